Context: an optimization exercise on an open-source flow, tuned for small area, a short achievable clock period and few clock cycles per item. The choices shown serve that exercise and are no tape-out recipe.
RTL that was checked went through simulation tests only; none was proved equivalent to the original.
The runs stand in the order in which they began. Some may have run side by side, so a run need not build on the results above it, and the first need not be the original design.
The series may have gaps, and a smaller design here may also do less where the tests do not look.
No functional check of the RTL was part of runs 1, 2, 5 to 29, 33 to 42, 45 to 55, 61, 62, 66, 67, 69 to 74 and 77 to 81.
No activity file was given, so power comes from the tool's default toggle rates.

==> design/flow/design.v <==
`timescale 1ns/10ps
module csa_fa (
    input  logic a,
    input  logic b,
    input  logic c,
    output logic s,
    output logic co
);
    assign {co, s} = {1'b0, a} + {1'b0, b} + {1'b0, c};
endmodule
`timescale 1ns/10ps
module binary_neuron (
    input  logic                    clk,
    input  logic                    reset,
    input  logic                    in_valid,
    output logic                    in_ready,
    input  logic [320:0]            in_req,
    output logic                    out_valid,
    input  logic                    out_ready,
    output logic [9:0]              out_sum
);
    wire p1_0 = in_req[318] ^ (~in_req[64] & in_req[317]);
    wire p2_0 = in_req[319] ^ (~in_req[64] & (in_req[317] | in_req[318]));
    wire q3_0 = ~(in_req[320] ^ (~in_req[64] & (in_req[317] | in_req[318] | in_req[319])));
    wire p1_1 = in_req[314] ^ (~in_req[63] & in_req[313]);
    wire p2_1 = in_req[315] ^ (~in_req[63] & (in_req[313] | in_req[314]));
    wire q3_1 = ~(in_req[316] ^ (~in_req[63] & (in_req[313] | in_req[314] | in_req[315])));
    wire p1_2 = in_req[310] ^ (~in_req[62] & in_req[309]);
    wire p2_2 = in_req[311] ^ (~in_req[62] & (in_req[309] | in_req[310]));
    wire q3_2 = ~(in_req[312] ^ (~in_req[62] & (in_req[309] | in_req[310] | in_req[311])));
    wire p1_3 = in_req[306] ^ (~in_req[61] & in_req[305]);
    wire p2_3 = in_req[307] ^ (~in_req[61] & (in_req[305] | in_req[306]));
    wire q3_3 = ~(in_req[308] ^ (~in_req[61] & (in_req[305] | in_req[306] | in_req[307])));
    wire p1_4 = in_req[302] ^ (~in_req[60] & in_req[301]);
    wire p2_4 = in_req[303] ^ (~in_req[60] & (in_req[301] | in_req[302]));
    wire q3_4 = ~(in_req[304] ^ (~in_req[60] & (in_req[301] | in_req[302] | in_req[303])));
    wire p1_5 = in_req[298] ^ (~in_req[59] & in_req[297]);
    wire p2_5 = in_req[299] ^ (~in_req[59] & (in_req[297] | in_req[298]));
    wire q3_5 = ~(in_req[300] ^ (~in_req[59] & (in_req[297] | in_req[298] | in_req[299])));
    wire p1_6 = in_req[294] ^ (~in_req[58] & in_req[293]);
    wire p2_6 = in_req[295] ^ (~in_req[58] & (in_req[293] | in_req[294]));
    wire q3_6 = ~(in_req[296] ^ (~in_req[58] & (in_req[293] | in_req[294] | in_req[295])));
    wire p1_7 = in_req[290] ^ (~in_req[57] & in_req[289]);
    wire p2_7 = in_req[291] ^ (~in_req[57] & (in_req[289] | in_req[290]));
    wire q3_7 = ~(in_req[292] ^ (~in_req[57] & (in_req[289] | in_req[290] | in_req[291])));
    wire p1_8 = in_req[286] ^ (~in_req[56] & in_req[285]);
    wire p2_8 = in_req[287] ^ (~in_req[56] & (in_req[285] | in_req[286]));
    wire q3_8 = ~(in_req[288] ^ (~in_req[56] & (in_req[285] | in_req[286] | in_req[287])));
    wire p1_9 = in_req[282] ^ (~in_req[55] & in_req[281]);
    wire p2_9 = in_req[283] ^ (~in_req[55] & (in_req[281] | in_req[282]));
    wire q3_9 = ~(in_req[284] ^ (~in_req[55] & (in_req[281] | in_req[282] | in_req[283])));
    wire p1_10 = in_req[278] ^ (~in_req[54] & in_req[277]);
    wire p2_10 = in_req[279] ^ (~in_req[54] & (in_req[277] | in_req[278]));
    wire q3_10 = ~(in_req[280] ^ (~in_req[54] & (in_req[277] | in_req[278] | in_req[279])));
    wire p1_11 = in_req[274] ^ (~in_req[53] & in_req[273]);
    wire p2_11 = in_req[275] ^ (~in_req[53] & (in_req[273] | in_req[274]));
    wire q3_11 = ~(in_req[276] ^ (~in_req[53] & (in_req[273] | in_req[274] | in_req[275])));
    wire p1_12 = in_req[270] ^ (~in_req[52] & in_req[269]);
    wire p2_12 = in_req[271] ^ (~in_req[52] & (in_req[269] | in_req[270]));
    wire q3_12 = ~(in_req[272] ^ (~in_req[52] & (in_req[269] | in_req[270] | in_req[271])));
    wire p1_13 = in_req[266] ^ (~in_req[51] & in_req[265]);
    wire p2_13 = in_req[267] ^ (~in_req[51] & (in_req[265] | in_req[266]));
    wire q3_13 = ~(in_req[268] ^ (~in_req[51] & (in_req[265] | in_req[266] | in_req[267])));
    wire p1_14 = in_req[262] ^ (~in_req[50] & in_req[261]);
    wire p2_14 = in_req[263] ^ (~in_req[50] & (in_req[261] | in_req[262]));
    wire q3_14 = ~(in_req[264] ^ (~in_req[50] & (in_req[261] | in_req[262] | in_req[263])));
    wire p1_15 = in_req[258] ^ (~in_req[49] & in_req[257]);
    wire p2_15 = in_req[259] ^ (~in_req[49] & (in_req[257] | in_req[258]));
    wire q3_15 = ~(in_req[260] ^ (~in_req[49] & (in_req[257] | in_req[258] | in_req[259])));
    wire p1_16 = in_req[254] ^ (~in_req[48] & in_req[253]);
    wire p2_16 = in_req[255] ^ (~in_req[48] & (in_req[253] | in_req[254]));
    wire q3_16 = ~(in_req[256] ^ (~in_req[48] & (in_req[253] | in_req[254] | in_req[255])));
    wire p1_17 = in_req[250] ^ (~in_req[47] & in_req[249]);
    wire p2_17 = in_req[251] ^ (~in_req[47] & (in_req[249] | in_req[250]));
    wire q3_17 = ~(in_req[252] ^ (~in_req[47] & (in_req[249] | in_req[250] | in_req[251])));
    wire p1_18 = in_req[246] ^ (~in_req[46] & in_req[245]);
    wire p2_18 = in_req[247] ^ (~in_req[46] & (in_req[245] | in_req[246]));
    wire q3_18 = ~(in_req[248] ^ (~in_req[46] & (in_req[245] | in_req[246] | in_req[247])));
    wire p1_19 = in_req[242] ^ (~in_req[45] & in_req[241]);
    wire p2_19 = in_req[243] ^ (~in_req[45] & (in_req[241] | in_req[242]));
    wire q3_19 = ~(in_req[244] ^ (~in_req[45] & (in_req[241] | in_req[242] | in_req[243])));
    wire p1_20 = in_req[238] ^ (~in_req[44] & in_req[237]);
    wire p2_20 = in_req[239] ^ (~in_req[44] & (in_req[237] | in_req[238]));
    wire q3_20 = ~(in_req[240] ^ (~in_req[44] & (in_req[237] | in_req[238] | in_req[239])));
    wire p1_21 = in_req[234] ^ (~in_req[43] & in_req[233]);
    wire p2_21 = in_req[235] ^ (~in_req[43] & (in_req[233] | in_req[234]));
    wire q3_21 = ~(in_req[236] ^ (~in_req[43] & (in_req[233] | in_req[234] | in_req[235])));
    wire p1_22 = in_req[230] ^ (~in_req[42] & in_req[229]);
    wire p2_22 = in_req[231] ^ (~in_req[42] & (in_req[229] | in_req[230]));
    wire q3_22 = ~(in_req[232] ^ (~in_req[42] & (in_req[229] | in_req[230] | in_req[231])));
    wire p1_23 = in_req[226] ^ (~in_req[41] & in_req[225]);
    wire p2_23 = in_req[227] ^ (~in_req[41] & (in_req[225] | in_req[226]));
    wire q3_23 = ~(in_req[228] ^ (~in_req[41] & (in_req[225] | in_req[226] | in_req[227])));
    wire p1_24 = in_req[222] ^ (~in_req[40] & in_req[221]);
    wire p2_24 = in_req[223] ^ (~in_req[40] & (in_req[221] | in_req[222]));
    wire q3_24 = ~(in_req[224] ^ (~in_req[40] & (in_req[221] | in_req[222] | in_req[223])));
    wire p1_25 = in_req[218] ^ (~in_req[39] & in_req[217]);
    wire p2_25 = in_req[219] ^ (~in_req[39] & (in_req[217] | in_req[218]));
    wire q3_25 = ~(in_req[220] ^ (~in_req[39] & (in_req[217] | in_req[218] | in_req[219])));
    wire p1_26 = in_req[214] ^ (~in_req[38] & in_req[213]);
    wire p2_26 = in_req[215] ^ (~in_req[38] & (in_req[213] | in_req[214]));
    wire q3_26 = ~(in_req[216] ^ (~in_req[38] & (in_req[213] | in_req[214] | in_req[215])));
    wire p1_27 = in_req[210] ^ (~in_req[37] & in_req[209]);
    wire p2_27 = in_req[211] ^ (~in_req[37] & (in_req[209] | in_req[210]));
    wire q3_27 = ~(in_req[212] ^ (~in_req[37] & (in_req[209] | in_req[210] | in_req[211])));
    wire p1_28 = in_req[206] ^ (~in_req[36] & in_req[205]);
    wire p2_28 = in_req[207] ^ (~in_req[36] & (in_req[205] | in_req[206]));
    wire q3_28 = ~(in_req[208] ^ (~in_req[36] & (in_req[205] | in_req[206] | in_req[207])));
    wire p1_29 = in_req[202] ^ (~in_req[35] & in_req[201]);
    wire p2_29 = in_req[203] ^ (~in_req[35] & (in_req[201] | in_req[202]));
    wire q3_29 = ~(in_req[204] ^ (~in_req[35] & (in_req[201] | in_req[202] | in_req[203])));
    wire p1_30 = in_req[198] ^ (~in_req[34] & in_req[197]);
    wire p2_30 = in_req[199] ^ (~in_req[34] & (in_req[197] | in_req[198]));
    wire q3_30 = ~(in_req[200] ^ (~in_req[34] & (in_req[197] | in_req[198] | in_req[199])));
    wire p1_31 = in_req[194] ^ (~in_req[33] & in_req[193]);
    wire p2_31 = in_req[195] ^ (~in_req[33] & (in_req[193] | in_req[194]));
    wire q3_31 = ~(in_req[196] ^ (~in_req[33] & (in_req[193] | in_req[194] | in_req[195])));
    wire p1_32 = in_req[190] ^ (~in_req[32] & in_req[189]);
    wire p2_32 = in_req[191] ^ (~in_req[32] & (in_req[189] | in_req[190]));
    wire q3_32 = ~(in_req[192] ^ (~in_req[32] & (in_req[189] | in_req[190] | in_req[191])));
    wire p1_33 = in_req[186] ^ (~in_req[31] & in_req[185]);
    wire p2_33 = in_req[187] ^ (~in_req[31] & (in_req[185] | in_req[186]));
    wire q3_33 = ~(in_req[188] ^ (~in_req[31] & (in_req[185] | in_req[186] | in_req[187])));
    wire p1_34 = in_req[182] ^ (~in_req[30] & in_req[181]);
    wire p2_34 = in_req[183] ^ (~in_req[30] & (in_req[181] | in_req[182]));
    wire q3_34 = ~(in_req[184] ^ (~in_req[30] & (in_req[181] | in_req[182] | in_req[183])));
    wire p1_35 = in_req[178] ^ (~in_req[29] & in_req[177]);
    wire p2_35 = in_req[179] ^ (~in_req[29] & (in_req[177] | in_req[178]));
    wire q3_35 = ~(in_req[180] ^ (~in_req[29] & (in_req[177] | in_req[178] | in_req[179])));
    wire p1_36 = in_req[174] ^ (~in_req[28] & in_req[173]);
    wire p2_36 = in_req[175] ^ (~in_req[28] & (in_req[173] | in_req[174]));
    wire q3_36 = ~(in_req[176] ^ (~in_req[28] & (in_req[173] | in_req[174] | in_req[175])));
    wire p1_37 = in_req[170] ^ (~in_req[27] & in_req[169]);
    wire p2_37 = in_req[171] ^ (~in_req[27] & (in_req[169] | in_req[170]));
    wire q3_37 = ~(in_req[172] ^ (~in_req[27] & (in_req[169] | in_req[170] | in_req[171])));
    wire p1_38 = in_req[166] ^ (~in_req[26] & in_req[165]);
    wire p2_38 = in_req[167] ^ (~in_req[26] & (in_req[165] | in_req[166]));
    wire q3_38 = ~(in_req[168] ^ (~in_req[26] & (in_req[165] | in_req[166] | in_req[167])));
    wire p1_39 = in_req[162] ^ (~in_req[25] & in_req[161]);
    wire p2_39 = in_req[163] ^ (~in_req[25] & (in_req[161] | in_req[162]));
    wire q3_39 = ~(in_req[164] ^ (~in_req[25] & (in_req[161] | in_req[162] | in_req[163])));
    wire p1_40 = in_req[158] ^ (~in_req[24] & in_req[157]);
    wire p2_40 = in_req[159] ^ (~in_req[24] & (in_req[157] | in_req[158]));
    wire q3_40 = ~(in_req[160] ^ (~in_req[24] & (in_req[157] | in_req[158] | in_req[159])));
    wire p1_41 = in_req[154] ^ (~in_req[23] & in_req[153]);
    wire p2_41 = in_req[155] ^ (~in_req[23] & (in_req[153] | in_req[154]));
    wire q3_41 = ~(in_req[156] ^ (~in_req[23] & (in_req[153] | in_req[154] | in_req[155])));
    wire p1_42 = in_req[150] ^ (~in_req[22] & in_req[149]);
    wire p2_42 = in_req[151] ^ (~in_req[22] & (in_req[149] | in_req[150]));
    wire q3_42 = ~(in_req[152] ^ (~in_req[22] & (in_req[149] | in_req[150] | in_req[151])));
    wire p1_43 = in_req[146] ^ (~in_req[21] & in_req[145]);
    wire p2_43 = in_req[147] ^ (~in_req[21] & (in_req[145] | in_req[146]));
    wire q3_43 = ~(in_req[148] ^ (~in_req[21] & (in_req[145] | in_req[146] | in_req[147])));
    wire p1_44 = in_req[142] ^ (~in_req[20] & in_req[141]);
    wire p2_44 = in_req[143] ^ (~in_req[20] & (in_req[141] | in_req[142]));
    wire q3_44 = ~(in_req[144] ^ (~in_req[20] & (in_req[141] | in_req[142] | in_req[143])));
    wire p1_45 = in_req[138] ^ (~in_req[19] & in_req[137]);
    wire p2_45 = in_req[139] ^ (~in_req[19] & (in_req[137] | in_req[138]));
    wire q3_45 = ~(in_req[140] ^ (~in_req[19] & (in_req[137] | in_req[138] | in_req[139])));
    wire p1_46 = in_req[134] ^ (~in_req[18] & in_req[133]);
    wire p2_46 = in_req[135] ^ (~in_req[18] & (in_req[133] | in_req[134]));
    wire q3_46 = ~(in_req[136] ^ (~in_req[18] & (in_req[133] | in_req[134] | in_req[135])));
    wire p1_47 = in_req[130] ^ (~in_req[17] & in_req[129]);
    wire p2_47 = in_req[131] ^ (~in_req[17] & (in_req[129] | in_req[130]));
    wire q3_47 = ~(in_req[132] ^ (~in_req[17] & (in_req[129] | in_req[130] | in_req[131])));
    wire p1_48 = in_req[126] ^ (~in_req[16] & in_req[125]);
    wire p2_48 = in_req[127] ^ (~in_req[16] & (in_req[125] | in_req[126]));
    wire q3_48 = ~(in_req[128] ^ (~in_req[16] & (in_req[125] | in_req[126] | in_req[127])));
    wire p1_49 = in_req[122] ^ (~in_req[15] & in_req[121]);
    wire p2_49 = in_req[123] ^ (~in_req[15] & (in_req[121] | in_req[122]));
    wire q3_49 = ~(in_req[124] ^ (~in_req[15] & (in_req[121] | in_req[122] | in_req[123])));
    wire p1_50 = in_req[118] ^ (~in_req[14] & in_req[117]);
    wire p2_50 = in_req[119] ^ (~in_req[14] & (in_req[117] | in_req[118]));
    wire q3_50 = ~(in_req[120] ^ (~in_req[14] & (in_req[117] | in_req[118] | in_req[119])));
    wire p1_51 = in_req[114] ^ (~in_req[13] & in_req[113]);
    wire p2_51 = in_req[115] ^ (~in_req[13] & (in_req[113] | in_req[114]));
    wire q3_51 = ~(in_req[116] ^ (~in_req[13] & (in_req[113] | in_req[114] | in_req[115])));
    wire p1_52 = in_req[110] ^ (~in_req[12] & in_req[109]);
    wire p2_52 = in_req[111] ^ (~in_req[12] & (in_req[109] | in_req[110]));
    wire q3_52 = ~(in_req[112] ^ (~in_req[12] & (in_req[109] | in_req[110] | in_req[111])));
    wire p1_53 = in_req[106] ^ (~in_req[11] & in_req[105]);
    wire p2_53 = in_req[107] ^ (~in_req[11] & (in_req[105] | in_req[106]));
    wire q3_53 = ~(in_req[108] ^ (~in_req[11] & (in_req[105] | in_req[106] | in_req[107])));
    wire p1_54 = in_req[102] ^ (~in_req[10] & in_req[101]);
    wire p2_54 = in_req[103] ^ (~in_req[10] & (in_req[101] | in_req[102]));
    wire q3_54 = ~(in_req[104] ^ (~in_req[10] & (in_req[101] | in_req[102] | in_req[103])));
    wire p1_55 = in_req[98] ^ (~in_req[9] & in_req[97]);
    wire p2_55 = in_req[99] ^ (~in_req[9] & (in_req[97] | in_req[98]));
    wire q3_55 = ~(in_req[100] ^ (~in_req[9] & (in_req[97] | in_req[98] | in_req[99])));
    wire p1_56 = in_req[94] ^ (~in_req[8] & in_req[93]);
    wire p2_56 = in_req[95] ^ (~in_req[8] & (in_req[93] | in_req[94]));
    wire q3_56 = ~(in_req[96] ^ (~in_req[8] & (in_req[93] | in_req[94] | in_req[95])));
    wire p1_57 = in_req[90] ^ (~in_req[7] & in_req[89]);
    wire p2_57 = in_req[91] ^ (~in_req[7] & (in_req[89] | in_req[90]));
    wire q3_57 = ~(in_req[92] ^ (~in_req[7] & (in_req[89] | in_req[90] | in_req[91])));
    wire p1_58 = in_req[86] ^ (~in_req[6] & in_req[85]);
    wire p2_58 = in_req[87] ^ (~in_req[6] & (in_req[85] | in_req[86]));
    wire q3_58 = ~(in_req[88] ^ (~in_req[6] & (in_req[85] | in_req[86] | in_req[87])));
    wire p1_59 = in_req[82] ^ (~in_req[5] & in_req[81]);
    wire p2_59 = in_req[83] ^ (~in_req[5] & (in_req[81] | in_req[82]));
    wire q3_59 = ~(in_req[84] ^ (~in_req[5] & (in_req[81] | in_req[82] | in_req[83])));
    wire p1_60 = in_req[78] ^ (~in_req[4] & in_req[77]);
    wire p2_60 = in_req[79] ^ (~in_req[4] & (in_req[77] | in_req[78]));
    wire q3_60 = ~(in_req[80] ^ (~in_req[4] & (in_req[77] | in_req[78] | in_req[79])));
    wire p1_61 = in_req[74] ^ (~in_req[3] & in_req[73]);
    wire p2_61 = in_req[75] ^ (~in_req[3] & (in_req[73] | in_req[74]));
    wire q3_61 = ~(in_req[76] ^ (~in_req[3] & (in_req[73] | in_req[74] | in_req[75])));
    wire p1_62 = in_req[70] ^ (~in_req[2] & in_req[69]);
    wire p2_62 = in_req[71] ^ (~in_req[2] & (in_req[69] | in_req[70]));
    wire q3_62 = ~(in_req[72] ^ (~in_req[2] & (in_req[69] | in_req[70] | in_req[71])));
    wire p1_63 = in_req[66] ^ (~in_req[1] & in_req[65]);
    wire p2_63 = in_req[67] ^ (~in_req[1] & (in_req[65] | in_req[66]));
    wire q3_63 = ~(in_req[68] ^ (~in_req[1] & (in_req[65] | in_req[66] | in_req[67])));
    logic r_s147;
    logic r_s149;
    logic r_c64;
    logic r_s151;
    logic r_s153;
    logic r_s155;
    logic r_s245;
    logic r_c152;
    logic r_c154;
    logic r_c156;
    logic r_s247;
    logic r_s249;
    logic r_s251;
    logic r_s253;
    logic r_s255;
    logic r_s257;
    logic r_s259;
    logic r_c250;
    logic r_s349;
    logic r_c252;
    logic r_c254;
    logic r_c256;
    logic r_s351;
    logic r_s353;
    logic r_s355;
    logic r_s357;
    logic r_s359;
    logic r_s361;
    logic r_s363;
    logic r_c258;
    logic r_c260;
    logic r_s365;
    logic r_s367;
    logic r_s369;
    logic r_s407;
    logic r_s409;
    logic r_c360;
    logic r_c362;
    logic r_c364;
    logic r_s411;
    logic r_s413;
    logic r_s415;
    logic r_s417;
    logic r_s419;
    logic r_c366;
    logic r_c368;
    logic r_s421;
    logic r_c370;
    logic r_s423;
    logic r_s425;
    logic r_s453;
    logic r_s455;
    logic r_c422;
    logic r_c424;
    logic r_c426;
    logic r_s457;
    logic r_s459;
    logic r_s461;
    logic r_c458;
    logic r_c460;
    logic r_c462;
    logic r_s483;
    logic r_c484;
    logic r_s63;
    wire s1 = ~(in_req[317] ^ in_req[313]);
    wire c2 = in_req[317] | in_req[313];
    wire s3, c4;
    csa_fa u_s3 (.a(in_req[309]), .b(in_req[305]), .c(in_req[301]), .s(s3), .co(c4));
    wire s5, c6;
    csa_fa u_s5 (.a(in_req[297]), .b(in_req[293]), .c(in_req[289]), .s(s5), .co(c6));
    wire s7, c8;
    csa_fa u_s7 (.a(in_req[285]), .b(in_req[281]), .c(in_req[277]), .s(s7), .co(c8));
    wire s9, c10;
    csa_fa u_s9 (.a(in_req[273]), .b(in_req[269]), .c(in_req[265]), .s(s9), .co(c10));
    wire s11, c12;
    csa_fa u_s11 (.a(in_req[261]), .b(in_req[257]), .c(in_req[253]), .s(s11), .co(c12));
    wire s13, c14;
    csa_fa u_s13 (.a(in_req[249]), .b(in_req[245]), .c(in_req[241]), .s(s13), .co(c14));
    wire s15, c16;
    csa_fa u_s15 (.a(in_req[237]), .b(in_req[233]), .c(in_req[229]), .s(s15), .co(c16));
    wire s17, c18;
    csa_fa u_s17 (.a(in_req[225]), .b(in_req[221]), .c(in_req[217]), .s(s17), .co(c18));
    wire s19, c20;
    csa_fa u_s19 (.a(in_req[213]), .b(in_req[209]), .c(in_req[205]), .s(s19), .co(c20));
    wire s21, c22;
    csa_fa u_s21 (.a(in_req[201]), .b(in_req[197]), .c(in_req[193]), .s(s21), .co(c22));
    wire s23, c24;
    csa_fa u_s23 (.a(in_req[189]), .b(in_req[185]), .c(in_req[181]), .s(s23), .co(c24));
    wire s25, c26;
    csa_fa u_s25 (.a(in_req[177]), .b(in_req[173]), .c(in_req[169]), .s(s25), .co(c26));
    wire s27, c28;
    csa_fa u_s27 (.a(in_req[165]), .b(in_req[161]), .c(in_req[157]), .s(s27), .co(c28));
    wire s29, c30;
    csa_fa u_s29 (.a(in_req[153]), .b(in_req[149]), .c(in_req[145]), .s(s29), .co(c30));
    wire s31, c32;
    csa_fa u_s31 (.a(in_req[141]), .b(in_req[137]), .c(in_req[133]), .s(s31), .co(c32));
    wire s33, c34;
    csa_fa u_s33 (.a(in_req[129]), .b(in_req[125]), .c(in_req[121]), .s(s33), .co(c34));
    wire s35, c36;
    csa_fa u_s35 (.a(in_req[117]), .b(in_req[113]), .c(in_req[109]), .s(s35), .co(c36));
    wire s37, c38;
    csa_fa u_s37 (.a(in_req[105]), .b(in_req[101]), .c(in_req[97]), .s(s37), .co(c38));
    wire s39, c40;
    csa_fa u_s39 (.a(in_req[93]), .b(in_req[89]), .c(in_req[85]), .s(s39), .co(c40));
    wire s41, c42;
    csa_fa u_s41 (.a(in_req[81]), .b(in_req[77]), .c(in_req[73]), .s(s41), .co(c42));
    wire s43, c44;
    csa_fa u_s43 (.a(in_req[69]), .b(in_req[65]), .c(s1), .s(s43), .co(c44));
    wire s45, c46;
    csa_fa u_s45 (.a(s3), .b(s5), .c(s7), .s(s45), .co(c46));
    wire s47, c48;
    csa_fa u_s47 (.a(s9), .b(s11), .c(s13), .s(s47), .co(c48));
    wire s49, c50;
    csa_fa u_s49 (.a(s15), .b(s17), .c(s19), .s(s49), .co(c50));
    wire s51, c52;
    csa_fa u_s51 (.a(s21), .b(s23), .c(s25), .s(s51), .co(c52));
    wire s53, c54;
    csa_fa u_s53 (.a(s27), .b(s29), .c(s31), .s(s53), .co(c54));
    wire s55, c56;
    csa_fa u_s55 (.a(s33), .b(s35), .c(s37), .s(s55), .co(c56));
    wire s57, c58;
    csa_fa u_s57 (.a(s39), .b(s41), .c(s43), .s(s57), .co(c58));
    wire s59, c60;
    csa_fa u_s59 (.a(s45), .b(s47), .c(s49), .s(s59), .co(c60));
    wire s61, c62;
    csa_fa u_s61 (.a(s51), .b(s53), .c(s55), .s(s61), .co(c62));
    wire s63, c64;
    csa_fa u_s63 (.a(s57), .b(s59), .c(s61), .s(s63), .co(c64));
    wire s65 = ~(in_req[0] ^ p1_0);
    wire c66 = in_req[0] | p1_0;
    wire s67, c68;
    csa_fa u_s67 (.a(p1_1), .b(p1_2), .c(p1_3), .s(s67), .co(c68));
    wire s69, c70;
    csa_fa u_s69 (.a(p1_4), .b(p1_5), .c(p1_6), .s(s69), .co(c70));
    wire s71, c72;
    csa_fa u_s71 (.a(p1_7), .b(p1_8), .c(p1_9), .s(s71), .co(c72));
    wire s73, c74;
    csa_fa u_s73 (.a(p1_10), .b(p1_11), .c(p1_12), .s(s73), .co(c74));
    wire s75, c76;
    csa_fa u_s75 (.a(p1_13), .b(p1_14), .c(p1_15), .s(s75), .co(c76));
    wire s77, c78;
    csa_fa u_s77 (.a(p1_16), .b(p1_17), .c(p1_18), .s(s77), .co(c78));
    wire s79, c80;
    csa_fa u_s79 (.a(p1_19), .b(p1_20), .c(p1_21), .s(s79), .co(c80));
    wire s81, c82;
    csa_fa u_s81 (.a(p1_22), .b(p1_23), .c(p1_24), .s(s81), .co(c82));
    wire s83, c84;
    csa_fa u_s83 (.a(p1_25), .b(p1_26), .c(p1_27), .s(s83), .co(c84));
    wire s85, c86;
    csa_fa u_s85 (.a(p1_28), .b(p1_29), .c(p1_30), .s(s85), .co(c86));
    wire s87, c88;
    csa_fa u_s87 (.a(p1_31), .b(p1_32), .c(p1_33), .s(s87), .co(c88));
    wire s89, c90;
    csa_fa u_s89 (.a(p1_34), .b(p1_35), .c(p1_36), .s(s89), .co(c90));
    wire s91, c92;
    csa_fa u_s91 (.a(p1_37), .b(p1_38), .c(p1_39), .s(s91), .co(c92));
    wire s93, c94;
    csa_fa u_s93 (.a(p1_40), .b(p1_41), .c(p1_42), .s(s93), .co(c94));
    wire s95, c96;
    csa_fa u_s95 (.a(p1_43), .b(p1_44), .c(p1_45), .s(s95), .co(c96));
    wire s97, c98;
    csa_fa u_s97 (.a(p1_46), .b(p1_47), .c(p1_48), .s(s97), .co(c98));
    wire s99, c100;
    csa_fa u_s99 (.a(p1_49), .b(p1_50), .c(p1_51), .s(s99), .co(c100));
    wire s101, c102;
    csa_fa u_s101 (.a(p1_52), .b(p1_53), .c(p1_54), .s(s101), .co(c102));
    wire s103, c104;
    csa_fa u_s103 (.a(p1_55), .b(p1_56), .c(p1_57), .s(s103), .co(c104));
    wire s105, c106;
    csa_fa u_s105 (.a(p1_58), .b(p1_59), .c(p1_60), .s(s105), .co(c106));
    wire s107, c108;
    csa_fa u_s107 (.a(p1_61), .b(p1_62), .c(p1_63), .s(s107), .co(c108));
    wire s109, c110;
    csa_fa u_s109 (.a(c2), .b(c4), .c(c6), .s(s109), .co(c110));
    wire s111, c112;
    csa_fa u_s111 (.a(c8), .b(c10), .c(c12), .s(s111), .co(c112));
    wire s113, c114;
    csa_fa u_s113 (.a(c14), .b(c16), .c(c18), .s(s113), .co(c114));
    wire s115, c116;
    csa_fa u_s115 (.a(c20), .b(c22), .c(c24), .s(s115), .co(c116));
    wire s117, c118;
    csa_fa u_s117 (.a(c26), .b(c28), .c(c30), .s(s117), .co(c118));
    wire s119, c120;
    csa_fa u_s119 (.a(c32), .b(c34), .c(c36), .s(s119), .co(c120));
    wire s121, c122;
    csa_fa u_s121 (.a(c38), .b(c40), .c(c42), .s(s121), .co(c122));
    wire s123, c124;
    csa_fa u_s123 (.a(s65), .b(s67), .c(s69), .s(s123), .co(c124));
    wire s125, c126;
    csa_fa u_s125 (.a(s71), .b(s73), .c(s75), .s(s125), .co(c126));
    wire s127, c128;
    csa_fa u_s127 (.a(s77), .b(s79), .c(s81), .s(s127), .co(c128));
    wire s129, c130;
    csa_fa u_s129 (.a(s83), .b(s85), .c(s87), .s(s129), .co(c130));
    wire s131, c132;
    csa_fa u_s131 (.a(s89), .b(s91), .c(s93), .s(s131), .co(c132));
    wire s133, c134;
    csa_fa u_s133 (.a(s95), .b(s97), .c(s99), .s(s133), .co(c134));
    wire s135, c136;
    csa_fa u_s135 (.a(s101), .b(s103), .c(s105), .s(s135), .co(c136));
    wire s137, c138;
    csa_fa u_s137 (.a(s107), .b(c44), .c(c46), .s(s137), .co(c138));
    wire s139, c140;
    csa_fa u_s139 (.a(c48), .b(c50), .c(c52), .s(s139), .co(c140));
    wire s141, c142;
    csa_fa u_s141 (.a(c54), .b(c56), .c(s109), .s(s141), .co(c142));
    wire s143, c144;
    csa_fa u_s143 (.a(s111), .b(s113), .c(s115), .s(s143), .co(c144));
    wire s145, c146;
    csa_fa u_s145 (.a(s117), .b(s119), .c(s121), .s(s145), .co(c146));
    wire s147, c148;
    csa_fa u_s147 (.a(s123), .b(s125), .c(s127), .s(s147), .co(c148));
    wire s149, c150;
    csa_fa u_s149 (.a(s129), .b(s131), .c(s133), .s(s149), .co(c150));
    wire s151, c152;
    csa_fa u_s151 (.a(s135), .b(c58), .c(c60), .s(s151), .co(c152));
    wire s153, c154;
    csa_fa u_s153 (.a(c62), .b(s137), .c(s139), .s(s153), .co(c154));
    wire s155, c156;
    csa_fa u_s155 (.a(s141), .b(s143), .c(s145), .s(s155), .co(c156));
    wire s157, c158;
    csa_fa u_s157 (.a(r_s147), .b(r_s149), .c(r_c64), .s(s157), .co(c158));
    wire s159, c160;
    csa_fa u_s159 (.a(r_s151), .b(r_s153), .c(r_s155), .s(s159), .co(c160));
    wire s161 = ~(p2_0 ^ p2_1);
    wire c162 = p2_0 | p2_1;
    wire s163, c164;
    csa_fa u_s163 (.a(p2_2), .b(p2_3), .c(p2_4), .s(s163), .co(c164));
    wire s165, c166;
    csa_fa u_s165 (.a(p2_5), .b(p2_6), .c(p2_7), .s(s165), .co(c166));
    wire s167, c168;
    csa_fa u_s167 (.a(p2_8), .b(p2_9), .c(p2_10), .s(s167), .co(c168));
    wire s169, c170;
    csa_fa u_s169 (.a(p2_11), .b(p2_12), .c(p2_13), .s(s169), .co(c170));
    wire s171, c172;
    csa_fa u_s171 (.a(p2_14), .b(p2_15), .c(p2_16), .s(s171), .co(c172));
    wire s173, c174;
    csa_fa u_s173 (.a(p2_17), .b(p2_18), .c(p2_19), .s(s173), .co(c174));
    wire s175, c176;
    csa_fa u_s175 (.a(p2_20), .b(p2_21), .c(p2_22), .s(s175), .co(c176));
    wire s177, c178;
    csa_fa u_s177 (.a(p2_23), .b(p2_24), .c(p2_25), .s(s177), .co(c178));
    wire s179, c180;
    csa_fa u_s179 (.a(p2_26), .b(p2_27), .c(p2_28), .s(s179), .co(c180));
    wire s181, c182;
    csa_fa u_s181 (.a(p2_29), .b(p2_30), .c(p2_31), .s(s181), .co(c182));
    wire s183, c184;
    csa_fa u_s183 (.a(p2_32), .b(p2_33), .c(p2_34), .s(s183), .co(c184));
    wire s185, c186;
    csa_fa u_s185 (.a(p2_35), .b(p2_36), .c(p2_37), .s(s185), .co(c186));
    wire s187, c188;
    csa_fa u_s187 (.a(p2_38), .b(p2_39), .c(p2_40), .s(s187), .co(c188));
    wire s189, c190;
    csa_fa u_s189 (.a(p2_41), .b(p2_42), .c(p2_43), .s(s189), .co(c190));
    wire s191, c192;
    csa_fa u_s191 (.a(p2_44), .b(p2_45), .c(p2_46), .s(s191), .co(c192));
    wire s193, c194;
    csa_fa u_s193 (.a(p2_47), .b(p2_48), .c(p2_49), .s(s193), .co(c194));
    wire s195, c196;
    csa_fa u_s195 (.a(p2_50), .b(p2_51), .c(p2_52), .s(s195), .co(c196));
    wire s197, c198;
    csa_fa u_s197 (.a(p2_53), .b(p2_54), .c(p2_55), .s(s197), .co(c198));
    wire s199, c200;
    csa_fa u_s199 (.a(p2_56), .b(p2_57), .c(p2_58), .s(s199), .co(c200));
    wire s201, c202;
    csa_fa u_s201 (.a(p2_59), .b(p2_60), .c(p2_61), .s(s201), .co(c202));
    wire s203, c204;
    csa_fa u_s203 (.a(p2_62), .b(p2_63), .c(c66), .s(s203), .co(c204));
    wire s205, c206;
    csa_fa u_s205 (.a(c68), .b(c70), .c(c72), .s(s205), .co(c206));
    wire s207, c208;
    csa_fa u_s207 (.a(c74), .b(c76), .c(c78), .s(s207), .co(c208));
    wire s209, c210;
    csa_fa u_s209 (.a(c80), .b(c82), .c(c84), .s(s209), .co(c210));
    wire s211, c212;
    csa_fa u_s211 (.a(c86), .b(c88), .c(c90), .s(s211), .co(c212));
    wire s213, c214;
    csa_fa u_s213 (.a(c92), .b(c94), .c(c96), .s(s213), .co(c214));
    wire s215, c216;
    csa_fa u_s215 (.a(c98), .b(c100), .c(c102), .s(s215), .co(c216));
    wire s217, c218;
    csa_fa u_s217 (.a(c104), .b(c106), .c(c108), .s(s217), .co(c218));
    wire s219, c220;
    csa_fa u_s219 (.a(c110), .b(c112), .c(c114), .s(s219), .co(c220));
    wire s221, c222;
    csa_fa u_s221 (.a(c116), .b(c118), .c(c120), .s(s221), .co(c222));
    wire s223, c224;
    csa_fa u_s223 (.a(c122), .b(s161), .c(s163), .s(s223), .co(c224));
    wire s225, c226;
    csa_fa u_s225 (.a(s165), .b(s167), .c(s169), .s(s225), .co(c226));
    wire s227, c228;
    csa_fa u_s227 (.a(s171), .b(s173), .c(s175), .s(s227), .co(c228));
    wire s229, c230;
    csa_fa u_s229 (.a(s177), .b(s179), .c(s181), .s(s229), .co(c230));
    wire s231, c232;
    csa_fa u_s231 (.a(s183), .b(s185), .c(s187), .s(s231), .co(c232));
    wire s233, c234;
    csa_fa u_s233 (.a(s189), .b(s191), .c(s193), .s(s233), .co(c234));
    wire s235, c236;
    csa_fa u_s235 (.a(s195), .b(s197), .c(s199), .s(s235), .co(c236));
    wire s237, c238;
    csa_fa u_s237 (.a(s201), .b(s203), .c(s205), .s(s237), .co(c238));
    wire s239, c240;
    csa_fa u_s239 (.a(s207), .b(s209), .c(s211), .s(s239), .co(c240));
    wire s241, c242;
    csa_fa u_s241 (.a(s213), .b(s215), .c(s217), .s(s241), .co(c242));
    wire s243, c244;
    csa_fa u_s243 (.a(c124), .b(c126), .c(c128), .s(s243), .co(c244));
    wire s245, c246;
    csa_fa u_s245 (.a(c130), .b(c132), .c(c134), .s(s245), .co(c246));
    wire s247, c248;
    csa_fa u_s247 (.a(c136), .b(c138), .c(c140), .s(s247), .co(c248));
    wire s249, c250;
    csa_fa u_s249 (.a(c142), .b(c144), .c(c146), .s(s249), .co(c250));
    wire s251, c252;
    csa_fa u_s251 (.a(s219), .b(s221), .c(s223), .s(s251), .co(c252));
    wire s253, c254;
    csa_fa u_s253 (.a(s225), .b(s227), .c(s229), .s(s253), .co(c254));
    wire s255, c256;
    csa_fa u_s255 (.a(s231), .b(s233), .c(s235), .s(s255), .co(c256));
    wire s257, c258;
    csa_fa u_s257 (.a(s237), .b(s239), .c(s241), .s(s257), .co(c258));
    wire s259, c260;
    csa_fa u_s259 (.a(c148), .b(c150), .c(s243), .s(s259), .co(c260));
    wire s261, c262;
    csa_fa u_s261 (.a(r_s245), .b(r_c152), .c(r_c154), .s(s261), .co(c262));
    wire s263, c264;
    csa_fa u_s263 (.a(r_c156), .b(r_s247), .c(r_s249), .s(s263), .co(c264));
    wire s265, c266;
    csa_fa u_s265 (.a(r_s251), .b(r_s253), .c(r_s255), .s(s265), .co(c266));
    wire s267, c268;
    csa_fa u_s267 (.a(r_s257), .b(r_s259), .c(c158), .s(s267), .co(c268));
    wire s269, c270;
    csa_fa u_s269 (.a(c160), .b(s261), .c(s263), .s(s269), .co(c270));
    wire s271, c272;
    csa_fa u_s271 (.a(s265), .b(s267), .c(s269), .s(s271), .co(c272));
    wire s273 = ~(q3_0 ^ q3_1);
    wire c274 = q3_0 | q3_1;
    wire s275, c276;
    csa_fa u_s275 (.a(q3_2), .b(q3_3), .c(q3_4), .s(s275), .co(c276));
    wire s277, c278;
    csa_fa u_s277 (.a(q3_5), .b(q3_6), .c(q3_7), .s(s277), .co(c278));
    wire s279, c280;
    csa_fa u_s279 (.a(q3_8), .b(q3_9), .c(q3_10), .s(s279), .co(c280));
    wire s281, c282;
    csa_fa u_s281 (.a(q3_11), .b(q3_12), .c(q3_13), .s(s281), .co(c282));
    wire s283, c284;
    csa_fa u_s283 (.a(q3_14), .b(q3_15), .c(q3_16), .s(s283), .co(c284));
    wire s285, c286;
    csa_fa u_s285 (.a(q3_17), .b(q3_18), .c(q3_19), .s(s285), .co(c286));
    wire s287, c288;
    csa_fa u_s287 (.a(q3_20), .b(q3_21), .c(q3_22), .s(s287), .co(c288));
    wire s289, c290;
    csa_fa u_s289 (.a(q3_23), .b(q3_24), .c(q3_25), .s(s289), .co(c290));
    wire s291, c292;
    csa_fa u_s291 (.a(q3_26), .b(q3_27), .c(q3_28), .s(s291), .co(c292));
    wire s293, c294;
    csa_fa u_s293 (.a(q3_29), .b(q3_30), .c(q3_31), .s(s293), .co(c294));
    wire s295, c296;
    csa_fa u_s295 (.a(q3_32), .b(q3_33), .c(q3_34), .s(s295), .co(c296));
    wire s297, c298;
    csa_fa u_s297 (.a(q3_35), .b(q3_36), .c(q3_37), .s(s297), .co(c298));
    wire s299, c300;
    csa_fa u_s299 (.a(q3_38), .b(q3_39), .c(q3_40), .s(s299), .co(c300));
    wire s301, c302;
    csa_fa u_s301 (.a(q3_41), .b(q3_42), .c(q3_43), .s(s301), .co(c302));
    wire s303, c304;
    csa_fa u_s303 (.a(q3_44), .b(q3_45), .c(q3_46), .s(s303), .co(c304));
    wire s305, c306;
    csa_fa u_s305 (.a(q3_47), .b(q3_48), .c(q3_49), .s(s305), .co(c306));
    wire s307, c308;
    csa_fa u_s307 (.a(q3_50), .b(q3_51), .c(q3_52), .s(s307), .co(c308));
    wire s309, c310;
    csa_fa u_s309 (.a(q3_53), .b(q3_54), .c(q3_55), .s(s309), .co(c310));
    wire s311, c312;
    csa_fa u_s311 (.a(q3_56), .b(q3_57), .c(q3_58), .s(s311), .co(c312));
    wire s313, c314;
    csa_fa u_s313 (.a(q3_59), .b(q3_60), .c(q3_61), .s(s313), .co(c314));
    wire s315, c316;
    csa_fa u_s315 (.a(q3_62), .b(q3_63), .c(c162), .s(s315), .co(c316));
    wire s317, c318;
    csa_fa u_s317 (.a(c164), .b(c166), .c(c168), .s(s317), .co(c318));
    wire s319, c320;
    csa_fa u_s319 (.a(c170), .b(c172), .c(c174), .s(s319), .co(c320));
    wire s321, c322;
    csa_fa u_s321 (.a(c176), .b(c178), .c(c180), .s(s321), .co(c322));
    wire s323, c324;
    csa_fa u_s323 (.a(c182), .b(c184), .c(c186), .s(s323), .co(c324));
    wire s325, c326;
    csa_fa u_s325 (.a(c188), .b(c190), .c(c192), .s(s325), .co(c326));
    wire s327, c328;
    csa_fa u_s327 (.a(c194), .b(c196), .c(c198), .s(s327), .co(c328));
    wire s329, c330;
    csa_fa u_s329 (.a(c200), .b(c202), .c(s273), .s(s329), .co(c330));
    wire s331, c332;
    csa_fa u_s331 (.a(s275), .b(s277), .c(s279), .s(s331), .co(c332));
    wire s333, c334;
    csa_fa u_s333 (.a(s281), .b(s283), .c(s285), .s(s333), .co(c334));
    wire s335, c336;
    csa_fa u_s335 (.a(s287), .b(s289), .c(s291), .s(s335), .co(c336));
    wire s337, c338;
    csa_fa u_s337 (.a(s293), .b(s295), .c(s297), .s(s337), .co(c338));
    wire s339, c340;
    csa_fa u_s339 (.a(s299), .b(s301), .c(s303), .s(s339), .co(c340));
    wire s341, c342;
    csa_fa u_s341 (.a(s305), .b(s307), .c(s309), .s(s341), .co(c342));
    wire s343, c344;
    csa_fa u_s343 (.a(s311), .b(s313), .c(c204), .s(s343), .co(c344));
    wire s345, c346;
    csa_fa u_s345 (.a(c206), .b(c208), .c(c210), .s(s345), .co(c346));
    wire s347, c348;
    csa_fa u_s347 (.a(c212), .b(c214), .c(c216), .s(s347), .co(c348));
    wire s349, c350;
    csa_fa u_s349 (.a(c218), .b(c220), .c(c222), .s(s349), .co(c350));
    wire s351, c352;
    csa_fa u_s351 (.a(c224), .b(c226), .c(c228), .s(s351), .co(c352));
    wire s353, c354;
    csa_fa u_s353 (.a(c230), .b(c232), .c(c234), .s(s353), .co(c354));
    wire s355, c356;
    csa_fa u_s355 (.a(c236), .b(s315), .c(s317), .s(s355), .co(c356));
    wire s357, c358;
    csa_fa u_s357 (.a(s319), .b(s321), .c(s323), .s(s357), .co(c358));
    wire s359, c360;
    csa_fa u_s359 (.a(s325), .b(s327), .c(s329), .s(s359), .co(c360));
    wire s361, c362;
    csa_fa u_s361 (.a(s331), .b(s333), .c(s335), .s(s361), .co(c362));
    wire s363, c364;
    csa_fa u_s363 (.a(s337), .b(s339), .c(s341), .s(s363), .co(c364));
    wire s365, c366;
    csa_fa u_s365 (.a(c238), .b(c240), .c(c242), .s(s365), .co(c366));
    wire s367, c368;
    csa_fa u_s367 (.a(c244), .b(c246), .c(s343), .s(s367), .co(c368));
    wire s369, c370;
    csa_fa u_s369 (.a(s345), .b(s347), .c(c248), .s(s369), .co(c370));
    wire s371, c372;
    csa_fa u_s371 (.a(r_c250), .b(r_s349), .c(r_c252), .s(s371), .co(c372));
    wire s373, c374;
    csa_fa u_s373 (.a(r_c254), .b(r_c256), .c(r_s351), .s(s373), .co(c374));
    wire s375, c376;
    csa_fa u_s375 (.a(r_s353), .b(r_s355), .c(r_s357), .s(s375), .co(c376));
    wire s377, c378;
    csa_fa u_s377 (.a(r_s359), .b(r_s361), .c(r_s363), .s(s377), .co(c378));
    wire s379, c380;
    csa_fa u_s379 (.a(r_c258), .b(r_c260), .c(r_s365), .s(s379), .co(c380));
    wire s381, c382;
    csa_fa u_s381 (.a(r_s367), .b(c262), .c(c264), .s(s381), .co(c382));
    wire s383, c384;
    csa_fa u_s383 (.a(r_s369), .b(c266), .c(s371), .s(s383), .co(c384));
    wire s385, c386;
    csa_fa u_s385 (.a(s373), .b(s375), .c(s377), .s(s385), .co(c386));
    wire s387, c388;
    csa_fa u_s387 (.a(s379), .b(c268), .c(c270), .s(s387), .co(c388));
    wire s389, c390;
    csa_fa u_s389 (.a(s381), .b(s383), .c(s385), .s(s389), .co(c390));
    wire s391, c392;
    csa_fa u_s391 (.a(c272), .b(s387), .c(s389), .s(s391), .co(c392));
    wire s393 = ~(c274 ^ c276);
    wire c394 = c274 | c276;
    wire s395, c396;
    csa_fa u_s395 (.a(c278), .b(c280), .c(c282), .s(s395), .co(c396));
    wire s397, c398;
    csa_fa u_s397 (.a(c284), .b(c286), .c(c288), .s(s397), .co(c398));
    wire s399, c400;
    csa_fa u_s399 (.a(c290), .b(c292), .c(c294), .s(s399), .co(c400));
    wire s401, c402;
    csa_fa u_s401 (.a(c296), .b(c298), .c(c300), .s(s401), .co(c402));
    wire s403, c404;
    csa_fa u_s403 (.a(c302), .b(c304), .c(c306), .s(s403), .co(c404));
    wire s405, c406;
    csa_fa u_s405 (.a(c308), .b(c310), .c(c312), .s(s405), .co(c406));
    wire s407, c408;
    csa_fa u_s407 (.a(c314), .b(c316), .c(c318), .s(s407), .co(c408));
    wire s409, c410;
    csa_fa u_s409 (.a(c320), .b(c322), .c(c324), .s(s409), .co(c410));
    wire s411, c412;
    csa_fa u_s411 (.a(c326), .b(c328), .c(c330), .s(s411), .co(c412));
    wire s413, c414;
    csa_fa u_s413 (.a(c332), .b(c334), .c(c336), .s(s413), .co(c414));
    wire s415, c416;
    csa_fa u_s415 (.a(c338), .b(c340), .c(c342), .s(s415), .co(c416));
    wire s417, c418;
    csa_fa u_s417 (.a(s393), .b(s395), .c(s397), .s(s417), .co(c418));
    wire s419, c420;
    csa_fa u_s419 (.a(s399), .b(s401), .c(s403), .s(s419), .co(c420));
    wire s421, c422;
    csa_fa u_s421 (.a(s405), .b(c344), .c(c346), .s(s421), .co(c422));
    wire s423, c424;
    csa_fa u_s423 (.a(c348), .b(c350), .c(c352), .s(s423), .co(c424));
    wire s425, c426;
    csa_fa u_s425 (.a(c354), .b(c356), .c(c358), .s(s425), .co(c426));
    wire s427, c428;
    csa_fa u_s427 (.a(r_s407), .b(r_s409), .c(r_c360), .s(s427), .co(c428));
    wire s429, c430;
    csa_fa u_s429 (.a(r_c362), .b(r_c364), .c(r_s411), .s(s429), .co(c430));
    wire s431, c432;
    csa_fa u_s431 (.a(r_s413), .b(r_s415), .c(r_s417), .s(s431), .co(c432));
    wire s433, c434;
    csa_fa u_s433 (.a(r_s419), .b(r_c366), .c(r_c368), .s(s433), .co(c434));
    wire s435, c436;
    csa_fa u_s435 (.a(r_s421), .b(r_c370), .c(c372), .s(s435), .co(c436));
    wire s437, c438;
    csa_fa u_s437 (.a(c374), .b(c376), .c(r_s423), .s(s437), .co(c438));
    wire s439, c440;
    csa_fa u_s439 (.a(r_s425), .b(c378), .c(s427), .s(s439), .co(c440));
    wire s441, c442;
    csa_fa u_s441 (.a(s429), .b(s431), .c(c380), .s(s441), .co(c442));
    wire s443, c444;
    csa_fa u_s443 (.a(s433), .b(c382), .c(c384), .s(s443), .co(c444));
    wire s445, c446;
    csa_fa u_s445 (.a(s435), .b(s437), .c(c386), .s(s445), .co(c446));
    wire s447, c448;
    csa_fa u_s447 (.a(s439), .b(s441), .c(c388), .s(s447), .co(c448));
    wire s449, c450;
    csa_fa u_s449 (.a(s443), .b(c390), .c(s445), .s(s449), .co(c450));
    wire s451, c452;
    csa_fa u_s451 (.a(s447), .b(c392), .c(s449), .s(s451), .co(c452));
    wire s453 = ~(c394 ^ c396);
    wire c454 = c394 | c396;
    wire s455, c456;
    csa_fa u_s455 (.a(c398), .b(c400), .c(c402), .s(s455), .co(c456));
    wire s457, c458;
    csa_fa u_s457 (.a(c404), .b(c406), .c(c408), .s(s457), .co(c458));
    wire s459, c460;
    csa_fa u_s459 (.a(c410), .b(c412), .c(c414), .s(s459), .co(c460));
    wire s461, c462;
    csa_fa u_s461 (.a(c416), .b(c418), .c(c420), .s(s461), .co(c462));
    wire s463, c464;
    csa_fa u_s463 (.a(r_s453), .b(r_s455), .c(r_c422), .s(s463), .co(c464));
    wire s465, c466;
    csa_fa u_s465 (.a(r_c424), .b(r_c426), .c(r_s457), .s(s465), .co(c466));
    wire s467, c468;
    csa_fa u_s467 (.a(c428), .b(c430), .c(c432), .s(s467), .co(c468));
    wire s469, c470;
    csa_fa u_s469 (.a(r_s459), .b(r_s461), .c(c434), .s(s469), .co(c470));
    wire s471, c472;
    csa_fa u_s471 (.a(s463), .b(c436), .c(c438), .s(s471), .co(c472));
    wire s473, c474;
    csa_fa u_s473 (.a(s465), .b(c440), .c(s467), .s(s473), .co(c474));
    wire s475, c476;
    csa_fa u_s475 (.a(c442), .b(s469), .c(c444), .s(s475), .co(c476));
    wire s477, c478;
    csa_fa u_s477 (.a(s471), .b(c446), .c(s473), .s(s477), .co(c478));
    wire s479, c480;
    csa_fa u_s479 (.a(c448), .b(s475), .c(c450), .s(s479), .co(c480));
    wire s481, c482;
    csa_fa u_s481 (.a(s477), .b(s479), .c(c452), .s(s481), .co(c482));
    wire s483 = ~(c454 ^ c456);
    wire c484 = c454 | c456;
    wire s485, c486;
    csa_fa u_s485 (.a(r_c458), .b(r_c460), .c(r_c462), .s(s485), .co(c486));
    wire s487, c488;
    csa_fa u_s487 (.a(r_s483), .b(c464), .c(c466), .s(s487), .co(c488));
    wire s489, c490;
    csa_fa u_s489 (.a(c468), .b(s485), .c(c470), .s(s489), .co(c490));
    wire s491, c492;
    csa_fa u_s491 (.a(c472), .b(s487), .c(c474), .s(s491), .co(c492));
    wire s493, c494;
    csa_fa u_s493 (.a(s489), .b(c476), .c(c478), .s(s493), .co(c494));
    wire s495, c496;
    csa_fa u_s495 (.a(s491), .b(c480), .c(s493), .s(s495), .co(c496));
    wire s497 = ~(r_c484 ^ c486);
    wire c498 = r_c484 | c486;
    wire s499, c500;
    csa_fa u_s499 (.a(c488), .b(s497), .c(c490), .s(s499), .co(c500));
    wire s501, c502;
    csa_fa u_s501 (.a(c492), .b(s499), .c(c494), .s(s501), .co(c502));
    wire s503 = ~(c498 ^ c500);
    wire c504 = c498 | c500;
    wire [9:0] row_a = {c504, s503, c496, s495, s481, s451, s391, s271, s157, r_s63};
    wire [9:0] row_b = {1'b0, c502, s501, c482, 1'b0, 1'b0, 1'b0, 1'b0, s159, 1'b0};
    wire [9:0] total = row_a + row_b;
    logic s1_valid;
    logic out_free;
    assign out_free = !out_valid || out_ready;
    assign in_ready = !s1_valid || out_free;
    always_ff @(posedge clk) begin
        if (reset) begin
            s1_valid <= 1'b0;
        end else if (in_ready) begin
            s1_valid <= in_valid;
        end
    end
    always_ff @(posedge clk) begin
        if (in_valid && in_ready) begin
            r_s147 <= s147;
            r_s149 <= s149;
            r_c64 <= c64;
            r_s151 <= s151;
            r_s153 <= s153;
            r_s155 <= s155;
            r_s245 <= s245;
            r_c152 <= c152;
            r_c154 <= c154;
            r_c156 <= c156;
            r_s247 <= s247;
            r_s249 <= s249;
            r_s251 <= s251;
            r_s253 <= s253;
            r_s255 <= s255;
            r_s257 <= s257;
            r_s259 <= s259;
            r_c250 <= c250;
            r_s349 <= s349;
            r_c252 <= c252;
            r_c254 <= c254;
            r_c256 <= c256;
            r_s351 <= s351;
            r_s353 <= s353;
            r_s355 <= s355;
            r_s357 <= s357;
            r_s359 <= s359;
            r_s361 <= s361;
            r_s363 <= s363;
            r_c258 <= c258;
            r_c260 <= c260;
            r_s365 <= s365;
            r_s367 <= s367;
            r_s369 <= s369;
            r_s407 <= s407;
            r_s409 <= s409;
            r_c360 <= c360;
            r_c362 <= c362;
            r_c364 <= c364;
            r_s411 <= s411;
            r_s413 <= s413;
            r_s415 <= s415;
            r_s417 <= s417;
            r_s419 <= s419;
            r_c366 <= c366;
            r_c368 <= c368;
            r_s421 <= s421;
            r_c370 <= c370;
            r_s423 <= s423;
            r_s425 <= s425;
            r_s453 <= s453;
            r_s455 <= s455;
            r_c422 <= c422;
            r_c424 <= c424;
            r_c426 <= c426;
            r_s457 <= s457;
            r_s459 <= s459;
            r_s461 <= s461;
            r_c458 <= c458;
            r_c460 <= c460;
            r_c462 <= c462;
            r_s483 <= s483;
            r_c484 <= c484;
            r_s63 <= s63;
        end
    end
    always_ff @(posedge clk) begin
        if (reset) begin
            out_valid <= 1'b0;
        end else if (out_free) begin
            out_valid <= s1_valid;
        end
    end
    always_ff @(posedge clk) begin
        if (s1_valid && out_free) begin
            out_sum <= total;
        end
    end
endmodule
==> design/flow/run.sh <==
#!/bin/bash
# synth_recipe.tcl (not shown) runs the flow's synth.tcl, then flattens the netlist and writes it again
# the make line also repeats each setting of config.mk as NAME=value (left out here)
make -C /OpenROAD-flow-scripts/flow DESIGN_CONFIG=/design/flow/config.mk WORK_HOME=/design/flow/orfs CLKGATE_MAP_FILE= SYNTH_SCRIPT=/design/flow/synth_recipe.tcl finish
==> design/flow/config.mk <==
export PLATFORM = sky130hd
export DESIGN_NAME = binary_neuron
export DESIGN_NICKNAME = binary_neuron
export VERILOG_FILES = /design/flow/design.v
export SDC_FILE = /design/flow/constraint.sdc
export NUM_CORES = 4
export LEC_CHECK = 0
export CAP_MARGIN = 20
export CORE_MARGIN = 2
export CORE_UTILIZATION = 40
export SLEW_MARGIN = 20
export SYNTH_HIERARCHICAL = 1
export SYNTH_MINIMUM_KEEP_SIZE = 0
==> design/flow/constraint.sdc <==
create_clock -name core_clock -period 6.0 [get_ports {clk}]
set_input_delay 1.2000 -clock core_clock [delete_from_list [all_inputs] [get_ports {clk}]]
set_output_delay 1.2000 -clock core_clock [all_outputs]
set_load 0.01 [all_outputs]
==> results of run 1 <==
==> power by group through the flow <==
| stage | combinational [µW] | sequential (µW) | clock, µW |
|---|---|---|---|
| floorplan | 6430 | 1680 | 0 |
| global placement | 8220 | 1690 | 0 |
| detailed placement | 8450 | 1710 | 0 |
| CTS | 8480 | 1690 | 602 |
| global route | 9300 | 1670 | 621 |
| finish | 8370 | 1690 | 594 |
==> final cells by class <==
class / instances / area (µm²)
inverter: 24 / 90.09
timing repair buffer: 337 / 3371
tap: 335 / 419.2
sequential: 76 / 2262
multi-input combinational: 797 / 8363
antenna: 1 / 2.502
fill: 2234 / 11300
clock buffer: 10 / 229.0
clock inverter: 6 / 95.09
==> through the flow <==
step	instance area (µm²)	worst slack, ns	hold WS [ns]	cells
2_1_floorplan	10700	1.090	0.4003	897
3_3_place_gp	14510	1.529	0.4070	1569
3_5_place_dp	14510	1.497	0.4173	1569
4_1_cts	14830	1.690	0.4327	1585
5_1_grt	14830	1.541	0.4532	1586
6_report	14830	1.704	0.4278	1586
==> worst max path at each step <==
stage	from	end	slack, ns	depth (start not counted)
2_1_floorplan	out_ready	r_c152	1.09	2
3_3_place_gp	in_req[201]	r_s461	1.53	8
3_5_place_dp	in_req[177]	r_s461	1.50	8
4_1_cts	r_c254	out_sum[9]	1.69	10
5_1_grt	r_c254	out_sum[9]	1.54	10
6_report	r_c254	out_sum[9]	1.70	10
==> synthesized netlist by cell type <==
cell type and count:
a21oi_1 3, and3_2 1, dfxtp_1 2, edfxtp_1 74, fa_1 243, ha_1 14
inv_1 24, nand2_1 2, nand2b_1 64, nand3_1 2, nand3_2 1, nand4_1 1
nor2_1 195, nor2b_1 2, nor3_1 65, nor3_2 1, o2111a_1 1, o21ai_1 1
o21bai_1 1, o221ai_1 1, or3b_1 1, xnor2_1 130, xor2_1 68
==> routing by layer <==
layer,vias up,wire [µm],track usage
met1,3689,14100,0.3229
met4,0,393,0.04008
met5,-,0,0
met2,232,17310,0.4317
met3,23,1789,0.03663
li1,3568,-,-
==> per-module statistics from Yosys (local to each module, per instance) <==
module         times used  cell area [µm²]
binary_neuron           1             5839
csa_fa                243            20.02
==> kinds of logic (layout without fill, tap and decap cells) <==
group	count (synthesis)	in the layout	synth area share
AND/OR/NAND/NOR	335	335	0.1430
adder cells (fa/ha/maj)	257	257	0.4708
XOR/XNOR	198	198	0.1620
flip-flops	76	76	0.2113
buffers and inverters	24	377	0.008416
AO/OA/AOI/OAI	7	7	0.004441
other	0	1	0
==> impl_metrics.ini, run 1 <==
[clock_network]
ctsResizeCount = 0
clk-insertion-delay-late_ns = 0.34
cts-buffers-inserted = 9
clockRootBuffer = clkbuf_16
holdBufCountCts = 0
cts_setup_buffers = 0
cts_sinks = 76
cts_tree = built
path_clk_slew_ns = 0.06
cts.path.max_buffers = 2
htree_num_levels = 3

[worst_setup_path]
worstReg2RegStart = r_c254
end_kind = flip-flop
crit_slowest_cell = fa_1
crit_path_start_kind = flip-flop
crit_family = adder cells
worstReg2RegEnd = out_sum[9]
critPathBufInv = 0
ff2ff_path_depth = 10
critPathMaxFanout = 3
rrSetupSlack_ns = 1.70
required_ns = 6.19
worstPathArrival_ns = 4.49
path_cells = fa_1, fa_1, fa_1, fa_1, fa_1, fa_1, ha_1, nand3_1, o2111a_1, nor3_2
worst_path_most_repeated_cell = fa_1
slowest_delay_ns = 0.51
crit_type = flip-flop to flip-flop

[yosys]
netlist_instances = 897
synth_area_um2 = 10700
synth_top_area_frac = 0.4545
ys_warn_count = 7
ys_types = 23
syn_nets = 1479
synthTopCellsByArea = fa_1 45%, edfxtp_1 21%, xnor2_1 11%, nor2_1 6.8%, xor2_1 5.6%
yosysTopAreaCell = fa_1
ys_seq_elements = 76
synth.avg_cell_area_um2 = 11.93
yosysSeqAreaShare = 0.2113

[placed_design]
dp_hpwl_um = 31580
place.gp.congestion = 0.8938
portBuffers = 336

[floorplanning]
dieArea_um2 = 28080
start_util = 0.4096
coreArea_um2 = 26130
die_w_um = 167.6
die_h_um = 167.6
rows = 59
ios = 337

[layout]
nets = 1827
area_growth_pct = 38.56
regMostFlops = out_sum
final_layout_size_suffix_gt1_frac = 0.01600
largest_reg_flops = 10
final_common_cell = clkdlybuf4s50_1
postLayoutCoreUtil = 0.5676
final_cell_mix = 336 x clkdlybuf4s50_1, 243 x fa_1, 195 x nor2_1

[detailed_routing]
drt_iter0_drc = 431
drt-wirelength-per-cell_um = 21.18
firstDrtPassIters = 4
dr_total_vias = 7512
drcViolationCount = 0
drt_wl_total_um = 33600
viasPerCell = 4.736
ant_nets = 0

[global_route]
grt_max_degree = 37
gr-total-overflow = 0
grt_pass1_vias = 8243
antenna_found_initial = 1
grt_pass1_wl_um = 49090
track_usage = 0.2433

[pwr]
ir_drop_mv = 1.466
powerDensity_nw_per_um2 = 717.8
switching_share = 0.4470
seq_power_share = 0.158
clkPwrFrac = 0.056
power.leakage_uw = 0.005410
p_sw_uw = 4759
totalPowerFinal_uw = 10650
p_comb_frac = 0.786
p_int_uw = 5887

[run]
drv_cap = 0

[timing]
period_share = 0.7160
fmaxAchievable_ghz = 0.2328
slew_viol_final = 0
slew_headroom = 0.3331
finalCriticalPeriod_ns = 4.296
finClkSkew_ns = 0.009454
finalSetupViolations = 0
hold_viol_final = 0
tns_ns = 0
rsz0062_at_grt = no
worst_slew_pin_slew_ns = 0.9981

[worst_hold_path]
min_path_cells = 0
hp-class = flip-flop to flip-flop
worstHoldEndpoint = out_sum[0]
min_from = r_s63

[run_status]
status = complete, no violations
--- run 2: outline of the changes from run 1 ---
design/flow/design.v: 876 -> 888 lines; modules unchanged: 1
  binary_neuron: edited, 865 -> 877 lines, shown in part
==> module binary_neuron, changes in run 2, first 33 of 611 lines <==
@@ -200,70 +200,8 @@
     wire p1_63 = in_req[66] ^ (~in_req[1] & in_req[65]);
     wire p2_63 = in_req[67] ^ (~in_req[1] & (in_req[65] | in_req[66]));
     wire q3_63 = ~(in_req[68] ^ (~in_req[1] & (in_req[65] | in_req[66] | in_req[67])));
-    logic r_s147;
-    logic r_s149;
-    logic r_c64;
-    logic r_s151;
-    logic r_s153;
-    logic r_s155;
-    logic r_s245;
-    logic r_c152;
-    logic r_c154;
-    logic r_c156;
-    logic r_s247;
-    logic r_s249;
-    logic r_s251;
-    logic r_s253;
-    logic r_s255;
-    logic r_s257;
-    logic r_s259;
-    logic r_c250;
-    logic r_s349;
-    logic r_c252;
-    logic r_c254;
-    logic r_c256;
-    logic r_s351;
-    logic r_s353;
-    logic r_s355;
-    logic r_s357;
-    logic r_s359;
-    logic r_s361;
-    logic r_s363;
==> run 2 against run 1 <==
Net effect:
- clock-buffer cell count increased by 9
- synthesized cell count increased by 8.0%
- final area increased by 17%
- first-iteration DRC count decreased by 26%
- highest routed layer unchanged
==> impl_metrics.ini, run 2 <==
[run_status]
status = complete, no violations

[yosys]
ys_types = 24
synth_fa_ha_area_frac = 0.3926
ys.flop_type = edfxtp_1
yosysSeqAreaShare = 0.3415
syn_nets = 1551
ys_seq_elements = 147
synth.most_common_cell = fa_1

[pwr]
seq_power_uw = 2580
powerClk_uw = 1050
switching_share = 0.3837
power_combinational_uw = 5320
powerDensity_nw_per_um2 = 516.8
largestPowerGroup = combinational logic
p_comb_frac = 0.595
power.leakage_uw = 0.006365

[worst_setup_path]
path_cells = clkdlybuf4s50_1, nand2b_4, clkdlybuf4s50_1
worst_path_most_repeated_cell = clkdlybuf4s50_1
required_ns = 4.80
critPathMaxFanout = 2
end_kind = output port
crit_slowest_cell = clkdlybuf4s50_1

[timing]
finalSetupViolations = 0
worst_slew_pin_slew_ns = 1.011
tns_ns = 0
period_share = 0.5855

[layout]
regArea_um2 = 4384
n_fill_cell = 2712
multi_input_area_um2 = 8364
final_layout_size_suffix_gt1_frac = 0.02319
nets = 1908
regMostFlops = out_sum
final_cell_mix = 336 x clkdlybuf4s50_1, 243 x fa_1, 195 x nor2_1

[detailed_routing]
wl_met3_um = 1728
ant_nets = 0
dr_total_vias = 8094
wl_met1_um = 13620
viasPerCell = 4.654
routed.top_layer = met4

[placed_design]
dp_hpwl_um = 28590

[clock_network]
ctsResizeCount = 0
cts_tree = built
holdBufCountCts = 0

[floorplanning]
start_util = 0.4069
rows = 65

[worst_hold_path]
hp-class = flip-flop to flip-flop

[global_route]
grt_pass1_wl_um = 49290
use_met2 = 0.3533
top_usage_layer = met2
-- run 2: stage by stage --
| step | instances | worst slack, ns | cell area [µm²] | total power, µW | hold WS, ns |
|---|---|---|---|---|---|
| 2_1_floorplan | 969 | 1.673 | 12840 | 6013 | 0.4003 |
| 3_3_place_gp | 1709 | 2.187 | 16730 | 7870 | 0.4064 |
| 3_5_place_dp | 1709 | 2.188 | 16730 | 7988 | 0.4236 |
| 4_1_cts | 1739 | 2.474 | 17300 | 9076 | 0.4411 |
| 5_1_grt | 1739 | 2.455 | 17300 | 9921 | 0.4689 |
| 6_report | 1739 | 2.487 | 17300 | 8940 | 0.4366 |
-- run 2: worst paths after layout --
check / from / to / slack [ns] / depth (start not counted)
setup / recovery: out_ready / in_ready / 2.49 / 3
hold / removal: r2_s63 / out_sum[0] / 0.44 / 0
setup reg to reg: r1_c130 / r2_s489 / 3.01 / 5
hold reg to reg: r2_s63 / out_sum[0] / 0.44 / 0
-- run 2: area by class of cell --
class	instances	share of cell area
clock inverter	11	0.007957
multi-input combinational	796	0.4835
clock buffer	19	0.02503
timing repair buffer	338	0.1953
tap	402	0.02908
inverter	26	0.005642
sequential	147	0.2535
==> inputs of run 3 (changes only) <==
--- a/design/flow/design.v
+++ b/design/flow/design.v
@@ -720,169 +720,203 @@
     wire [9:0] row_a = {c504, s503, c496, s495, s481, s451, s391, r2_s271, r2_s157, r2_s63};
     wire [9:0] row_b = {1'b0, c502, s501, c482, 1'b0, 1'b0, 1'b0, 1'b0, r2_s159, 1'b0};
     wire [9:0] total = row_a + row_b;
-    logic advance;
-    assign advance  = !out_valid || out_ready;
-    assign in_ready = advance;
+    logic [2:0] pending;         
+    logic        accept, pop;
+    assign in_ready = (pending != 3'd4);
+    assign accept   = in_valid && in_ready;
+    assign pop      = out_valid && out_ready;
+    always_ff @(posedge clk) begin
+        if (reset) begin
+            pending <= '0;
+        end else if (accept && !pop) begin
+            pending <= pending + 1'b1;
+        end else if (pop && !accept) begin
+            pending <= pending - 1'b1;
+        end
+    end
     logic [2:1] stage_valid;
     always_ff @(posedge clk) begin
         if (reset) begin
             stage_valid <= '0;
-        end else if (advance) begin
-            stage_valid <= {stage_valid, in_valid};
+        end else begin
+            stage_valid <= {stage_valid[2:1], accept};
         end
     end
     always_ff @(posedge clk) begin
-        if (advance) begin
-            r1_s57 <= s57;
-            r1_s59 <= s59;
-            r1_s61 <= s61;
-            r1_s123 <= s123;
-            r1_s125 <= s125;
-            r1_s127 <= s127;
-            r1_s129 <= s129;
-            r1_s131 <= s131;
-            r1_s133 <= s133;
-            r1_s135 <= s135;
-            r1_c58 <= c58;
-            r1_c60 <= c60;
-            r1_c62 <= c62;
-            r1_s137 <= s137;
-            r1_s139 <= s139;
-            r1_s141 <= s141;
-            r1_s143 <= s143;
-            r1_s145 <= s145;
-            r1_s201 <= s201;
-            r1_s203 <= s203;
-            r1_s205 <= s205;
-            r1_s207 <= s207;
-            r1_s209 <= s209;
-            r1_s211 <= s211;
-            r1_s213 <= s213;
-            r1_s215 <= s215;
-            r1_s217 <= s217;
-            r1_c124 <= c124;
-            r1_c126 <= c126;
-            r1_c128 <= c128;
-            r1_c130 <= c130;
-            r1_c132 <= c132;
-            r1_c134 <= c134;
-            r1_c136 <= c136;
-            r1_c138 <= c138;
-            r1_c140 <= c140;
-            r1_c142 <= c142;
-            r1_c144 <= c144;
-            r1_c146 <= c146;
-            r1_s219 <= s219;
-            r1_s221 <= s221;
-            r1_s223 <= s223;
-            r1_s225 <= s225;
-            r1_s227 <= s227;
-            r1_s229 <= s229;
-            r1_s231 <= s231;
-            r1_s233 <= s233;
-            r1_s235 <= s235;
-            r1_c218 <= c218;
-            r1_c220 <= c220;
-            r1_c222 <= c222;
-            r1_c224 <= c224;
-            r1_c226 <= c226;
-            r1_c228 <= c228;
-            r1_c230 <= c230;
-            r1_c232 <= c232;
-            r1_c234 <= c234;
-            r1_c236 <= c236;
-            r1_s315 <= s315;
-            r1_s317 <= s317;
-            r1_s319 <= s319;
-            r1_s321 <= s321;
-            r1_s323 <= s323;
-            r1_s325 <= s325;
-            r1_s327 <= s327;
-            r1_s329 <= s329;
-            r1_s331 <= s331;
-            r1_s333 <= s333;
-            r1_s335 <= s335;
-            r1_s337 <= s337;
-            r1_s339 <= s339;
-            r1_s341 <= s341;
-            r1_s343 <= s343;
-            r1_s345 <= s345;
-            r1_s347 <= s347;
-            r1_c314 <= c314;
-            r1_c316 <= c316;
-            r1_c318 <= c318;
-            r1_c320 <= c320;
-            r1_c322 <= c322;
-            r1_c324 <= c324;
-            r1_c326 <= c326;
-            r1_c328 <= c328;
-            r1_c330 <= c330;
-            r1_c332 <= c332;
-            r1_c334 <= c334;
-            r1_c336 <= c336;
-            r1_c338 <= c338;
-            r1_c340 <= c340;
-            r1_c342 <= c342;
-            r1_s393 <= s393;
-            r1_s395 <= s395;
-            r1_s397 <= s397;
-            r1_s399 <= s399;
-            r1_s401 <= s401;
-            r1_s403 <= s403;
-            r1_s405 <= s405;
-            r1_c344 <= c344;
-            r1_c346 <= c346;
-            r1_c348 <= c348;
-            r1_c394 <= c394;
-            r1_c396 <= c396;
-            r1_c398 <= c398;
-            r1_c400 <= c400;
-            r1_c402 <= c402;
-            r1_c404 <= c404;
-            r1_c406 <= c406;
-        end
+        r1_s57 <= s57;
+        r1_s59 <= s59;
+        r1_s61 <= s61;
+        r1_s123 <= s123;
+        r1_s125 <= s125;
+        r1_s127 <= s127;
+        r1_s129 <= s129;
+        r1_s131 <= s131;
+        r1_s133 <= s133;
+        r1_s135 <= s135;
+        r1_c58 <= c58;
+        r1_c60 <= c60;
+        r1_c62 <= c62;
+        r1_s137 <= s137;
+        r1_s139 <= s139;
+        r1_s141 <= s141;
+        r1_s143 <= s143;
+        r1_s145 <= s145;
+        r1_s201 <= s201;
+        r1_s203 <= s203;
+        r1_s205 <= s205;
+        r1_s207 <= s207;
+        r1_s209 <= s209;
+        r1_s211 <= s211;
+        r1_s213 <= s213;
+        r1_s215 <= s215;
+        r1_s217 <= s217;
+        r1_c124 <= c124;
+        r1_c126 <= c126;
+        r1_c128 <= c128;
+        r1_c130 <= c130;
+        r1_c132 <= c132;
+        r1_c134 <= c134;
+        r1_c136 <= c136;
+        r1_c138 <= c138;
+        r1_c140 <= c140;
+        r1_c142 <= c142;
+        r1_c144 <= c144;
+        r1_c146 <= c146;
+        r1_s219 <= s219;
+        r1_s221 <= s221;
+        r1_s223 <= s223;
+        r1_s225 <= s225;
+        r1_s227 <= s227;
+        r1_s229 <= s229;
+        r1_s231 <= s231;
+        r1_s233 <= s233;
+        r1_s235 <= s235;
+        r1_c218 <= c218;
+        r1_c220 <= c220;
+        r1_c222 <= c222;
+        r1_c224 <= c224;
+        r1_c226 <= c226;
+        r1_c228 <= c228;
+        r1_c230 <= c230;
+        r1_c232 <= c232;
+        r1_c234 <= c234;
+        r1_c236 <= c236;
+        r1_s315 <= s315;
+        r1_s317 <= s317;
+        r1_s319 <= s319;
+        r1_s321 <= s321;
+        r1_s323 <= s323;
+        r1_s325 <= s325;
+        r1_s327 <= s327;
+        r1_s329 <= s329;
+        r1_s331 <= s331;
+        r1_s333 <= s333;
+        r1_s335 <= s335;
+        r1_s337 <= s337;
+        r1_s339 <= s339;
+        r1_s341 <= s341;
+        r1_s343 <= s343;
+        r1_s345 <= s345;
+        r1_s347 <= s347;
+        r1_c314 <= c314;
+        r1_c316 <= c316;
+        r1_c318 <= c318;
+        r1_c320 <= c320;
+        r1_c322 <= c322;
+        r1_c324 <= c324;
+        r1_c326 <= c326;
+        r1_c328 <= c328;
+        r1_c330 <= c330;
+        r1_c332 <= c332;
+        r1_c334 <= c334;
+        r1_c336 <= c336;
+        r1_c338 <= c338;
+        r1_c340 <= c340;
+        r1_c342 <= c342;
+        r1_s393 <= s393;
+        r1_s395 <= s395;
+        r1_s397 <= s397;
+        r1_s399 <= s399;
+        r1_s401 <= s401;
+        r1_s403 <= s403;
+        r1_s405 <= s405;
+        r1_c344 <= c344;
+        r1_c346 <= c346;
+        r1_c348 <= c348;
+        r1_c394 <= c394;
+        r1_c396 <= c396;
+        r1_c398 <= c398;
+        r1_c400 <= c400;
+        r1_c402 <= c402;
+        r1_c404 <= c404;
+        r1_c406 <= c406;
     end
     always_ff @(posedge clk) begin
-        if (advance) begin
-            r2_c272 <= c272;
-            r2_s387 <= s387;
-            r2_s389 <= s389;
-            r2_s439 <= s439;
-            r2_s441 <= s441;
-            r2_c388 <= c388;
-            r2_s443 <= s443;
-            r2_c390 <= c390;
-            r2_s445 <= s445;
-            r2_c442 <= c442;
-            r2_s469 <= s469;
-            r2_c444 <= c444;
-            r2_s471 <= s471;
-            r2_c446 <= c446;
-            r2_s473 <= s473;
-            r2_c472 <= c472;
-            r2_s487 <= s487;
-            r2_c474 <= c474;
-            r2_s489 <= s489;
-            r2_c488 <= c488;
-            r2_s497 <= s497;
-            r2_c490 <= c490;
-            r2_c498 <= c498;
-            r2_s63 <= s63;
-            r2_s157 <= s157;
-            r2_s271 <= s271;
-            r2_s159 <= s159;
+        r2_c272 <= c272;
+        r2_s387 <= s387;
+        r2_s389 <= s389;
+        r2_s439 <= s439;
+        r2_s441 <= s441;
+        r2_c388 <= c388;
+        r2_s443 <= s443;
+        r2_c390 <= c390;
+        r2_s445 <= s445;
+        r2_c442 <= c442;
+        r2_s469 <= s469;
+        r2_c444 <= c444;
+        r2_s471 <= s471;
+        r2_c446 <= c446;
+        r2_s473 <= s473;
+        r2_c472 <= c472;
+        r2_s487 <= s487;
+        r2_c474 <= c474;
+        r2_s489 <= s489;
+        r2_c488 <= c488;
+        r2_s497 <= s497;
+        r2_c490 <= c490;
+        r2_c498 <= c498;
+        r2_s63 <= s63;
+        r2_s157 <= s157;
+        r2_s271 <= s271;
+        r2_s159 <= s159;
+    end
+    logic [9:0]    q_data [0:2];
+    logic [1:0]  q_wr, q_rd;
+    logic [2:0]  q_count;
+    logic          q_empty;
+    logic          result;          
+    logic          head_load;       
+    logic          q_push, q_pull;
+    assign result    = stage_valid[2];
+    assign q_empty   = (q_count == '0);
+    assign head_load = !out_valid || out_ready;
+    assign q_pull    = head_load && !q_empty;
+    assign q_push    = result && !(head_load && q_empty);
+    always_ff @(posedge clk) begin
+        if (reset) begin
+            q_wr    <= '0;
+            q_rd    <= '0;
+            q_count <= '0;
+        end else begin
+            if (q_push) q_wr <= (q_wr == 2'd2) ? '0 : q_wr + 1'b1;
+            if (q_pull) q_rd <= (q_rd == 2'd2) ? '0 : q_rd + 1'b1;
+            if (q_push && !q_pull) q_count <= q_count + 1'b1;
+            else if (q_pull && !q_push) q_count <= q_count - 1'b1;
         end
     end
     always_ff @(posedge clk) begin
+        if (q_push) q_data[q_wr] <= total;
+    end
+    always_ff @(posedge clk) begin
         if (reset) begin
             out_valid <= 1'b0;
-        end else if (advance) begin
-            out_valid <= stage_valid[2];
+        end else if (head_load) begin
+            out_valid <= !q_empty || result;
         end
     end
     always_ff @(posedge clk) begin
-        if (advance) begin
-            out_sum <= total;
+        if (head_load) begin
+            out_sum <= q_empty ? total : q_data[q_rd];
         end
     end
 endmodule
==> run 3 against run 2 <==
Net effect:
- sequential power up 5%
- still clean
- clock skew up 0.0047 ns
- largest cell class unchanged
- total power up 9.2%
- area after synthesis up 3.1%
- register-to-register slack worse by 0.19 ns
- setup slack better by 0.20 ns
- first-iteration DRC count down 11%
- largest power group unchanged
- non-clock buffer count down 1
- hold slack better by 0.013 ns
- highest routed layer unchanged
==> impl_metrics.ini, run 3 <==
[run_status]
status = complete, no violations

[global_route]
grt_use_met3 = 0.03248
grt_pass1_vias = 9398
gr-total-overflow = 0
grt_max_degree = 21
gr-usage-met1 = 0.2458

[yosys]
ys_seq_elements = 189
synth_common_cells = 245 x fa_1, 204 x nor2_1, 149 x dfxtp_1
synth_compound_area_frac = 0.01163
synth_simple_gate_area_frac = 0.1269
syn_nets = 1695
yosysSeqAreaShare = 0.3161
synth_fa_ha_area_frac = 0.3856
ys_warn_count = 7
synth_xor_xnor_area_share = 0.1343

[pwr]
p_sw_uw = 3986
powerDensity_nw_per_um2 = 550.2
totalPowerFinal_uw = 9761
seq_power_share = 0.277

[floorplanning]
ios = 337
start_util = 0.4069

[worst_setup_path]
worst_path_most_repeated_cell = inv_1
crit_slowest_cell = clkdlybuf4s50_1
cp.depth = 10
required_ns = 6.35
worstReg2RegStart = r2_c442
path_cells = clkdlybuf4s50_1, and2b_1, inv_1, nand2_1, ha_1, inv_1, fa_1, xor2_1, or3_2, a21oi_1

[worst_hold_path]
hp-class = flip-flop to flip-flop
min_from = stage_valid[1]

[clock_network]
holdBufCountCts = 0
clockRootBuffer = clkbuf_16
htree_num_levels = 4
cts_sinks = 189
ctsResizeCount = 0

[layout]
regMostFlops = q_data
nets = 2045

[timing]
fmaxAchievable_ghz = 0.3021
finalSetupViolations = 0
slew_headroom = 0.4380

[detailed_routing]
firstDrtPassIters = 5
drcViolationCount = 0
drt_wl_total_um = 33630
drt_iter0_drc = 281
wl_met3_um = 1312
wl_met1_um = 13700
routed.top_layer = met4

[run]
drv_cap = 0

[placed_design]
dpl_cell_area_um2 = 17140
portBuffers = 336
==> run 3: cell count changes after synthesis, moves of 4 or more <==
cell | previous run | this run
nand2_1 | 1 | 26
o21ai_0 | 0 | 12
dfxtp_1 | 3 | 149
edfxtp_1 | 144 | 40
a21oi_1 | 2 | 7
inv_1 | 26 | 32
nor2_1 | 195 | 204
mux2i_1 | 2 | 14
mux2_2 | 0 | 4
==> run 3: power groups by stage <==
| stage | clock, µW | combinational (µW) | sequential [µW] |
|---|---|---|---|
| after global placement | 0 | 5890 | 2730 |
| final | 1130 | 5930 | 2700 |
| after global routing | 1200 | 6790 | 2760 |
| after floorplan | 0 | 3990 | 2600 |
| after CTS | 1150 | 6010 | 2710 |
| after detailed placement | 0 | 5950 | 2740 |
==> run 3: layout make-up <==
type,instances,area (µm²)
clock buffers,19,475.5
clock inverters,13,125.1
fillers,2874,14800
inverters,32,120.1
multi-input cells,882,8912
flip-flops and latches,189,4184
well taps,442,553.0
repair buffers,337,3371
==> run 3: modules after synthesis (local to each module, per instance) <==
module | cell area, µm² | cells | flip-flops and latches | copies in the design
binary_neuron | 8373 | 866 | 189 | 1
csa_fa | 20.02 | 1 | 0 | 243
Testbench counts for the RTL of run 3, summed over its fixed seeds: cycles 3,224, items 3,200.
==> inputs of run 4 (changes only) <==
==> design/flow/flow/run.sh (new file) <==
#!/bin/bash
# The standard layout (standard.sh: ORFS synthesis to final layout), with
# one change: the input and output ports are buffered with the smallest
# buffer, sky130_fd_sc_hd__buf_1, instead of the cell buffer_ports picks by
# default (clkdlybuf4s50_1).  Later repair steps may still resize them.
set -euo pipefail
export BUFFER_PORTS_ARGS="-buffer_cell sky130_fd_sc_hd__buf_1"
bash standard.sh > standard_flow.log 2>&1
==> design/flow/standard.sh (new file) <==
#!/bin/bash
# synth_recipe.tcl (not shown) runs the flow's synth.tcl, then flattens the netlist and writes it again
# the make line also repeats each setting of config.mk as NAME=value (left out here)
make -C /OpenROAD-flow-scripts/flow DESIGN_CONFIG=/design/flow/config.mk WORK_HOME=/design/flow/orfs CLKGATE_MAP_FILE= SYNTH_SCRIPT=/design/flow/synth_recipe.tcl "${@:-finish}"
removed: design/flow/run.sh
==> run 4 against run 3 <==
Net effect:
- utilization shrank 6.4 points
- via count decreased by 0.14%
- clock power barely moved
- first-iteration DRC count down 7.8%
- highest routed layer unchanged
- setup slack gained 0.15 ns
- global-route usage fell by 0.98 points
- sequential cell count unchanged
- clock skew fell by 0.00086 ns
- hold slack worse by 0.0066 ns
- still clean
- critical path type is now flip-flop to flip-flop
==> impl_metrics.ini, run 4 <==
[run_status]
status = complete, no violations

[clock_network]
clockRootBuffer = clkbuf_16
path_clk_slew_ns = 0.07
cts-buffers-inserted = 17
cts_sinks = 189
cts_setup_buffers = 0
cts_tree = built

[timing]
fin_ws_ns = 2.838
slew_viol_final = 0
finalSetupViolations = 0
slew_headroom = 0.3823
whs_ns = 0.4425

[yosys]
synthMuxAreaShare = 0.01399
synth-edff-count = 40
synth_common_cells = 245 x fa_1, 204 x nor2_1, 149 x dfxtp_1
yosysSeqAreaShare = 0.3161
synth_area_um2 = 13240
synth.avg_cell_area_um2 = 11.94
synth_comb_area_leader = adder cells
yosysTopAreaCell = fa_1
synth_compound_area_frac = 0.01163

[worst_setup_path]
path_cells = fa_1, fa_1, fa_1, ha_1, and3_1, a31oi_1, xnor2_1, mux2_2
critPathBufInv = 0
critPathMaxFanout = 4
worstReg2RegEnd = out_sum[7]
end_kind = flip-flop
slowest_delay_ns = 0.56

[placed_design]
place.gp.congestion = 0.8624
portBuffers = 336
placedCellCount = 1882
dp_hpwl_um = 28710
pre_cts_slack_ns = 2.600

[layout]
final_cell_mix = 336 x buf_1, 245 x fa_1, 204 x nor2_1
largest_reg_flops = 30
postLayoutCoreUtil = 0.4809
instances_no_fill = 1913
area_growth_pct = 18.20

[detailed_routing]
routed.top_layer = met4
drt_iter0_drc = 259
dr_total_vias = 8666
wl_met3_um = 943
wl_met1_um = 12790

[worst_hold_path]
hp-class = flip-flop to flip-flop
min_path_cells = 1

[floorplanning]
ios = 337
die_h_um = 185.9
start_util = 0.4069

[global_route]
gr-total-overflow = 0
gr-usage-met1 = 0.2265
## run 4: cell types whose count changed in the layout (fill, tap and decap cells not counted), sizes merged
cell	before	now
buf	1	337
clkdlybuf4s50	336	0
bufinv	1	2
clkinv	5	3
## run 4: layout make-up
| class | count | share of cell area |
|---|---|---|
| clock buffers | 19 | 0.02903 |
| clock inverters | 12 | 0.009836 |
| inverters | 32 | 0.007677 |
| multi-input cells | 882 | 0.5696 |
| flip-flops and latches | 189 | 0.2674 |
| well taps | 442 | 0.03535 |
| repair buffers | 337 | 0.08109 |
## run 4: worst max path at each step
stage	from	end	slack [ns]	cells past startpoint
CTS	r2_c442	out_sum[7]	2.83	8
finish	r2_c442	out_sum[7]	2.84	8
global placement	out_ready	q_count[2]	2.65	10
floorplan	out_ready	q_count[2]	2.86	9
detailed placement	out_ready	q_count[2]	2.60	10
global route	r2_c442	out_sum[7]	2.70	8
## run 4: where the power goes
part / switching, µW / leakage, µW / total, µW / internal (µW)
registers: 356 / 0.00163 / 2700 / 2340
clock network: 494 / 0.000292 / 1140 / 650
logic: 3140 / 0.00386 / 5780 / 2630
==> run 5: too many edits to list; what changed since run 4 <==
design/flow/design.v: 922 -> 977 lines; modules unchanged: 1
  binary_neuron: edited, 911 -> 966 lines, shown in part
==> module binary_neuron, changes in run 5, first 4 of 617 lines <==
@@ -200,8 +200,9 @@
     wire p1_63 = in_req[66] ^ (~in_req[1] & in_req[65]);
     wire p2_63 = in_req[67] ^ (~in_req[1] & (in_req[65] | in_req[66]));
     wire q3_63 = ~(in_req[68] ^ (~in_req[1] & (in_req[65] | in_req[66] | in_req[67])));
==> run 5 against run 4 <==
Net effect:
- first-iteration DRC count rose by 3.5%
- final area rose by 11%
- sequential power rose by 14%
- utilization fell by 0.21 points
- critical endpoint is now q_count[2]
- largest cell class unchanged
- largest power group unchanged
- highest routed layer unchanged
==> impl_metrics.ini, run 5 <==
[layout]
regMostFlops = q_data
largestClassByArea = multi-input combinational cells
final_common_cell = buf_1
largest_reg_flops = 40
clock_cell_area_share = 0.05256

[yosys]
ys_types = 34
netlist_instances = 1163
yosysTopAreaCell = fa_1
synth_area_um2 = 14670
ys.flop_type = dfxtp_1
yosysSeqAreaShare = 0.3686
async_flop_share = 0
synth.avg_cell_area_um2 = 12.61
synth_comb_area_leader = adder cells
synth_compound_area_frac = 0.006996
ys_warn_count = 7

[pwr]
powerDensity_nw_per_um2 = 523.4
p_comb_frac = 0.479
clkPwrFrac = 0.183
powerClk_uw = 1670

[detailed_routing]
drcViolationCount = 0
drt_iter0_drc = 268
wl_met2_um = 18290
dr_total_vias = 9059
wl_met3_um = 1155

[clock_network]
cts_setup_buffers = 0

[worst_hold_path]
worstHoldEndpoint = r3_s63
hp-class = flip-flop to flip-flop
min_path_cells = 0

[timing]
period_share = 0.4896
finalCriticalPeriod_ns = 2.938
rsz0062_at_grt = no
fmaxAchievable_ghz = 0.3404

[global_route]
antenna_found_initial = 0
gr-usage-met1 = 0.2293
top_usage_layer = met2
gr-total-overflow = 0

[worst_setup_path]
end_kind = flip-flop
critPathMaxFanout = 13
crit_slowest_cell = a21oi_2
rrSetupSlack_ns = 3.28
ff2ff_path_depth = 7
slowest_delay_ns = 0.43

[floorplanning]
dieArea_um2 = 38210
die_w_um = 195.5
die_h_um = 195.5

[run_status]
status = complete, no violations

[run]
drv_cap = 0

[placed_design]
dp_hpwl_um = 29810
[run 5: metrics by stage]
stage / power [µW] / cell area [µm²] / util / instances
final: 9108 / 17400 / 0.4788 / 2010
after global routing: 10000 / 17400 / 0.4788 / 2010
after CTS: 9291 / 17400 / 0.4788 / 2010
after detailed placement: 7585 / 16490 / 0.4536 / 1963
after global placement: 7415 / 16490 / 0.4536 / 1963
after floorplan: 5874 / 14670 / - / 1163
[run 5: per-module statistics from Yosys (local to each module, per instance)]
module,times used,cells inside,area (µm²),flip-flops and latches
binary_neuron,1,920,9801,245
csa_fa,243,1,20.02,0
[run 5: worst max path at each step]
stage | end | slack (ns) | from | cells past startpoint
after global routing | q_count[2] | 2.88 | out_ready | 9
after global placement | q_count[2] | 2.54 | out_ready | 9
after detailed placement | q_count[2] | 2.50 | out_ready | 9
final | q_count[2] | 3.06 | out_ready | 9
after floorplan | q_count[2] | 2.85 | out_ready | 8
after CTS | q_count[2] | 3.06 | out_ready | 9
--- run 6: outline of the changes from run 5 ---
design/flow/design.v: 977 -> 1015 lines; modules unchanged: 1
  binary_neuron: edited, 966 -> 1004 lines, shown in part
==> module binary_neuron, changes in run 6, first 4 of 550 lines <==
@@ -200,9 +200,9 @@
     wire p1_63 = in_req[66] ^ (~in_req[1] & in_req[65]);
     wire p2_63 = in_req[67] ^ (~in_req[1] & (in_req[65] | in_req[66]));
     wire q3_63 = ~(in_req[68] ^ (~in_req[1] & (in_req[65] | in_req[66] | in_req[67])));
==> run 6 against run 5 <==
Net effect:
- die area rose by 5.1%
- fmax up 4.5%
- clock-buffer cell count is 7 higher
- sequential cell count up 38
- clock skew fell by 0.012 ns
- synthesized cell count is 3.2% higher
- combinational power increased by 2%
- critical path depth is 2 lower
- first-iteration DRC count rose by 31%
- clock power is 14% higher
- critical endpoint is now out_sum[9]
- largest power group unchanged
- highest routed layer unchanged
==> impl_metrics.ini, run 6 <==
[pwr]
switching_share = 0.3689
clkPwrFrac = 0.195
powerClk_uw = 1900
ir_drop_mv = 0.3601
p_sw_uw = 3584
totalPowerFinal_uw = 9713
seq_power_uw = 3370
largestPowerGroup = combinational logic

[worst_setup_path]
crit_slowest_cell = fa_1
critPathMaxFanout = 5
required_ns = 6.30
worstPathArrival_ns = 3.11
worst_path_most_repeated_cell = fa_1
crit_family = adder cells

[global_route]
grt_pass1_vias = 10255
grt_pass1_wl_um = 56100
grt_max_degree = 16

[detailed_routing]
drcViolationCount = 0
viasPerCell = 4.470

[floorplanning]
start_util = 0.4076
die_w_um = 200.4
ios = 337
die_h_um = 200.4

[layout]
final_layout_size_suffix_gt1_frac = 0.04405
nonClockInverterCount = 33
num-clock-buffers = 45
multi_input_area_um2 = 9106
buffers = 336
buf_share = 0.06877
diodes = 0

[yosys]
yosysSeqAreaShare = 0.3997
synth_top_area_frac = 0.3167
ys_warn_count = 7
netlist_instances = 1200
synth_comb_area_leader = adder cells
synth_fa_ha_area_frac = 0.3345

[clock_network]
clockRootBuffer = clkbuf_16
path_clk_slew_ns = 0.06
ctsResizeCount = 0

[placed_design]
dp_hpwl_um = 31160

[worst_hold_path]
min_from = r2_s159
hp-class = flip-flop to flip-flop
min_path_cells = 0

[timing]
finalSetupViolations = 0
worst_slew_pin_slew_ns = 0.6594
hold_viol_final = 0
tns_ns = 0

[run_status]
status = complete, no violations

[run]
drv_cap = 0
==> run 6: changes by cell type in the layout (fill, tap and decap cells not counted), sizes merged <==
cell / previous run / this run
inv: 35 / 36
clkinv: 5 / 6
and2: 5 / 4
clkbuf: 38 / 45
clkinvlp: 0 / 1
dfxtp: 195 / 233
nand3: 6 / 7
nand2b: 64 / 63
bufinv: 3 / 2
or2b: 0 / 1
==> run 6: through the flow <==
stage / hold slack (ns) / std cells / util / worst slack [ns] / cell area (µm²)
5_1_grt: 0.3320 / 2100 / 0.4846 / 3.008 / 18340
4_1_cts: 0.3296 / 2100 / 0.4846 / 3.162 / 18340
3_3_place_gp: 0.3132 / 2043 / 0.4571 / 2.700 / 17300
2_1_floorplan: 0.3096 / 1200 / - / 2.941 / 15430
6_report: 0.3275 / 2100 / 0.4846 / 3.190 / 18340
3_5_place_dp: 0.3168 / 2043 / 0.4571 / 2.634 / 17300
==> run 6: worst register-to-register path, stage by stage, from the launching register on <==
cell	delay [ns]
dfxtp_1	0.31
fa_1	0.56
fa_1	0.44
ha_1	0.39
nand4_1	0.13
o2111ai_2	0.19
xnor2_1	0.20
mux2_2	0.33
==> inputs of run 7 (changes only) <==
==> design/flow/design.v: back to that of run 5 <==
--- a/design/flow/config.mk
+++ b/design/flow/config.mk
@@ -8,6 +8,7 @@
 export CAP_MARGIN = 20
 export CORE_MARGIN = 2
 export CORE_UTILIZATION = 40
+export SETUP_SLACK_MARGIN = 3.6
 export SLEW_MARGIN = 20
 export SYNTH_HIERARCHICAL = 1
 export SYNTH_MINIMUM_KEEP_SIZE = 0
==> run 7 against run 6 <==
Net effect:
- register-to-register slack better by 0.17 ns
- total power is 1.2% higher
- hold slack better by 0.0050 ns
- final cell count is 3.7% lower
- critical path type unchanged
- synthesized cell count is 3.1% lower
- via count is 1.2% lower
- critical path depth stayed put
- combinational power is 17% higher
- highest routed layer unchanged
- still clean
- sequential share of layout area is 5.4 points lower
==> impl_metrics.ini, run 7 <==
[layout]
clock_cell_area_share = 0.04320
buf_share = 0.08815
area_growth_pct = 30.94
num-multi-input-gates = 880
nets = 2126
num-clock-buffers = 38
seq_cells = 245
largest_reg_flops = 40
final_cell_mix = 216 x buf_1, 191 x dfxtp_1, 185 x nor2_1

[yosys]
ys_types = 34
ys_warn_count = 7
synth.most_common_cell = fa_1
ys.flop_type = dfxtp_1
yosysSeqAreaShare = 0.3686

[worst_hold_path]
hp-class = flip-flop to flip-flop
worstHoldEndpoint = r3_s63
min_from = r2_s63

[detailed_routing]
drcViolationCount = 0
drt_wl_total_um = 35200
ant_nets = 0
drt_iter0_drc = 238
firstDrtPassIters = 4

[worst_setup_path]
startpoint = r3_s489
worstPathArrival_ns = 2.91
path_cells = fa_1, fa_2, ha_4, nand4_1, o2111ai_2, xnor2_2, mux2_2
crit_type = flip-flop to flip-flop
slowest_delay_ns = 0.57
crit_path_start_kind = flip-flop
rrSetupSlack_ns = 3.36
worstReg2RegEnd = out_sum[9]
critPathBufInv = 0

[timing]
tns_ns = 0
period_share = 0.4399
slew_viol_final = 0
finalSetupViolations = 0

[clock_network]
cts_tree = built
ctsResizeCount = 98
cts.path.max_buffers = 3

[global_route]
antenna_found_initial = 0
gr-total-overflow = 0
track_usage = 0.1869

[floorplanning]
die_w_um = 195.5
coreArea_um2 = 36350
die_h_um = 195.5
start_util = 0.4035

[run_status]
status = complete, no violations

[placed_design]
place.gp.congestion = 0.8491

[pwr]
power.leakage_uw = 0.007521

[run]
drv_cap = 0
## run 7: metal layers
layer | track usage | wire [µm] | vias to the layer above
met5 | 0 | 0 | -
met4 | 0.03675 | 665 | 0
met3 | 0.02073 | 1333 | 49
met2 | 0.3460 | 19000 | 243
met1 | 0.2366 | 14210 | 4537
li1 | - | - | 4447
## run 7: logic make-up after synthesis
kind of cell / Yosys count / share of synthesized area
fa+ha+maj: 266 / 0.3518
xor+xnor: 203 / 0.1212
flops: 245 / 0.3686
compound gates: 15 / 0.006997
simple gates: 377 / 0.1165
buf+inv: 38 / 0.01032
mux: 19 / 0.02449
## run 7: power breakdown
part,total (µW),internal [µW],switching (µW)
Combinational,5210,2590,2620
Clock,1550,908,639
Sequential,3070,2670,405
## run 7: per-stage QoR
step                      utilization  instance area (µm²)  std cells
after floorplan                     -                15540       1163
after global placement         0.4776                17360       1963
after detailed placement       0.4776                17360       1963
after CTS                      0.5089                18500       2014
after global routing           0.5283                19200       2022
final                          0.5283                19200       2022
## run 7: modules after synthesis (local to each module, per instance)
module,flops+latches,times used
binary_neuron,245,1
csa_fa,0,243
==> inputs of run 8 (changes only) <==
==> design/flow/design.v: back to that of run 6 <==
==> run 8 against run 7 <==
Net effect:
- fmax is 1.1% lower
- critical path depth did not move
- setup slack worse by 0.029 ns
- via count up 1.7%
- clock skew decreased by 0.0018 ns
- hold slack lost 0.0059 ns
- clock power rose by 19%
- wire length rose by 1.5%
- sequential cell count increased by 38
- synthesized cell count grew 3.2%
- die area increased by 5.1%
- critical path type unchanged
==> impl_metrics.ini, run 8 <==
[pwr]
power_combinational_uw = 4990
p_int_uw = 6436
p_sw_uw = 3754
ir_drop_mv = 0.3717
switching_share = 0.3684
seq_power_share = 0.330
seq_power_uw = 3360

[layout]
area_growth_pct = 23.55
instances_no_fill = 2104
nets = 2161
design_area_um2 = 19060
final_layout_size_suffix_gt1_frac = 0.1231
postLayoutCoreUtil = 0.5036
final_cell_mix = 334 x buf_1, 231 x dfxtp_1, 213 x fa_1
largest_reg_flops = 40
final_common_cell = buf_1

[worst_setup_path]
rrSetupSlack_ns = 3.33
crit_slowest_cell = fa_1
slowest_delay_ns = 0.56
startpoint = r3_s489
critPathMaxFanout = 4
ff2ff_path_depth = 7
critPathCapture = out_sum[9]

[detailed_routing]
drcViolationCount = 0
routed.top_layer = met4
ant_nets = 0

[global_route]
gr-usage-met1 = 0.2297
grt_pass1_vias = 10305
grt_max_degree = 16
gr-total-overflow = 0
top_usage_layer = met2
grt_use_met3 = 0.02197

[clock_network]
cts_sinks = 283
clockRootBuffer = clkbuf_16
path_clk_slew_ns = 0.06
cts-buffers-inserted = 29
cts.path.max_buffers = 3
htree_num_levels = 1

[worst_hold_path]
hp-class = flip-flop to flip-flop

[floorplanning]
ios = 337
coreArea_um2 = 37840

[yosys]
yosysSeqAreaShare = 0.3997
async_flop_share = 0
synth.avg_cell_area_um2 = 12.86
synthTopCellsByArea = fa_1 32%, dfxtp_1 30%, edfxtp_1 9.7%, xnor2_1 7.6%, nor2_1 4.9%
ys_seq_elements = 283

[timing]
slew_viol_final = 0
finalSetupViolations = 0

[run_status]
status = complete, no violations
-- run 8: cell count changes after synthesis, moves of 3 or more --
cell | previous run | this run
dfxtp_1 | 195 | 233
mux2_2 | 5 | 2
mux2_4 | 0 | 3
mux4_1 | 10 | 4
mux4_2 | 0 | 6
-- run 8: cell type report --
cell class / count / area (µm²)
antenna: 1 / 2.502
clock buffer: 41 / 884.6
clock inverter: 12 / 118.9
fill: 3436 / 18780
inverter: 33 / 123.9
multi-input combinational: 880 / 9806
sequential: 283 / 6168
tap: 511 / 639.4
timing repair buffer: 343 / 1316
-- run 8: cell families (layout without fill, tap and decap cells) --
kind of cell,after synthesis,after routing,share of synthesized area
buffers and inverters,37,429,0.009977
AND/OR/NAND/NOR,377,377,0.1114
AO/OA/AOI/OAI,15,15,0.006652
adder cells (fa/ha/maj),266,266,0.3345
XOR/XNOR,203,203,0.1153
multiplexers,19,19,0.02255
other,0,1,0
flip-flops,283,283,0.3997
-- run 8: per-module statistics from Yosys (local to each module, per instance) --
module | area [µm²] | cells | flip-flops and latches
binary_neuron | 10560 | 957 | 283
csa_fa | 20.02 | 1 | 0
==> run 9: too many edits to list; what changed since run 8 <==
design/flow/design.v: 1015 -> 943 lines; modules unchanged: 1
  binary_neuron: edited, 1004 -> 932 lines, shown in part
==> module binary_neuron as of run 9, first 12 of 932 lines <==
module binary_neuron (
    input  logic                    clk,
    input  logic                    reset,
    input  logic                    in_valid,
    output logic                    in_ready,
    input  logic [320:0]            in_req,
    output logic                    out_valid,
    input  logic                    out_ready,
    output logic [9:0]              out_sum
);
    wire p1_0 = in_req[318] ^ (~in_req[64] & in_req[317]);
    wire p2_0 = in_req[319] ^ (~in_req[64] & (in_req[317] | in_req[318]));
--- a/design/flow/config.mk
+++ b/design/flow/config.mk
@@ -8,7 +8,6 @@
 export CAP_MARGIN = 20
 export CORE_MARGIN = 2
 export CORE_UTILIZATION = 40
-export SETUP_SLACK_MARGIN = 3.6
 export SLEW_MARGIN = 20
 export SYNTH_HIERARCHICAL = 1
 export SYNTH_MINIMUM_KEEP_SIZE = 0
==> run 9 against run 8 <==
Net effect:
- critical path depth is 1 higher
- non-clock buffer count down 7
- largest power group unchanged
- critical path type unchanged
- clock-buffer cell count decreased by 22
- utilization decreased by 2.5 points
- setup slack worse by 0.58 ns
- sequential power is 18% lower
- highest routed layer unchanged
- final area down 18%
- first-iteration DRC count fell by 5.9%
==> impl_metrics.ini, run 9 <==
[run_status]
status = complete, no violations

[pwr]
seq_power_share = 0.276
p_int_uw = 5818
p_sw_uw = 4154
power.leakage_uw = 0.005775
p_comb_frac = 0.610
totalPowerFinal_uw = 9971

[detailed_routing]
dr_total_vias = 8608
routed.top_layer = met4
wl_met2_um = 17310
drt-wirelength-per-cell_um = 16.78
ant_nets = 0
drcViolationCount = 0

[run]
drv_cap = 0

[floorplanning]
die_h_um = 186.0
ios = 337
dieArea_um2 = 34600

[worst_setup_path]
required_ns = 6.19
rrSetupSlack_ns = 2.75
crit_slowest_cell = fa_1
worstReg2RegEnd = out_sum[9]
cp.depth = 8
worstPathArrival_ns = 3.44
critPathMaxFanout = 4

[layout]
num-multi-input-gates = 868
seq-cell-share = 0.2754
final_common_cell = buf_1
multi_input_area_share = 0.5626
multi_input_area_um2 = 8792
largestClassByArea = multi-input combinational cells
regArea_um2 = 4304

[yosys]
synth.most_common_cell = fa_1
async_flop_share = 0
syn_nets = 1689
yosysTopAreaCell = fa_1
synth_common_cells = 243 x fa_1, 217 x nor2_1, 155 x dfxtp_1

[global_route]
track_usage = 0.1946
use_met2 = 0.3622
top_usage_layer = met2

[clock_network]
path_clk_slew_ns = 0.07
clockRootBuffer = clkbuf_16
cts-buffers-inserted = 17

[worst_hold_path]
min_from = stage_valid[1]
min_path_cells = 1

[timing]
period_share = 0.5416
tns_ns = 0
slew_viol_final = 0
whs_ns = 0.4528

[placed_design]
placedCellCount = 1874
run 9: cell count changes in the layout (fill, tap and decap cells not counted), sizes merged, moves of 6 or more:
| cell | delta |
|---|---|
| buf | -6 |
| a21oi | +7 |
| a222oi | +10 |
| nand2 | -18 |
| clkbuf | -23 |
| dfxtp | -78 |
| edfxtp | -10 |
| mux4 | -10 |
| nor2 | +16 |
run 9: cells by family after synthesis:
| family | share of synthesized area |
|---|---|
| xor gates and xnor gates | 0.1315 |
| muxes | 0.002266 |
| buffers and inverters | 0.01171 |
| and+or+nand+nor | 0.1251 |
| adders and majority gates | 0.3832 |
| DFF | 0.3248 |
| AOI/OAI and AO/OA | 0.02143 |
run 9: per-module statistics from Yosys (local to each module, per instance):
module	cell area, µm²	flip-flops and latches	cells	copies in the design
csa_fa	20.02	0	1	243
binary_neuron	8387	195	861	1
run 9: power groups by stage:
stage | Clock, µW | Sequential (µW) | Combinational (µW)
floorplan | 0 | 2660 | 4200
detailed placement | 0 | 2790 | 6150
global route | 1210 | 2810 | 6950
finish | 1130 | 2750 | 6090
global placement | 0 | 2790 | 6020
CTS | 1160 | 2770 | 6190
==> inputs of run 10 (changes only) <==
--- a/design/flow/design.v
+++ b/design/flow/design.v
@@ -721,25 +721,24 @@
     wire [9:0] row_b = {1'b0, c502, c496, c482, 1'b0, 1'b0, 1'b0, 1'b0, r2_s159, 1'b0};
     wire [9:0] total = row_a + row_b;
     logic         accept, pop;
-    logic [3:0] pending, pending_next;
+    logic [2:0] pending, pending_next;
     assign accept = in_valid && in_ready;
     assign pop    = out_valid && out_ready;
     always_comb begin
         case ({accept, pop})
-            2'b10:   pending_next = {pending[2:0], 1'b1};
-            2'b01:   pending_next = {1'b0, pending[3:1]};
+            2'b10:   pending_next = {pending[1:0], 1'b1};
+            2'b01:   pending_next = {1'b0, pending[2:1]};
             default: pending_next = pending;
         endcase
     end
     always_ff @(posedge clk) begin
         if (reset) begin
-            pending  <= '0;
-            in_ready <= 1'b1;
+            pending <= '0;
         end else begin
-            pending  <= pending_next;
-            in_ready <= !pending_next[3];
+            pending <= pending_next;
         end
     end
+    assign in_ready = !pending[2] || pop;
     logic [2:1] stage_valid;
     always_ff @(posedge clk) begin
         if (reset) begin
@@ -890,8 +889,8 @@
         r2_s271 <= s271;
         r2_s159 <= s159;
     end
-    logic [9:0]      q_data [0:2];
-    logic [2:0]    q_wr, q_rd, q_occ;
+    logic [9:0]      q_data [0:1];
+    logic [1:0]    q_wr, q_rd, q_occ;
     logic [9:0]      q_head;
     logic            q_empty;
     logic            result;        
@@ -904,27 +903,27 @@
     assign q_push    = result && !(head_load && q_empty);
     always_ff @(posedge clk) begin
         if (reset) begin
-            q_wr  <= 3'd1;
-            q_rd  <= 3'd1;
+            q_wr  <= 2'd1;
+            q_rd  <= 2'd1;
             q_occ <= '0;
         end else begin
-            if (q_push) q_wr <= {q_wr[1:0], q_wr[2]};
-            if (q_pull) q_rd <= {q_rd[1:0], q_rd[2]};
+            if (q_push) q_wr <= {q_wr[0:0], q_wr[1]};
+            if (q_pull) q_rd <= {q_rd[0:0], q_rd[1]};
             case ({q_push, q_pull})
-                2'b10:   q_occ <= {q_occ[1:0], 1'b1};
-                2'b01:   q_occ <= {1'b0, q_occ[2:1]};
+                2'b10:   q_occ <= {q_occ[0:0], 1'b1};
+                2'b01:   q_occ <= {1'b0, q_occ[1:1]};
                 default: ;
             endcase
         end
     end
     always_ff @(posedge clk) begin
-        for (int i = 0; i < 3; i++) begin
+        for (int i = 0; i < 2; i++) begin
             if (q_push && q_wr[i]) q_data[i] <= total;
         end
     end
     always_comb begin
         q_head = '0;
-        for (int i = 0; i < 3; i++) begin
+        for (int i = 0; i < 2; i++) begin
             q_head = q_head | (q_data[i] & {10{q_rd[i]}});
         end
     end
==> run 10 against run 9 <==
Net effect:
- clock power is 5% lower
- setup slack better by 0.073 ns
- die area fell by 3.8%
- global-route usage shrank 0.24 points
- fmax grew 2.3%
- clock-buffer cell count is 1 higher
- final cell count shrank 3.8%
- utilization is 0.14 points lower
- critical path type unchanged
- largest power group unchanged
==> impl_metrics.ini, run 10 <==
[pwr]
powerDensity_nw_per_um2 = 644.7
power.leakage_uw = 0.005588
ir_drop_mv = 0.6060

[timing]
period_share = 0.5293
fmaxAchievable_ghz = 0.3149
rsz0062_at_grt = no
finalSetupViolations = 0

[yosys]
synth_common_cells = 243 x fa_1, 215 x nor2_1, 150 x dfxtp_1
yosysTopAreaCell = fa_1
synth-edff-count = 30
synth.avg_cell_area_um2 = 11.91
synth.most_common_cell = fa_1
ys.flop_type = dfxtp_1

[global_route]
grt_max_degree = 17
antenna_found_initial = 0
grt_pass1_vias = 9082
grt_use_met3 = 0.03173
top_usage_layer = met2

[placed_design]
dpl_cell_area_um2 = 14480
placedCellCount = 1802
pre_cts_slack_ns = 2.819

[layout]
instances_no_fill = 1833
regMostFlops = q_data
postLayoutCoreUtil = 0.4778
multi_input_area_um2 = 8695
num-clock-buffers = 20
regArea_um2 = 3904
diodes = 0
multi_input_area_share = 0.5782
design_area_um2 = 15040
largestClassByArea = multi-input combinational cells
num-multi-input-gates = 854

[worst_hold_path]
hp-class = flip-flop to flip-flop
min_path_cells = 1

[worst_setup_path]
startpoint = r2_c468
worst_path_most_repeated_cell = fa_1
critPathCapture = out_sum[9]
crit_family = adder cells
cp.depth = 8

[clock_network]
ctsResizeCount = 0
htree_num_levels = 4
cts_setup_buffers = 0
cts.path.max_buffers = 2
path_clk_slew_ns = 0.07

[detailed_routing]
drcViolationCount = 0
wl_met2_um = 16890
dr_total_vias = 8433

[run_status]
status = complete, no violations

[floorplanning]
die_h_um = 182.4
-- run 10: cell count changes after synthesis, moves of 3 or more --
cell / before / now
nand2_1: 9 / 4
a222oi_1: 10 / 0
dfxtp_1: 155 / 150
inv_1: 33 / 30
a221oi_1: 1 / 6
a22oi_1: 2 / 5
edfxtp_1: 40 / 30
a21oi_1: 14 / 7
-- run 10: power by group --
| group | internal, µW | leakage [µW] | total (µW) | switching, µW |
|---|---|---|---|---|
| registers | 2190 | 0.00155 | 2520 | 330 |
| clock network | 592 | 0.000281 | 1070 | 482 |
| logic | 2830 | 0.00376 | 6100 | 3270 |
| total | 5610 | 0.00559 | 9690 | 4090 |
-- run 10: kinds of logic (layout without fill, tap and decap cells) --
logic type,count (synthesis),after routing,share of synthesized area
and+or+nand+nor,365,365,0.1302
adders and majority gates,259,259,0.3979
xor gates and xnor gates,198,198,0.1362
AOI/OAI and AO/OA,30,30,0.01710
buffers and inverters,35,397,0.01032
DFF,180,180,0.3067
muxes,2,2,0.001573
-- run 10: Yosys stat by module (local to each module, per instance) --
module         cells  times used  cell area [µm²]  flip-flops and latches
csa_fa             1         243            20.02                       0
binary_neuron    826           1             7865                     180
## Run 11: large edit since run 10, in outline
design/flow/design.v: 942 -> 900 lines; modules unchanged: 1
  binary_neuron: edited, 931 -> 889 lines, shown in part
==> module binary_neuron, changes in run 11, first 4 of 532 lines <==
@@ -200,8 +200,8 @@
     wire p1_63 = in_req[66] ^ (~in_req[1] & in_req[65]);
     wire p2_63 = in_req[67] ^ (~in_req[1] & (in_req[65] | in_req[66]));
     wire q3_63 = ~(in_req[68] ^ (~in_req[1] & (in_req[65] | in_req[66] | in_req[67])));
==> run 11 against run 10 <==
Net effect:
- final cell count decreased by 2.8%
- clock skew about the same
- critical path type is now primary input to flip-flop
- utilization up 0.30 points
==> impl_metrics.ini, run 11 <==
[layout]
clock_cell_area_share = 0.03893
num-multi-input-gates = 854
seq_cells = 138
regMostFlops = q_data
num-clock-buffers = 19
design_area_um2 = 14170
instances_no_fill = 1781
buf_share = 0.08898
final_cell_mix = 336 x buf_1, 243 x fa_1, 215 x nor2_1
regArea_um2 = 3063
final_common_cell = buf_1
multi_input_area_um2 = 8695
final_layout_size_suffix_gt1_frac = 0.02518
area_growth_pct = 19.22
nets = 1961
postLayoutCoreUtil = 0.4808

[detailed_routing]
viasPerCell = 4.645
ant_nets = 0
wl_met3_um = 1081
drcViolationCount = 0
dr_total_vias = 8273

[yosys]
ys_types = 34
synth.most_common_cell = fa_1
synth-edff-count = 30
netlist_instances = 1027
yosysSeqAreaShare = 0.2576
ys_seq_elements = 138
async_flop_share = 0
ys.flop_type = dfxtp_1
synth_top_area_frac = 0.4092
ys_warn_count = 8

[clock_network]
cts_setup_buffers = 0
htree_num_levels = 4
cts.path.max_buffers = 2
clk-insertion-delay-late_ns = 0.42
cts-buffers-inserted = 17
holdBufCountCts = 0

[pwr]
power.leakage_uw = 0.005220
powerDensity_nw_per_um2 = 559.2
ir_drop_mv = 0.4113
clkPwrFrac = 0.123

[floorplanning]
die_w_um = 176.4
ios = 337
well_tap_count = 390
start_util = 0.4033
die_h_um = 176.4

[timing]
fin_ws_ns = 2.775
rsz0062_at_grt = no
fmaxAchievable_ghz = 0.3101
worst_slew_pin_slew_ns = 0.9678
slew_headroom = 0.3524
whs_ns = 0.3726
period_share = 0.5375

[run]
drv_cap = 0

[worst_hold_path]
worstHoldEndpoint = r2_s63
min_from = r1_s63
hp-class = flip-flop to flip-flop

[global_route]
grt_max_degree = 17
antenna_found_initial = 0
use_met2 = 0.4008
gr-usage-met1 = 0.2429
grt_pass1_vias = 8998
top_usage_layer = met2

[placed_design]
dp_hpwl_um = 28390
place.gp.congestion = 0.8655
pre_cts_slack_ns = 2.335
portBuffers = 336
placedCellCount = 1748

[run_status]
status = complete, no violations

[worst_setup_path]
worstReg2RegStart = r2_c488
startpoint = in_req[197]
[run 11: how the worst max path moves through the flow]
stage | endpoint | cells past startpoint
finish | r1_s63 | 5
global route | r1_s63 | 5
CTS | r1_s63 | 5
detailed placement | r1_s63 | 5
global placement | r1_s63 | 5
floorplan | r1_s63 | 4
[run 11: per-module statistics from Yosys (local to each module, per instance)]
module         area (µm²)  copies in the design  cells  flip-flops and latches
binary_neuron        7024                     1    784                     138
csa_fa              20.02                   243      1                       0
[run 11: critical path, stage by stage]
cell	delay [ns]
buf_1	0.19
fa_1	0.49
fa_1	0.55
fa_1	0.65
fa_1	0.43
[run 11: cell families after synthesis]
logic type	count (synthesis)	share of synthesized area
adders and majority gates	259	0.4260
AOI/OAI and AO/OA	30	0.01831
xor gates and xnor gates	198	0.1459
and+or+nand+nor	365	0.1394
muxes	2	0.001684
DFF	138	0.2576
buffers and inverters	35	0.01105
[run 11: power by group through the flow]
stage	Clock [µW]	Sequential, µW	Combinational [µW]
floorplan	0	1860	3340
global placement	0	1970	4960
detailed placement	0	1960	5060
CTS	992	1950	5090
global route	1040	1980	5710
finish	976	1940	5010
==> run 12: too many edits to list; what changed since run 11 <==
design/flow/design.v: 900 -> 930 lines; modules unchanged: 1
  binary_neuron: edited, 889 -> 919 lines, shown in part
==> module binary_neuron, changes in run 12, first 4 of 455 lines <==
@@ -200,8 +200,8 @@
     wire p1_63 = in_req[66] ^ (~in_req[1] & in_req[65]);
     wire p2_63 = in_req[67] ^ (~in_req[1] & (in_req[65] | in_req[66]));
     wire q3_63 = ~(in_req[68] ^ (~in_req[1] & (in_req[65] | in_req[66] | in_req[67])));
==> run 12 against run 11 <==
Net effect:
- fmax increased by 0.39%
- via count decreased by 0.18%
- global-route usage decreased by 1.5 points
- critical endpoint is now out_sum[9]
- first-iteration DRC count decreased by 23%
- largest power group unchanged
- setup slack improved by 0.012 ns
- clock-buffer cell count decreased by 1
- still clean
- sequential cell count increased by 30
- wire length decreased by 2.6%
- critical path depth increased by 3
- highest routed layer unchanged
==> impl_metrics.ini, run 12 <==
[placed_design]
dp_hpwl_um = 27380
placedCellCount = 1784
dpl_cell_area_um2 = 14230
place.gp.congestion = 0.8242

[layout]
nets = 1991
design_area_um2 = 14850
final_cell_mix = 336 x buf_1, 243 x fa_1, 215 x nor2_1

[global_route]
antenna_found_initial = 0
use_met2 = 0.3580
grt_use_met3 = 0.03568
gr-usage-met1 = 0.2295

[clock_network]
cts-buffers-inserted = 17
clockRootBuffer = clkbuf_16
ctsResizeCount = 0
cts_sinks = 168

[yosys]
synth_fa_ha_area_frac = 0.4055
ys_warn_count = 8
synthTopCellsByArea = fa_1 39%, dfxtp_1 22%, xnor2_1 9.3%, edfxtp_1 7.2%, nor2_1 6.5%
synthMuxAreaShare = 0.001603
ys.flop_type = dfxtp_1
synth.avg_cell_area_um2 = 11.82
synth_simple_gate_area_frac = 0.1327
synth_xor_xnor_area_share = 0.1388
synth.most_common_cell = fa_1
synth_compound_area_frac = 0.01743
synth_area_um2 = 12490

[pwr]
seq_power_share = 0.258
switching_share = 0.4181
power_combinational_uw = 5610
powerDensity_nw_per_um2 = 612.5
p_int_uw = 5292
clkPwrFrac = 0.126
powerClk_uw = 1150

[timing]
period_share = 0.5354
worst_slew_pin_slew_ns = 0.9097
tns_ns = 0
finClkSkew_ns = 0.01025

[detailed_routing]
wl_met2_um = 16390
ant_nets = 0
viasPerCell = 4.547
drcViolationCount = 0
wl_met1_um = 12320

[floorplanning]
rows = 64
ios = 337
dieArea_um2 = 32650

[worst_setup_path]
path_cells = fa_1, fa_1, fa_1, ha_1, nand4_1, nor2_2, or4_4, a31oi_1
crit_type = flip-flop to flip-flop

[run]
drv_cap = 0

[run_status]
status = complete, no violations
run 12: cell count changes after synthesis:
cell	delta
dfxtp_1	+30
run 12: Yosys stat by module, one instance, submodules excluded:
module         copies in the design  flip-flops and latches  cells  area (µm²)
csa_fa                          243                       0      1       20.02
binary_neuron                     1                     168    814        7625
run 12: final cells by class:
class                      instances  area [µm²]  area share
clock buffer                      18       439.2     0.02957
clock inverter                    14       183.9     0.01239
inverter                          30       112.6    0.007583
multi-input combinational        854        8695      0.5855
sequential                       168        3664      0.2467
tap                              396       495.5     0.03336
timing repair buffer             336        1261     0.08493
run 12: final timing paths:
| kind | start | end | slack, ns | depth (start not counted) |
|---|---|---|---|---|
| worst min-delay path | stage_valid[1] | stage_valid[2] | 0.45 | 1 |
| worst max register to register | r2_c472 | out_sum[9] | 2.79 | 8 |
| worst max-delay path | r2_c472 | out_sum[9] | 2.79 | 8 |
| worst min register to register | stage_valid[1] | stage_valid[2] | 0.45 | 1 |
==> run 13: too many edits to list; what changed since run 12 <==
design/flow/design.v: 930 -> 907 lines; modules unchanged: 1
  binary_neuron: edited, 919 -> 896 lines, shown in part
==> module binary_neuron, changes in run 13, first 4 of 367 lines <==
@@ -200,8 +200,8 @@
     wire p1_63 = in_req[66] ^ (~in_req[1] & in_req[65]);
     wire p2_63 = in_req[67] ^ (~in_req[1] & (in_req[65] | in_req[66]));
     wire q3_63 = ~(in_req[68] ^ (~in_req[1] & (in_req[65] | in_req[66] | in_req[67])));
==> run 13 against run 12 <==
Net effect:
- register-to-register slack gained 0.34 ns
- fmax grew 4.8%
- area after synthesis shrank 3.7%
- final area shrank 3.5%
- total power shrank 13%
- setup slack gained 0.15 ns
- non-clock buffer count is the same
- global-route usage grew 0.95 points
- largest cell class unchanged
- critical path depth shrank 1
- synthesized cell count shrank 2.2%
- die area shrank 3.6%
- still clean on timing, DRC and antenna
==> impl_metrics.ini, run 13 <==
[global_route]
grt_pass1_wl_um = 46770
gr-total-overflow = 0
track_usage = 0.2001

[worst_setup_path]
path_cells = buf_1, nor2_1, nor2_1, xor2_1, fa_1, fa_1, fa_1
crit_slowest_cell = fa_1
critPathBufInv = 1
worst_path_most_repeated_cell = fa_1
worstPathArrival_ns = 3.35
end_kind = flip-flop
required_ns = 6.29

[timing]
finalSetupViolations = 0
whs_ns = 0.4447
tns_ns = 0
rsz0062_at_grt = no

[detailed_routing]
viasPerCell = 4.598
ant_nets = 0
dr_total_vias = 8217
drcViolationCount = 0

[floorplanning]
dieArea_um2 = 31480
die_h_um = 177.4
die_w_um = 177.4
start_util = 0.4059

[yosys]
synth_area_um2 = 12030
synth_top_area_frac = 0.4044
synth_simple_gate_area_frac = 0.1378
synth_compound_area_frac = 0.01810
synth.most_common_cell = fa_1
synth-edff-count = 30
synth_fa_ha_area_frac = 0.4211
yosysSeqAreaShare = 0.2663
synth_xor_xnor_area_share = 0.1442
ys.flop_type = dfxtp_1

[layout]
regMostFlops = q_data
regArea_um2 = 3203
design_area_um2 = 14330
final_cell_mix = 336 x buf_1, 243 x fa_1, 215 x nor2_1
final_common_cell = buf_1
diodes = 0

[placed_design]
dpl_cell_area_um2 = 13760

[pwr]
switching_share = 0.4169
seq_power_uw = 2000
powerClk_uw = 1010

[clock_network]
holdBufCountCts = 0
cts.path.max_buffers = 2
clk-insertion-delay-late_ns = 0.42
ctsResizeCount = 0
cts_sinks = 145

[worst_hold_path]
worstHoldEndpoint = stage_valid[2]

[run_status]
status = complete, no violations
## run 13: cell types whose count changed in the layout (fill, tap and decap cells not counted)
cell       before  now
dfxtp_1       138  115
clkinv_2        1    6
bufinv_16       3    1
inv_6           3    1
inv_8           2    0
clkbuf_16      17   18
## run 13: cell type report
type / instances / share of cell area
well taps: 390 / 0.03405
inverters: 30 / 0.007857
multi-input cells: 854 / 0.6066
clock inverters: 13 / 0.007595
clock buffers: 19 / 0.03239
flip-flops and latches: 145 / 0.2235
repair buffers: 336 / 0.08800
## run 13: worst max path at each step
| stage | startpoint | end | slack (ns) | depth (start not counted) |
|---|---|---|---|---|
| floorplan | in_req[234] | r1_s361 | 2.82 | 6 |
| global route | in_req[309] | r1_s359 | 2.83 | 7 |
| global placement | in_req[201] | r1_s249 | 2.49 | 7 |
| detailed placement | in_req[201] | r1_s249 | 2.48 | 7 |
| CTS | in_req[137] | r1_s353 | 2.91 | 7 |
| finish | in_req[201] | r1_s249 | 2.93 | 7 |
## run 13: metal layers
metal	track usage	wire [µm]
met1	0.2463	12300
met4	0.04337	339
met5	0	0
met3	0.03063	1235
met2	0.3690	16380
==> run 14: too many edits to list; what changed since run 13 <==
design/flow/design.v: 907 -> 937 lines; modules unchanged: 1
  binary_neuron: edited, 896 -> 926 lines, shown in part
==> module binary_neuron, changes in run 14, first 4 of 444 lines <==
@@ -200,8 +200,8 @@
     wire p1_63 = in_req[66] ^ (~in_req[1] & in_req[65]);
     wire p2_63 = in_req[67] ^ (~in_req[1] & (in_req[65] | in_req[66]));
     wire q3_63 = ~(in_req[68] ^ (~in_req[1] & (in_req[65] | in_req[66] | in_req[67])));
==> run 14 against run 13 <==
Net effect:
- largest cell class unchanged
- clock power grew 4%
- first-iteration DRC count grew 0.39%
- register-to-register slack lost 0.12 ns
- final cell count grew 2.2%
- total power grew 20%
==> impl_metrics.ini, run 14 <==
[timing]
hold_viol_final = 0
finalSetupViolations = 0

[worst_hold_path]
hp-class = flip-flop to flip-flop
min_from = stage_valid[1]

[clock_network]
path_clk_slew_ns = 0.07
htree_num_levels = 4
cts_setup_buffers = 0
clockRootBuffer = clkbuf_16

[floorplanning]
die_w_um = 181.7
ios = 337
well_tap_count = 402
die_h_um = 181.7

[yosys]
synth-edff-count = 30
ys.flop_type = dfxtp_1
synth_area_um2 = 12630
ys_types = 34
netlist_instances = 1064
async_flop_share = 0
syn_nets = 1648
synth_common_cells = 243 x fa_1, 215 x nor2_1, 145 x dfxtp_1

[worst_setup_path]
worstPathArrival_ns = 3.25
critPathMaxFanout = 4
required_ns = 6.26
ff2ff_path_depth = 8
critPathCapture = out_sum[9]
worstReg2RegStart = r2_s443

[pwr]
clkPwrFrac = 0.110
largestPowerGroup = combinational logic
switching_share = 0.4225
power.leakage_uw = 0.005535
ir_drop_mv = 0.5921
seq_power_share = 0.248
powerDensity_nw_per_um2 = 637.1

[layout]
clock_cell_area_share = 0.03729
num-multi-input-gates = 854
nets = 1998
regArea_um2 = 3804
regMostFlops = q_data
seq_cells = 175
buffers = 336
largestClassByArea = multi-input combinational cells
buf_share = 0.08446

[global_route]
grt_pass1_vias = 9003
grt_max_degree = 17
grt_pass1_wl_um = 48340

[run_status]
status = complete, no violations

[placed_design]
place.gp.congestion = 0.8561

[detailed_routing]
dr_total_vias = 8285
viasPerCell = 4.535
-- run 14: cell types whose count changed after synthesis --
| cell | delta |
|---|---|
| dfxtp_1 | +30 |
-- run 14: through the flow --
step           std cells  cell area [µm²]    util  total power, µW  hold slack, ns
2_1_floorplan       1064            12630       -             6403          0.4138
3_3_place_gp        1797            14380  0.4591             8422          0.4195
3_5_place_dp        1797            14380  0.4591             8538          0.4323
4_1_cts             1827            14930  0.4769             9622          0.4473
5_1_grt             1827            14930  0.4769            10530          0.4681
6_report            1827            14930  0.4769             9514          0.4426
-- run 14: metal layers --
metal / track usage / routed length [µm] / part of all wire
met2: 0.3721 / 16930 / 0.54
met4: 0.03122 / 320 / 0.010
met5: 0 / 0 / 0
met1: 0.2382 / 12900 / 0.41
met3: 0.03450 / 1152 / 0.037
-- run 14: cells by family after synthesis --
| logic type | share of synthesized area |
|---|---|
| buf+inv | 0.01040 |
| mux | 0.001585 |
| simple gates | 0.1313 |
| xor+xnor | 0.1373 |
| flops | 0.3012 |
| compound gates | 0.01724 |
| fa+ha+maj | 0.4010 |
==> inputs of run 15 (changes only) <==
==> design/flow/design.v: back to that of run 13 <==
--- a/design/flow/config.mk
+++ b/design/flow/config.mk
@@ -8,6 +8,7 @@
 export CAP_MARGIN = 20
 export CORE_MARGIN = 2
 export CORE_UTILIZATION = 40
+export CTS_BUF_LIST = sky130_fd_sc_hd__clkbuf_4 sky130_fd_sc_hd__clkbuf_8
 export SLEW_MARGIN = 20
 export SYNTH_HIERARCHICAL = 1
 export SYNTH_MINIMUM_KEEP_SIZE = 0
==> run 15 against run 14 <==
Net effect:
- register-to-register slack gained 0.11 ns
- via count shrank 1.3%
- area after synthesis shrank 4.8%
- synthesized cell count shrank 2.8%
- total power shrank 20%
- combinational power shrank about 20%
- largest power group unchanged
==> impl_metrics.ini, run 15 <==
[worst_setup_path]
worstPathArrival_ns = 3.35
critPathMaxFanout = 4
path_cells = buf_1, nor2_1, nor2_1, xor2_1, fa_1, fa_1, fa_1
critPathCapture = r1_s249
crit_type = primary input to flip-flop

[detailed_routing]
wl_met1_um = 12180
firstDrtPassIters = 4
drt_wl_total_um = 29980
ant_nets = 0
viasPerCell = 4.575

[yosys]
ys_seq_elements = 145
synth_common_cells = 243 x fa_1, 215 x nor2_1, 132 x xnor2_1
ys.flop_type = dfxtp_1
synth.avg_cell_area_um2 = 11.63
syn_nets = 1618
yosysTopAreaCell = fa_1
synth_area_um2 = 12030
ys_types = 34

[pwr]
powerDensity_nw_per_um2 = 538.9
power.leakage_uw = 0.005213
power_combinational_uw = 4880
switching_share = 0.4256
ir_drop_mv = 0.5099
clkPwrFrac = 0.098

[layout]
num-multi-input-gates = 854
final_common_cell = buf_1
nonClockInverterCount = 30
regArea_um2 = 3203
buffers = 336
num-clock-buffers = 18
multi_input_area_um2 = 8695
largestClassByArea = multi-input combinational cells
seq-cell-share = 0.2264

[floorplanning]
ios = 337
well_tap_count = 390
rows = 63

[clock_network]
htree_num_levels = 4
cts_tree = built
path_clk_slew_ns = 0.08

[timing]
finalCriticalPeriod_ns = 3.035
worst_slew_pin_slew_ns = 0.9856

[worst_hold_path]
hp-class = flip-flop to flip-flop
min_path_cells = 1
worstHoldEndpoint = stage_valid[2]

[global_route]
top_usage_layer = met2
grt_max_degree = 17
grt_use_met3 = 0.02871
track_usage = 0.1984

[run_status]
status = complete, no violations
==> run 15: changes by cell type after synthesis, sizes merged <==
cell and change:
dfxtp -30
==> run 15: through the flow <==
stage	worst slack (ns)	std cells	hold slack [ns]	utilization	cell area [µm²]
2_1_floorplan	2.825	1034	0.4138	-	12030
3_3_place_gp	2.494	1755	0.4277	0.4642	13760
3_5_place_dp	2.481	1755	0.4324	0.4642	13760
4_1_cts	2.949	1787	0.4516	0.4773	14150
5_1_grt	2.869	1787	0.4658	0.4773	14150
6_report	2.965	1787	0.4492	0.4773	14150
==> run 15: worst max-delay path: cells and delay by family <==
kind	cells	cell delay, ns
adders and majority gates	3	1.49
and+or+nand+nor	2	0.22
xor gates and xnor gates	1	0.22
buffers and inverters	1	0.21
==> run 15: cells by family after synthesis <==
family | Yosys count | synth area share
flops | 145 | 0.2663
xor+xnor | 198 | 0.1442
simple gates | 365 | 0.1378
mux | 2 | 0.001664
fa+ha+maj | 259 | 0.4211
buf+inv | 35 | 0.01092
compound gates | 30 | 0.01810
==> inputs of run 16 (changes only) <==
--- a/design/flow/config.mk
+++ b/design/flow/config.mk
@@ -8,7 +8,7 @@
 export CAP_MARGIN = 20
 export CORE_MARGIN = 2
 export CORE_UTILIZATION = 40
-export CTS_BUF_LIST = sky130_fd_sc_hd__clkbuf_4 sky130_fd_sc_hd__clkbuf_8
+export SETUP_SLACK_MARGIN = 3.2
 export SLEW_MARGIN = 20
 export SYNTH_HIERARCHICAL = 1
 export SYNTH_MINIMUM_KEEP_SIZE = 0
==> run 16 against run 15 <==
Net effect:
- area after synthesis did not move
- sequential cell count unchanged
- critical path depth unchanged
- clock-buffer cell count rose by 1
- highest routed layer unchanged
- global-route usage is 1.2 points higher
- final cell count up 1.4%
- non-clock buffer count rose by 25
- utilization increased by 10 points
- die area unchanged
- still clean
- setup slack gained 0.032 ns
- via count up 3.6%
- hold slack worse by 0.0043 ns
==> impl_metrics.ini, run 16 <==
[run_status]
status = complete, no violations

[timing]
tns_ns = 0
period_share = 0.5004
slew_viol_final = 0
finalSetupViolations = 0
finClkSkew_ns = 0.01319

[floorplanning]
die_w_um = 177.4
rows = 63
coreArea_um2 = 29640

[clock_network]
cts_tree = built
holdBufCountCts = 0
path_clk_slew_ns = 0.06
cts.path.max_buffers = 2

[layout]
final_layout_size_suffix_gt1_frac = 0.3854
largest_reg_flops = 20
n_fill_cell = 2411
final_cell_mix = 180 x buf_1, 150 x nor2_1, 135 x fa_1
area_growth_pct = 43.46

[worst_setup_path]
worstPathArrival_ns = 3.28
required_ns = 6.28
critPathBufInv = 1
crit_path_start_kind = primary input
rrSetupSlack_ns = 3.09
ff2ff_path_depth = 5
path_cells = buf_8, nor3_4, nor2_2, xnor2_1, fa_2, fa_2, fa_2
startpoint = in_req[254]
worst_path_most_repeated_cell = fa_2

[yosys]
synth.avg_cell_area_um2 = 11.63
synth_comb_area_leader = adder cells
ys_warn_count = 8
synth_simple_gate_area_frac = 0.1378
synth_compound_area_frac = 0.01810
synthTopCellsByArea = fa_1 40%, dfxtp_1 19%, xnor2_1 9.6%, edfxtp_1 7.5%, nor2_1 6.7%
synth.most_common_cell = fa_1
ys_types = 34

[pwr]
powerClk_uw = 979
p_int_uw = 4866
powerDensity_nw_per_um2 = 479.2
p_sw_uw = 3404
clkPwrFrac = 0.118

[worst_hold_path]
worstHoldEndpoint = q_data[0][0]
min_from = r2_s63
min_path_cells = 0

[global_route]
grt_max_degree = 17
grt_pass1_wl_um = 49340
antenna_found_initial = 0

[detailed_routing]
dr_total_vias = 8472

[placed_design]
portBuffers = 336
pre_cts_slack_ns = 2.383
## run 16: cell counts after synthesis
No cell type changed its count.
## run 16: per-layer routing
layer  GRT usage  part of all wire
met1      0.2566              0.39
met2      0.3981              0.57
met3     0.02763             0.038
met4     0.03552             0.011
met5           0                 0
## run 16: per-stage QoR
step,instance area [µm²],instances,total power [µW],utilization,hold slack (ns)
2_1_floorplan,12630,1034,5413,-,0.4138
5_1_grt,17260,1812,9311,0.5822,0.4673
3_3_place_gp,14360,1755,6988,0.4844,0.4405
3_5_place_dp,14360,1755,7131,0.4844,0.4395
6_report,17260,1812,8270,0.5822,0.4449
4_1_cts,15850,1799,8239,0.5348,0.4536
## run 16: repair_timing
action | CTS | global route
setup buffers | 12 | 13
endpoints found under the setup margin | 42 | 37
endpoints found under the hold margin | 0 | 0
pin swaps | 164 | 198
gates resized for setup | 297 | 364
## run 16: layout make-up
cell class	instances	area, µm²	area share
flip-flops and latches	145	3207	0.1858
clock inverters	13	110.1	0.006381
well taps	390	488.0	0.02828
clock buffers	19	442.9	0.02567
inverters	30	112.6	0.006526
repair buffers	361	2490	0.1443
multi-input cells	854	10410	0.6030
==> inputs of run 17 (changes only) <==
--- a/design/flow/config.mk
+++ b/design/flow/config.mk
@@ -8,7 +8,9 @@
 export CAP_MARGIN = 20
 export CORE_MARGIN = 2
 export CORE_UTILIZATION = 40
-export SETUP_SLACK_MARGIN = 3.2
+export CTS_BUF_LIST = sky130_fd_sc_hd__clkbuf_8
+export CTS_CLUSTER_DIAMETER = 150
+export CTS_CLUSTER_SIZE = 40
 export SLEW_MARGIN = 20
 export SYNTH_HIERARCHICAL = 1
 export SYNTH_MINIMUM_KEEP_SIZE = 0
==> run 17 against run 16 <==
Net effect:
- combinational power down 7.9%
- wire length fell by 9.1%
- largest cell class unchanged
- via count shrank 3.5%
- sequential share of layout area rose by 4.1 points
- area after synthesis did not move
- critical path type unchanged
- still clean on timing, DRC and antenna
- clock power fell by 23%
==> impl_metrics.ini, run 17 <==
[run_status]
status = complete, no violations

[yosys]
synth-edff-count = 30
synthTopCellsByArea = fa_1 40%, dfxtp_1 19%, xnor2_1 9.6%, edfxtp_1 7.5%, nor2_1 6.7%
synth_xor_xnor_area_share = 0.1442
synth_common_cells = 243 x fa_1, 215 x nor2_1, 132 x xnor2_1
ys_types = 34
async_flop_share = 0
netlist_instances = 1034
syn_nets = 1618
synth_fa_ha_area_frac = 0.4211
synth_comb_area_leader = adder cells

[timing]
worst_slew_pin_slew_ns = 0.9856
slew_headroom = 0.3405
tns_ns = 0
hold_viol_final = 0
whs_ns = 0.4492
slew_viol_final = 0
finalCriticalPeriod_ns = 3.035

[pwr]
largestPowerGroup = combinational logic
powerClk_uw = 749
switching_share = 0.4256
p_comb_frac = 0.640
p_sw_uw = 3245

[clock_network]
cts-buffers-inserted = 17
ctsResizeCount = 0
cts_sinks = 145
htree_num_levels = 4
clk-insertion-delay-late_ns = 0.44
path_clk_slew_ns = 0.08

[detailed_routing]
routed.top_layer = met4
drt-wirelength-per-cell_um = 16.78
ant_nets = 0
wl_met2_um = 16240
drt_wl_total_um = 29980
viasPerCell = 4.575
drt_iter0_drc = 270
dr_total_vias = 8175

[worst_setup_path]
critPathMaxFanout = 4
critPathBufInv = 1
crit_type = primary input to flip-flop
slowest_delay_ns = 0.58
end_kind = flip-flop

[global_route]
grt_pass1_wl_um = 46290
top_usage_layer = met2

[floorplanning]
rows = 63
well_tap_count = 390

[layout]
instances_no_fill = 1787
buffers = 336
clock_cell_area_share = 0.02733
-- run 17: cell count changes in the layout (fill, tap and decap cells not counted), sizes merged --
| cell | change |
|---|---|
| clkbuf | -21 |
| buf | -5 |
| bufinv | +1 |
| inv | -1 |
| clkinv | +1 |
-- run 17: path summary, 6_finish.rpt --
path	startpoint	endpoint	slack, ns	cells after the start
worst max-delay path	in_req[201]	r1_s249	2.97	7
worst min-delay path	stage_valid[1]	stage_valid[2]	0.45	1
worst max register to register	r1_s229	r2_s391	3.12	5
worst min register to register	stage_valid[1]	stage_valid[2]	0.45	1
-- run 17: cell families (layout without fill, tap and decap cells) --
group,after synthesis,in the layout
flip-flops,145,145
buffers and inverters,35,398
AND/OR/NAND/NOR,365,365
XOR/XNOR,198,198
multiplexers,2,2
adder cells (fa/ha/maj),259,259
AO/OA/AOI/OAI,30,30
-- run 17: worst reg2reg max path: stages (launching register included) --
cell,delay [ns]
dfxtp_1,0.36
fa_1,0.52
fa_1,0.46
fa_1,0.56
fa_1,0.43
fa_1,0.43
-- run 17: modules after synthesis, one instance, submodules excluded --
module	cells	flip-flops and latches
binary_neuron	791	145
csa_fa	1	0
==> run 18: too many edits to list; what changed since run 17 <==
design/flow/design.v: 907 -> 984 lines; modules unchanged: 1
  binary_neuron: edited, 896 -> 973 lines, shown in part
==> module binary_neuron, changes in run 18, first 4 of 703 lines <==
@@ -200,8 +200,9 @@
     wire p1_63 = in_req[66] ^ (~in_req[1] & in_req[65]);
     wire p2_63 = in_req[67] ^ (~in_req[1] & (in_req[65] | in_req[66]));
     wire q3_63 = ~(in_req[68] ^ (~in_req[1] & (in_req[65] | in_req[66] | in_req[67])));
--- a/design/flow/config.mk
+++ b/design/flow/config.mk
@@ -8,9 +8,7 @@
 export CAP_MARGIN = 20
 export CORE_MARGIN = 2
 export CORE_UTILIZATION = 40
-export CTS_BUF_LIST = sky130_fd_sc_hd__clkbuf_8
-export CTS_CLUSTER_DIAMETER = 150
-export CTS_CLUSTER_SIZE = 40
+export CTS_BUF_LIST = sky130_fd_sc_hd__clkbuf_4 sky130_fd_sc_hd__clkbuf_8
 export SLEW_MARGIN = 20
 export SYNTH_HIERARCHICAL = 1
 export SYNTH_MINIMUM_KEEP_SIZE = 0
==> run 18 against run 17 <==
Net effect:
- critical endpoint is now out_sum[9]
- via count increased by 14%
- clock-buffer cell count increased by 40
- critical path type is now flip-flop to flip-flop
- sequential power is 48% higher
- total power up 13%
- critical path depth stayed put
- final cell count grew 15%
- largest power group unchanged
- still clean on timing, DRC and antenna
==> impl_metrics.ini, run 18 <==
[clock_network]
cts_sinks = 248
holdBufCountCts = 0
cts_setup_buffers = 0
cts-buffers-inserted = 41
htree_num_levels = 2

[detailed_routing]
routed.top_layer = met4
firstDrtPassIters = 9
wl_met1_um = 14310
drcViolationCount = 0
dr_total_vias = 9331

[layout]
n_fill_cell = 3291
final_cell_mix = 336 x buf_1, 243 x fa_1, 215 x nor2_1
nets = 2141
design_area_um2 = 17270

[floorplanning]
start_util = 0.4077
die_h_um = 194.9

[run_status]
status = complete, no violations

[global_route]
grt_pass1_vias = 10058
grt_use_met3 = 0.02638
grt_max_degree = 27
antenna_found_initial = 1

[worst_setup_path]
required_ns = 6.39
cp.depth = 7
startpoint = r3_s447
end_kind = flip-flop
crit_type = flip-flop to flip-flop
worstReg2RegEnd = out_sum[9]

[yosys]
synth_comb_area_leader = adder cells
ys_types = 33
synth-edff-count = 50
synth_xor_xnor_area_share = 0.1196
synth_simple_gate_area_frac = 0.1167
synth_top_area_frac = 0.3339
yosysSeqAreaShare = 0.3751

[pwr]
ir_drop_mv = 0.2686
seq_power_share = 0.345
seq_power_uw = 2960
p_int_uw = 5341
powerClk_uw = 1580
power.leakage_uw = 0.006452
powerDensity_nw_per_um2 = 497.0
power_combinational_uw = 4040

[worst_hold_path]
min_path_cells = 0
min_from = r2_s157

[timing]
slew_headroom = 0.4027
finalSetupViolations = 0
period_share = 0.4467
slew_viol_final = 0

[placed_design]
placedCellCount = 1974
run 18: changes by cell type after synthesis, moves of 4 or more:
cell / before / now
a21oi_1: 7 / 15
a221oi_1: 6 / 1
a22oi_1: 5 / 23
a31oi_1: 2 / 8
clkbuf_1: 5 / 10
dfxtp_1: 115 / 198
edfxtp_1: 30 / 50
inv_1: 30 / 35
nand2_1: 4 / 13
nand3_1: 4 / 8
run 18: area by class of cell:
type	instances	area, µm²	share of cell area
multi-input cells	893	8927	0.5169
flip-flops and latches	248	5465	0.3165
clock buffers	58	748.2	0.04332
diodes	1	2.502	0.0001449
clock inverters	17	153.9	0.008911
well taps	461	576.8	0.03340
inverters	36	135.1	0.007824
repair buffers	336	1261	0.07303
run 18: worst register-to-register path, stage by stage (launching register included):
cell,delay [ns]
dfxtp_1,0.32
fa_1,0.44
fa_1,0.40
ha_1,0.35
and4_1,0.18
a221oi_2,0.27
xor2_1,0.38
o21a_1,0.19
run 18: per-module statistics from Yosys (local to each module, per instance):
module,cells inside,times used,flip-flops and latches
binary_neuron,945,1,248
csa_fa,1,243,0
## Run 19: large edit since run 18, in outline
design/flow/design.v: 984 -> 973 lines; modules unchanged: 1
  binary_neuron: edited, 973 -> 962 lines, shown in part
==> module binary_neuron, changes in run 19, first 4 of 225 lines <==
@@ -200,9 +200,9 @@
     wire p1_63 = in_req[66] ^ (~in_req[1] & in_req[65]);
     wire p2_63 = in_req[67] ^ (~in_req[1] & (in_req[65] | in_req[66]));
     wire q3_63 = ~(in_req[68] ^ (~in_req[1] & (in_req[65] | in_req[66] | in_req[67])));
==> run 19 against run 18 <==
Net effect:
- final area decreased by 1.7%
- setup slack better by 0.039 ns
- global-route usage is 0.18 points higher
- clock skew is 0.0067 ns lower
- clock power shrank 5%
- wire length fell by 0.92%
- critical path depth fell by 3
==> impl_metrics.ini, run 19 <==
[layout]
nets = 2128
multi_input_area_share = 0.5256
multi_input_area_um2 = 8927
num-multi-input-gates = 893
regMostFlops = q_data
num-clock-buffers = 57
instances_no_fill = 2031
largestClassByArea = multi-input combinational cells
n_fill_cell = 3270
final_layout_size_suffix_gt1_frac = 0.04459
area_growth_pct = 18.35
regArea_um2 = 5245

[timing]
slew_viol_final = 0
whs_ns = 0.3168
tns_ns = 0
worst_slew_pin_slew_ns = 0.8860
finalSetupViolations = 0
fin_ws_ns = 3.359

[detailed_routing]
firstDrtPassIters = 4
drt_iter0_drc = 285
viasPerCell = 4.569
drt_wl_total_um = 34880
drt-wirelength-per-cell_um = 17.17

[clock_network]
clk-insertion-delay-late_ns = 0.53
ctsResizeCount = 0
holdBufCountCts = 0
cts_tree = built
htree_num_levels = 2
cts_setup_buffers = 0

[yosys]
synth_comb_area_leader = adder cells
ys.flop_type = dfxtp_1
synth.most_common_cell = fa_1
synth_area_um2 = 14350
synthTopCellsByArea = fa_1 34%, dfxtp_1 26%, edfxtp_1 10%, xnor2_1 8.0%, nor2_1 5.6%
async_flop_share = 0
synth.avg_cell_area_um2 = 12.19
syn_nets = 1762

[floorplanning]
die_w_um = 193.4
rows = 69
coreArea_um2 = 35480

[worst_hold_path]
hp-class = flip-flop to flip-flop

[worst_setup_path]
crit_type = primary input to flip-flop
path_cells = buf_1, fa_1, fa_1, fa_1
critPathMaxFanout = 4

[pwr]
ir_drop_mv = 0.2593
totalPowerFinal_uw = 8455

[global_route]
track_usage = 0.1890
grt_pass1_vias = 10168

[run_status]
status = complete, no violations
## run 19: cell types whose count changed after synthesis
cell and change:
dfxtp_1 -11
## run 19: logic make-up after synthesis
logic type,after synthesis
xor+xnor,199
fa+ha+maj,260
flops,237
buf+inv,47
simple gates,376
mux,2
compound gates,56
## run 19: final timing paths
| kind | start | end | slack (ns) |
|---|---|---|---|
| setup / recovery | in_req[105] | r1_s145 | 3.36 |
| hold / removal | r2_s159 | r3_s159 | 0.32 |
| setup reg to reg | q_occ[0] | q_occ[0] | 3.59 |
| hold reg to reg | r2_s159 | r3_s159 | 0.32 |
## run 19: critical path, delay by kind of cell
kind	cells	cell delay [ns]
buf+inv	1	0.14
fa+ha+maj	3	1.69
## run 19: power by group
group	internal, µW	switching, µW
logic	1870	2210
registers	2500	375
clock network	866	635
total	5240	3220
## run 19: per-layer routing
layer	GRT usage	up-vias	wire, µm
met2	0.3554	229	18930
met5	0	-	0
met3	0.02650	36	1304
met4	0.03308	0	416
met1	0.2320	4526	14230
li1	-	4489	-
## run 19: modules after synthesis, one instance, submodules excluded
module,copies in the design,flip-flops and latches
csa_fa,243,0
binary_neuron,1,237
## Run 20: large edit since run 19, in outline
design/flow/design.v: 973 -> 899 lines; modules unchanged: 1
  binary_neuron: edited, 962 -> 888 lines, shown in part
==> module binary_neuron, changes in run 20, first 4 of 672 lines <==
@@ -200,9 +200,8 @@
     wire p1_63 = in_req[66] ^ (~in_req[1] & in_req[65]);
     wire p2_63 = in_req[67] ^ (~in_req[1] & (in_req[65] | in_req[66]));
     wire q3_63 = ~(in_req[68] ^ (~in_req[1] & (in_req[65] | in_req[66] | in_req[67])));
--- a/design/flow/config.mk
+++ b/design/flow/config.mk
@@ -8,7 +8,9 @@
 export CAP_MARGIN = 20
 export CORE_MARGIN = 2
 export CORE_UTILIZATION = 40
-export CTS_BUF_LIST = sky130_fd_sc_hd__clkbuf_4 sky130_fd_sc_hd__clkbuf_8
+export CTS_BUF_LIST = sky130_fd_sc_hd__clkbuf_4
+export CTS_CLUSTER_DIAMETER = 100
+export CTS_CLUSTER_SIZE = 30
 export SLEW_MARGIN = 20
 export SYNTH_HIERARCHICAL = 1
 export SYNTH_MINIMUM_KEEP_SIZE = 0
==> run 20 against run 19 <==
Net effect:
- sequential share of layout area fell by 8.9 points
- non-clock buffer count did not move
- sequential cell count fell by 100
- hold slack improved by 0.037 ns
- first-iteration DRC count fell by 11%
- still clean
- largest cell class unchanged
- critical endpoint is now r1_s155
- total power fell by 13%
==> impl_metrics.ini, run 20 <==
[run_status]
status = complete, no violations

[timing]
tns_ns = 0
hold_viol_final = 0
finalCriticalPeriod_ns = 3.170
period_share = 0.5284
worst_slew_pin_slew_ns = 0.9449
slew_headroom = 0.3678
fin_ws_ns = 2.830
whs_ns = 0.3541

[pwr]
powerDensity_nw_per_um2 = 533.3
ir_drop_mv = 0.4091

[layout]
nonClockInverterCount = 30
final_cell_mix = 336 x buf_1, 243 x fa_1, 215 x nor2_1
multi_input_area_share = 0.6281
final_common_cell = buf_1
seq-cell-share = 0.2198
n_fill_cell = 2762
postLayoutCoreUtil = 0.4708
seq_cells = 137
buffers = 336
clock_cell_area_share = 0.01762
design_area_um2 = 13840

[yosys]
synth-edff-count = 30
synth.avg_cell_area_um2 = 11.57
netlist_instances = 1026
ys_types = 34
ys.flop_type = dfxtp_1

[worst_setup_path]
critPathMaxFanout = 4
worstReg2RegEnd = out_sum[9]
required_ns = 6.39
ff2ff_path_depth = 7
worst_path_most_repeated_cell = fa_1
startpoint = in_req[105]
crit_type = primary input to flip-flop
critPathCapture = r1_s155
end_kind = flip-flop

[global_route]
gr-total-overflow = 0
track_usage = 0.2005
grt_max_degree = 17

[detailed_routing]
viasPerCell = 4.567
ant_nets = 0
wl_met3_um = 1410
drt_iter0_drc = 255
dr_total_vias = 8121
wl_met2_um = 16320

[clock_network]
cts-buffers-inserted = 17

[floorplanning]
ios = 337
coreArea_um2 = 29400

[placed_design]
pre_cts_slack_ns = 2.296
## run 20: per-layer routing
layer	up-vias	track usage
li1	3968	-
met3	28	0.03445
met2	232	0.3755
met4	0	0.04993
met5	-	0
met1	3893	0.2378
## run 20: how the worst min path moves through the flow
stage                        end  startpoint  slack, ns  cells after the start
after floorplan           r2_s63      r1_s63       0.31                      0
after global placement    r2_s63      r1_s63       0.36                      0
after detailed placement  r2_s63      r1_s63       0.33                      0
after CTS                 r2_s63      r1_s63       0.36                      0
after global routing      r2_s63      r1_s63       0.37                      0
final                     r2_s63      r1_s63       0.35                      0
## run 20: power by group
| group | total, µW | leakage, µW | internal (µW) | switching [µW] |
|---|---|---|---|---|
| registers | 1900 | 0.00118 | 1630 | 269 |
| clock network | 547 | 0.000137 | 211 | 336 |
| logic | 4940 | 0.00376 | 2290 | 2650 |
| total | 7380 | 0.00508 | 4130 | 3250 |
## run 20: per-module statistics from Yosys, one instance, submodules excluded
| module | cells | copies in the design | area, µm² | flops+latches |
|---|---|---|---|---|
| binary_neuron | 783 | 1 | 7004 | 137 |
| csa_fa | 1 | 243 | 20.02 | 0 |
==> inputs of run 21 (changes only) <==
==> design/flow/design.v: back to that of run 13 <==
--- a/design/flow/config.mk
+++ b/design/flow/config.mk
@@ -8,7 +8,7 @@
 export CAP_MARGIN = 20
 export CORE_MARGIN = 2
 export CORE_UTILIZATION = 40
-export CTS_BUF_LIST = sky130_fd_sc_hd__clkbuf_4
+export CTS_BUF_LIST = sky130_fd_sc_hd__clkbuf_8
 export CTS_CLUSTER_DIAMETER = 100
 export CTS_CLUSTER_SIZE = 30
 export SLEW_MARGIN = 20
==> run 21 against run 20 <==
Net effect:
- sequential cell count up 8
- register-to-register slack worse by 0.11 ns
- clock power up 37%
- die area up 1.3%
- clock-buffer cell count down 1
- via count up 0.66%
- final area up 2.2%
- global-route usage down 0.22 points
- total power up 3.3%
- critical endpoint is now r1_s249
- largest power group unchanged
- highest routed layer unchanged
==> impl_metrics.ini, run 21 <==
[global_route]
antenna_found_initial = 0
grt_use_met3 = 0.02871
track_usage = 0.1984
grt_max_degree = 17
use_met2 = 0.3671
top_usage_layer = met2
grt_pass1_vias = 8792

[pwr]
ir_drop_mv = 0.5099
p_sw_uw = 3245
p_comb_frac = 0.640
powerDensity_nw_per_um2 = 538.9

[layout]
n_fill_cell = 2828
buf_share = 0.08916
final_common_cell = buf_1
area_growth_pct = 17.60
multi_input_area_share = 0.6146
buffers = 336
final_layout_size_suffix_gt1_frac = 0.02649
num-multi-input-gates = 854
nonClockInverterCount = 30
final_cell_mix = 336 x buf_1, 243 x fa_1, 215 x nor2_1

[yosys]
syn_nets = 1618
synth_xor_xnor_area_share = 0.1442
synth_simple_gate_area_frac = 0.1378
synth_fa_ha_area_frac = 0.4211
ys_seq_elements = 145
synth_common_cells = 243 x fa_1, 215 x nor2_1, 132 x xnor2_1

[timing]
worst_slew_pin_slew_ns = 0.9856
period_share = 0.5058
finalSetupViolations = 0
hold_viol_final = 0

[worst_setup_path]
critPathMaxFanout = 4
worstPathArrival_ns = 3.35
crit_type = primary input to flip-flop
crit_path_start_kind = primary input
end_kind = flip-flop

[run_status]
status = complete, no violations

[placed_design]
place.gp.congestion = 0.8535
dp_hpwl_um = 27500
dpl_cell_area_um2 = 13760

[detailed_routing]
wl_met2_um = 16240
firstDrtPassIters = 4
drcViolationCount = 0

[floorplanning]
well_tap_count = 390

[clock_network]
clockRootBuffer = clkbuf_8
clk-insertion-delay-late_ns = 0.44
cts_sinks = 145
path_clk_slew_ns = 0.08

[run]
drv_cap = 0
==> run 21: worst max-delay path, cell delays in order <==
cell	delay [ns]
buf_1	0.21
nor2_1	0.07
nor2_1	0.15
xor2_1	0.22
fa_1	0.48
fa_1	0.58
fa_1	0.43
==> run 21: through the flow <==
stage	setup slack [ns]	std cells	util	hold WS, ns	total power (µW)
final	2.965	1787	0.4773	0.4492	7623
after detailed placement	2.481	1755	0.4642	0.4324	6982
after floorplan	2.825	1034	-	0.4138	5315
after global placement	2.494	1755	0.4642	0.4277	6846
after CTS	2.949	1787	0.4773	0.4516	7751
after global routing	2.869	1787	0.4773	0.4658	8484
==> run 21: worst paths after layout <==
kind | start | end | slack [ns] | cells after the start
max reg2reg | r1_s229 | r2_s391 | 3.12 | 5
max | in_req[201] | r1_s249 | 2.97 | 7
min | stage_valid[1] | stage_valid[2] | 0.45 | 1
min reg2reg | stage_valid[1] | stage_valid[2] | 0.45 | 1
==> run 21: power by group through the flow <==
stage	logic (µW)	clock network, µW	registers, µW
after global placement	4810	0	2030
after detailed placement	4950	0	2030
final	4880	749	2000
after floorplan	3400	0	1910
after global routing	5630	810	2040
after CTS	4980	763	2010
==> inputs of run 22 (changes only) <==
==> design/flow/config.mk (replaced) <==
export PLATFORM = sky130hd
export DESIGN_NAME = binary_neuron
export DESIGN_NICKNAME = binary_neuron
export VERILOG_FILES = /design/flow/design.v
export SDC_FILE = /design/flow/constraint.sdc
export NUM_CORES = 4
export LEC_CHECK = 0
export ABC_CLOCK_PERIOD_IN_PS = 500
export CAP_MARGIN = 20
export CORE_MARGIN = 2
export CORE_UTILIZATION = 40
export CTS_BUF_LIST = sky130_fd_sc_hd__clkbuf_8
export SLEW_MARGIN = 20
export SYNTH_HIERARCHICAL = 1
export SYNTH_MINIMUM_KEEP_SIZE = 0
==> run 22 against run 21 <==
Net effect:
- sequential share of layout area did not move
- clock power barely moved
- via count did not move
- highest routed layer unchanged
- critical path type unchanged
- utilization did not move
- final cell count did not move
- largest power group unchanged
==> impl_metrics.ini, run 22 <==
[run_status]
status = complete, no violations

[timing]
worst_slew_pin_slew_ns = 0.9856
hold_viol_final = 0
fmaxAchievable_ghz = 0.3295
finalSetupViolations = 0
slew_viol_final = 0

[placed_design]
place.gp.congestion = 0.8535
portBuffers = 336
dp_hpwl_um = 27500

[yosys]
synth_common_cells = 243 x fa_1, 215 x nor2_1, 132 x xnor2_1
yosysTopAreaCell = fa_1
syn_nets = 1618
ys_types = 34
synth.avg_cell_area_um2 = 11.63
netlist_instances = 1034
ys_warn_count = 8

[global_route]
top_usage_layer = met2
grt_pass1_wl_um = 46290
grt_use_met3 = 0.02871
grt_max_degree = 17
antenna_found_initial = 0

[clock_network]
holdBufCountCts = 0
htree_num_levels = 4
clk-insertion-delay-late_ns = 0.44
cts.path.max_buffers = 2

[worst_hold_path]
worstHoldEndpoint = stage_valid[2]

[pwr]
powerDensity_nw_per_um2 = 538.9
switching_share = 0.4256
largestPowerGroup = combinational logic
power.leakage_uw = 0.005213
seq_power_share = 0.262
ir_drop_mv = 0.5099
totalPowerFinal_uw = 7623

[detailed_routing]
drt_wl_total_um = 29980
drcViolationCount = 0
routed.top_layer = met4
drt_iter0_drc = 270
wl_met2_um = 16240

[layout]
regArea_um2 = 3203
largest_reg_flops = 20
n_fill_cell = 2828
regMostFlops = q_data
nets = 1968
final_cell_mix = 336 x buf_1, 243 x fa_1, 215 x nor2_1
final_common_cell = buf_1

[worst_setup_path]
crit_family = adder cells
crit_path_start_kind = primary input
ff2ff_path_depth = 5

[floorplanning]
dieArea_um2 = 31480
-- run 22: logic make-up after synthesis --
group           after synthesis  share of synthesized area
simple gates                365                     0.1378
fa+ha+maj                   259                     0.4211
xor+xnor                    198                     0.1442
flops                       145                     0.2663
buf+inv                      35                    0.01092
compound gates               30                    0.01810
mux                           2                   0.001664
-- run 22: through the flow --
step                      utilization  std cells  setup WS, ns  hold slack [ns]  area, µm²
after floorplan                     -       1034         2.825           0.4138      12030
after global placement         0.4642       1755         2.494           0.4277      13760
after detailed placement       0.4642       1755         2.481           0.4324      13760
after CTS                      0.4773       1787         2.949           0.4516      14150
after global routing           0.4773       1787         2.869           0.4658      14150
final                          0.4773       1787         2.965           0.4492      14150
-- run 22: final cells by class --
type                            instances  share of cell area
Sequential cell                       145              0.2264
Multi-Input combinational cell        854              0.6146
Clock inverter                         14            0.009818
Inverter                               30            0.007960
Timing Repair Buffer                  336             0.08916
Clock buffer                           18             0.01751
Tap cell                              390             0.03449
-- run 22: modules after synthesis, one instance, submodules excluded --
module,times used,cell area (µm²),cells inside
binary_neuron,1,7164,791
csa_fa,243,20.02,1
==> inputs of run 23 (changes only) <==
--- a/design/flow/config.mk
+++ b/design/flow/config.mk
@@ -5,7 +5,7 @@
 export SDC_FILE = /design/flow/constraint.sdc
 export NUM_CORES = 4
 export LEC_CHECK = 0
-export ABC_CLOCK_PERIOD_IN_PS = 500
+export ABC_CLOCK_PERIOD_IN_PS = 1500
 export CAP_MARGIN = 20
 export CORE_MARGIN = 2
 export CORE_UTILIZATION = 40
==> run 23 against run 22 <==
Net effect:
- die area unchanged
- fmax unchanged
- final cell count unchanged
- area after synthesis unchanged
- sequential share of layout area unchanged
- wire length unchanged
- first-iteration DRC count unchanged
- synthesized cell count unchanged
- sequential cell count unchanged
- total power unchanged
- clock-buffer cell count unchanged
- non-clock buffer count unchanged
- critical endpoint unchanged
- largest cell class unchanged
==> impl_metrics.ini, run 23 <==
[run_status]
status = complete, no violations

[clock_network]
clockRootBuffer = clkbuf_8
path_clk_slew_ns = 0.08
htree_num_levels = 4
cts_sinks = 145
cts.path.max_buffers = 2
cts_tree = built
cts_setup_buffers = 0

[global_route]
grt_use_met3 = 0.02871
gr-usage-met1 = 0.2453
top_usage_layer = met2

[floorplanning]
start_util = 0.4059
ios = 337
well_tap_count = 390

[timing]
slew_viol_final = 0
period_share = 0.5058
fmaxAchievable_ghz = 0.3295
worst_slew_pin_slew_ns = 0.9856
finalCriticalPeriod_ns = 3.035
slew_headroom = 0.3405

[layout]
diodes = 0
buffers = 336
largest_reg_flops = 20
nonClockInverterCount = 30
largestClassByArea = multi-input combinational cells
num-multi-input-gates = 854
final_cell_mix = 336 x buf_1, 243 x fa_1, 215 x nor2_1
n_fill_cell = 2828
num-clock-buffers = 18
multi_input_area_share = 0.6146
clock_cell_area_share = 0.02733

[placed_design]
portBuffers = 336
dp_hpwl_um = 27500

[worst_setup_path]
worstReg2RegStart = r1_s229
end_kind = flip-flop
crit_path_start_kind = primary input

[pwr]
power_combinational_uw = 4880
ir_drop_mv = 0.5099
largestPowerGroup = combinational logic
seq_power_share = 0.262

[detailed_routing]
drt-wirelength-per-cell_um = 16.78
ant_nets = 0

[yosys]
syn_nets = 1618
synth.avg_cell_area_um2 = 11.63
synth-edff-count = 30
synth_common_cells = 243 x fa_1, 215 x nor2_1, 132 x xnor2_1
synth_top_area_frac = 0.4044
synth_fa_ha_area_frac = 0.4211

[worst_hold_path]
hp-class = flip-flop to flip-flop
-- run 23: worst min-delay path by stage --
stage | start | end | depth (start not counted)
after floorplan | stage_valid[1] | stage_valid[2] | 1
after global placement | stage_valid[1] | stage_valid[2] | 1
after detailed placement | stage_valid[1] | stage_valid[2] | 1
after CTS | stage_valid[1] | stage_valid[2] | 1
after global routing | stage_valid[1] | stage_valid[2] | 1
final | stage_valid[1] | stage_valid[2] | 1
-- run 23: Yosys stat by module, one instance, submodules excluded --
module | flops+latches | copies in the design | cell area (µm²)
binary_neuron | 145 | 1 | 7164
csa_fa | 0 | 243 | 20.02
-- run 23: per-stage QoR --
stage	power [µW]	setup WS (ns)	cell area, µm²
2_1_floorplan	5315	2.825	12030
3_5_place_dp	6982	2.481	13760
5_1_grt	8484	2.869	14150
4_1_cts	7751	2.949	14150
6_report	7623	2.965	14150
3_3_place_gp	6846	2.494	13760
-- run 23: critical path: stages --
cell and delay, ns:
buf_1 0.21, nor2_1 0.07, nor2_1 0.15, xor2_1 0.22
fa_1 0.48, fa_1 0.58, fa_1 0.43
--- run 24: outline of the changes from run 23 ---
design/flow/design.v: 907 -> 959 lines; modules unchanged: 1
  csa_ha: new, 8 lines
  binary_neuron: edited, 896 -> 940 lines, shown in part
==> module csa_ha as of run 24 <==
module csa_ha (
    input  logic a,
    input  logic b,
    output logic s,
    output logic co
);
    assign {co, s} = {1'b0, a} + {1'b0, b};
endmodule
==> module binary_neuron, changes in run 24, first 4 of 411 lines <==
@@ -200,8 +200,8 @@
     wire p1_63 = in_req[66] ^ (~in_req[1] & in_req[65]);
     wire p2_63 = in_req[67] ^ (~in_req[1] & (in_req[65] | in_req[66]));
     wire q3_63 = ~(in_req[68] ^ (~in_req[1] & (in_req[65] | in_req[66] | in_req[67])));
--- a/design/flow/config.mk
+++ b/design/flow/config.mk
@@ -5,7 +5,6 @@
 export SDC_FILE = /design/flow/constraint.sdc
 export NUM_CORES = 4
 export LEC_CHECK = 0
-export ABC_CLOCK_PERIOD_IN_PS = 1500
 export CAP_MARGIN = 20
 export CORE_MARGIN = 2
 export CORE_UTILIZATION = 40
==> run 24 against run 23 <==
Net effect:
- via count rose by 5.4%
- die area rose by 7.8%
- sequential share of layout area rose by 3.6 points
- clock-buffer cell count rose by 1
- global-route usage fell by 0.36 points
- sequential power rose by 21%
- still clean
- largest power group unchanged
- setup slack improved by 0.0091 ns
- synthesized cell count rose by 6.1%
- final cell count rose by 5.8%
==> impl_metrics.ini, run 24 <==
[yosys]
synth_area_um2 = 12990
yosysSeqAreaShare = 0.3051
synth-edff-count = 40
synth_fa_ha_area_frac = 0.3952
synth_comb_area_leader = adder cells
synth.most_common_cell = fa_1
syn_nets = 1686
ys_warn_count = 8
yosysTopAreaCell = fa_1
netlist_instances = 1097
synth_top_area_frac = 0.3759
ys.flop_type = dfxtp_1

[detailed_routing]
routed.top_layer = met5
drt-wirelength-per-cell_um = 16.71
drt_iter0_drc = 376
wl_met1_um = 13190
drt_wl_total_um = 31590
viasPerCell = 4.561
wl_met2_um = 16680
ant_nets = 0

[layout]
n_fill_cell = 3018
diodes = 0
nets = 2033
postLayoutCoreUtil = 0.4748
buf_share = 0.08353
num-multi-input-gates = 872
final_cell_mix = 336 x buf_1, 244 x fa_1, 213 x nor2_1
seq_cells = 178
largestClassByArea = multi-input combinational cells
instances_no_fill = 1890
regMostFlops = q_data
buffers = 336

[worst_setup_path]
critPathMaxFanout = 1
cp.depth = 5
worstPathArrival_ns = 3.35
worstReg2RegEnd = r2_s449
crit_slowest_cell = fa_1
path_cells = fa_1, fa_1, fa_1, fa_1, fa_1
worstReg2RegStart = r1_c314
required_ns = 6.33

[global_route]
grt_max_degree = 28
use_met2 = 0.3532
antenna_found_initial = 1
gr-total-overflow = 0
gr-usage-met1 = 0.2441
grt_use_met3 = 0.03537

[worst_hold_path]
worstHoldEndpoint = stage_valid[2]
min_path_cells = 1
hp-class = flip-flop to flip-flop

[clock_network]
cts-buffers-inserted = 17
clk-insertion-delay-late_ns = 0.45
cts_setup_buffers = 0
clockRootBuffer = clkbuf_8
cts.path.max_buffers = 2
holdBufCountCts = 0

[timing]
slew_headroom = 0.3091
whs_ns = 0.4598
finClkSkew_ns = 0.009593
rsz0062_at_grt = no

[pwr]
switching_share = 0.4357
p_int_uw = 5405
powerDensity_nw_per_um2 = 634.3
totalPowerFinal_uw = 9577

[floorplanning]
ios = 337
coreArea_um2 = 31800
die_w_um = 184.2
well_tap_count = 435
dieArea_um2 = 33940

[run_status]
status = complete, no violations

[placed_design]
pre_cts_slack_ns = 2.397

[run]
drv_cap = 0
run 24: changes by cell type after synthesis, moves of 3 or more:
cell / change
dfxtp_1: +23
a21oi_1: +12
edfxtp_1: +10
nand2_1: +9
a222oi_1: +8
inv_1: +6
a221oi_1: -5
ha_1: +4
inv_2: +3
run 24: power groups by stage:
stage / Clock (µW) / Combinational [µW] / Sequential [µW]
4_1_cts: 747 / 6520 / 2440
6_report: 726 / 6430 / 2420
3_3_place_gp: 0 / 6340 / 2460
3_5_place_dp: 0 / 6510 / 2460
5_1_grt: 793 / 7420 / 2470
2_1_floorplan: 0 / 4410 / 2320
run 24: worst max path at each step:
stage,start,end,slack (ns)
2_1_floorplan,in_req[38],r1_s149,2.92
3_3_place_gp,in_req[97],r1_s241,2.45
3_5_place_dp,in_req[97],r1_s241,2.40
4_1_cts,in_req[97],r1_s241,2.90
5_1_grt,in_req[97],r1_s241,2.85
6_report,r1_c314,r2_s449,2.97
--- run 25: outline of the changes from run 24 ---
design/flow/design.v: 959 -> 971 lines; modules unchanged: 2
  binary_neuron: edited, 940 -> 952 lines, shown in part
==> module binary_neuron, changes in run 25, first 4 of 263 lines <==
@@ -200,8 +200,8 @@
     wire p1_63 = in_req[66] ^ (~in_req[1] & in_req[65]);
     wire p2_63 = in_req[67] ^ (~in_req[1] & (in_req[65] | in_req[66]));
     wire q3_63 = ~(in_req[68] ^ (~in_req[1] & (in_req[65] | in_req[66] | in_req[67])));
==> run 25 against run 24 <==
Net effect:
- still clean on timing, DRC and antenna
- final cell count grew 1.2%
- synthesized cell count increased by 1.1%
- fmax decreased by 3.5%
- hold slack about the same
- combinational power up 3.7%
- total power is 5.4% higher
- first-iteration DRC count is 31% lower
- final area increased by 2.3%
- critical endpoint is now q_data[0][9]
- largest power group unchanged
==> impl_metrics.ini, run 25 <==
[run_status]
status = complete, no violations

[pwr]
powerDensity_nw_per_um2 = 653.6
largestPowerGroup = combinational logic
power.leakage_uw = 0.005698
switching_share = 0.4379
power_combinational_uw = 6670
powerClk_uw = 900

[clock_network]
htree_num_levels = 4
holdBufCountCts = 0
clk-insertion-delay-late_ns = 0.47
cts_sinks = 190
path_clk_slew_ns = 0.11

[placed_design]
portBuffers = 336
place.gp.congestion = 0.8915

[timing]
whs_ns = 0.4596
finalSetupViolations = 0
finalCriticalPeriod_ns = 3.137
fin_ws_ns = 2.863
fmaxAchievable_ghz = 0.3188

[yosys]
synthTopCellsByArea = fa_1 37%, dfxtp_1 23%, edfxtp_1 9.1%, xnor2_1 8.6%, nor2_1 6.0%
synth_common_cells = 244 x fa_1, 213 x nor2_1, 150 x dfxtp_1
synth_area_um2 = 13230
ys_types = 35
netlist_instances = 1109
synth_top_area_frac = 0.3691
synth_comb_area_leader = adder cells
synth_xor_xnor_area_share = 0.1291
synth_fa_ha_area_frac = 0.3880
ys_warn_count = 8
async_flop_share = 0

[layout]
diodes = 0
largest_reg_flops = 30
design_area_um2 = 15450
postLayoutCoreUtil = 0.4749
final_common_cell = buf_1

[global_route]
track_usage = 0.1953
grt_pass1_vias = 9270

[worst_setup_path]
crit_path_start_kind = flip-flop
end_kind = flip-flop
slowest_delay_ns = 0.52
critPathMaxFanout = 3
rrSetupSlack_ns = 2.86

[detailed_routing]
drt_iter0_drc = 261
drt_wl_total_um = 32530
ant_nets = 0
wl_met2_um = 17740

[worst_hold_path]
hp-class = flip-flop to flip-flop

[floorplanning]
rows = 66
start_util = 0.4067
run 25: changes by cell type after synthesis, sizes merged:
cell,previous run,this run
dfxtp,138,150
run 25: worst max path at each step:
| stage | startpoint | end | slack (ns) | cells past startpoint |
|---|---|---|---|---|
| floorplan | r2_s443 | q_data[0][9] | 2.99 | 10 |
| global placement | in_req[105] | r1_s145 | 2.90 | 4 |
| detailed placement | in_req[177] | r1_s145 | 2.87 | 4 |
| CTS | r2_s443 | q_data[0][9] | 2.86 | 10 |
| global route | r2_s443 | q_data[0][9] | 2.72 | 10 |
| finish | r2_s443 | q_data[0][9] | 2.86 | 10 |
run 25: routing by layer:
layer,global-route usage,vias to the layer above
li1,-,4223
met1,0.2388,4254
met2,0.3631,236
met3,0.02896,23
met4,0.04189,0
met5,0,-
run 25: area by class of cell:
class                           instances  area [µm²]  share of cell area
Clock buffer                           17       234.0             0.01514
Timing Repair Buffer                  337        1269             0.08212
Clock inverter                         15       201.4             0.01304
Sequential cell                       190        4204              0.2721
Multi-Input combinational cell        872        8842              0.5723
Tap cell                              442       553.0             0.03580
Inverter                               39       146.4            0.009475
## Run 26: large edit since run 25, in outline
design/flow/design.v: 971 -> 1043 lines; modules unchanged: 2
  binary_neuron: edited, 952 -> 1024 lines, shown in part
==> module binary_neuron, changes in run 26, first 4 of 763 lines <==
@@ -200,8 +200,9 @@
     wire p1_63 = in_req[66] ^ (~in_req[1] & in_req[65]);
     wire p2_63 = in_req[67] ^ (~in_req[1] & (in_req[65] | in_req[66]));
     wire q3_63 = ~(in_req[68] ^ (~in_req[1] & (in_req[65] | in_req[66] | in_req[67])));
==> run 26 against run 25 <==
Net effect:
- still clean on timing, DRC and antenna
- clock-buffer cell count is 41 higher
- utilization is 0.44 points higher
- sequential share of layout area is 6.2 points higher
- combinational power is 33% lower
- die area is 14% higher
- critical path type unchanged
- critical endpoint is now r2_s385
==> impl_metrics.ini, run 26 <==
[run_status]
status = complete, no violations

[pwr]
seq_power_share = 0.332
clkPwrFrac = 0.182
ir_drop_mv = 0.3260
p_comb_frac = 0.485
p_int_uw = 5729
seq_power_uw = 3060
largestPowerGroup = combinational logic
power_combinational_uw = 4480
switching_share = 0.3788

[worst_setup_path]
rrSetupSlack_ns = 3.44
crit_path_start_kind = flip-flop
crit_slowest_cell = fa_1

[global_route]
track_usage = 0.1881
use_met2 = 0.3388
gr-total-overflow = 0
top_usage_layer = met2
antenna_found_initial = 1
grt_pass1_wl_um = 54870
grt_max_degree = 28

[detailed_routing]
firstDrtPassIters = 4
drt-wirelength-per-cell_um = 16.68
wl_met1_um = 14580
drt_wl_total_um = 35590
wl_met3_um = 1627

[layout]
design_area_um2 = 17920
largest_reg_flops = 40
diodes = 0
n_fill_cell = 3402
area_growth_pct = 18.68
final_cell_mix = 336 x buf_1, 244 x fa_1, 224 x dfxtp_1

[clock_network]
cts_sinks = 274
clk-insertion-delay-late_ns = 0.57
clockRootBuffer = clkbuf_8
ctsResizeCount = 0
cts_setup_buffers = 0

[floorplanning]
start_util = 0.4038
die_w_um = 198.3
ios = 337

[yosys]
ys_warn_count = 8
synth_fa_ha_area_frac = 0.3400
ys_seq_elements = 274
async_flop_share = 0
synth_simple_gate_area_frac = 0.1121
synth-edff-count = 50
synth_common_cells = 244 x fa_1, 224 x dfxtp_1, 218 x nor2_1
ys.flop_type = dfxtp_1

[timing]
worst_slew_pin_slew_ns = 0.9670

[placed_design]
portBuffers = 336
-- run 26: changes by cell type in the layout (fill, tap and decap cells not counted), moves of 5 or more --
cell / previous run / this run
clkbuf_8: 17 / 58
a31oi_1: 0 / 7
dfxtp_1: 150 / 224
inv_1: 36 / 49
edfxtp_1: 40 / 50
a22oi_1: 4 / 23
a222oi_1: 8 / 0
nor2_1: 213 / 218
-- run 26: layout make-up --
cell class / count / area, µm² / area share
clock inverters: 25 / 166.4 / 0.009285
inverters: 39 / 148.9 / 0.008307
multi-input cells: 890 / 8924 / 0.4979
well taps: 511 / 639.4 / 0.03567
flip-flops and latches: 274 / 5986 / 0.3340
repair buffers: 336 / 1261 / 0.07037
clock buffers: 58 / 798.3 / 0.04454
-- run 26: final timing paths --
kind                 from  cells after the start  endpoint
setup / recovery  r1_s287                      4   r2_s385
hold / removal     r2_s63                      0    r3_s63
setup reg to reg  r1_s287                      4   r2_s385
hold reg to reg    r2_s63                      0    r3_s63
-- run 26: worst max-delay path, delay by kind of cell (launching register included) --
kind | cells | cell delay (ns)
fa+ha+maj | 4 | 2.12
flops | 1 | 0.32
## Run 27: large edit since run 26, in outline
design/flow/design.v: 1043 -> 1059 lines; modules unchanged: 2
  binary_neuron: edited, 1024 -> 1040 lines, shown in part
==> module binary_neuron, changes in run 27, first 4 of 266 lines <==
@@ -200,8 +200,8 @@
     wire p1_63 = in_req[66] ^ (~in_req[1] & in_req[65]);
     wire p2_63 = in_req[67] ^ (~in_req[1] & (in_req[65] | in_req[66]));
     wire q3_63 = ~(in_req[68] ^ (~in_req[1] & (in_req[65] | in_req[66] | in_req[67])));
==> run 27 against run 26 <==
Net effect:
- clock skew hardly changed
- hold slack worse by 0.0014 ns
- register-to-register slack worse by 0.03 ns
- utilization is 0.42 points higher
- die area is 2.1% higher
- combinational power is 1% higher
- sequential power is 3% higher
- global-route usage is 0.38 points lower
- sequential share of layout area is 1.1 points higher
==> impl_metrics.ini, run 27 <==
[yosys]
ys_warn_count = 8
synth_compound_area_frac = 0.02385
async_flop_share = 0
netlist_instances = 1230
synth_common_cells = 244 x fa_1, 240 x dfxtp_1, 218 x nor2_1
syn_nets = 1819

[detailed_routing]
firstDrtPassIters = 4
ant_nets = 0
drt_wl_total_um = 36390
drt-wirelength-per-cell_um = 16.89
drcViolationCount = 0
drt_iter0_drc = 345

[global_route]
grt_pass1_wl_um = 56650
antenna_found_initial = 0

[worst_setup_path]
crit_family = adder cells
end_kind = flip-flop
crit_slowest_cell = fa_1
slowest_delay_ns = 0.53
worst_path_most_repeated_cell = fa_1
worstPathArrival_ns = 3.00

[floorplanning]
coreArea_um2 = 37840
start_util = 0.4075

[clock_network]
path_clk_slew_ns = 0.06
clk-insertion-delay-late_ns = 0.56
cts_sinks = 290
htree_num_levels = 2
holdBufCountCts = 0

[pwr]
largestPowerGroup = combinational logic
clkPwrFrac = 0.186
seq_power_share = 0.333
powerClk_uw = 1760
seq_power_uw = 3150
power_combinational_uw = 4540

[layout]
num-multi-input-gates = 890
largest_reg_flops = 40
multi_input_area_share = 0.4878
area_growth_pct = 18.62
buf_share = 0.06894
largestClassByArea = multi-input combinational cells
seq_cells = 290

[timing]
slew_headroom = 0.3619
whs_ns = 0.3255
fin_ws_ns = 3.415
finalSetupViolations = 0
worst_slew_pin_slew_ns = 0.9558
period_share = 0.4308
hold_viol_final = 0

[run_status]
status = complete, no violations

[worst_hold_path]
hp-class = flip-flop to flip-flop
## run 27: cell types whose count changed in the layout (fill, tap and decap cells not counted)
cell | previous run | this run
clkinv_1 | 3 | 2
dfxtp_1 | 224 | 240
clkinvlp_4 | 2 | 0
clkinv_4 | 0 | 1
inv_1 | 49 | 51
bufinv_16 | 2 | 1
clkbuf_8 | 58 | 64
## run 27: worst paths after layout
path / end / slack, ns / start
max: r3_g517 / 3.42 / r2_c158
min: r3_g505 / 0.33 / r2_g505
min reg2reg: r3_g505 / 0.33 / r2_g505
max reg2reg: r3_g517 / 3.42 / r2_c158
## run 27: per-stage QoR
stage / cell area, µm² / power (µW)
3_3_place_gp: 17280 / 7676
3_5_place_dp: 17280 / 7845
2_1_floorplan: 15420 / 6085
6_report: 18290 / 9447
4_1_cts: 18290 / 9646
5_1_grt: 18290 / 10500
## run 27: metal layers
metal / GRT usage / share of wire
met5: 0 / 0
met2: 0.3424 / 0.53
met3: 0.02864 / 0.046
met4: 0.03995 / 0.013
met1: 0.2251 / 0.41
## Run 28: large edit since run 27, in outline
design/flow/design.v: 1059 -> 940 lines; modules unchanged: 2
  binary_neuron: edited, 1040 -> 921 lines, shown in part
==> module binary_neuron as of run 28, first 15 of 921 lines <==
module binary_neuron (
    input  logic                    clk,
    input  logic                    reset,
    input  logic                    in_valid,
    output logic                    in_ready,
    input  logic [320:0]            in_req,
    output logic                    out_valid,
    input  logic                    out_ready,
    output logic [9:0]              out_sum
);
    wire p1_0 = in_req[318] ^ (~in_req[64] & in_req[317]);
    wire p2_0 = in_req[319] ^ (~in_req[64] & (in_req[317] | in_req[318]));
    wire q3_0 = ~(in_req[320] ^ (~in_req[64] & (in_req[317] | in_req[318] | in_req[319])));
    wire p1_1 = in_req[314] ^ (~in_req[63] & in_req[313]);
    wire p2_1 = in_req[315] ^ (~in_req[63] & (in_req[313] | in_req[314]));
==> run 28 against run 27 <==
Net effect:
- sequential cell count fell by 145
- total power fell by 16%
- final area fell by 23%
- synthesized cell count fell by 16%
- first-iteration DRC count fell by 34%
- via count fell by 16%
- clock skew fell by 0.023 ns
- utilization fell by 0.51 points
- final cell count fell by 17%
- register-to-register slack got worse by 0.59 ns
- combinational power rose by 14%
- hold slack improved by 0.12 ns
- critical endpoint is now r2_g515
==> impl_metrics.ini, run 28 <==
[run_status]
status = complete, no violations

[detailed_routing]
wl_met3_um = 1110
wl_met2_um = 16700
dr_total_vias = 8176
drt-wirelength-per-cell_um = 16.87
routed.top_layer = met4
firstDrtPassIters = 4

[timing]
slew_headroom = 0.3552
fin_ws_ns = 2.827
finClkSkew_ns = 0.01018
fmaxAchievable_ghz = 0.3152
finalCriticalPeriod_ns = 3.173
finalSetupViolations = 0
hold_viol_final = 0

[floorplanning]
die_h_um = 177.4
dieArea_um2 = 31480

[worst_setup_path]
slowest_delay_ns = 0.57
required_ns = 6.32
worst_path_most_repeated_cell = fa_1
crit_type = flip-flop to flip-flop
end_kind = flip-flop
crit_path_start_kind = flip-flop
critPathMaxFanout = 1
path_cells = fa_1, fa_1, fa_1, fa_1, fa_1, ha_1
worstReg2RegEnd = r2_g515
worstPathArrival_ns = 3.49
rrSetupSlack_ns = 2.83
worstReg2RegStart = r1_c140

[clock_network]
cts_setup_buffers = 0
cts.path.max_buffers = 2
path_clk_slew_ns = 0.08

[placed_design]
dpl_cell_area_um2 = 13750

[pwr]
power.leakage_uw = 0.005261
totalPowerFinal_uw = 7970

[global_route]
use_met2 = 0.3842
antenna_found_initial = 0
gr-usage-met1 = 0.2380
gr-total-overflow = 0
grt_use_met3 = 0.03192
grt_max_degree = 21

[yosys]
synth_top_area_frac = 0.4060
synth.avg_cell_area_um2 = 11.68
synth_common_cells = 244 x fa_1, 215 x nor2_1, 131 x xnor2_1

[layout]
n_fill_cell = 2837
regMostFlops = q_data
design_area_um2 = 14180
diodes = 0
multi_input_area_um2 = 8675
final_cell_mix = 336 x buf_1, 244 x fa_1, 215 x nor2_1
## run 28: worst max-delay path by stage
stage | start | end | slack (ns)
2_1_floorplan | in_req[234] | r1_s361 | 2.82
3_3_place_gp | in_req[197] | r1_s361 | 2.48
3_5_place_dp | in_req[197] | r1_s361 | 2.46
4_1_cts | r1_s229 | r2_g515 | 2.80
5_1_grt | r1_s229 | r2_g515 | 2.72
6_report | r1_c140 | r2_g515 | 2.83
## run 28: power by group
part / switching (µW) / internal (µW) / leakage (µW)
registers: 299 / 1700 / 0.00125
clock network: 355 / 452 / 0.000229
logic: 2730 / 2440 / 0.00378
total: 3380 / 4590 / 0.00526
## run 28: final cells by class
class                      count  share of cell area
tap                          390             0.03442
sequential                   145              0.2259
clock inverter                11            0.009443
clock buffer                  21             0.02039
multi-input combinational    846              0.6119
timing repair buffer         336             0.08896
inverter                      34            0.009002
## run 28: kinds of logic (layout without fill, tap and decap cells)
group           after synthesis  after routing  share of synthesized area
simple gates                355            355                     0.1331
fa+ha+maj                   263            263                     0.4257
buf+inv                      39            402                    0.01279
mux                           2              2                   0.001664
compound gates               31             31                    0.01851
xor+xnor                    195            195                     0.1420
flops                       145            145                     0.2662
==> inputs of run 29 (changes only) <==
--- a/design/flow/design.v
+++ b/design/flow/design.v
@@ -220,7 +220,7 @@
     wire p2_63 = in_req[67] ^ (~in_req[1] & (in_req[65] | in_req[66]));
     wire q3_63 = ~(in_req[68] ^ (~in_req[1] & (in_req[65] | in_req[66] | in_req[67])));
     logic r1_s57, r1_s59, r1_s61, r1_s135, r1_c58, r1_c60, r1_c62, r1_s137, r1_s139, r1_s141, r1_s143, r1_s145, r1_s147, r1_s149, r1_s229, r1_s231, r1_c138, r1_c140, r1_c142, r1_c144, r1_c146, r1_s233, r1_s235, r1_c148, r1_c150, r1_s237, r1_s239, r1_s241, r1_s243, r1_s245, r1_s247, r1_s249, r1_s341, r1_c234, r1_c236, r1_c238, r1_c240, r1_c242, r1_c244, r1_c246, r1_s343, r1_s345, r1_s347, r1_c248, r1_c250, r1_s349, r1_s351, r1_s353, r1_s355, r1_s357, r1_s359, r1_s361, r1_s405, r1_c344, r1_c346, r1_c348, r1_c350, r1_c352, r1_c354, r1_c356, r1_c358, r1_s407, r1_s409, r1_c360, r1_c362, r1_s411, r1_s413, r1_s415, r1_s417, r1_s419, r1_c404, r1_c406, r1_c408, r1_c410, r1_c412, r1_c414, r1_c416, r1_c418, r1_c420, r1_s453, r1_s455, r1_c454, r1_c456;
-    logic r2_s447, r2_c392, r2_s449, r2_c448, r2_s475, r2_c450, r2_s477, r2_s489, r2_c476, r2_s491, r2_c478, r2_c492, r2_s499, r2_c498, r2_c500, r2_g516, r2_s63, r2_g505, r2_g513, r2_g515;
+    logic r2_s447, r2_c392, r2_s449, r2_c448, r2_s475, r2_c450, r2_s477, r2_s489, r2_c476, r2_s491, r2_c478, r2_c492, r2_s499, r2_c498, r2_c500, r2_s63, r2_s157, r2_s271, r2_s391, r2_s159;
     wire s1 = ~(in_req[317] ^ in_req[313]);
     wire c2 = in_req[317] | in_req[313];
     wire s3, c4;
@@ -725,53 +725,29 @@
     csa_fa u_s501 (.a(r2_c492), .b(r2_s499), .c(c494), .s(s501), .co(c502));
     wire s503 = ~(r2_c498 ^ r2_c500);
     wire c504 = r2_c498 | r2_c500;
-    wire g505 = s157 ^ s159;
-    wire g506 = s157 & s159;
-    wire g507 = s495 ^ c482;
-    wire g508 = s495 & c482;
-    wire g509 = s501 ^ c496;
-    wire g510 = s501 & c496;
-    wire g511 = s503 ^ c502;
-    wire g512 = s503 & c502;
-    wire g513 = s271 ^ g506;
-    wire g514 = s271 & g506;
-    wire g515 = s391 ^ g514;
-    wire g516 = s391 & g514;
-    wire g517 = s451 ^ r2_g516;
-    wire g518 = s451 & r2_g516;
-    wire g519 = s481 ^ g518;
-    wire g520 = s481 & g518;
-    wire g521 = g507 ^ g520;
-    wire g522 = g508 | (g507 & g520);
-    wire g523 = g509 ^ g522;
-    wire g524 = g510 | (g509 & g508);
-    wire g525 = g509 & g507;
-    wire g526 = g524 | (g525 & g520);
-    wire g527 = g511 ^ g526;
-    wire g528 = g512 | (g511 & g510);
-    wire g529 = g511 & g509;
-    wire g530 = g528 | (g529 & g522);
-    wire g531 = c504 ^ g530;
-    wire [9:0] total = {g531, g527, g523, g521, g519, g517, r2_g515, r2_g513, r2_g505, r2_s63};
+    wire [9:0] row_a = {c504, s503, s501, s495, s481, s451, r2_s391, r2_s271, r2_s157, r2_s63};
+    wire [9:0] row_b = {1'b0, c502, c496, c482, 1'b0, 1'b0, 1'b0, 1'b0, r2_s159, 1'b0};
+    wire [9:0] total = row_a + row_b;
     logic         accept, pop;
-    logic [2:0] pending, pending_next;
+    logic [3:0] pending, pending_next;
     assign accept = in_valid && in_ready;
     assign pop    = out_valid && out_ready;
     always_comb begin
         case ({accept, pop})
-            2'b10:   pending_next = {pending[1:0], 1'b1};
-            2'b01:   pending_next = {1'b0, pending[2:1]};
+            2'b10:   pending_next = {pending[2:0], 1'b1};
+            2'b01:   pending_next = {1'b0, pending[3:1]};
             default: pending_next = pending;
         endcase
     end
     always_ff @(posedge clk) begin
         if (reset) begin
-            pending <= '0;
+            pending  <= '0;
+            in_ready <= 1'b1;
         end else begin
-            pending <= pending_next;
+            pending  <= pending_next;
+            in_ready <= !pending_next[3];
         end
     end
-    assign in_ready = !pending[2] || pop;
     logic [2:1] stage_valid;
     always_ff @(posedge clk) begin
         if (reset) begin
@@ -881,14 +857,14 @@
         r2_s499 <= s499;
         r2_c498 <= c498;
         r2_c500 <= c500;
-        r2_g516 <= g516;
         r2_s63 <= s63;
-        r2_g505 <= g505;
-        r2_g513 <= g513;
-        r2_g515 <= g515;
+        r2_s157 <= s157;
+        r2_s271 <= s271;
+        r2_s391 <= s391;
+        r2_s159 <= s159;
     end
-    logic [9:0]      q_data [0:1];
-    logic [1:0]    q_wr, q_rd, q_occ;
+    logic [9:0]      q_data [0:2];
+    logic [2:0]    q_wr, q_rd, q_occ;
     logic [9:0]      q_head;
     logic            q_empty;
     logic            result;        
@@ -901,27 +877,27 @@
     assign q_push    = result && !(head_load && q_empty);
     always_ff @(posedge clk) begin
         if (reset) begin
-            q_wr  <= 2'd1;
-            q_rd  <= 2'd1;
+            q_wr  <= 3'd1;
+            q_rd  <= 3'd1;
             q_occ <= '0;
         end else begin
-            if (q_push) q_wr <= {q_wr[0:0], q_wr[1]};
-            if (q_pull) q_rd <= {q_rd[0:0], q_rd[1]};
+            if (q_push) q_wr <= {q_wr[1:0], q_wr[2]};
+            if (q_pull) q_rd <= {q_rd[1:0], q_rd[2]};
             case ({q_push, q_pull})
-                2'b10:   q_occ <= {q_occ[0:0], 1'b1};
-                2'b01:   q_occ <= {1'b0, q_occ[1:1]};
+                2'b10:   q_occ <= {q_occ[1:0], 1'b1};
+                2'b01:   q_occ <= {1'b0, q_occ[2:1]};
                 default: ;
             endcase
         end
     end
     always_ff @(posedge clk) begin
-        for (int i = 0; i < 2; i++) begin
+        for (int i = 0; i < 3; i++) begin
             if (q_push && q_wr[i]) q_data[i] <= total;
         end
     end
     always_comb begin
         q_head = '0;
-        for (int i = 0; i < 2; i++) begin
+        for (int i = 0; i < 3; i++) begin
             q_head = q_head | (q_data[i] & {10{q_rd[i]}});
         end
     end
==> run 29 against run 28 <==
Net effect:
- wire length increased by 4.7%
- combinational power down 6.8%
- hold slack gained 0.0055 ns
- first-iteration DRC count grew 31%
- sequential cell count rose by 15
- critical path type is now primary input to flip-flop
- clock power rose by 3.2%
- largest power group unchanged
- area after synthesis increased by 4.3%
- non-clock buffer count is the same
==> impl_metrics.ini, run 29 <==
[pwr]
power.leakage_uw = 0.005410
seq_power_share = 0.277
powerDensity_nw_per_um2 = 531.0
power_combinational_uw = 4810
p_sw_uw = 3245

[worst_setup_path]
crit_slowest_cell = fa_1
path_cells = buf_1, nor3_1, nor2_1, xnor2_1, fa_1, fa_1, fa_1
worstReg2RegStart = r1_c140
crit_path_start_kind = primary input
crit_type = primary input to flip-flop
end_kind = flip-flop
rrSetupSlack_ns = 3.12
ff2ff_path_depth = 5

[yosys]
synth.most_common_cell = fa_1
synth_area_um2 = 12550
yosysSeqAreaShare = 0.2871
async_flop_share = 0
syn_nets = 1654
yosysTopAreaCell = fa_1
synth_top_area_frac = 0.3876
synth.avg_cell_area_um2 = 11.74
netlist_instances = 1069

[layout]
area_growth_pct = 17.11
design_area_um2 = 14700
final_cell_mix = 336 x buf_1, 243 x fa_1, 217 x nor2_1
multi_input_area_um2 = 8792

[detailed_routing]
viasPerCell = 4.644
drt_wl_total_um = 31490
drt-wirelength-per-cell_um = 17.26
dr_total_vias = 8471
ant_nets = 0

[floorplanning]
die_h_um = 181.1
coreArea_um2 = 30750
start_util = 0.4082

[clock_network]
ctsResizeCount = 0
cts-buffers-inserted = 17
path_clk_slew_ns = 0.08
clockRootBuffer = clkbuf_8
cts_sinks = 160

[timing]
slew_viol_final = 0
fin_ws_ns = 3.002
finClkSkew_ns = 0.009903
slew_headroom = 0.3414
fmaxAchievable_ghz = 0.3336
hold_viol_final = 0

[run_status]
status = complete, no violations

[placed_design]
placedCellCount = 1793

[worst_hold_path]
hp-class = flip-flop to flip-flop

[global_route]
gr-total-overflow = 0
## run 29: logic make-up (layout without fill, tap and decap cells)
group,Yosys count,count (layout),share of synthesized area
simple gates,368,368,0.1321
flops,160,160,0.2871
mux,3,3,0.002393
buf+inv,41,400,0.01236
xor+xnor,199,199,0.1389
compound gates,38,38,0.02263
fa+ha+maj,260,260,0.4045
## run 29: final cells by class
cell class / count / area share
multi-input cells: 868 / 0.5982
repair buffers: 336 / 0.08581
clock buffers: 21 / 0.01966
well taps: 396 / 0.03371
clock inverters: 10 / 0.009024
flip-flops and latches: 160 / 0.2452
inverters: 33 / 0.008428
## run 29: layer usage
layer | up-vias | global-route usage | wire length, µm
met5 | - | 0 | 0
met3 | 16 | 0.02842 | 1202
met1 | 4128 | 0.2377 | 12950
li1 | 4098 | - | -
met2 | 229 | 0.3750 | 17100
met4 | 0 | 0.03740 | 240
## run 29: critical path: cells and delay by family
family                     cells  cell delay, ns
xor gates and xnor gates       1            0.24
adders and majority gates      3            1.51
buffers and inverters          1            0.13
and+or+nand+nor                2            0.25
==> inputs of run 30 (changes only) <==
--- a/design/flow/design.v
+++ b/design/flow/design.v
@@ -729,25 +729,24 @@
     wire [9:0] row_b = {1'b0, c502, c496, c482, 1'b0, 1'b0, 1'b0, 1'b0, r2_s159, 1'b0};
     wire [9:0] total = row_a + row_b;
     logic         accept, pop;
-    logic [3:0] pending, pending_next;
+    logic [2:0] pending, pending_next;
     assign accept = in_valid && in_ready;
     assign pop    = out_valid && out_ready;
     always_comb begin
         case ({accept, pop})
-            2'b10:   pending_next = {pending[2:0], 1'b1};
-            2'b01:   pending_next = {1'b0, pending[3:1]};
+            2'b10:   pending_next = {pending[1:0], 1'b1};
+            2'b01:   pending_next = {1'b0, pending[2:1]};
             default: pending_next = pending;
         endcase
     end
     always_ff @(posedge clk) begin
         if (reset) begin
-            pending  <= '0;
-            in_ready <= 1'b1;
+            pending <= '0;
         end else begin
-            pending  <= pending_next;
-            in_ready <= !pending_next[3];
+            pending <= pending_next;
         end
     end
+    assign in_ready = !pending[2] || pop;
     logic [2:1] stage_valid;
     always_ff @(posedge clk) begin
         if (reset) begin
@@ -863,8 +862,8 @@
         r2_s391 <= s391;
         r2_s159 <= s159;
     end
-    logic [9:0]      q_data [0:2];
-    logic [2:0]    q_wr, q_rd, q_occ;
+    logic [9:0]      q_data [0:1];
+    logic [1:0]    q_wr, q_rd, q_occ;
     logic [9:0]      q_head;
     logic            q_empty;
     logic            result;        
@@ -877,27 +876,27 @@
     assign q_push    = result && !(head_load && q_empty);
     always_ff @(posedge clk) begin
         if (reset) begin
-            q_wr  <= 3'd1;
-            q_rd  <= 3'd1;
+            q_wr  <= 2'd1;
+            q_rd  <= 2'd1;
             q_occ <= '0;
         end else begin
-            if (q_push) q_wr <= {q_wr[1:0], q_wr[2]};
-            if (q_pull) q_rd <= {q_rd[1:0], q_rd[2]};
+            if (q_push) q_wr <= {q_wr[0:0], q_wr[1]};
+            if (q_pull) q_rd <= {q_rd[0:0], q_rd[1]};
             case ({q_push, q_pull})
-                2'b10:   q_occ <= {q_occ[1:0], 1'b1};
-                2'b01:   q_occ <= {1'b0, q_occ[2:1]};
+                2'b10:   q_occ <= {q_occ[0:0], 1'b1};
+                2'b01:   q_occ <= {1'b0, q_occ[1:1]};
                 default: ;
             endcase
         end
     end
     always_ff @(posedge clk) begin
-        for (int i = 0; i < 3; i++) begin
+        for (int i = 0; i < 2; i++) begin
             if (q_push && q_wr[i]) q_data[i] <= total;
         end
     end
     always_comb begin
         q_head = '0;
-        for (int i = 0; i < 3; i++) begin
+        for (int i = 0; i < 2; i++) begin
             q_head = q_head | (q_data[i] & {10{q_rd[i]}});
         end
     end
==> run 30 against run 29 <==
Net effect:
- critical path depth is the same
- fmax shrank 1.2%
- first-iteration DRC count shrank 1.3%
- wire length shrank 4.6%
- register-to-register slack lost 0.02 ns
- non-clock buffer count is the same
- via count shrank 3.3%
- sequential share of layout area shrank 1.9 points
- clock power shrank 5.3%
- largest power group unchanged
- highest routed layer unchanged
==> impl_metrics.ini, run 30 <==
[layout]
multi_input_area_um2 = 8695
design_area_um2 = 14170
n_fill_cell = 2820
nets = 1968
final_layout_size_suffix_gt1_frac = 0.02147

[pwr]
ir_drop_mv = 0.4214
powerDensity_nw_per_um2 = 538.0
powerClk_uw = 788
largestPowerGroup = combinational logic
seq_power_share = 0.262
p_int_uw = 4426
clkPwrFrac = 0.103
switching_share = 0.4193
p_comb_frac = 0.634

[yosys]
netlist_instances = 1034
synth_top_area_frac = 0.4044
synth_area_um2 = 12030
ys_seq_elements = 145
synth.avg_cell_area_um2 = 11.63
async_flop_share = 0
ys.flop_type = dfxtp_1
synth-edff-count = 30

[clock_network]
htree_num_levels = 4
cts_sinks = 145
cts_tree = built
cts-buffers-inserted = 17
cts_setup_buffers = 0

[timing]
finalSetupViolations = 0
fmaxAchievable_ghz = 0.3295
hold_viol_final = 0
tns_ns = 0
whs_ns = 0.4416
finClkSkew_ns = 0.01135

[worst_setup_path]
slowest_delay_ns = 0.57
critPathBufInv = 1
critPathMaxFanout = 4

[floorplanning]
coreArea_um2 = 29640
die_w_um = 177.4
dieArea_um2 = 31480

[detailed_routing]
drt-wirelength-per-cell_um = 16.82
dr_total_vias = 8192
ant_nets = 0
drt_iter0_drc = 297

[placed_design]
dpl_cell_area_um2 = 13760
dp_hpwl_um = 27510

[global_route]
grt_pass1_vias = 8891
grt_max_degree = 17

[worst_hold_path]
hp-class = flip-flop to flip-flop

[run_status]
status = complete, no violations
[run 30: logic make-up after synthesis]
group / share of synthesized area
multiplexers: 0.001664
adder cells (fa/ha/maj): 0.4211
buffers and inverters: 0.01092
XOR/XNOR: 0.1442
AO/OA/AOI/OAI: 0.01810
flip-flops: 0.2663
AND/OR/NAND/NOR: 0.1378
[run 30: per-module statistics from Yosys (local to each module, per instance)]
module | cells | copies in the design | flops+latches | area [µm²]
csa_fa | 1 | 243 | 0 | 20.02
binary_neuron | 791 | 1 | 145 | 7164
[run 30: per-layer routing]
layer,global-route usage,part of all wire
met3,0.03320,0.041
met1,0.2466,0.41
met5,0,0
met4,0.02971,0.0050
met2,0.3735,0.54
[run 30: final timing paths]
check,endpoint,slack [ns],cells after the start
setup / recovery,r1_s361,2.97,7
hold / removal,stage_valid[2],0.44,1
setup reg to reg,r2_s391,3.10,5
hold reg to reg,stage_valid[2],0.44,1
[run 30: area by class of cell]
class	count	area share
inverter	30	0.007948
clock buffer	17	0.01652
timing repair buffer	336	0.08902
multi-input combinational	854	0.6137
tap	390	0.03444
sequential	145	0.2261
clock inverter	15	0.01228
Testbench counts for the RTL of run 30, summed over its fixed seeds: cycles 3,224, items 3,200.
==> inputs of run 31 (changes only) <==
==> design/flow/flow/run.sh (replaced) <==
#!/bin/bash
# The standard layout (standard.sh: ORFS synthesis to final layout), with
# two changes:
#  - the input and output ports are buffered with the smallest buffer,
#    sky130_fd_sc_hd__buf_1, instead of the cell buffer_ports picks by default
#    (clkdlybuf4s50_1); later repair steps may still resize them;
#  - clock tree synthesis adds no dummy loads to the clock tree.
set -euo pipefail
export BUFFER_PORTS_ARGS="-buffer_cell sky130_fd_sc_hd__buf_1"
export CTS_ARGS="-sink_clustering_enable -repair_clock_nets -buf_list sky130_fd_sc_hd__clkbuf_8 -dont_use_dummy_load"
bash standard.sh > standard_flow.log 2>&1
--- a/design/flow/config.mk
+++ b/design/flow/config.mk
@@ -7,7 +7,7 @@
 export LEC_CHECK = 0
 export CAP_MARGIN = 20
 export CORE_MARGIN = 2
-export CORE_UTILIZATION = 40
+export CORE_UTILIZATION = 55
 export CTS_BUF_LIST = sky130_fd_sc_hd__clkbuf_8
 export SLEW_MARGIN = 20
 export SYNTH_HIERARCHICAL = 1
==> run 31 against run 30 <==
Net effect:
- utilization is 16 points higher
- setup slack worse by 0.047 ns
- still clean
- area after synthesis unchanged
- clock skew grew 0.0073 ns
- non-clock buffer count is the same
- critical path depth unchanged
- fmax decreased by 1.5%
- clock-buffer cell count did not move
==> impl_metrics.ini, run 31 <==
[yosys]
yosysTopAreaCell = fa_1
yosysSeqAreaShare = 0.2663
ys_seq_elements = 145
synth_compound_area_frac = 0.01810
async_flop_share = 0
netlist_instances = 1034
synth_area_um2 = 12030

[layout]
regArea_um2 = 3203
final_common_cell = buf_1
clock_cell_area_share = 0.01689
nonClockInverterCount = 30
seq-cell-share = 0.2312
multi_input_area_share = 0.6275
final_layout_size_suffix_gt1_frac = 0.01592
postLayoutCoreUtil = 0.6409

[worst_setup_path]
critPathBufInv = 1
required_ns = 6.30
critPathMaxFanout = 4
cp.depth = 7
crit_slowest_cell = fa_1
crit_path_start_kind = primary input
ff2ff_path_depth = 5
crit_type = primary input to flip-flop
crit_family = adder cells

[pwr]
totalPowerFinal_uw = 7305

[global_route]
gr-total-overflow = 0
track_usage = 0.2532

[detailed_routing]
viasPerCell = 4.894
drt-wirelength-per-cell_um = 16.89
drcViolationCount = 0
firstDrtPassIters = 4

[run_status]
status = complete, no violations

[timing]
rsz0062_at_grt = no
slew_viol_final = 0
finClkSkew_ns = 0.01868
hold_viol_final = 0
tns_ns = 0

[floorplanning]
start_util = 0.5564
ios = 337
dieArea_um2 = 23070
die_h_um = 151.9

[clock_network]
path_clk_slew_ns = 0.07
holdBufCountCts = 0
clockRootBuffer = clkbuf_8

[run]
drv_cap = 0

[placed_design]
dp_hpwl_um = 25740
dpl_cell_area_um2 = 13620
portBuffers = 336

[worst_hold_path]
min_path_cells = 1
-- run 31: routing by layer --
metal	up-vias	global-route usage	wire, µm
met5	-	0	0
met1	3939	0.3214	11580
met3	20	0.04592	1295
met4	0	0.04228	222
li1	3969	-	-
met2	206	0.4618	14970
-- run 31: worst max path at each step --
stage                            from  endpoint  slack [ns]
after detailed placement  in_req[249]   r1_c250        2.44
final                     in_req[249]   r1_c250        2.92
after CTS                 in_req[249]   r1_c250        2.92
after floorplan           in_req[234]   r1_s361        2.82
after global routing      in_req[161]   r1_s361        2.84
after global placement    in_req[249]   r1_c250        2.47
-- run 31: through the flow --
stage,std cells,setup WS (ns)
global placement,1645,2.473
global route,1662,2.838
CTS,1662,2.918
finish,1662,2.918
detailed placement,1645,2.442
floorplan,1034,2.825
-- run 31: where the power goes --
group	total, µW	internal (µW)	switching (µW)
registers	1990	1700	287
logic	4760	2240	2520
clock network	553	249	303
total	7300	4200	3110
-- run 31: modules after synthesis, one instance, submodules excluded --
module,cells,area [µm²],flops+latches
csa_fa,1,20.02,0
binary_neuron,791,7164,145
==> inputs of run 32 (changes only) <==
--- a/design/flow/config.mk
+++ b/design/flow/config.mk
@@ -7,7 +7,7 @@
 export LEC_CHECK = 0
 export CAP_MARGIN = 20
 export CORE_MARGIN = 2
-export CORE_UTILIZATION = 55
+export CORE_UTILIZATION = 65
 export CTS_BUF_LIST = sky130_fd_sc_hd__clkbuf_8
 export SLEW_MARGIN = 20
 export SYNTH_HIERARCHICAL = 1
==> run 32 against run 31 <==
Net effect:
- setup slack better by 0.040 ns
- non-clock buffer count stayed put
- synthesized cell count stayed put
- via count is 3.0% higher
- critical endpoint is now r1_s247
==> impl_metrics.ini, run 32 <==
[run_status]
status = complete, no violations

[yosys]
yosysTopAreaCell = fa_1
synthTopCellsByArea = fa_1 40%, dfxtp_1 19%, xnor2_1 9.6%, edfxtp_1 7.5%, nor2_1 6.7%
netlist_instances = 1034
ys_seq_elements = 145
ys_warn_count = 8
ys_types = 34
yosysSeqAreaShare = 0.2663

[clock_network]
cts-buffers-inserted = 17
clk-insertion-delay-late_ns = 0.44
cts.path.max_buffers = 2

[layout]
postLayoutCoreUtil = 0.7629
area_growth_pct = 14.70

[worst_setup_path]
crit_family = adder cells
critPathCapture = r1_s247
end_kind = flip-flop
startpoint = in_req[269]
crit_type = primary input to flip-flop
required_ns = 6.30
worst_path_most_repeated_cell = fa_1
crit_slowest_cell = fa_1
worstReg2RegStart = r1_s229
path_cells = buf_1, nor2_1, nor2_1, xor2_1, fa_1, fa_1, fa_1

[pwr]
p_int_uw = 4210
seq_power_share = 0.273
p_comb_frac = 0.653
p_sw_uw = 3107
switching_share = 0.4246

[timing]
finClkSkew_ns = 0.01536
tns_ns = 0
hold_viol_final = 0
period_share = 0.5071
finalCriticalPeriod_ns = 3.043

[run]
drv_cap = 0

[worst_hold_path]
worstHoldEndpoint = stage_valid[2]

[placed_design]
portBuffers = 336
pre_cts_slack_ns = 2.505
dp_hpwl_um = 25090

[global_route]
grt_use_met3 = 0.04000
gr-total-overflow = 0
grt_pass1_wl_um = 44020

[floorplanning]
die_h_um = 140.0
start_util = 0.6651
ios = 337

[detailed_routing]
viasPerCell = 5.195
dr_total_vias = 8380
drt_iter0_drc = 305
wl_met1_um = 11120
ant_nets = 0
-- run 32: stage by stage --
step | area (µm²) | cells
3_3_place_gp | 13560 | 1594
3_5_place_dp | 13560 | 1594
5_1_grt | 13800 | 1613
2_1_floorplan | 12030 | 1034
4_1_cts | 13790 | 1611
6_report | 13800 | 1613
-- run 32: final cells by class --
class	instances	share of cell area
multi-input cells	854	0.6302
flip-flops and latches	145	0.2322
repair buffers	336	0.09141
well taps	229	0.02077
clock buffers	17	0.01696
inverters	30	0.008162
diodes	2	0.0003627
-- run 32: cell families (layout without fill, tap and decap cells) --
logic type | after synthesis | after routing | synth area share
compound gates | 30 | 30 | 0.01810
xor+xnor | 198 | 198 | 0.1442
fa+ha+maj | 259 | 259 | 0.4211
buf+inv | 35 | 383 | 0.01092
flops | 145 | 145 | 0.2663
mux | 2 | 2 | 0.001664
other cells | 0 | 2 | 0
simple gates | 365 | 365 | 0.1378
-- run 32: power by group through the flow --
stage	clock network [µW]	registers, µW	logic, µW
3_5_place_dp	0	2020	4820
2_1_floorplan	0	1910	3400
6_report	544	2000	4780
5_1_grt	590	2040	5500
4_1_cts	552	2000	4850
3_3_place_gp	0	2020	4640
==> run 33: too many edits to list; what changed since run 32 <==
design/flow/design.v: 915 -> 1018 lines; modules unchanged: 2
  binary_neuron: edited, 896 -> 999 lines, shown in part
==> module binary_neuron as of run 33, first 11 of 999 lines <==
module binary_neuron (
    input  logic                    clk,
    input  logic                    reset,
    input  logic                    in_valid,
    output logic                    in_ready,
    input  logic [320:0]            in_req,
    output logic                    out_valid,
    input  logic                    out_ready,
    output logic [9:0]              out_sum
);
    wire p1_0 = in_req[318] ^ (~in_req[64] & in_req[317]);
--- a/design/flow/config.mk
+++ b/design/flow/config.mk
@@ -7,7 +7,7 @@
 export LEC_CHECK = 0
 export CAP_MARGIN = 20
 export CORE_MARGIN = 2
-export CORE_UTILIZATION = 65
+export CORE_UTILIZATION = 40
 export CTS_BUF_LIST = sky130_fd_sc_hd__clkbuf_8
 export SLEW_MARGIN = 20
 export SYNTH_HIERARCHICAL = 1
==> run 33 against run 32 <==
Net effect:
- still clean
- clock-buffer cell count up 29
- area after synthesis up 25%
- register-to-register slack better by 0.26 ns
- largest power group unchanged
==> impl_metrics.ini, run 33 <==
[yosys]
yosysSeqAreaShare = 0.3967
ys_warn_count = 8
yosysTopAreaCell = fa_1
ys_types = 33
synth_top_area_frac = 0.3224
syn_nets = 1799

[detailed_routing]
dr_total_vias = 9465
wl_met1_um = 14810
drt_wl_total_um = 35280
drt-wirelength-per-cell_um = 16.83

[pwr]
seq_power_uw = 3070
powerDensity_nw_per_um2 = 501.2
power.leakage_uw = 0.006521
p_comb_frac = 0.503
p_sw_uw = 3372
switching_share = 0.3827

[run_status]
status = complete, no violations

[placed_design]
portBuffers = 336
dpl_cell_area_um2 = 16950
pre_cts_slack_ns = 3.056

[timing]
finalCriticalPeriod_ns = 2.586
tns_ns = 0
whs_ns = 0.3246
slew_viol_final = 0
finClkSkew_ns = 0.06086

[floorplanning]
die_w_um = 198.2
coreArea_um2 = 37400
dieArea_um2 = 39300

[layout]
num-clock-buffers = 46
multi_input_area_share = 0.5078
clock_cell_area_share = 0.03601
regArea_um2 = 5986
multi_input_area_um2 = 8927
final_layout_size_suffix_gt1_frac = 0.03218
seq_cells = 274
final_cell_mix = 336 x buf_1, 243 x fa_1, 224 x dfxtp_1
buffers = 336
nonClockInverterCount = 36
n_fill_cell = 3483

[global_route]
grt_use_met3 = 0.02316
top_usage_layer = met2

[clock_network]
htree_num_levels = 2
path_clk_slew_ns = 0.06
cts-buffers-inserted = 46

[worst_setup_path]
worstPathArrival_ns = 2.99
slowest_delay_ns = 0.66
crit_slowest_cell = fa_1

[worst_hold_path]
hp-class = flip-flop to flip-flop

[run]
drv_cap = 0
## run 33: cell types whose count changed in the layout (fill, tap and decap cells not counted), sizes merged, moves of 7 or more
cell    change
a21oi       +7
a22oi      +18
clkbuf     +29
dfxtp     +109
edfxtp     +20
nand2       +9
## run 33: final timing paths
| path | from | endpoint | slack [ns] | depth (start not counted) |
|---|---|---|---|---|
| min | r2_s159 | r3_s159 | 0.32 | 0 |
| max reg2reg | r1_s287 | r2_s385 | 3.41 | 4 |
| max | r1_s287 | r2_s385 | 3.41 | 4 |
| min reg2reg | r2_s159 | r3_s159 | 0.32 | 0 |
## run 33: kinds of logic (layout without fill, tap and decap cells)
| kind of cell | count (synthesis) | count (layout) |
|---|---|---|
| adder cells (fa/ha/maj) | 260 | 260 |
| AO/OA/AOI/OAI | 56 | 56 |
| AND/OR/NAND/NOR | 376 | 376 |
| XOR/XNOR | 199 | 199 |
| flip-flops | 274 | 274 |
| multiplexers | 2 | 2 |
| buffers and inverters | 47 | 418 |
## run 33: stage by stage
step                  util  total power [µW]
finish              0.4701              8812
global route        0.4701              9687
CTS                 0.4701              8991
detailed placement  0.4532              7642
global placement    0.4532              7517
floorplan                -              5908
## Run 34: large edit since run 33, in outline
design/flow/design.v: 1018 -> 1033 lines; modules unchanged: 2
  binary_neuron: edited, 999 -> 1014 lines, shown in part
==> module binary_neuron, changes in run 34, first 4 of 226 lines <==
@@ -200,7 +200,7 @@
     wire p1_63 = in_req[66] ^ (~in_req[1] & in_req[65]);
     wire p2_63 = in_req[67] ^ (~in_req[1] & (in_req[65] | in_req[66]));
     wire q3_63 = ~(in_req[68] ^ (~in_req[1] & (in_req[65] | in_req[66] | in_req[67])));
==> run 34 against run 33 <==
Net effect:
- still clean
- global-route usage down 0.46 points
- clock power up 3%
- final cell count up 0.86%
- via count grew 1.7%
- clock skew is 0.021 ns higher
- non-clock buffer count unchanged
- final area grew 1.8%
- critical path type unchanged
- highest routed layer unchanged
==> impl_metrics.ini, run 34 <==
[timing]
finClkSkew_ns = 0.08234
rsz0062_at_grt = no
fmaxAchievable_ghz = 0.3901
tns_ns = 0
slew_viol_final = 0
finalSetupViolations = 0
period_share = 0.4272

[pwr]
seq_power_share = 0.349
switching_share = 0.3804
powerDensity_nw_per_um2 = 501.9
p_comb_frac = 0.501
p_sw_uw = 3418
clkPwrFrac = 0.150

[layout]
num-multi-input-gates = 893
seq_cells = 289
regArea_um2 = 6286
nonClockInverterCount = 36
largest_reg_flops = 40
buf_share = 0.07046
final_common_cell = buf_1
nets = 2188

[global_route]
gr-total-overflow = 0
grt_pass1_vias = 10471
track_usage = 0.1814
antenna_found_initial = 2
gr-usage-met1 = 0.2272

[run_status]
status = complete, no violations

[floorplanning]
coreArea_um2 = 37760
well_tap_count = 511
ios = 337
dieArea_um2 = 40060

[yosys]
synth.avg_cell_area_um2 = 12.52
syn_nets = 1814
yosysTopAreaCell = fa_1
netlist_instances = 1229
synth_simple_gate_area_frac = 0.1105
ys.flop_type = dfxtp_1
synth_comb_area_leader = adder cells
synth_compound_area_frac = 0.02512

[worst_setup_path]
required_ns = 6.44
worstPathArrival_ns = 3.00
end_kind = flip-flop
crit_path_start_kind = flip-flop

[placed_design]
pre_cts_slack_ns = 3.118
portBuffers = 336

[detailed_routing]
drt-wirelength-per-cell_um = 16.81
wl_met1_um = 14800
wl_met3_um = 1591

[clock_network]
cts_tree = built
[run 34: cell count changes after synthesis, sizes merged]
| cell | before | now |
|---|---|---|
| dfxtp | 224 | 239 |
[run 34: critical path, stage by stage (launching register included)]
cell     delay [ns]
dfxtp_1        0.31
fa_1           0.53
fa_1           0.68
fa_1           0.48
fa_1           0.45
[run 34: metrics by stage]
step	hold slack (ns)	cell area [µm²]	util	std cells
floorplan	0.3096	15390	-	1229
global placement	0.3143	17250	0.4569	2065
detailed placement	0.3153	17250	0.4569	2065
CTS	0.3273	17900	0.4740	2112
global route	0.3380	17900	0.4741	2114
finish	0.3239	17900	0.4741	2114
[run 34: worst paths after layout]
path	from	end	slack [ns]	depth (start not counted)
setup / recovery	r1_s287	r2_s385	3.44	4
hold / removal	r2_s157	r3_s157	0.32	0
setup reg to reg	r1_s287	r2_s385	3.44	4
hold reg to reg	r2_s157	r3_s157	0.32	0
[run 34: Yosys stat by module, one instance, submodules excluded]
module | flops+latches | copies in the design | cell area, µm² | cells
binary_neuron | 289 | 1 | 10530 | 986
csa_fa | 0 | 243 | 20.02 | 1
--- run 35: outline of the changes from run 34 ---
design/flow/design.v: 1033 -> 991 lines; modules unchanged: 2
  binary_neuron: edited, 1014 -> 972 lines, shown in part
==> module binary_neuron, changes in run 35, first 4 of 519 lines <==
@@ -200,7 +200,7 @@
     wire p1_63 = in_req[66] ^ (~in_req[1] & in_req[65]);
     wire p2_63 = in_req[67] ^ (~in_req[1] & (in_req[65] | in_req[66]));
     wire q3_63 = ~(in_req[68] ^ (~in_req[1] & (in_req[65] | in_req[66] | in_req[67])));
==> run 35 against run 34 <==
Net effect:
- still clean
- hold slack better by 0.0012 ns
- clock power shrank 16%
- clock-buffer cell count fell by 7
- sequential cell count shrank 42
- area after synthesis down 5.5%
- clock skew shrank 0.033 ns
- critical path type is now primary input to flip-flop
- critical endpoint is now r1_s135
- largest power group unchanged
- highest routed layer unchanged
==> impl_metrics.ini, run 35 <==
[run_status]
status = complete, no violations

[clock_network]
clockRootBuffer = clkbuf_8
cts_setup_buffers = 0
htree_num_levels = 2
clk-insertion-delay-late_ns = 0.53
cts.path.max_buffers = 3

[pwr]
power.leakage_uw = 0.006250
powerDensity_nw_per_um2 = 480.2
totalPowerFinal_uw = 8113
ir_drop_mv = 0.2890

[floorplanning]
ios = 337
start_util = 0.4081
die_w_um = 194.7
rows = 69

[yosys]
synth_area_um2 = 14550
synth_top_area_frac = 0.3343
synth.avg_cell_area_um2 = 12.26
ys.flop_type = dfxtp_1
synth.most_common_cell = fa_1
ys_warn_count = 8
ys_seq_elements = 247
synth_common_cells = 243 x fa_1, 215 x nor2_1, 197 x dfxtp_1

[layout]
regArea_um2 = 5445
nets = 2139
final_layout_size_suffix_gt1_frac = 0.02899
n_fill_cell = 3345
final_common_cell = buf_1
design_area_um2 = 16900

[timing]
period_share = 0.4183
whs_ns = 0.3251
fin_ws_ns = 3.490
fmaxAchievable_ghz = 0.3984
hold_viol_final = 0

[worst_setup_path]
crit_path_start_kind = primary input
worstPathArrival_ns = 2.87
required_ns = 6.36

[global_route]
grt_pass1_vias = 10164
antenna_found_initial = 0
grt_pass1_wl_um = 53830
grt_use_met3 = 0.02915

[detailed_routing]
drcViolationCount = 0
drt-wirelength-per-cell_um = 17.22
wl_met1_um = 13970
drt_wl_total_um = 34660
wl_met3_um = 1540
routed.top_layer = met4

[placed_design]
dpl_cell_area_um2 = 16350
placedCellCount = 1973

[run]
drv_cap = 0
[run 35: cell types whose count changed after synthesis, sizes merged]
cell	delta
dfxtp	-42
[run 35: cell families after synthesis]
kind of cell    share of synthesized area
compound gates                    0.02657
xor+xnor                           0.1198
fa+ha+maj                          0.3490
buf+inv                           0.01221
flops                              0.3742
mux                              0.001376
simple gates                       0.1169
[run 35: layout make-up]
type                            count  share of cell area
Multi-Input combinational cell    893              0.5284
Sequential cell                   247              0.3223
Timing Repair Buffer              336             0.07464
Tap cell                          461             0.03414
Clock buffer                       40             0.03258
Inverter                           36            0.007998
[run 35: worst paths after layout]
path,startpoint,to
max,in_req[105],r1_s135
min,r2_s157,r3_s157
max reg2reg,r1_c48,r2_s269
min reg2reg,r2_s157,r3_s157
[run 35: Yosys stat by module (local to each module, per instance)]
module,cells,flops+latches
csa_fa,1,0
binary_neuron,944,247
[run 35: power breakdown]
part	total, µW	internal (µW)	switching, µW
registers	2940	2570	372
clock network	1140	588	556
logic	4030	1850	2180
total	8110	5010	3110
[run 35: critical path, cell delays in order]
cell,delay [ns]
buf_1,0.23
nand2b_1,0.11
xnor2_1,0.27
fa_1,0.56
fa_1,0.50
## Run 36: large edit since run 35, in outline
design/flow/design.v: 991 -> 1000 lines; modules unchanged: 2
  binary_neuron: edited, 972 -> 981 lines, shown in part
==> module binary_neuron, changes in run 36, first 4 of 335 lines <==
@@ -200,9 +200,9 @@
     wire p1_63 = in_req[66] ^ (~in_req[1] & in_req[65]);
     wire p2_63 = in_req[67] ^ (~in_req[1] & (in_req[65] | in_req[66]));
     wire q3_63 = ~(in_req[68] ^ (~in_req[1] & (in_req[65] | in_req[66] | in_req[67])));
==> run 36 against run 35 <==
Net effect:
- clock skew rose by 0.021 ns
- clock power rose by 5%
- fmax fell by 0.60%
- sequential cell count rose by 9
- wire length rose by 1.4%
- total power rose by 4.8%
- combinational power rose by 7.9%
- largest power group unchanged
==> impl_metrics.ini, run 36 <==
[clock_network]
cts_sinks = 256
clockRootBuffer = clkbuf_8
holdBufCountCts = 0
cts-buffers-inserted = 42

[worst_setup_path]
crit_path_start_kind = flip-flop
worstReg2RegStart = r1_s281
required_ns = 6.43
worst_path_most_repeated_cell = fa_1
worstReg2RegEnd = r2_s385
crit_family = adder cells
critPathMaxFanout = 1
critPathCapture = r2_s385
worstPathArrival_ns = 2.95

[layout]
nets = 2149
regArea_um2 = 5625
design_area_um2 = 17110
final_common_cell = buf_1
regMostFlops = q_data
n_fill_cell = 3396

[global_route]
grt_max_degree = 25
gr-total-overflow = 0

[floorplanning]
start_util = 0.4042
rows = 70
die_h_um = 195.9
dieArea_um2 = 38370
ios = 337

[worst_hold_path]
min_from = r2_s157
worstHoldEndpoint = r3_s157

[timing]
tns_ns = 0
slew_viol_final = 0
period_share = 0.4208
whs_ns = 0.3071
hold_viol_final = 0
fin_ws_ns = 3.475

[yosys]
synth-edff-count = 50
synth_area_um2 = 14730
yosysSeqAreaShare = 0.3820
ys_warn_count = 8

[detailed_routing]
viasPerCell = 4.616
dr_total_vias = 9371
ant_nets = 0
drcViolationCount = 0
drt_wl_total_um = 35160

[placed_design]
dp_hpwl_um = 30830
dpl_cell_area_um2 = 16540
place.gp.congestion = 0.8552

[run_status]
status = complete, no violations

[pwr]
power.leakage_uw = 0.006332

[run]
drv_cap = 0
[run 36: where the power goes]
part	total, µW	internal (µW)	switching (µW)
Sequential	2960	2610	346
Combinational	4350	2000	2350
Clock	1200	616	581
[run 36: layer usage]
metal | vias to the layer above | global-route usage | share of wire
li1 | 4535 | - | -
met1 | 4544 | 0.2330 | 0.41
met2 | 248 | 0.3531 | 0.53
met3 | 44 | 0.02802 | 0.044
met4 | 0 | 0.04209 | 0.017
met5 | - | 0 | 0
[run 36: worst reg2reg max path, delay by kind of cell (launching register included)]
kind | cells | cell delay [ns]
adders and majority gates | 4 | 2.10
DFF | 1 | 0.32
[run 36: logic make-up (layout without fill, tap and decap cells)]
kind of cell    Yosys count  in the layout  share of synthesized area
xor+xnor                199            199                     0.1184
mux                       2              2                   0.001359
simple gates            375            375                     0.1155
fa+ha+maj               260            260                     0.3448
compound gates           57             57                    0.02659
buf+inv                  45            413                    0.01147
flops                   256            256                     0.3820
[run 36: final cells by class]
cell class              instances  share of cell area
inverters                      35            0.007677
repair buffers                336             0.07370
flip-flops and latches        256              0.3287
well taps                     468             0.03422
clock buffers                  42             0.03378
multi-input cells             893              0.5219
==> inputs of run 37 (changes only) <==
==> design/flow/design.v: back to that of run 35 <==
--- a/design/flow/config.mk
+++ b/design/flow/config.mk
@@ -9,6 +9,7 @@
 export CORE_MARGIN = 2
 export CORE_UTILIZATION = 40
 export CTS_BUF_LIST = sky130_fd_sc_hd__clkbuf_8
+export SETUP_SLACK_MARGIN = 3.6
 export SLEW_MARGIN = 20
 export SYNTH_HIERARCHICAL = 1
 export SYNTH_MINIMUM_KEEP_SIZE = 0
==> run 37 against run 36 <==
Net effect:
- sequential cell count is 9 lower
- area after synthesis is 1.2% lower
- die area decreased by 1.2%
- clock power about the same
- clock-buffer cell count is 1 higher
- still clean on timing, DRC and antenna
- combinational power down 3%
==> impl_metrics.ini, run 37 <==
[run_status]
status = complete, no violations

[detailed_routing]
viasPerCell = 4.665
firstDrtPassIters = 5
drt-wirelength-per-cell_um = 17.75
drcViolationCount = 0

[timing]
fmaxAchievable_ghz = 0.4139
whs_ns = 0.3274
finClkSkew_ns = 0.05748
slew_viol_final = 0

[layout]
final_layout_size_suffix_gt1_frac = 0.2253
largest_reg_flops = 40
nets = 2145
design_area_um2 = 18230
area_growth_pct = 25.30

[global_route]
gr-usage-met1 = 0.2428
grt_max_degree = 27
antenna_found_initial = 1
gr-total-overflow = 0
use_met2 = 0.3462
grt_use_met3 = 0.02638

[placed_design]
portBuffers = 336
dp_hpwl_um = 31070
dpl_cell_area_um2 = 17050
placedCellCount = 1973
place.gp.congestion = 0.8588

[yosys]
synth_compound_area_frac = 0.02657
syn_nets = 1772
synthMuxAreaShare = 0.001376
async_flop_share = 0
synth.most_common_cell = fa_1
synthTopCellsByArea = fa_1 33%, dfxtp_1 27%, edfxtp_1 10%, xnor2_1 7.9%, nor2_1 5.5%
ys_warn_count = 8
synth_area_um2 = 14550
yosysSeqAreaShare = 0.3742

[clock_network]
cts-buffers-inserted = 43
cts.path.max_buffers = 3
path_clk_slew_ns = 0.05
holdBufCountCts = 0
clockRootBuffer = clkbuf_8
clk-insertion-delay-late_ns = 0.54

[worst_setup_path]
startpoint = in_req[137]
rrSetupSlack_ns = 3.64
critPathCapture = r1_s339
crit_slowest_cell = fa_1

[pwr]
clkPwrFrac = 0.143
p_comb_frac = 0.505
p_int_uw = 5207
largestPowerGroup = combinational logic

[floorplanning]
dieArea_um2 = 37920
## run 37: final cells by class
type / instances / area (µm²)
fill: 3177 / 17420
multi-input combinational: 893 / 9923
sequential: 247 / 5450
timing repair buffer: 339 / 1544
clock buffer: 43 / 591.8
tap: 461 / 576.8
inverter: 36 / 140.1
antenna: 2 / 5.005
## run 37: kinds of logic after synthesis
group                    after synthesis
multiplexers                           2
buffers and inverters                 47
AND/OR/NAND/NOR                      376
XOR/XNOR                             199
flip-flops                           247
adder cells (fa/ha/maj)              260
AO/OA/AOI/OAI                         56
## run 37: how the worst min path moves through the flow
stage            start      end  slack, ns  depth (start not counted)
4_1_cts         r2_s63   r3_s63       0.33                          0
3_5_place_dp   r2_s157  r3_s157       0.31                          0
2_1_floorplan  r2_s157  r3_s157       0.31                          0
5_1_grt         r2_s63   r3_s63       0.34                          0
6_report        r2_s63   r3_s63       0.33                          0
3_3_place_gp   r2_s159  r3_s159       0.31                          0
## run 37: timing repair
item                                    4_1_cts  5_1_grt
resized for setup                            42      194
setup buffers                                 0        3
pin swaps                                    17      111
endpoints found under the setup margin       21       29
==> inputs of run 38 (changes only) <==
--- a/design/flow/config.mk
+++ b/design/flow/config.mk
@@ -9,7 +9,7 @@
 export CORE_MARGIN = 2
 export CORE_UTILIZATION = 40
 export CTS_BUF_LIST = sky130_fd_sc_hd__clkbuf_8
-export SETUP_SLACK_MARGIN = 3.6
+export SETUP_SLACK_MARGIN = 3.5
 export SLEW_MARGIN = 20
 export SYNTH_HIERARCHICAL = 1
 export SYNTH_MINIMUM_KEEP_SIZE = 0
==> run 38 against run 37 <==
Net effect:
- still clean on timing, DRC and antenna
- first-iteration DRC count grew 20%
- critical path depth is the same
- sequential power is essentially flat
- final area shrank 4.3%
- die area is the same
- largest cell class unchanged
==> impl_metrics.ini, run 38 <==
[pwr]
largestPowerGroup = combinational logic
p_int_uw = 5077

[detailed_routing]
wl_met1_um = 14620
wl_met2_um = 18460

[clock_network]
cts_sinks = 247
htree_num_levels = 2

[yosys]
synth_top_area_frac = 0.3343
yosysTopAreaCell = fa_1
synth.avg_cell_area_um2 = 12.26
synth.most_common_cell = fa_1
ys_seq_elements = 247
yosysSeqAreaShare = 0.3742
syn_nets = 1772
ys.flop_type = dfxtp_1
synth_common_cells = 243 x fa_1, 215 x nor2_1, 197 x dfxtp_1
netlist_instances = 1187

[timing]
rsz0062_at_grt = yes
finClkSkew_ns = 0.06483
period_share = 0.4092
worst_slew_pin_slew_ns = 0.8897
finalCriticalPeriod_ns = 2.455
slew_viol_final = 0
fin_ws_ns = 3.545
hold_viol_final = 0

[global_route]
use_met2 = 0.3434
grt_use_met3 = 0.02395
track_usage = 0.1880
grt_pass1_wl_um = 54200
top_usage_layer = met2

[run]
drv_cap = 0

[layout]
nets = 2141
seq-cell-share = 0.3122
multi_input_area_um2 = 9418
seq_cells = 247
num-multi-input-gates = 893
nonClockInverterCount = 36
final_cell_mix = 312 x buf_1, 230 x fa_1, 214 x nor2_1

[worst_setup_path]
crit_type = primary input to flip-flop
required_ns = 6.41
slowest_delay_ns = 0.48

[run_status]
status = complete, no violations

[worst_hold_path]
hp-class = flip-flop to flip-flop

[floorplanning]
dieArea_um2 = 37920
die_h_um = 194.7
ios = 337

[placed_design]
portBuffers = 336
placedCellCount = 1973
dp_hpwl_um = 30520
place.gp.congestion = 0.8372
-- run 38: cell families (layout without fill, tap and decap cells) --
family | after synthesis | count (layout) | synth area share
and+or+nand+nor | 376 | 376 | 0.1169
DFF | 247 | 247 | 0.3742
muxes | 2 | 2 | 0.001376
xor gates and xnor gates | 199 | 199 | 0.1198
adders and majority gates | 260 | 260 | 0.3490
buffers and inverters | 47 | 414 | 0.01221
AOI/OAI and AO/OA | 56 | 56 | 0.02657
-- run 38: path summary, 6_finish.rpt --
| path | cells past startpoint | start | end | slack [ns] |
|---|---|---|---|---|
| hold / removal | 0 | r2_s157 | r3_s157 | 0.32 |
| setup reg to reg | 4 | r1_c116 | r2_s385 | 3.56 |
| setup / recovery | 6 | in_req[189] | r1_s337 | 3.55 |
| hold reg to reg | 0 | r2_s157 | r3_s157 | 0.32 |
-- run 38: what timing repair did --
action | CTS | global route
pin swaps | 1 | 13
endpoints found under the setup margin | 1 | 41
resized for setup | 4 | 35
hold endpoints to repair | 0 | 0
-- run 38: modules after synthesis (local to each module, per instance) --
module | cells inside | flops+latches
binary_neuron | 944 | 247
csa_fa | 1 | 0
==> run 39: too many edits to list; what changed since run 38 <==
design/flow/design.v: 991 -> 894 lines; modules unchanged: 2
  binary_neuron: edited, 972 -> 875 lines, shown in part
==> module binary_neuron as of run 39, first 11 of 875 lines <==
module binary_neuron (
    input  logic                    clk,
    input  logic                    reset,
    input  logic                    in_valid,
    output logic                    in_ready,
    input  logic [320:0]            in_req,
    output logic                    out_valid,
    input  logic                    out_ready,
    output logic [9:0]              out_sum
);
    wire p1_0 = in_req[318] ^ (~in_req[64] & in_req[317]);
--- a/design/flow/config.mk
+++ b/design/flow/config.mk
@@ -9,7 +9,6 @@
 export CORE_MARGIN = 2
 export CORE_UTILIZATION = 40
 export CTS_BUF_LIST = sky130_fd_sc_hd__clkbuf_8
-export SETUP_SLACK_MARGIN = 3.5
 export SLEW_MARGIN = 20
 export SYNTH_HIERARCHICAL = 1
 export SYNTH_MINIMUM_KEEP_SIZE = 0
==> run 39 against run 38 <==
Net effect:
- final area shrank 20%
- clock-buffer cell count decreased by 25
- total power fell by 11%
- clock skew is 0.035 ns lower
- final cell count decreased by 12%
- largest cell class unchanged
- critical endpoint is now r2_s479
- sequential cell count fell by 102
- wire length decreased by 14%
- area after synthesis down 18%
- register-to-register slack worse by 0.76 ns
- largest power group unchanged
==> impl_metrics.ini, run 39 <==
[layout]
nets = 1961
largest_reg_flops = 30
diodes = 0
regMostFlops = q_data
final_layout_size_suffix_gt1_frac = 0.01455

[detailed_routing]
viasPerCell = 4.651
wl_met2_um = 16160
drt_wl_total_um = 29970
firstDrtPassIters = 7
wl_met3_um = 1126
ant_nets = 0

[yosys]
synth_common_cells = 243 x fa_1, 204 x nor2_1, 134 x xnor2_1
syn_nets = 1610
synth_top_area_frac = 0.4056
ys_types = 27
async_flop_share = 0
ys_seq_elements = 145
synth_xor_xnor_area_share = 0.1453
ys_warn_count = 8
synthTopCellsByArea = fa_1 41%, dfxtp_1 19%, xnor2_1 9.8%, edfxtp_1 7.5%, nor2_1 6.4%
synthMuxAreaShare = 0.001669

[pwr]
p_int_uw = 4190
switching_share = 0.4239
powerClk_uw = 552
power.leakage_uw = 0.005109
totalPowerFinal_uw = 7273

[timing]
hold_viol_final = 0
rsz0062_at_grt = no
finalCriticalPeriod_ns = 3.202
worst_slew_pin_slew_ns = 0.5983
slew_viol_final = 0
fin_ws_ns = 2.798

[clock_network]
htree_num_levels = 4
clk-insertion-delay-late_ns = 0.44
cts.path.max_buffers = 2

[floorplanning]
start_util = 0.4058
rows = 63
die_h_um = 177.2
dieArea_um2 = 31390
ios = 337

[global_route]
gr-total-overflow = 0
top_usage_layer = met2

[run_status]
status = complete, no violations

[worst_setup_path]
end_kind = flip-flop
slowest_delay_ns = 0.50
worst_path_most_repeated_cell = fa_1
required_ns = 6.30

[placed_design]
dp_hpwl_um = 27420
placedCellCount = 1748
==> run 39: cell count changes in the layout (fill, tap and decap cells not counted), sizes merged, moves of 4 or more <==
cell	previous run	this run
nor2	215	204
buf	316	336
a22oi	23	0
a21oi	15	11
nand2	13	7
a31oi	8	1
nand3	8	4
clkbuf	62	17
dfxtp	197	115
a222oi	0	10
edfxtp	50	30
==> run 39: path summary, 6_finish.rpt <==
check | cells after the start | startpoint | end | slack [ns]
worst max-delay path | 6 | r1_c138 | r2_s479 | 2.80
worst min-delay path | 1 | stage_valid[1] | stage_valid[2] | 0.44
worst max register to register | 6 | r1_c138 | r2_s479 | 2.80
worst min register to register | 1 | stage_valid[1] | stage_valid[2] | 0.44
==> run 39: cell type report <==
cell class,count,area [µm²]
Sequential cell,145,3203
Fill cell,2797,15600
Multi-Input combinational cell,839,8633
Timing Repair Buffer,336,1261
Inverter,38,142.6
Tap cell,390,488.0
Clock buffer,17,234.0
==> run 39: cells by family after synthesis <==
logic type	Yosys count
AOI/OAI and AO/OA	27
buffers and inverters	42
adders and majority gates	259
muxes	2
xor gates and xnor gates	199
DFF	145
and+or+nand+nor	352
==> inputs of run 40 (changes only) <==
--- a/design/flow/design.v
+++ b/design/flow/design.v
@@ -220,7 +220,7 @@
     wire p2_63 = in_req[67] ^ (~in_req[1] & (in_req[65] | in_req[66]));
     wire q3_63 = ~(in_req[68] ^ (~in_req[1] & (in_req[65] | in_req[66] | in_req[67])));
     logic r1_s57, r1_s59, r1_s61, r1_s135, r1_c58, r1_c60, r1_c62, r1_s137, r1_s139, r1_s141, r1_s143, r1_s145, r1_s147, r1_s149, r1_s229, r1_s231, r1_c138, r1_c140, r1_c142, r1_c144, r1_c146, r1_s233, r1_s235, r1_c148, r1_c150, r1_s237, r1_s239, r1_s241, r1_s243, r1_s245, r1_s247, r1_s249, r1_s341, r1_c234, r1_c236, r1_c238, r1_c240, r1_c242, r1_c244, r1_c246, r1_s343, r1_s345, r1_s347, r1_c248, r1_c250, r1_s349, r1_s351, r1_s353, r1_s355, r1_s357, r1_s359, r1_s361, r1_s405, r1_c344, r1_c346, r1_c348, r1_c350, r1_c352, r1_c354, r1_c356, r1_c358, r1_s407, r1_s409, r1_c360, r1_c362, r1_s411, r1_s413, r1_s415, r1_s417, r1_s419, r1_c404, r1_c406, r1_c408, r1_c410, r1_c412, r1_c414, r1_c416, r1_c418, r1_c420, r1_s453, r1_s455, r1_c454, r1_c456;
-    logic r2_s447, r2_c392, r2_s449, r2_s477, r2_s479, r2_c478, r2_s493, r2_c480, r2_c492, r2_s499, r2_c494, r2_c498, r2_c500, r2_s63, r2_s157, r2_s271, r2_s391, r2_s159;
+    logic r2_s447, r2_c392, r2_s449, r2_c448, r2_s475, r2_c450, r2_s477, r2_s489, r2_c476, r2_s491, r2_c478, r2_c492, r2_s499, r2_c498, r2_c500, r2_s63, r2_s157, r2_s271, r2_s391, r2_s159;
     wire s1 = ~(in_req[317] ^ in_req[313]);
     wire c2 = in_req[317] | in_req[313];
     wire s3, c4;
@@ -700,9 +700,9 @@
     wire s477, c478;
     csa_fa u_s477 (.a(s471), .b(s473), .c(c446), .s(s477), .co(c478));
     wire s479, c480;
-    csa_fa u_s479 (.a(c448), .b(s475), .c(c450), .s(s479), .co(c480));
+    csa_fa u_s479 (.a(r2_c448), .b(r2_s475), .c(r2_c450), .s(s479), .co(c480));
     wire s481, c482;
-    csa_fa u_s481 (.a(r2_s477), .b(c452), .c(r2_s479), .s(s481), .co(c482));
+    csa_fa u_s481 (.a(r2_s477), .b(c452), .c(s479), .s(s481), .co(c482));
     wire s483 = ~(r1_c454 ^ r1_c456);
     wire c484 = r1_c454 | r1_c456;
     wire s485, c486;
@@ -714,15 +714,15 @@
     wire s491, c492;
     csa_fa u_s491 (.a(c472), .b(s487), .c(c474), .s(s491), .co(c492));
     wire s493, c494;
-    csa_fa u_s493 (.a(s489), .b(c476), .c(s491), .s(s493), .co(c494));
+    csa_fa u_s493 (.a(r2_s489), .b(r2_c476), .c(r2_s491), .s(s493), .co(c494));
     wire s495, c496;
-    csa_fa u_s495 (.a(r2_c478), .b(r2_s493), .c(r2_c480), .s(s495), .co(c496));
+    csa_fa u_s495 (.a(r2_c478), .b(s493), .c(c480), .s(s495), .co(c496));
     wire s497 = ~(c484 ^ c486);
     wire c498 = c484 | c486;
     wire s499, c500;
     csa_fa u_s499 (.a(c488), .b(s497), .c(c490), .s(s499), .co(c500));
     wire s501, c502;
-    csa_fa u_s501 (.a(r2_c492), .b(r2_s499), .c(r2_c494), .s(s501), .co(c502));
+    csa_fa u_s501 (.a(r2_c492), .b(r2_s499), .c(c494), .s(s501), .co(c502));
     wire s503 = ~(r2_c498 ^ r2_c500);
     wire c504 = r2_c498 | r2_c500;
     wire [9:0] row_a = {c504, s503, s501, s495, s481, s451, r2_s391, r2_s271, r2_s157, r2_s63};
@@ -844,14 +844,16 @@
         r2_s447 <= s447;
         r2_c392 <= c392;
         r2_s449 <= s449;
+        r2_c448 <= c448;
+        r2_s475 <= s475;
+        r2_c450 <= c450;
         r2_s477 <= s477;
-        r2_s479 <= s479;
+        r2_s489 <= s489;
+        r2_c476 <= c476;
+        r2_s491 <= s491;
         r2_c478 <= c478;
-        r2_s493 <= s493;
-        r2_c480 <= c480;
         r2_c492 <= c492;
         r2_s499 <= s499;
-        r2_c494 <= c494;
         r2_c498 <= c498;
         r2_c500 <= c500;
         r2_s63 <= s63;
==> run 40 against run 39 <==
Net effect:
- area after synthesis increased by 0.33%
- final cell count increased by 0.11%
- global-route usage increased by 0.057 points
- clock power increased by 0.7%
- wire length increased by 1.5%
- total power decreased by 1.7%
- die area increased by 0.33%
- sequential cell count increased by 2
- utilization about the same
- synthesized cell count increased by 0.19%
- via count decreased by 1.4%
- critical path type is now primary input to flip-flop
- critical endpoint is now r1_s361
==> impl_metrics.ini, run 40 <==
[run_status]
status = complete, no violations

[worst_setup_path]
ff2ff_path_depth = 5
critPathBufInv = 1
worst_path_most_repeated_cell = fa_1
required_ns = 6.30
path_cells = buf_1, nor3_1, nor2_1, xnor2_1, fa_1, fa_1, fa_1
critPathMaxFanout = 4
crit_family = adder cells
crit_slowest_cell = fa_1

[global_route]
grt_max_degree = 17
grt_pass1_wl_um = 46530
grt_pass1_vias = 8727
track_usage = 0.2013

[clock_network]
cts_sinks = 147
path_clk_slew_ns = 0.08
cts.path.max_buffers = 2
ctsResizeCount = 0
htree_num_levels = 4
cts-buffers-inserted = 17
holdBufCountCts = 0

[worst_hold_path]
min_path_cells = 1

[pwr]
p_comb_frac = 0.646
clkPwrFrac = 0.078
power_combinational_uw = 4620
p_sw_uw = 3009
power.leakage_uw = 0.005126

[layout]
n_fill_cell = 2859
multi_input_area_um2 = 8633
final_common_cell = buf_1
largest_reg_flops = 30

[yosys]
netlist_instances = 1028
async_flop_share = 0
synthMuxAreaShare = 0.001664
synth_xor_xnor_area_share = 0.1448
synthTopCellsByArea = fa_1 40%, dfxtp_1 19%, xnor2_1 9.8%, edfxtp_1 7.5%, nor2_1 6.4%
syn_nets = 1612
synth-edff-count = 30

[timing]
tns_ns = 0
hold_viol_final = 0
slew_viol_final = 0
fmaxAchievable_ghz = 0.3255

[floorplanning]
ios = 337

[placed_design]
portBuffers = 336
placedCellCount = 1750
dp_hpwl_um = 27820

[detailed_routing]
drcViolationCount = 0
ant_nets = 0
viasPerCell = 4.580
dr_total_vias = 8093
## run 40: cell types whose count changed after synthesis
cell / delta
dfxtp_1: +2
## run 40: stage by stage
| stage | util | worst slack (ns) | hold slack, ns | power (µW) | instance area [µm²] |
|---|---|---|---|---|---|
| after floorplan | - | 2.825 | 0.4138 | 5175 | 12030 |
| after global placement | 0.4645 | 2.505 | 0.4213 | 6620 | 13770 |
| after detailed placement | 0.4645 | 2.457 | 0.4339 | 6707 | 13770 |
| after CTS | 0.4724 | 2.924 | 0.4537 | 7291 | 14000 |
| after global routing | 0.4724 | 2.817 | 0.4768 | 8080 | 14000 |
| final | 0.4724 | 2.928 | 0.4515 | 7147 | 14000 |
## run 40: final cells by class
cell class,instances,area share
multi-input combinational,839,0.6166
timing repair buffer,336,0.09007
clock buffer,17,0.01671
tap,390,0.03485
inverter,38,0.01019
sequential,147,0.2316
## run 40: worst paths after layout
kind,startpoint,end,slack (ns)
max,in_req[193],r1_s361,2.93
max reg2reg,r1_c138,r2_s391,3.09
min reg2reg,stage_valid[1],stage_valid[2],0.45
min,stage_valid[1],stage_valid[2],0.45
--- run 41: outline of the changes from run 40 ---
design/flow/design.v: 896 -> 913 lines; modules unchanged: 2
  binary_neuron: edited, 877 -> 894 lines, shown in part
==> module binary_neuron, changes in run 41, first 4 of 272 lines <==
@@ -200,7 +200,7 @@
     wire p1_63 = in_req[66] ^ (~in_req[1] & in_req[65]);
     wire p2_63 = in_req[67] ^ (~in_req[1] & (in_req[65] | in_req[66]));
     wire q3_63 = ~(in_req[68] ^ (~in_req[1] & (in_req[65] | in_req[66] | in_req[67])));
==> run 41 against run 40 <==
Net effect:
- via count is 1.3% higher
- final cell count increased by 1.3%
- register-to-register slack worse by 0.15 ns
- highest routed layer is now met4
- clock skew up 0.010 ns
- non-clock buffer count unchanged
- sequential power increased by 11%
- global-route usage is 0.75 points lower
- largest cell class unchanged
- final area is 2.5% higher
- hold slack lost 0.0015 ns
==> impl_metrics.ini, run 41 <==
[run_status]
status = complete, no violations

[timing]
finClkSkew_ns = 0.03225
worst_slew_pin_slew_ns = 0.6292
finalCriticalPeriod_ns = 3.057
rsz0062_at_grt = no
hold_viol_final = 0
slew_headroom = 0.5806

[yosys]
synth_simple_gate_area_frac = 0.1289
synth_comb_area_leader = adder cells
synth_common_cells = 243 x fa_1, 204 x nor2_1, 134 x dfxtp_1, 134 x xnor2_1
yosysTopAreaCell = fa_1
ys.flop_type = dfxtp_1
synth.most_common_cell = fa_1
ys_seq_elements = 164
synth_fa_ha_area_frac = 0.4093
yosysSeqAreaShare = 0.2896
syn_nets = 1629

[global_route]
top_usage_layer = met2
grt_max_degree = 17
gr-usage-met1 = 0.2414
grt_pass1_vias = 8959

[detailed_routing]
viasPerCell = 4.581
drt_wl_total_um = 30340
dr_total_vias = 8200
wl_met2_um = 16080
routed.top_layer = met4

[run]
drv_cap = 0

[worst_setup_path]
startpoint = r1_c218
crit_path_start_kind = flip-flop
crit_type = flip-flop to flip-flop
worstPathArrival_ns = 3.37
end_kind = flip-flop
worstReg2RegStart = r1_c218
worst_path_most_repeated_cell = fa_1
crit_slowest_cell = fa_1

[placed_design]
placedCellCount = 1773
pre_cts_slack_ns = 2.550
portBuffers = 336

[floorplanning]
coreArea_um2 = 30510
die_h_um = 179.9

[clock_network]
cts_setup_buffers = 0
ctsResizeCount = 0
holdBufCountCts = 0
cts.path.max_buffers = 2
cts_tree = built

[layout]
regMostFlops = q_data
final_layout_size_suffix_gt1_frac = 0.01435
diodes = 0

[pwr]
power.leakage_uw = 0.005270
[run 41: critical path, delay by kind of cell, from the launching register on]
kind	cells	cell delay, ns
DFF	1	0.34
adders and majority gates	5	2.59
[run 41: power by group]
group / total, µW / switching (µW) / internal (µW)
combinational: 5940 / 3120 / 2820
sequential: 2190 / 297 / 1900
clock: 590 / 340 / 250
total: 8720 / 3760 / 4960
[run 41: final timing paths]
check                                      end  slack, ns
worst max-delay path                   r2_s391       2.94
worst min-delay path            stage_valid[2]       0.45
worst max register to register         r2_s391       2.94
worst min register to register  stage_valid[2]       0.45
[run 41: final cells by class]
type                    count  area [µm²]
clock buffers              17       234.0
fillers                  2874       16160
inverters                  38       142.6
multi-input cells         839        8633
flip-flops and latches    164        3583
well taps                 396       495.5
repair buffers            336        1261
[run 41: through the flow]
stage          power, µW  utilization  area, µm²
3_3_place_gp        8146       0.4627      14120
5_1_grt             9781       0.4703      14350
3_5_place_dp        8253       0.4627      14120
2_1_floorplan       6195            -      12370
4_1_cts             8835       0.4703      14350
6_report            8723       0.4703      14350
## Run 42: large edit since run 41, in outline
design/flow/design.v: 913 -> 905 lines; modules unchanged: 2
  binary_neuron: edited, 894 -> 886 lines, shown in part
==> module binary_neuron, changes in run 42, first 4 of 217 lines <==
@@ -200,8 +200,8 @@
     wire p1_63 = in_req[66] ^ (~in_req[1] & in_req[65]);
     wire p2_63 = in_req[67] ^ (~in_req[1] & (in_req[65] | in_req[66]));
     wire q3_63 = ~(in_req[68] ^ (~in_req[1] & (in_req[65] | in_req[66] | in_req[67])));
==> run 42 against run 41 <==
Net effect:
- global-route usage up 0.68 points
- synthesized cell count down 0.77%
- critical endpoint is now r1_s353
- clock skew down 0.0050 ns
- fmax up 0.41%
- utilization up 0.44 points
- clock-buffer cell count unchanged
- via count down 0.24%
- still clean
- register-to-register slack better by 0.07 ns
==> impl_metrics.ini, run 42 <==
[worst_hold_path]
min_from = stage_valid[1]

[worst_setup_path]
ff2ff_path_depth = 5
critPathMaxFanout = 4
crit_path_start_kind = primary input
rrSetupSlack_ns = 3.01
path_cells = buf_1, nor2_1, nor2_1, xor2_1, fa_1, fa_1, fa_1
worstReg2RegEnd = r2_s449

[clock_network]
path_clk_slew_ns = 0.08
cts_sinks = 156
cts.path.max_buffers = 2
cts_setup_buffers = 0
cts-buffers-inserted = 17

[placed_design]
dpl_cell_area_um2 = 13950
dp_hpwl_um = 27910
portBuffers = 336

[floorplanning]
ios = 337
dieArea_um2 = 31950
rows = 63

[pwr]
powerClk_uw = 566
clkPwrFrac = 0.071
totalPowerFinal_uw = 8021
switching_share = 0.4257

[detailed_routing]
ant_nets = 0
drt_wl_total_um = 30420
firstDrtPassIters = 5
viasPerCell = 4.606

[layout]
final_common_cell = buf_1
largest_reg_flops = 30
postLayoutCoreUtil = 0.4747
diodes = 0
area_growth_pct = 16.11

[yosys]
yosysSeqAreaShare = 0.2803
synth_common_cells = 243 x fa_1, 204 x nor2_1, 134 x xnor2_1
synth-edff-count = 30
yosysTopAreaCell = fa_1
synth_xor_xnor_area_share = 0.1427
async_flop_share = 0
synth.most_common_cell = fa_1
synth_comb_area_leader = adder cells
synth_fa_ha_area_frac = 0.4147
ys.flop_type = dfxtp_1

[timing]
fin_ws_ns = 2.955
slew_headroom = 0.5566
tns_ns = 0
rsz0062_at_grt = no
fmaxAchievable_ghz = 0.3284
worst_slew_pin_slew_ns = 0.6651

[run_status]
status = complete, no violations

[run]
drv_cap = 0
run 42: cell types whose count changed in the layout (fill, tap and decap cells not counted), sizes merged:
cell / delta
dfxtp: -8
run 42: final cells by class:
type | count | share of cell area
Sequential cell | 156 | 0.2414
Multi-Input combinational cell | 839 | 0.6087
Tap cell | 390 | 0.03441
Inverter | 38 | 0.01006
Timing Repair Buffer | 336 | 0.08893
Clock buffer | 17 | 0.01650
run 42: layer usage:
| metal | part of all wire | GRT usage | wire length [µm] |
|---|---|---|---|
| met1 | 0.41 | 0.2485 | 12550 |
| met2 | 0.53 | 0.3731 | 16230 |
| met3 | 0.045 | 0.03265 | 1364 |
| met4 | 0.0091 | 0.03184 | 277 |
| met5 | 0 | 0 | 0 |
run 42: critical path, delay by kind of cell:
| family | cells | cell delay (ns) |
|---|---|---|
| adders and majority gates | 3 | 1.53 |
| and+or+nand+nor | 2 | 0.17 |
| buffers and inverters | 1 | 0.19 |
| xor gates and xnor gates | 1 | 0.25 |
run 42: Yosys stat by module (local to each module, per instance):
module / cells / flops+latches
binary_neuron: 794 / 156
csa_fa: 1 / 0
==> inputs of run 43 (changes only) <==
==> design/flow/design.v: back to that of run 30 <==
==> run 43 against run 42 <==
Net effect:
- still clean on timing, DRC and antenna
- clock skew down 0.0055 ns
- clock-buffer cell count unchanged
- clock power down 3%
- sequential share of layout area down 1.2 points
- critical path type unchanged
==> impl_metrics.ini, run 43 <==
[pwr]
totalPowerFinal_uw = 7397
p_comb_frac = 0.655
powerClk_uw = 547
switching_share = 0.4271
seq_power_uw = 2000
seq_power_share = 0.271
p_int_uw = 4238
power_combinational_uw = 4850
power.leakage_uw = 0.005133
clkPwrFrac = 0.074

[detailed_routing]
firstDrtPassIters = 5
drt-wirelength-per-cell_um = 16.97
wl_met1_um = 12410
routed.top_layer = met4
wl_met2_um = 16280
ant_nets = 0
drcViolationCount = 0
dr_total_vias = 8154

[yosys]
synth_common_cells = 243 x fa_1, 215 x nor2_1, 132 x xnor2_1
synth.avg_cell_area_um2 = 11.63
ys_types = 34
yosysSeqAreaShare = 0.2663

[placed_design]
dp_hpwl_um = 27510
pre_cts_slack_ns = 2.485
portBuffers = 336
dpl_cell_area_um2 = 13760

[worst_setup_path]
critPathMaxFanout = 4
crit_type = primary input to flip-flop
end_kind = flip-flop
crit_path_start_kind = primary input
critPathBufInv = 1
required_ns = 6.31
worst_path_most_repeated_cell = fa_1
crit_family = adder cells

[global_route]
gr-usage-met1 = 0.2466
grt_use_met3 = 0.03063
grt_pass1_wl_um = 46680
gr-total-overflow = 0
grt_max_degree = 17
grt_pass1_vias = 8819

[layout]
design_area_um2 = 13990
area_growth_pct = 16.33
largest_reg_flops = 20
diodes = 0
postLayoutCoreUtil = 0.4721
regMostFlops = q_data
final_common_cell = buf_1
final_layout_size_suffix_gt1_frac = 0.01592
nets = 1968

[clock_network]
path_clk_slew_ns = 0.07
cts_sinks = 145
clockRootBuffer = clkbuf_8
clk-insertion-delay-late_ns = 0.44
htree_num_levels = 4
cts.path.max_buffers = 2
ctsResizeCount = 0
cts_setup_buffers = 0

[run_status]
status = complete, no violations

[floorplanning]
start_util = 0.4059
ios = 337
dieArea_um2 = 31480
die_w_um = 177.4
die_h_um = 177.4

[timing]
fin_ws_ns = 2.961
finalCriticalPeriod_ns = 3.039
hold_viol_final = 0
period_share = 0.5065
worst_slew_pin_slew_ns = 0.9428
slew_headroom = 0.3691
slew_viol_final = 0

[run]
drv_cap = 0
-- run 43: kinds of logic after synthesis --
group / count (synthesis) / synth area share
AOI/OAI and AO/OA: 30 / 0.01810
DFF: 145 / 0.2663
buffers and inverters: 35 / 0.01092
adders and majority gates: 259 / 0.4211
xor gates and xnor gates: 198 / 0.1442
and+or+nand+nor: 365 / 0.1378
muxes: 2 / 0.001664
-- run 43: area by class of cell --
type / instances / area (µm²)
fillers: 2828 / 15650
multi-input cells: 854 / 8695
flip-flops and latches: 145 / 3203
repair buffers: 336 / 1261
well taps: 390 / 488.0
clock buffers: 17 / 234.0
inverters: 30 / 112.6
-- run 43: per-module statistics from Yosys, one instance, submodules excluded --
module         flip-flops and latches  area (µm²)
binary_neuron                     145        7164
csa_fa                              0       20.02
-- run 43: worst paths after layout --
kind	from	end	slack [ns]	depth (start not counted)
min	stage_valid[1]	stage_valid[2]	0.44	1
min reg2reg	stage_valid[1]	stage_valid[2]	0.44	1
max	in_req[237]	r1_s361	2.96	7
max reg2reg	r1_s229	r2_s391	3.09	5
Testbench counts for the RTL of run 43, summed over its fixed seeds: cycles 3,224, items 3,200.
==> inputs of run 44 (changes only) <==
--- a/design/flow/flow/run.sh
+++ b/design/flow/flow/run.sh
@@ -7,5 +7,5 @@
 #  - clock tree synthesis adds no dummy loads to the clock tree.
 set -euo pipefail
 export BUFFER_PORTS_ARGS="-buffer_cell sky130_fd_sc_hd__buf_1"
-export CTS_ARGS="-sink_clustering_enable -repair_clock_nets -buf_list sky130_fd_sc_hd__clkbuf_8 -dont_use_dummy_load"
+export CTS_ARGS="-sink_clustering_enable -repair_clock_nets -buf_list sky130_fd_sc_hd__clkbuf_8 -dont_use_dummy_load -sink_clustering_size 30 -sink_clustering_max_diameter 150"
 bash standard.sh > standard_flow.log 2>&1
==> run 44 against run 43 <==
Net effect:
- wire length is the same
- area after synthesis is the same
- total power is the same
- utilization is the same
- final cell count is the same
- non-clock buffer count is the same
- final area is the same
- fmax is the same
- setup slack is the same
- synthesized cell count is the same
- via count is the same
- die area is the same
- still clean on timing, DRC and antenna
==> impl_metrics.ini, run 44 <==
[run_status]
status = complete, no violations

[run]
drv_cap = 0

[global_route]
grt_pass1_vias = 8819
grt_pass1_wl_um = 46680

[timing]
hold_viol_final = 0
slew_viol_final = 0
finClkSkew_ns = 0.02178
finalSetupViolations = 0
worst_slew_pin_slew_ns = 0.9428

[placed_design]
portBuffers = 336
pre_cts_slack_ns = 2.485

[yosys]
synth_common_cells = 243 x fa_1, 215 x nor2_1, 132 x xnor2_1
synth_compound_area_frac = 0.01810
synth.avg_cell_area_um2 = 11.63
synthMuxAreaShare = 0.001664
synth.most_common_cell = fa_1
synth_xor_xnor_area_share = 0.1442
ys_types = 34
synth_comb_area_leader = adder cells
ys.flop_type = dfxtp_1
synth_area_um2 = 12030
netlist_instances = 1034

[worst_hold_path]
worstHoldEndpoint = stage_valid[2]
min_from = stage_valid[1]

[detailed_routing]
drcViolationCount = 0
drt_wl_total_um = 30070
ant_nets = 0
drt_iter0_drc = 285
firstDrtPassIters = 5

[worst_setup_path]
crit_path_start_kind = primary input
rrSetupSlack_ns = 3.09
critPathMaxFanout = 4
ff2ff_path_depth = 5
path_cells = buf_1, nor3_1, nor2_1, xnor2_1, fa_1, fa_1, fa_1
crit_type = primary input to flip-flop
worstReg2RegEnd = r2_s391
crit_family = adder cells

[pwr]
p_comb_frac = 0.655
totalPowerFinal_uw = 7397
powerDensity_nw_per_um2 = 528.6
ir_drop_mv = 0.4277

[layout]
diodes = 0
instances_no_fill = 1772
nets = 1968
regArea_um2 = 3203

[clock_network]
cts_sinks = 145
cts-buffers-inserted = 17
path_clk_slew_ns = 0.07

[floorplanning]
start_util = 0.4059
-- run 44: cells by family (layout without fill, tap and decap cells) --
family,Yosys count,count (layout)
and+or+nand+nor,365,365
xor gates and xnor gates,198,198
DFF,145,145
buffers and inverters,35,383
AOI/OAI and AO/OA,30,30
muxes,2,2
adders and majority gates,259,259
-- run 44: final cells by class --
class	instances	share of cell area
inverters	30	0.008047
repair buffers	336	0.09013
well taps	390	0.03487
multi-input cells	854	0.6213
flip-flops and latches	145	0.2289
clock buffers	17	0.01672
-- run 44: worst max path at each step --
| stage | to | cells past startpoint | start | slack, ns |
|---|---|---|---|---|
| after floorplan | r1_s361 | 6 | in_req[234] | 2.82 |
| after global placement | r1_s361 | 7 | in_req[201] | 2.52 |
| after detailed placement | r1_s249 | 7 | in_req[177] | 2.49 |
| after CTS | r1_s353 | 7 | in_req[137] | 2.97 |
| after global routing | r1_s361 | 7 | in_req[225] | 2.84 |
| final | r1_s361 | 7 | in_req[237] | 2.96 |
-- run 44: per-layer routing --
metal,vias to the layer above,global-route usage
li1,3957,-
met1,3962,0.2466
met2,217,0.3726
met3,18,0.03063
met4,0,0.03279
met5,-,0
--- run 45: outline of the changes from run 44 ---
design/flow/design.v: 915 -> 985 lines; modules unchanged: 2
  binary_neuron: edited, 896 -> 966 lines, shown in part
==> module binary_neuron, changes in run 45, first 4 of 687 lines <==
@@ -200,8 +200,9 @@
     wire p1_63 = in_req[66] ^ (~in_req[1] & in_req[65]);
     wire p2_63 = in_req[67] ^ (~in_req[1] & (in_req[65] | in_req[66]));
     wire q3_63 = ~(in_req[68] ^ (~in_req[1] & (in_req[65] | in_req[66] | in_req[67])));
--- a/design/flow/flow/run.sh
+++ b/design/flow/flow/run.sh
@@ -7,5 +7,5 @@
 #  - clock tree synthesis adds no dummy loads to the clock tree.
 set -euo pipefail
 export BUFFER_PORTS_ARGS="-buffer_cell sky130_fd_sc_hd__buf_1"
-export CTS_ARGS="-sink_clustering_enable -repair_clock_nets -buf_list sky130_fd_sc_hd__clkbuf_8 -dont_use_dummy_load -sink_clustering_size 30 -sink_clustering_max_diameter 150"
+export CTS_ARGS="-sink_clustering_enable -repair_clock_nets -buf_list sky130_fd_sc_hd__clkbuf_8 -dont_use_dummy_load"
 bash standard.sh > standard_flow.log 2>&1
==> run 45 against run 44 <==
Net effect:
- critical endpoint is now r1_s231
- highest routed layer unchanged
- largest power group unchanged
- sequential cell count is 96 higher
- area after synthesis up 20%
- critical path depth decreased by 1
- setup slack better by 0.51 ns
- sequential power increased by 44%
- critical path type unchanged
- non-clock buffer count stayed put
- global-route usage fell by 1.2 points
- clock skew up 0.032 ns
==> impl_metrics.ini, run 45 <==
[run_status]
status = complete, no violations

[worst_setup_path]
path_cells = buf_1, nor2_1, nor2_1, xor2_1, fa_1, fa_1
rrSetupSlack_ns = 3.50
crit_slowest_cell = fa_1
end_kind = flip-flop
worstPathArrival_ns = 2.91
crit_family = adder cells
worstReg2RegStart = r1_s311
ff2ff_path_depth = 4

[detailed_routing]
wl_met2_um = 18740
ant_nets = 0
drt_wl_total_um = 34660

[global_route]
track_usage = 0.1878
grt_pass1_vias = 10229
antenna_found_initial = 0

[worst_hold_path]
min_path_cells = 0
worstHoldEndpoint = r3_s63

[layout]
final_common_cell = buf_1
postLayoutCoreUtil = 0.4722
final_layout_size_suffix_gt1_frac = 0.02970
area_growth_pct = 16.28
regMostFlops = q_data
largest_reg_flops = 40

[yosys]
synth_area_um2 = 14440
syn_nets = 1768
ys_types = 32
synth.avg_cell_area_um2 = 12.21
synthMuxAreaShare = 0.001386
synthTopCellsByArea = fa_1 34%, dfxtp_1 26%, edfxtp_1 10%, xnor2_1 8.1%, nor2_1 5.6%
ys_seq_elements = 241
ys.flop_type = dfxtp_1
synth_common_cells = 243 x fa_1, 215 x nor2_1, 191 x dfxtp_1

[clock_network]
cts-buffers-inserted = 40
holdBufCountCts = 0
clk-insertion-delay-late_ns = 0.53
ctsResizeCount = 0
path_clk_slew_ns = 0.06

[timing]
slew_viol_final = 0
worst_slew_pin_slew_ns = 0.8805
whs_ns = 0.3259
fin_ws_ns = 3.470

[floorplanning]
die_h_um = 194.0
start_util = 0.4061

[pwr]
p_sw_uw = 3287
p_int_uw = 5122
power.leakage_uw = 0.006176
largestPowerGroup = combinational logic
totalPowerFinal_uw = 8409

[placed_design]
place.gp.congestion = 0.8272
[run 45: cells by family after synthesis]
group	count (synthesis)
AO/OA/AOI/OAI	57
XOR/XNOR	199
adder cells (fa/ha/maj)	260
buffers and inverters	45
flip-flops	241
multiplexers	2
AND/OR/NAND/NOR	379
[run 45: worst reg2reg max path: stages (launching register included)]
cell	delay (ns)
dfxtp_1	0.32
fa_1	0.61
fa_1	0.46
fa_1	0.58
fa_1	0.42
[run 45: worst max-delay path by stage]
| stage | from | endpoint | slack (ns) | cells past startpoint |
|---|---|---|---|---|
| global placement | in_req[101] | r1_c232 | 2.88 | 6 |
| detailed placement | in_req[101] | r1_s231 | 2.89 | 6 |
| global route | in_req[105] | r1_s231 | 3.34 | 6 |
| CTS | in_req[101] | r1_s231 | 3.43 | 6 |
| floorplan | in_req[306] | r1_s331 | 3.34 | 5 |
| finish | in_req[101] | r1_s231 | 3.47 | 6 |
[run 45: area by class of cell]
class	instances	area [µm²]
clock buffer	40	550.5
fill	3351	18770
inverter	35	131.4
multi-input combinational	897	8950
sequential	241	5325
tap	461	576.8
timing repair buffer	336	1261
==> inputs of run 46 (changes only) <==
--- a/design/flow/design.v
+++ b/design/flow/design.v
@@ -220,8 +220,8 @@
     wire p2_63 = in_req[67] ^ (~in_req[1] & (in_req[65] | in_req[66]));
     wire q3_63 = ~(in_req[68] ^ (~in_req[1] & (in_req[65] | in_req[66] | in_req[67])));
     logic r1_s39, r1_s41, r1_s43, r1_s45, r1_s47, r1_s49, r1_s51, r1_s53, r1_s55, r1_s107, r1_c44, r1_c46, r1_c48, r1_c50, r1_c52, r1_c54, r1_c56, r1_s109, r1_s111, r1_s113, r1_s115, r1_s117, r1_s119, r1_s121, r1_s123, r1_s125, r1_s127, r1_s129, r1_s131, r1_s133, r1_s135, r1_c110, r1_c112, r1_c114, r1_c116, r1_c118, r1_c120, r1_c122, r1_c124, r1_c126, r1_c128, r1_c130, r1_c132, r1_c134, r1_c136, r1_s203, r1_s205, r1_s207, r1_s209, r1_s211, r1_s213, r1_s215, r1_s217, r1_s219, r1_s221, r1_s223, r1_s225, r1_s227, r1_s229, r1_s231, r1_s311, r1_s313, r1_c204, r1_c206, r1_c208, r1_c210, r1_c212, r1_c214, r1_c216, r1_c218, r1_c220, r1_c222, r1_c224, r1_c226, r1_c228, r1_c230, r1_c232, r1_s315, r1_s317, r1_s319, r1_s321, r1_s323, r1_s325, r1_s327, r1_s329, r1_s331, r1_s333, r1_s335, r1_s337, r1_s339, r1_s341, r1_c314, r1_c316, r1_c318, r1_c320, r1_c322, r1_c324, r1_c326, r1_c328, r1_c330, r1_c332, r1_c334, r1_c336, r1_c338, r1_c340, r1_c342, r1_s393, r1_s395, r1_s397, r1_s399, r1_s401, r1_s403, r1_s405, r1_c394, r1_c396, r1_c398, r1_c400, r1_c402, r1_c404, r1_c406;
-    logic r2_s265, r2_s267, r2_s269, r2_c270, r2_s383, r2_s385, r2_s387, r2_s437, r2_s439, r2_c384, r2_c386, r2_s441, r2_c388, r2_s443, r2_s465, r2_c440, r2_s467, r2_c442, r2_s469, r2_c444, r2_s471, r2_c468, r2_s485, r2_c470, r2_c472, r2_s487, r2_c488, r2_s497, r2_c498, r2_s63, r2_s157, r2_s159;
-    logic r3_s477, r3_c452, r3_s479, r3_c478, r3_s493, r3_c480, r3_c492, r3_s499, r3_c494, r3_c498, r3_c500, r3_s63, r3_s157, r3_s271, r3_s391, r3_s451, r3_s159;
+    logic r2_s265, r2_s267, r2_s269, r2_c270, r2_s383, r2_s385, r2_s387, r2_s437, r2_s439, r2_c384, r2_c386, r2_s441, r2_c388, r2_s443, r2_c442, r2_s469, r2_c444, r2_s471, r2_s473, r2_c468, r2_s485, r2_c470, r2_c472, r2_s487, r2_c474, r2_c488, r2_s497, r2_c498, r2_s63, r2_s157, r2_s159;
+    logic r3_s477, r3_c452, r3_s479, r3_c478, r3_s493, r3_c480, r3_c492, r3_s499, r3_c494, r3_s63, r3_s157, r3_s271, r3_s391, r3_s451, r3_s503, r3_c504, r3_s159;
     wire s1 = ~(in_req[317] ^ in_req[313]);
     wire c2 = in_req[317] | in_req[313];
     wire s3, c4;
@@ -695,11 +695,11 @@
     wire s471, c472;
     csa_fa u_s471 (.a(c434), .b(c436), .c(c438), .s(s471), .co(c472));
     wire s473, c474;
-    csa_fa u_s473 (.a(r2_s465), .b(r2_c440), .c(r2_s467), .s(s473), .co(c474));
+    csa_fa u_s473 (.a(s465), .b(c440), .c(s467), .s(s473), .co(c474));
     wire s475, c476;
     csa_fa u_s475 (.a(r2_c442), .b(r2_s469), .c(r2_c444), .s(s475), .co(c476));
     wire s477, c478;
-    csa_fa u_s477 (.a(r2_s471), .b(s473), .c(c446), .s(s477), .co(c478));
+    csa_fa u_s477 (.a(r2_s471), .b(r2_s473), .c(c446), .s(s477), .co(c478));
     wire s479, c480;
     csa_fa u_s479 (.a(c448), .b(s475), .c(c450), .s(s479), .co(c480));
     wire s481, c482;
@@ -713,7 +713,7 @@
     wire s489, c490;
     csa_fa u_s489 (.a(r2_c468), .b(r2_s485), .c(r2_c470), .s(s489), .co(c490));
     wire s491, c492;
-    csa_fa u_s491 (.a(r2_c472), .b(r2_s487), .c(c474), .s(s491), .co(c492));
+    csa_fa u_s491 (.a(r2_c472), .b(r2_s487), .c(r2_c474), .s(s491), .co(c492));
     wire s493, c494;
     csa_fa u_s493 (.a(s489), .b(c476), .c(s491), .s(s493), .co(c494));
     wire s495, c496;
@@ -724,9 +724,9 @@
     csa_fa u_s499 (.a(r2_c488), .b(r2_s497), .c(c490), .s(s499), .co(c500));
     wire s501, c502;
     csa_fa u_s501 (.a(r3_c492), .b(r3_s499), .c(r3_c494), .s(s501), .co(c502));
-    wire s503 = ~(r3_c498 ^ r3_c500);
-    wire c504 = r3_c498 | r3_c500;
-    wire [9:0] row_a = {c504, s503, s501, s495, s481, r3_s451, r3_s391, r3_s271, r3_s157, r3_s63};
+    wire s503 = ~(r2_c498 ^ c500);
+    wire c504 = r2_c498 | c500;
+    wire [9:0] row_a = {r3_c504, r3_s503, s501, s495, s481, r3_s451, r3_s391, r3_s271, r3_s157, r3_s63};
     wire [9:0] row_b = {1'b0, c502, c496, c482, 1'b0, 1'b0, 1'b0, 1'b0, r3_s159, 1'b0};
     wire [9:0] total = row_a + row_b;
     logic         accept, pop;
@@ -894,18 +894,17 @@
         r2_s441 <= s441;
         r2_c388 <= c388;
         r2_s443 <= s443;
-        r2_s465 <= s465;
-        r2_c440 <= c440;
-        r2_s467 <= s467;
         r2_c442 <= c442;
         r2_s469 <= s469;
         r2_c444 <= c444;
         r2_s471 <= s471;
+        r2_s473 <= s473;
         r2_c468 <= c468;
         r2_s485 <= s485;
         r2_c470 <= c470;
         r2_c472 <= c472;
         r2_s487 <= s487;
+        r2_c474 <= c474;
         r2_c488 <= c488;
         r2_s497 <= s497;
         r2_c498 <= c498;
@@ -923,13 +922,13 @@
         r3_c492 <= c492;
         r3_s499 <= s499;
         r3_c494 <= c494;
-        r3_c498 <= r2_c498;
-        r3_c500 <= c500;
         r3_s63 <= r2_s63;
         r3_s157 <= r2_s157;
         r3_s271 <= s271;
         r3_s391 <= s391;
         r3_s451 <= s451;
+        r3_s503 <= s503;
+        r3_c504 <= c504;
         r3_s159 <= r2_s159;
     end
     logic [9:0]      q_data [0:3];
==> run 46 against run 45 <==
Net effect:
- global-route usage grew 0.16 points
- sequential power barely moved
- first-iteration DRC count up 0.94%
- clock-buffer cell count is the same
- sequential cell count decreased by 1
- largest cell class unchanged
==> impl_metrics.ini, run 46 <==
[pwr]
powerDensity_nw_per_um2 = 503.4
clkPwrFrac = 0.136
switching_share = 0.3907
totalPowerFinal_uw = 8437
p_int_uw = 5141
power.leakage_uw = 0.006182

[layout]
largest_reg_flops = 40
postLayoutCoreUtil = 0.4724
area_growth_pct = 16.35
design_area_um2 = 16760
n_fill_cell = 3280
nets = 2131
final_layout_size_suffix_gt1_frac = 0.03109

[detailed_routing]
drt-wirelength-per-cell_um = 17.47

[global_route]
grt_pass1_wl_um = 54480
gr-total-overflow = 0
grt_max_degree = 25

[yosys]
synth_top_area_frac = 0.3377
synth_compound_area_frac = 0.02718
ys.flop_type = dfxtp_1
synth_comb_area_leader = adder cells
async_flop_share = 0
ys_types = 33
synth_common_cells = 243 x fa_1, 215 x nor2_1, 190 x dfxtp_1

[placed_design]
portBuffers = 336

[clock_network]
cts_tree = built
clk-insertion-delay-late_ns = 0.53
ctsResizeCount = 0
clockRootBuffer = clkbuf_8
htree_num_levels = 2
holdBufCountCts = 0
cts.path.max_buffers = 3

[worst_setup_path]
end_kind = flip-flop
crit_slowest_cell = fa_1
crit_type = primary input to flip-flop
rrSetupSlack_ns = 3.48
crit_path_start_kind = primary input
critPathBufInv = 1
required_ns = 6.36
slowest_delay_ns = 0.57

[timing]
period_share = 0.4312
finClkSkew_ns = 0.03805
slew_viol_final = 0
hold_viol_final = 0
whs_ns = 0.3317

[run_status]
status = complete, no violations

[run]
drv_cap = 0

[floorplanning]
coreArea_um2 = 35480
dieArea_um2 = 37550
## run 46: cell type report
type,count,area (µm²),share of cell area
Timing Repair Buffer,336,1261,0.07524
Antenna cell,2,5.005,0.0002986
Tap cell,461,576.8,0.03441
Multi-Input combinational cell,893,8932,0.5329
Clock buffer,40,550.5,0.03284
Inverter,35,131.4,0.007838
Sequential cell,240,5305,0.3165
## run 46: power groups by stage
stage	registers, µW	clock network (µW)	logic (µW)
4_1_cts	2890	1190	4520
6_report	2870	1150	4420
2_1_floorplan	2780	0	2900
3_5_place_dp	2910	0	4510
5_1_grt	2930	1260	5080
3_3_place_gp	2910	0	4400
## run 46: worst paths after layout
path	from	endpoint	cells after the start
min	r2_s157	r3_s157	0
max reg2reg	r1_s311	r2_s387	4
max	in_req[101]	r1_c232	6
min reg2reg	r2_s157	r3_s157	0
## run 46: routing by layer
layer / track usage / up-vias / part of all wire
li1: - / 4477 / -
met1: 0.2303 / 4500 / 0.40
met2: 0.3549 / 244 / 0.54
met3: 0.02748 / 35 / 0.043
met4: 0.03930 / 0 / 0.014
met5: 0 / - / 0
## Run 47: large edit since run 46, in outline
design/flow/design.v: 984 -> 924 lines; modules unchanged: 2
  binary_neuron: edited, 965 -> 905 lines, shown in part
==> module binary_neuron, changes in run 47, first 4 of 435 lines <==
@@ -200,9 +200,8 @@
     wire p1_63 = in_req[66] ^ (~in_req[1] & in_req[65]);
     wire p2_63 = in_req[67] ^ (~in_req[1] & (in_req[65] | in_req[66]));
     wire q3_63 = ~(in_req[68] ^ (~in_req[1] & (in_req[65] | in_req[66] | in_req[67])));
==> run 47 against run 46 <==
Net effect:
- register-to-register slack got worse by 0.45 ns
- critical path depth fell by 1
- total power rose by 8.3%
- still clean on timing, DRC and antenna
==> impl_metrics.ini, run 47 <==
[worst_setup_path]
crit_path_start_kind = flip-flop
critPathBufInv = 0
crit_type = flip-flop to flip-flop
path_cells = fa_1, fa_1, fa_1, fa_1, fa_1
slowest_delay_ns = 0.54
worst_path_most_repeated_cell = fa_1
worstReg2RegEnd = r2_s449
startpoint = r1_c316

[clock_network]
cts-buffers-inserted = 17
cts.path.max_buffers = 2
path_clk_slew_ns = 0.09

[placed_design]
placedCellCount = 1784
place.gp.congestion = 0.8454
pre_cts_slack_ns = 2.840
dp_hpwl_um = 27800

[detailed_routing]
wl_met1_um = 12960
drt_iter0_drc = 346
drt-wirelength-per-cell_um = 16.96
wl_met3_um = 1349
dr_total_vias = 8205
drt_wl_total_um = 30540

[yosys]
synth.most_common_cell = fa_1
ys.flop_type = dfxtp_1
ys_seq_elements = 175
async_flop_share = 0
synth-edff-count = 30
synth_area_um2 = 12590
yosysTopAreaCell = fa_1

[worst_hold_path]
min_from = q_wr[0]
hp-class = flip-flop to flip-flop

[pwr]
ir_drop_mv = 0.9287
totalPowerFinal_uw = 9137
powerDensity_nw_per_um2 = 627.1

[timing]
worst_slew_pin_slew_ns = 0.5983
rsz0062_at_grt = no
fmaxAchievable_ghz = 0.3363
hold_viol_final = 0

[floorplanning]
ios = 337
die_h_um = 181.4
die_w_um = 181.4
rows = 64

[layout]
largest_reg_flops = 30
final_common_cell = buf_1
regMostFlops = q_data

[global_route]
gr-total-overflow = 0
grt_pass1_wl_um = 47790
grt_max_degree = 17
top_usage_layer = met2

[run_status]
status = complete, no violations
==> run 47: changes by cell type after synthesis, sizes merged, moves of 3 or more <==
cell    change
a21o        -4
a21oi       -5
a222oi     +10
a22oi      -23
a31oi       -7
clkbuf      -6
dfxtp      -45
edfxtp     -20
inv         +3
nand2       -6
nand3       -3
nor2       -11
==> run 47: power by group <==
group	leakage [µW]	internal, µW	switching, µW
registers	0.00149	2030	291
clock network	0.000122	250	351
logic	0.00375	2970	3250
==> run 47: cell families (layout without fill, tap and decap cells) <==
logic type               count (synthesis)  after routing  share of synthesized area
buffers and inverters                   42            391                    0.01252
AO/OA/AOI/OAI                           27             27                    0.01669
adder cells (fa/ha/maj)                259            259                     0.4021
XOR/XNOR                               199            199                     0.1384
AND/OR/NAND/NOR                        352            352                     0.1267
flip-flops                             175            175                     0.3020
multiplexers                             2              2                   0.001590
==> run 47: area by class of cell <==
class,instances,area [µm²]
clock buffer,17,234.0
inverter,38,142.6
sequential,175,3804
multi-input combinational,839,8633
timing repair buffer,336,1261
fill,2899,16260
tap,396,495.5
==> run 48: too many edits to list; what changed since run 47 <==
design/flow/design.v: 924 -> 914 lines; modules unchanged: 2
  binary_neuron: edited, 905 -> 895 lines, shown in part
==> module binary_neuron, changes in run 48, first 4 of 193 lines <==
@@ -200,7 +200,7 @@
     wire p1_63 = in_req[66] ^ (~in_req[1] & in_req[65]);
     wire p2_63 = in_req[67] ^ (~in_req[1] & (in_req[65] | in_req[66]));
     wire q3_63 = ~(in_req[68] ^ (~in_req[1] & (in_req[65] | in_req[66] | in_req[67])));
==> run 48 against run 47 <==
Net effect:
- hold slack lost 0.0094 ns
- utilization shrank 0.28 points
- sequential cell count shrank 10
- total power shrank 3.1%
- critical endpoint unchanged
- non-clock buffer count is the same
- via count grew 0.40%
- still clean on timing, DRC and antenna
- largest power group unchanged
==> impl_metrics.ini, run 48 <==
[run_status]
status = complete, no violations

[timing]
finClkSkew_ns = 0.02620
whs_ns = 0.4602
rsz0062_at_grt = no
hold_viol_final = 0
fmaxAchievable_ghz = 0.3269
finalSetupViolations = 0
slew_viol_final = 0
tns_ns = 0
slew_headroom = 0.6159

[layout]
instances_no_fill = 1791
design_area_um2 = 14370
largest_reg_flops = 30

[clock_network]
cts_sinks = 165
cts.path.max_buffers = 2
clk-insertion-delay-late_ns = 0.44
path_clk_slew_ns = 0.07

[worst_hold_path]
min_from = r2_s63
min_path_cells = 0

[detailed_routing]
dr_total_vias = 8238
wl_met3_um = 1282
drt_iter0_drc = 324

[worst_setup_path]
required_ns = 6.30
crit_family = adder cells
crit_type = flip-flop to flip-flop
rrSetupSlack_ns = 2.94
worstReg2RegStart = r1_c314
worstReg2RegEnd = r2_s449
end_kind = flip-flop

[global_route]
grt_max_degree = 17
top_usage_layer = met2
antenna_found_initial = 0
gr-usage-met1 = 0.2466
grt_use_met3 = 0.03314
grt_pass1_wl_um = 47770

[run]
drv_cap = 0

[yosys]
synth.avg_cell_area_um2 = 11.85
ys.flop_type = dfxtp_1
syn_nets = 1630
ys_types = 27
yosysTopAreaCell = fa_1
yosysSeqAreaShare = 0.2907
ys_seq_elements = 165
synth.most_common_cell = fa_1
synth_common_cells = 243 x fa_1, 204 x nor2_1, 135 x dfxtp_1

[placed_design]
portBuffers = 336

[pwr]
ir_drop_mv = 0.6915

[floorplanning]
ios = 337
dieArea_um2 = 32410
[run 48: cell count changes after synthesis]
cell | previous run | this run
dfxtp_1 | 145 | 135
[run 48: modules after synthesis (local to each module, per instance)]
module         cell area [µm²]  cells inside
binary_neuron             7530           803
csa_fa                   20.02             1
[run 48: final cells by class]
class                   instances  area, µm²
clock buffers                  17      234.0
multi-input cells             839       8633
repair buffers                336       1261
flip-flops and latches        165       3603
inverters                      38      142.6
well taps                     396      495.5
fillers                      2908      16220
[run 48: cells by family after synthesis]
logic type | after synthesis | synth area share
simple gates | 352 | 0.1287
fa+ha+maj | 259 | 0.4086
compound gates | 27 | 0.01696
buf+inv | 42 | 0.01272
mux | 2 | 0.001615
xor+xnor | 199 | 0.1406
flops | 165 | 0.2907
[run 48: power breakdown]
| part | total (µW) | internal (µW) | switching, µW | leakage, µW |
|---|---|---|---|---|
| clock | 576 | 250 | 326 | 0.000122 |
| combinational | 6050 | 2890 | 3160 | 0.00375 |
| sequential | 2230 | 1930 | 298 | 0.00141 |
| total | 8850 | 5070 | 3790 | 0.00528 |
## Run 49: large edit since run 48, in outline
design/flow/design.v: 914 -> 949 lines; modules unchanged: 2
  binary_neuron: edited, 895 -> 930 lines, shown in part
==> module binary_neuron, changes in run 49, first 4 of 386 lines <==
@@ -200,8 +200,8 @@
     wire p1_63 = in_req[66] ^ (~in_req[1] & in_req[65]);
     wire p2_63 = in_req[67] ^ (~in_req[1] & (in_req[65] | in_req[66]));
     wire q3_63 = ~(in_req[68] ^ (~in_req[1] & (in_req[65] | in_req[66] | in_req[67])));
==> run 49 against run 48 <==
Net effect:
- final cell count is 5.5% higher
- final area increased by 6.0%
- largest cell class unchanged
- highest routed layer unchanged
- via count rose by 4.7%
- die area up 6.4%
- clock skew up 0.012 ns
==> impl_metrics.ini, run 49 <==
[run_status]
status = complete, no violations

[worst_hold_path]
min_from = stage_valid[1]
worstHoldEndpoint = stage_valid[2]
hp-class = flip-flop to flip-flop

[placed_design]
place.gp.congestion = 0.8439
dp_hpwl_um = 28820

[timing]
period_share = 0.5321

[yosys]
async_flop_share = 0
ys_types = 32
synth_common_cells = 243 x fa_1, 215 x nor2_1, 153 x dfxtp_1
yosysTopAreaCell = fa_1
yosysSeqAreaShare = 0.3228
synthTopCellsByArea = fa_1 37%, dfxtp_1 23%, edfxtp_1 9.1%, xnor2_1 8.7%, nor2_1 6.1%
netlist_instances = 1102

[layout]
seq_cells = 193
buf_share = 0.08283
multi_input_area_um2 = 8791
instances_no_fill = 1889
postLayoutCoreUtil = 0.4680
num-clock-buffers = 17
clock_cell_area_share = 0.01537
final_cell_mix = 336 x buf_1, 243 x fa_1, 215 x nor2_1
num-multi-input-gates = 868
diodes = 0
final_common_cell = buf_1

[pwr]
p_sw_uw = 3880
largestPowerGroup = combinational logic
seq_power_share = 0.293
ir_drop_mv = 0.6345
powerDensity_nw_per_um2 = 603.3
power.leakage_uw = 0.005590
switching_share = 0.4223

[global_route]
grt_pass1_wl_um = 49510
gr-usage-met1 = 0.2404
gr-total-overflow = 0
grt_pass1_vias = 9325

[clock_network]
path_clk_slew_ns = 0.10
clockRootBuffer = clkbuf_8
cts_setup_buffers = 0
cts-buffers-inserted = 17
clk-insertion-delay-late_ns = 0.47
ctsResizeCount = 0

[worst_setup_path]
crit_slowest_cell = fa_1
required_ns = 6.19
worstReg2RegEnd = out_sum[9]

[detailed_routing]
viasPerCell = 4.566
firstDrtPassIters = 5
drt_wl_total_um = 32160

[run]
drv_cap = 0
run 49: changes by cell type in the layout (fill, tap and decap cells not counted), moves of 3 or more:
| cell | change |
|---|---|
| xor2_1 | +3 |
| dfxtp_1 | +18 |
| nand2_1 | +3 |
| xnor2_1 | -3 |
| edfxtp_1 | +10 |
| a22oi_1 | +3 |
| nor2_1 | +11 |
| o21a_1 | +4 |
| inv_1 | -5 |
| a21oi_1 | +4 |
run 49: logic make-up after synthesis:
family / Yosys count / synth area share
multiplexers: 2 / 0.001515
XOR/XNOR: 199 / 0.1319
AO/OA/AOI/OAI: 40 / 0.02254
AND/OR/NAND/NOR: 367 / 0.1251
buffers and inverters: 41 / 0.01174
flip-flops: 193 / 0.3228
adder cells (fa/ha/maj): 260 / 0.3844
run 49: layer usage:
| layer | routed length, µm | vias up |
|---|---|---|
| li1 | - | 4187 |
| met1 | 13350 | 4196 |
| met2 | 17250 | 229 |
| met3 | 1283 | 13 |
| met4 | 275 | 0 |
| met5 | 0 | - |
run 49: Yosys stat by module, one instance, submodules excluded:
module | cells inside | cell area, µm² | times used
csa_fa | 1 | 20.02 | 243
binary_neuron | 859 | 8346 | 1
==> inputs of run 50 (changes only) <==
--- a/design/flow/design.v
+++ b/design/flow/design.v
@@ -220,7 +220,7 @@
     wire p2_63 = in_req[67] ^ (~in_req[1] & (in_req[65] | in_req[66]));
     wire q3_63 = ~(in_req[68] ^ (~in_req[1] & (in_req[65] | in_req[66] | in_req[67])));
     logic r1_s57, r1_s59, r1_s61, r1_s123, r1_s125, r1_s127, r1_s129, r1_s131, r1_s133, r1_s135, r1_c58, r1_c60, r1_c62, r1_s137, r1_s139, r1_s141, r1_s143, r1_s145, r1_c122, r1_c124, r1_c126, r1_c128, r1_c130, r1_c132, r1_c134, r1_c136, r1_s203, r1_s205, r1_s207, r1_s209, r1_s211, r1_s213, r1_s215, r1_s217, r1_s219, r1_s221, r1_s223, r1_s225, r1_s227, r1_s229, r1_s231, r1_c138, r1_c140, r1_c142, r1_c144, r1_c146, r1_s233, r1_s235, r1_s311, r1_s313, r1_c204, r1_c206, r1_c208, r1_c210, r1_c212, r1_c214, r1_c216, r1_c218, r1_c220, r1_c222, r1_c224, r1_c226, r1_c228, r1_c230, r1_c232, r1_s315, r1_s317, r1_s319, r1_s321, r1_s323, r1_s325, r1_s327, r1_s329, r1_s331, r1_s333, r1_s335, r1_s337, r1_s339, r1_s341, r1_c234, r1_c236, r1_c314, r1_c316, r1_c318, r1_c320, r1_c322, r1_c324, r1_c326, r1_c328, r1_c330, r1_c332, r1_c334, r1_c336, r1_c338, r1_c340, r1_c342, r1_s393, r1_s395, r1_s397, r1_s399, r1_s401, r1_s403, r1_s405, r1_c394, r1_c396, r1_c398, r1_c400, r1_c402, r1_c404, r1_c406;
-    logic r2_s387, r2_c272, r2_s389, r2_c386, r2_s441, r2_c388, r2_s443, r2_c390, r2_s445, r2_s471, r2_s473, r2_c446, r2_s475, r2_c472, r2_s487, r2_c474, r2_s489, r2_c476, r2_c488, r2_s497, r2_c490, r2_c498, r2_s63, r2_s157, r2_s271, r2_s159;
+    logic r2_s387, r2_c272, r2_s389, r2_s443, r2_c390, r2_s445, r2_s447, r2_c448, r2_s475, r2_s477, r2_s489, r2_c476, r2_s491, r2_c478, r2_c488, r2_s497, r2_c490, r2_c492, r2_c498, r2_s63, r2_s157, r2_s271, r2_s159;
     wire s1 = ~(in_req[317] ^ in_req[313]);
     wire c2 = in_req[317] | in_req[313];
     wire s3, c4;
@@ -668,11 +668,11 @@
     wire s445, c446;
     csa_fa u_s445 (.a(s437), .b(s439), .c(c384), .s(s445), .co(c446));
     wire s447, c448;
-    csa_fa u_s447 (.a(r2_c386), .b(r2_s441), .c(r2_c388), .s(s447), .co(c448));
+    csa_fa u_s447 (.a(c386), .b(s441), .c(c388), .s(s447), .co(c448));
     wire s449, c450;
     csa_fa u_s449 (.a(r2_s443), .b(r2_c390), .c(r2_s445), .s(s449), .co(c450));
     wire s451, c452;
-    csa_fa u_s451 (.a(s447), .b(c392), .c(s449), .s(s451), .co(c452));
+    csa_fa u_s451 (.a(r2_s447), .b(c392), .c(s449), .s(s451), .co(c452));
     wire s453 = ~(r1_c394 ^ r1_c396);
     wire c454 = r1_c394 | r1_c396;
     wire s455, c456;
@@ -698,11 +698,11 @@
     wire s475, c476;
     csa_fa u_s475 (.a(c442), .b(s469), .c(c444), .s(s475), .co(c476));
     wire s477, c478;
-    csa_fa u_s477 (.a(r2_s471), .b(r2_s473), .c(r2_c446), .s(s477), .co(c478));
+    csa_fa u_s477 (.a(s471), .b(s473), .c(c446), .s(s477), .co(c478));
     wire s479, c480;
-    csa_fa u_s479 (.a(c448), .b(r2_s475), .c(c450), .s(s479), .co(c480));
+    csa_fa u_s479 (.a(r2_c448), .b(r2_s475), .c(c450), .s(s479), .co(c480));
     wire s481, c482;
-    csa_fa u_s481 (.a(s477), .b(c452), .c(s479), .s(s481), .co(c482));
+    csa_fa u_s481 (.a(r2_s477), .b(c452), .c(s479), .s(s481), .co(c482));
     wire s483 = ~(c454 ^ c456);
     wire c484 = c454 | c456;
     wire s485, c486;
@@ -712,17 +712,17 @@
     wire s489, c490;
     csa_fa u_s489 (.a(c468), .b(s485), .c(c470), .s(s489), .co(c490));
     wire s491, c492;
-    csa_fa u_s491 (.a(r2_c472), .b(r2_s487), .c(r2_c474), .s(s491), .co(c492));
+    csa_fa u_s491 (.a(c472), .b(s487), .c(c474), .s(s491), .co(c492));
     wire s493, c494;
-    csa_fa u_s493 (.a(r2_s489), .b(r2_c476), .c(s491), .s(s493), .co(c494));
+    csa_fa u_s493 (.a(r2_s489), .b(r2_c476), .c(r2_s491), .s(s493), .co(c494));
     wire s495, c496;
-    csa_fa u_s495 (.a(c478), .b(s493), .c(c480), .s(s495), .co(c496));
+    csa_fa u_s495 (.a(r2_c478), .b(s493), .c(c480), .s(s495), .co(c496));
     wire s497 = ~(c484 ^ c486);
     wire c498 = c484 | c486;
     wire s499, c500;
     csa_fa u_s499 (.a(r2_c488), .b(r2_s497), .c(r2_c490), .s(s499), .co(c500));
     wire s501, c502;
-    csa_fa u_s501 (.a(c492), .b(s499), .c(c494), .s(s501), .co(c502));
+    csa_fa u_s501 (.a(r2_c492), .b(s499), .c(c494), .s(s501), .co(c502));
     wire s503 = ~(r2_c498 ^ c500);
     wire c504 = r2_c498 | c500;
     wire [9:0] row_a = {c504, s503, s501, s495, s481, s451, s391, r2_s271, r2_s157, r2_s63};
@@ -872,24 +872,21 @@
         r2_s387 <= s387;
         r2_c272 <= c272;
         r2_s389 <= s389;
-        r2_c386 <= c386;
-        r2_s441 <= s441;
-        r2_c388 <= c388;
         r2_s443 <= s443;
         r2_c390 <= c390;
         r2_s445 <= s445;
-        r2_s471 <= s471;
-        r2_s473 <= s473;
-        r2_c446 <= c446;
+        r2_s447 <= s447;
+        r2_c448 <= c448;
         r2_s475 <= s475;
-        r2_c472 <= c472;
-        r2_s487 <= s487;
-        r2_c474 <= c474;
+        r2_s477 <= s477;
         r2_s489 <= s489;
         r2_c476 <= c476;
+        r2_s491 <= s491;
+        r2_c478 <= c478;
         r2_c488 <= c488;
         r2_s497 <= s497;
         r2_c490 <= c490;
+        r2_c492 <= c492;
         r2_c498 <= c498;
         r2_s63 <= s63;
         r2_s157 <= s157;
==> run 50 against run 49 <==
Net effect:
- die area is 0.45% lower
- hold slack got worse by 0.0042 ns
- clock skew down 0.0022 ns
- clock-buffer cell count is the same
- still clean on timing, DRC and antenna
- register-to-register slack gained 0.14 ns
- combinational power is 6.3% higher
- setup slack better by 0.14 ns
- critical path depth did not move
- via count shrank 0.85%
- utilization fell by 0.066 points
==> impl_metrics.ini, run 50 <==
[timing]
finClkSkew_ns = 0.03638
fmaxAchievable_ghz = 0.3271
whs_ns = 0.4586
finalSetupViolations = 0
tns_ns = 0
fin_ws_ns = 2.943
rsz0062_at_grt = no

[pwr]
totalPowerFinal_uw = 9421
p_comb_frac = 0.661
p_sw_uw = 4040
power_combinational_uw = 6230
p_int_uw = 5382
largestPowerGroup = combinational logic

[layout]
multi_input_area_um2 = 8791
nets = 2031
area_growth_pct = 15.34
final_common_cell = buf_1
n_fill_cell = 3055
regArea_um2 = 4204
diodes = 0

[worst_setup_path]
slowest_delay_ns = 0.45
end_kind = flip-flop
critPathCapture = out_sum[9]
worstReg2RegEnd = out_sum[9]
crit_type = flip-flop to flip-flop
required_ns = 6.31

[placed_design]
portBuffers = 336
pre_cts_slack_ns = 2.900

[global_route]
grt_max_degree = 29
gr-total-overflow = 0
track_usage = 0.1949
grt_pass1_wl_um = 49110

[floorplanning]
start_util = 0.4052
ios = 337

[yosys]
synth_common_cells = 243 x fa_1, 215 x nor2_1, 150 x dfxtp_1
synth.avg_cell_area_um2 = 11.97
synth-edff-count = 40

[detailed_routing]
ant_nets = 0
drt-wirelength-per-cell_um = 17.01
wl_met2_um = 17220
wl_met3_um = 1244

[worst_hold_path]
min_from = stage_valid[1]
min_path_cells = 1

[run_status]
status = complete, no violations

[clock_network]
clockRootBuffer = clkbuf_8
htree_num_levels = 4
holdBufCountCts = 0
cts_tree = built
ctsResizeCount = 0
==> run 50: cell count changes in the layout (fill, tap and decap cells not counted) <==
| cell | before | now |
|---|---|---|
| dfxtp_1 | 153 | 150 |
==> run 50: worst reg2reg max path, cell delays in order (launching register included) <==
cell	delay, ns
dfxtp_1	0.32
fa_1	0.45
fa_1	0.41
fa_1	0.40
ha_1	0.36
a21o_1	0.22
a221oi_2	0.28
xor2_1	0.32
o21a_1	0.16
==> run 50: cell type report <==
type	count	area share
repair buffers	336	0.08315
multi-input cells	868	0.5796
flip-flops and latches	190	0.2772
inverters	33	0.008167
well taps	442	0.03646
clock buffers	17	0.01543
==> run 50: metal layers <==
metal	GRT usage	vias up
met1	0.2359	4128
met4	0.03683	0
met3	0.03185	19
met5	0	-
met2	0.3649	223
li1	-	4182
==> run 50: logic make-up (layout without fill, tap and decap cells) <==
kind of cell	Yosys count	after routing	synth area share
compound gates	40	40	0.02264
xor+xnor	199	199	0.1325
fa+ha+maj	260	260	0.3861
buf+inv	41	386	0.01180
flops	190	190	0.3197
mux	2	2	0.001522
simple gates	367	367	0.1257
## Run 51: large edit since run 50, in outline
design/flow/design.v: 946 -> 904 lines; modules unchanged: 2
  binary_neuron: edited, 927 -> 885 lines, shown in part
==> module binary_neuron, changes in run 51, first 4 of 553 lines <==
@@ -200,8 +200,8 @@
     wire p1_63 = in_req[66] ^ (~in_req[1] & in_req[65]);
     wire p2_63 = in_req[67] ^ (~in_req[1] & (in_req[65] | in_req[66]));
     wire q3_63 = ~(in_req[68] ^ (~in_req[1] & (in_req[65] | in_req[66] | in_req[67])));
==> run 51 against run 50 <==
Net effect:
- hold slack lost 0.034 ns
- critical path depth shrank 1
- fmax grew 0.73%
- total power fell by 17%
- non-clock buffer count is the same
- global-route usage is 0.13 points higher
- final area is 6.6% lower
- critical path type is now primary input to flip-flop
- largest power group unchanged
- highest routed layer unchanged
==> impl_metrics.ini, run 51 <==
[detailed_routing]
dr_total_vias = 8092
drt-wirelength-per-cell_um = 16.93
ant_nets = 0
drt_wl_total_um = 30050

[clock_network]
cts-buffers-inserted = 17
cts_sinks = 155
ctsResizeCount = 0
path_clk_slew_ns = 0.08
clk-insertion-delay-late_ns = 0.43
htree_num_levels = 4
clockRootBuffer = clkbuf_8

[worst_setup_path]
worstReg2RegEnd = r2_s391
crit_type = primary input to flip-flop
worstReg2RegStart = r1_c146
end_kind = flip-flop
crit_path_start_kind = primary input

[yosys]
synth_compound_area_frac = 0.01724
yosysTopAreaCell = fa_1
synth.avg_cell_area_um2 = 11.77
async_flop_share = 0
synth_area_um2 = 12190
synth.most_common_cell = fa_1
synth-edff-count = 30
ys.flop_type = dfxtp_1
syn_nets = 1620
synth_common_cells = 243 x fa_1, 204 x nor2_1, 134 x xnor2_1

[floorplanning]
rows = 63
coreArea_um2 = 29800

[layout]
multi_input_area_um2 = 8633
final_cell_mix = 336 x buf_1, 243 x fa_1, 204 x nor2_1
nonClockInverterCount = 38
num-multi-input-gates = 839
buf_share = 0.08905
regMostFlops = q_data
num-clock-buffers = 17

[worst_hold_path]
min_from = stage_valid[1]
worstHoldEndpoint = stage_valid[2]

[pwr]
powerDensity_nw_per_um2 = 550.9
power.leakage_uw = 0.005194

[placed_design]
place.gp.congestion = 0.8559
portBuffers = 336

[timing]
slew_headroom = 0.5928
finalSetupViolations = 0
slew_viol_final = 0

[global_route]
grt_max_degree = 17
antenna_found_initial = 0
track_usage = 0.1962
gr-total-overflow = 0

[run_status]
status = complete, no violations
-- run 51: changes by cell type in the layout (fill, tap and decap cells not counted), moves of 4 or more --
cell	delta
o21a_1	-4
a21oi_1	-4
inv_1	+5
edfxtp_1	-10
dfxtp_1	-25
nor2_1	-11
-- run 51: critical path: stages --
cell	delay [ns]
buf_1	0.19
nor2_1	0.06
nor2_1	0.11
xor2_1	0.26
fa_1	0.49
fa_1	0.59
fa_1	0.42
-- run 51: stage by stage --
stage	hold WS, ns	utilization	total power (µW)
floorplan	0.4138	-	5533
global placement	0.4221	0.4675	7278
detailed placement	0.4341	0.4675	7378
CTS	0.4303	0.4753	7933
global route	0.4637	0.4753	8700
finish	0.4249	0.4753	7802
-- run 51: power breakdown --
| group | leakage, µW | internal, µW | switching, µW |
|---|---|---|---|
| clock network | 0.000122 | 250 | 308 |
| logic | 0.00375 | 2460 | 2720 |
| registers | 0.00132 | 1790 | 282 |
| total | 0.00519 | 4490 | 3310 |
-- run 51: metal layers --
metal	vias up	global-route usage	routed length (µm)
met1	3896	0.2404	12150
met2	215	0.3657	16400
li1	3961	-	-
met5	-	0	0
met3	20	0.03346	1209
met4	0	0.03218	291
==> run 52: too many edits to list; what changed since run 51 <==
design/flow/design.v: 904 -> 980 lines; modules unchanged: 2
  binary_neuron: edited, 885 -> 961 lines, shown in part
==> module binary_neuron, changes in run 52, first 4 of 689 lines <==
@@ -200,8 +200,9 @@
     wire p1_63 = in_req[66] ^ (~in_req[1] & in_req[65]);
     wire p2_63 = in_req[67] ^ (~in_req[1] & (in_req[65] | in_req[66]));
     wire q3_63 = ~(in_req[68] ^ (~in_req[1] & (in_req[65] | in_req[66] | in_req[67])));
==> run 52 against run 51 <==
Net effect:
- combinational power decreased by 11%
- fmax grew 7.5%
- global-route usage is 1.1 points lower
- final area rose by 18%
- via count increased by 14%
- sequential cell count is 81 higher
- critical endpoint is now r2_s445
==> impl_metrics.ini, run 52 <==
[run_status]
status = complete, no violations

[detailed_routing]
drt_iter0_drc = 321
drcViolationCount = 0
viasPerCell = 4.619

[clock_network]
clk-insertion-delay-late_ns = 0.52
path_clk_slew_ns = 0.05
htree_num_levels = 2
cts_sinks = 236
cts-buffers-inserted = 40

[placed_design]
pre_cts_slack_ns = 2.810
placedCellCount = 1961
dpl_cell_area_um2 = 16130
place.gp.congestion = 0.8573
portBuffers = 336

[timing]
finalSetupViolations = 0
period_share = 0.4706
tns_ns = 0
finClkSkew_ns = 0.03405

[floorplanning]
ios = 337
coreArea_um2 = 35400
rows = 69

[pwr]
p_sw_uw = 3329
power_combinational_uw = 4590
seq_power_share = 0.326
largestPowerGroup = combinational logic
totalPowerFinal_uw = 8496
clkPwrFrac = 0.133

[layout]
n_fill_cell = 3329
final_cell_mix = 336 x buf_1, 243 x fa_1, 215 x nor2_1
diodes = 0
area_growth_pct = 16.41
final_common_cell = buf_1

[worst_setup_path]
ff2ff_path_depth = 5
critPathCapture = r2_s445
end_kind = flip-flop
crit_path_start_kind = flip-flop
worstPathArrival_ns = 3.20

[yosys]
ys_types = 33
yosysTopAreaCell = fa_1
ys_warn_count = 8
synth_comb_area_leader = adder cells
syn_nets = 1759
synth_compound_area_frac = 0.02734
synth_simple_gate_area_frac = 0.1187
synth_area_um2 = 14330
yosysSeqAreaShare = 0.3647

[global_route]
gr-total-overflow = 0
grt_max_degree = 25
grt_pass1_vias = 10108
run 52: changes by cell type in the layout (fill, tap and decap cells not counted), moves of 10 or more:
cell,change
clkbuf_8,+23
a22oi_1,+23
a222oi_1,-10
edfxtp_1,+20
dfxtp_1,+61
nor2_1,+11
run 52: layout make-up:
cell class              count  area, µm²  area share
clock buffers              40      550.5     0.03301
inverters                  35      131.4    0.007878
multi-input cells         893       8932      0.5356
flip-flops and latches    236       5225      0.3133
well taps                 461      576.8     0.03459
repair buffers            336       1261     0.07562
run 52: how the worst min path moves through the flow:
stage	end	slack, ns	cells past startpoint
after detailed placement	r3_s157	0.31	0
final	r3_s159	0.33	0
after global placement	r3_s157	0.31	0
after floorplan	r3_s157	0.31	0
after CTS	r3_s157	0.33	0
after global routing	r3_s159	0.33	0
run 52: worst max-delay path, stage by stage, from the launching register on:
cell	delay (ns)
dfxtp_1	0.31
fa_1	0.60
fa_1	0.45
fa_1	0.49
fa_1	0.40
fa_1	0.45
run 52: per-layer routing:
layer,track usage,vias up,share of wire
met5,0,-,0
li1,-,4476,-
met4,0.05881,0,0.028
met1,0.2229,4487,0.40
met3,0.02510,46,0.036
met2,0.3421,234,0.54
## Run 53: large edit since run 52, in outline
design/flow/design.v: 980 -> 894 lines; modules unchanged: 2
  binary_neuron: edited, 961 -> 875 lines, shown in part
==> module binary_neuron as of run 53, first 15 of 875 lines <==
module binary_neuron (
    input  logic                    clk,
    input  logic                    reset,
    input  logic                    in_valid,
    output logic                    in_ready,
    input  logic [320:0]            in_req,
    output logic                    out_valid,
    input  logic                    out_ready,
    output logic [9:0]              out_sum
);
    wire p1_0 = in_req[318] ^ (~in_req[64] & in_req[317]);
    wire p2_0 = in_req[319] ^ (~in_req[64] & (in_req[317] | in_req[318]));
    wire q3_0 = ~(in_req[320] ^ (~in_req[64] & (in_req[317] | in_req[318] | in_req[319])));
    wire p1_1 = in_req[314] ^ (~in_req[63] & in_req[313]);
    wire p2_1 = in_req[315] ^ (~in_req[63] & (in_req[313] | in_req[314]));
==> run 53 against run 52 <==
Net effect:
- hold slack improved by 0.11 ns
- wire length decreased by 11%
- utilization up 0.12 points
- still clean on timing, DRC and antenna
==> impl_metrics.ini, run 53 <==
[run_status]
status = complete, no violations

[yosys]
synthMuxAreaShare = 0.003535
ys_seq_elements = 145
netlist_instances = 1028
synth_simple_gate_area_frac = 0.1336
synth.most_common_cell = fa_1
yosysTopAreaCell = fa_1
async_flop_share = 0
synth_area_um2 = 12030
ys.flop_type = dfxtp_1
synth_common_cells = 243 x fa_1, 203 x nor2_1, 130 x xnor2_1

[worst_setup_path]
crit_path_start_kind = primary input
path_cells = buf_1, nor2_1, nor2_1, xor2_1, fa_1, fa_1, fa_1
crit_slowest_cell = fa_1
startpoint = in_req[185]
critPathBufInv = 1
slowest_delay_ns = 0.54
worst_path_most_repeated_cell = fa_1
end_kind = flip-flop
required_ns = 6.32
crit_family = adder cells
worstReg2RegStart = r1_s245
worstReg2RegEnd = r2_s391
rrSetupSlack_ns = 3.16

[timing]
finalCriticalPeriod_ns = 3.115
fmaxAchievable_ghz = 0.3210
tns_ns = 0
period_share = 0.5192
whs_ns = 0.4325
slew_headroom = 0.5929

[detailed_routing]
drt_iter0_drc = 369
drt-wirelength-per-cell_um = 17.16
drt_wl_total_um = 30310
ant_nets = 0
wl_met3_um = 1280
routed.top_layer = met4
drcViolationCount = 0
firstDrtPassIters = 5
dr_total_vias = 8129

[clock_network]
htree_num_levels = 4
holdBufCountCts = 0
cts_tree = built
path_clk_slew_ns = 0.08
clockRootBuffer = clkbuf_8
clk-insertion-delay-late_ns = 0.45
cts_setup_buffers = 0

[floorplanning]
dieArea_um2 = 31490
start_util = 0.4060
die_h_um = 177.4
coreArea_um2 = 29640
rows = 63

[layout]
n_fill_cell = 2858
nets = 1963
final_layout_size_suffix_gt1_frac = 0.01598
diodes = 0
area_growth_pct = 16.34
postLayoutCoreUtil = 0.4723
multi_input_area_um2 = 8662
regMostFlops = q_data

[pwr]
totalPowerFinal_uw = 7245
powerDensity_nw_per_um2 = 517.6

[placed_design]
pre_cts_slack_ns = 2.420
dp_hpwl_um = 27930
placedCellCount = 1750
place.gp.congestion = 0.8654

[global_route]
grt_max_degree = 17
grt_use_met3 = 0.03385
gr-usage-met1 = 0.2535
gr-total-overflow = 0
grt_pass1_wl_um = 46680

[worst_hold_path]
hp-class = flip-flop to flip-flop
run 53: how the worst min path moves through the flow:
stage / start / endpoint / depth (start not counted) / slack [ns]
2_1_floorplan: stage_valid[1] / stage_valid[2] / 1 / 0.41
4_1_cts: stage_valid[1] / stage_valid[2] / 1 / 0.44
6_report: stage_valid[1] / stage_valid[2] / 1 / 0.43
5_1_grt: stage_valid[1] / stage_valid[2] / 1 / 0.45
3_5_place_dp: stage_valid[1] / stage_valid[2] / 1 / 0.43
3_3_place_gp: stage_valid[1] / stage_valid[2] / 1 / 0.42
run 53: layout make-up:
cell class | instances | share of cell area
multi-input cells | 839 | 0.6188
inverters | 40 | 0.01073
repair buffers | 336 | 0.09010
flip-flops and latches | 145 | 0.2288
clock buffers | 17 | 0.01671
well taps | 390 | 0.03486
run 53: power breakdown:
| group | total (µW) | switching, µW | internal (µW) |
|---|---|---|---|
| Sequential | 1930 | 256 | 1670 |
| Clock | 549 | 300 | 249 |
| Combinational | 4770 | 2540 | 2220 |
| Total | 7250 | 3100 | 4150 |
## Run 54: large edit since run 53, in outline
design/flow/design.v: 894 -> 980 lines; modules unchanged: 2
  binary_neuron: edited, 875 -> 961 lines, shown in part
==> module binary_neuron, changes in run 54, first 4 of 716 lines <==
@@ -200,8 +200,9 @@
     wire p1_63 = in_req[66] ^ (~in_req[1] & in_req[65]);
     wire p2_63 = in_req[67] ^ (~in_req[1] & (in_req[65] | in_req[66]));
     wire q3_63 = ~(in_req[68] ^ (~in_req[1] & (in_req[65] | in_req[66] | in_req[67])));
==> run 54 against run 53 <==
Net effect:
- register-to-register slack got worse by 0.04 ns
- largest power group unchanged
- sequential power increased by 46%
- wire length up 15%
- first-iteration DRC count increased by 2.2%
- die area is 19% higher
- final cell count increased by 13%
- clock-buffer cell count is 24 higher
- sequential cell count increased by 91
- clock skew up 0.031 ns
- critical endpoint is now r2_s473
- non-clock buffer count stayed put
- largest cell class unchanged
==> impl_metrics.ini, run 54 <==
[pwr]
switching_share = 0.3914
p_sw_uw = 3291
seq_power_share = 0.335
seq_power_uw = 2810

[detailed_routing]
dr_total_vias = 9212
routed.top_layer = met4
wl_met1_um = 14390
wl_met2_um = 18570
drt_iter0_drc = 377

[global_route]
grt_pass1_vias = 9903
top_usage_layer = met2
gr-usage-met1 = 0.2401

[yosys]
synth.avg_cell_area_um2 = 12.20
synth_compound_area_frac = 0.02734
synth_common_cells = 243 x fa_1, 215 x nor2_1, 186 x dfxtp_1
synth_simple_gate_area_frac = 0.1187
ys.flop_type = dfxtp_1
netlist_instances = 1174
ys_types = 33
synthMuxAreaShare = 0.001397
syn_nets = 1759
synth.most_common_cell = fa_1
synth-edff-count = 50

[worst_hold_path]
min_path_cells = 0
hp-class = flip-flop to flip-flop

[worst_setup_path]
end_kind = flip-flop
cp.depth = 5

[floorplanning]
die_h_um = 193.3
die_w_um = 193.3
rows = 69

[layout]
regArea_um2 = 5225
design_area_um2 = 16690
nets = 2128
multi_input_area_um2 = 8932
largest_reg_flops = 40

[clock_network]
htree_num_levels = 2
ctsResizeCount = 0
holdBufCountCts = 0
cts_sinks = 236
cts_setup_buffers = 0
clockRootBuffer = clkbuf_8

[timing]
finalSetupViolations = 0
period_share = 0.4804
slew_headroom = 0.3998
tns_ns = 0
finClkSkew_ns = 0.05433
slew_viol_final = 0

[placed_design]
place.gp.congestion = 0.8125

[run_status]
status = complete, no violations
run 54: layout make-up:
| class | count | area share |
|---|---|---|
| multi-input combinational | 893 | 0.5352 |
| sequential | 236 | 0.3130 |
| timing repair buffer | 336 | 0.07556 |
| tap | 461 | 0.03456 |
| clock buffer | 41 | 0.03381 |
| inverter | 35 | 0.007871 |
run 54: per-module statistics from Yosys (local to each module, per instance):
module / area [µm²] / flops+latches / copies in the design
csa_fa: 20.02 / 0 / 243
binary_neuron: 9462 / 236 / 1
run 54: metrics by stage:
step                instances  hold WS [ns]  worst slack [ns]  power (µW)    util
floorplan                1174        0.3096             3.225        5668       -
global placement         1961        0.3121             2.959        7199  0.4556
detailed placement       1961        0.3128             2.936        7398  0.4556
CTS                      2002        0.3252             3.122        8572  0.4715
global route             2002        0.3277             3.030        9261  0.4715
finish                   2002        0.3226             3.117        8407  0.4715
run 54: kinds of logic after synthesis:
logic type,after synthesis
adders and majority gates,260
buffers and inverters,45
DFF,236
xor gates and xnor gates,199
and+or+nand+nor,375
AOI/OAI and AO/OA,57
muxes,2
==> run 55: too many edits to list; what changed since run 54 <==
design/flow/design.v: 980 -> 909 lines; modules unchanged: 2
  binary_neuron: edited, 961 -> 890 lines, shown in part
==> module binary_neuron, changes in run 55, first 4 of 678 lines <==
@@ -200,9 +200,8 @@
     wire p1_63 = in_req[66] ^ (~in_req[1] & in_req[65]);
     wire p2_63 = in_req[67] ^ (~in_req[1] & (in_req[65] | in_req[66]));
     wire q3_63 = ~(in_req[68] ^ (~in_req[1] & (in_req[65] | in_req[66] | in_req[67])));
==> run 55 against run 54 <==
Net effect:
- wire length shrank 11%
- critical path type is now primary input to flip-flop
- still clean
- clock skew is 0.023 ns lower
- register-to-register slack better by 0.04 ns
- clock power is about 50% lower
- synthesized cell count fell by 11%
==> impl_metrics.ini, run 55 <==
[layout]
instances_no_fill = 1786
design_area_um2 = 14270
nonClockInverterCount = 38
num-clock-buffers = 17
seq_cells = 160
buffers = 336
regMostFlops = q_data
final_layout_size_suffix_gt1_frac = 0.01439

[run_status]
status = complete, no violations

[yosys]
ys_types = 27
synth_area_um2 = 12290
synth_comb_area_leader = adder cells
synth_top_area_frac = 0.3957
synth_xor_xnor_area_share = 0.1418
synth_compound_area_frac = 0.01710
yosysTopAreaCell = fa_1
synth-edff-count = 30
synthMuxAreaShare = 0.001628
synth.avg_cell_area_um2 = 11.81
yosysSeqAreaShare = 0.2850

[detailed_routing]
drcViolationCount = 0
drt_wl_total_um = 30980
ant_nets = 0

[timing]
fin_ws_ns = 2.929
finalSetupViolations = 0
rsz0062_at_grt = no

[worst_setup_path]
worst_path_most_repeated_cell = fa_1
rrSetupSlack_ns = 3.16
required_ns = 6.30
end_kind = flip-flop
worstPathArrival_ns = 3.37

[pwr]
p_sw_uw = 3265
powerDensity_nw_per_um2 = 539.3
ir_drop_mv = 0.3715
clkPwrFrac = 0.075
totalPowerFinal_uw = 7696
p_int_uw = 4431

[placed_design]
portBuffers = 336
dp_hpwl_um = 28360
place.gp.congestion = 0.8410

[floorplanning]
start_util = 0.4040
rows = 64
well_tap_count = 396
ios = 337

[global_route]
grt_pass1_wl_um = 47030
gr-total-overflow = 0
grt_max_degree = 17

[clock_network]
holdBufCountCts = 0

[worst_hold_path]
hp-class = flip-flop to flip-flop
==> run 55: changes by cell type after synthesis, sizes merged, moves of 3 or more <==
cell    before  now
a21o         4    0
a21oi       16   11
a222oi       0   10
a22oi       23    0
a31oi        8    1
clkbuf      10    4
dfxtp      186  130
edfxtp      50   30
inv         35   38
nand2       13    7
nand3        7    4
nor2       215  204
==> run 55: worst paths after layout <==
path	end	start
min reg2reg	q_data[2][0]	r2_s63
max reg2reg	r2_s477	r1_s129
max	r1_c356	in_req[89]
min	q_data[2][0]	r2_s63
==> run 55: metal layers <==
metal  share of wire  up-vias  GRT usage
met1            0.41     4051     0.2484
met5               0        -          0
li1                -     3984          -
met2            0.54      238     0.3776
met4          0.0048        0    0.03024
met3           0.041       10    0.02735
==> run 55: cells by family (layout without fill, tap and decap cells) <==
family / after synthesis / count (layout)
AOI/OAI and AO/OA: 27 / 27
xor gates and xnor gates: 199 / 199
muxes: 2 / 2
buffers and inverters: 42 / 391
and+or+nand+nor: 352 / 352
adders and majority gates: 259 / 259
DFF: 160 / 160
==> run 55: per-module statistics from Yosys, one instance, submodules excluded <==
module         cells  flip-flops and latches
binary_neuron    798                     160
csa_fa             1                       0
==> run 56: too many edits to list; what changed since run 55 <==
design/flow/design.v: 909 -> 1000 lines; modules unchanged: 2
  binary_neuron: edited, 890 -> 981 lines, shown in part
==> module binary_neuron as of run 56, first 7 of 981 lines <==
module binary_neuron (
    input  logic                    clk,
    input  logic                    reset,
    input  logic                    in_valid,
    output logic                    in_ready,
    input  logic [320:0]            in_req,
    output logic                    out_valid,
--- a/design/flow/flow/run.sh
+++ b/design/flow/flow/run.sh
@@ -7,5 +7,5 @@
 #  - clock tree synthesis adds no dummy loads to the clock tree.
 set -euo pipefail
 export BUFFER_PORTS_ARGS="-buffer_cell sky130_fd_sc_hd__buf_1"
-export CTS_ARGS="-sink_clustering_enable -repair_clock_nets -buf_list sky130_fd_sc_hd__clkbuf_8 -dont_use_dummy_load"
+export CTS_ARGS="-sink_clustering_enable -repair_clock_nets -buf_list sky130_fd_sc_hd__clkbuf_8 -dont_use_dummy_load -sink_buffer_max_cap_derate 0.3"
 bash standard.sh > standard_flow.log 2>&1
==> run 56 against run 55 <==
Net effect:
- setup slack better by 0.61 ns
- clock skew is 0.011 ns higher
- hold slack worse by 0.15 ns
- first-iteration DRC count is 35% lower
- clock-buffer cell count is 26 higher
==> impl_metrics.ini, run 56 <==
[detailed_routing]
drt_wl_total_um = 35560
drt-wirelength-per-cell_um = 17.51
firstDrtPassIters = 4
ant_nets = 0
drcViolationCount = 0
viasPerCell = 4.641

[floorplanning]
ios = 337
die_h_um = 195.9

[layout]
final_layout_size_suffix_gt1_frac = 0.03263
n_fill_cell = 3396
postLayoutCoreUtil = 0.4701
final_common_cell = buf_1
regMostFlops = q_data

[timing]
finalSetupViolations = 0
finalCriticalPeriod_ns = 2.466
slew_viol_final = 0
fmaxAchievable_ghz = 0.4055
hold_viol_final = 0
finClkSkew_ns = 0.04222
worst_slew_pin_slew_ns = 0.9064

[worst_setup_path]
worst_path_most_repeated_cell = fa_1
critPathBufInv = 0
required_ns = 6.42
crit_family = adder cells
path_cells = fa_1, fa_1, fa_1, fa_1
end_kind = flip-flop
critPathMaxFanout = 1
crit_slowest_cell = fa_1

[yosys]
synth_fa_ha_area_frac = 0.3448
ys_types = 33
synth_compound_area_frac = 0.02659
synth_area_um2 = 14730
synth_top_area_frac = 0.3303
synth_comb_area_leader = adder cells
yosysSeqAreaShare = 0.3820
ys.flop_type = dfxtp_1
synthMuxAreaShare = 0.001359

[global_route]
grt_pass1_wl_um = 56060
gr-total-overflow = 0

[clock_network]
htree_num_levels = 2
cts.path.max_buffers = 3
holdBufCountCts = 0

[run]
drv_cap = 0

[placed_design]
dpl_cell_area_um2 = 16540
placedCellCount = 1988
pre_cts_slack_ns = 3.015
portBuffers = 336

[pwr]
power.leakage_uw = 0.006339

[run_status]
status = complete, no violations
==> run 56: path summary, 6_finish.rpt <==
| kind | to | slack [ns] | cells past startpoint |
|---|---|---|---|
| worst max-delay path | r2_s385 | 3.53 | 4 |
| worst min-delay path | r3_s157 | 0.32 | 0 |
| worst max register to register | r2_s385 | 3.53 | 4 |
| worst min register to register | r3_s157 | 0.32 | 0 |
==> run 56: layer usage <==
| metal | vias up | share of wire | GRT usage |
|---|---|---|---|
| met4 | 2 | 0.017 | 0.04405 |
| met3 | 49 | 0.039 | 0.02699 |
| met5 | - | 0.00037 | 0 |
| met1 | 4588 | 0.41 | 0.2378 |
| li1 | 4540 | - | - |
| met2 | 246 | 0.53 | 0.3586 |
==> run 56: worst register-to-register path, cell delays in order (launching register included) <==
cell     delay [ns]
dfxtp_1        0.32
fa_1           0.54
fa_1           0.48
fa_1           0.60
fa_1           0.43
==> run 56: area by class of cell <==
| cell class | count | share of cell area |
|---|---|---|
| clock buffers | 43 | 0.03455 |
| inverters | 35 | 0.007670 |
| multi-input cells | 893 | 0.5215 |
| flip-flops and latches | 256 | 0.3284 |
| well taps | 468 | 0.03419 |
| repair buffers | 336 | 0.07364 |
Testbench counts for the RTL of run 56, summed over its fixed seeds: cycles 3,232, items 3,200.
==> inputs of run 57 (changes only) <==
--- a/design/flow/flow/run.sh
+++ b/design/flow/flow/run.sh
@@ -7,5 +7,5 @@
 #  - clock tree synthesis adds no dummy loads to the clock tree.
 set -euo pipefail
 export BUFFER_PORTS_ARGS="-buffer_cell sky130_fd_sc_hd__buf_1"
-export CTS_ARGS="-sink_clustering_enable -repair_clock_nets -buf_list sky130_fd_sc_hd__clkbuf_8 -dont_use_dummy_load -sink_buffer_max_cap_derate 0.3"
+export CTS_ARGS="-sink_clustering_enable -repair_clock_nets -buf_list sky130_fd_sc_hd__clkbuf_8 -dont_use_dummy_load -sink_buffer_max_cap_derate 0.6"
 bash standard.sh > standard_flow.log 2>&1
==> run 57 against run 56 <==
Net effect:
- sequential cell count unchanged
- clock skew did not move
- clock power barely moved
- non-clock buffer count is the same
- utilization stayed put
- clock-buffer cell count unchanged
- register-to-register slack hardly changed
- critical path depth unchanged
- hold slack did not move
- critical path type unchanged
- largest cell class unchanged
- largest power group unchanged
==> impl_metrics.ini, run 57 <==
[timing]
whs_ns = 0.3185
period_share = 0.4110
finClkSkew_ns = 0.04222
slew_viol_final = 0
slew_headroom = 0.3957

[layout]
postLayoutCoreUtil = 0.4701
regMostFlops = q_data
area_growth_pct = 16.30
n_fill_cell = 3396
largest_reg_flops = 40

[pwr]
ir_drop_mv = 0.2666
power.leakage_uw = 0.006339
p_comb_frac = 0.508
p_int_uw = 5213
clkPwrFrac = 0.146
powerDensity_nw_per_um2 = 497.1

[yosys]
synth.most_common_cell = fa_1
synth-edff-count = 50
synth_compound_area_frac = 0.02659
netlist_instances = 1194

[run_status]
status = complete, no violations

[worst_hold_path]
hp-class = flip-flop to flip-flop
min_path_cells = 0
worstHoldEndpoint = r3_s157

[worst_setup_path]
worstReg2RegEnd = r2_s385
crit_family = adder cells
path_cells = fa_1, fa_1, fa_1, fa_1
critPathMaxFanout = 1
worstPathArrival_ns = 2.89
crit_type = flip-flop to flip-flop
rrSetupSlack_ns = 3.53
cp.depth = 4
slowest_delay_ns = 0.60

[detailed_routing]
dr_total_vias = 9425
viasPerCell = 4.641
wl_met2_um = 18900
drt-wirelength-per-cell_um = 17.51
drt_wl_total_um = 35560
firstDrtPassIters = 4

[floorplanning]
die_w_um = 195.9
start_util = 0.4042
ios = 337
dieArea_um2 = 38370
die_h_um = 195.9

[run]
drv_cap = 0

[clock_network]
cts_sinks = 256
holdBufCountCts = 0
cts.path.max_buffers = 3

[placed_design]
portBuffers = 336
-- run 57: modules after synthesis (local to each module, per instance) --
module	cell area (µm²)	flip-flops and latches	cells inside
csa_fa	20.02	0	1
binary_neuron	9862	256	951
-- run 57: power groups by stage --
stage / Sequential [µW] / Combinational [µW] / Clock (µW)
after detailed placement: 3000 / 4430 / 0
after global routing: 3010 / 5050 / 1360
after CTS: 2970 / 4440 / 1290
final: 2950 / 4320 / 1250
after global placement: 2990 / 4250 / 0
after floorplan: 2870 / 2830 / 0
-- run 57: through the flow --
step / cells / power, µW / worst slack (ns)
after floorplan: 1194 / 5700 / 3.369
after global placement: 1988 / 7240 / 3.036
after detailed placement: 1988 / 7428 / 3.015
after CTS: 2031 / 8696 / 3.518
after global routing: 2031 / 9414 / 3.457
final: 2031 / 8514 / 3.534
-- run 57: area by class of cell --
| class | count | share of cell area |
|---|---|---|
| clock buffer | 43 | 0.03455 |
| inverter | 35 | 0.007670 |
| multi-input combinational | 893 | 0.5215 |
| sequential | 256 | 0.3284 |
| timing repair buffer | 336 | 0.07364 |
| tap | 468 | 0.03419 |
==> inputs of run 58 (changes only) <==
--- a/design/flow/flow/run.sh
+++ b/design/flow/flow/run.sh
@@ -7,5 +7,5 @@
 #  - clock tree synthesis adds no dummy loads to the clock tree.
 set -euo pipefail
 export BUFFER_PORTS_ARGS="-buffer_cell sky130_fd_sc_hd__buf_1"
-export CTS_ARGS="-sink_clustering_enable -repair_clock_nets -buf_list sky130_fd_sc_hd__clkbuf_8 -dont_use_dummy_load -sink_buffer_max_cap_derate 0.6"
+export CTS_ARGS="-sink_clustering_enable -repair_clock_nets -buf_list sky130_fd_sc_hd__clkbuf_16 -dont_use_dummy_load"
 bash standard.sh > standard_flow.log 2>&1
==> run 58 against run 57 <==
Net effect:
- non-clock buffer count unchanged
- largest power group unchanged
- combinational power hardly changed
- highest routed layer unchanged
- synthesized cell count unchanged
- sequential cell count unchanged
- utilization grew 0.23 points
==> impl_metrics.ini, run 58 <==
[run_status]
status = complete, no violations

[yosys]
async_flop_share = 0
synth.avg_cell_area_um2 = 12.33
yosysSeqAreaShare = 0.3820
synth-edff-count = 50
synthTopCellsByArea = fa_1 33%, dfxtp_1 28%, edfxtp_1 10%, xnor2_1 7.9%, nor2_1 5.5%
synth_area_um2 = 14730
syn_nets = 1779

[layout]
final_layout_size_suffix_gt1_frac = 0.02262
final_common_cell = buf_1
n_fill_cell = 3390

[worst_setup_path]
startpoint = r1_s189
worstReg2RegEnd = r2_s385
ff2ff_path_depth = 4
path_cells = fa_1, fa_1, fa_1, fa_1
crit_type = flip-flop to flip-flop
cp.depth = 4

[pwr]
seq_power_share = 0.341
p_comb_frac = 0.500
powerClk_uw = 1380
p_int_uw = 5364
power_combinational_uw = 4320
seq_power_uw = 2950

[placed_design]
dp_hpwl_um = 30790

[detailed_routing]
ant_nets = 0
dr_total_vias = 9320
firstDrtPassIters = 4
drt_iter0_drc = 263
wl_met1_um = 14460
drt_wl_total_um = 35230
wl_met2_um = 18750

[worst_hold_path]
worstHoldEndpoint = r3_s63
min_from = r2_s63
min_path_cells = 0
hp-class = flip-flop to flip-flop

[timing]
whs_ns = 0.3254
hold_viol_final = 0
worst_slew_pin_slew_ns = 0.8927
fmaxAchievable_ghz = 0.4021
finClkSkew_ns = 0.04331

[global_route]
gr-usage-met1 = 0.2373
grt_use_met3 = 0.02252
grt_max_degree = 25

[floorplanning]
die_h_um = 195.9
die_w_um = 195.9

[clock_network]
path_clk_slew_ns = 0.06
cts_tree = built
clk-insertion-delay-late_ns = 0.54
holdBufCountCts = 0
[run 58: changes by cell type in the layout (fill, tap and decap cells not counted), sizes merged]
| cell | before | now |
|---|---|---|
| clkbuf | 43 | 27 |
[run 58: logic make-up after synthesis]
family                     count (synthesis)
and+or+nand+nor                          375
adders and majority gates                260
DFF                                      256
xor gates and xnor gates                 199
AOI/OAI and AO/OA                         57
buffers and inverters                     45
muxes                                      2
[run 58: modules after synthesis, one instance, submodules excluded]
module,cells,area [µm²],flip-flops and latches,times used
binary_neuron,951,9862,256,1
csa_fa,1,20.02,0,243
[run 58: metrics by stage]
step | util | cell area [µm²]
after detailed placement | 0.4538 | 16540
after CTS | 0.4724 | 17210
after global placement | 0.4538 | 16540
after global routing | 0.4724 | 17210
after floorplan | - | 14730
final | 0.4724 | 17210
[run 58: area by class of cell]
| type | count | area (µm²) | area share |
|---|---|---|---|
| inverters | 35 | 131.4 | 0.007633 |
| well taps | 468 | 585.6 | 0.03402 |
| clock buffers | 27 | 675.6 | 0.03926 |
| repair buffers | 336 | 1261 | 0.07328 |
| multi-input cells | 893 | 8932 | 0.5190 |
| flip-flops and latches | 256 | 5625 | 0.3268 |
==> inputs of run 59 (changes only) <==
--- a/design/flow/flow/run.sh
+++ b/design/flow/flow/run.sh
@@ -7,5 +7,5 @@
 #  - clock tree synthesis adds no dummy loads to the clock tree.
 set -euo pipefail
 export BUFFER_PORTS_ARGS="-buffer_cell sky130_fd_sc_hd__buf_1"
-export CTS_ARGS="-sink_clustering_enable -repair_clock_nets -buf_list sky130_fd_sc_hd__clkbuf_16 -dont_use_dummy_load"
+export CTS_ARGS="-repair_clock_nets -buf_list sky130_fd_sc_hd__clkbuf_8 -dont_use_dummy_load"
 bash standard.sh > standard_flow.log 2>&1
==> run 59 against run 58 <==
Net effect:
- still clean
- non-clock buffer count stayed put
- clock power decreased by 4%
- global-route usage is 0.41 points higher
- first-iteration DRC count is 0.38% lower
- hold slack worse by 0.0019 ns
- critical path depth did not move
- fmax down 1.1%
- clock-buffer cell count grew 22
- critical endpoint unchanged
==> impl_metrics.ini, run 59 <==
[layout]
postLayoutCoreUtil = 0.4724
diodes = 0
final_common_cell = buf_1
nets = 2156
final_layout_size_suffix_gt1_frac = 0.03633
regMostFlops = q_data

[global_route]
grt_pass1_wl_um = 56090
gr-usage-met1 = 0.2363
gr-total-overflow = 0
grt_pass1_vias = 10370
grt_use_met3 = 0.03129

[yosys]
synthTopCellsByArea = fa_1 33%, dfxtp_1 28%, edfxtp_1 10%, xnor2_1 7.9%, nor2_1 5.5%
ys_warn_count = 8
synth.most_common_cell = fa_1
synth_common_cells = 243 x fa_1, 215 x nor2_1, 206 x dfxtp_1
ys.flop_type = dfxtp_1

[clock_network]
clockRootBuffer = clkbuf_8
cts.path.max_buffers = 3
cts_tree = built
ctsResizeCount = 0
path_clk_slew_ns = 0.09

[placed_design]
placedCellCount = 1988
portBuffers = 336
dpl_cell_area_um2 = 16540
pre_cts_slack_ns = 3.015
place.gp.congestion = 0.8539

[pwr]
ir_drop_mv = 0.2939

[detailed_routing]
firstDrtPassIters = 4
ant_nets = 0
viasPerCell = 4.611
drt_iter0_drc = 262
dr_total_vias = 9393
drcViolationCount = 0
wl_met2_um = 19060
drt-wirelength-per-cell_um = 17.42

[worst_setup_path]
path_cells = fa_1, fa_1, fa_1, fa_1
crit_type = flip-flop to flip-flop
rrSetupSlack_ns = 3.49

[run_status]
status = complete, no violations

[timing]
fmaxAchievable_ghz = 0.3976
worst_slew_pin_slew_ns = 0.9439
finClkSkew_ns = 0.04467
hold_viol_final = 0
rsz0062_at_grt = no
tns_ns = 0

[run]
drv_cap = 0

[floorplanning]
dieArea_um2 = 38370
die_h_um = 195.9
start_util = 0.4042
-- run 59: layout make-up --
cell class	count	area [µm²]	share of cell area
inverter	35	131.4	0.007634
timing repair buffer	336	1261	0.07328
clock buffer	49	674.4	0.03919
multi-input combinational	893	8932	0.5190
sequential	256	5625	0.3269
tap	468	585.6	0.03402
-- run 59: where the power goes --
part / leakage, µW / internal, µW / switching (µW)
clock network: 0.000352 / 718 / 609
registers: 0.00219 / 2590 / 352
logic: 0.00384 / 1990 / 2330
total: 0.00638 / 5300 / 3290
-- run 59: final timing paths --
check | startpoint | to | depth (start not counted)
worst max-delay path | r1_c128 | r2_s385 | 4
worst min-delay path | r2_s63 | r3_s63 | 0
worst max register to register | r1_c128 | r2_s385 | 4
worst min register to register | r2_s63 | r3_s63 | 0
-- run 59: logic make-up (layout without fill, tap and decap cells) --
group | after synthesis | count (layout) | synth area share
xor+xnor | 199 | 199 | 0.1184
mux | 2 | 2 | 0.001359
simple gates | 375 | 375 | 0.1155
fa+ha+maj | 260 | 260 | 0.3448
compound gates | 57 | 57 | 0.02659
buf+inv | 45 | 420 | 0.01147
flops | 256 | 256 | 0.3820
==> inputs of run 60 (changes only) <==
--- a/design/flow/flow/run.sh
+++ b/design/flow/flow/run.sh
@@ -7,5 +7,5 @@
 #  - clock tree synthesis adds no dummy loads to the clock tree.
 set -euo pipefail
 export BUFFER_PORTS_ARGS="-buffer_cell sky130_fd_sc_hd__buf_1"
-export CTS_ARGS="-repair_clock_nets -buf_list sky130_fd_sc_hd__clkbuf_8 -dont_use_dummy_load"
+export CTS_ARGS="-sink_clustering_enable -repair_clock_nets -buf_list sky130_fd_sc_hd__clkbuf_8 -dont_use_dummy_load"
 bash standard.sh > standard_flow.log 2>&1
==> run 60 against run 59 <==
Net effect:
- still clean on timing, DRC and antenna
- hold slack lost 0.0049 ns
- total power down 0.90%
- highest routed layer unchanged
- global-route usage decreased by 0.21 points
- sequential power about the same
- fmax grew 2.0%
==> impl_metrics.ini, run 60 <==
[clock_network]
cts_tree = built
clk-insertion-delay-late_ns = 0.54
ctsResizeCount = 0
path_clk_slew_ns = 0.06

[timing]
rsz0062_at_grt = no
worst_slew_pin_slew_ns = 0.9064
fin_ws_ns = 3.534

[worst_setup_path]
critPathCapture = r2_s385
crit_type = flip-flop to flip-flop
end_kind = flip-flop
critPathBufInv = 0
required_ns = 6.42
rrSetupSlack_ns = 3.53
crit_path_start_kind = flip-flop
worstReg2RegStart = r1_s189

[pwr]
p_int_uw = 5213
seq_power_share = 0.346
ir_drop_mv = 0.2666
powerDensity_nw_per_um2 = 497.1
totalPowerFinal_uw = 8514
switching_share = 0.3876
p_comb_frac = 0.508

[layout]
instances_no_fill = 2031
final_layout_size_suffix_gt1_frac = 0.03263
final_common_cell = buf_1
area_growth_pct = 16.30
nets = 2150
design_area_um2 = 17130
diodes = 0

[yosys]
yosysTopAreaCell = fa_1
synth.avg_cell_area_um2 = 12.33
synth_area_um2 = 14730
syn_nets = 1779

[placed_design]
place.gp.congestion = 0.8539
dp_hpwl_um = 30790
pre_cts_slack_ns = 3.015

[global_route]
gr-usage-met1 = 0.2378
antenna_found_initial = 1
track_usage = 0.1932
grt_pass1_vias = 10346

[floorplanning]
dieArea_um2 = 38370

[detailed_routing]
drt_iter0_drc = 234
wl_met3_um = 1392
drt_wl_total_um = 35560
wl_met2_um = 18900
firstDrtPassIters = 4
viasPerCell = 4.641

[run_status]
status = complete, no violations

[worst_hold_path]
hp-class = flip-flop to flip-flop
[run 60: cell counts after synthesis]
No cell type changed its count.
[run 60: power groups by stage]
stage	combinational (µW)	clock, µW	sequential (µW)
2_1_floorplan	2830	0	2870
3_3_place_gp	4250	0	2990
3_5_place_dp	4430	0	3000
4_1_cts	4440	1290	2970
5_1_grt	5050	1360	3010
6_report	4320	1250	2950
[run 60: logic make-up (layout without fill, tap and decap cells)]
logic type,count (synthesis),after routing,share of synthesized area
AOI/OAI and AO/OA,57,57,0.02659
xor gates and xnor gates,199,199,0.1184
adders and majority gates,260,260,0.3448
buffers and inverters,45,414,0.01147
DFF,256,256,0.3820
muxes,2,2,0.001359
and+or+nand+nor,375,375,0.1155
[run 60: per-module statistics from Yosys (local to each module, per instance)]
| module | cells inside | flops+latches |
|---|---|---|
| binary_neuron | 951 | 256 |
| csa_fa | 1 | 0 |
[run 60: cell type report]
cell class	count	area, µm²
fillers	3396	19310
flip-flops and latches	256	5625
well taps	468	585.6
clock buffers	43	591.8
inverters	35	131.4
repair buffers	336	1261
multi-input cells	893	8932
--- run 61: outline of the changes from run 60 ---
design/flow/design.v: 1000 -> 1008 lines; modules unchanged: 2
  binary_neuron: edited, 981 -> 989 lines, shown in part
==> module binary_neuron, changes in run 61, first 3 of 200 lines <==
@@ -201,8 +201,8 @@
     wire p2_63 = in_req[67] ^ (~in_req[1] & (in_req[65] | in_req[66]));
     wire q3_63 = ~(in_req[68] ^ (~in_req[1] & (in_req[65] | in_req[66] | in_req[67])));
==> run 61 against run 60 <==
Net effect:
- register-to-register slack worse by 0.23 ns
- non-clock buffer count is the same
- hold slack better by 0.0055 ns
- wire length is 2.9% lower
- die area grew 1.1%
- sequential cell count up 8
- combinational power shrank 5%
- sequential share of layout area is 0.60 points higher
- area after synthesis increased by 1.1%
- highest routed layer is now met4
- critical path depth increased by 3
- total power down 0.58%
==> impl_metrics.ini, run 61 <==
[pwr]
p_comb_frac = 0.487
switching_share = 0.3788
p_sw_uw = 3206
power.leakage_uw = 0.006414

[worst_setup_path]
worst_path_most_repeated_cell = fa_1
crit_slowest_cell = fa_1
slowest_delay_ns = 0.49
worstReg2RegStart = r3_c448
critPathMaxFanout = 5
crit_family = adder cells
rrSetupSlack_ns = 3.31
worstReg2RegEnd = out_sum[9]
required_ns = 6.23
crit_type = flip-flop to flip-flop

[layout]
largest_reg_flops = 40
final_layout_size_suffix_gt1_frac = 0.03308
n_fill_cell = 3333
design_area_um2 = 17300

[yosys]
async_flop_share = 0
synth.most_common_cell = fa_1
synth_comb_area_leader = adder cells
synth_fa_ha_area_frac = 0.3411
ys_warn_count = 8

[detailed_routing]
drt_wl_total_um = 34530
drt-wirelength-per-cell_um = 16.93
viasPerCell = 4.631
dr_total_vias = 9448

[floorplanning]
ios = 337
dieArea_um2 = 38780
start_util = 0.4066

[worst_hold_path]
min_path_cells = 0
worstHoldEndpoint = r3_s159
hp-class = flip-flop to flip-flop

[placed_design]
dpl_cell_area_um2 = 16700
pre_cts_slack_ns = 2.925
place.gp.congestion = 0.8579
portBuffers = 336
dp_hpwl_um = 29920

[run_status]
status = complete, no violations

[timing]
tns_ns = 0
finalSetupViolations = 0
finalCriticalPeriod_ns = 2.693
slew_headroom = 0.4095
period_share = 0.4489
slew_viol_final = 0

[clock_network]
cts_setup_buffers = 0
cts_tree = built
cts_sinks = 264
holdBufCountCts = 0
## run 61: changes by cell type after synthesis, sizes merged
| cell | change |
|---|---|
| dfxtp | +8 |
## run 61: per-layer routing
| layer | vias up | wire (µm) | track usage |
|---|---|---|---|
| met2 | 230 | 18950 | 0.3493 |
| met3 | 38 | 1329 | 0.02550 |
| met1 | 4623 | 13790 | 0.2160 |
| met5 | - | 0 | 0 |
| li1 | 4557 | - | - |
| met4 | 0 | 459 | 0.03732 |
## run 61: worst max-delay path by stage
stage | from | end | slack, ns | cells after the start
2_1_floorplan | out_ready | q_occ[0] | 3.37 | 8
3_3_place_gp | in_req[97] | r1_s135 | 3.01 | 5
3_5_place_dp | in_req[97] | r1_s135 | 2.93 | 5
4_1_cts | r3_c448 | out_sum[9] | 3.31 | 7
5_1_grt | r3_c448 | out_sum[9] | 3.20 | 7
6_report | r3_c448 | out_sum[9] | 3.31 | 7
## run 61: layout make-up
cell class	count	area [µm²]	area share
multi-input cells	893	8932	0.5163
flip-flops and latches	264	5786	0.3344
repair buffers	336	1261	0.07290
clock buffers	44	605.6	0.03500
well taps	468	585.6	0.03384
inverters	35	131.4	0.007593
==> run 62: too many edits to list; what changed since run 61 <==
design/flow/design.v: 1008 -> 1017 lines; modules unchanged: 2
  binary_neuron: edited, 989 -> 998 lines, shown in part
==> module binary_neuron, changes in run 62, first 4 of 527 lines <==
@@ -200,9 +200,9 @@
     wire p1_63 = in_req[66] ^ (~in_req[1] & in_req[65]);
     wire p2_63 = in_req[67] ^ (~in_req[1] & (in_req[65] | in_req[66]));
     wire q3_63 = ~(in_req[68] ^ (~in_req[1] & (in_req[65] | in_req[66] | in_req[67])));
==> run 62 against run 61 <==
Net effect:
- still clean
- non-clock buffer count unchanged
- critical path depth is 3 lower
- largest cell class unchanged
- critical endpoint is now r2_s441
- fmax is 6.7% higher
==> impl_metrics.ini, run 62 <==
[yosys]
ys_types = 33
synth_top_area_frac = 0.3229
ys.flop_type = dfxtp_1
async_flop_share = 0
synthTopCellsByArea = fa_1 32%, dfxtp_1 30%, edfxtp_1 10%, xnor2_1 7.7%, nor2_1 5.4%
synth-edff-count = 50
synth.most_common_cell = fa_1
synth_area_um2 = 15070
netlist_instances = 1211

[run_status]
status = complete, no violations

[detailed_routing]
drt_iter0_drc = 301
routed.top_layer = met4
dr_total_vias = 9474
wl_met3_um = 1630
drcViolationCount = 0
firstDrtPassIters = 4

[floorplanning]
start_util = 0.4029
coreArea_um2 = 37400
rows = 71
die_h_um = 198.1

[timing]
fmaxAchievable_ghz = 0.3960
slew_viol_final = 0
finClkSkew_ns = 0.07686
finalCriticalPeriod_ns = 2.525

[global_route]
antenna_found_initial = 0
gr-usage-met1 = 0.2280
grt_pass1_wl_um = 55040
grt_max_degree = 25
track_usage = 0.1884
gr-total-overflow = 0

[clock_network]
ctsResizeCount = 0
clockRootBuffer = clkbuf_8
htree_num_levels = 2

[worst_setup_path]
worst_path_most_repeated_cell = fa_1
slowest_delay_ns = 0.54
worstPathArrival_ns = 2.94
critPathBufInv = 0
path_cells = fa_1, fa_1, fa_1, fa_1
crit_slowest_cell = fa_1

[layout]
final_cell_mix = 336 x buf_1, 243 x fa_1, 223 x dfxtp_1
final_layout_size_suffix_gt1_frac = 0.03289
instances_no_fill = 2092
final_common_cell = buf_1
design_area_um2 = 17540
nets = 2168
largest_reg_flops = 40

[pwr]
totalPowerFinal_uw = 8820
ir_drop_mv = 0.3365

[placed_design]
dp_hpwl_um = 30750
-- run 62: final cells by class --
type                    count  area (µm²)  area share
multi-input cells         893        8932      0.5094
flip-flops and latches    273        5966      0.3402
repair buffers            336        1261     0.07192
well taps                 511       639.4     0.03646
clock buffers              44       605.6     0.03453
inverters                  35       131.4    0.007492
-- run 62: power by group --
part           leakage [µW]  switching, µW  internal (µW)
sequential          0.00234            334           2730
clock              0.000316            631            646
combinational       0.00384           2440           2040
total               0.00649           3400           5420
-- run 62: final timing paths --
kind | from | endpoint | cells after the start
setup / recovery | r1_s187 | r2_s441 | 4
hold / removal | r2_s63 | r3_s63 | 0
setup reg to reg | r1_s187 | r2_s441 | 4
hold reg to reg | r2_s63 | r3_s63 | 0
-- run 62: cell families (layout without fill, tap and decap cells) --
family / after synthesis / after routing / synth area share
adders and majority gates: 260 / 260 / 0.3370
AOI/OAI and AO/OA: 57 / 57 / 0.02599
DFF: 273 / 273 / 0.3959
buffers and inverters: 45 / 415 / 0.01121
and+or+nand+nor: 375 / 375 / 0.1129
muxes: 2 / 2 / 0.001329
xor gates and xnor gates: 199 / 199 / 0.1157
==> inputs of run 63 (changes only) <==
==> design/flow/design.v: back to that of run 56 <==
--- a/design/flow/flow/run.sh
+++ b/design/flow/flow/run.sh
@@ -7,5 +7,5 @@
 #  - clock tree synthesis adds no dummy loads to the clock tree.
 set -euo pipefail
 export BUFFER_PORTS_ARGS="-buffer_cell sky130_fd_sc_hd__buf_1"
-export CTS_ARGS="-sink_clustering_enable -repair_clock_nets -buf_list sky130_fd_sc_hd__clkbuf_8 -dont_use_dummy_load"
+export CTS_ARGS="-sink_clustering_enable -repair_clock_nets -buf_list sky130_fd_sc_hd__clkbuf_8 -dont_use_dummy_load -sink_clustering_size 18 -sink_clustering_max_diameter 90"
 bash standard.sh > standard_flow.log 2>&1
==> run 63 against run 62 <==
Net effect:
- die area decreased by 2.2%
- critical path depth unchanged
- sequential share of layout area decreased by 0.50 points
- final cell count decreased by 4.1%
==> impl_metrics.ini, run 63 <==
[worst_hold_path]
hp-class = flip-flop to flip-flop
min_from = r2_s159
min_path_cells = 0

[yosys]
synth_common_cells = 243 x fa_1, 215 x nor2_1, 206 x dfxtp_1
synth_area_um2 = 14730
ys.flop_type = dfxtp_1
netlist_instances = 1194
synth_top_area_frac = 0.3303
synth-edff-count = 50
yosysSeqAreaShare = 0.3820

[worst_setup_path]
critPathBufInv = 0
cp.depth = 4
path_cells = fa_1, fa_1, fa_1, fa_1
required_ns = 6.43
worst_path_most_repeated_cell = fa_1
end_kind = flip-flop
critPathCapture = r2_s385
worstReg2RegEnd = r2_s385

[clock_network]
cts_tree = built
htree_num_levels = 1
cts_sinks = 256
clockRootBuffer = clkbuf_8

[placed_design]
pre_cts_slack_ns = 3.015
dp_hpwl_um = 30790
portBuffers = 336

[floorplanning]
dieArea_um2 = 38370
die_w_um = 195.9
ios = 337
coreArea_um2 = 36430

[layout]
area_growth_pct = 13.97
postLayoutCoreUtil = 0.4606
design_area_um2 = 16780
regMostFlops = q_data
final_layout_size_suffix_gt1_frac = 0.01691
final_common_cell = buf_1

[timing]
finalSetupViolations = 0
period_share = 0.4139
finalCriticalPeriod_ns = 2.484

[global_route]
use_met2 = 0.3571
grt_max_degree = 25
top_usage_layer = met2

[detailed_routing]
wl_met1_um = 14800
viasPerCell = 4.602
drt_iter0_drc = 289
routed.top_layer = met5
drt-wirelength-per-cell_um = 17.55

[run_status]
status = complete, no violations

[pwr]
totalPowerFinal_uw = 8054
seq_power_share = 0.365
==> run 63: cell types whose count changed in the layout (fill, tap and decap cells not counted) <==
cell	before	now
clkbuf_8	44	18
dfxtp_1	223	206
==> run 63: cells by family after synthesis <==
group | Yosys count | share of synthesized area
and+or+nand+nor | 375 | 0.1155
adders and majority gates | 260 | 0.3448
DFF | 256 | 0.3820
xor gates and xnor gates | 199 | 0.1184
AOI/OAI and AO/OA | 57 | 0.02659
buffers and inverters | 45 | 0.01147
muxes | 2 | 0.001359
==> run 63: Yosys stat by module (local to each module, per instance) <==
module	cell area, µm²	copies in the design	flops+latches
binary_neuron	9862	1	256
csa_fa	20.02	243	0
==> run 63: cell type report <==
class	count	area, µm²
Fill cell	3428	19650
Multi-Input combinational cell	893	8932
Sequential cell	256	5625
Timing Repair Buffer	336	1261
Tap cell	468	585.6
Clock buffer	18	247.7
Inverter	35	131.4
==> run 63: worst reg2reg max path: stages, from the launching register on <==
cell	delay, ns
dfxtp_1	0.34
fa_1	0.54
fa_1	0.48
fa_1	0.59
fa_1	0.43
Testbench counts for the RTL of run 63, summed over its fixed seeds: cycles 3,232, items 3,200.
==> inputs of run 64 (changes only) <==
--- a/design/flow/flow/run.sh
+++ b/design/flow/flow/run.sh
@@ -7,5 +7,5 @@
 #  - clock tree synthesis adds no dummy loads to the clock tree.
 set -euo pipefail
 export BUFFER_PORTS_ARGS="-buffer_cell sky130_fd_sc_hd__buf_1"
-export CTS_ARGS="-sink_clustering_enable -repair_clock_nets -buf_list sky130_fd_sc_hd__clkbuf_8 -dont_use_dummy_load -sink_clustering_size 18 -sink_clustering_max_diameter 90"
+export CTS_ARGS="-sink_clustering_enable -repair_clock_nets -buf_list sky130_fd_sc_hd__clkbuf_16 -dont_use_dummy_load -sink_clustering_size 25 -sink_clustering_max_diameter 100"
 bash standard.sh > standard_flow.log 2>&1
==> run 64 against run 63 <==
Net effect:
- sequential cell count is the same
- highest routed layer unchanged
- still clean
- critical endpoint unchanged
- total power rose by 1.7%
- critical path depth unchanged
- largest cell class unchanged
==> impl_metrics.ini, run 64 <==
[pwr]
powerDensity_nw_per_um2 = 485.2

[layout]
regArea_um2 = 5625
n_fill_cell = 3411
num-multi-input-gates = 893
final_layout_size_suffix_gt1_frac = 0.01434
regMostFlops = q_data
multi_input_area_um2 = 8932
buffers = 336
diodes = 0
postLayoutCoreUtil = 0.4635
largestClassByArea = multi-input combinational cells
largest_reg_flops = 40
buf_share = 0.07469

[floorplanning]
dieArea_um2 = 38370
start_util = 0.4042
well_tap_count = 468

[timing]
slew_headroom = 0.3977
rsz0062_at_grt = no
hold_viol_final = 0
worst_slew_pin_slew_ns = 0.9034
fin_ws_ns = 3.507
finalCriticalPeriod_ns = 2.493

[yosys]
yosysSeqAreaShare = 0.3820
ys_types = 33
synth_top_area_frac = 0.3303
ys_seq_elements = 256
synth-edff-count = 50
syn_nets = 1779
synth.avg_cell_area_um2 = 12.33
ys.flop_type = dfxtp_1
synth.most_common_cell = fa_1
synth_area_um2 = 14730
yosysTopAreaCell = fa_1

[detailed_routing]
drt_wl_total_um = 35050
dr_total_vias = 9210
drt_iter0_drc = 305

[clock_network]
holdBufCountCts = 0
cts_tree = built
cts.path.max_buffers = 3
clk-insertion-delay-late_ns = 0.48
cts_setup_buffers = 0
htree_num_levels = 1

[worst_setup_path]
end_kind = flip-flop
required_ns = 6.36
path_cells = fa_1, fa_1, fa_1, fa_1
worstPathArrival_ns = 2.85

[global_route]
grt_pass1_vias = 10076

[placed_design]
placedCellCount = 1988

[run_status]
status = complete, no violations
[run 64: cell counts after synthesis]
Identical to the previous run, type by type.
[run 64: final timing paths]
check	from	endpoint	slack, ns	cells past startpoint
max	r1_s193	r2_s385	3.51	4
min	r2_s159	r3_s159	0.34	0
max reg2reg	r1_s193	r2_s385	3.51	4
min reg2reg	r2_s159	r3_s159	0.34	0
[run 64: report_power, final]
part,switching (µW),total [µW],internal [µW]
clock,528,948,420
sequential,350,2940,2590
combinational,2330,4310,1980
total,3200,8190,4990
[run 64: per-layer routing]
layer	part of all wire	wire [µm]	global-route usage
met5	0.00037	13	0
met4	0.013	441	0.02694
met3	0.038	1326	0.02166
met2	0.54	18780	0.3582
met1	0.41	14480	0.2384
[run 64: logic make-up after synthesis]
logic type,count (synthesis),share of synthesized area
adders and majority gates,260,0.3448
xor gates and xnor gates,199,0.1184
muxes,2,0.001359
AOI/OAI and AO/OA,57,0.02659
and+or+nand+nor,375,0.1155
DFF,256,0.3820
buffers and inverters,45,0.01147
[run 64: worst max-delay path: cells and delay by family (launching register included)]
family | cells | cell delay, ns
adder cells (fa/ha/maj) | 4 | 1.99
flip-flops | 1 | 0.38
==> inputs of run 65 (changes only) <==
--- a/design/flow/flow/run.sh
+++ b/design/flow/flow/run.sh
@@ -7,5 +7,5 @@
 #  - clock tree synthesis adds no dummy loads to the clock tree.
 set -euo pipefail
 export BUFFER_PORTS_ARGS="-buffer_cell sky130_fd_sc_hd__buf_1"
-export CTS_ARGS="-sink_clustering_enable -repair_clock_nets -buf_list sky130_fd_sc_hd__clkbuf_16 -dont_use_dummy_load -sink_clustering_size 25 -sink_clustering_max_diameter 100"
+export CTS_ARGS="-sink_clustering_enable -repair_clock_nets -buf_list sky130_fd_sc_hd__clkbuf_8 -dont_use_dummy_load -sink_clustering_size 15 -sink_clustering_max_diameter 75"
 bash standard.sh > standard_flow.log 2>&1
==> run 65 against run 64 <==
Net effect:
- first-iteration DRC count decreased by 29%
- sequential cell count stayed put
- wire length up 0.26%
- combinational power about the same
- sequential power is essentially flat
- highest routed layer unchanged
- global-route usage grew 0.072 points
==> impl_metrics.ini, run 65 <==
[placed_design]
placedCellCount = 1988
pre_cts_slack_ns = 3.015
portBuffers = 336
place.gp.congestion = 0.8539

[global_route]
grt_pass1_wl_um = 55440
antenna_found_initial = 1
gr-total-overflow = 0
grt_pass1_vias = 10125
grt_max_degree = 25

[worst_setup_path]
slowest_delay_ns = 0.56
end_kind = flip-flop
worst_path_most_repeated_cell = fa_1
crit_path_start_kind = flip-flop
startpoint = r1_c54
worstReg2RegStart = r1_c54
crit_type = flip-flop to flip-flop
rrSetupSlack_ns = 3.51
crit_slowest_cell = fa_1

[floorplanning]
die_w_um = 195.9
coreArea_um2 = 36430

[run]
drv_cap = 0

[detailed_routing]
viasPerCell = 4.609
drt_wl_total_um = 35140
drt_iter0_drc = 217

[layout]
area_growth_pct = 14.25
instances_no_fill = 2009
largest_reg_flops = 40
design_area_um2 = 16820

[yosys]
yosysSeqAreaShare = 0.3820
synth_xor_xnor_area_share = 0.1184
ys_types = 33
async_flop_share = 0
ys.flop_type = dfxtp_1
yosysTopAreaCell = fa_1
synth_area_um2 = 14730

[clock_network]
cts_tree = built
clk-insertion-delay-late_ns = 0.56
holdBufCountCts = 0
ctsResizeCount = 0
cts_setup_buffers = 0

[timing]
period_share = 0.4143
slew_viol_final = 0
worst_slew_pin_slew_ns = 0.9068
finClkSkew_ns = 0.05228
finalSetupViolations = 0
fin_ws_ns = 3.514

[run_status]
status = complete, no violations

[worst_hold_path]
worstHoldEndpoint = r3_s63
min_from = r2_s63
## run 65: cell counts after synthesis
Identical to the previous run, type by type.
## run 65: worst max-delay path: cells and delay by family, from the launching register on
kind / cells / cell delay, ns
adders and majority gates: 4 / 1.95
DFF: 1 / 0.37
## run 65: metal layers
metal,GRT usage,wire length [µm],vias up
li1,-,-,4494
met1,0.2365,14560,4518
met2,0.3589,18800,212
met3,0.02338,1287,34
met4,0.03283,476,2
met5,0,13,-
## run 65: power by group
group          switching, µW  internal (µW)  total [µW]
Sequential               351           2590        2940
Clock                    530            314         844
Combinational           2320           1980        4300
## run 65: layout make-up
type / instances / area (µm²)
fillers: 3418 / 19610
multi-input cells: 893 / 8932
flip-flops and latches: 256 / 5625
repair buffers: 336 / 1261
well taps: 468 / 585.6
clock buffers: 21 / 289.0
inverters: 35 / 131.4
## run 65: through the flow
| step | hold slack, ns | util |
|---|---|---|
| finish | 0.3268 | 0.4618 |
| global route | 0.3411 | 0.4618 |
| CTS | 0.3290 | 0.4618 |
| detailed placement | 0.3121 | 0.4538 |
| global placement | 0.3126 | 0.4538 |
| floorplan | 0.3096 | - |
==> inputs of run 66 (changes only) <==
--- a/design/flow/design.v
+++ b/design/flow/design.v
@@ -959,19 +959,26 @@
     assign head_load = !out_valid || out_ready;
     assign q_pull    = head_load && !q_empty;
     assign q_push    = result && !(head_load && q_empty);
+    logic [3:0]    q_occ_next;
+    logic            q_empty_sel;   
+    always_comb begin
+        case ({q_push, q_pull})
+            2'b10:   q_occ_next = {q_occ[2:0], 1'b1};
+            2'b01:   q_occ_next = {1'b0, q_occ[3:1]};
+            default: q_occ_next = q_occ;
+        endcase
+    end
     always_ff @(posedge clk) begin
         if (reset) begin
-            q_wr  <= 4'd1;
-            q_rd  <= 4'd1;
-            q_occ <= '0;
+            q_wr        <= 4'd1;
+            q_rd        <= 4'd1;
+            q_occ       <= '0;
+            q_empty_sel <= 1'b1;
         end else begin
             if (q_push) q_wr <= {q_wr[2:0], q_wr[3]};
             if (q_pull) q_rd <= {q_rd[2:0], q_rd[3]};
-            case ({q_push, q_pull})
-                2'b10:   q_occ <= {q_occ[2:0], 1'b1};
-                2'b01:   q_occ <= {1'b0, q_occ[3:1]};
-                default: ;
-            endcase
+            q_occ       <= q_occ_next;
+            q_empty_sel <= !q_occ_next[0];
         end
     end
     always_ff @(posedge clk) begin
@@ -994,7 +1001,7 @@
     end
     always_ff @(posedge clk) begin
         if (head_load) begin
-            out_sum <= q_empty ? total : q_head;
+            out_sum <= q_empty_sel ? total : q_head;
         end
     end
 endmodule
==> design/flow/flow/run.sh (replaced) <==
#!/bin/bash
# The standard layout (standard.sh: ORFS synthesis to final layout), with
# two changes:
#  - the input and output ports are buffered with the smallest buffer,
#    sky130_fd_sc_hd__buf_1, instead of the cell buffer_ports picks by default
#    (clkdlybuf4s50_1); later repair steps may still resize them;
#  - clock tree synthesis adds no dummy loads to the clock tree, and groups
#    the flip-flops into clusters of up to 15 within 75 um for its leaf
#    buffers (instead of searching for a clustering itself).
set -euo pipefail
export BUFFER_PORTS_ARGS="-buffer_cell sky130_fd_sc_hd__buf_1"
export CTS_ARGS="-sink_clustering_enable -repair_clock_nets -buf_list sky130_fd_sc_hd__clkbuf_8 -dont_use_dummy_load -sink_clustering_size 15 -sink_clustering_max_diameter 75"
bash standard.sh > standard_flow.log 2>&1
==> run 66 against run 65 <==
Net effect:
- still clean
- sequential cell count grew 1
- hold slack gained 0.0072 ns
- clock power shrank 1%
- wire length shrank 1.7%
- register-to-register slack is essentially flat
- critical path depth grew 1
- sequential power is essentially flat
- utilization grew 0.078 points
- largest cell class unchanged
- highest routed layer is now met4
==> impl_metrics.ini, run 66 <==
[pwr]
clkPwrFrac = 0.103
power_combinational_uw = 4290
powerDensity_nw_per_um2 = 477.3
ir_drop_mv = 0.2941
powerClk_uw = 833
switching_share = 0.3950
seq_power_share = 0.365
totalPowerFinal_uw = 8063
p_comb_frac = 0.532

[worst_setup_path]
worstPathArrival_ns = 2.90
crit_family = adder cells
critPathMaxFanout = 4
critPathBufInv = 1
ff2ff_path_depth = 4
crit_type = primary input to flip-flop
worstReg2RegStart = r1_c200
rrSetupSlack_ns = 3.50

[floorplanning]
start_util = 0.4051
rows = 70
dieArea_um2 = 38550
die_h_um = 196.3

[timing]
rsz0062_at_grt = no
worst_slew_pin_slew_ns = 0.9052
tns_ns = 0
hold_viol_final = 0

[clock_network]
cts_sinks = 257
holdBufCountCts = 0
cts-buffers-inserted = 21
clk-insertion-delay-late_ns = 0.54
cts_setup_buffers = 0

[yosys]
synth_simple_gate_area_frac = 0.1175
synth_area_um2 = 14800
synth_common_cells = 243 x fa_1, 214 x nor2_1, 207 x dfxtp_1
synthTopCellsByArea = fa_1 33%, dfxtp_1 28%, edfxtp_1 10%, xnor2_1 7.9%, nor2_1 5.4%
synth_compound_area_frac = 0.02588

[detailed_routing]
wl_met2_um = 18660
drcViolationCount = 0
wl_met3_um = 1224
viasPerCell = 4.557

[worst_hold_path]
min_from = r2_s157
hp-class = flip-flop to flip-flop

[layout]
design_area_um2 = 16890
area_growth_pct = 14.17
regArea_um2 = 5645

[global_route]
antenna_found_initial = 0
gr-total-overflow = 0

[run_status]
status = complete, no violations

[placed_design]
dpl_cell_area_um2 = 16600
place.gp.congestion = 0.8400
[run 66: cell types whose count changed after synthesis, sizes merged, moves of 3 or more]
| cell | previous run | this run |
|---|---|---|
| a21o | 4 | 1 |
| nand3 | 7 | 11 |
| nand4 | 0 | 3 |
| nand2 | 13 | 18 |
| o21a | 2 | 5 |
| and3 | 3 | 0 |
[run 66: how the worst max path moves through the flow]
| stage | cells after the start | slack (ns) | endpoint | from |
|---|---|---|---|---|
| after detailed placement | 5 | 2.85 | r1_s135 | in_req[97] |
| after global placement | 5 | 2.82 | r1_s135 | in_req[97] |
| after CTS | 5 | 3.40 | r1_s135 | in_req[97] |
| final | 5 | 3.50 | r1_s135 | in_req[97] |
| after floorplan | 7 | 3.30 | q_empty_sel | out_ready |
| after global routing | 5 | 3.34 | r1_s135 | in_req[97] |
[run 66: cell type report]
class	instances	area share
sequential	257	0.3342
tap	468	0.03466
multi-input combinational	902	0.5312
inverter	37	0.008221
timing repair buffer	336	0.07466
clock buffer	21	0.01711
[run 66: per-module statistics from Yosys, one instance, submodules excluded]
module,cell area (µm²),flip-flops and latches,copies in the design,cells inside
binary_neuron,9932,257,1,963
csa_fa,20.02,0,243,1
## Run 67: large edit since run 66, in outline
design/flow/design.v: 1007 -> 1033 lines; modules unchanged: 2
  binary_neuron: edited, 988 -> 1014 lines, shown in part
==> module binary_neuron, changes in run 67, first 4 of 548 lines <==
@@ -200,9 +200,9 @@
     wire p1_63 = in_req[66] ^ (~in_req[1] & in_req[65]);
     wire p2_63 = in_req[67] ^ (~in_req[1] & (in_req[65] | in_req[66]));
     wire q3_63 = ~(in_req[68] ^ (~in_req[1] & (in_req[65] | in_req[66] | in_req[67])));
==> run 67 against run 66 <==
Net effect:
- hold slack worse by 0.00094 ns
- largest cell class unchanged
- non-clock buffer count unchanged
- clock-buffer cell count up 2
- combinational power up 1%
- first-iteration DRC count up 35%
- global-route usage about the same
==> impl_metrics.ini, run 67 <==
[layout]
num-clock-buffers = 23
multi_input_area_um2 = 8941
design_area_um2 = 17460
nonClockInverterCount = 37
instances_no_fill = 2086
final_cell_mix = 336 x buf_1, 243 x fa_1, 233 x dfxtp_1
area_growth_pct = 14.25
regArea_um2 = 6166
largest_reg_flops = 40
clock_cell_area_share = 0.01813
seq_cells = 283
buf_share = 0.07222
num-multi-input-gates = 896
seq-cell-share = 0.3531

[clock_network]
path_clk_slew_ns = 0.09
cts_setup_buffers = 0
cts_tree = built
htree_num_levels = 1

[timing]
tns_ns = 0
worst_slew_pin_slew_ns = 0.9190
whs_ns = 0.3330
finalSetupViolations = 0
finClkSkew_ns = 0.07764

[global_route]
top_usage_layer = met2
antenna_found_initial = 0
gr-usage-met1 = 0.2337
grt_max_degree = 22
use_met2 = 0.3350
gr-total-overflow = 0

[placed_design]
place.gp.congestion = 0.8253

[worst_setup_path]
crit_type = flip-flop to flip-flop
worst_path_most_repeated_cell = fa_1
worstReg2RegEnd = out_sum[9]
worstReg2RegStart = r3_c476
critPathBufInv = 0

[worst_hold_path]
min_from = r2_s63
worstHoldEndpoint = r3_s63

[yosys]
async_flop_share = 0
synth.most_common_cell = fa_1
ys_types = 32
synthTopCellsByArea = fa_1 32%, dfxtp_1 31%, edfxtp_1 9.8%, xnor2_1 7.5%, nor2_1 5.3%

[floorplanning]
well_tap_count = 511
coreArea_um2 = 37670

[detailed_routing]
ant_nets = 0
drcViolationCount = 0
drt_wl_total_um = 35640
dr_total_vias = 9414
wl_met3_um = 1413

[run_status]
status = complete, no violations
## run 67: cells by family after synthesis
| family | after synthesis | share of synthesized area |
|---|---|---|
| adder cells (fa/ha/maj) | 261 | 0.3330 |
| flip-flops | 283 | 0.4034 |
| AO/OA/AOI/OAI | 56 | 0.02521 |
| AND/OR/NAND/NOR | 379 | 0.1120 |
| multiplexers | 1 | 0.0007367 |
| buffers and inverters | 47 | 0.01162 |
| XOR/XNOR | 199 | 0.1140 |
## run 67: report_power, final
| group | leakage (µW) | switching, µW | internal, µW |
|---|---|---|---|
| Combinational | 0.00387 | 2410 | 1930 |
| Clock | 0.000165 | 579 | 343 |
| Sequential | 0.00242 | 334 | 2900 |
| Total | 0.00645 | 3330 | 5170 |
## run 67: worst max path at each step
stage                         start  depth (start not counted)  slack, ns     endpoint
final                       r3_c476                          7       3.09   out_sum[9]
after detailed placement  out_ready                          7       3.13  q_empty_sel
after CTS                   r3_c476                          7       3.10   out_sum[9]
after global routing        r3_c476                          7       2.97   out_sum[9]
after floorplan           out_ready                          7       3.30  q_empty_sel
after global placement    out_ready                          7       3.14  q_empty_sel
==> inputs of run 68 (changes only) <==
==> design/flow/design.v: back to that of run 56 <==
==> run 68 against run 67 <==
Net effect:
- still clean on timing, DRC and antenna
- critical path depth down 3
- hold slack worse by 0.0062 ns
- setup slack better by 0.42 ns
- final area down 3.7%
- synthesized cell count down 2.6%
- fmax up 17%
- utilization down 0.18 points
==> impl_metrics.ini, run 68 <==
[run_status]
status = complete, no violations

[detailed_routing]
drt-wirelength-per-cell_um = 17.49
drt_wl_total_um = 35140
wl_met1_um = 14560
dr_total_vias = 9260
wl_met3_um = 1287
drcViolationCount = 0

[pwr]
power.leakage_uw = 0.006181
switching_share = 0.3961
clkPwrFrac = 0.104
largestPowerGroup = combinational logic
p_sw_uw = 3201
seq_power_uw = 2940

[run]
drv_cap = 0

[clock_network]
cts.path.max_buffers = 3
cts_tree = built
htree_num_levels = 1
clk-insertion-delay-late_ns = 0.56

[timing]
tns_ns = 0
period_share = 0.4143
hold_viol_final = 0
slew_headroom = 0.3954
rsz0062_at_grt = no

[worst_hold_path]
min_path_cells = 0
hp-class = flip-flop to flip-flop

[worst_setup_path]
critPathCapture = r2_s269
rrSetupSlack_ns = 3.51
crit_type = flip-flop to flip-flop
critPathMaxFanout = 1
startpoint = r1_c54
end_kind = flip-flop

[floorplanning]
rows = 70
ios = 337

[global_route]
gr-total-overflow = 0
antenna_found_initial = 1
use_met2 = 0.3589

[layout]
final_cell_mix = 336 x buf_1, 243 x fa_1, 215 x nor2_1
area_growth_pct = 14.25
design_area_um2 = 16820
largest_reg_flops = 40

[placed_design]
placedCellCount = 1988

[yosys]
ys_seq_elements = 256
netlist_instances = 1194
synthTopCellsByArea = fa_1 33%, dfxtp_1 28%, edfxtp_1 10%, xnor2_1 7.9%, nor2_1 5.5%
synth_fa_ha_area_frac = 0.3448
ys_warn_count = 8
synth.most_common_cell = fa_1
yosysSeqAreaShare = 0.3820
synth_common_cells = 243 x fa_1, 215 x nor2_1, 206 x dfxtp_1
## run 68: kinds of logic after synthesis
kind of cell | count (synthesis)
adder cells (fa/ha/maj) | 260
XOR/XNOR | 199
AO/OA/AOI/OAI | 57
flip-flops | 256
AND/OR/NAND/NOR | 375
multiplexers | 2
buffers and inverters | 45
## run 68: stage by stage
step                      hold slack, ns  power [µW]    util
after floorplan                   0.3096        5700       -
after detailed placement          0.3121        7428  0.4538
final                             0.3268        8082  0.4618
after global routing              0.3411        8991  0.4618
after global placement            0.3126        7240  0.4538
after CTS                         0.3290        8285  0.4618
## run 68: final cells by class
class                      instances  area (µm²)  area share
multi-input combinational        893        8932      0.5309
sequential                       256        5625      0.3343
timing repair buffer             336        1261     0.07496
tap                              468       585.6     0.03480
clock buffer                      21       289.0     0.01718
inverter                          35       131.4    0.007808
## run 68: worst max-delay path, stage by stage (launching register included)
cell	delay (ns)
dfxtp_1	0.37
fa_1	0.52
fa_1	0.46
fa_1	0.56
fa_1	0.41
## run 68: Yosys stat by module, one instance, submodules excluded
module | area, µm² | flip-flops and latches | times used | cells
csa_fa | 20.02 | 0 | 243 | 1
binary_neuron | 9862 | 256 | 1 | 951
Testbench counts for the RTL of run 68, summed over its fixed seeds: cycles 3,232, items 3,200.
## Run 69: large edit since run 68, in outline
design/flow/design.v: 1000 -> 1017 lines; modules unchanged: 2
  binary_neuron: edited, 981 -> 998 lines, shown in part
==> module binary_neuron, changes in run 69, first 3 of 275 lines <==
@@ -201,8 +201,8 @@
     wire p2_63 = in_req[67] ^ (~in_req[1] & (in_req[65] | in_req[66]));
     wire q3_63 = ~(in_req[68] ^ (~in_req[1] & (in_req[65] | in_req[66] | in_req[67])));
==> run 69 against run 68 <==
Net effect:
- final area increased by 2.4%
- still clean
- critical path depth increased by 3
- clock skew increased by 0.0066 ns
- wire length increased by 0.56%
- die area increased by 2.4%
- sequential cell count increased by 14
- critical path type unchanged
- combinational power decreased by 3%
- setup slack got worse by 0.24 ns
- final cell count increased by 3.3%
- largest power group unchanged
- fmax decreased by 9.0%
==> impl_metrics.ini, run 69 <==
[placed_design]
dp_hpwl_um = 30890
place.gp.congestion = 0.8579
placedCellCount = 2053
dpl_cell_area_um2 = 16920
pre_cts_slack_ns = 2.979

[floorplanning]
well_tap_count = 511
die_w_um = 198.2

[worst_setup_path]
worstReg2RegStart = r3_c476
required_ns = 6.37
startpoint = r3_c476
path_cells = fa_1, fa_1, ha_1, nand4_1, o21ai_0, xor2_1, o21a_1
worstPathArrival_ns = 3.10
end_kind = flip-flop
ff2ff_path_depth = 7
crit_path_start_kind = flip-flop

[layout]
nets = 2150
clock_cell_area_share = 0.01758
num-multi-input-gates = 905
multi_input_area_share = 0.5225
buf_share = 0.07321
postLayoutCoreUtil = 0.4606
final_cell_mix = 336 x buf_1, 243 x fa_1, 220 x nor2_1, 220 x dfxtp_1, 133 x xnor2_1
largest_reg_flops = 40
n_fill_cell = 3497
multi_input_area_um2 = 9001
diodes = 0

[clock_network]
clk-insertion-delay-late_ns = 0.55
ctsResizeCount = 0
path_clk_slew_ns = 0.10

[detailed_routing]
drt_wl_total_um = 35330
drt_iter0_drc = 290
viasPerCell = 4.510
drt-wirelength-per-cell_um = 17.03
drcViolationCount = 0

[yosys]
yosysSeqAreaShare = 0.3915
syn_nets = 1802
ys_warn_count = 8
synth_common_cells = 243 x fa_1, 220 x dfxtp_1, 220 x nor2_1
synth.most_common_cell = fa_1
synthTopCellsByArea = fa_1 32%, dfxtp_1 29%, edfxtp_1 10%, xnor2_1 7.7%, nor2_1 5.5%
synth_area_um2 = 15090

[run_status]
status = complete, no violations

[global_route]
grt_pass1_vias = 9922

[pwr]
totalPowerFinal_uw = 8216
power.leakage_uw = 0.006264

[timing]
worst_slew_pin_slew_ns = 0.9480
whs_ns = 0.3295
fin_ws_ns = 3.269

[worst_hold_path]
worstHoldEndpoint = r3_s159
[run 69: cell count changes after synthesis, moves of 3 or more]
cell | previous run | this run
nand3_1 | 7 | 12
a21o_1 | 4 | 1
inv_1 | 32 | 29
a21oi_1 | 16 | 11
nand2_1 | 13 | 10
o21a_1 | 2 | 6
and2_2 | 0 | 4
dfxtp_1 | 206 | 220
nor2_1 | 215 | 220
[run 69: power by group]
| group | total (µW) | leakage, µW | internal [µW] | switching, µW |
|---|---|---|---|---|
| registers | 3180 | 0.00231 | 2820 | 364 |
| logic | 4160 | 0.00379 | 1860 | 2300 |
| clock network | 875 | 0.000158 | 329 | 546 |
[run 69: cells by family after synthesis]
logic type / after synthesis / share of synthesized area
flops: 270 / 0.3915
simple gates: 390 / 0.1184
buf+inv: 43 / 0.01186
xor+xnor: 199 / 0.1155
fa+ha+maj: 259 / 0.3357
mux: 5 / 0.003401
compound gates: 52 / 0.02355
[run 69: per-module statistics from Yosys, one instance, submodules excluded]
| module | area (µm²) | copies in the design |
|---|---|---|
| csa_fa | 20.02 | 243 |
| binary_neuron | 10220 | 1 |
==> run 70: too many edits to list; what changed since run 69 <==
design/flow/design.v: 1017 -> 1004 lines; modules unchanged: 2
  binary_neuron: edited, 998 -> 985 lines, shown in part
==> module binary_neuron, changes in run 70, first 3 of 234 lines <==
@@ -201,8 +201,8 @@
     wire p2_63 = in_req[67] ^ (~in_req[1] & (in_req[65] | in_req[66]));
     wire q3_63 = ~(in_req[68] ^ (~in_req[1] & (in_req[65] | in_req[66] | in_req[67])));
==> run 70 against run 69 <==
Net effect:
- still clean on timing, DRC and antenna
- die area is 1.7% lower
- register-to-register slack improved by 0.23 ns
- critical path depth shrank 2
- synthesized cell count fell by 1.1%
- non-clock buffer count stayed put
- global-route usage increased by 0.27 points
- total power is 2.5% lower
- hold slack improved by 0.0041 ns
- fmax increased by 7.4%
- wire length fell by 0.45%
- critical path type is now primary input to flip-flop
- critical endpoint is now r1_s135
- largest power group unchanged
==> impl_metrics.ini, run 70 <==
[pwr]
power.leakage_uw = 0.006158
seq_power_uw = 2940
p_comb_frac = 0.528
largestPowerGroup = combinational logic
p_sw_uw = 3169
clkPwrFrac = 0.105
p_int_uw = 4841
switching_share = 0.3956

[layout]
area_growth_pct = 13.99
postLayoutCoreUtil = 0.4628
buffers = 336
final_common_cell = buf_1
nonClockInverterCount = 31
buf_share = 0.07462

[worst_setup_path]
rrSetupSlack_ns = 3.50
worstReg2RegEnd = r2_s385
worstReg2RegStart = r1_c116

[detailed_routing]
ant_nets = 0
dr_total_vias = 9315
wl_met1_um = 14660
drt_iter0_drc = 334
routed.top_layer = met4
drt_wl_total_um = 35170

[floorplanning]
dieArea_um2 = 38620
die_h_um = 196.5
start_util = 0.4060

[clock_network]
holdBufCountCts = 0
cts_tree = built
ctsResizeCount = 0
clockRootBuffer = clkbuf_8

[run_status]
status = complete, no violations

[yosys]
async_flop_share = 0
synth_simple_gate_area_frac = 0.1203
synthTopCellsByArea = fa_1 33%, dfxtp_1 28%, edfxtp_1 10%, xnor2_1 7.8%, nor2_1 5.6%
synth-edff-count = 50
ys_types = 36
yosysSeqAreaShare = 0.3808
synth_xor_xnor_area_share = 0.1176
synthMuxAreaShare = 0.004135
synth_area_um2 = 14830

[timing]
fin_ws_ns = 3.457
finalSetupViolations = 0
finClkSkew_ns = 0.04802
tns_ns = 0
slew_headroom = 0.3689

[global_route]
grt_use_met3 = 0.02293
gr-usage-met1 = 0.2393

[placed_design]
pre_cts_slack_ns = 2.865

[worst_hold_path]
min_path_cells = 0
[run 70: cell count changes after synthesis]
cell	change
mux2i_1	+1
nor2b_1	+1
a21oi_1	-1
nor3b_1	-1
nor4_1	-1
buf_2	-1
dfxtp_1	-13
xor2_1	+1
nor3_1	+1
xnor2_1	-1
clkbuf_1	+1
[run 70: worst max-delay path, cell delays in order]
cell and delay [ns]:
buf_1 0.18, nand2b_1 0.09, xnor2_1 0.50, fa_1 0.53, fa_1 0.45
[run 70: worst max-delay path by stage]
stage	from	to	slack, ns	cells after the start
after floorplan	in_req[298]	r1_s395	3.40	5
after global placement	in_req[97]	r1_s135	2.87	5
after detailed placement	in_req[97]	r1_s135	2.86	5
after CTS	in_req[97]	r1_s135	3.44	5
after global routing	in_req[97]	r1_s135	3.38	5
final	in_req[97]	r1_s135	3.46	5
[run 70: through the flow]
stage               instances  cell area [µm²]
floorplan                1205            14830
global placement         1997            16610
detailed placement       1997            16610
CTS                      2018            16900
global route             2018            16900
finish                   2018            16900
--- run 71: outline of the changes from run 70 ---
design/flow/design.v: 1004 -> 1020 lines; modules unchanged: 2
  binary_neuron: edited, 985 -> 1001 lines, shown in part
==> module binary_neuron, changes in run 71, first 4 of 453 lines <==
@@ -200,9 +200,9 @@
     wire p1_63 = in_req[66] ^ (~in_req[1] & in_req[65]);
     wire p2_63 = in_req[67] ^ (~in_req[1] & (in_req[65] | in_req[66]));
     wire q3_63 = ~(in_req[68] ^ (~in_req[1] & (in_req[65] | in_req[66] | in_req[67])));
==> run 71 against run 70 <==
Net effect:
- final area up 2.3%
- total power rose by 3.3%
- fmax down 9.9%
- non-clock buffer count is the same
- clock-buffer cell count grew 1
- sequential share of layout area rose by 1.1 points
- via count increased by 1.4%
- largest cell class unchanged
==> impl_metrics.ini, run 71 <==
[worst_setup_path]
ff2ff_path_depth = 7
worstReg2RegEnd = out_sum[9]
end_kind = flip-flop
crit_path_start_kind = flip-flop

[pwr]
seq_power_share = 0.386
power.leakage_uw = 0.006289
clkPwrFrac = 0.108
switching_share = 0.3907
ir_drop_mv = 0.3901
p_int_uw = 5042

[yosys]
synth.most_common_cell = fa_1
synth-edff-count = 50
synth_top_area_frac = 0.3212
ys.flop_type = dfxtp_1
yosysTopAreaCell = fa_1
synth.avg_cell_area_um2 = 12.40

[timing]
worst_slew_pin_slew_ns = 0.9481
slew_headroom = 0.3679
fmaxAchievable_ghz = 0.3545
finalSetupViolations = 0
slew_viol_final = 0
tns_ns = 0
finalCriticalPeriod_ns = 2.821

[floorplanning]
dieArea_um2 = 39440
die_w_um = 198.6
rows = 71
die_h_um = 198.6

[global_route]
track_usage = 0.1842
grt_max_degree = 23

[layout]
postLayoutCoreUtil = 0.4611
buffers = 336
diodes = 0
multi_input_area_share = 0.5207
final_cell_mix = 336 x buf_1, 243 x fa_1, 223 x dfxtp_1
multi_input_area_um2 = 9001
largest_reg_flops = 40
n_fill_cell = 3572
nets = 2153

[detailed_routing]
firstDrtPassIters = 4
ant_nets = 0
drt-wirelength-per-cell_um = 16.93
drt_iter0_drc = 256

[run]
drv_cap = 0

[run_status]
status = complete, no violations

[worst_hold_path]
worstHoldEndpoint = r3_s157

[placed_design]
dp_hpwl_um = 30420

[clock_network]
clockRootBuffer = clkbuf_8
cts_tree = built
cts_sinks = 273
[run 71: logic make-up (layout without fill, tap and decap cells)]
group                      after synthesis  count (layout)  synth area share
muxes                                    5               5          0.003387
AOI/OAI and AO/OA                       52              52           0.02346
adders and majority gates              259             259            0.3344
buffers and inverters                   43             389           0.01181
xor gates and xnor gates               199             199            0.1151
and+or+nand+nor                        390             390            0.1180
DFF                                    273             273            0.3939
[run 71: routing by layer]
layer	vias up	part of all wire	track usage	wire, µm
met2	233	0.53	0.3385	18700
met3	29	0.040	0.02255	1411
met5	-	0	0	0
li1	4584	-	-	-
met4	0	0.014	0.02653	481
met1	4596	0.41	0.2373	14580
[run 71: power groups by stage]
stage          sequential [µW]  combinational, µW  clock [µW]
3_5_place_dp              3260               4260           0
3_3_place_gp              3250               4140           0
5_1_grt                   3270               4860         995
4_1_cts                   3220               4280         924
6_report                  3200               4180         893
2_1_floorplan             3140               2680           0
[run 71: worst max-delay path, cell delays in order (launching register included)]
cell	delay, ns
dfxtp_1	0.34
fa_1	0.57
fa_1	0.42
ha_1	0.36
nand4_1	0.10
o2111ai_1	0.22
xnor2_1	0.18
mux2_2	0.32
--- run 72: outline of the changes from run 71 ---
design/flow/design.v: 1020 -> 1019 lines; modules unchanged: 2
  binary_neuron: edited, 1001 -> 1000 lines, shown in part
==> module binary_neuron, changes in run 72, first 4 of 417 lines <==
@@ -200,9 +200,9 @@
     wire p1_63 = in_req[66] ^ (~in_req[1] & in_req[65]);
     wire p2_63 = in_req[67] ^ (~in_req[1] & (in_req[65] | in_req[66]));
     wire q3_63 = ~(in_req[68] ^ (~in_req[1] & (in_req[65] | in_req[66] | in_req[67])));
==> run 72 against run 71 <==
Net effect:
- non-clock buffer count unchanged
- via count decreased by 0.78%
- final cell count is 0.24% lower
- setup slack better by 0.036 ns
- wire length hardly changed
- critical endpoint unchanged
==> impl_metrics.ini, run 72 <==
[timing]
tns_ns = 0
fmaxAchievable_ghz = 0.3591
period_share = 0.4641
fin_ws_ns = 3.216
hold_viol_final = 0
worst_slew_pin_slew_ns = 1.007

[layout]
final_cell_mix = 336 x buf_1, 243 x fa_1, 222 x dfxtp_1
largest_reg_flops = 40
area_growth_pct = 14.19
nets = 2148
diodes = 0
final_layout_size_suffix_gt1_frac = 0.02113

[detailed_routing]
routed.top_layer = met4
viasPerCell = 4.519

[worst_setup_path]
critPathMaxFanout = 5
required_ns = 6.39
crit_type = flip-flop to flip-flop
end_kind = flip-flop
worstReg2RegStart = r3_c476

[placed_design]
pre_cts_slack_ns = 2.806
portBuffers = 336
place.gp.congestion = 0.8504

[yosys]
synth_comb_area_leader = adder cells
syn_nets = 1799
synth-edff-count = 50
synth.avg_cell_area_um2 = 12.44
yosysSeqAreaShare = 0.3933
synth_top_area_frac = 0.3218
synth_xor_xnor_area_share = 0.1153
ys_types = 40

[clock_network]
clockRootBuffer = clkbuf_8
htree_num_levels = 1
holdBufCountCts = 0
clk-insertion-delay-late_ns = 0.55
path_clk_slew_ns = 0.09

[run_status]
status = complete, no violations

[global_route]
use_met2 = 0.3465
antenna_found_initial = 0
grt_use_met3 = 0.01950
grt_pass1_vias = 9931
top_usage_layer = met2

[floorplanning]
start_util = 0.4042
coreArea_um2 = 37400
rows = 71
die_w_um = 198.4
ios = 337
die_h_um = 198.4

[pwr]
switching_share = 0.3892

[worst_hold_path]
min_from = r2_s63
==> run 72: changes by cell type after synthesis, sizes merged, moves of 2 or more <==
cell    change
clkbuf      +2
xor2        +2
nor2        -5
inv         +2
xnor2       -2
nand3       -3
and3        +2
buf         -3
==> run 72: worst max-delay path, stage by stage, from the launching register on <==
cell and delay (ns):
dfxtp_1 0.33, fa_1 0.56, fa_1 0.42, ha_1 0.36, nand4_1 0.12, o221ai_1 0.20, xor2_1 0.39, mux2_2 0.25
==> run 72: area by class of cell <==
cell class / instances / share of cell area
clock buffer: 22 / 0.01754
multi-input combinational: 899 / 0.5207
tap: 511 / 0.03704
inverter: 33 / 0.007177
sequential: 272 / 0.3445
timing repair buffer: 336 / 0.07307
==> run 72: worst paths after layout <==
kind | endpoint | slack (ns) | cells after the start
worst max-delay path | out_sum[9] | 3.22 | 7
worst min-delay path | r3_s63 | 0.33 | 0
worst max register to register | out_sum[9] | 3.22 | 7
worst min register to register | r3_s63 | 0.33 | 0
==> run 72: metrics by stage <==
stage               cells  power, µW
finish               2073       8185
global placement     2051       7326
CTS                  2073       8344
detailed placement   2051       7448
global route         2073       8998
floorplan            1215       5736
## Run 73: large edit since run 72, in outline
design/flow/design.v: 1019 -> 1034 lines; modules unchanged: 2
  binary_neuron: edited, 1000 -> 1015 lines, shown in part
==> module binary_neuron, changes in run 73, first 4 of 605 lines <==
@@ -200,9 +200,9 @@
     wire p1_63 = in_req[66] ^ (~in_req[1] & in_req[65]);
     wire p2_63 = in_req[67] ^ (~in_req[1] & (in_req[65] | in_req[66]));
     wire q3_63 = ~(in_req[68] ^ (~in_req[1] & (in_req[65] | in_req[66] | in_req[67])));
==> run 73 against run 72 <==
Net effect:
- wire length increased by 2.8%
- still clean
- combinational power increased by 2%
- hold slack improved by 0.0013 ns
- critical path type unchanged
- final area increased by 1.9%
- utilization increased by 0.32 points
- highest routed layer unchanged
==> impl_metrics.ini, run 73 <==
[timing]
rsz0062_at_grt = no
fmaxAchievable_ghz = 0.3844
slew_viol_final = 0
whs_ns = 0.3346
finalSetupViolations = 0
hold_viol_final = 0

[yosys]
synth_fa_ha_area_frac = 0.3282
synth_common_cells = 243 x fa_1, 237 x dfxtp_1, 221 x nor2_1
synth_xor_xnor_area_share = 0.1129
ys_warn_count = 8
synth_top_area_frac = 0.3153
netlist_instances = 1237
yosysSeqAreaShare = 0.4048
syn_nets = 1821
ys.flop_type = dfxtp_1

[worst_hold_path]
min_from = r2_s63
hp-class = flip-flop to flip-flop

[layout]
area_growth_pct = 13.96
final_layout_size_suffix_gt1_frac = 0.02020
postLayoutCoreUtil = 0.4647
final_common_cell = buf_1
n_fill_cell = 3559

[detailed_routing]
wl_met1_um = 14990
dr_total_vias = 9561
viasPerCell = 4.564
firstDrtPassIters = 5
ant_nets = 0

[clock_network]
path_clk_slew_ns = 0.09
htree_num_levels = 1
cts_sinks = 287
cts.path.max_buffers = 3

[worst_setup_path]
crit_slowest_cell = fa_1
rrSetupSlack_ns = 3.40
crit_type = flip-flop to flip-flop
worstReg2RegStart = r1_s201
required_ns = 6.45

[global_route]
use_met2 = 0.3306
gr-total-overflow = 0
grt_pass1_vias = 10396
top_usage_layer = met2
antenna_found_initial = 0
track_usage = 0.1831

[floorplanning]
dieArea_um2 = 40160

[placed_design]
dpl_cell_area_um2 = 17270
dp_hpwl_um = 31320

[pwr]
totalPowerFinal_uw = 8248
power.leakage_uw = 0.006423

[run]
drv_cap = 0

[run_status]
status = complete, no violations
run 73: cell type report:
type	instances	area, µm²	share of cell area
clock buffers	23	316.6	0.01800
inverters	32	120.1	0.006830
multi-input cells	906	9002	0.5119
flip-flops and latches	287	6246	0.3552
well taps	511	639.4	0.03636
repair buffers	336	1261	0.07172
run 73: worst max path at each step:
| stage | slack [ns] | depth (start not counted) | to | from |
|---|---|---|---|---|
| 6_report | 3.40 | 5 | r2_s485 | r1_s201 |
| 3_3_place_gp | 3.16 | 5 | r1_s213 | in_req[169] |
| 3_5_place_dp | 3.16 | 5 | r1_s213 | in_req[169] |
| 4_1_cts | 3.38 | 5 | r2_s485 | r1_s201 |
| 2_1_floorplan | 3.48 | 5 | r2_s485 | r1_s201 |
| 5_1_grt | 3.27 | 5 | r2_s485 | r1_s201 |
run 73: worst max-delay path, delay by kind of cell, from the launching register on:
family | cells | cell delay, ns
adders and majority gates | 5 | 2.15
DFF | 1 | 0.34
run 73: report_power, final:
part	switching (µW)	internal, µW
sequential	315	2820
combinational	2300	1880
clock	591	344
total	3210	5040
## Run 74: large edit since run 73, in outline
design/flow/design.v: 1034 -> 1017 lines; modules unchanged: 2
  binary_neuron: edited, 1015 -> 998 lines, shown in part
==> module binary_neuron, changes in run 74, first 4 of 448 lines <==
@@ -200,9 +200,9 @@
     wire p1_63 = in_req[66] ^ (~in_req[1] & in_req[65]);
     wire p2_63 = in_req[67] ^ (~in_req[1] & (in_req[65] | in_req[66]));
     wire q3_63 = ~(in_req[68] ^ (~in_req[1] & (in_req[65] | in_req[66] | in_req[67])));
==> run 74 against run 73 <==
Net effect:
- still clean
- setup slack got worse by 0.29 ns
- global-route usage up 0.51 points
- sequential cell count shrank 17
- sequential power down 5%
- final cell count fell by 0.86%
- synthesized cell count fell by 1.4%
- combinational power rose by 6.9%
- fmax fell by 10%
- area after synthesis decreased by 2.2%
- die area decreased by 2.2%
- first-iteration DRC count down 42%
- clock-buffer cell count shrank 1
- highest routed layer is now met5
==> impl_metrics.ini, run 74 <==
[run_status]
status = complete, no violations

[pwr]
power.leakage_uw = 0.006272
largestPowerGroup = combinational logic
seq_power_uw = 2980
seq_power_share = 0.358
p_comb_frac = 0.537
ir_drop_mv = 0.3507

[worst_hold_path]
min_from = r2_s157
worstHoldEndpoint = r3_s157

[floorplanning]
die_h_um = 198.2
ios = 337
coreArea_um2 = 37400
die_w_um = 198.2

[yosys]
ys_types = 38
synth_comb_area_leader = adder cells
yosysSeqAreaShare = 0.3913
ys_seq_elements = 270
netlist_instances = 1220
synth_compound_area_frac = 0.02363
synthMuxAreaShare = 0.003399
synth_fa_ha_area_frac = 0.3356
synth_top_area_frac = 0.3224
syn_nets = 1804
synth_xor_xnor_area_share = 0.1155

[worst_setup_path]
rrSetupSlack_ns = 3.11
worstReg2RegStart = r1_s317
crit_type = flip-flop to flip-flop
crit_slowest_cell = fa_1
crit_family = adder cells
critPathBufInv = 0
worstReg2RegEnd = r2_s471
slowest_delay_ns = 0.54

[timing]
finalSetupViolations = 0
hold_viol_final = 0

[layout]
n_fill_cell = 3510
final_layout_size_suffix_gt1_frac = 0.01980
final_common_cell = buf_1

[detailed_routing]
drt_iter0_drc = 284
drt-wirelength-per-cell_um = 17.29
wl_met2_um = 19130
dr_total_vias = 9455

[clock_network]
cts_tree = built
path_clk_slew_ns = 0.09
holdBufCountCts = 0
cts-buffers-inserted = 22
cts_sinks = 270
cts_setup_buffers = 0

[global_route]
top_usage_layer = met2
grt_pass1_wl_um = 55140
-- run 74: metrics by stage --
step / cells / utilization / hold WS, ns / total power [µW]
final: 2077 / 0.4607 / 0.3345 / 8316
after global routing: 2077 / 0.4607 / 0.3423 / 9160
after CTS: 2077 / 0.4607 / 0.3356 / 8491
after detailed placement: 2055 / 0.4526 / 0.3138 / 7605
after global placement: 2055 / 0.4526 / 0.3131 / 7486
after floorplan: 1220 / - / 0.3096 / 5839
-- run 74: final cells by class --
type | count | area (µm²) | share of cell area
multi-input combinational | 906 | 9002 | 0.5224
sequential | 270 | 5906 | 0.3427
timing repair buffer | 336 | 1261 | 0.07319
tap | 511 | 639.4 | 0.03710
clock buffer | 22 | 302.8 | 0.01757
inverter | 32 | 120.1 | 0.006971
-- run 74: worst max-delay path by stage --
stage / to / slack, ns / cells past startpoint
finish: r2_s471 / 3.11 / 5
global route: r2_s471 / 3.02 / 5
CTS: r2_s471 / 3.07 / 5
detailed placement: r2_s471 / 3.07 / 5
global placement: r2_s471 / 3.09 / 5
floorplan: r2_s471 / 3.33 / 5
==> run 75: too many edits to list; what changed since run 74 <==
design/flow/design.v: 1017 -> 989 lines; modules unchanged: 2
  binary_neuron: edited, 998 -> 970 lines, shown in part
==> module binary_neuron, changes in run 75, first 4 of 652 lines <==
@@ -200,9 +200,9 @@
     wire p1_63 = in_req[66] ^ (~in_req[1] & in_req[65]);
     wire p2_63 = in_req[67] ^ (~in_req[1] & (in_req[65] | in_req[66]));
     wire q3_63 = ~(in_req[68] ^ (~in_req[1] & (in_req[65] | in_req[66] | in_req[67])));
==> run 75 against run 74 <==
Net effect:
- clock-buffer cell count fell by 2
- utilization rose by 0.40 points
- global-route usage fell by 0.36 points
- first-iteration DRC count rose by 1.4%
- total power fell by 8.5%
- largest cell class unchanged
- highest routed layer is now met4
==> impl_metrics.ini, run 75 <==
[clock_network]
cts_tree = built
holdBufCountCts = 0
ctsResizeCount = 0
cts-buffers-inserted = 20
htree_num_levels = 1
cts.path.max_buffers = 3

[pwr]
powerClk_uw = 792
seq_power_share = 0.372
p_comb_frac = 0.524
seq_power_uw = 2830
p_sw_uw = 2988
power.leakage_uw = 0.006025
p_int_uw = 4623
clkPwrFrac = 0.104

[global_route]
antenna_found_initial = 1
track_usage = 0.1845
grt_max_degree = 23

[yosys]
synth_top_area_frac = 0.3351
ys_types = 40
ys_warn_count = 8
syn_nets = 1769

[timing]
rsz0062_at_grt = no
finalSetupViolations = 0
worst_slew_pin_slew_ns = 0.9244
slew_viol_final = 0
finalCriticalPeriod_ns = 2.409
period_share = 0.4015

[worst_setup_path]
end_kind = flip-flop
crit_path_start_kind = primary input
worst_path_most_repeated_cell = fa_1
rrSetupSlack_ns = 3.60
critPathBufInv = 1
crit_slowest_cell = fa_1
cp.depth = 6
worstReg2RegStart = r1_s223

[placed_design]
dp_hpwl_um = 30210
portBuffers = 336
place.gp.congestion = 0.8665

[layout]
area_growth_pct = 14.17
final_cell_mix = 336 x buf_1, 243 x fa_1, 215 x nor2_1
regMostFlops = q_data
largest_reg_flops = 40

[run_status]
status = complete, no violations

[worst_hold_path]
worstHoldEndpoint = r3_s157

[floorplanning]
die_h_um = 194.5
start_util = 0.4071

[detailed_routing]
drt_iter0_drc = 288
viasPerCell = 4.611
firstDrtPassIters = 4
==> run 75: cell count changes after synthesis, sizes merged, moves of 2 or more <==
cell    delta
and3       +3
buf        -3
nand2      -3
clkbuf     +2
nand3      -2
dfxtp     -28
nor2       -6
==> run 75: cells by family after synthesis <==
logic type,count (synthesis),share of synthesized area
flip-flops,242,0.3682
XOR/XNOR,199,0.1201
buffers and inverters,44,0.01258
adder cells (fa/ha/maj),259,0.3489
AO/OA/AOI/OAI,54,0.02586
multiplexers,5,0.003620
AND/OR/NAND/NOR,382,0.1207
==> run 75: layout make-up <==
class | instances | area (µm²) | share of cell area
repair buffers | 336 | 1261 | 0.07610
diodes | 1 | 2.502 | 0.0001510
multi-input cells | 899 | 8987 | 0.5423
well taps | 461 | 576.8 | 0.03481
flip-flops and latches | 242 | 5345 | 0.3225
clock buffers | 20 | 275.3 | 0.01661
inverters | 33 | 123.9 | 0.007475
==> run 75: layer usage <==
metal | GRT usage | up-vias | wire length [µm]
li1 | - | 4475 | -
met1 | 0.2289 | 4441 | 14020
met2 | 0.3408 | 230 | 18010
met3 | 0.02152 | 40 | 1307
met4 | 0.04729 | 0 | 918
met5 | 0 | - | 0
Testbench counts for the RTL of run 75, summed over its fixed seeds: cycles 3,232, items 3,200.
==> inputs of run 76 (changes only) <==
--- a/design/flow/flow/run.sh
+++ b/design/flow/flow/run.sh
@@ -8,6 +8,9 @@
 #    the flip-flops into clusters of up to 15 within 75 um for its leaf
 #    buffers (instead of searching for a clustering itself).
 set -euo pipefail
+# keep temporary files (Yosys/ABC) inside the work folder
+export TMPDIR="$PWD/tmp"
+mkdir -p "$TMPDIR"
 export BUFFER_PORTS_ARGS="-buffer_cell sky130_fd_sc_hd__buf_1"
 export CTS_ARGS="-sink_clustering_enable -repair_clock_nets -buf_list sky130_fd_sc_hd__clkbuf_8 -dont_use_dummy_load -sink_clustering_size 15 -sink_clustering_max_diameter 75"
 bash standard.sh > standard_flow.log 2>&1
==> run 76 against run 75 <==
Net effect:
- utilization is the same
- final area stayed put
- hold slack is the same
- sequential share of layout area unchanged
- final cell count is the same
- largest cell class unchanged
- largest power group unchanged
==> impl_metrics.ini, run 76 <==
[yosys]
synth_fa_ha_area_frac = 0.3489
synth_common_cells = 243 x fa_1, 215 x nor2_1, 192 x dfxtp_1
synth_comb_area_leader = adder cells
yosysTopAreaCell = fa_1
synth.avg_cell_area_um2 = 12.25
synth-edff-count = 50
synth_area_um2 = 14520
netlist_instances = 1185
synthMuxAreaShare = 0.003620
ys_types = 40

[layout]
nets = 2116
nonClockInverterCount = 33
multi_input_area_um2 = 8987
design_area_um2 = 16570
multi_input_area_share = 0.5423
final_layout_size_suffix_gt1_frac = 0.02026
largest_reg_flops = 40
instances_no_fill = 1992
buf_share = 0.07610
n_fill_cell = 3355

[detailed_routing]
firstDrtPassIters = 4
drt-wirelength-per-cell_um = 17.19
drcViolationCount = 0
drt_wl_total_um = 34250

[pwr]
p_sw_uw = 2988
ir_drop_mv = 0.2807
powerDensity_nw_per_um2 = 459.2
seq_power_share = 0.372
totalPowerFinal_uw = 7611

[worst_hold_path]
hp-class = flip-flop to flip-flop

[timing]
fmaxAchievable_ghz = 0.4151
slew_viol_final = 0
rsz0062_at_grt = no
fin_ws_ns = 3.591

[worst_setup_path]
crit_slowest_cell = fa_1
slowest_delay_ns = 0.50
critPathBufInv = 1
crit_family = adder cells

[floorplanning]
well_tap_count = 461
die_h_um = 194.5
coreArea_um2 = 35660
start_util = 0.4071

[global_route]
antenna_found_initial = 1
gr-total-overflow = 0

[placed_design]
place.gp.congestion = 0.8665
dp_hpwl_um = 30210

[run]
drv_cap = 0

[run_status]
status = complete, no violations

[clock_network]
holdBufCountCts = 0
run 76: cell counts after synthesis:
No cell type changed its count.
run 76: path summary, 6_finish.rpt:
path                     from  cells after the start  slack [ns]      end
hold reg to reg       r2_s157                      0        0.33  r3_s157
setup reg to reg      r1_s223                      4        3.60  r2_s471
hold / removal        r2_s157                      0        0.33  r3_s157
setup / recovery  in_req[121]                      6        3.59  r1_s341
run 76: power groups by stage:
stage	clock network [µW]	registers, µW	logic (µW)
CTS	826	2850	4100
finish	792	2830	3990
global placement	0	2880	3900
floorplan	0	2770	2580
detailed placement	0	2880	4090
global route	885	2890	4620
run 76: logic make-up (layout without fill, tap and decap cells):
kind of cell,Yosys count,after routing
compound gates,54,54
xor+xnor,199,199
fa+ha+maj,259,259
buf+inv,44,389
flops,242,242
mux,5,5
other cells,0,1
simple gates,382,382
run 76: layer usage:
layer | GRT usage | wire [µm]
met1 | 0.2289 | 14020
met3 | 0.02152 | 1307
met5 | 0 | 0
met4 | 0.04729 | 918
met2 | 0.3408 | 18010
run 76: Yosys stat by module (local to each module, per instance):
module / times used / cell area, µm²
binary_neuron: 1 / 9651
csa_fa: 243 / 20.02
--- run 77: outline of the changes from run 76 ---
design/flow/design.v: 989 -> 977 lines; modules unchanged: 2
  binary_neuron: edited, 970 -> 958 lines, shown in part
==> module binary_neuron, changes in run 77, first 4 of 335 lines <==
@@ -200,9 +200,9 @@
     wire p1_63 = in_req[66] ^ (~in_req[1] & in_req[65]);
     wire p2_63 = in_req[67] ^ (~in_req[1] & (in_req[65] | in_req[66]));
     wire q3_63 = ~(in_req[68] ^ (~in_req[1] & (in_req[65] | in_req[66] | in_req[67])));
==> run 77 against run 76 <==
Net effect:
- largest power group unchanged
- non-clock buffer count unchanged
- utilization is 0.38 points lower
- largest cell class unchanged
- synthesized cell count is 1.0% lower
- still clean
- final cell count down 0.70%
- critical endpoint is now r1_s145
==> impl_metrics.ini, run 77 <==
[run]
drv_cap = 0

[layout]
diodes = 0
instances_no_fill = 1978
postLayoutCoreUtil = 0.4609
area_growth_pct = 14.30
regMostFlops = q_data
final_layout_size_suffix_gt1_frac = 0.01978
largest_reg_flops = 40

[yosys]
syn_nets = 1757
ys_warn_count = 8
async_flop_share = 0
synth_area_um2 = 14270
synth_fa_ha_area_frac = 0.3548
synthTopCellsByArea = fa_1 34%, dfxtp_1 25%, edfxtp_1 11%, xnor2_1 8.0%, nor2_1 5.7%
synth_comb_area_leader = adder cells
netlist_instances = 1173
synthMuxAreaShare = 0.003681
synth_top_area_frac = 0.3408
synth_simple_gate_area_frac = 0.1227

[run_status]
status = complete, no violations

[worst_setup_path]
crit_family = adder cells
critPathBufInv = 1
crit_path_start_kind = primary input
ff2ff_path_depth = 4
worst_path_most_repeated_cell = fa_1
cp.depth = 4
slowest_delay_ns = 0.71
critPathMaxFanout = 4

[timing]
hold_viol_final = 0
tns_ns = 0
period_share = 0.4288
slew_headroom = 0.3587
fin_ws_ns = 3.427
whs_ns = 0.3384

[detailed_routing]
routed.top_layer = met4
wl_met2_um = 18120
drt_iter0_drc = 298

[clock_network]
cts-buffers-inserted = 19
cts.path.max_buffers = 3
cts_sinks = 230
htree_num_levels = 1
clockRootBuffer = clkbuf_8
clk-insertion-delay-late_ns = 0.54

[global_route]
gr-usage-met1 = 0.2367
antenna_found_initial = 0
grt_max_degree = 23

[floorplanning]
coreArea_um2 = 35400

[worst_hold_path]
hp-class = flip-flop to flip-flop

[placed_design]
placedCellCount = 1959
## run 77: cell types whose count changed after synthesis, sizes merged
cell,delta
dfxtp,-12
## run 77: how the worst min path moves through the flow
stage / endpoint / cells past startpoint / start
finish: r3_s159 / 0 / r2_s159
global route: r3_s159 / 0 / r2_s159
CTS: r3_s159 / 0 / r2_s159
detailed placement: r3_s159 / 0 / r2_s159
global placement: r3_s63 / 0 / r2_s63
floorplan: r3_s157 / 0 / r2_s157
## run 77: per-module statistics from Yosys, one instance, submodules excluded
module	area [µm²]	flip-flops and latches
binary_neuron	9410	230
csa_fa	20.02	0
## run 77: final cells by class
cell class	count	area [µm²]	area share
multi-input cells	899	8987	0.5508
well taps	461	576.8	0.03535
flip-flops and latches	230	5105	0.3129
clock buffers	19	261.5	0.01603
inverters	33	123.9	0.007592
repair buffers	336	1261	0.07730
## run 77: where the power goes
part | total [µW] | internal (µW) | leakage, µW | switching (µW)
registers | 2700 | 2370 | 0.00197 | 338
clock network | 759 | 285 | 0.000137 | 473
logic | 4270 | 1990 | 0.00381 | 2280
total | 7730 | 4640 | 0.00592 | 3090
## Run 78: large edit since run 77, in outline
design/flow/design.v: 977 -> 989 lines; modules unchanged: 2
  binary_neuron: edited, 958 -> 970 lines, shown in part
==> module binary_neuron, changes in run 78, first 4 of 409 lines <==
@@ -200,9 +200,9 @@
     wire p1_63 = in_req[66] ^ (~in_req[1] & in_req[65]);
     wire p2_63 = in_req[67] ^ (~in_req[1] & (in_req[65] | in_req[66]));
     wire q3_63 = ~(in_req[68] ^ (~in_req[1] & (in_req[65] | in_req[66] | in_req[67])));
==> run 78 against run 77 <==
Net effect:
- final cell count is 0.71% higher
- total power down 1.4%
- synthesized cell count is 1.0% higher
- hold slack got worse by 0.0045 ns
- highest routed layer unchanged
==> impl_metrics.ini, run 78 <==
[placed_design]
dp_hpwl_um = 30560
pre_cts_slack_ns = 2.914

[clock_network]
cts-buffers-inserted = 20
path_clk_slew_ns = 0.09
clockRootBuffer = clkbuf_8

[global_route]
gr-total-overflow = 0
grt_use_met3 = 0.02290
top_usage_layer = met2

[timing]
fin_ws_ns = 3.482
period_share = 0.4197
finalCriticalPeriod_ns = 2.518
hold_viol_final = 0
finClkSkew_ns = 0.06140
worst_slew_pin_slew_ns = 0.9711

[run_status]
status = complete, no violations

[floorplanning]
start_util = 0.4071
die_h_um = 194.5

[detailed_routing]
wl_met3_um = 1318
routed.top_layer = met4
drt_iter0_drc = 398
wl_met1_um = 14460
firstDrtPassIters = 4

[yosys]
synthTopCellsByArea = fa_1 34%, dfxtp_1 26%, edfxtp_1 10%, xnor2_1 7.9%, nor2_1 5.6%
synth_common_cells = 243 x fa_1, 215 x nor2_1, 192 x dfxtp_1
yosysTopAreaCell = fa_1
ys.flop_type = dfxtp_1
synth.most_common_cell = fa_1
ys_types = 40

[layout]
area_growth_pct = 14.17
largest_reg_flops = 40
final_layout_size_suffix_gt1_frac = 0.02026
regMostFlops = q_data

[worst_hold_path]
min_path_cells = 0
worstHoldEndpoint = r3_s159
min_from = r2_s159
hp-class = flip-flop to flip-flop

[worst_setup_path]
ff2ff_path_depth = 4
end_kind = flip-flop
worstReg2RegEnd = r2_s471
critPathMaxFanout = 4
path_cells = buf_1, fa_1, fa_1, fa_1
required_ns = 6.41

[pwr]
powerDensity_nw_per_um2 = 459.9
ir_drop_mv = 0.2371
seq_power_share = 0.373
power_combinational_uw = 3990
p_comb_frac = 0.524
clkPwrFrac = 0.104
p_sw_uw = 2998
[run 78: changes by cell type in the layout (fill, tap and decap cells not counted), sizes merged]
cell and change:
dfxtp +12, diode +1, clkbuf +1
[run 78: area by class of cell]
type	count	area (µm²)
Antenna cell	1	2.502
Multi-Input combinational cell	899	8987
Tap cell	461	576.8
Inverter	33	123.9
Fill cell	3317	19080
Timing Repair Buffer	336	1261
Clock buffer	20	275.3
Sequential cell	242	5345
[run 78: logic make-up (layout without fill, tap and decap cells)]
family | count (synthesis) | in the layout | synth area share
simple gates | 382 | 382 | 0.1207
fa+ha+maj | 259 | 259 | 0.3489
flops | 242 | 242 | 0.3682
xor+xnor | 199 | 199 | 0.1201
compound gates | 54 | 54 | 0.02586
buf+inv | 44 | 389 | 0.01258
mux | 5 | 5 | 0.003620
other cells | 0 | 1 | 0
[run 78: Yosys stat by module (local to each module, per instance)]
module,copies in the design,cells,flip-flops and latches
binary_neuron,1,942,242
csa_fa,243,1,0
[run 78: through the flow]
stage,util,power [µW]
CTS,0.4647,7801
detailed placement,0.4570,6999
global route,0.4647,8441
finish,0.4648,7621
global placement,0.4570,6842
floorplan,-,5352
==> inputs of run 79 (changes only) <==
--- a/design/flow/design.v
+++ b/design/flow/design.v
@@ -219,7 +219,7 @@
     wire p1_63 = in_req[66] ^ (~in_req[1] & in_req[65]);
     wire p2_63 = in_req[67] ^ (~in_req[1] & (in_req[65] | in_req[66]));
     wire q3_63 = ~(in_req[68] ^ (~in_req[1] & (in_req[65] | in_req[66] | in_req[67])));
-    logic r1_s39, r1_s41, r1_s43, r1_s45, r1_s47, r1_s49, r1_s51, r1_s53, r1_s55, r1_s107, r1_c44, r1_c46, r1_c48, r1_c50, r1_c52, r1_c54, r1_c56, r1_s109, r1_s111, r1_s113, r1_s115, r1_s117, r1_s119, r1_s121, r1_s123, r1_s125, r1_s127, r1_s129, r1_s131, r1_s133, r1_s135, r1_s201, r1_c124, r1_c126, r1_c128, r1_c130, r1_c132, r1_c134, r1_c136, r1_s203, r1_s205, r1_s207, r1_s209, r1_s211, r1_s213, r1_s215, r1_s217, r1_s219, r1_s221, r1_s223, r1_s225, r1_s227, r1_s229, r1_s231, r1_s233, r1_s235, r1_s311, r1_s313, r1_c204, r1_c206, r1_c208, r1_c210, r1_c212, r1_c214, r1_c216, r1_c218, r1_c220, r1_c222, r1_c224, r1_c226, r1_c228, r1_c230, r1_c232, r1_c234, r1_c236, r1_s315, r1_s317, r1_s319, r1_s321, r1_s323, r1_s325, r1_s327, r1_s329, r1_s331, r1_s333, r1_s335, r1_s337, r1_s339, r1_s341, r1_c314, r1_c316, r1_c318, r1_c320, r1_c322, r1_c324, r1_c326, r1_c328, r1_c330, r1_c332, r1_c334, r1_c336, r1_c338, r1_c340, r1_c342, r1_s393, r1_s395, r1_s397, r1_s399, r1_s401, r1_s403, r1_s405, r1_c394, r1_c396, r1_c398, r1_c400, r1_c402, r1_c404, r1_c406;
+    logic r1_s39, r1_s41, r1_s43, r1_s45, r1_s47, r1_s49, r1_s51, r1_s53, r1_s55, r1_s107, r1_c44, r1_c46, r1_c48, r1_c50, r1_c52, r1_c54, r1_c56, r1_s109, r1_s111, r1_s113, r1_s115, r1_s117, r1_s119, r1_s121, r1_s123, r1_s125, r1_s127, r1_s129, r1_s131, r1_s133, r1_s135, r1_c122, r1_c124, r1_c126, r1_c128, r1_c130, r1_c132, r1_c134, r1_c136, r1_s203, r1_s205, r1_s207, r1_s209, r1_s211, r1_s213, r1_s215, r1_s217, r1_s219, r1_s221, r1_s223, r1_s225, r1_s227, r1_s229, r1_s231, r1_s233, r1_s235, r1_s311, r1_s313, r1_c204, r1_c206, r1_c208, r1_c210, r1_c212, r1_c214, r1_c216, r1_c218, r1_c220, r1_c222, r1_c224, r1_c226, r1_c228, r1_c230, r1_c232, r1_s315, r1_s317, r1_s319, r1_s321, r1_s323, r1_s325, r1_s327, r1_c234, r1_c236, r1_s329, r1_s331, r1_s333, r1_s335, r1_s337, r1_s339, r1_s341, r1_c314, r1_c316, r1_c318, r1_c320, r1_c322, r1_c324, r1_c326, r1_c328, r1_c330, r1_c332, r1_c334, r1_c336, r1_c338, r1_c340, r1_c342, r1_s393, r1_s395, r1_s397, r1_s399, r1_s401, r1_s403, r1_s405, r1_c394, r1_c396, r1_c398, r1_c400, r1_c402, r1_c404, r1_c406;
     logic r2_c158, r2_c160, r2_s263, r2_s265, r2_s267, r2_c268, r2_s379, r2_s381, r2_s383, r2_s385, r2_s433, r2_c382, r2_c384, r2_s435, r2_s437, r2_s439, r2_c386, r2_s441, r2_s465, r2_c440, r2_s467, r2_c442, r2_s469, r2_s471, r2_c468, r2_s485, r2_c470, r2_c472, r2_s487, r2_c488, r2_s497, r2_c498, r2_s63, r2_s157, r2_s159;
     logic r3_c450, r3_s479, r3_c452, r3_s491, r3_c480, r3_s493, r3_s63, r3_s157, r3_s271, r3_s391, r3_s451, r3_s501, r3_s503, r3_c504, r3_s159, r3_c502;
     wire s1 = ~(in_req[317] ^ in_req[313]);
@@ -441,25 +441,25 @@
     wire s217, c218;
     csa_fa u_s217 (.a(c104), .b(c106), .c(c108), .s(s217), .co(c218));
     wire s219, c220;
-    csa_fa u_s219 (.a(c110), .b(c112), .c(c114), .s(s219), .co(c220));
+    csa_fa u_s219 (.a(s161), .b(s163), .c(s165), .s(s219), .co(c220));
     wire s221, c222;
-    csa_fa u_s221 (.a(c116), .b(c118), .c(c120), .s(s221), .co(c222));
+    csa_fa u_s221 (.a(s167), .b(s169), .c(s171), .s(s221), .co(c222));
     wire s223, c224;
-    csa_fa u_s223 (.a(c122), .b(s161), .c(s163), .s(s223), .co(c224));
+    csa_fa u_s223 (.a(s173), .b(s175), .c(s177), .s(s223), .co(c224));
     wire s225, c226;
-    csa_fa u_s225 (.a(s165), .b(s167), .c(s169), .s(s225), .co(c226));
+    csa_fa u_s225 (.a(s179), .b(s181), .c(s183), .s(s225), .co(c226));
     wire s227, c228;
-    csa_fa u_s227 (.a(s171), .b(s173), .c(s175), .s(s227), .co(c228));
+    csa_fa u_s227 (.a(s185), .b(s187), .c(s189), .s(s227), .co(c228));
     wire s229, c230;
-    csa_fa u_s229 (.a(s177), .b(s179), .c(s181), .s(s229), .co(c230));
+    csa_fa u_s229 (.a(s191), .b(s193), .c(s195), .s(s229), .co(c230));
     wire s231, c232;
-    csa_fa u_s231 (.a(s183), .b(s185), .c(s187), .s(s231), .co(c232));
+    csa_fa u_s231 (.a(s197), .b(s199), .c(s201), .s(s231), .co(c232));
     wire s233, c234;
-    csa_fa u_s233 (.a(s189), .b(s191), .c(s193), .s(s233), .co(c234));
+    csa_fa u_s233 (.a(c110), .b(c112), .c(c114), .s(s233), .co(c234));
     wire s235, c236;
-    csa_fa u_s235 (.a(s195), .b(s197), .c(s199), .s(s235), .co(c236));
+    csa_fa u_s235 (.a(c116), .b(c118), .c(c120), .s(s235), .co(c236));
     wire s237, c238;
-    csa_fa u_s237 (.a(r1_s201), .b(r1_c124), .c(r1_c126), .s(s237), .co(c238));
+    csa_fa u_s237 (.a(r1_c122), .b(r1_c124), .c(r1_c126), .s(s237), .co(c238));
     wire s239, c240;
     csa_fa u_s239 (.a(r1_c128), .b(r1_c130), .c(r1_c132), .s(s239), .co(c240));
     wire s241, c242;
@@ -575,13 +575,13 @@
     wire s351, c352;
     csa_fa u_s351 (.a(r1_c224), .b(r1_c226), .c(r1_c228), .s(s351), .co(c352));
     wire s353, c354;
-    csa_fa u_s353 (.a(r1_c230), .b(r1_c232), .c(r1_c234), .s(s353), .co(c354));
+    csa_fa u_s353 (.a(r1_c230), .b(r1_c232), .c(r1_s315), .s(s353), .co(c354));
     wire s355, c356;
-    csa_fa u_s355 (.a(r1_c236), .b(r1_s315), .c(r1_s317), .s(s355), .co(c356));
+    csa_fa u_s355 (.a(r1_s317), .b(r1_s319), .c(r1_s321), .s(s355), .co(c356));
     wire s357, c358;
-    csa_fa u_s357 (.a(r1_s319), .b(r1_s321), .c(r1_s323), .s(s357), .co(c358));
+    csa_fa u_s357 (.a(r1_s323), .b(r1_s325), .c(r1_s327), .s(s357), .co(c358));
     wire s359, c360;
-    csa_fa u_s359 (.a(r1_s325), .b(r1_s327), .c(r1_s329), .s(s359), .co(c360));
+    csa_fa u_s359 (.a(r1_c234), .b(r1_c236), .c(r1_s329), .s(s359), .co(c360));
     wire s361, c362;
     csa_fa u_s361 (.a(r1_s331), .b(r1_s333), .c(r1_s335), .s(s361), .co(c362));
     wire s363, c364;
@@ -673,7 +673,7 @@
     wire s449, c450;
     csa_fa u_s449 (.a(s443), .b(s445), .c(c390), .s(s449), .co(c450));
     wire s451, c452;
-    csa_fa u_s451 (.a(s447), .b(c392), .c(s449), .s(s451), .co(c452));
+    csa_fa u_s451 (.a(s447), .b(s449), .c(c392), .s(s451), .co(c452));
     wire s453 = ~(r1_c394 ^ r1_c396);
     wire c454 = r1_c394 | r1_c396;
     wire s455, c456;
@@ -789,7 +789,7 @@
         r1_s131 <= s131;
         r1_s133 <= s133;
         r1_s135 <= s135;
-        r1_s201 <= s201;
+        r1_c122 <= c122;
         r1_c124 <= c124;
         r1_c126 <= c126;
         r1_c128 <= c128;
@@ -831,8 +831,6 @@
         r1_c228 <= c228;
         r1_c230 <= c230;
         r1_c232 <= c232;
-        r1_c234 <= c234;
-        r1_c236 <= c236;
         r1_s315 <= s315;
         r1_s317 <= s317;
         r1_s319 <= s319;
@@ -840,6 +838,8 @@
         r1_s323 <= s323;
         r1_s325 <= s325;
         r1_s327 <= s327;
+        r1_c234 <= c234;
+        r1_c236 <= c236;
         r1_s329 <= s329;
         r1_s331 <= s331;
         r1_s333 <= s333;
==> run 79 against run 78 <==
Net effect:
- largest power group unchanged
- clock-buffer cell count unchanged
- register-to-register slack improved by 0.02 ns
- hold slack got worse by 0.0023 ns
- setup slack improved by 0.058 ns
- non-clock buffer count unchanged
- still clean on timing, DRC and antenna
- sequential share of layout area about the same
- critical path type unchanged
- sequential cell count unchanged
- via count increased by 0.15%
- utilization about the same
- first-iteration DRC count decreased by 29%
- final area about the same
==> impl_metrics.ini, run 79 <==
[yosys]
ys.flop_type = dfxtp_1
synth.avg_cell_area_um2 = 12.25
ys_seq_elements = 242
netlist_instances = 1185
synth_top_area_frac = 0.3351
synth_common_cells = 243 x fa_1, 215 x nor2_1, 192 x dfxtp_1

[clock_network]
cts-buffers-inserted = 20
path_clk_slew_ns = 0.09

[detailed_routing]
firstDrtPassIters = 23
ant_nets = 0
wl_met3_um = 1092
drt-wirelength-per-cell_um = 17.21
viasPerCell = 4.635
wl_met1_um = 13990
drt_iter0_drc = 282
drt_wl_total_um = 34270

[pwr]
powerDensity_nw_per_um2 = 460.3

[placed_design]
portBuffers = 336
place.gp.congestion = 0.8768
dpl_cell_area_um2 = 16290
pre_cts_slack_ns = 2.981

[layout]
multi_input_area_um2 = 8987
final_layout_size_suffix_gt1_frac = 0.02026
regArea_um2 = 5345
nonClockInverterCount = 33
buffers = 336
final_common_cell = buf_1
instances_no_fill = 1991

[worst_setup_path]
worstReg2RegStart = r1_s113
end_kind = flip-flop
worstReg2RegEnd = r2_s385
worstPathArrival_ns = 2.88
rrSetupSlack_ns = 3.61

[timing]
fmaxAchievable_ghz = 0.4065
period_share = 0.4100
slew_headroom = 0.3806
tns_ns = 0
worst_slew_pin_slew_ns = 0.9292
finClkSkew_ns = 0.06232

[floorplanning]
die_w_um = 194.5
coreArea_um2 = 35660
start_util = 0.4071
dieArea_um2 = 37830
well_tap_count = 461
rows = 69

[global_route]
use_met2 = 0.3482

[worst_hold_path]
hp-class = flip-flop to flip-flop

[run]
drv_cap = 0

[run_status]
status = complete, no violations
[run 79: kinds of logic after synthesis]
family | after synthesis | share of synthesized area
buffers and inverters | 44 | 0.01258
multiplexers | 5 | 0.003620
XOR/XNOR | 199 | 0.1201
AND/OR/NAND/NOR | 382 | 0.1207
AO/OA/AOI/OAI | 54 | 0.02586
flip-flops | 242 | 0.3682
adder cells (fa/ha/maj) | 259 | 0.3489
[run 79: critical path: stages]
cell,delay (ns)
buf_1,0.20
nor2_1,0.06
nor2_1,0.12
xor2_1,0.30
fa_1,0.51
fa_1,0.48
[run 79: power breakdown]
group,total (µW),internal (µW),switching [µW]
Sequential,2840,2490,347
Clock,789,300,489
Combinational,4000,1850,2160
[run 79: worst min path at each step]
stage             from       to  slack (ns)
3_5_place_dp   r2_s157  r3_s157        0.31
5_1_grt        r2_s159  r3_s159        0.34
2_1_floorplan  r2_s157  r3_s157        0.31
4_1_cts        r2_s157  r3_s157        0.33
3_3_place_gp   r2_s157  r3_s157        0.31
6_report       r2_s157  r3_s157        0.33
## Run 80: large edit since run 79, in outline
design/flow/design.v: 989 -> 1072 lines; modules unchanged: 2
  binary_neuron: edited, 970 -> 1053 lines, shown in part
==> module binary_neuron as of run 80, first 15 of 1053 lines <==
module binary_neuron (
    input  logic                    clk,
    input  logic                    reset,
    input  logic                    in_valid,
    output logic                    in_ready,
    input  logic [320:0]            in_req,
    output logic                    out_valid,
    input  logic                    out_ready,
    output logic [9:0]              out_sum
);
    wire p1_0 = in_req[318] ^ (~in_req[64] & in_req[317]);
    wire p2_0 = in_req[319] ^ (~in_req[64] & (in_req[317] | in_req[318]));
    wire q3_0 = ~(in_req[320] ^ (~in_req[64] & (in_req[317] | in_req[318] | in_req[319])));
    wire p1_1 = in_req[314] ^ (~in_req[63] & in_req[313]);
    wire p2_1 = in_req[315] ^ (~in_req[63] & (in_req[313] | in_req[314]));
==> run 80 against run 79 <==
Net effect:
- sequential power increased by 25%
- sequential share of layout area increased by 6.7 points
- die area up 14%
- critical path depth decreased by 1
- register-to-register slack better by 0.23 ns
- critical endpoint is now q_data[1][8]
==> impl_metrics.ini, run 80 <==
[run_status]
status = complete, no violations

[global_route]
grt_max_degree = 28
use_met2 = 0.3378
grt_pass1_vias = 10963
gr-usage-met1 = 0.2240

[layout]
buffers = 336
buf_share = 0.06699
num-clock-buffers = 27
largest_reg_flops = 50
largestClassByArea = multi-input combinational cells
diodes = 3
seq_cells = 337
seq-cell-share = 0.3898
area_growth_pct = 13.55
postLayoutCoreUtil = 0.4605
final_common_cell = buf_1

[timing]
worst_slew_pin_slew_ns = 0.7485
slew_viol_final = 0
hold_viol_final = 0
finalSetupViolations = 0
period_share = 0.3986

[pwr]
powerDensity_nw_per_um2 = 448.8
powerClk_uw = 1080
seq_power_uw = 3560
seq_power_share = 0.421
ir_drop_mv = 0.2385
power.leakage_uw = 0.006942

[worst_setup_path]
worstPathArrival_ns = 2.57
required_ns = 6.18
critPathMaxFanout = 10
crit_family = simple AND/OR/NAND/NOR gates
critPathBufInv = 2

[clock_network]
clockRootBuffer = clkbuf_8

[floorplanning]
coreArea_um2 = 40920
dieArea_um2 = 43140
ios = 337

[placed_design]
placedCellCount = 2153
portBuffers = 336
dpl_cell_area_um2 = 18470
pre_cts_slack_ns = 3.057

[yosys]
synth_top_area_frac = 0.3341
syn_nets = 1882
synth-edff-count = 60
synth.most_common_cell = dfxtp_1

[detailed_routing]
routed.top_layer = met4
dr_total_vias = 10092
wl_met3_um = 2038
viasPerCell = 4.623
drt-wirelength-per-cell_um = 17.72
[run 80: cell types whose count changed after synthesis, moves of 3 or more]
cell and change:
a22oi_1 -8, inv_1 +3, a222oi_1 +10, and2_2 -4, nor3_1 +3, dfxtp_1 +85, edfxtp_1 +10, nand2_1 +10
[run 80: final timing paths]
check | startpoint | end | slack, ns | cells after the start
setup / recovery | out_ready | q_data[1][8] | 3.61 | 5
hold / removal | r3_s271 | r4_s271 | 0.33 | 0
setup reg to reg | r1_s167 | r2_s265 | 3.84 | 3
hold reg to reg | r3_s271 | r4_s271 | 0.33 | 0
[run 80: worst register-to-register path: cells and delay by family (launching register included)]
family	cells	cell delay, ns
flops	1	0.33
fa+ha+maj	3	1.65
[run 80: Yosys stat by module, one instance, submodules excluded]
module | times used | cell area [µm²] | flip-flops and latches
csa_fa | 243 | 20.02 | 0
binary_neuron | 1 | 11730 | 337
[run 80: cell families after synthesis]
logic type,share of synthesized area
multiplexers,0.001282
XOR/XNOR,0.1055
AND/OR/NAND/NOR,0.1077
buffers and inverters,0.01161
flip-flops,0.4427
adder cells (fa/ha/maj),0.3052
AO/OA/AOI/OAI,0.02601
==> inputs of run 81 (changes only) <==
--- a/design/flow/design.v
+++ b/design/flow/design.v
@@ -221,8 +221,8 @@
     wire q3_63 = ~(in_req[68] ^ (~in_req[1] & (in_req[65] | in_req[66] | in_req[67])));
     logic r1_s39, r1_s41, r1_s43, r1_s45, r1_s47, r1_s49, r1_s51, r1_s53, r1_s55, r1_s65, r1_s67, r1_s69, r1_s71, r1_s73, r1_s75, r1_s77, r1_s79, r1_s81, r1_s83, r1_s85, r1_s87, r1_s89, r1_s91, r1_s93, r1_s95, r1_s97, r1_s99, r1_s101, r1_s103, r1_s105, r1_s107, r1_c44, r1_c46, r1_c48, r1_c50, r1_c52, r1_c54, r1_c56, r1_s109, r1_s111, r1_s113, r1_s115, r1_s117, r1_s119, r1_s121, r1_p2_62, r1_p2_63, r1_c66, r1_c68, r1_c70, r1_c72, r1_c74, r1_c76, r1_c78, r1_c80, r1_c82, r1_c84, r1_c86, r1_c88, r1_c90, r1_c92, r1_c94, r1_c96, r1_c98, r1_c100, r1_c102, r1_c104, r1_c106, r1_c108, r1_s161, r1_s163, r1_s165, r1_s167, r1_s169, r1_s171, r1_s173, r1_s175, r1_s177, r1_s179, r1_s181, r1_s183, r1_s185, r1_s187, r1_s189, r1_s191, r1_s193, r1_s195, r1_s197, r1_s199, r1_s201, r1_c110, r1_c112, r1_c114, r1_c116, r1_c118, r1_c120, r1_c122, r1_q3_62, r1_q3_63, r1_c162, r1_c164, r1_c166, r1_c168, r1_c170, r1_c172, r1_c174, r1_c176, r1_c178, r1_c180, r1_c182, r1_c184, r1_c186, r1_c188, r1_c190, r1_c192, r1_c194, r1_c196, r1_c198, r1_c200, r1_c202, r1_s273, r1_s275, r1_s277, r1_s279, r1_s281, r1_s283, r1_s285, r1_s287, r1_s289, r1_s291, r1_s293, r1_s295, r1_s297, r1_s299, r1_s301, r1_s303, r1_s305, r1_s307, r1_s309, r1_s311, r1_s313, r1_c274, r1_c276, r1_c278, r1_c280, r1_c282, r1_c284, r1_c286, r1_c288, r1_c290, r1_c292, r1_c294, r1_c296, r1_c298, r1_c300, r1_c302, r1_c304, r1_c306, r1_c308, r1_c310, r1_c312, r1_c314;
     logic r2_s257, r2_c158, r2_c160, r2_s259, r2_s261, r2_s263, r2_s265, r2_c258, r2_s365, r2_c260, r2_c262, r2_s367, r2_s369, r2_c264, r2_c266, r2_s371, r2_s373, r2_s375, r2_s377, r2_s419, r2_c366, r2_c368, r2_c370, r2_s421, r2_s423, r2_c372, r2_c374, r2_s425, r2_s427, r2_c376, r2_c378, r2_s429, r2_s431, r2_c418, r2_c420, r2_c422, r2_c424, r2_c426, r2_c428, r2_s457, r2_s459, r2_c430, r2_s461, r2_c432, r2_c458, r2_c460, r2_c462, r2_s483, r2_c484, r2_s63, r2_s157, r2_s159;
-    logic r3_c392, r3_s447, r3_s449, r3_c448, r3_c450, r3_s475, r3_s477, r3_c476, r3_s489, r3_c478, r3_s491, r3_c488, r3_s497, r3_c490, r3_c492, r3_c498, r3_s63, r3_s157, r3_s271, r3_s391, r3_s159;
-    logic r4_s63, r4_s157, r4_s271, r4_s391, r4_s451, r4_s481, r4_c482, r4_c496, r4_c502, r4_c504, r4_s159, r4_s495, r4_s501, r4_s503;
+    logic r3_s447, r3_c392, r3_s449, r3_c448, r3_s475, r3_c450, r3_s477, r3_c476, r3_s489, r3_c478, r3_s491, r3_c488, r3_s497, r3_c490, r3_c492, r3_c498, r3_s63, r3_s157, r3_s271, r3_s391, r3_s159;
+    logic r4_s63, r4_s157, r4_s271, r4_s391, r4_s451, r4_s481, r4_c482, r4_c496, r4_s503, r4_c504, r4_s159, r4_s495, r4_s501, r4_c502;
     wire s1 = ~(in_req[317] ^ in_req[313]);
     wire c2 = in_req[317] | in_req[313];
     wire s3, c4;
@@ -670,11 +670,11 @@
     wire s445, c446;
     csa_fa u_s445 (.a(s433), .b(s435), .c(s437), .s(s445), .co(c446));
     wire s447, c448;
-    csa_fa u_s447 (.a(s439), .b(c388), .c(c390), .s(s447), .co(c448));
+    csa_fa u_s447 (.a(s439), .b(s441), .c(s443), .s(s447), .co(c448));
     wire s449, c450;
-    csa_fa u_s449 (.a(s441), .b(s443), .c(s445), .s(s449), .co(c450));
+    csa_fa u_s449 (.a(c388), .b(c390), .c(s445), .s(s449), .co(c450));
     wire s451, c452;
-    csa_fa u_s451 (.a(r3_c392), .b(r3_s447), .c(r3_s449), .s(s451), .co(c452));
+    csa_fa u_s451 (.a(r3_s447), .b(r3_c392), .c(r3_s449), .s(s451), .co(c452));
     wire s453 = ~(c394 ^ c396);
     wire c454 = c394 | c396;
     wire s455, c456;
@@ -698,11 +698,11 @@
     wire s473, c474;
     csa_fa u_s473 (.a(s463), .b(s465), .c(s467), .s(s473), .co(c474));
     wire s475, c476;
-    csa_fa u_s475 (.a(c442), .b(c444), .c(c446), .s(s475), .co(c476));
+    csa_fa u_s475 (.a(c442), .b(c444), .c(s469), .s(s475), .co(c476));
     wire s477, c478;
-    csa_fa u_s477 (.a(s469), .b(s471), .c(s473), .s(s477), .co(c478));
+    csa_fa u_s477 (.a(s471), .b(c446), .c(s473), .s(s477), .co(c478));
     wire s479, c480;
-    csa_fa u_s479 (.a(r3_c448), .b(r3_c450), .c(r3_s475), .s(s479), .co(c480));
+    csa_fa u_s479 (.a(r3_c448), .b(r3_s475), .c(r3_c450), .s(s479), .co(c480));
     wire s481, c482;
     csa_fa u_s481 (.a(r3_s477), .b(c452), .c(s479), .s(s481), .co(c482));
     wire s483 = ~(c454 ^ c456);
@@ -714,7 +714,7 @@
     wire s489, c490;
     csa_fa u_s489 (.a(c468), .b(s485), .c(c470), .s(s489), .co(c490));
     wire s491, c492;
-    csa_fa u_s491 (.a(c472), .b(c474), .c(s487), .s(s491), .co(c492));
+    csa_fa u_s491 (.a(c472), .b(s487), .c(c474), .s(s491), .co(c492));
     wire s493, c494;
     csa_fa u_s493 (.a(r3_c476), .b(r3_s489), .c(r3_c478), .s(s493), .co(c494));
     wire s495, c496;
@@ -727,8 +727,8 @@
     csa_fa u_s501 (.a(r3_c492), .b(c494), .c(s499), .s(s501), .co(c502));
     wire s503 = ~(r3_c498 ^ c500);
     wire c504 = r3_c498 | c500;
-    wire [9:0] row_a = {r4_c504, r4_c502, r4_c496, r4_c482, r4_s481, r4_s451, r4_s391, r4_s271, r4_s157, r4_s63};
-    wire [9:0] row_b = {1'b0, r4_s503, r4_s501, r4_s495, 1'b0, 1'b0, 1'b0, 1'b0, r4_s159, 1'b0};
+    wire [9:0] row_a = {r4_c504, r4_s503, r4_c496, r4_c482, r4_s481, r4_s451, r4_s391, r4_s271, r4_s157, r4_s63};
+    wire [9:0] row_b = {1'b0, r4_c502, r4_s501, r4_s495, 1'b0, 1'b0, 1'b0, 1'b0, r4_s159, 1'b0};
     wire [9:0] total = row_a + row_b;
     logic         accept, pop;
     logic [5:0] pending, pending_next;
@@ -977,12 +977,12 @@
         r2_s159 <= s159;
     end
     always_ff @(posedge clk) begin
-        r3_c392 <= c392;
         r3_s447 <= s447;
+        r3_c392 <= c392;
         r3_s449 <= s449;
         r3_c448 <= c448;
-        r3_c450 <= c450;
         r3_s475 <= s475;
+        r3_c450 <= c450;
         r3_s477 <= s477;
         r3_c476 <= c476;
         r3_s489 <= s489;
@@ -1008,12 +1008,12 @@
         r4_s481 <= s481;
         r4_c482 <= c482;
         r4_c496 <= c496;
-        r4_c502 <= c502;
+        r4_s503 <= s503;
         r4_c504 <= c504;
         r4_s159 <= r3_s159;
         r4_s495 <= s495;
         r4_s501 <= s501;
-        r4_s503 <= s503;
+        r4_c502 <= c502;
     end
     logic [9:0]      q_data [0:4];
     logic [4:0]    q_wr, q_rd, q_occ;
==> run 81 against run 80 <==
Net effect:
- synthesized cell count unchanged
- final area down 0.11%
- global-route usage shrank 0.17 points
- total power down 0.53%
- register-to-register slack worse by 0.03 ns
- sequential power barely moved
- hold slack barely moved
- still clean
- clock skew up 0.035 ns
- fmax about the same
==> impl_metrics.ini, run 81 <==
[detailed_routing]
routed.top_layer = met4
drt_wl_total_um = 38010
wl_met2_um = 19970
ant_nets = 0
drcViolationCount = 0
viasPerCell = 4.606

[worst_hold_path]
hp-class = flip-flop to flip-flop

[clock_network]
cts_setup_buffers = 0
cts_tree = built
clockRootBuffer = clkbuf_8
cts.path.max_buffers = 3

[worst_setup_path]
path_cells = buf_1, nor2b_1, o21a_1, and2_1
worstPathArrival_ns = 2.56
crit_slowest_cell = nor2b_1
critPathMaxFanout = 11
end_kind = flip-flop

[pwr]
totalPowerFinal_uw = 8414
seq_power_share = 0.422
switching_share = 0.3688
largestPowerGroup = combinational logic
clkPwrFrac = 0.125
ir_drop_mv = 0.2759

[floorplanning]
die_w_um = 207.7
rows = 74
dieArea_um2 = 43140

[timing]
slew_viol_final = 0
tns_ns = 0
rsz0062_at_grt = no
worst_slew_pin_slew_ns = 0.7186
fmaxAchievable_ghz = 0.4182
finalSetupViolations = 0
finClkSkew_ns = 0.1074

[yosys]
synth_compound_area_frac = 0.02601
synthTopCellsByArea = dfxtp_1 33%, fa_1 29%, edfxtp_1 11%, xnor2_1 7.0%, nor2_1 4.8%
synth_comb_area_leader = adder cells
syn_nets = 1882
synth.most_common_cell = dfxtp_1
synth.avg_cell_area_um2 = 12.79
synth_fa_ha_area_frac = 0.3052
synth_xor_xnor_area_share = 0.1055

[layout]
final_cell_mix = 335 x buf_1, 277 x dfxtp_1, 243 x fa_1
area_growth_pct = 13.43
largest_reg_flops = 50
nets = 2233

[placed_design]
dp_hpwl_um = 33270
place.gp.congestion = 0.8573
dpl_cell_area_um2 = 18470

[run_status]
status = complete, no violations

[global_route]
track_usage = 0.1803
-- run 81: cell count changes in the layout (fill, tap and decap cells not counted) --
cell,previous run,this run
clkbuf_8,27,26
diode_2,3,0
-- run 81: path summary, 6_finish.rpt --
check                               start           end  cells after the start
worst max-delay path            out_ready  q_data[4][9]                      4
worst min-delay path              r3_s391       r4_s391                      0
worst max register to register    r1_s173       r2_s265                      3
worst min register to register    r3_s391       r4_s391                      0
-- run 81: area by class of cell --
class / instances / area (µm²)
Clock buffer: 26 / 357.8
Fill cell: 3857 / 22100
Inverter: 36 / 135.1
Multi-Input combinational cell: 912 / 9057
Sequential cell: 337 / 7347
Tap cell: 532 / 665.6
Timing Repair Buffer: 336 / 1262
-- run 81: Yosys stat by module (local to each module, per instance) --
| module | cells inside | area [µm²] |
|---|---|---|
| binary_neuron | 1055 | 11730 |
| csa_fa | 1 | 20.02 |
-- run 81: worst max-delay path, delay by kind of cell --
kind | cells | cell delay, ns
buf+inv | 1 | 0.08
compound gates | 1 | 0.27
simple gates | 2 | 1.01
==> inputs of run 82 (changes only) <==
==> design/flow/design.v: back to that of run 75 <==
--- a/design/flow/config.mk
+++ b/design/flow/config.mk
@@ -7,7 +7,7 @@
 export LEC_CHECK = 0
 export CAP_MARGIN = 20
 export CORE_MARGIN = 2
-export CORE_UTILIZATION = 40
+export CORE_UTILIZATION = 60
 export CTS_BUF_LIST = sky130_fd_sc_hd__clkbuf_8
 export SLEW_MARGIN = 20
 export SYNTH_HIERARCHICAL = 1
==> run 82 against run 81 <==
Net effect:
- still clean
- final area down 13%
- combinational power up 1%
- clock power down 25%
- area after synthesis down 13%
- clock-buffer cell count down 6
- first-iteration DRC count down 24%
- sequential cell count down 95
- total power down 11%
- register-to-register slack worse by 0.21 ns
- critical path depth unchanged
==> impl_metrics.ini, run 82 <==
[detailed_routing]
ant_nets = 0
wl_met2_um = 15570
wl_met1_um = 13090

[floorplanning]
ios = 337
dieArea_um2 = 25450
rows = 56
coreArea_um2 = 23610

[clock_network]
holdBufCountCts = 0
cts-buffers-inserted = 20
cts_sinks = 242
clockRootBuffer = clkbuf_8
ctsResizeCount = 0

[layout]
n_fill_cell = 1813
design_area_um2 = 16390
regMostFlops = q_data
largest_reg_flops = 40
final_cell_mix = 336 x buf_1, 243 x fa_1, 215 x nor2_1
postLayoutCoreUtil = 0.6942
area_growth_pct = 12.93
instances_no_fill = 1849

[pwr]
switching_share = 0.3868
powerClk_uw = 784
largestPowerGroup = combinational logic
power_combinational_uw = 3860
clkPwrFrac = 0.105

[yosys]
yosysTopAreaCell = fa_1
synth_top_area_frac = 0.3351
synth-edff-count = 50
ys_warn_count = 8
ys_types = 40
yosysSeqAreaShare = 0.3682
synth.avg_cell_area_um2 = 12.25
synthTopCellsByArea = fa_1 34%, dfxtp_1 26%, edfxtp_1 10%, xnor2_1 7.9%, nor2_1 5.6%
ys.flop_type = dfxtp_1

[global_route]
gr-total-overflow = 0
grt_max_degree = 23

[worst_setup_path]
end_kind = flip-flop
critPathCapture = r1_s235
required_ns = 6.40
crit_path_start_kind = primary input
crit_type = primary input to flip-flop
rrSetupSlack_ns = 3.60
ff2ff_path_depth = 4

[timing]
finalCriticalPeriod_ns = 2.424
finalSetupViolations = 0
whs_ns = 0.3344
rsz0062_at_grt = no

[placed_design]
portBuffers = 336

[run_status]
status = complete, no violations
[run 82: changes by cell type after synthesis, sizes merged, moves of 3 or more]
cell    previous run  this run
edfxtp            60        50
nor3              70        67
dfxtp            277       192
nand2             20         9
a22oi             15        23
inv               35        32
a222oi            10         0
and2               2         5
[run 82: cell type report]
type	count	area (µm²)	area share
sequential	242	5345	0.3261
clock buffer	20	275.3	0.01679
multi-input combinational	899	8987	0.5483
inverter	33	123.9	0.007557
tap	319	399.1	0.02435
timing repair buffer	336	1261	0.07694
[run 82: kinds of logic after synthesis]
logic type                 Yosys count  synth area share
adders and majority gates          259            0.3489
xor gates and xnor gates           199            0.1201
DFF                                242            0.3682
and+or+nand+nor                    382            0.1207
AOI/OAI and AO/OA                   54           0.02586
buffers and inverters               44           0.01258
muxes                                5          0.003620
[run 82: metal layers]
metal,up-vias,GRT usage
li1,4473,-
met1,4420,0.3381
met2,262,0.4360
met3,28,0.03725
met4,0,0.05289
met5,-,0
[run 82: per-module statistics from Yosys, one instance, submodules excluded]
module         flip-flops and latches  cells  area [µm²]
csa_fa                              0      1       20.02
binary_neuron                     242    942        9651
Testbench counts for the RTL of run 82, summed over its fixed seeds: cycles 3,232, items 3,200.
==> inputs of run 83 (changes only) <==
--- a/design/flow/config.mk
+++ b/design/flow/config.mk
@@ -7,7 +7,7 @@
 export LEC_CHECK = 0
 export CAP_MARGIN = 20
 export CORE_MARGIN = 2
-export CORE_UTILIZATION = 60
+export CORE_UTILIZATION = 70
 export CTS_BUF_LIST = sky130_fd_sc_hd__clkbuf_8
 export SLEW_MARGIN = 20
 export SYNTH_HIERARCHICAL = 1
==> run 83 against run 82 <==
Net effect:
- still clean
- sequential cell count unchanged
- final cell count down 2.7%
- area after synthesis unchanged
- sequential power hardly changed
- setup slack got worse by 0.0050 ns
- critical path type unchanged
- largest power group unchanged
- highest routed layer is now met5
==> impl_metrics.ini, run 83 <==
[yosys]
syn_nets = 1769
synth_simple_gate_area_frac = 0.1207
synth-edff-count = 50
yosysTopAreaCell = fa_1
ys_warn_count = 8
synth_common_cells = 243 x fa_1, 215 x nor2_1, 192 x dfxtp_1
synth_fa_ha_area_frac = 0.3489
synthMuxAreaShare = 0.003620
ys_types = 40
synth_compound_area_frac = 0.02586
synthTopCellsByArea = fa_1 34%, dfxtp_1 26%, edfxtp_1 10%, xnor2_1 7.9%, nor2_1 5.6%
synth_area_um2 = 14520
ys_seq_elements = 242
synth.avg_cell_area_um2 = 12.25
netlist_instances = 1185
synth.most_common_cell = fa_1

[timing]
finClkSkew_ns = 0.05304
whs_ns = 0.3352
fmaxAchievable_ghz = 0.4117
rsz0062_at_grt = no
fin_ws_ns = 3.571
finalSetupViolations = 0
finalCriticalPeriod_ns = 2.429

[clock_network]
cts_tree = built
cts-buffers-inserted = 20
cts_setup_buffers = 0
holdBufCountCts = 0

[detailed_routing]
drt_iter0_drc = 393
drt-wirelength-per-cell_um = 17.98
drcViolationCount = 0

[layout]
regMostFlops = q_data
largest_reg_flops = 40
design_area_um2 = 16330
final_common_cell = buf_1
instances_no_fill = 1800
diodes = 0

[worst_hold_path]
hp-class = flip-flop to flip-flop

[global_route]
gr-total-overflow = 0
track_usage = 0.3105
grt_pass1_vias = 10306

[run_status]
status = complete, no violations

[pwr]
powerDensity_nw_per_um2 = 471.0
power.leakage_uw = 0.006025

[worst_setup_path]
worstPathArrival_ns = 2.83
path_cells = buf_1, nor2_1, nor2_1, xor2_1, fa_1, fa_1
crit_path_start_kind = primary input
slowest_delay_ns = 0.48

[placed_design]
place.gp.congestion = 0.8999

[run]
drv_cap = 0
run 83: layout make-up:
cell class / instances / area, µm² / share of cell area
Multi-Input combinational cell: 899 / 8987 / 0.5503
Inverter: 33 / 123.9 / 0.007585
Tap cell: 270 / 337.8 / 0.02069
Clock buffer: 20 / 275.3 / 0.01686
Timing Repair Buffer: 336 / 1261 / 0.07723
Sequential cell: 242 / 5345 / 0.3273
run 83: routing by layer:
layer	wire length, µm	GRT usage	up-vias
met5	10	0	-
met4	853	0.07857	2
met3	1708	0.03951	63
met2	17290	0.5613	338
met1	12500	0.4021	4652
li1	-	-	4474
run 83: per-module statistics from Yosys (local to each module, per instance):
module,copies in the design,flops+latches
binary_neuron,1,242
csa_fa,243,0
run 83: where the power goes:
group | switching (µW) | internal, µW
sequential | 376 | 2490
combinational | 2170 | 1870
clock | 488 | 300
total | 3030 | 4660
run 83: final timing paths:
check | startpoint | endpoint | slack, ns | cells after the start
max reg2reg | r1_s311 | r2_s471 | 3.58 | 4
max | in_req[129] | r1_s229 | 3.57 | 6
min | r2_s157 | r3_s157 | 0.34 | 0
min reg2reg | r2_s157 | r3_s157 | 0.34 | 0

-- port drivers added, routing unchanged --
Ports are ideal in the flow. The routed layouts listed here were re-timed in OpenROAD.
Step 1: set_driving_cell puts a clkbuf_16 on clk and a buf_2 on each other input, an assumption about the parent block.
Step 2 adds t to the input delays and takes it off the output delays; t is the mean of the earliest and latest rising clock arrival at the registers after step 1. Input paths then give back, and output paths get back, about the clock's delay inside the block.
Slacks: ideal ports / drivers / drivers and shift; pairs: ideal ports / drivers.
run	t (ns)	setup WS [ns]	clock arrival spread, ns	slew at the worst register clock pin (ns)	worst data-port slew with drivers (ns)
run 1	0.382	1.704 / 1.704 / 1.491	0.010 / 0.010	0.07 / 0.07	0.09
run 2	0.453	2.487 / 2.455 / 2.187	0.008 / 0.008	0.06 / 0.06	0.06
run 3	0.466	2.690 / 2.707 / 2.241	0.013 / 0.013	0.07 / 0.07	0.07
run 4	0.469	2.838 / 2.838 / 2.574	0.011 / 0.011	0.07 / 0.07	0.07
run 5	0.570	3.062 / 3.090 / 2.520	0.024 / 0.024	0.06 / 0.06	0.06
run 6	0.595	3.190 / 3.190 / 2.647	0.015 / 0.015	0.06 / 0.06	0.08
run 7	0.570	3.361 / 3.361 / 3.002	0.020 / 0.020	0.07 / 0.07	0.08
run 8	0.595	3.332 / 3.332 / 3.039	0.019 / 0.019	0.07 / 0.07	0.08
run 9	0.478	2.751 / 2.751 / 2.751	0.012 / 0.012	0.07 / 0.07	0.07
run 10	0.473	2.824 / 2.824 / 2.824	0.009 / 0.009	0.07 / 0.07	0.06
run 11	0.456	2.775 / 2.797 / 2.342	0.009 / 0.009	0.06 / 0.06	0.08
run 12	0.464	2.788 / 2.788 / 2.540	0.012 / 0.012	0.07 / 0.07	0.06
run 13	0.450	2.934 / 2.954 / 2.504	0.015 / 0.014	0.06 / 0.06	0.06
run 14	0.463	3.007 / 3.007 / 2.833	0.012 / 0.012	0.07 / 0.07	0.07
run 15	0.472	2.965 / 2.980 / 2.509	0.015 / 0.015	0.09 / 0.09	0.06
run 16	0.443	2.997 / 3.001 / 2.558	0.013 / 0.014	0.06 / 0.06	0.08
run 17	0.472	2.965 / 2.980 / 2.509	0.015 / 0.015	0.09 / 0.09	0.06
run 18	0.571	3.320 / 3.320 / 2.923	0.033 / 0.033	0.07 / 0.07	0.09
run 19	0.566	3.359 / 3.380 / 2.814	0.026 / 0.026	0.06 / 0.06	0.08
run 20	0.544	2.830 / 2.842 / 2.297	0.019 / 0.019	0.12 / 0.12	0.07
run 21	0.472	2.965 / 2.980 / 2.509	0.015 / 0.015	0.09 / 0.09	0.06
run 22	0.472	2.965 / 2.980 / 2.509	0.015 / 0.015	0.09 / 0.09	0.06
run 23	0.472	2.965 / 2.980 / 2.509	0.015 / 0.015	0.09 / 0.09	0.06
run 24	0.488	2.974 / 2.974 / 2.545	0.010 / 0.010	0.09 / 0.09	0.07
run 25	0.508	2.863 / 2.863 / 2.863	0.012 / 0.013	0.11 / 0.11	0.06
run 26	0.597	3.444 / 3.444 / 3.020	0.037 / 0.037	0.06 / 0.06	0.05
run 27	0.587	3.415 / 3.415 / 3.258	0.035 / 0.034	0.07 / 0.07	0.07
run 28	0.469	2.827 / 2.827 / 2.501	0.011 / 0.010	0.08 / 0.08	0.06
run 29	0.492	3.002 / 3.010 / 2.518	0.011 / 0.011	0.08 / 0.08	0.07
run 30	0.482	2.965 / 2.983 / 2.500	0.014 / 0.013	0.08 / 0.08	0.06
run 31	0.476	2.918 / 2.932 / 2.456	0.019 / 0.019	0.08 / 0.08	0.06
run 32	0.468	2.957 / 2.970 / 2.502	0.017 / 0.018	0.07 / 0.07	0.07
run 33	0.561	3.414 / 3.414 / 3.074	0.065 / 0.064	0.06 / 0.06	0.06
run 34	0.567	3.437 / 3.437 / 3.103	0.087 / 0.086	0.06 / 0.06	0.08
run 35	0.542	3.490 / 3.500 / 2.958	0.062 / 0.062	0.06 / 0.06	0.08
run 36	0.557	3.475 / 3.475 / 2.947	0.070 / 0.070	0.06 / 0.06	0.07
run 37	0.554	3.584 / 3.606 / 3.052	0.057 / 0.057	0.06 / 0.06	0.08
run 38	0.545	3.545 / 3.556 / 3.019	0.066 / 0.066	0.06 / 0.06	0.05
run 39	0.459	2.798 / 2.798 / 2.466	0.030 / 0.030	0.08 / 0.08	0.05
run 40	0.462	2.928 / 2.947 / 2.485	0.027 / 0.027	0.08 / 0.08	0.07
run 41	0.479	2.943 / 2.943 / 2.569	0.041 / 0.041	0.10 / 0.10	0.07
run 42	0.461	2.955 / 2.965 / 2.505	0.027 / 0.027	0.08 / 0.08	0.07
run 43	0.471	2.961 / 2.977 / 2.506	0.021 / 0.022	0.07 / 0.07	0.06
run 44	0.471	2.961 / 2.977 / 2.506	0.021 / 0.022	0.07 / 0.07	0.06
run 45	0.543	3.470 / 3.483 / 2.940	0.054 / 0.054	0.06 / 0.06	0.08
run 46	0.555	3.413 / 3.431 / 2.876	0.043 / 0.044	0.06 / 0.06	0.08
run 47	0.484	3.026 / 3.026 / 2.822	0.029 / 0.029	0.09 / 0.09	0.07
run 48	0.469	2.941 / 2.941 / 2.550	0.026 / 0.026	0.08 / 0.08	0.07
run 49	0.489	2.807 / 2.807 / 2.807	0.045 / 0.045	0.11 / 0.11	0.06
run 50	0.487	2.943 / 2.943 / 2.916	0.045 / 0.045	0.11 / 0.11	0.07
run 51	0.458	2.965 / 2.978 / 2.520	0.028 / 0.028	0.08 / 0.08	0.06
run 52	0.551	3.176 / 3.176 / 2.781	0.036 / 0.036	0.06 / 0.06	0.06
run 53	0.471	2.885 / 2.891 / 2.420	0.024 / 0.024	0.08 / 0.08	0.06
run 54	0.549	3.117 / 3.117 / 2.960	0.058 / 0.058	0.06 / 0.06	0.08
run 55	0.474	2.929 / 2.948 / 2.474	0.034 / 0.034	0.09 / 0.09	0.06
run 56	0.570	3.534 / 3.534 / 3.095	0.043 / 0.044	0.06 / 0.06	0.07
run 57	0.570	3.534 / 3.534 / 3.095	0.043 / 0.044	0.06 / 0.06	0.07
run 58	0.563	3.513 / 3.513 / 3.110	0.044 / 0.044	0.06 / 0.06	0.07
run 59	0.607	3.485 / 3.485 / 3.092	0.047 / 0.047	0.09 / 0.09	0.07
run 60	0.570	3.534 / 3.534 / 3.095	0.043 / 0.044	0.06 / 0.06	0.07
run 61	0.554	3.307 / 3.307 / 2.970	0.056 / 0.057	0.06 / 0.06	0.06
run 62	0.558	3.475 / 3.475 / 3.176	0.077 / 0.077	0.07 / 0.07	0.07
run 63	0.564	3.516 / 3.516 / 3.114	0.042 / 0.042	0.12 / 0.12	0.07
run 64	0.506	3.507 / 3.507 / 3.142	0.069 / 0.069	0.10 / 0.10	0.07
run 65	0.576	3.514 / 3.514 / 3.088	0.054 / 0.054	0.10 / 0.10	0.07
run 66	0.555	3.500 / 3.503 / 2.967	0.054 / 0.054	0.10 / 0.10	0.06
run 67	0.591	3.093 / 3.093 / 3.091	0.079 / 0.079	0.10 / 0.10	0.07
run 68	0.576	3.514 / 3.514 / 3.088	0.054 / 0.054	0.10 / 0.10	0.07
run 69	0.564	3.269 / 3.269 / 2.998	0.060 / 0.060	0.10 / 0.10	0.07
run 70	0.572	3.457 / 3.479 / 2.907	0.048 / 0.048	0.10 / 0.10	0.06
run 71	0.572	3.179 / 3.179 / 3.166	0.087 / 0.087	0.10 / 0.10	0.06
run 72	0.566	3.216 / 3.216 / 2.934	0.064 / 0.064	0.10 / 0.10	0.07
run 73	0.575	3.399 / 3.399 / 3.193	0.079 / 0.079	0.10 / 0.10	0.08
run 74	0.566	3.111 / 3.111 / 3.111	0.047 / 0.046	0.10 / 0.10	0.08
run 75	0.550	3.591 / 3.599 / 3.064	0.084 / 0.084	0.10 / 0.10	0.07
run 76	0.550	3.591 / 3.599 / 3.064	0.084 / 0.084	0.10 / 0.10	0.07
run 77	0.553	3.427 / 3.451 / 2.898	0.052 / 0.052	0.10 / 0.10	0.07
run 78	0.541	3.482 / 3.484 / 2.943	0.061 / 0.061	0.10 / 0.10	0.08
run 79	0.548	3.540 / 3.551 / 3.003	0.082 / 0.081	0.10 / 0.10	0.07
run 80	0.609	3.608 / 3.631 / 3.022	0.092 / 0.092	0.10 / 0.10	0.08
run 81	0.597	3.609 / 3.634 / 3.037	0.109 / 0.109	0.10 / 0.10	0.07
run 82	0.540	3.576 / 3.596 / 3.056	0.055 / 0.055	0.10 / 0.10	0.05
run 83	0.534	3.571 / 3.577 / 3.049	0.080 / 0.081	0.10 / 0.10	0.04
After both steps every run listed still meets setup and hold. For run 80, which loses most, drivers alone change the setup slack by +0.023 ns; drivers and shift together by -0.586 ns.
